Source: an optimization exercise on an open RTL-to-GDS flow (aim: small area and a short achievable clock period). Production flows keep margins and buffers that such runs may drop.
RTL that was checked went through simulation tests only; none was proved equivalent to the original.
Order is by start time. A run may have started before the one above it ended, and the first run may already hold edits.
Some runs may be left out. An edit can pass the tests and still lose a function that they never use.
For runs 4 to 16, 30, 43 to 45 and 48, only the layout was checked, not whether the RTL still works.
No driver is modelled on the clock port, so clocking that relies on it looks cheaper here than on a real chip.

File: design/flow/config.mk
export PLATFORM = sky130hd
export DESIGN_NAME = cic_interpolator
export DESIGN_NICKNAME = cic_interpolator
export VERILOG_FILES = /design/flow/design.v
export SDC_FILE = /design/flow/constraint.sdc
export NUM_CORES = 4
export LEC_CHECK = 0
export CAP_MARGIN = 20
export CORE_MARGIN = 2
export CORE_UTILIZATION = 40
export PLACE_DENSITY = 0.6
export SLEW_MARGIN = 20
File: design/flow/constraint.sdc
create_clock -name core_clock -period 6.5 [get_ports {clock}]
set_input_delay 1.3000 -clock core_clock [delete_from_list [all_inputs] [get_ports {clock}]]
set_output_delay 1.3000 -clock core_clock [all_outputs]
set_load 0.01 [all_outputs]
File: design/flow/design.v
package cic_pkg;
  localparam int IN_WIDTH  = 18;
  localparam int OUT_WIDTH = 18;
  localparam int ACC_WIDTH = 42;
endpackage
module cic_round (
  input  logic [cic_pkg::ACC_WIDTH-1:0]        acc,
  input  logic [2:0]                           sel,
  output logic signed [cic_pkg::OUT_WIDTH-1:0] rounded
);
  logic [cic_pkg::OUT_WIDTH-1:0] slice;
  logic                          rnd_bit;
  always_comb begin
    case (sel)
      3'd0:    begin slice = acc[21:4];  rnd_bit = acc[3];  end
      3'd1:    begin slice = acc[25:8];  rnd_bit = acc[7];  end
      3'd2:    begin slice = acc[29:12]; rnd_bit = acc[11]; end
      3'd3:    begin slice = acc[33:16]; rnd_bit = acc[15]; end
      3'd4:    begin slice = acc[37:20]; rnd_bit = acc[19]; end
      default: begin slice = acc[41:24]; rnd_bit = acc[23]; end
    endcase
    rounded = slice + cic_pkg::OUT_WIDTH'(rnd_bit);
  end
endmodule
module cic_interpolator (
  input  logic                clock,
  input  logic                reset_n,
  input  logic [5:0]          interpolation,
  input  logic                clear_underflow,
  output logic                underflow,
  input  logic                out_strobe,
  input  logic                in_valid,
  input  logic signed [17:0]  in_data,
  output logic                in_ready,
  output logic                out_valid,
  output logic signed [17:0]  out_data
);
  localparam int AW = cic_pkg::ACC_WIDTH;
  logic [5:0]          phase_q;
  logic                phase_nz_q;
  logic signed [17:0]  comb_last0_q;
  logic signed [18:0]  comb1_q, comb_last1_q;
  logic signed [19:0]  comb2_q, comb_last2_q;
  logic signed [20:0]  comb3_q, comb_last3_q;
  logic signed [21:0]  comb4_q, comb_last4_q;
  logic signed [21:0]  integ1_q;
  logic [AW-1:0]       integ2_q, integ3_q, integ4_q, integ5_q;
  logic signed [17:0]  out_data_q;
  logic                out_valid_q;
  logic                underflow_q;
  logic                load_tick;
  logic                wrap;
  logic signed [17:0]  x;
  logic [2:0]          slice_sel;
  logic signed [17:0]  rounded;
  assign load_tick = out_strobe && !phase_nz_q;
  assign x         = in_valid ? in_data : 18'sd0;
  assign wrap      = ({1'b0, phase_q} + 7'd1) >= {1'b0, interpolation};
  always_comb begin
    if (interpolation < 6'd2 || interpolation > 6'd40) slice_sel = 3'd5;
    else if (interpolation <= 6'd2)  slice_sel = 3'd0;
    else if (interpolation <= 6'd4)  slice_sel = 3'd1;
    else if (interpolation <= 6'd8)  slice_sel = 3'd2;
    else if (interpolation <= 6'd16) slice_sel = 3'd3;
    else if (interpolation <= 6'd32) slice_sel = 3'd4;
    else                             slice_sel = 3'd5;
  end
  cic_round u_round (
    .acc     (integ5_q),
    .sel     (slice_sel),
    .rounded (rounded)
  );
  always_ff @(posedge clock or negedge reset_n) begin
    if (!reset_n) begin
      phase_q      <= '0;
      phase_nz_q   <= 1'b0;
      comb_last0_q <= '0;
      comb1_q      <= '0;
      comb_last1_q <= '0;
      comb2_q      <= '0;
      comb_last2_q <= '0;
      comb3_q      <= '0;
      comb_last3_q <= '0;
      comb4_q      <= '0;
      comb_last4_q <= '0;
      integ1_q     <= '0;
      integ2_q     <= '0;
      integ3_q     <= '0;
      integ4_q     <= '0;
      integ5_q     <= '0;
      out_valid_q  <= 1'b0;
      underflow_q  <= 1'b0;
    end else begin
      if (out_strobe) begin
        phase_q      <= wrap ? 6'd0 : phase_q + 6'd1;
        phase_nz_q   <= !wrap;
        integ2_q     <= integ2_q + AW'(integ1_q);
        integ3_q     <= integ3_q + integ2_q;
        integ4_q     <= integ4_q + integ3_q;
        integ5_q     <= integ5_q + integ4_q;
      end
      if (load_tick) begin
        comb_last0_q <= x;
        comb1_q      <= x - comb_last0_q;
        comb_last1_q <= comb1_q;
        comb2_q      <= comb1_q - comb_last1_q;
        comb_last2_q <= comb2_q;
        comb3_q      <= comb2_q - comb_last2_q;
        comb_last3_q <= comb3_q;
        comb4_q      <= comb3_q - comb_last3_q;
        comb_last4_q <= comb4_q;
        integ1_q     <= comb_last4_q;
      end
      out_valid_q <= out_strobe;
      if (load_tick && !in_valid) underflow_q <= 1'b1;
      else if (clear_underflow)   underflow_q <= 1'b0;
    end
  end
  always_ff @(posedge clock) begin
    out_data_q <= rounded;
  end
  assign in_ready  = load_tick;
  assign out_valid = out_valid_q;
  assign out_data  = out_data_q;
  assign underflow = underflow_q;
endmodule
File: design/flow/run.sh
#!/bin/bash
# synth_recipe.tcl (not shown) runs the flow's synth.tcl, then flattens the netlist and writes it again
# the make line also repeats each setting of config.mk as NAME=value (left out here)
make -C /OpenROAD-flow-scripts/flow DESIGN_CONFIG=/design/flow/config.mk WORK_HOME=/design/flow/orfs CLKGATE_MAP_FILE= SYNTH_SCRIPT=/design/flow/synth_recipe.tcl finish
==> results of run 1 <==
-- through the flow --
stage / instance area [um^2] / hold WS [ns]
2_1_floorplan: 27140 / 0.4334
3_3_place_gp: 28430 / 0.4493
3_5_place_dp: 28430 / 0.4506
4_1_cts: 30050 / 0.4666
5_1_grt: 30050 / 0.4808
6_report: 30050 / 0.4639
-- logic make-up (layout without fill, tap and decap cells) --
family          after synthesis  count (layout)  share of synthesized area
compound gates              840             840                     0.1995
xor+xnor                    215             215                    0.06939
fa+ha+maj                   260             260                     0.1221
buf+inv                     263             308                    0.03771
flops                       399             399                     0.3646
mux                         139             139                    0.05722
simple gates                877             877                     0.1494
-- layer usage --
| metal | vias to the layer above | global-route usage | share of wire |
|---|---|---|---|
| met5 | - | 0 | 0 |
| met4 | 0 | 0.05943 | 0.029 |
| met3 | 100 | 0.02304 | 0.032 |
| met2 | 323 | 0.3285 | 0.50 |
| met1 | 10300 | 0.2200 | 0.43 |
| li1 | 10700 | - | - |
-- worst register-to-register path, delay by kind of cell, from the launching register on --
family	cells	cell delay, ns
compound gates	7	2.19
xor+xnor	1	0.13
fa+ha+maj	2	0.65
buf+inv	1	0.07
flops	1	0.42
mux	1	0.26
simple gates	2	0.25
-- registers in the layout, indices dropped and copies added, names as in the netlist --
signal / cells
integ2_q: 42
integ3_q: 42
integ4_q: 42
integ5_q: 42
comb4_q: 22
comb_last4_q: 22
integ1_q: 22
comb3_q: 21
comb_last3_q: 21
comb2_q: 20
comb_last2_q: 20
comb1_q: 19
comb_last1_q: 19
comb_last0_q: 18
out_data_q: 18
phase_q: 6
out_valid_q: 1
phase_nz_q: 1
underflow_q: 1
-- area by class of cell --
| type | count | area [um^2] |
|---|---|---|
| multi-input combinational | 2331 | 16230 |
| fill | 6476 | 37110 |
| clock buffer | 68 | 1425 |
| timing repair buffer | 59 | 596.8 |
| tap | 873 | 1092 |
| clock inverter | 18 | 192.7 |
| inverter | 163 | 616.8 |
| sequential | 399 | 9894 |
-- cells in the mapped netlist, types with 43 or more instances --
cell type	count	share of area
sky130_fd_sc_hd__nand2_1	434	0.060
sky130_fd_sc_hd__dfrtp_1	381	0.35
sky130_fd_sc_hd__ha_1	252	0.12
sky130_fd_sc_hd__o21ai_0	242	0.045
sky130_fd_sc_hd__a21oi_1	185	0.034
sky130_fd_sc_hd__inv_1	162	0.022
sky130_fd_sc_hd__nor2_1	140	0.019
sky130_fd_sc_hd__xnor2_1	133	0.043
sky130_fd_sc_hd__mux2_2	129	0.054
sky130_fd_sc_hd__a21o_1	119	0.033
sky130_fd_sc_hd__xor2_1	82	0.026
sky130_fd_sc_hd__clkbuf_1	78	0.011
sky130_fd_sc_hd__nand3_1	47	0.0087
sky130_fd_sc_hd__nand2b_1	43	0.0099
-- worst max-delay path by stage --
stage	to	from	cells past startpoint
final	in_ready	out_strobe	4
after global placement	comb1_q[16]	in_valid	15
after global routing	in_ready	out_strobe	4
after detailed placement	comb1_q[16]	in_valid	15
after CTS	in_ready	out_strobe	4
after floorplan	comb1_q[16]	in_valid	15
==> run_results.csv, run 1 <==
group,metric,value,unit
die,floorplan.core_area,67160,um^2
timing,fin_crit,4.838,ns
worst_setup_path,critPathSlowestCell,"sky130_fd_sc_hd__clkdlybuf4s50_1",
drt,drt_pre_antenna_iters,10,
grt,grt_first_pass_wirelength,105900,um
worst_setup_path,reg2reg_depth,14,
die,start_util,0.4041,
drt,post-route-drc-count,0,
worst_setup_path,cp.buffers_inverters,3,
hold_path,timing.hold.worst_endpoint,"comb_last4_q[5]",
cells_and_area,finish.cell_count_without_fillers,3911,
placed_design,port_buffers,49,
drt,vias,21430,
grt,grt_antenna_before_repair,0,
run,cap_violations,0,
timing,setup_total_negative_slack,0,ns
cells_and_area,drive_above_1_share,0.09118,
grt,grt_max_degree,143,
worst_setup_path,worstSetupEndpointType,"output port",
hold_path,hold_path_startpoint,"comb4_q[5]",
cells_and_area,utilization,0.4474,
placed_design,place_ws,1.302,ns
grt,grt_overflow,0,
cells_and_area,nNetsFinal,3290,
worst_setup_path,cp_max_fo,112,
timing,final_critical_path_setup_slack,1.662,ns
cts,cts_root_buf,"sky130_fd_sc_hd__clkbuf_16",
drt,drt-total-wl,62420,um
cells_and_area,commonest_cells_after_routing_fill_and_taps_aside,"sky130_fd_sc_hd__nand2_1, sky130_fd_sc_hd__dfrtp_1, sky130_fd_sc_hd__ha_1",
timing,min_period_over_period,0.7443,
worst_setup_path,crit_arrival,3.54,ns
worst_setup_path,cell_chain_of_the_critical_path,"buf_6 > nand2_4 > inv_6 > clkdlybuf4s50_1",
cts,cts.clk_slew.worst_paths,0.06,ns
logic_synthesis,count_of_state_elements_after_synthesis,399,
logic_synthesis,yosysWarnings,2,
drt,detail_route.vias_per_cell,5.479,
cells_and_area,insertedDiodeCount,0,
logic_synthesis,synth_cells,2993,
cts,cts.repair.resized,0,
cts,worstSkewPairLatency,0.60,ns
logic_synthesis,netlist_area,27140,um^2
timing,tightest_slew,1.180,ns
cts,cts-buffers-inserted,47,
grt,grt_pass1_vias,21600,
drt,drt-wirelength-per-cell,15.96,um
timing,finalMaxSlewViolations,0,
worst_setup_path,worstPathRequired,5.20,ns
cts,cts_max_path_buffers,3,
die,die-area,69940,um^2
logic_synthesis,synthDistinctLibCells,96,
worst_setup_path,startpoint_type,"primary input",
die,die_w,264.5,um
logic_synthesis,synth_nets,3282,
timing,worst_slew_margin_rel,0.2136,
die,std_cell_rows,95,
logic_synthesis,async_flop_share,0.9549,
timing,timing.fmax,206.7,MHz
die,number_of_ports_placed_on_the_die_boundary,50,
cts,ctsHoldBuffers,0,
worst_setup_path,timing.rr.start,"integ1_q[0]",
cts,h-tree-depth,2,
worst_setup_path,r2r-end,"integ2_q[40]",
timing,final_hold_viol_count,0,
die,die_h,264.5,um
logic_synthesis,mean_instance_size_in_the_synthesized_netlist,9.067,um^2
worst_setup_path,timing.reg2reg.setup_slack,2.40,ns
hold_path,whs_path_depth,2,
grt,global_route.usage.total,0.1806,
drt,ant_nets,0,
cells_and_area,layout_commonest_cell,"sky130_fd_sc_hd__nand2_1",
placed_design,dp.cells,3825,
hold_path,hold_path.class,"flip-flop to flip-flop",
placed_design,gp_congestion,0.8705,
timing,rsz0062_at_grt,"no",
cells_and_area,layout-area-overhead-vs-synth,10.72,%
worst_setup_path,timing.setup.critical_path_class,"primary input to output port",
logic_synthesis,yosysSeqAreaShare,0.3646,
cts,cts_post_setup_buffers_inserted,0,
timing,timing.final.setup_violations,0,
timing,skew,0.03107,ns
worst_setup_path,crit_family,"buffers and inverters",
logic_synthesis,most_frequently_used_flop_master_after_synthesis,"sky130_fd_sc_hd__dfrtp_1",
placed_design,dpl.hpwl,45550,um
logic_synthesis,synth_edf_count,0,
drt,dr.first_iter.drc_count,1234,
outcome,status,"finished clean",
worst_setup_path,crit_path_max_incr_delay,0.71,ns
cts,cts_sinks,399,
cts,cts_tree,"built",
Power of run 1 is not shown: the default activity estimate is doubtful for this run.
==> run 2, diff against run 1 <==
--- a/design/flow/config.mk
+++ b/design/flow/config.mk
@@ -7,2 +7,3 @@
 export LEC_CHECK = 0
+export ABC_CLOCK_PERIOD_IN_PS = 3000
 export CAP_MARGIN = 20
@@ -11,2 +12,3 @@
 export PLACE_DENSITY = 0.6
+export SETUP_SLACK_MARGIN = 3.0
 export SLEW_MARGIN = 20
==> run 2 against run 1 <==
Global-route usage is 0.59 points higher; first-iteration DRC count is 10% higher; flip-flop and latch count stayed put; non-clock buffer count is 63 higher; die area stayed put; critical path depth stayed put; routed wire length is 5.4% higher; sequential share of layout area is 1.2 points lower; hold slack hardly changed; fmax is 39% higher; clock skew is 0.0094 ns lower; highest routed layer is now met5; critical endpoint unchanged.
==> run_results.csv, run 2 <==
group,metric,value,unit
worst_setup_path,timing.critical_path.from,"out_strobe",
timing,rsz0062_at_grt,"yes",
worst_setup_path,worstSetupEndpointType,"output port",
logic_synthesis,yosys.cell_count.top_type,"sky130_fd_sc_hd__nand2_1",
cells_and_area,layout_commonest_cell,"sky130_fd_sc_hd__nand2_1",
drt,dr.first_iter.drc_count,1359,
cells_and_area,sequential_cell_area,9906,um^2
logic_synthesis,synth_top_cells_by_area,"sky130_fd_sc_hd__dfrtp_1, sky130_fd_sc_hd__ha_1, sky130_fd_sc_hd__nand2_1",
cells_and_area,commonest_cells_after_routing_fill_and_taps_aside,"sky130_fd_sc_hd__nand2_1, sky130_fd_sc_hd__dfrtp_1, sky130_fd_sc_hd__ha_1",
cts,cts_tree,"built",
cells_and_area,multiInputGateArea,16950,um^2
outcome,status,"finished clean",
die,die_h,264.5,um
timing,worst_slew_margin_rel,0.3403,
cts,h-tree-depth,2,
worst_setup_path,crit_path_max_incr_delay,0.53,ns
cells_and_area,insertedDiodeCount,0,
run,cap_violations,0,
logic_synthesis,netlist_area,27140,um^2
worst_setup_path,critPathSlowestCell,"sky130_fd_sc_hd__clkdlybuf4s50_1",
logic_synthesis,async_flop_share,0.9549,
worst_setup_path,reg2reg_depth,12,
worst_setup_path,critical_path.endpoint,"in_ready",
cts,cts_sinks,399,
worst_setup_path,crit_arrival,2.17,ns
placed_design,gp_congestion,0.8627,
logic_synthesis,synth_cells,2993,
placed_design,dpl.hpwl,45300,um
logic_synthesis,count_of_state_elements_after_synthesis,399,
die,die-area,69940,um^2
logic_synthesis,synth_nets,3282,
cts,cts-buffers-inserted,45,
timing,setup_total_negative_slack,0,ns
logic_synthesis,mean_instance_size_in_the_synthesized_netlist,9.067,um^2
grt,global_route.usage.total,0.1864,
cts,ctsHoldBuffers,0,
drt,drt-total-wl,65780,um
logic_synthesis,synth_top_cells_by_count,"sky130_fd_sc_hd__nand2_1, sky130_fd_sc_hd__dfrtp_1, sky130_fd_sc_hd__ha_1",
drt,drt-wirelength-per-cell,16.58,um
timing,finalMaxSlewViolations,0,
placed_design,port_buffers,49,
logic_synthesis,yosysWarnings,2,
drt,ant_nets,0,
cells_and_area,drive_above_1_share,0.1409,
worst_setup_path,cp_max_fo,11,
logic_synthesis,post-synth-top-area-fraction,0.3513,
worst_setup_path,cell_chain_of_the_critical_path,"buf_16 > nand2_8 > inv_16 > clkdlybuf4s50_1",
worst_setup_path,worstPathRequired,5.20,ns
worst_setup_path,r2r-end,"integ4_q[41]",
hold_path,hold_path.class,"flip-flop to flip-flop",
worst_setup_path,timing.reg2reg.setup_slack,3.12,ns
grt,grt_max_degree,146,
timing,min_period_over_period,0.5336,
cts,cts.clk_slew.worst_paths,0.06,ns
logic_synthesis,synthDistinctLibCells,96,
drt,drt_pre_antenna_iters,6,
worst_setup_path,timing.rr.start,"integ3_q[6]",
die,die_w,264.5,um
timing,final_hold_viol_count,0,
timing,timing.fmax,288.3,MHz
die,std_cell_rows,95,
logic_synthesis,most_frequently_used_flop_master_after_synthesis,"sky130_fd_sc_hd__dfrtp_1",
logic_synthesis,synth_edf_count,0,
worst_setup_path,timing.setup.critical_path_class,"primary input to output port",
timing,skew,0.02168,ns
timing,fin_crit,3.469,ns
worst_setup_path,startpoint_type,"primary input",
logic_synthesis,yosysSeqAreaShare,0.3646,
drt,detail_route.vias_per_cell,5.499,
cts,worstSkewPairLatency,0.59,ns
grt,grt_pass1_vias,21720,
timing,tightest_slew,0.9895,ns
drt,post-route-drc-count,0,
die,start_util,0.4041,
cts,cts_max_path_buffers,3,
cts,cts_root_buf,"sky130_fd_sc_hd__clkbuf_16",
grt,grt_overflow,0,
logic_synthesis,synth_largest_area_cell,"sky130_fd_sc_hd__dfrtp_1",
grt,grt_antenna_before_repair,1,
cells_and_area,fill_count,6344,
drt,vias,21820,
cells_and_area,nNetsFinal,3356,
grt,grt_first_pass_wirelength,108500,um
timing,timing.final.setup_violations,0,
die,number_of_ports_placed_on_the_die_boundary,50,
die,floorplan.core_area,67160,um^2
cells_and_area,layout-area-overhead-vs-synth,15.05,%
==> run 2: cell counts after synthesis <==
No cell type changed its count.
==> run 2: worst min-delay path by stage <==
stage / start / end / slack (ns) / cells past startpoint
2_1_floorplan: comb4_q[19] / comb_last4_q[19] / 0.43 / 2
3_3_place_gp: comb_last4_q[10] / integ1_q[10] / 0.45 / 2
3_5_place_dp: comb4_q[18] / comb_last4_q[18] / 0.45 / 2
4_1_cts: comb_last4_q[10] / integ1_q[10] / 0.46 / 2
5_1_grt: comb_last4_q[10] / integ1_q[10] / 0.49 / 2
6_report: comb4_q[18] / comb_last4_q[18] / 0.46 / 2
==> run 2: routing by layer <==
metal	global-route usage	vias to the layer above	wire, um
met1	0.2294	10530	28300
li1	-	10860	-
met5	0	-	13
met4	0.05421	2	1590
met2	0.3368	335	33470
met3	0.02768	95	2407
==> run 2: repair_timing <==
action | CTS | global route
endpoints found under the setup margin | 61 | 59
resized for setup | 81 | 82
setup buffers | 32 | 28
pin swaps | 27 | 49
gates cloned | 7 | 0
==> run 2: per-stage QoR <==
step / instance area [um^2] / cells / setup slack, ns / hold slack (ns) / util
detailed placement: 28520 / 3825 / 1.435 / 0.4529 / 0.4246
global route: 31220 / 3968 / 2.866 / 0.4881 / 0.4649
floorplan: 27310 / 2993 / 2.838 / 0.4334 / -
global placement: 28520 / 3825 / 1.538 / 0.4489 / 0.4246
CTS: 30620 / 3939 / 2.999 / 0.4640 / 0.4559
finish: 31220 / 3968 / 3.031 / 0.4639 / 0.4649
==> run 2: kinds of logic after synthesis <==
kind of cell / Yosys count / share of synthesized area
simple gates: 877 / 0.1494
compound gates: 840 / 0.1995
flops: 399 / 0.3646
buf+inv: 263 / 0.03771
fa+ha+maj: 260 / 0.1221
xor+xnor: 215 / 0.06939
mux: 139 / 0.05722
==> run 2: worst max-delay path, delay by kind of cell <==
kind	cells	cell delay [ns]
simple gates	1	0.09
buf+inv	3	0.75
==> run 2: area by class of cell <==
class | instances | share of cell area
Clock buffer | 64 | 0.04224
Clock inverter | 11 | 0.004208
Inverter | 163 | 0.02012
Multi-Input combinational cell | 2333 | 0.5430
Sequential cell | 399 | 0.3173
Tap cell | 873 | 0.03499
Timing Repair Buffer | 122 | 0.03731
Timing Repair inverter | 3 | 0.0008416
Power of run 2 is not shown: the default activity estimate is doubtful for this run.
==> run 3, diff against run 2 <==
--- a/design/flow/config.mk
+++ b/design/flow/config.mk
@@ -7,8 +7,7 @@
 export LEC_CHECK = 0
-export ABC_CLOCK_PERIOD_IN_PS = 3000
 export CAP_MARGIN = 20
 export CORE_MARGIN = 2
-export CORE_UTILIZATION = 40
-export PLACE_DENSITY = 0.6
-export SETUP_SLACK_MARGIN = 3.0
+export CORE_UTILIZATION = 55
+export PLACE_DENSITY = 0.7
+export SETUP_SLACK_MARGIN = 3.4
 export SLEW_MARGIN = 20
==> run 3 against run 2 <==
Still clean; final area increased by 6.5%; fmax increased by 4.6%; die area decreased by 27%; critical path depth increased by 9; final cell count decreased by 2.2%; critical path type is now primary input to flip-flop; critical endpoint is now out_data_q[17]; largest cell class unchanged; highest routed layer is now met4.
==> run_results.csv, run 3 <==
group,metric,value,unit
die,floorplan.core_area,48850,um^2
cells_and_area,layout-area-overhead-vs-synth,22.55,%
worst_setup_path,startpoint_type,"primary input",
worst_setup_path,worstPathRequired,6.97,ns
worst_setup_path,crit_family,"simple AND/OR/NAND/NOR gates",
cts,cts-buffers-inserted,46,
timing,rsz0062_at_grt,"yes",
run,cap_violations,0,
timing,setup_total_negative_slack,0,ns
die,die-area,51130,um^2
logic_synthesis,synth_cells,2993,
timing,timing.final.setup_violations,0,
placed_design,gp_congestion,0.9058,
grt,grt_antenna_before_repair,0,
cts,ctsHoldBuffers,0,
grt,global_route.usage.total,0.2604,
cells_and_area,layout_commonest_cell,"sky130_fd_sc_hd__nand2_1",
logic_synthesis,synth_nets,3282,
die,number_of_ports_placed_on_the_die_boundary,50,
placed_design,dpl.hpwl,44020,um
drt,dr.first_iter.drc_count,1636,
drt,drt-total-wl,69490,um
die,start_util,0.5555,
cells_and_area,commonest_cells_after_routing_fill_and_taps_aside,"sky130_fd_sc_hd__nand2_1, sky130_fd_sc_hd__dfrtp_1, sky130_fd_sc_hd__o21ai_0",
logic_synthesis,count_of_state_elements_after_synthesis,399,
cts,worstSkewPairLatency,0.60,ns
die,die_h,226.1,um
timing,final_hold_viol_count,0,
worst_setup_path,critPathSlowestCell,"sky130_fd_sc_hd__or4_4",
logic_synthesis,synth_largest_area_cell,"sky130_fd_sc_hd__dfrtp_1",
grt,grt_overflow,0,
cells_and_area,nNetsFinal,3472,
logic_synthesis,yosys.cell_count.top_type,"sky130_fd_sc_hd__nand2_1",
logic_synthesis,async_flop_share,0.9549,
worst_setup_path,crit_path_max_incr_delay,0.58,ns
cts,cts_tree,"built",
worst_setup_path,timing.setup.critical_path_class,"primary input to flip-flop",
logic_synthesis,yosysWarnings,2,
timing,min_period_over_period,0.5102,
worst_setup_path,cell_chain_of_the_critical_path,"buf_12 > or4_4 > o22ai_4 > buf_6 > buf_12 > nand2_4 > a41oi_2 > nand3_2 > nor4_4 > and2_4 > nand3_4 > nor2_2 > xnor2_1",
cells_and_area,insertedDiodeCount,0,
logic_synthesis,synth_edf_count,0,
die,std_cell_rows,81,
timing,skew,0.01674,ns
drt,drt-wirelength-per-cell,17.91,um
drt,ant_nets,0,
logic_synthesis,netlist_area,27140,um^2
drt,post-route-drc-count,0,
cells_and_area,drive_above_1_share,0.2210,
logic_synthesis,mean_instance_size_in_the_synthesized_netlist,9.067,um^2
timing,worst_slew_margin_rel,0.3178,
timing,finalMaxSlewViolations,0,
cts,cts_sinks,399,
worst_setup_path,cp.buffers_inverters,3,
logic_synthesis,post-synth-top-area-fraction,0.3513,
cts,cts.clk_slew.worst_paths,0.06,ns
drt,detail_route.vias_per_cell,5.891,
worst_setup_path,worstSetupEndpointType,"flip-flop",
outcome,status,"finished clean",
logic_synthesis,synth_top_cells_by_count,"sky130_fd_sc_hd__nand2_1, sky130_fd_sc_hd__dfrtp_1, sky130_fd_sc_hd__ha_1",
hold_path,hold_path.class,"flip-flop to flip-flop",
worst_setup_path,critPathMostFrequentCell,"sky130_fd_sc_hd__buf_12",
cts,cts_root_buf,"sky130_fd_sc_hd__clkbuf_16",
grt,grt_first_pass_wirelength,109100,um
worst_setup_path,cp_max_fo,6,
worst_setup_path,crit_arrival,3.78,ns
timing,tightest_slew,1.023,ns
grt,grt_pass1_vias,22550,
placed_design,port_buffers,49,
logic_synthesis,synth_top_cells_by_area,"sky130_fd_sc_hd__dfrtp_1, sky130_fd_sc_hd__ha_1, sky130_fd_sc_hd__nand2_1",
logic_synthesis,synthDistinctLibCells,96,
grt,grt_max_degree,132,
timing,timing.fmax,301.5,MHz
drt,vias,22860,
logic_synthesis,yosysSeqAreaShare,0.3646,
die,die_w,226.1,um
timing,fin_crit,3.316,ns
drt,drt_pre_antenna_iters,9,
cts,cts_max_path_buffers,3,
logic_synthesis,most_frequently_used_flop_master_after_synthesis,"sky130_fd_sc_hd__dfrtp_1",
cts,h-tree-depth,2,
[run 3: area by class of cell]
| type | instances | area (um^2) |
|---|---|---|
| Sequential cell | 399 | 9931 |
| Clock inverter | 14 | 171.4 |
| Timing Repair Buffer | 233 | 2165 |
| Timing Repair inverter | 3 | 43.79 |
| Multi-Input combinational cell | 2337 | 18130 |
| Tap cell | 664 | 830.8 |
| Clock buffer | 68 | 1344 |
| Fill cell | 3759 | 15590 |
| Inverter | 163 | 640.6 |
[run 3: kinds of logic after synthesis]
kind of cell / after synthesis / share of synthesized area
AND/OR/NAND/NOR: 877 / 0.1494
AO/OA/AOI/OAI: 840 / 0.1995
flip-flops: 399 / 0.3646
buffers and inverters: 263 / 0.03771
adder cells (fa/ha/maj): 260 / 0.1221
XOR/XNOR: 215 / 0.06939
multiplexers: 139 / 0.05722
[run 3: repair_timing]
item,in CTS,in global routing
pin swaps,125,164
gates cloned,11,3
endpoints found under the setup margin,131,91
setup buffers,88,79
gates resized for setup,261,180
[run 3: layer usage]
metal	track usage	vias up	share of wire
li1	-	11060	-
met1	0.3083	11140	0.41
met2	0.4812	523	0.52
met3	0.03968	140	0.043
met4	0.08404	0	0.026
met5	0	-	0
[run 3: worst paths after layout]
check | start | endpoint | slack (ns) | depth (start not counted)
worst max register to register | integ2_q[0] | integ3_q[34] | 3.23 | 15
worst max-delay path | interpolation[3] | out_data_q[17] | 3.18 | 13
max in group asynchronous | reset_n | integ1_q[21] | 4.41 | 2
worst min-delay path | comb4_q[0] | comb_last4_q[0] | 0.46 | 2
min in group asynchronous | reset_n | integ2_q[37] | 0.62 | 1
worst min register to register | comb4_q[0] | comb_last4_q[0] | 0.46 | 2
[run 3: stage by stage]
step	utilization	worst slack (ns)	instances	hold WS [ns]	cell area (um^2)
final	0.6808	3.184	3881	0.4607	33260
after CTS	0.6522	3.258	3798	0.4617	31860
after global routing	0.6808	3.055	3881	0.4815	33260
after floorplan	-	2.838	2993	0.4334	27450
after detailed placement	0.5806	1.559	3617	0.4464	28360
after global placement	0.5806	1.667	3617	0.4502	28360
[run 3: tightest hold or removal path: stages, from the launching register on]
cell	delay (ns)
sky130_fd_sc_hd__dfrtp_1	0.34
sky130_fd_sc_hd__nand2_1	0.05
sky130_fd_sc_hd__nand2_1	0.05
Power of run 3 is not shown: the default activity estimate is doubtful for this run.
==> run 4, diff against run 3 <==
--- a/design/flow/design.v
+++ b/design/flow/design.v
@@ -6,8 +6,7 @@
 module cic_round (
-  input  logic [cic_pkg::ACC_WIDTH-1:0]        acc,
-  input  logic [2:0]                           sel,
-  output logic signed [cic_pkg::OUT_WIDTH-1:0] rounded
+  input  logic [cic_pkg::ACC_WIDTH-1:0]  acc,
+  input  logic [2:0]                     sel,
+  output logic [cic_pkg::OUT_WIDTH-1:0]  slice,
+  output logic                           rnd_bit
 );
-  logic [cic_pkg::OUT_WIDTH-1:0] slice;
-  logic                          rnd_bit;
   always_comb begin
@@ -21,4 +20,100 @@
     endcase
-    rounded = slice + cic_pkg::OUT_WIDTH'(rnd_bit);
-  end
+  end
+endmodule
+module cic_add #(
+  parameter int W    = 42,
+  parameter int KIND = 0
+) (
+  input  logic [W-1:0] a,
+  input  logic [W-1:0] b,
+  output logic [W-1:0] s
+);
+  localparam int L = $clog2(W);
+  logic [W-1:0] g [0:2*L+1];
+  logic [W-1:0] p [0:2*L+1];
+  logic [W-1:0] p0;
+  assign p0 = a ^ b;
+  assign g[0] = a & b;
+  assign p[0] = p0;
+  generate
+    if (KIND == 0) begin : g_sk
+      for (genvar l = 0; l < L; l++) begin : lv
+        for (genvar i = 0; i < W; i++) begin : bt
+          if ((i >> l) & 1) begin : m
+            localparam int J = ((i >> l) << l) - 1;
+            assign g[l+1][i] = g[l][i] | (p[l][i] & g[l][J]);
+            assign p[l+1][i] = p[l][i] & p[l][J];
+          end else begin : k
+            assign g[l+1][i] = g[l][i];
+            assign p[l+1][i] = p[l][i];
+          end
+        end
+      end
+      assign s[0] = p0[0];
+      assign s[W-1:1] = p0[W-1:1] ^ g[L][W-2:0];
+    end else if (KIND == 1) begin : g_ks
+      for (genvar l = 0; l < L; l++) begin : lv
+        for (genvar i = 0; i < W; i++) begin : bt
+          if (i >= (1 << l)) begin : m
+            assign g[l+1][i] = g[l][i] | (p[l][i] & g[l][i-(1<<l)]);
+            assign p[l+1][i] = p[l][i] & p[l][i-(1<<l)];
+          end else begin : k
+            assign g[l+1][i] = g[l][i];
+            assign p[l+1][i] = p[l][i];
+          end
+        end
+      end
+      assign s[0] = p0[0];
+      assign s[W-1:1] = p0[W-1:1] ^ g[L][W-2:0];
+    end else if (KIND == 2) begin : g_bk
+      for (genvar l = 0; l < L; l++) begin : up
+        for (genvar i = 0; i < W; i++) begin : bt
+          if ((i % (2 << l)) == (2 << l) - 1) begin : m
+            assign g[l+1][i] = g[l][i] | (p[l][i] & g[l][i-(1<<l)]);
+            assign p[l+1][i] = p[l][i] & p[l][i-(1<<l)];
+          end else begin : k
+            assign g[l+1][i] = g[l][i];
+            assign p[l+1][i] = p[l][i];
+          end
+        end
+      end
+      for (genvar l = L - 2; l >= 0; l--) begin : dn
+        for (genvar i = 0; i < W; i++) begin : bt
+          if ((i % (2 << l)) == (1 << l) - 1 && i >= (2 << l)) begin : m
+            assign g[2*L-1-l][i] = g[2*L-2-l][i] | (p[2*L-2-l][i] & g[2*L-2-l][i-(1<<l)]);
+            assign p[2*L-1-l][i] = p[2*L-2-l][i] & p[2*L-2-l][i-(1<<l)];
+          end else begin : k
+            assign g[2*L-1-l][i] = g[2*L-2-l][i];
+            assign p[2*L-1-l][i] = p[2*L-2-l][i];
+          end
+        end
+      end
+      assign s[0] = p0[0];
+      assign s[W-1:1] = p0[W-1:1] ^ g[2*L-1][W-2:0];
+    end else begin : g_hc
+      for (genvar l = 0; l < L; l++) begin : lv
+        for (genvar i = 0; i < W; i++) begin : bt
+          if (l == 0 && (i % 2) == 1) begin : m0
+            assign g[l+1][i] = g[l][i] | (p[l][i] & g[l][i-1]);
+            assign p[l+1][i] = p[l][i] & p[l][i-1];
+          end else if (l > 0 && (i % 2) == 1 && i >= (1 << l) + 1) begin : m
+            assign g[l+1][i] = g[l][i] | (p[l][i] & g[l][i-(1<<l)]);
+            assign p[l+1][i] = p[l][i] & p[l][i-(1<<l)];
+          end else begin : k
+            assign g[l+1][i] = g[l][i];
+            assign p[l+1][i] = p[l][i];
+          end
+        end
+      end
+      for (genvar i = 0; i < W; i++) begin : ev
+        if ((i % 2) == 0 && i >= 2) begin : m
+          assign g[L+1][i] = g[L][i] | (p[L][i] & g[L][i-1]);
+        end else begin : k
+          assign g[L+1][i] = g[L][i];
+        end
+      end
+      assign s[0] = p0[0];
+      assign s[W-1:1] = p0[W-1:1] ^ g[L+1][W-2:0];
+    end
+  endgenerate
 endmodule
@@ -38,2 +133,3 @@
   localparam int AW = cic_pkg::ACC_WIDTH;
+  localparam int ADD_KIND = 2;
   logic [5:0]          phase_q;
@@ -47,3 +143,4 @@
   logic [AW-1:0]       integ2_q, integ3_q, integ4_q, integ5_q;
-  logic signed [17:0]  out_data_q;
+  logic [17:0]         out_slice_q;
+  logic                out_rnd_q;
   logic                out_valid_q;
@@ -54,3 +151,5 @@
   logic [2:0]          slice_sel;
-  logic signed [17:0]  rounded;
+  logic [AW-1:0]       sum2, sum3, sum4, sum5;
+  logic [17:0]         slice;
+  logic                rnd_bit;
   assign load_tick = out_strobe && !phase_nz_q;
@@ -67,2 +166,6 @@
   end
+  cic_add #(.W(AW), .KIND(ADD_KIND)) u_add2 (.a(integ2_q), .b(AW'(integ1_q)), .s(sum2));
+  cic_add #(.W(AW), .KIND(ADD_KIND)) u_add3 (.a(integ3_q), .b(integ2_q), .s(sum3));
+  cic_add #(.W(AW), .KIND(ADD_KIND)) u_add4 (.a(integ4_q), .b(integ3_q), .s(sum4));
+  cic_add #(.W(AW), .KIND(ADD_KIND)) u_add5 (.a(integ5_q), .b(integ4_q), .s(sum5));
   cic_round u_round (
@@ -70,3 +173,4 @@
     .sel     (slice_sel),
-    .rounded (rounded)
+    .slice   (slice),
+    .rnd_bit (rnd_bit)
   );
@@ -96,6 +200,6 @@
         phase_nz_q   <= !wrap;
-        integ2_q     <= integ2_q + AW'(integ1_q);
-        integ3_q     <= integ3_q + integ2_q;
-        integ4_q     <= integ4_q + integ3_q;
-        integ5_q     <= integ5_q + integ4_q;
+        integ2_q     <= sum2;
+        integ3_q     <= sum3;
+        integ4_q     <= sum4;
+        integ5_q     <= sum5;
       end
@@ -119,3 +223,4 @@
   always_ff @(posedge clock) begin
-    out_data_q <= rounded;
+    out_slice_q <= slice;
+    out_rnd_q   <= rnd_bit;
   end
@@ -123,3 +228,3 @@
   assign out_valid = out_valid_q;
-  assign out_data  = out_data_q;
+  assign out_data  = out_slice_q + 18'(out_rnd_q);
   assign underflow = underflow_q;
--- a/design/flow/config.mk
+++ b/design/flow/config.mk
@@ -9,5 +9,5 @@
 export CORE_MARGIN = 2
-export CORE_UTILIZATION = 55
-export PLACE_DENSITY = 0.7
-export SETUP_SLACK_MARGIN = 3.4
+export CORE_UTILIZATION = 40
+export PLACE_DENSITY = 0.6
+export SETUP_SLACK_MARGIN = 3.2
 export SLEW_MARGIN = 20
==> run 4 against run 3 <==
Routed wire length decreased by 17%; sequential share of layout area up 3.1 points; via count decreased by 16%; global-route usage shrank 8.7 points; count of clock-buffer cells in the layout fell by 1; core utilization fell by 21 points; critical path depth rose by 1; worst setup slack lost 0.43 ns; critical endpoint is now integ3_q[41]; largest cell class unchanged.
==> run_results.csv, run 4 <==
group,metric,value,unit
outcome,status,"finished clean",
cells_and_area,drive_above_1_share,0.1514,
worst_setup_path,startpoint_type,"flip-flop",
worst_setup_path,timing.reg2reg.setup_slack,2.75,ns
drt,detail_route.vias_per_cell,5.329,
worst_setup_path,cell_chain_of_the_critical_path,"ha_2 > fa_2 > a211oi_2 > o211ai_1 > a311o_2 > o2111a_2 > o311ai_4 > o21ai_2 > o31a_1 > a31o_1 > fa_2 > xor2_1 > nand2_1 > xnor2_1",
hold_path,timing.hold.worst_endpoint,"integ1_q[7]",
grt,global_route.peak_usage_layer,"met2",
logic_synthesis,netlist_area,25740,um^2
cells_and_area,insertedDiodeCount,0,
worst_setup_path,crit_path_max_incr_delay,0.41,ns
logic_synthesis,yosys.cell_count.top_type,"sky130_fd_sc_hd__dfrtp_1",
logic_synthesis,count_of_state_elements_after_synthesis,400,
worst_setup_path,worstSetupEndpointType,"flip-flop",
logic_synthesis,async_flop_share,0.9525,
logic_synthesis,synthDistinctLibCells,84,
hold_path,whs_path_depth,2,
logic_synthesis,yosysSeqAreaShare,0.3851,
cts,worstSkewPairLatency,0.60,ns
worst_setup_path,cp_max_fo,3,
drt,drt-total-wl,57580,um
cts,cts.clk_slew.worst_paths,0.06,ns
cts,cts_tree,"built",
die,start_util,0.4022,
placed_design,dpl.hpwl,39250,um
die,std_cell_rows,93,
timing,finalMaxSlewViolations,0,
grt,grt_antenna_before_repair,0,
grt,grt_overflow,0,
drt,ant_nets,0,
worst_setup_path,critPathMostFrequentCell,"sky130_fd_sc_hd__fa_2",
logic_synthesis,yosysWarnings,5,
grt,grt_max_degree,137,
logic_synthesis,synth_comb_area_leader,"adder cells",
logic_synthesis,synth_top_cells_by_count,"sky130_fd_sc_hd__dfrtp_1, sky130_fd_sc_hd__nand2_1, sky130_fd_sc_hd__ha_1",
timing,timing.fmax,267.0,MHz
drt,vias,19160,
die,floorplan.core_area,64000,um^2
worst_setup_path,reg2reg_depth,14,
worst_setup_path,crit_arrival,4.22,ns
hold_path,hold_path_startpoint,"comb_last4_q[7]",
grt,grtUsageMet3,0.02159,
drt,highest-signal-layer,"met4",
die,die_h,257.7,um
placed_design,port_buffers,49,
worst_setup_path,crit_family,"compound AO/OA/AOI/OAI gates",
drt,drt-wirelength-per-cell,16.01,um
cts,cts_sinks,400,
logic_synthesis,yosys.area_share.xor_xnor,0.05138,
cts,cts_max_path_buffers,3,
cts,cts_root_buf,"sky130_fd_sc_hd__clkbuf_16",
logic_synthesis,post_synth_mux_area_share,0.05327,
logic_synthesis,most_frequently_used_flop_master_after_synthesis,"sky130_fd_sc_hd__dfrtp_1",
cells_and_area,layout_commonest_cell,"sky130_fd_sc_hd__dfrtp_1",
hold_path,hold_path.class,"flip-flop to flip-flop",
cts,ctsHoldBuffers,0,
timing,min_period_over_period,0.5762,
worst_setup_path,cp.buffers_inverters,0,
cells_and_area,commonest_cells_after_routing_fill_and_taps_aside,"sky130_fd_sc_hd__dfrtp_1, sky130_fd_sc_hd__nand2_1, sky130_fd_sc_hd__ha_1",
cells_and_area,nNetsFinal,3069,
die,die_w,257.7,um
worst_setup_path,worstPathRequired,6.98,ns
grt,grt_pass1_vias,19640,
worst_setup_path,critical_path_depth,14,
cts,h-tree-depth,2,
logic_synthesis,synth_fa_ha_area_frac,0.1865,
worst_setup_path,timing.rr.start,"integ3_q[0]",
logic_synthesis,post-synth-top-area-fraction,0.3704,
grt,grt_first_pass_wirelength,97770,um
cells_and_area,layout-area-overhead-vs-synth,16.82,%
drt,dr.first_iter.drc_count,1089,
grt,globalRouteMet1Util,0.2194,
cts,cts-buffers-inserted,47,
timing,fin_crit,3.745,ns
drt,met2WireLength,29370,um
timing,timing.final.setup_violations,0,
logic_synthesis,synth_simple_gate_area_frac,0.1219,
logic_synthesis,synth_nets,2971,
worst_setup_path,critPathSlowestCell,"sky130_fd_sc_hd__dfrtp_1",
timing,worst_slew_margin_rel,0.4082,
worst_setup_path,timing.setup.critical_path_class,"flip-flop to flip-flop",
logic_synthesis,synth_largest_area_cell,"sky130_fd_sc_hd__dfrtp_1",
timing,setup_total_negative_slack,0,ns
logic_synthesis,synth_compound_gate_area_share,0.1641,
logic_synthesis,mean_instance_size_in_the_synthesized_netlist,9.859,um^2
run,cap_violations,0,
logic_synthesis,synth_top_cells_by_area,"sky130_fd_sc_hd__dfrtp_1, sky130_fd_sc_hd__ha_1, sky130_fd_sc_hd__fa_1",
grt,global_route.usage.met2,0.3135,
placed_design,gp_congestion,0.8326,
timing,rsz0062_at_grt,"yes",
logic_synthesis,synth_cells,2611,
die,number_of_ports_placed_on_the_die_boundary,50,
timing,skew,0.03199,ns
drt,drt_pre_antenna_iters,5,
timing,tightest_slew,0.8877,ns
die,die-area,66400,um^2
worst_setup_path,r2r-end,"integ3_q[41]",
drt,post-route-drc-count,0,
timing,final_hold_viol_count,0,
drt,met1Wirelength,25420,um
logic_synthesis,synth_edf_count,0,
drt,dr_wl_met3,1557,um
grt,global_route.usage.total,0.1736,
==> run 4: cell count changes in the layout (fill, tap and decap cells not counted), sizes merged, moves of 41 or more <==
cell / before / now
buf: 189 / 91
nand2: 437 / 345
fa: 8 / 88
a21o: 119 / 68
xor2: 82 / 36
mux2: 129 / 88
==> run 4: what timing repair did <==
action                     CTS  global route
gates cloned                 2             1
pin swaps                   56            65
setup buffers               39            25
resized for setup          149            93
setup endpoints to repair   97           108
==> run 4: worst register-to-register path: stages, from the launching register on <==
cell	delay, ns
sky130_fd_sc_hd__dfrtp_1	0.41
sky130_fd_sc_hd__ha_2	0.19
sky130_fd_sc_hd__fa_2	0.38
sky130_fd_sc_hd__a211oi_2	0.24
sky130_fd_sc_hd__o211ai_1	0.18
sky130_fd_sc_hd__a311o_2	0.40
sky130_fd_sc_hd__o2111a_2	0.32
sky130_fd_sc_hd__o311ai_4	0.25
sky130_fd_sc_hd__o21ai_2	0.09
sky130_fd_sc_hd__o31a_1	0.28
sky130_fd_sc_hd__a31o_1	0.19
sky130_fd_sc_hd__fa_2	0.33
sky130_fd_sc_hd__xor2_1	0.14
sky130_fd_sc_hd__nand2_1	0.08
sky130_fd_sc_hd__xnor2_1	0.17
==> run 4: worst max-delay path by stage <==
| stage | from | to | slack [ns] |
|---|---|---|---|
| finish | integ3_q[0] | integ3_q[41] | 2.75 |
| global route | integ3_q[0] | integ3_q[41] | 2.60 |
| CTS | integ3_q[0] | integ3_q[41] | 2.70 |
| detailed placement | in_valid | comb1_q[12] | 2.00 |
| global placement | in_valid | comb1_q[12] | 2.05 |
| floorplan | integ2_q[0] | integ3_q[41] | 2.90 |
==> run 4: layout make-up <==
cell class                      count  area, um^2
Tap cell                          855        1070
Clock inverter                     14       153.9
Timing Repair inverter              1       8.758
Fill cell                        5910       33930
Clock buffer                       67        1334
Multi-Input combinational cell   1957       15660
Sequential cell                   400        9927
Timing Repair Buffer              130        1250
Inverter                          172       671.9
==> run 4: kinds of logic (layout without fill, tap and decap cells) <==
kind of cell               Yosys count  after routing
and+or+nand+nor                    688            688
AOI/OAI and AO/OA                  661            661
DFF                                400            400
adders and majority gates          331            331
buffers and inverters              254            384
xor gates and xnor gates           151            151
muxes                              126            126
==> run 4: metrics by stage <==
stage | instances | hold slack (ns) | util | setup slack [ns] | instance area, um^2
3_3_place_gp | 3448 | 0.4480 | 0.4255 | 2.053 | 27230
5_1_grt | 3596 | 0.4777 | 0.4699 | 2.599 | 30070
3_5_place_dp | 3448 | 0.4493 | 0.4255 | 2.003 | 27230
2_1_floorplan | 2611 | 0.4334 | - | 2.900 | 25850
4_1_cts | 3570 | 0.4520 | 0.4605 | 2.699 | 29470
6_report | 3596 | 0.4609 | 0.4699 | 2.755 | 30070
Power of run 4 is not shown: the default activity estimate is doubtful for this run.
==> run 5, diff against run 4 <==
--- a/design/flow/design.v
+++ b/design/flow/design.v
@@ -133,3 +133,3 @@
   localparam int AW = cic_pkg::ACC_WIDTH;
-  localparam int ADD_KIND = 2;
+  localparam int ADD_KIND = 0;
   logic [5:0]          phase_q;
==> run 5 against run 4 <==
Register-to-register slack better by 0.22 ns; synthesized cell count increased by 1.7%; die area shrank 1.6%; non-clock buffer count unchanged; clock skew is 0.012 ns lower; sequential share of layout area up 0.42 points; still clean on timing, DRC and antenna; routed wire length grew 0.10%; core utilization is 0.24 points higher; largest cell class unchanged; hold slack gained 0.0025 ns.
==> run_results.csv, run 5 <==
group,metric,value,unit
logic_synthesis,async_flop_share,0.9525,
timing,skew,0.01961,ns
drt,detail_route.vias_per_cell,5.270,
placed_design,port_buffers,49,
drt,dr.first_iter.drc_count,887,
cts,cts_root_buf,"sky130_fd_sc_hd__clkbuf_16",
placed_design,dp.cells,3480,
worst_setup_path,timing.rr.start,"integ4_q[0]",
logic_synthesis,synth_top_cells_by_count,"sky130_fd_sc_hd__nand2_1, sky130_fd_sc_hd__dfrtp_1, sky130_fd_sc_hd__ha_1",
logic_synthesis,synth_edf_count,0,
cells_and_area,insertedDiodeCount,0,
grt,grt_pass1_vias,19700,
hold_path,timing.hold.worst_endpoint,"comb_last4_q[2]",
grt,globalRouteMet1Util,0.2137,
timing,finalMaxSlewViolations,0,
logic_synthesis,most_frequently_used_flop_master_after_synthesis,"sky130_fd_sc_hd__dfrtp_1",
die,start_util,0.4028,
logic_synthesis,synth_nets,2960,
logic_synthesis,netlist_area,25320,um^2
die,floorplan.core_area,62850,um^2
cells_and_area,nNetsFinal,3058,
cts,h-tree-depth,2,
drt,drt-total-wl,57640,um
timing,min_period_over_period,0.5430,
drt,drt-wirelength-per-cell,15.87,um
die,number_of_ports_placed_on_the_die_boundary,50,
logic_synthesis,yosysSeqAreaShare,0.3916,
cts,cts_sinks,400,
logic_synthesis,synth_top_cells_by_area,"sky130_fd_sc_hd__dfrtp_1, sky130_fd_sc_hd__ha_1, sky130_fd_sc_hd__nand2_1",
placed_design,dpl.hpwl,38320,um
worst_setup_path,timing.reg2reg.setup_slack,2.97,ns
die,die_w,255.6,um
cts,worstSkewPairLatency,0.59,ns
logic_synthesis,mean_instance_size_in_the_synthesized_netlist,9.532,um^2
timing,timing.final.setup_violations,0,
outcome,status,"finished clean",
drt,post-route-drc-count,0,
logic_synthesis,synth_cells,2656,
run,cap_violations,0,
grt,global_route.usage.met2,0.3225,
placed_design,placement.cell_area,26810,um^2
worst_setup_path,startpoint_type,"flip-flop",
worst_setup_path,worstPathRequired,6.96,ns
cells_and_area,layout-area-overhead-vs-synth,17.24,%
grt,grt_first_pass_wirelength,97170,um
worst_setup_path,cp_max_fo,4,
cts,cts_max_path_buffers,3,
die,die-area,65320,um^2
grt,grt_antenna_before_repair,0,
cts,cts_tree,"built",
timing,setup_total_negative_slack,0,ns
logic_synthesis,synth_largest_area_cell,"sky130_fd_sc_hd__dfrtp_1",
cells_and_area,finish.cell_count_without_fillers,3632,
grt,grt_max_degree,144,
cells_and_area,stdcell_area,29680,um^2
logic_synthesis,yosysWarnings,5,
timing,final_hold_viol_count,0,
timing,worst_slew_margin_rel,0.3462,
timing,rsz0062_at_grt,"yes",
worst_setup_path,timing.setup.critical_path_class,"flip-flop to flip-flop",
drt,ant_nets,0,
hold_path,whs_path_depth,2,
drt,vias,19140,
timing,timing.fmax,283.3,MHz
logic_synthesis,synthDistinctLibCells,75,
logic_synthesis,count_of_state_elements_after_synthesis,400,
worst_setup_path,reg2reg_depth,13,
timing,fin_crit,3.530,ns
worst_setup_path,r2r-end,"integ4_q[32]",
cells_and_area,commonest_cells_after_routing_fill_and_taps_aside,"sky130_fd_sc_hd__nand2_1, sky130_fd_sc_hd__dfrtp_1, sky130_fd_sc_hd__ha_1",
logic_synthesis,post-synth-top-area-fraction,0.3766,
worst_setup_path,crit_arrival,3.99,ns
grt,grt_overflow,0,
hold_path,hold_path.class,"flip-flop to flip-flop",
timing,tightest_slew,0.9808,ns
cells_and_area,drive_above_1_share,0.1669,
worst_setup_path,worstSetupEndpointType,"flip-flop",
cells_and_area,layout_commonest_cell,"sky130_fd_sc_hd__nand2_1",
cts,cts-buffers-inserted,47,
drt,drt_pre_antenna_iters,5,
logic_synthesis,yosys.cell_count.top_type,"sky130_fd_sc_hd__nand2_1",
grt,grtUsageMet3,0.02307,
grt,global_route.usage.total,0.1763,
hold_path,hold_path_startpoint,"comb4_q[2]",
grt,global_route.peak_usage_layer,"met2",
cts,cts.clk_slew.worst_paths,0.06,ns
die,std_cell_rows,92,
timing,fin_worst_hold_slack,0.4635,ns
placed_design,gp_congestion,0.8178,
die,die_h,255.6,um
==> run 5: repair_timing <==
item,in CTS,in global routing
setup endpoints to repair,115,118
resized for setup,162,90
pin swaps,87,67
cloned,6,0
hold buffers,0,0
setup buffers,44,21
==> run 5: worst max-delay path by stage <==
stage | slack, ns | endpoint | start
floorplan | 2.56 | comb1_q[16] | in_valid
global placement | 1.68 | comb1_q[16] | in_valid
detailed placement | 1.67 | comb1_q[16] | in_valid
CTS | 2.96 | integ5_q[37] | integ5_q[0]
global route | 2.80 | integ5_q[37] | integ5_q[0]
finish | 2.97 | integ4_q[32] | integ4_q[0]
==> run 5: routing by layer <==
layer	wire [um]	share of wire
met5	0	0
met4	1525	0.026
met3	1660	0.029
met2	29720	0.52
met1	24740	0.43
==> run 5: layout make-up <==
cell class	instances	area, um^2
Inverter	167	645.6
Timing Repair Buffer	130	1211
Tap cell	846	1059
Timing Repair inverter	2	17.52
Sequential cell	400	9925
Multi-Input combinational cell	2006	15350
Clock inverter	13	161.4
Clock buffer	68	1315
Fill cell	5858	33170
==> run 5: stage by stage <==
stage | setup slack, ns | util
after floorplan | 2.565 | -
after global placement | 1.682 | 0.4263
after detailed placement | 1.674 | 0.4265
after CTS | 2.964 | 0.4643
after global routing | 2.795 | 0.4723
final | 2.970 | 0.4723
==> run 5: kinds of logic after synthesis <==
group                    synth area share
adder cells (fa/ha/maj)            0.1442
buffers and inverters             0.03736
AO/OA/AOI/OAI                      0.1673
XOR/XNOR                          0.06988
flip-flops                         0.3916
multiplexers                      0.06128
AND/OR/NAND/NOR                    0.1284
==> run 5: worst max-delay path, stage by stage, from the launching register on <==
cell and delay (ns):
sky130_fd_sc_hd__dfrtp_1 0.39, sky130_fd_sc_hd__buf_4 0.14, sky130_fd_sc_hd__ha_2 0.17, sky130_fd_sc_hd__fa_2 0.37, sky130_fd_sc_hd__a211oi_4 0.28, sky130_fd_sc_hd__o211ai_2 0.17, sky130_fd_sc_hd__a41oi_4 0.22, sky130_fd_sc_hd__a211o_1 0.21
sky130_fd_sc_hd__a41oi_4 0.17, sky130_fd_sc_hd__a221oi_4 0.34, sky130_fd_sc_hd__o21ba_4 0.23, sky130_fd_sc_hd__inv_2 0.06, sky130_fd_sc_hd__fa_2 0.41, sky130_fd_sc_hd__mux2_4 0.26
Power of run 5 is not shown: the default activity estimate is doubtful for this run.
==> run 6, diff against run 5 <==
--- a/design/flow/design.v
+++ b/design/flow/design.v
@@ -28,2 +28,3 @@
   input  logic [W-1:0] b,
+  input  logic         ci,
   output logic [W-1:0] s
@@ -35,3 +36,3 @@
   assign p0 = a ^ b;
-  assign g[0] = a & b;
+  assign g[0] = {a[W-1:1] & b[W-1:1], (a[0] & b[0]) | (p0[0] & ci)};
   assign p[0] = p0;
@@ -51,3 +52,3 @@
       end
-      assign s[0] = p0[0];
+      assign s[0] = p0[0] ^ ci;
       assign s[W-1:1] = p0[W-1:1] ^ g[L][W-2:0];
@@ -65,3 +66,3 @@
       end
-      assign s[0] = p0[0];
+      assign s[0] = p0[0] ^ ci;
       assign s[W-1:1] = p0[W-1:1] ^ g[L][W-2:0];
@@ -90,3 +91,3 @@
       end
-      assign s[0] = p0[0];
+      assign s[0] = p0[0] ^ ci;
       assign s[W-1:1] = p0[W-1:1] ^ g[2*L-1][W-2:0];
@@ -114,3 +115,3 @@
       end
-      assign s[0] = p0[0];
+      assign s[0] = p0[0] ^ ci;
       assign s[W-1:1] = p0[W-1:1] ^ g[L+1][W-2:0];
@@ -132,12 +133,12 @@
 );
-  localparam int AW = cic_pkg::ACC_WIDTH;
-  localparam int ADD_KIND = 0;
+  localparam int AW   = cic_pkg::ACC_WIDTH;
+  localparam int KIND = 0;
   logic [5:0]          phase_q;
   logic                phase_nz_q;
-  logic signed [17:0]  comb_last0_q;
-  logic signed [18:0]  comb1_q, comb_last1_q;
-  logic signed [19:0]  comb2_q, comb_last2_q;
-  logic signed [20:0]  comb3_q, comb_last3_q;
-  logic signed [21:0]  comb4_q, comb_last4_q;
-  logic signed [21:0]  integ1_q;
+  logic [17:0]         comb_last0_q;
+  logic [18:0]         comb1_q, comb_last1_q;
+  logic [19:0]         comb2_q, comb_last2_q;
+  logic [20:0]         comb3_q, comb_last3_q;
+  logic [21:0]         comb4_q, comb_last4_q;
+  logic [21:0]         integ1_q;
   logic [AW-1:0]       integ2_q, integ3_q, integ4_q, integ5_q;
@@ -149,5 +150,9 @@
   logic                wrap;
-  logic signed [17:0]  x;
+  logic [17:0]         x;
+  logic [18:0]         comb1_d;
+  logic [19:0]         comb2_d;
+  logic [20:0]         comb3_d;
+  logic [21:0]         comb4_d;
+  logic [AW-1:0]       sum2, sum3, sum4, sum5;
   logic [2:0]          slice_sel;
-  logic [AW-1:0]       sum2, sum3, sum4, sum5;
   logic [17:0]         slice;
@@ -155,4 +160,17 @@
   assign load_tick = out_strobe && !phase_nz_q;
-  assign x         = in_valid ? in_data : 18'sd0;
+  assign x         = in_valid ? in_data : 18'd0;
   assign wrap      = ({1'b0, phase_q} + 7'd1) >= {1'b0, interpolation};
+  cic_add #(.W(19), .KIND(KIND)) u_comb1 (
+    .a({x[17], x}), .b(~{comb_last0_q[17], comb_last0_q}), .ci(1'b1), .s(comb1_d));
+  cic_add #(.W(20), .KIND(KIND)) u_comb2 (
+    .a({comb1_q[18], comb1_q}), .b(~{comb_last1_q[18], comb_last1_q}), .ci(1'b1), .s(comb2_d));
+  cic_add #(.W(21), .KIND(KIND)) u_comb3 (
+    .a({comb2_q[19], comb2_q}), .b(~{comb_last2_q[19], comb_last2_q}), .ci(1'b1), .s(comb3_d));
+  cic_add #(.W(22), .KIND(KIND)) u_comb4 (
+    .a({comb3_q[20], comb3_q}), .b(~{comb_last3_q[20], comb_last3_q}), .ci(1'b1), .s(comb4_d));
+  cic_add #(.W(AW), .KIND(KIND)) u_add2 (
+    .a(integ2_q), .b({{(AW-22){integ1_q[21]}}, integ1_q}), .ci(1'b0), .s(sum2));
+  cic_add #(.W(AW), .KIND(KIND)) u_add3 (.a(integ3_q), .b(integ2_q), .ci(1'b0), .s(sum3));
+  cic_add #(.W(AW), .KIND(KIND)) u_add4 (.a(integ4_q), .b(integ3_q), .ci(1'b0), .s(sum4));
+  cic_add #(.W(AW), .KIND(KIND)) u_add5 (.a(integ5_q), .b(integ4_q), .ci(1'b0), .s(sum5));
   always_comb begin
@@ -166,6 +184,2 @@
   end
-  cic_add #(.W(AW), .KIND(ADD_KIND)) u_add2 (.a(integ2_q), .b(AW'(integ1_q)), .s(sum2));
-  cic_add #(.W(AW), .KIND(ADD_KIND)) u_add3 (.a(integ3_q), .b(integ2_q), .s(sum3));
-  cic_add #(.W(AW), .KIND(ADD_KIND)) u_add4 (.a(integ4_q), .b(integ3_q), .s(sum4));
-  cic_add #(.W(AW), .KIND(ADD_KIND)) u_add5 (.a(integ5_q), .b(integ4_q), .s(sum5));
   cic_round u_round (
@@ -198,8 +212,8 @@
       if (out_strobe) begin
-        phase_q      <= wrap ? 6'd0 : phase_q + 6'd1;
-        phase_nz_q   <= !wrap;
-        integ2_q     <= sum2;
-        integ3_q     <= sum3;
-        integ4_q     <= sum4;
-        integ5_q     <= sum5;
+        phase_q    <= wrap ? 6'd0 : phase_q + 6'd1;
+        phase_nz_q <= !wrap;
+        integ2_q   <= sum2;
+        integ3_q   <= sum3;
+        integ4_q   <= sum4;
+        integ5_q   <= sum5;
       end
@@ -207,9 +221,9 @@
         comb_last0_q <= x;
-        comb1_q      <= x - comb_last0_q;
+        comb1_q      <= comb1_d;
         comb_last1_q <= comb1_q;
-        comb2_q      <= comb1_q - comb_last1_q;
+        comb2_q      <= comb2_d;
         comb_last2_q <= comb2_q;
-        comb3_q      <= comb2_q - comb_last2_q;
+        comb3_q      <= comb3_d;
         comb_last3_q <= comb3_q;
-        comb4_q      <= comb3_q - comb_last3_q;
+        comb4_q      <= comb4_d;
         comb_last4_q <= comb4_q;
==> run 6 against run 5 <==
Still clean; largest cell class unchanged; count of clock-buffer cells in the layout up 4; clock skew hardly changed; critical endpoint is now out_data[11]; synthesized area decreased by 0.48%; register-to-register slack better by 0.09 ns; critical path depth fell by 5; sequential share of layout area grew 0.056 points; final cell count down 2.3%; hold slack worse by 0.0070 ns; routed wire length fell by 6.7%.
==> run_results.csv, run 6 <==
group,metric,value,unit
outcome,status,"finished clean",
die,die_w,255.0,um
timing,final_hold_viol_count,0,
timing,finalMaxSlewViolations,0,
logic_synthesis,synthDistinctLibCells,94,
die,start_util,0.4024,
logic_synthesis,most_frequently_used_flop_master_after_synthesis,"sky130_fd_sc_hd__dfrtp_1",
logic_synthesis,synth_largest_area_cell,"sky130_fd_sc_hd__dfrtp_1",
worst_setup_path,worstSetupEndpointType,"output port",
timing,final_critical_path_setup_slack,3.052,ns
die,die-area,65010,um^2
drt,drt-wirelength-per-cell,15.15,um
logic_synthesis,synth_edf_count,0,
hold_path,whs_path_depth,2,
timing,skew,0.01938,ns
logic_synthesis,async_flop_share,0.9525,
worst_setup_path,reg2reg_depth,12,
timing,fin_worst_hold_slack,0.4565,ns
cells_and_area,layout-area-overhead-vs-synth,17.59,%
worst_setup_path,timing.setup.critical_path_class,"flip-flop to output port",
drt,ant_nets,0,
cells_and_area,drive_above_1_share,0.1757,
cells_and_area,utilization,0.4732,
worst_setup_path,worstPathRequired,5.20,ns
cells_and_area,nNetsFinal,2979,
grt,grt_overflow,0,
logic_synthesis,post-synth-top-area-fraction,0.3784,
grt,grt_antenna_before_repair,0,
worst_setup_path,cp_max_fo,3,
timing,setup_total_negative_slack,0,ns
worst_setup_path,crit_arrival,2.15,ns
drt,drt_pre_antenna_iters,8,
cts,cts.clk_slew.worst_paths,0.06,ns
grt,global_route.usage.total,0.1680,
logic_synthesis,mean_instance_size_in_the_synthesized_netlist,9.831,um^2
logic_synthesis,yosysWarnings,17,
timing,min_period_over_period,0.5304,
cts,cts_max_path_buffers,3,
run,cap_violations,0,
timing,fin_crit,3.448,ns
hold_path,hold_path.class,"flip-flop to flip-flop",
grt,grt_max_degree,194,
logic_synthesis,synth_top_cells_by_area,"sky130_fd_sc_hd__dfrtp_1, sky130_fd_sc_hd__ha_1, sky130_fd_sc_hd__mux2_2",
cts,cts-buffers-inserted,49,
timing,rsz0062_at_grt,"yes",
worst_setup_path,startpoint_type,"flip-flop",
drt,detail_route.vias_per_cell,5.271,
placed_design,port_buffers,49,
logic_synthesis,netlist_area,25200,um^2
drt,drt-total-wl,53780,um
cells_and_area,commonest_cells_after_routing_fill_and_taps_aside,"sky130_fd_sc_hd__dfrtp_1, sky130_fd_sc_hd__nand2_1, sky130_fd_sc_hd__ha_1",
logic_synthesis,yosys.cell_count.top_type,"sky130_fd_sc_hd__dfrtp_1",
grt,grt_first_pass_wirelength,91620,um
timing,timing.final.setup_violations,0,
drt,vias,18710,
cts,ctsHoldBuffers,0,
die,die_h,255.0,um
cells_and_area,insertedDiodeCount,0,
logic_synthesis,count_of_state_elements_after_synthesis,400,
timing,timing.fmax,290.1,MHz
cts,h-tree-depth,2,
logic_synthesis,synth_cells,2563,
cells_and_area,layout_commonest_cell,"sky130_fd_sc_hd__dfrtp_1",
timing,worst_slew_margin_rel,0.3771,
drt,post-route-drc-count,0,
cts,worstSkewPairLatency,0.59,ns
timing,tightest_slew,0.9344,ns
cts,cts_sinks,400,
logic_synthesis,yosysSeqAreaShare,0.3935,
placed_design,gp_congestion,0.8224,
logic_synthesis,synth_nets,2879,
grt,grt_pass1_vias,18850,
cts,cts_tree,"built",
placed_design,dpl.hpwl,35800,um
logic_synthesis,synth_top_cells_by_count,"sky130_fd_sc_hd__dfrtp_1, sky130_fd_sc_hd__nand2_1, sky130_fd_sc_hd__ha_1",
die,std_cell_rows,92,
die,number_of_ports_placed_on_the_die_boundary,50,
cts,cts_root_buf,"sky130_fd_sc_hd__clkbuf_16",
placed_design,place_ws,1.310,ns
die,floorplan.core_area,62620,um^2
drt,dr.first_iter.drc_count,1168,
-- run 6: cell count changes after synthesis, sizes merged, moves of 14 or more --
cell / delta
nand2: -42
a21o: +14
xnor2: -35
fa: +16
a21oi: -25
nor2: -15
a221oi: -23
a222oi: +19
-- run 6: layout make-up --
cell class,instances,area [um^2]
fill,5845,32990
inverter,172,654.4
tap,846,1059
multi-input combinational,1906,15080
clock buffer,72,1433
timing repair buffer,134,1245
sequential,400,9923
clock inverter,19,232.7
-- run 6: layer usage --
metal / routed length, um / track usage / vias to the layer above
met3: 1661 / 0.02054 / 81
met1: 24120 / 0.2161 / 9072
met4: 1345 / 0.04812 / 0
li1: - / - / 9313
met2: 26660 / 0.2962 / 240
met5: 0 / 0 / -
-- run 6: cells by family after synthesis --
kind of cell	after synthesis	synth area share
compound gates	632	0.1680
xor+xnor	177	0.06153
fa+ha+maj	287	0.1556
buf+inv	259	0.03858
flops	400	0.3935
mux	135	0.05984
simple gates	673	0.1229
-- run 6: timing repair --
| item | 4_1_cts | 5_1_grt |
|---|---|---|
| pin swaps | 55 | 85 |
| gates cloned | 3 | 1 |
| setup buffers | 35 | 35 |
| gates resized for setup | 139 | 93 |
| endpoints found under the setup margin | 85 | 76 |
-- run 6: path summary, 6_finish.rpt --
path,from,endpoint,slack (ns)
worst min-delay path,comb_last4_q[11],integ1_q[11],0.46
max in group asynchronous,reset_n,comb_last2_q[0],4.59
worst min register to register,comb_last4_q[11],integ1_q[11],0.46
worst max register to register,integ3_q[0],integ4_q[32],3.06
worst max-delay path,out_slice_q[3],out_data[11],3.05
min in group asynchronous,reset_n,integ2_q[21],0.67
-- run 6: worst max-delay path: stages, from the launching register on --
cell and delay [ns]:
sky130_fd_sc_hd__dfxtp_2 0.34, sky130_fd_sc_hd__and3_4 0.18, sky130_fd_sc_hd__and3_4 0.21, sky130_fd_sc_hd__nand4_1 0.14, sky130_fd_sc_hd__buf_4 0.18, sky130_fd_sc_hd__buf_6 0.12
sky130_fd_sc_hd__nor2_4 0.08, sky130_fd_sc_hd__xor2_1 0.16, sky130_fd_sc_hd__buf_2 0.15
-- run 6: through the flow --
stage | area (um^2) | instances
after floorplan | 25260 | 2563
after global placement | 26630 | 3383
after detailed placement | 26640 | 3384
after CTS | 28960 | 3513
after global routing | 29630 | 3549
final | 29630 | 3549
Power of run 6 is not shown: the default activity estimate is doubtful for this run.
==> run 7, diff against run 6 <==
--- a/design/flow/config.mk
+++ b/design/flow/config.mk
@@ -9,4 +9,6 @@
 export CORE_MARGIN = 2
-export CORE_UTILIZATION = 40
-export PLACE_DENSITY = 0.6
+export CORE_UTILIZATION = 60
+export CTS_BUF_LIST = sky130_fd_sc_hd__clkbuf_8
+export CTS_CLUSTER_SIZE = 30
+export PLACE_DENSITY = 0.7
 export SETUP_SLACK_MARGIN = 3.2
==> run 7 against run 6 <==
Count of clock-buffer cells in the layout grew 16; core utilization grew 22 points; final cell count shrank 7.6%; synthesized cell count is the same.
==> run_results.csv, run 7 <==
group,metric,value,unit
grt,globalRouteMet1Util,0.3100,
cells_and_area,commonest_cells_after_routing_fill_and_taps_aside,"sky130_fd_sc_hd__dfrtp_1, sky130_fd_sc_hd__nand2_1, sky130_fd_sc_hd__ha_1",
timing,timing.final.setup_violations,0,
logic_synthesis,yosysSeqAreaShare,0.3935,
cells_and_area,layout-area-overhead-vs-synth,14.44,%
worst_setup_path,timing.critical_path.from,"out_slice_q[2]",
drt,drt_pre_antenna_iters,8,
cts,h-tree-depth,3,
worst_setup_path,worstSetupEndpointType,"output port",
cells_and_area,drive_above_1_share,0.1748,
die,die_h,208.9,um
logic_synthesis,synth_top_cells_by_count,"sky130_fd_sc_hd__dfrtp_1, sky130_fd_sc_hd__nand2_1, sky130_fd_sc_hd__ha_1",
cells_and_area,multiInputGateArea,14860,um^2
hold_path,hold_path.class,"flip-flop to flip-flop",
timing,final_hold_viol_count,0,
cts,cts_tree,"built",
logic_synthesis,synth_largest_area_cell,"sky130_fd_sc_hd__dfrtp_1",
worst_setup_path,crit_family,"simple AND/OR/NAND/NOR gates",
placed_design,port_buffers,49,
logic_synthesis,netlist_area,25200,um^2
drt,dr.first_iter.drc_count,1041,
grt,grt_first_pass_wirelength,92000,um
cells_and_area,layout_commonest_cell,"sky130_fd_sc_hd__dfrtp_1",
cts,cts_max_path_buffers,3,
placed_design,dpl.hpwl,36160,um
grt,grt_antenna_before_repair,0,
grt,global_route.usage.met2,0.4563,
worst_setup_path,crit_path_max_incr_delay,0.34,ns
die,number_of_ports_placed_on_the_die_boundary,50,
worst_setup_path,critPathSlowestCell,"sky130_fd_sc_hd__dfxtp_2",
logic_synthesis,count_of_state_elements_after_synthesis,400,
worst_setup_path,worstPathRequired,5.20,ns
logic_synthesis,yosysWarnings,17,
logic_synthesis,mean_instance_size_in_the_synthesized_netlist,9.831,um^2
timing,min_period_over_period,0.5392,
grt,grt_overflow,0,
timing,rsz0062_at_grt,"yes",
die,std_cell_rows,75,
grt,grt_max_degree,191,
die,die-area,43650,um^2
drt,post-route-drc-count,0,
logic_synthesis,synth_top_cells_by_area,"sky130_fd_sc_hd__dfrtp_1, sky130_fd_sc_hd__ha_1, sky130_fd_sc_hd__mux2_2",
die,die_w,208.9,um
worst_setup_path,cell_chain_of_the_critical_path,"and3_4 > and3_4 > nand4_1 > nor2_2 > buf_4 > buf_6 > nand4_1 > xnor2_1 > buf_2",
timing,finalMaxSlewViolations,0,
worst_setup_path,cp.buffers_inverters,3,
worst_setup_path,timing.setup.critical_path_class,"flip-flop to output port",
outcome,status,"finished clean",
grt,grtUsageMet3,0.03757,
worst_setup_path,cp_max_fo,3,
drt,detail_route.vias_per_cell,5.769,
cts,cts_root_buf,"sky130_fd_sc_hd__clkbuf_8",
cts,cts-buffers-inserted,72,
timing,fin_crit,3.505,ns
worst_setup_path,timing.rr.start,"integ3_q[0]",
drt,drt-total-wl,54550,um
hold_path,hold_path_startpoint,"comb4_q[0]",
die,floorplan.core_area,41670,um^2
logic_synthesis,yosys.cell_count.top_type,"sky130_fd_sc_hd__dfrtp_1",
logic_synthesis,synth_edf_count,0,
logic_synthesis,most_frequently_used_flop_master_after_synthesis,"sky130_fd_sc_hd__dfrtp_1",
run,cap_violations,0,
timing,timing.fmax,285.3,MHz
cells_and_area,sequential_cell_area,9923,um^2
logic_synthesis,post-synth-top-area-fraction,0.3784,
drt,ant_nets,0,
logic_synthesis,synth_nets,2879,
cts,ctsHoldBuffers,0,
cells_and_area,fill_count,3211,
logic_synthesis,synthDistinctLibCells,94,
logic_synthesis,synth_cells,2563,
worst_setup_path,crit_arrival,2.20,ns
worst_setup_path,startpoint_type,"flip-flop",
timing,skew,0.02820,ns
timing,tightest_slew,0.8618,ns
placed_design,gp_congestion,0.8400,
cells_and_area,nNetsFinal,3002,
timing,setup_total_negative_slack,0,ns
cts,worstSkewPairLatency,0.63,ns
die,start_util,0.6047,
grt,grt_pass1_vias,19090,
grt,global_route.peak_usage_layer,"met2",
drt,drt-wirelength-per-cell,16.64,um
cts,cts.clk_slew.worst_paths,0.06,ns
logic_synthesis,async_flop_share,0.9525,
cts,cts_sinks,400,
drt,vias,18920,
grt,global_route.usage.total,0.2541,
timing,worst_slew_margin_rel,0.4255,
cells_and_area,insertedDiodeCount,0,
[run 7: worst paths after layout]
check                             endpoint  slack [ns]  cells after the start
setup / recovery              out_data[17]        3.00                      9
hold / removal             comb_last4_q[0]        0.46                      2
setup reg to reg              integ4_q[38]        3.09                     14
hold reg to reg            comb_last4_q[0]        0.46                      2
max in group asynchronous  comb_last0_q[9]        4.51                      3
min in group asynchronous     integ2_q[37]        0.60                      1
[run 7: cells by family after synthesis]
family	share of synthesized area
buffers and inverters	0.03858
and+or+nand+nor	0.1229
xor gates and xnor gates	0.06153
AOI/OAI and AO/OA	0.1680
DFF	0.3935
adders and majority gates	0.1556
muxes	0.05984
[run 7: metrics by stage]
stage | setup slack, ns | cells | instance area, um^2 | util | hold slack, ns
after floorplan | 2.537 | 2563 | 25260 | - | 0.4348
after global placement | 1.472 | 3075 | 26230 | 0.6294 | 0.4475
after detailed placement | 1.427 | 3075 | 26230 | 0.6294 | 0.4503
after CTS | 2.933 | 3251 | 28400 | 0.6816 | 0.4643
after global routing | 2.874 | 3279 | 28840 | 0.6921 | 0.4753
final | 2.995 | 3279 | 28840 | 0.6921 | 0.4611
[run 7: routing by layer]
layer  vias to the layer above  routed length [um]
li1                       9322                   -
met1                      9201               22880
met2                       288               28210
met3                       106                1964
met4                         0                1501
met5                         -                   0
[run 7: cell type report]
class                      instances  share of cell area
clock buffer                      88             0.04200
tap                              539             0.02339
timing repair buffer             134             0.04413
clock inverter                    40            0.008505
inverter                         172             0.02261
multi-input combinational       1906              0.5152
sequential                       400              0.3441
[run 7: repair_timing]
action                     4_1_cts  5_1_grt
gates resized for setup        147       47
setup endpoints to repair      163       83
gates cloned                     4        0
pin swaps                       53       52
setup buffers                   44       26
[run 7: tightest hold or removal path: cells and delay by family (launching register included)]
| kind | cells | cell delay [ns] |
|---|---|---|
| flops | 1 | 0.34 |
| simple gates | 2 | 0.09 |
Power of run 7 is not shown: the default activity estimate is doubtful for this run.
==> run 8, diff against run 7 <==
--- a/design/flow/design.v
+++ b/design/flow/design.v
@@ -144,4 +144,3 @@
   logic [AW-1:0]       integ2_q, integ3_q, integ4_q, integ5_q;
-  logic [17:0]         out_slice_q;
-  logic                out_rnd_q;
+  logic [17:0]         out_data_q;
   logic                out_valid_q;
@@ -237,4 +236,3 @@
   always_ff @(posedge clock) begin
-    out_slice_q <= slice;
-    out_rnd_q   <= rnd_bit;
+    out_data_q <= slice + 18'(rnd_bit);
   end
@@ -242,3 +240,3 @@
   assign out_valid = out_valid_q;
-  assign out_data  = out_slice_q + 18'(out_rnd_q);
+  assign out_data  = out_data_q;
   assign underflow = underflow_q;
--- a/design/flow/config.mk
+++ b/design/flow/config.mk
@@ -9,6 +9,4 @@
 export CORE_MARGIN = 2
-export CORE_UTILIZATION = 60
-export CTS_BUF_LIST = sky130_fd_sc_hd__clkbuf_8
-export CTS_CLUSTER_SIZE = 30
-export PLACE_DENSITY = 0.7
+export CORE_UTILIZATION = 40
+export PLACE_DENSITY = 0.6
 export SETUP_SLACK_MARGIN = 3.2
==> run 8 against run 7 <==
Final cell count up 8.4%; critical endpoint is now comb1_q[16]; fmax down 0.53%; non-clock buffer count up 5; register-to-register slack better by 0.16 ns; clock skew down 0.0078 ns; still clean; synthesized cell count up 0.35%; synthesized area down 0.70%.
==> run_results.csv, run 8 <==
group,metric,value,unit
logic_synthesis,netlist_area,25020,um^2
grt,global_route.usage.total,0.1804,
timing,timing.final.setup_violations,0,
die,die_w,254.1,um
logic_synthesis,yosys.cell_count.top_type,"sky130_fd_sc_hd__dfrtp_1",
logic_synthesis,synth_edf_count,0,
drt,drt-total-wl,58120,um
drt,post-route-drc-count,0,
grt,grt_pass1_vias,19250,
drt,vias,18830,
timing,rsz0062_at_grt,"yes",
cts,ctsHoldBuffers,0,
hold_path,hold_path.class,"flip-flop to flip-flop",
drt,dr.first_iter.drc_count,1252,
logic_synthesis,yosysSeqAreaShare,0.3955,
cts,cts_tree,"built",
cells_and_area,stdcell_area,29390,um^2
die,die_h,254.1,um
placed_design,port_buffers,49,
placed_design,gp_congestion,0.8546,
cells_and_area,commonest_cells_after_routing_fill_and_taps_aside,"sky130_fd_sc_hd__dfrtp_1, sky130_fd_sc_hd__nand2_1, sky130_fd_sc_hd__ha_1",
cts,cts_max_path_buffers,3,
cts,cts_root_buf,"sky130_fd_sc_hd__clkbuf_16",
worst_setup_path,critPathSlowestCell,"sky130_fd_sc_hd__fa_2",
worst_setup_path,cp_max_fo,4,
timing,min_period_over_period,0.5421,
worst_setup_path,crit_arrival,3.97,ns
worst_setup_path,timing.setup.critical_path_class,"primary input to flip-flop",
timing,tightest_slew,1.022,ns
logic_synthesis,count_of_state_elements_after_synthesis,399,
outcome,status,"finished clean",
cells_and_area,nNetsFinal,2998,
grt,grt_first_pass_wirelength,95430,um
timing,final_hold_viol_count,0,
cts,cts_sinks,399,
drt,drt_pre_antenna_iters,8,
cts,worstSkewPairLatency,0.58,ns
placed_design,placement.cell_area,26490,um^2
logic_synthesis,most_frequently_used_flop_master_after_synthesis,"sky130_fd_sc_hd__dfrtp_1",
worst_setup_path,worstPathRequired,6.95,ns
placed_design,dpl.hpwl,38100,um
grt,grt_overflow,0,
die,start_util,0.4047,
drt,detail_route.vias_per_cell,5.299,
logic_synthesis,post-synth-top-area-fraction,0.3811,
worst_setup_path,crit_family,"compound AO/OA/AOI/OAI gates",
timing,finalMaxSlewViolations,0,
cells_and_area,fill_count,5687,
logic_synthesis,synth_top_cells_by_area,"sky130_fd_sc_hd__dfrtp_1, sky130_fd_sc_hd__ha_1, sky130_fd_sc_hd__nand2_1",
cells_and_area,utilization,0.4753,
drt,drt-wirelength-per-cell,16.35,um
timing,fin_crit,3.523,ns
die,number_of_ports_placed_on_the_die_boundary,50,
logic_synthesis,async_flop_share,0.9549,
logic_synthesis,mean_instance_size_in_the_synthesized_netlist,9.728,um^2
logic_synthesis,synth_nets,2888,
grt,grt_antenna_before_repair,1,
worst_setup_path,cp.buffers_inverters,2,
timing,timing.fmax,283.8,MHz
drt,ant_nets,0,
logic_synthesis,yosysWarnings,17,
worst_setup_path,crit_path_max_incr_delay,0.53,ns
cts,cts.clk_slew.worst_paths,0.06,ns
worst_setup_path,worstSetupEndpointType,"flip-flop",
cells_and_area,drive_above_1_share,0.1664,
logic_synthesis,synth_cells,2572,
cells_and_area,layout_commonest_cell,"sky130_fd_sc_hd__dfrtp_1",
die,die-area,64570,um^2
cts,cts-buffers-inserted,45,
die,std_cell_rows,91,
worst_setup_path,startpoint_type,"primary input",
cells_and_area,insertedDiodeCount,0,
logic_synthesis,synth_largest_area_cell,"sky130_fd_sc_hd__dfrtp_1",
worst_setup_path,cell_chain_of_the_critical_path,"buf_12 > nand2_4 > ha_4 > fa_2 > nor2b_2 > o21a_1 > o21a_1 > o21ai_4 > a211oi_2 > nor2_1 > a21oi_2 > a221oi_2 > o21bai_1 > inv_1 > fa_2 > o21ai_2",
logic_synthesis,synth_top_cells_by_count,"sky130_fd_sc_hd__dfrtp_1, sky130_fd_sc_hd__nand2_1, sky130_fd_sc_hd__ha_1",
grt,grt_max_degree,187,
timing,setup_total_negative_slack,0,ns
timing,skew,0.02035,ns
die,floorplan.core_area,61830,um^2
timing,worst_slew_margin_rel,0.3189,
logic_synthesis,synthDistinctLibCells,82,
cts,h-tree-depth,2,
run,cap_violations,0,
cells_and_area,layout-area-overhead-vs-synth,17.45,%
[run 8: path summary, 6_finish.rpt]
check | to | from | depth (start not counted) | slack [ns]
setup / recovery | comb1_q[16] | in_valid | 16 | 2.98
hold / removal | comb_last4_q[1] | comb4_q[1] | 2 | 0.46
setup reg to reg | integ5_q[22] | integ4_q[5] | 13 | 3.25
hold reg to reg | comb_last4_q[1] | comb4_q[1] | 2 | 0.46
max in group asynchronous | integ5_q[5] | reset_n | 2 | 4.33
min in group asynchronous | out_valid_q | reset_n | 1 | 0.68
[run 8: stage by stage]
| stage | worst slack, ns | hold slack [ns] | cells |
|---|---|---|---|
| detailed placement | 1.544 | 0.4520 | 3384 |
| global placement | 1.544 | 0.4489 | 3384 |
| floorplan | 2.538 | 0.4365 | 2572 |
| finish | 2.977 | 0.4637 | 3554 |
| CTS | 3.070 | 0.4670 | 3510 |
| global route | 2.866 | 0.4830 | 3554 |
[run 8: final cells by class]
type | count | area, um^2 | share of cell area
timing repair buffer | 139 | 1305 | 0.04441
inverter | 165 | 658.1 | 0.02240
multi-input combinational | 1932 | 14990 | 0.5102
tap | 837 | 1047 | 0.03564
clock inverter | 15 | 161.4 | 0.005492
sequential | 399 | 9905 | 0.3370
clock buffer | 67 | 1319 | 0.04488
[run 8: metal layers]
metal	wire length [um]	vias to the layer above	share of wire	GRT usage
met2	29550	320	0.51	0.3295
met1	24670	9105	0.42	0.2184
met3	2139	101	0.037	0.02458
met5	0	-	0	0
li1	-	9307	-	-
met4	1756	0	0.030	0.05815
[run 8: cell families after synthesis]
group                    count (synthesis)  synth area share
multiplexers                           119           0.05301
AND/OR/NAND/NOR                        694            0.1293
flip-flops                             399            0.3955
buffers and inverters                  248           0.03781
adder cells (fa/ha/maj)                287            0.1567
XOR/XNOR                               185           0.06476
AO/OA/AOI/OAI                          640            0.1629
[run 8: timing repair]
item                       4_1_cts  5_1_grt
setup endpoints to repair       70       43
pin swaps                       43       75
gates resized for setup        106       90
gates cloned                     7        2
hold endpoints to repair         0        0
setup buffers                   37       42
Power of run 8 is not shown: the default activity estimate is doubtful for this run.
==> run 9, diff against run 8 <==
--- a/design/flow/design.v
+++ b/design/flow/design.v
@@ -134,3 +134,3 @@
   localparam int AW   = cic_pkg::ACC_WIDTH;
-  localparam int KIND = 0;
+  localparam int KIND = 1;
   logic [5:0]          phase_q;
==> run 9 against run 8 <==
Clock skew grew 0.0096 ns; routed wire length grew 16%; first-iteration DRC count is essentially flat; core utilization grew 0.49 points; synthesized cell count grew 17%; sequential share of layout area shrank 2.9 points; global-route usage grew 1.0 points; hold slack lost 0.0023 ns; count of clock-buffer cells in the layout grew 2; critical path depth shrank 2.
==> run_results.csv, run 9 <==
group,metric,value,unit
cells_and_area,finish.cell_count_without_fillers,4045,
grt,grt_overflow,0,
timing,min_period_over_period,0.5123,
placed_design,port_buffers,49,
logic_synthesis,synthDistinctLibCells,89,
cells_and_area,commonest_cells_after_routing_fill_and_taps_aside,"sky130_fd_sc_hd__nand2_1, sky130_fd_sc_hd__dfrtp_1, sky130_fd_sc_hd__o21ai_0",
drt,vias,22110,
logic_synthesis,synth_largest_area_cell,"sky130_fd_sc_hd__dfrtp_1",
logic_synthesis,synth_comb_area_leader,"compound AO/OA/AOI/OAI gates",
worst_setup_path,timing.setup.critical_path_class,"flip-flop to flip-flop",
worst_setup_path,critical_path.endpoint,"integ2_q[41]",
timing,final_hold_viol_count,0,
logic_synthesis,synth_edf_count,0,
grt,grt_first_pass_wirelength,111200,um
worst_setup_path,cp.buffers_inverters,2,
run,cap_violations,0,
cts,worstSkewPairLatency,0.60,ns
grt,global_route.usage.met2,0.3404,
timing,finalMaxSlewViolations,0,
worst_setup_path,reg2reg_depth,14,
placed_design,dp.cells,3851,
logic_synthesis,synth_nets,3300,
die,std_cell_rows,95,
logic_synthesis,synth_fa_ha_area_frac,0.1215,
timing,timing.fmax,300.3,MHz
timing,fin_worst_hold_slack,0.4614,ns
placed_design,gp_congestion,0.8629,
drt,ant_nets,0,
drt,drt-total-wl,67290,um
die,start_util,0.4047,
cells_and_area,layout-area-overhead-vs-synth,18.67,%
logic_synthesis,synth_cells,3012,
worst_setup_path,worstPathRequired,6.96,ns
worst_setup_path,crit_arrival,3.79,ns
cells_and_area,nNetsFinal,3422,
logic_synthesis,netlist_area,27180,um^2
die,floorplan.core_area,67160,um^2
timing,setup_total_negative_slack,0,ns
logic_synthesis,post_synth_mux_area_share,0.05562,
logic_synthesis,yosys.area_share.xor_xnor,0.06897,
logic_synthesis,yosysSeqAreaShare,0.3641,
cts,cts-buffers-inserted,47,
logic_synthesis,synth_simple_gate_area_frac,0.1473,
cts,cts_tree,"built",
placed_design,dpl.hpwl,46310,um
worst_setup_path,critPathSlowestCell,"sky130_fd_sc_hd__dfrtp_2",
cells_and_area,fill_count,6255,
timing,worst_slew_margin_rel,0.3445,
logic_synthesis,async_flop_share,0.9549,
die,number_of_ports_placed_on_the_die_boundary,50,
logic_synthesis,most_frequently_used_flop_master_after_synthesis,"sky130_fd_sc_hd__dfrtp_1",
outcome,status,"finished clean",
grt,grt_max_degree,158,
timing,rsz0062_at_grt,"yes",
logic_synthesis,synth_top_cells_by_count,"sky130_fd_sc_hd__nand2_1, sky130_fd_sc_hd__dfrtp_1, sky130_fd_sc_hd__o21ai_0",
logic_synthesis,synth_top_cells_by_area,"sky130_fd_sc_hd__dfrtp_1, sky130_fd_sc_hd__ha_1, sky130_fd_sc_hd__nand2_1",
worst_setup_path,critical_path_depth,14,
drt,drt_pre_antenna_iters,5,
logic_synthesis,mean_instance_size_in_the_synthesized_netlist,9.023,um^2
die,die_w,264.7,um
cells_and_area,sequential_cell_area,9921,um^2
logic_synthesis,yosys.cell_count.top_type,"sky130_fd_sc_hd__nand2_1",
logic_synthesis,synth_compound_gate_area_share,0.2055,
grt,grt_antenna_before_repair,0,
cells_and_area,multiInputGateArea,17530,um^2
cts,cts_max_path_buffers,3,
worst_setup_path,cp_max_fo,4,
cts,cts_sinks,399,
drt,detail_route.vias_per_cell,5.466,
cts,cts_root_buf,"sky130_fd_sc_hd__clkbuf_16",
timing,tightest_slew,0.9832,ns
cells_and_area,insertedDiodeCount,0,
timing,fin_crit,3.330,ns
cells_and_area,drive_above_1_share,0.1803,
grt,grtUsageMet3,0.02285,
worst_setup_path,crit_path_max_incr_delay,0.43,ns
grt,globalRouteMet1Util,0.2403,
cts,h-tree-depth,2,
worst_setup_path,cell_chain_of_the_critical_path,"ha_4 > a21o_1 > a311o_1 > or3_4 > a221oi_4 > o41ai_4 > buf_4 > a311oi_2 > buf_4 > a21oi_4 > a211oi_2 > xnor2_1 > nand2_1 > xnor2_1",
drt,drt-wirelength-per-cell,16.64,um
cells_and_area,layout_commonest_cell,"sky130_fd_sc_hd__nand2_1",
hold_path,hold_path_startpoint,"comb4_q[5]",
logic_synthesis,yosysWarnings,17,
worst_setup_path,startpoint_type,"flip-flop",
grt,grt_pass1_vias,22120,
logic_synthesis,post-synth-top-area-fraction,0.3508,
die,die_h,264.7,um
worst_setup_path,crit_family,"compound AO/OA/AOI/OAI gates",
logic_synthesis,count_of_state_elements_after_synthesis,399,
die,die-area,70040,um^2
worst_setup_path,timing.critical_path.from,"integ2_q[16]",
grt,global_route.peak_usage_layer,"met2",
worst_setup_path,r2r-end,"integ2_q[41]",
cts,cts.clk_slew.worst_paths,0.06,ns
hold_path,hold_path.class,"flip-flop to flip-flop",
timing,skew,0.02998,ns
worst_setup_path,timing.rr.start,"integ2_q[16]",
drt,dr.first_iter.drc_count,1251,
worst_setup_path,timing.reg2reg.setup_slack,3.17,ns
timing,timing.final.setup_violations,0,
worst_setup_path,worstSetupEndpointType,"flip-flop",
drt,post-route-drc-count,0,
grt,global_route.usage.total,0.1905,
## run 9: routing by layer
layer | share of wire | vias up
met3 | 0.036 | 124
met1 | 0.44 | 10590
met4 | 0.026 | 0
met5 | 0 | -
met2 | 0.50 | 397
li1 | - | 11000
## run 9: logic make-up after synthesis
group                    Yosys count
AND/OR/NAND/NOR                  872
AO/OA/AOI/OAI                    869
flip-flops                       399
buffers and inverters            265
adder cells (fa/ha/maj)          259
XOR/XNOR                         214
multiplexers                     134
## run 9: cell type report
type | instances | area share
Clock buffer | 69 | 0.04310
Clock inverter | 18 | 0.007333
Tap cell | 873 | 0.03387
Inverter | 170 | 0.01994
Sequential cell | 399 | 0.3076
Multi-Input combinational cell | 2351 | 0.5435
Timing Repair Buffer | 165 | 0.04462
## run 9: worst min-delay path by stage
stage | end | slack, ns | depth (start not counted)
after detailed placement | integ1_q[7] | 0.45 | 2
after floorplan | integ5_q[41] | 0.44 | 1
final | comb_last4_q[5] | 0.46 | 2
after CTS | comb_last4_q[5] | 0.47 | 2
after global placement | integ1_q[5] | 0.45 | 2
after global routing | comb_last4_q[6] | 0.49 | 2
## run 9: stage by stage
stage               cell area [um^2]  utilization  worst slack [ns]
floorplan                      27350            -             2.811
global placement               28630       0.4262             1.571
detailed placement             28630       0.4262             1.448
CTS                            31210       0.4648             3.110
global route                   32250       0.4802             3.046
finish                         32250       0.4802             3.170
## run 9: what timing repair did
action	in CTS	in global routing
pin swaps	52	91
endpoints found under the setup margin	149	83
resized for setup	143	173
cloned	4	1
hold buffers	0	0
setup buffers	51	51
## run 9: worst min-delay path: stages (launching register included)
cell                      delay, ns
sky130_fd_sc_hd__dfrtp_1       0.34
sky130_fd_sc_hd__nand2_1       0.05
sky130_fd_sc_hd__nand2_1       0.04
Power of run 9 is not shown: the default activity estimate is doubtful for this run.
==> run 10, diff against run 9 <==
--- a/design/flow/design.v
+++ b/design/flow/design.v
@@ -134,7 +134,7 @@
   localparam int AW   = cic_pkg::ACC_WIDTH;
-  localparam int KIND = 1;
+  localparam int KIND = 0;
   logic [5:0]          phase_q;
   logic                phase_nz_q;
-  logic [17:0]         comb_last0_q;
-  logic [18:0]         comb1_q, comb_last1_q;
+  logic [17:0]         sample0_q, sample1_q;
+  logic [18:0]         comb_last1_q;
   logic [19:0]         comb2_q, comb_last2_q;
@@ -150,3 +150,4 @@
   logic [17:0]         x;
-  logic [18:0]         comb1_d;
+  logic [18:0]         comb1;
+  logic [19:0]         csa_s, csa_c;
   logic [19:0]         comb2_d;
@@ -162,5 +163,12 @@
   cic_add #(.W(19), .KIND(KIND)) u_comb1 (
-    .a({x[17], x}), .b(~{comb_last0_q[17], comb_last0_q}), .ci(1'b1), .s(comb1_d));
-  cic_add #(.W(20), .KIND(KIND)) u_comb2 (
-    .a({comb1_q[18], comb1_q}), .b(~{comb_last1_q[18], comb_last1_q}), .ci(1'b1), .s(comb2_d));
+    .a({sample0_q[17], sample0_q}), .b(~{sample1_q[17], sample1_q}), .ci(1'b1), .s(comb1));
+  always_comb begin
+    logic [19:0] a, b, c;
+    a = {{2{sample0_q[17]}}, sample0_q};
+    b = ~{{2{sample1_q[17]}}, sample1_q};
+    c = ~{comb_last1_q[18], comb_last1_q};
+    csa_s = a ^ b ^ c;
+    csa_c = {(a[18:0] & b[18:0]) | (a[18:0] & c[18:0]) | (b[18:0] & c[18:0]), 1'b1};
+  end
+  cic_add #(.W(20), .KIND(KIND)) u_comb2 (.a(csa_s), .b(csa_c), .ci(1'b1), .s(comb2_d));
   cic_add #(.W(21), .KIND(KIND)) u_comb3 (
@@ -193,4 +201,4 @@
       phase_nz_q   <= 1'b0;
-      comb_last0_q <= '0;
-      comb1_q      <= '0;
+      sample0_q    <= '0;
+      sample1_q    <= '0;
       comb_last1_q <= '0;
@@ -219,5 +227,5 @@
       if (load_tick) begin
-        comb_last0_q <= x;
-        comb1_q      <= comb1_d;
-        comb_last1_q <= comb1_q;
+        sample0_q    <= x;
+        sample1_q    <= sample0_q;
+        comb_last1_q <= comb1;
         comb2_q      <= comb2_d;
--- a/design/flow/config.mk
+++ b/design/flow/config.mk
@@ -9,5 +9,5 @@
 export CORE_MARGIN = 2
-export CORE_UTILIZATION = 40
-export PLACE_DENSITY = 0.6
-export SETUP_SLACK_MARGIN = 3.2
+export CORE_UTILIZATION = 55
+export PLACE_DENSITY = 0.65
+export SETUP_SLACK_MARGIN = 3.35
 export SLEW_MARGIN = 20
==> run 10 against run 9 <==
Count of clock-buffer cells in the layout decreased by 5; critical path depth decreased by 1; worst setup slack got worse by 0.34 ns; synthesized cell count decreased by 15%; first-iteration DRC count increased by 1.2%; final cell count decreased by 16%; clock skew decreased by 0.019 ns; non-clock buffer count increased by 64; fmax decreased by 9.3%; flip-flop and latch count decreased by 1; sequential share of layout area increased by 1.6 points; largest cell class unchanged.
==> run_results.csv, run 10 <==
group,metric,value,unit
grt,grt_antenna_before_repair,0,
die,std_cell_rows,78,
cts,cts_tree,"built",
die,die-area,47560,um^2
cells_and_area,multiInputGateArea,15790,um^2
drt,post-route-drc-count,0,
placed_design,dp.cells,3143,
cells_and_area,sequential_cell_area,9882,um^2
timing,final_hold_viol_count,0,
logic_synthesis,yosysWarnings,17,
drt,dr.first_iter.drc_count,1266,
cells_and_area,layout_commonest_cell,"sky130_fd_sc_hd__dfrtp_1",
timing,worst_slew_margin_rel,0.3737,
worst_setup_path,cp_max_fo,8,
outcome,status,"finished clean",
logic_synthesis,async_flop_share,0.9548,
logic_synthesis,count_of_state_elements_after_synthesis,398,
die,floorplan.core_area,45280,um^2
timing,setup_total_negative_slack,0,ns
hold_path,timing.hold.worst_endpoint,"comb_last4_q[0]",
cells_and_area,finish.cell_count_without_fillers,3398,
worst_setup_path,timing.setup.critical_path_class,"primary input to flip-flop",
cts,cts.clk_slew.worst_paths,0.06,ns
logic_synthesis,synth_top_cells_by_count,"sky130_fd_sc_hd__dfrtp_1, sky130_fd_sc_hd__nand2_1, sky130_fd_sc_hd__ha_1",
grt,grt_first_pass_wirelength,95820,um
cells_and_area,nNetsFinal,3101,
cells_and_area,drive_above_1_share,0.2273,
drt,detail_route.vias_per_cell,5.718,
placed_design,gp_congestion,0.8701,
worst_setup_path,crit_arrival,4.18,ns
grt,grt_overflow,0,
drt,vias,19430,
placed_design,port_buffers,49,
timing,finalMaxSlewViolations,0,
hold_path,whs_path_depth,2,
worst_setup_path,timing.reg2reg.setup_slack,3.13,ns
hold_path,hold_path.class,"flip-flop to flip-flop",
timing,fin_crit,3.671,ns
cells_and_area,utilization,0.6751,
cts,worstSkewPairLatency,0.58,ns
drt,drt-total-wl,59310,um
timing,timing.fmax,272.4,MHz
timing,fin_worst_hold_slack,0.4628,ns
timing,tightest_slew,0.9395,ns
logic_synthesis,netlist_area,25210,um^2
logic_synthesis,synthDistinctLibCells,84,
worst_setup_path,worstPathRequired,7.01,ns
worst_setup_path,startpoint_type,"primary input",
timing,min_period_over_period,0.5648,
worst_setup_path,r2r-end,"comb2_q[16]",
drt,ant_nets,0,
logic_synthesis,mean_instance_size_in_the_synthesized_netlist,9.804,um^2
timing,skew,0.01058,ns
grt,grt_pass1_vias,19510,
cells_and_area,commonest_cells_after_routing_fill_and_taps_aside,"sky130_fd_sc_hd__dfrtp_1, sky130_fd_sc_hd__nand2_1, sky130_fd_sc_hd__ha_1",
cts,cts-buffers-inserted,46,
die,die_w,218.1,um
drt,drt_pre_antenna_iters,11,
cts,cts_root_buf,"sky130_fd_sc_hd__clkbuf_16",
cts,cts_sinks,398,
timing,rsz0062_at_grt,"yes",
cells_and_area,insertedDiodeCount,0,
placed_design,dpl.hpwl,37400,um
logic_synthesis,most_frequently_used_flop_master_after_synthesis,"sky130_fd_sc_hd__dfrtp_1",
run,cap_violations,0,
die,start_util,0.5566,
drt,drt-wirelength-per-cell,17.46,um
logic_synthesis,synth_largest_area_cell,"sky130_fd_sc_hd__dfrtp_1",
cts,cts_max_path_buffers,3,
logic_synthesis,post-synth-top-area-fraction,0.3772,
worst_setup_path,timing.rr.start,"sample1_q[2]",
worst_setup_path,worstSetupEndpointType,"flip-flop",
logic_synthesis,yosys.cell_count.top_type,"sky130_fd_sc_hd__dfrtp_1",
cts,h-tree-depth,2,
worst_setup_path,reg2reg_depth,13,
cells_and_area,layout-area-overhead-vs-synth,21.28,%
logic_synthesis,synth_top_cells_by_area,"sky130_fd_sc_hd__dfrtp_1, sky130_fd_sc_hd__ha_1, sky130_fd_sc_hd__nand2_1",
die,die_h,218.1,um
logic_synthesis,synth_edf_count,0,
timing,timing.final.setup_violations,0,
logic_synthesis,synth_nets,2905,
hold_path,hold_path_startpoint,"comb4_q[0]",
die,number_of_ports_placed_on_the_die_boundary,50,
grt,global_route.usage.total,0.2474,
cells_and_area,fill_count,3445,
logic_synthesis,yosysSeqAreaShare,0.3915,
logic_synthesis,synth_cells,2571,
grt,grt_max_degree,139,
cts,ctsHoldBuffers,0,
## run 10: area by class of cell
cell class / instances / share of cell area
Multi-Input combinational cell: 1922 / 0.5165
Sequential cell: 398 / 0.3232
Timing Repair Buffer: 229 / 0.06556
Clock buffer: 64 / 0.04248
Tap cell: 600 / 0.02456
Inverter: 168 / 0.02124
Clock inverter: 15 / 0.005853
Timing Repair inverter: 2 / 0.0005730
## run 10: cells by family after synthesis
kind of cell               share of synthesized area
AOI/OAI and AO/OA                             0.1451
xor gates and xnor gates                     0.06984
adders and majority gates                     0.1699
buffers and inverters                        0.03956
DFF                                           0.3915
muxes                                        0.05932
and+or+nand+nor                               0.1247
## run 10: routing by layer
layer	part of all wire	vias up	track usage	routed length, um
li1	-	9401	-	-
met5	0	-	0	0
met4	0.040	0	0.09252	2356
met1	0.40	9429	0.2978	23890
met3	0.040	166	0.03389	2394
met2	0.52	434	0.4487	30670
## run 10: how the worst max path moves through the flow
stage / start / endpoint / depth (start not counted)
final: interpolation[2] / out_data_q[16] / 13
after CTS: interpolation[1] / out_data_q[17] / 13
after floorplan: interpolation[3] / out_data_q[16] / 15
after global placement: interpolation[3] / out_data_q[17] / 11
after global routing: interpolation[2] / out_data_q[16] / 13
after detailed placement: interpolation[3] / out_data_q[17] / 11
## run 10: critical path, cell delays in order
cell and delay [ns]:
sky130_fd_sc_hd__buf_8 0.11, sky130_fd_sc_hd__or4b_4 0.58, sky130_fd_sc_hd__a21boi_4 0.22, sky130_fd_sc_hd__buf_12 0.14, sky130_fd_sc_hd__buf_4 0.11, sky130_fd_sc_hd__a222oi_1 0.13, sky130_fd_sc_hd__a31oi_2 0.21, sky130_fd_sc_hd__ha_2 0.27
sky130_fd_sc_hd__ha_4 0.17, sky130_fd_sc_hd__inv_4 0.04, sky130_fd_sc_hd__or3_4 0.44, sky130_fd_sc_hd__nor4b_4 0.29, sky130_fd_sc_hd__xor2_1 0.15
## run 10: per-stage QoR
| stage | worst slack [ns] | cell area (um^2) |
|---|---|---|
| after floorplan | 2.438 | 25330 |
| after global placement | 1.446 | 26260 |
| after detailed placement | 1.291 | 26260 |
| after CTS | 3.105 | 29400 |
| after global routing | 2.819 | 30570 |
| final | 2.829 | 30570 |
## run 10: repair_timing
| item | 4_1_cts | 5_1_grt |
|---|---|---|
| gates resized for setup | 202 | 171 |
| cloned | 8 | 0 |
| pin swaps | 100 | 149 |
| setup buffers | 105 | 63 |
| setup endpoints to repair | 111 | 86 |
| endpoints found under the hold margin | 0 | 0 |
Power of run 10 is not shown: the default activity estimate is doubtful for this run.
==> run 11, diff against run 10 <==
--- a/design/flow/config.mk
+++ b/design/flow/config.mk
@@ -9,5 +9,5 @@
 export CORE_MARGIN = 2
-export CORE_UTILIZATION = 55
-export PLACE_DENSITY = 0.65
-export SETUP_SLACK_MARGIN = 3.35
+export CORE_UTILIZATION = 40
+export PLACE_DENSITY = 0.6
+export SETUP_SLACK_MARGIN = 3.2
 export SLEW_MARGIN = 20
==> run 11 against run 10 <==
Worst setup slack better by 0.056 ns; register-to-register slack better by 0.06 ns; final cell count up 5.3%; first-iteration DRC count up 0.63%; global-route usage down 6.9 points; final area down 1.7%; via count down 2.7%; critical endpoint is now out_data_q[17]; non-clock buffer count down 65; fmax up 1.5%; clock skew up 0.013 ns; synthesized cell count unchanged; flip-flop and latch count unchanged.
==> run_results.csv, run 11 <==
group,metric,value,unit
placed_design,gp_congestion,0.8465,
worst_setup_path,critical_path_depth,14,
logic_synthesis,count_of_state_elements_after_synthesis,398,
cells_and_area,insertedDiodeCount,0,
worst_setup_path,timing.setup.critical_path_class,"primary input to flip-flop",
logic_synthesis,synth_cells,2571,
die,die_w,255.0,um
grt,grt_antenna_before_repair,0,
timing,final_hold_viol_count,0,
cells_and_area,multiInputGateArea,15310,um^2
grt,grt_first_pass_wirelength,95160,um
cells_and_area,sequential_cell_area,9872,um^2
logic_synthesis,async_flop_share,0.9548,
timing,timing.final.setup_violations,0,
cts,cts-buffers-inserted,45,
logic_synthesis,synth_largest_area_cell,"sky130_fd_sc_hd__dfrtp_1",
worst_setup_path,reg2reg_depth,13,
worst_setup_path,startpoint_type,"primary input",
worst_setup_path,crit_family,"simple AND/OR/NAND/NOR gates",
cts,cts_max_path_buffers,3,
grt,grt_overflow,0,
logic_synthesis,netlist_area,25210,um^2
placed_design,dp.cells,3390,
run,cap_violations,0,
logic_synthesis,synth_top_cells_by_area,"sky130_fd_sc_hd__dfrtp_1, sky130_fd_sc_hd__ha_1, sky130_fd_sc_hd__nand2_1",
timing,tightest_slew,0.9698,ns
timing,fin_crit,3.616,ns
cells_and_area,commonest_cells_after_routing_fill_and_taps_aside,"sky130_fd_sc_hd__dfrtp_1, sky130_fd_sc_hd__nand2_1, sky130_fd_sc_hd__ha_1",
cts,h-tree-depth,2,
drt,ant_nets,0,
grt,global_route.usage.total,0.1785,
cts,ctsHoldBuffers,0,
drt,drt-total-wl,58160,um
logic_synthesis,synth_nets,2905,
logic_synthesis,most_frequently_used_flop_master_after_synthesis,"sky130_fd_sc_hd__dfrtp_1",
logic_synthesis,mean_instance_size_in_the_synthesized_netlist,9.804,um^2
grt,grt_pass1_vias,19160,
die,floorplan.core_area,62740,um^2
worst_setup_path,crit_path_max_incr_delay,0.47,ns
cells_and_area,nNetsFinal,3035,
die,std_cell_rows,92,
worst_setup_path,crit_arrival,4.08,ns
timing,setup_total_negative_slack,0,ns
drt,drt-wirelength-per-cell,16.25,um
die,start_util,0.4018,
placed_design,dpl.hpwl,37610,um
drt,post-route-drc-count,0,
hold_path,hold_path.class,"flip-flop to flip-flop",
timing,timing.fmax,276.6,MHz
timing,worst_slew_margin_rel,0.3535,
worst_setup_path,timing.critical_path.from,"interpolation[2]",
timing,skew,0.02322,ns
worst_setup_path,timing.reg2reg.setup_slack,3.19,ns
placed_design,placement.cell_area,26540,um^2
logic_synthesis,post-synth-top-area-fraction,0.3772,
timing,fin_worst_hold_slack,0.4629,ns
worst_setup_path,cell_chain_of_the_critical_path,"buf_12 > buf_4 > inv_2 > nand3_2 > a2111oi_4 > buf_4 > a222oi_1 > a31oi_1 > and3b_1 > nand2_1 > or3_4 > nor3_4 > nand3_2 > xor2_1",
drt,vias,18910,
cells_and_area,fill_count,5733,
cells_and_area,layout_commonest_cell,"sky130_fd_sc_hd__dfrtp_1",
cells_and_area,finish.cell_count_without_fillers,3579,
grt,grt_max_degree,186,
worst_setup_path,r2r-end,"integ2_q[41]",
die,die-area,65040,um^2
drt,dr.first_iter.drc_count,1274,
cts,worstSkewPairLatency,0.60,ns
worst_setup_path,cp.buffers_inverters,4,
logic_synthesis,yosysSeqAreaShare,0.3915,
cells_and_area,drive_above_1_share,0.1793,
logic_synthesis,synth_edf_count,0,
worst_setup_path,timing.rr.start,"integ2_q[3]",
worst_setup_path,critPathSlowestCell,"sky130_fd_sc_hd__a2111oi_4",
timing,finalMaxSlewViolations,0,
logic_synthesis,yosys.cell_count.top_type,"sky130_fd_sc_hd__dfrtp_1",
die,die_h,255.0,um
cts,cts_root_buf,"sky130_fd_sc_hd__clkbuf_16",
cells_and_area,stdcell_area,30050,um^2
placed_design,port_buffers,49,
outcome,status,"finished clean",
worst_setup_path,worstPathRequired,6.97,ns
logic_synthesis,synthDistinctLibCells,84,
cts,cts.clk_slew.worst_paths,0.06,ns
die,number_of_ports_placed_on_the_die_boundary,50,
drt,drt_pre_antenna_iters,9,
logic_synthesis,yosysWarnings,17,
cts,cts_sinks,398,
drt,detail_route.vias_per_cell,5.283,
cells_and_area,layout-area-overhead-vs-synth,19.20,%
worst_setup_path,worstSetupEndpointType,"flip-flop",
cts,cts_tree,"built",
worst_setup_path,critical_path.endpoint,"out_data_q[17]",
logic_synthesis,synth_top_cells_by_count,"sky130_fd_sc_hd__dfrtp_1, sky130_fd_sc_hd__nand2_1, sky130_fd_sc_hd__ha_1",
worst_setup_path,cp_max_fo,6,
timing,rsz0062_at_grt,"yes",
timing,min_period_over_period,0.5563,
## run 11: worst min-delay path, cell delays in order (launching register included)
cell,delay [ns]
sky130_fd_sc_hd__dfrtp_1,0.35
sky130_fd_sc_hd__nand2_1,0.05
sky130_fd_sc_hd__nand2_1,0.05
## run 11: area by class of cell
class	instances	area share
clock buffer	61	0.04247
clock inverter	18	0.009119
inverter	168	0.02161
multi-input combinational	1922	0.5095
sequential	398	0.3285
tap	846	0.03523
timing repair buffer	164	0.05293
timing repair inverter	2	0.0005830
## run 11: how the worst min path moves through the flow
stage                startpoint                to  cells past startpoint
2_1_floorplan        comb4_q[0]   comb_last4_q[0]                      2
3_3_place_gp        comb4_q[15]  comb_last4_q[15]                      2
3_5_place_dp        comb4_q[19]  comb_last4_q[19]                      2
4_1_cts             comb4_q[19]  comb_last4_q[19]                      2
5_1_grt        comb_last4_q[11]      integ1_q[11]                      2
6_report       comb_last4_q[14]      integ1_q[14]                      2
## run 11: cells by family (layout without fill, tap and decap cells)
group	after synthesis	in the layout	synth area share
buffers and inverters	256	413	0.03956
and+or+nand+nor	696	698	0.1247
DFF	398	398	0.3915
muxes	134	134	0.05932
AOI/OAI and AO/OA	581	584	0.1451
adders and majority gates	305	305	0.1699
xor gates and xnor gates	201	201	0.06984
## run 11: routing by layer
metal,up-vias,track usage,part of all wire
met4,0,0.05781,0.026
li1,9257,-,-
met1,9209,0.2231,0.43
met2,327,0.3171,0.50
met3,114,0.02532,0.036
met5,-,0,0
## run 11: timing repair
action                     4_1_cts  5_1_grt
cloned                          10        1
resized for setup              136      111
setup buffers                   63       35
setup endpoints to repair      133       71
pin swaps                       54       71
hold endpoints to repair         0        0
## run 11: stage by stage
stage	utilization	setup WS (ns)
final	0.4790	2.884
after global routing	0.4790	2.821
after CTS	0.4661	3.070
after detailed placement	0.4230	1.326
after global placement	0.4230	1.446
after floorplan	-	2.438
Power of run 11 is not shown: the default activity estimate is doubtful for this run.
==> run 12, diff against run 11 <==
--- a/design/flow/design.v
+++ b/design/flow/design.v
@@ -144,3 +144,4 @@
   logic [AW-1:0]       integ2_q, integ3_q, integ4_q, integ5_q;
-  logic [17:0]         out_data_q;
+  logic [17:0]         out_slice_q;
+  logic [2:0]          out_carry_q;
   logic                out_valid_q;
@@ -244,3 +245,6 @@
   always_ff @(posedge clock) begin
-    out_data_q <= slice + 18'(rnd_bit);
+    out_slice_q    <= slice;
+    out_carry_q[0] <= rnd_bit;
+    out_carry_q[1] <= rnd_bit & (&slice[5:0]);
+    out_carry_q[2] <= rnd_bit & (&slice[11:0]);
   end
@@ -248,3 +252,5 @@
   assign out_valid = out_valid_q;
-  assign out_data  = out_data_q;
+  assign out_data  = {out_slice_q[17:12] + 6'(out_carry_q[2]),
+                      out_slice_q[11:6]  + 6'(out_carry_q[1]),
+                      out_slice_q[5:0]   + 6'(out_carry_q[0])};
   assign underflow = underflow_q;
==> run 12 against run 11 <==
Still clean on timing, DRC and antenna; non-clock buffer count fell by 45; core utilization down 0.88 points; flip-flop and latch count increased by 3; fmax increased by 6.4%; global-route usage decreased by 0.37 points; critical path depth rose by 5; clock skew down 0.0029 ns; routed wire length shrank 2.2%; die area increased by 1.0%; hold slack got worse by 0.00063 ns; via count increased by 1.1%; synthesized cell count increased by 2.3%; critical path type is now flip-flop to flip-flop.
==> run_results.csv, run 12 <==
group,metric,value,unit
outcome,status,"finished clean",
logic_synthesis,synth_simple_gate_area_frac,0.1383,
logic_synthesis,synth_comb_area_leader,"adder cells",
worst_setup_path,timing.setup.critical_path_class,"flip-flop to flip-flop",
timing,timing.fmax,294.2,MHz
logic_synthesis,yosysWarnings,17,
hold_path,hold_path.class,"flip-flop to flip-flop",
timing,worst_slew_margin_rel,0.3454,
timing,setup_total_negative_slack,0,ns
logic_synthesis,mean_instance_size_in_the_synthesized_netlist,9.684,um^2
logic_synthesis,post-synth-top-area-fraction,0.3734,
logic_synthesis,yosys.area_share.xor_xnor,0.05502,
worst_setup_path,critical_path_depth,19,
drt,detail_route.vias_per_cell,5.315,
timing,final_critical_path_setup_slack,3.101,ns
drt,vias,19110,
timing,rsz0062_at_grt,"yes",
cts,cts-buffers-inserted,47,
logic_synthesis,synth_nets,2968,
worst_setup_path,worstPathRequired,6.97,ns
die,std_cell_rows,92,
drt,drt-total-wl,56910,um
cells_and_area,insertedDiodeCount,0,
die,start_util,0.4045,
worst_setup_path,cp.buffers_inverters,9,
logic_synthesis,synth_compound_gate_area_share,0.1621,
logic_synthesis,synthDistinctLibCells,74,
cts,cts_sinks,401,
placed_design,dpl.hpwl,39320,um
drt,drt_pre_antenna_iters,7,
logic_synthesis,netlist_area,25470,um^2
drt,dr.first_iter.drc_count,1271,
die,number_of_ports_placed_on_the_die_boundary,50,
grt,global_route.usage.total,0.1748,
logic_synthesis,synth_largest_area_cell,"sky130_fd_sc_hd__dfrtp_1",
logic_synthesis,most_frequently_used_flop_master_after_synthesis,"sky130_fd_sc_hd__dfrtp_1",
timing,fin_worst_hold_slack,0.4623,ns
cells_and_area,fill_count,5871,
grt,grt_first_pass_wirelength,97010,um
cts,ctsHoldBuffers,0,
worst_setup_path,critPathMostFrequentCell,"sky130_fd_sc_hd__buf_4",
logic_synthesis,synth_top_cells_by_area,"sky130_fd_sc_hd__dfrtp_1, sky130_fd_sc_hd__ha_1, sky130_fd_sc_hd__nand2_1",
logic_synthesis,count_of_state_elements_after_synthesis,401,
run,cap_violations,0,
logic_synthesis,yosysSeqAreaShare,0.3899,
cells_and_area,drive_above_1_share,0.1379,
timing,skew,0.02033,ns
placed_design,port_buffers,49,
placed_design,place_ws,2.250,ns
cts,h-tree-depth,2,
worst_setup_path,worstSetupEndpointType,"flip-flop",
grt,grt_max_degree,136,
logic_synthesis,yosys.cell_count.top_type,"sky130_fd_sc_hd__nand2_1",
cts,worstSkewPairLatency,0.59,ns
logic_synthesis,post_synth_mux_area_share,0.04815,
logic_synthesis,synth_fa_ha_area_frac,0.1701,
drt,post-route-drc-count,0,
timing,finalMaxSlewViolations,0,
cells_and_area,multiInputGateArea,15140,um^2
logic_synthesis,synth_cells,2630,
drt,ant_nets,0,
worst_setup_path,reg2reg_depth,19,
logic_synthesis,synth_edf_count,0,
grt,grt_antenna_before_repair,0,
placed_design,gp_congestion,0.8785,
die,die-area,65710,um^2
die,die_w,256.3,um
worst_setup_path,crit_path_max_incr_delay,0.43,ns
worst_setup_path,cp_max_fo,4,
timing,min_period_over_period,0.5230,
grt,grt_overflow,0,
timing,tightest_slew,0.9820,ns
die,floorplan.core_area,62970,um^2
worst_setup_path,crit_arrival,3.87,ns
cells_and_area,nNetsFinal,3048,
die,die_h,256.3,um
cts,cts_root_buf,"sky130_fd_sc_hd__clkbuf_16",
logic_synthesis,async_flop_share,0.9476,
worst_setup_path,startpoint_type,"flip-flop",
timing,timing.final.setup_violations,0,
cells_and_area,utilization,0.4701,
worst_setup_path,cell_chain_of_the_critical_path,"ha_4 > and3_1 > and3_2 > a22oi_2 > a21boi_4 > o21ai_2 > a21boi_2 > buf_4 > buf_4 > buf_4 > buf_4 > buf_4 > buf_4 > buf_4 > buf_4 > buf_4 > nor3_2 > nor3_2 > a21o_1",
cells_and_area,layout_commonest_cell,"sky130_fd_sc_hd__nand2_1",
cells_and_area,commonest_cells_after_routing_fill_and_taps_aside,"sky130_fd_sc_hd__nand2_1, sky130_fd_sc_hd__dfrtp_1, sky130_fd_sc_hd__ha_1",
cells_and_area,layout-area-overhead-vs-synth,16.23,%
worst_setup_path,critPathSlowestCell,"sky130_fd_sc_hd__dfrtp_2",
cts,cts_tree,"built",
hold_path,whs_path_depth,2,
grt,grt_pass1_vias,19410,
cells_and_area,sequential_cell_area,9941,um^2
timing,final_hold_viol_count,0,
logic_synthesis,synth_top_cells_by_count,"sky130_fd_sc_hd__nand2_1, sky130_fd_sc_hd__dfrtp_1, sky130_fd_sc_hd__ha_1",
timing,fin_crit,3.399,ns
cts,cts.clk_slew.worst_paths,0.06,ns
cts,cts_max_path_buffers,3,
worst_setup_path,crit_family,"buffers and inverters",
drt,drt-wirelength-per-cell,15.83,um
## run 12: area by class of cell
class | instances | share of cell area
multi-input cells | 1986 | 0.5114
flip-flops and latches | 401 | 0.3358
clock buffers | 63 | 0.04662
repair buffers | 119 | 0.03817
well taps | 846 | 0.03576
inverters | 154 | 0.01995
clock inverters | 25 | 0.01200
repair inverters | 1 | 0.0002959
## run 12: logic make-up (layout without fill, tap and decap cells)
kind of cell / Yosys count / in the layout
buf+inv: 243 / 362
fa+ha+maj: 309 / 309
compound gates: 635 / 635
mux: 110 / 110
flops: 401 / 401
xor+xnor: 160 / 160
simple gates: 772 / 772
## run 12: final timing paths
kind                                   start          endpoint  slack, ns
worst max-delay path            integ4_q[15]      integ5_q[30]       3.10
worst min-delay path             comb4_q[14]  comb_last4_q[14]       0.46
worst max register to register  integ4_q[15]      integ5_q[30]       3.10
worst min register to register   comb4_q[14]  comb_last4_q[14]       0.46
max in group asynchronous            reset_n     sample0_q[12]       4.49
min in group asynchronous            reset_n      integ2_q[41]       0.70
## run 12: worst register-to-register path: stages (launching register included)
cell and delay, ns:
sky130_fd_sc_hd__dfrtp_2 0.43, sky130_fd_sc_hd__ha_4 0.26, sky130_fd_sc_hd__and3_1 0.20, sky130_fd_sc_hd__and3_2 0.24, sky130_fd_sc_hd__a22oi_2 0.27, sky130_fd_sc_hd__a21boi_4 0.10, sky130_fd_sc_hd__o21ai_2 0.20, sky130_fd_sc_hd__a21boi_2 0.10
sky130_fd_sc_hd__buf_4 0.15, sky130_fd_sc_hd__buf_4 0.12, sky130_fd_sc_hd__buf_4 0.12, sky130_fd_sc_hd__buf_4 0.12, sky130_fd_sc_hd__buf_4 0.12, sky130_fd_sc_hd__buf_4 0.12, sky130_fd_sc_hd__buf_4 0.12, sky130_fd_sc_hd__buf_4 0.12
sky130_fd_sc_hd__buf_4 0.13, sky130_fd_sc_hd__nor3_2 0.13, sky130_fd_sc_hd__nor3_2 0.06, sky130_fd_sc_hd__a21o_1 0.16
## run 12: per-stage QoR
step                      area (um^2)  std cells
after floorplan                 25490       2630
after global placement          26820       3450
after global routing            29600       3595
after detailed placement        26820       3450
after CTS                       29050       3568
final                           29600       3595
## run 12: per-layer routing
metal / wire [um] / up-vias / GRT usage
met5: 0 / - / 0
met4: 1091 / 0 / 0.04613
met3: 1679 / 83 / 0.02570
met2: 28580 / 290 / 0.3098
met1: 25560 / 9285 / 0.2221
li1: - / 9448 / -
## run 12: timing repair
action,CTS,global route
pin swaps,29,48
endpoints found under the setup margin,44,82
resized for setup,68,77
setup buffers,29,26
cloned,1,1
Power of run 12 is not shown: the default activity estimate is doubtful for this run.
==> run 13, diff against run 12 <==
==> design/flow/flow/run.sh (new file) <==
#!/bin/bash
# Standard ORFS layout (standard.sh), with clock tree synthesis told
# not to add dummy loads. Make's full output goes to flow_make.log.
set -euo pipefail
bash standard.sh \
  "CTS_ARGS=-sink_clustering_enable -repair_clock_nets -dont_use_dummy_load" \
  finish > flow_make.log 2>&1
==> design/flow/standard.sh (new file) <==
#!/bin/bash
# synth_recipe.tcl (not shown) runs the flow's synth.tcl, then flattens the netlist and writes it again
# the make line also repeats each setting of config.mk as NAME=value (left out here)
make -C /OpenROAD-flow-scripts/flow DESIGN_CONFIG=/design/flow/config.mk WORK_HOME=/design/flow/orfs CLKGATE_MAP_FILE= SYNTH_SCRIPT=/design/flow/synth_recipe.tcl "${@:-finish}"
removed: design/flow/run.sh
==> run 13 against run 12 <==
Synthesized area stayed put; flip-flop and latch count unchanged; final area decreased by 1.6%; worst setup slack gained 0.084 ns; clock skew rose by 0.015 ns; first-iteration DRC count fell by 5.0%; final cell count fell by 1.1%.
==> run_results.csv, run 13 <==
group,metric,value,unit
outcome,status,"finished clean",
drt,post-route-drc-count,0,
die,die_w,256.3,um
logic_synthesis,count_of_state_elements_after_synthesis,401,
worst_setup_path,worstSetupEndpointType,"flip-flop",
worst_setup_path,timing.setup.critical_path_class,"flip-flop to flip-flop",
drt,drt-total-wl,56930,um
placed_design,gp_congestion,0.8785,
drt,drt-wirelength-per-cell,16.01,um
logic_synthesis,yosysWarnings,17,
grt,grt_pass1_vias,19370,
grt,grt_first_pass_wirelength,96600,um
worst_setup_path,critPathSlowestCell,"sky130_fd_sc_hd__fa_1",
cts,cts_root_buf,"sky130_fd_sc_hd__clkbuf_16",
die,std_cell_rows,92,
cells_and_area,drive_above_1_share,0.1295,
drt,detail_route.vias_per_cell,5.367,
cells_and_area,utilization,0.4624,
grt,grt_antenna_before_repair,0,
worst_setup_path,cp_max_fo,4,
cells_and_area,layout_commonest_cell,"sky130_fd_sc_hd__nand2_1",
cts,worstSkewPairLatency,0.58,ns
logic_synthesis,synth_cells,2630,
cells_and_area,commonest_cells_after_routing_fill_and_taps_aside,"sky130_fd_sc_hd__nand2_1, sky130_fd_sc_hd__dfrtp_1, sky130_fd_sc_hd__ha_1",
cts,cts-buffers-inserted,47,
die,die_h,256.3,um
logic_synthesis,mean_instance_size_in_the_synthesized_netlist,9.684,um^2
drt,vias,19090,
worst_setup_path,timing.critical_path.from,"sample1_q[2]",
timing,tightest_slew,1.003,ns
logic_synthesis,synthDistinctLibCells,74,
logic_synthesis,most_frequently_used_flop_master_after_synthesis,"sky130_fd_sc_hd__dfrtp_1",
logic_synthesis,async_flop_share,0.9476,
worst_setup_path,critical_path.endpoint,"comb2_q[16]",
die,number_of_ports_placed_on_the_die_boundary,50,
cells_and_area,finish.cell_count_without_fillers,3556,
timing,final_hold_viol_count,0,
cts,ctsHoldBuffers,0,
logic_synthesis,post-synth-top-area-fraction,0.3734,
logic_synthesis,synth_edf_count,0,
cells_and_area,layout-area-overhead-vs-synth,14.31,%
placed_design,port_buffers,49,
timing,finalMaxSlewViolations,0,
cts,h-tree-depth,2,
worst_setup_path,crit_arrival,3.82,ns
cts,cts_max_path_buffers,3,
timing,min_period_over_period,0.5101,
worst_setup_path,timing.reg2reg.setup_slack,3.18,ns
timing,rsz0062_at_grt,"yes",
placed_design,dpl.hpwl,39320,um
cts,cts.clk_slew.worst_paths,0.06,ns
worst_setup_path,startpoint_type,"flip-flop",
logic_synthesis,synth_nets,2968,
cts,cts_sinks,401,
worst_setup_path,critPathMostFrequentCell,"sky130_fd_sc_hd__o21a_1",
grt,grt_max_degree,136,
logic_synthesis,synth_largest_area_cell,"sky130_fd_sc_hd__dfrtp_1",
run,cap_violations,0,
drt,ant_nets,0,
worst_setup_path,reg2reg_depth,13,
worst_setup_path,worstPathRequired,7.00,ns
cells_and_area,fill_count,5924,
cts,cts_tree,"built",
logic_synthesis,yosys.cell_count.top_type,"sky130_fd_sc_hd__nand2_1",
cells_and_area,insertedDiodeCount,0,
cells_and_area,nNetsFinal,3050,
die,start_util,0.4045,
worst_setup_path,cell_chain_of_the_critical_path,"inv_2 > fa_1 > ha_1 > nor2b_1 > o21a_1 > o21ai_2 > a211oi_2 > o21a_1 > o31a_1 > o21a_1 > fa_2 > nand2_2 > o21ai_2",
logic_synthesis,synth_top_cells_by_count,"sky130_fd_sc_hd__nand2_1, sky130_fd_sc_hd__dfrtp_1, sky130_fd_sc_hd__ha_1",
timing,setup_total_negative_slack,0,ns
logic_synthesis,yosysSeqAreaShare,0.3899,
timing,fin_crit,3.316,ns
logic_synthesis,netlist_area,25470,um^2
grt,grt_overflow,0,
hold_path,hold_path.class,"flip-flop to flip-flop",
timing,timing.final.setup_violations,0,
worst_setup_path,timing.rr.start,"sample1_q[2]",
placed_design,dp.cells,3450,
drt,drt_pre_antenna_iters,8,
drt,dr.first_iter.drc_count,1208,
logic_synthesis,synth_top_cells_by_area,"sky130_fd_sc_hd__dfrtp_1, sky130_fd_sc_hd__ha_1, sky130_fd_sc_hd__nand2_1",
die,die-area,65710,um^2
grt,global_route.usage.total,0.1735,
timing,timing.fmax,301.6,MHz
worst_setup_path,r2r-end,"comb2_q[16]",
die,floorplan.core_area,62970,um^2
timing,skew,0.03534,ns
worst_setup_path,crit_path_max_incr_delay,0.58,ns
timing,worst_slew_margin_rel,0.3317,
[run 13: cell counts after synthesis]
Identical to the previous run, type by type.
[run 13: layout make-up]
cell class / instances / area [um^2] / area share
timing repair buffer: 121 / 1180 / 0.04053
multi-input combinational: 1986 / 15160 / 0.5207
tap: 846 / 1059 / 0.03636
clock buffer: 47 / 1176 / 0.04040
sequential: 401 / 9941 / 0.3415
inverter: 154 / 590.6 / 0.02029
timing repair inverter: 1 / 8.758 / 0.0003008
[run 13: cells by family (layout without fill, tap and decap cells)]
| group | after synthesis | count (layout) | synth area share |
|---|---|---|---|
| AOI/OAI and AO/OA | 635 | 635 | 0.1621 |
| xor gates and xnor gates | 160 | 160 | 0.05502 |
| adders and majority gates | 309 | 309 | 0.1701 |
| buffers and inverters | 243 | 323 | 0.03640 |
| DFF | 401 | 401 | 0.3899 |
| muxes | 110 | 110 | 0.04815 |
| and+or+nand+nor | 772 | 772 | 0.1383 |
[run 13: through the flow]
step	hold WS [ns]	cell area (um^2)	setup WS [ns]
3_3_place_gp	0.4494	26820	2.309
5_1_grt	0.4853	29110	3.019
4_1_cts	0.4504	28510	3.083
3_5_place_dp	0.4497	26820	2.250
2_1_floorplan	0.4381	25490	3.176
6_report	0.4463	29110	3.184
[run 13: worst min path at each step]
stage	from	endpoint	slack, ns	cells after the start
3_3_place_gp	comb_last4_q[19]	integ1_q[19]	0.45	2
2_1_floorplan	comb4_q[13]	comb_last4_q[13]	0.44	2
5_1_grt	comb4_q[15]	comb_last4_q[15]	0.49	2
6_report	comb4_q[14]	comb_last4_q[14]	0.45	2
4_1_cts	comb4_q[14]	comb_last4_q[14]	0.45	2
3_5_place_dp	comb4_q[18]	comb_last4_q[18]	0.45	2
[run 13: repair_timing]
item	CTS	global route
pin swaps	29	55
setup buffers	29	28
gates resized for setup	72	85
setup endpoints to repair	43	85
gates cloned	1	1
[run 13: critical path, delay by kind of cell (launching register included)]
kind | cells | cell delay (ns)
AO/OA/AOI/OAI | 7 | 1.28
buffers and inverters | 1 | 0.06
AND/OR/NAND/NOR | 2 | 0.19
flip-flops | 1 | 0.36
adder cells (fa/ha/maj) | 3 | 1.36
[run 13: layer usage]
layer  up-vias  wire [um]  track usage
li1       9404          -            -
met4         0       1215      0.04857
met5         -          0            0
met3        87       1720      0.02155
met1      9320      25440       0.2209
met2       275      28550       0.3089
Power of run 13 is not shown: the default activity estimate is doubtful for this run.
==> run 14, diff against run 13 <==
==> design/flow/flow/run.sh (replaced) <==
#!/bin/bash
# Standard ORFS layout (standard.sh) with: no dummy loads in clock
# tree synthesis, and buf_2 as the port buffer. Make's output: flow_make.log.
set -euo pipefail
bash standard.sh \
  "CTS_ARGS=-sink_clustering_enable -repair_clock_nets -dont_use_dummy_load" \
  "BUFFER_PORTS_ARGS=-buffer_cell sky130_fd_sc_hd__buf_2" \
  finish > flow_make.log 2>&1
==> run 14 against run 13 <==
First-iteration DRC count down 2.4%; count of clock-buffer cells in the layout up 1; critical path type unchanged; synthesized area unchanged; sequential share of layout area up 0.42 points; die area unchanged; synthesized cell count unchanged; core utilization down 0.56 points; largest cell class unchanged; still clean on timing, DRC and antenna; register-to-register slack worse by 0.04 ns; critical path depth unchanged; clock skew up 0.017 ns.
==> run_results.csv, run 14 <==
group,metric,value,unit
outcome,status,"finished clean",
timing,tightest_slew,0.9738,ns
worst_setup_path,timing.rr.start,"sample1_q[2]",
grt,grt_overflow,0,
hold_path,hold_path.class,"flip-flop to flip-flop",
die,std_cell_rows,92,
timing,timing.final.setup_violations,0,
cts,cts_max_path_buffers,3,
die,die-area,65710,um^2
logic_synthesis,synthDistinctLibCells,74,
timing,finalMaxSlewViolations,0,
drt,ant_nets,0,
grt,grt_antenna_before_repair,0,
logic_synthesis,netlist_area,25470,um^2
logic_synthesis,mean_instance_size_in_the_synthesized_netlist,9.684,um^2
placed_design,place_ws,2.509,ns
cts,cts_tree,"built",
drt,dr.first_iter.drc_count,1179,
logic_synthesis,post-synth-top-area-fraction,0.3734,
logic_synthesis,async_flop_share,0.9476,
logic_synthesis,count_of_state_elements_after_synthesis,401,
drt,drt_pre_antenna_iters,8,
worst_setup_path,crit_arrival,3.81,ns
worst_setup_path,timing.reg2reg.setup_slack,3.14,ns
cts,cts-buffers-inserted,48,
timing,final_critical_path_setup_slack,3.143,ns
logic_synthesis,synth_top_cells_by_count,"sky130_fd_sc_hd__nand2_1, sky130_fd_sc_hd__dfrtp_1, sky130_fd_sc_hd__ha_1",
cells_and_area,layout_commonest_cell,"sky130_fd_sc_hd__nand2_1",
cts,worstSkewPairLatency,0.59,ns
cts,cts.clk_slew.worst_paths,0.05,ns
drt,post-route-drc-count,0,
worst_setup_path,startpoint_type,"flip-flop",
timing,min_period_over_period,0.5165,
placed_design,gp_congestion,0.8307,
worst_setup_path,worstPathRequired,6.96,ns
worst_setup_path,timing.critical_path.from,"sample1_q[2]",
timing,setup_total_negative_slack,0,ns
cts,cts_root_buf,"sky130_fd_sc_hd__clkbuf_16",
timing,fin_crit,3.357,ns
cells_and_area,nNetsFinal,3044,
grt,grt_first_pass_wirelength,96940,um
timing,timing.fmax,297.9,MHz
cts,h-tree-depth,2,
die,number_of_ports_placed_on_the_die_boundary,50,
die,die_w,256.3,um
grt,global_route.usage.total,0.1743,
logic_synthesis,synth_cells,2630,
worst_setup_path,worstSetupEndpointType,"flip-flop",
logic_synthesis,synth_edf_count,0,
worst_setup_path,reg2reg_depth,13,
logic_synthesis,yosysWarnings,17,
logic_synthesis,synth_largest_area_cell,"sky130_fd_sc_hd__dfrtp_1",
drt,vias,19110,
hold_path,whs_path_depth,2,
die,die_h,256.3,um
worst_setup_path,r2r-end,"comb2_q[17]",
die,floorplan.core_area,62970,um^2
cells_and_area,insertedDiodeCount,0,
cts,ctsHoldBuffers,0,
logic_synthesis,yosys.cell_count.top_type,"sky130_fd_sc_hd__nand2_1",
placed_design,placement.cell_area,26570,um^2
logic_synthesis,synth_top_cells_by_area,"sky130_fd_sc_hd__dfrtp_1, sky130_fd_sc_hd__ha_1, sky130_fd_sc_hd__nand2_1",
cells_and_area,layout-area-overhead-vs-synth,12.94,%
timing,final_hold_viol_count,0,
timing,rsz0062_at_grt,"yes",
cells_and_area,stdcell_area,28760,um^2
timing,skew,0.05256,ns
placed_design,dpl.hpwl,39310,um
logic_synthesis,most_frequently_used_flop_master_after_synthesis,"sky130_fd_sc_hd__dfrtp_1",
worst_setup_path,timing.setup.critical_path_class,"flip-flop to flip-flop",
drt,drt-wirelength-per-cell,16.05,um
cts,cts_sinks,401,
grt,grt_max_degree,142,
worst_setup_path,critical_path.endpoint,"comb2_q[17]",
cells_and_area,commonest_cells_after_routing_fill_and_taps_aside,"sky130_fd_sc_hd__nand2_1, sky130_fd_sc_hd__dfrtp_1, sky130_fd_sc_hd__ha_1",
logic_synthesis,yosysSeqAreaShare,0.3899,
timing,worst_slew_margin_rel,0.3508,
drt,detail_route.vias_per_cell,5.384,
run,cap_violations,0,
drt,drt-total-wl,56990,um
logic_synthesis,synth_nets,2968,
cells_and_area,drive_above_1_share,0.1413,
worst_setup_path,cp_max_fo,4,
placed_design,port_buffers,49,
die,start_util,0.4045,
grt,grt_pass1_vias,19760,
-- run 14: metal layers --
metal | GRT usage | share of wire
met1 | 0.2196 | 0.45
met2 | 0.3111 | 0.50
met5 | 0 | 0
met3 | 0.02293 | 0.030
met4 | 0.05117 | 0.022
-- run 14: metrics by stage --
| step | utilization | hold WS [ns] | std cells |
|---|---|---|---|
| floorplan | - | 0.4381 | 2630 |
| global placement | 0.4220 | 0.4492 | 3450 |
| detailed placement | 0.4220 | 0.4502 | 3450 |
| CTS | 0.4483 | 0.4311 | 3525 |
| global route | 0.4568 | 0.4707 | 3550 |
| finish | 0.4568 | 0.4425 | 3550 |
-- run 14: critical path, cell delays in order, from the launching register on --
cell,delay [ns]
sky130_fd_sc_hd__dfrtp_1,0.37
sky130_fd_sc_hd__inv_2,0.05
sky130_fd_sc_hd__fa_1,0.58
sky130_fd_sc_hd__ha_1,0.25
sky130_fd_sc_hd__nor2b_4,0.13
sky130_fd_sc_hd__o21a_1,0.21
sky130_fd_sc_hd__o21ai_2,0.19
sky130_fd_sc_hd__a211oi_2,0.12
sky130_fd_sc_hd__o21a_1,0.24
sky130_fd_sc_hd__o31a_1,0.28
sky130_fd_sc_hd__o21a_1,0.20
sky130_fd_sc_hd__fa_1,0.37
sky130_fd_sc_hd__xnor2_1,0.14
sky130_fd_sc_hd__o21ai_0,0.09
-- run 14: worst min-delay path by stage --
stage                                   to        startpoint
after floorplan           comb_last4_q[13]       comb4_q[13]
after CTS                     integ1_q[10]  comb_last4_q[10]
final                         integ1_q[10]  comb_last4_q[10]
after detailed placement      integ1_q[21]  comb_last4_q[21]
after global placement        integ1_q[20]  comb_last4_q[20]
after global routing          integ1_q[10]  comb_last4_q[10]
-- run 14: layout make-up --
class                           instances  area (um^2)
Clock buffer                           48         1201
Fill cell                            5977        34200
Timing Repair Buffer                  112        823.3
Sequential cell                       401         9941
Tap cell                              846         1059
Inverter                              154        593.1
Timing Repair inverter                  1        8.758
Multi-Input combinational cell       1988        15140
-- run 14: cell families after synthesis --
logic type,Yosys count,share of synthesized area
multiplexers,110,0.04815
adder cells (fa/ha/maj),309,0.1701
flip-flops,401,0.3899
XOR/XNOR,160,0.05502
buffers and inverters,243,0.03640
AND/OR/NAND/NOR,772,0.1383
AO/OA/AOI/OAI,635,0.1621
-- run 14: repair_timing --
item	CTS	global route
pin swaps	24	57
gates resized for setup	46	76
setup buffers	24	24
cloned	3	1
setup endpoints to repair	30	43
Power of run 14 is not shown: the default activity estimate is doubtful for this run.
==> run 15, diff against run 14 <==
==> design/flow/flow/run.sh (replaced) <==
#!/bin/bash
# Standard ORFS layout (standard.sh) with: no dummy loads in clock
# tree synthesis, power (area) recovery after global routing.
set -euo pipefail
bash standard.sh \
  "CTS_ARGS=-sink_clustering_enable -repair_clock_nets -dont_use_dummy_load" \
  RECOVER_POWER=100 \
  finish > flow_make.log 2>&1
==> run 15 against run 14 <==
The layout now fails its checks (max-capacitance violations, max-slew violations); first-iteration DRC count is 10% higher; via count is 0.15% lower; count of clock-buffer cells in the layout is 1 lower; global-route usage is 0.081 points lower; final area is 0.37% lower; hold slack better by 0.0013 ns; critical path depth is 10 lower; worst setup slack worse by 1.2 ns; non-clock buffer count is 9 higher; core utilization is 0.17 points lower; die area stayed put; synthesized area stayed put; highest routed layer unchanged.
==> run_results.csv, run 15 <==
group,metric,value,unit
drt,dr.first_iter.drc_count,1299,
cts,cts_tree,"built",
worst_setup_path,cp_max_fo,78,
cts,cts.clk_slew.worst_paths,0.06,ns
cells_and_area,insertedDiodeCount,0,
logic_synthesis,netlist_area,25470,um^2
drt,post-route-drc-count,0,
grt,grt_max_degree,136,
grt,grt_first_pass_wirelength,96600,um
drt,drt-wirelength-per-cell,16.02,um
timing,timing.final.setup_violations,0,
cells_and_area,multiInputGateArea,14820,um^2
cells_and_area,commonest_cells_after_routing_fill_and_taps_aside,"sky130_fd_sc_hd__nand2_1, sky130_fd_sc_hd__dfrtp_1, sky130_fd_sc_hd__ha_1",
logic_synthesis,synth_cells,2630,
die,die_w,256.3,um
logic_synthesis,yosysSeqAreaShare,0.3899,
worst_setup_path,crit_family,"buffers and inverters",
worst_setup_path,crit_arrival,5.01,ns
timing,setup_total_negative_slack,0,ns
grt,grt_antenna_before_repair,0,
hold_path,hold_path.class,"flip-flop to flip-flop",
timing,min_period_over_period,0.6964,
logic_synthesis,synth_largest_area_cell,"sky130_fd_sc_hd__dfrtp_1",
cells_and_area,utilization,0.4551,
grt,global_route.usage.met2,0.3089,
logic_synthesis,synth_top_cells_by_count,"sky130_fd_sc_hd__nand2_1, sky130_fd_sc_hd__dfrtp_1, sky130_fd_sc_hd__ha_1",
worst_setup_path,timing.rr.start,"phase_nz_q",
cells_and_area,nNetsFinal,3050,
timing,tightest_slew,4.070,ns
die,die-area,65710,um^2
cells_and_area,layout_commonest_cell,"sky130_fd_sc_hd__nand2_1",
drt,ant_nets,0,
logic_synthesis,mean_instance_size_in_the_synthesized_netlist,9.684,um^2
worst_setup_path,reg2reg_depth,5,
cells_and_area,sequential_cell_area,9941,um^2
die,std_cell_rows,92,
logic_synthesis,synth_edf_count,0,
worst_setup_path,timing.reg2reg.setup_slack,2.86,ns
cells_and_area,drive_above_1_share,0.1059,
logic_synthesis,synth_nets,2968,
worst_setup_path,timing.setup.critical_path_class,"primary input to flip-flop",
cells_and_area,fill_count,6000,
grt,grt_pass1_vias,19370,
grt,globalRouteMet1Util,0.2209,
grt,global_route.usage.total,0.1735,
cts,h-tree-depth,2,
cts,cts_sinks,401,
die,die_h,256.3,um
worst_setup_path,worstPathRequired,6.98,ns
timing,fin_crit,4.526,ns
timing,skew,0.03539,ns
grt,global_route.peak_usage_layer,"met2",
hold_path,timing.hold.worst_endpoint,"comb_last4_q[14]",
worst_setup_path,startpoint_type,"primary input",
worst_setup_path,cp.buffers_inverters,2,
die,floorplan.core_area,62970,um^2
drt,drt_pre_antenna_iters,8,
worst_setup_path,cell_chain_of_the_critical_path,"buf_16 > clkbuf_1 > mux2_2",
worst_setup_path,worstSetupEndpointType,"flip-flop",
logic_synthesis,yosysWarnings,17,
timing,timing.fmax,220.9,MHz
logic_synthesis,synth_top_cells_by_area,"sky130_fd_sc_hd__dfrtp_1, sky130_fd_sc_hd__ha_1, sky130_fd_sc_hd__nand2_1",
worst_setup_path,critPathSlowestCell,"sky130_fd_sc_hd__clkbuf_1",
cts,cts_max_path_buffers,3,
placed_design,dpl.hpwl,39320,um
logic_synthesis,async_flop_share,0.9476,
grt,grt_overflow,0,
timing,worst_slew_margin_rel,-1.713,
cts,cts_root_buf,"sky130_fd_sc_hd__clkbuf_16",
cts,worstSkewPairLatency,0.58,ns
outcome,status,"failed layout checks",
cells_and_area,layout-area-overhead-vs-synth,12.52,%
cts,cts-buffers-inserted,47,
die,start_util,0.4045,
placed_design,port_buffers,49,
timing,final_hold_viol_count,0,
logic_synthesis,most_frequently_used_flop_master_after_synthesis,"sky130_fd_sc_hd__dfrtp_1",
logic_synthesis,post-synth-top-area-fraction,0.3734,
logic_synthesis,yosys.cell_count.top_type,"sky130_fd_sc_hd__nand2_1",
worst_setup_path,crit_path_max_incr_delay,2.84,ns
logic_synthesis,synthDistinctLibCells,74,
worst_setup_path,r2r-end,"comb_last1_q[7]",
placed_design,gp_congestion,0.8785,
hold_path,hold_path_startpoint,"comb4_q[14]",
drt,vias,19090,
timing,finalMaxSlewViolations,330,
cts,ctsHoldBuffers,0,
timing,rsz0062_at_grt,"yes",
hold_path,whs_path_depth,2,
run,cap_violations,4,
drt,detail_route.vias_per_cell,5.367,
grt,grtUsageMet3,0.02155,
drt,drt-total-wl,56960,um
outcome,causes_of_the_check_failure,"max-capacitance violations, max-slew violations",
logic_synthesis,count_of_state_elements_after_synthesis,401,
die,number_of_ports_placed_on_the_die_boundary,50,
[run 15: worst register-to-register path, cell delays in order, from the launching register on]
cell	delay, ns
sky130_fd_sc_hd__dfrtp_1	0.32
sky130_fd_sc_hd__inv_1	0.11
sky130_fd_sc_hd__nand2_1	0.30
sky130_fd_sc_hd__buf_4	0.73
sky130_fd_sc_hd__clkbuf_2	1.66
sky130_fd_sc_hd__o21ai_0	0.33
[run 15: area by class of cell]
cell class | instances | share of cell area
multi-input cells | 1986 | 0.5170
flip-flops and latches | 401 | 0.3469
clock buffers | 47 | 0.04104
repair buffers | 121 | 0.03759
well taps | 846 | 0.03694
inverters | 154 | 0.02022
repair inverters | 1 | 0.0003056
[run 15: what timing repair did]
action / in CTS / in global routing
resized for setup: 72 / 85
setup buffers: 29 / 28
endpoints found under the setup margin: 43 / 85
cloned: 1 / 1
pin swaps: 29 / 55
[run 15: routing by layer]
| metal | routed length, um | vias up | share of wire |
|---|---|---|---|
| li1 | - | 9408 | - |
| met1 | 25500 | 9291 | 0.45 |
| met2 | 28540 | 294 | 0.50 |
| met3 | 1711 | 93 | 0.030 |
| met4 | 1209 | 0 | 0.021 |
| met5 | 0 | - | 0 |
[run 15: worst max-delay path by stage]
stage / start / end / cells past startpoint
2_1_floorplan: out_strobe / in_ready / 6
3_3_place_gp: interpolation[5] / out_carry_q[2] / 9
3_5_place_dp: interpolation[5] / out_carry_q[2] / 9
4_1_cts: sample0_q[2] / comb2_q[16] / 12
5_1_grt: out_strobe / integ5_q[22] / 4
6_report: out_strobe / integ5_q[2] / 3
[run 15: per-stage QoR]
step | instance area (um^2) | setup WS [ns] | instances | hold slack [ns]
after floorplan | 25490 | 3.176 | 2630 | 0.4381
after global placement | 26820 | 2.309 | 3450 | 0.4494
after detailed placement | 26820 | 2.250 | 3450 | 0.4497
after CTS | 28510 | 3.083 | 3527 | 0.4504
after global routing | 28660 | 1.594 | 3556 | 0.4853
final | 28660 | 1.974 | 3556 | 0.4439
[run 15: cells by family (layout without fill, tap and decap cells)]
family                   after synthesis  in the layout  share of synthesized area
AO/OA/AOI/OAI                        635            635                     0.1621
XOR/XNOR                             160            160                    0.05502
adder cells (fa/ha/maj)              309            309                     0.1701
buffers and inverters                243            323                    0.03640
flip-flops                           401            401                     0.3899
multiplexers                         110            110                    0.04815
AND/OR/NAND/NOR                      772            772                     0.1383
Power of run 15 is not shown: the default activity estimate is doubtful for this run.
==> run 16, diff against run 15 <==
--- a/design/flow/design.v
+++ b/design/flow/design.v
@@ -119,2 +119,31 @@
   endgenerate
+endmodule
+module cic_acc #(
+  parameter int W = 42
+) (
+  input  logic [W-1:0] a,
+  input  logic [W-1:0] b,
+  input  logic         en,
+  output logic [W-1:0] d
+);
+  localparam int L = $clog2(W);
+  logic [W-1:0] g [0:L];
+  logic [W-1:0] p [0:L];
+  logic [W-1:0] carry;
+  assign g[0] = a & b;
+  assign p[0] = a ^ b;
+  for (genvar l = 0; l < L; l++) begin : lv
+    for (genvar i = 0; i < W; i++) begin : bt
+      if ((i >> l) & 1) begin : m
+        localparam int J = ((i >> l) << l) - 1;
+        assign g[l+1][i] = g[l][i] | (p[l][i] & g[l][J]);
+        assign p[l+1][i] = p[l][i] & p[l][J];
+      end else begin : k
+        assign g[l+1][i] = g[l][i];
+        assign p[l+1][i] = p[l][i];
+      end
+    end
+  end
+  assign carry = {g[L][W-2:0], 1'b0};
+  assign d = a ^ ({W{en}} & (b ^ carry));
 endmodule
@@ -156,3 +185,3 @@
   logic [21:0]         comb4_d;
-  logic [AW-1:0]       sum2, sum3, sum4, sum5;
+  logic [AW-1:0]       integ2_d, integ3_d, integ4_d, integ5_d;
   logic [2:0]          slice_sel;
@@ -178,7 +207,7 @@
     .a({comb3_q[20], comb3_q}), .b(~{comb_last3_q[20], comb_last3_q}), .ci(1'b1), .s(comb4_d));
-  cic_add #(.W(AW), .KIND(KIND)) u_add2 (
-    .a(integ2_q), .b({{(AW-22){integ1_q[21]}}, integ1_q}), .ci(1'b0), .s(sum2));
-  cic_add #(.W(AW), .KIND(KIND)) u_add3 (.a(integ3_q), .b(integ2_q), .ci(1'b0), .s(sum3));
-  cic_add #(.W(AW), .KIND(KIND)) u_add4 (.a(integ4_q), .b(integ3_q), .ci(1'b0), .s(sum4));
-  cic_add #(.W(AW), .KIND(KIND)) u_add5 (.a(integ5_q), .b(integ4_q), .ci(1'b0), .s(sum5));
+  cic_acc #(.W(AW)) u_acc2 (
+    .a(integ2_q), .b({{(AW-22){integ1_q[21]}}, integ1_q}), .en(out_strobe), .d(integ2_d));
+  cic_acc #(.W(AW)) u_acc3 (.a(integ3_q), .b(integ2_q), .en(out_strobe), .d(integ3_d));
+  cic_acc #(.W(AW)) u_acc4 (.a(integ4_q), .b(integ3_q), .en(out_strobe), .d(integ4_d));
+  cic_acc #(.W(AW)) u_acc5 (.a(integ5_q), .b(integ4_q), .en(out_strobe), .d(integ5_d));
   always_comb begin
@@ -222,7 +251,7 @@
         phase_nz_q <= !wrap;
-        integ2_q   <= sum2;
-        integ3_q   <= sum3;
-        integ4_q   <= sum4;
-        integ5_q   <= sum5;
-      end
+      end
+      integ2_q <= integ2_d;
+      integ3_q <= integ3_d;
+      integ4_q <= integ4_d;
+      integ5_q <= integ5_d;
       if (load_tick) begin
==> design/flow/flow/run.sh (replaced) <==
#!/bin/bash
# Standard ORFS layout (standard.sh), with clock tree synthesis told
# not to add dummy loads. Make's full output goes to flow_make.log.
set -euo pipefail
bash standard.sh \
  "CTS_ARGS=-sink_clustering_enable -repair_clock_nets -dont_use_dummy_load" \
  finish > flow_make.log 2>&1
==> run 16 against run 15 <==
Now clean on timing, DRC and antenna; sequential share of layout area shrank 1.1 points; fmax rose by 39%; flip-flop and latch count is the same; synthesized area increased by 1.6%; via count is 4.0% higher; die area increased by 1.6%; synthesized cell count increased by 6.2%; hold slack lost 0.050 ns; core utilization grew 0.58 points; clock skew rose by 0.072 ns.
==> run_results.csv, run 16 <==
group,metric,value,unit
cts,cts_tree,"built",
logic_synthesis,synth_largest_area_cell,"sky130_fd_sc_hd__dfrtp_1",
grt,grt_pass1_vias,19760,
timing,fin_crit,3.255,ns
timing,final_hold_viol_count,0,
timing,tightest_slew,0.8963,ns
die,die_h,258.3,um
logic_synthesis,yosysWarnings,17,
logic_synthesis,yosysSeqAreaShare,0.3838,
cts,cts-buffers-inserted,48,
hold_path,hold_path.class,"flip-flop to flip-flop",
cts,cts_max_path_buffers,3,
placed_design,dpl.hpwl,40090,um
cells_and_area,nNetsFinal,3200,
logic_synthesis,synth_top_cells_by_area,"sky130_fd_sc_hd__dfrtp_1, sky130_fd_sc_hd__ha_1, sky130_fd_sc_hd__xnor2_1",
drt,drt-total-wl,57760,um
timing,skew,0.1072,ns
logic_synthesis,synth_cells,2793,
cells_and_area,drive_above_1_share,0.09015,
cells_and_area,commonest_cells_after_routing_fill_and_taps_aside,"sky130_fd_sc_hd__nand2_1, sky130_fd_sc_hd__dfrtp_1, sky130_fd_sc_hd__xnor2_1",
cts,cts.clk_slew.worst_paths,0.06,ns
drt,drt-wirelength-per-cell,15.45,um
outcome,status,"finished clean",
grt,global_route.usage.total,0.1727,
die,die_w,258.3,um
cts,h-tree-depth,2,
worst_setup_path,cp_max_fo,8,
worst_setup_path,crit_arrival,3.66,ns
logic_synthesis,count_of_state_elements_after_synthesis,401,
cells_and_area,layout-area-overhead-vs-synth,14.41,%
timing,timing.fmax,307.2,MHz
logic_synthesis,synthDistinctLibCells,80,
die,die-area,66740,um^2
timing,rsz0062_at_grt,"yes",
cells_and_area,sequential_cell_area,9952,um^2
worst_setup_path,critPathSlowestCell,"sky130_fd_sc_hd__dfrtp_2",
timing,final_critical_path_setup_slack,3.245,ns
cts,cts_sinks,401,
logic_synthesis,synth_edf_count,0,
grt,grt_overflow,0,
grt,globalRouteMet1Util,0.2149,
placed_design,gp_congestion,0.8332,
drt,detail_route.vias_per_cell,5.310,
logic_synthesis,post-synth-top-area-fraction,0.3675,
drt,vias,19850,
cts,cts_root_buf,"sky130_fd_sc_hd__clkbuf_16",
logic_synthesis,yosys.cell_count.top_type,"sky130_fd_sc_hd__nand2_1",
drt,ant_nets,0,
drt,dr.first_iter.drc_count,1257,
logic_synthesis,async_flop_share,0.9476,
cts,worstSkewPairLatency,0.62,ns
worst_setup_path,crit_family,"compound AO/OA/AOI/OAI gates",
die,number_of_ports_placed_on_the_die_boundary,50,
grt,grtUsageMet3,0.02416,
timing,setup_total_negative_slack,0,ns
logic_synthesis,synth_nets,3107,
worst_setup_path,cell_chain_of_the_critical_path,"ha_4 > o21ai_2 > a211o_1 > or3_1 > o21a_2 > o31a_1 > o41a_4 > o21ai_4 > a31oi_4 > mux2i_1 > o21ai_1",
worst_setup_path,startpoint_type,"flip-flop",
cells_and_area,multiInputGateArea,15560,um^2
cts,ctsHoldBuffers,0,
die,start_util,0.4028,
timing,timing.final.setup_violations,0,
worst_setup_path,crit_path_max_incr_delay,0.45,ns
cells_and_area,insertedDiodeCount,0,
grt,global_route.peak_usage_layer,"met2",
timing,worst_slew_margin_rel,0.4025,
logic_synthesis,most_frequently_used_flop_master_after_synthesis,"sky130_fd_sc_hd__dfrtp_1",
drt,post-route-drc-count,0,
placed_design,port_buffers,49,
grt,grt_first_pass_wirelength,97080,um
worst_setup_path,worstSetupEndpointType,"flip-flop",
timing,min_period_over_period,0.5008,
placed_design,place_ws,1.984,ns
logic_synthesis,synth_top_cells_by_count,"sky130_fd_sc_hd__nand2_1, sky130_fd_sc_hd__dfrtp_1, sky130_fd_sc_hd__ha_1",
die,std_cell_rows,93,
die,floorplan.core_area,64230,um^2
worst_setup_path,cp.buffers_inverters,0,
timing,finalMaxSlewViolations,0,
drt,drt_pre_antenna_iters,11,
worst_setup_path,worstPathRequired,6.91,ns
cells_and_area,layout_commonest_cell,"sky130_fd_sc_hd__nand2_1",
run,cap_violations,0,
grt,global_route.usage.met2,0.3126,
logic_synthesis,mean_instance_size_in_the_synthesized_netlist,9.264,um^2
worst_setup_path,timing.setup.critical_path_class,"flip-flop to flip-flop",
grt,grt_antenna_before_repair,0,
logic_synthesis,netlist_area,25870,um^2
grt,grt_max_degree,139,
cells_and_area,fill_count,6087,
run 16: metrics by stage:
step | cells | util | area (um^2) | hold slack [ns]
final | 3739 | 0.4609 | 29600 | 0.3942
after global routing | 3739 | 0.4609 | 29600 | 0.4316
after CTS | 3697 | 0.4515 | 29000 | 0.3867
after detailed placement | 3622 | 0.4246 | 27270 | 0.4530
after global placement | 3622 | 0.4246 | 27270 | 0.4499
after floorplan | 2793 | - | 25880 | 0.4348
run 16: worst reg2reg max path, delay by kind of cell (launching register included):
family | cells | cell delay, ns
compound gates | 8 | 1.83
fa+ha+maj | 1 | 0.30
flops | 1 | 0.45
mux | 1 | 0.18
simple gates | 1 | 0.35
run 16: final cells by class:
cell class                 instances  area share
multi-input combinational       2149      0.5255
sequential                       401      0.3362
timing repair buffer             129     0.04070
clock buffer                      48     0.04057
tap                              855     0.03614
inverter                         155     0.02033
timing repair inverter             2   0.0005917
run 16: per-layer routing:
layer / vias to the layer above / wire (um)
met5: - / 0
met4: 0 / 1444
met3: 98 / 1957
met2: 336 / 29200
met1: 9563 / 25160
li1: 9856 / -
run 16: timing repair:
action / in CTS / in global routing
setup buffers: 22 / 42
pin swaps: 27 / 43
gates cloned: 5 / 0
endpoints found under the setup margin: 78 / 57
resized for setup: 68 / 77
run 16: worst paths after layout:
kind                       slack (ns)        start              end  cells after the start
min in group asynchronous        0.70      reset_n       phase_q[2]                      1
setup reg to reg                 3.25  integ3_q[7]     integ3_q[41]                     11
setup / recovery                 3.25  integ3_q[7]     integ3_q[41]                     11
max in group asynchronous        4.35      reset_n     integ1_q[21]                      2
hold / removal                   0.39   comb4_q[8]  comb_last4_q[8]                      2
hold reg to reg                  0.39   comb4_q[8]  comb_last4_q[8]                      2
run 16: cells by family (layout without fill, tap and decap cells):
kind of cell	after synthesis	in the layout	share of synthesized area
adder cells (fa/ha/maj)	285	285	0.1488
XOR/XNOR	350	350	0.1185
flip-flops	401	401	0.3838
AND/OR/NAND/NOR	882	884	0.1533
multiplexers	12	12	0.004739
AO/OA/AOI/OAI	618	618	0.1552
buffers and inverters	245	334	0.03569
Power of run 16 is not shown: the default activity estimate is doubtful for this run.
==> run 17, diff against run 16 <==
--- a/design/flow/design.v
+++ b/design/flow/design.v
@@ -4,2 +4,9 @@
   localparam int ACC_WIDTH = 42;
+  function automatic int clog2_int(input int v);
+    integer i;
+    clog2_int = 0;
+    for (i = 0; i < 31; i = i + 1) begin
+      if ((1 << i) < v) clog2_int = i + 1;
+    end
+  endfunction
 endpackage
@@ -31,3 +38,3 @@
 );
-  localparam int L = $clog2(W);
+  localparam int L = cic_pkg::clog2_int(W);
   logic [W-1:0] g [0:2*L+1];
@@ -128,3 +135,3 @@
 );
-  localparam int L = $clog2(W);
+  localparam int L = cic_pkg::clog2_int(W);
   logic [W-1:0] g [0:L];
==> run 17 against run 16 <==
Still clean on timing, DRC and antenna; first-iteration DRC count stayed put; sequential share of layout area stayed put; critical path depth is the same; synthesized area did not move; count of clock-buffer cells in the layout unchanged; routed wire length unchanged; hold slack did not move; flip-flop and latch count unchanged; critical path type unchanged.
==> run_results.csv, run 17 <==
group,metric,value,unit
grt,grt_overflow,0,
timing,rsz0062_at_grt,"yes",
cts,cts_max_path_buffers,3,
cts,cts.clk_slew.worst_paths,0.06,ns
logic_synthesis,synth_largest_area_cell,"sky130_fd_sc_hd__dfrtp_1",
grt,grt_first_pass_wirelength,97080,um
worst_setup_path,cp_max_fo,8,
cells_and_area,stdcell_area,29600,um^2
drt,drt_pre_antenna_iters,11,
timing,final_hold_viol_count,0,
timing,fin_crit,3.255,ns
die,floorplan.core_area,64230,um^2
cells_and_area,layout_commonest_cell,"sky130_fd_sc_hd__nand2_1",
cells_and_area,drive_above_1_share,0.09015,
logic_synthesis,synth_top_cells_by_area,"sky130_fd_sc_hd__dfrtp_1, sky130_fd_sc_hd__ha_1, sky130_fd_sc_hd__xnor2_1",
placed_design,gp_congestion,0.8332,
timing,setup_total_negative_slack,0,ns
run,cap_violations,0,
cells_and_area,insertedDiodeCount,0,
die,start_util,0.4028,
worst_setup_path,worstPathRequired,6.91,ns
logic_synthesis,async_flop_share,0.9476,
cells_and_area,layout-area-overhead-vs-synth,14.41,%
logic_synthesis,yosysSeqAreaShare,0.3838,
placed_design,dpl.hpwl,40090,um
timing,finalMaxSlewViolations,0,
cells_and_area,multiInputGateArea,15560,um^2
timing,timing.final.setup_violations,0,
timing,fin_worst_hold_slack,0.3942,ns
drt,detail_route.vias_per_cell,5.310,
logic_synthesis,synth_edf_count,0,
grt,global_route.usage.total,0.1727,
cells_and_area,fill_count,6087,
die,die_h,258.3,um
outcome,status,"finished clean",
drt,vias,19850,
logic_synthesis,synth_nets,3107,
timing,skew,0.1072,ns
cells_and_area,commonest_cells_after_routing_fill_and_taps_aside,"sky130_fd_sc_hd__nand2_1, sky130_fd_sc_hd__dfrtp_1, sky130_fd_sc_hd__xnor2_1",
die,die-area,66740,um^2
cells_and_area,finish.cell_count_without_fillers,3739,
placed_design,dp.cells,3622,
worst_setup_path,startpoint_type,"flip-flop",
logic_synthesis,yosysWarnings,17,
logic_synthesis,mean_instance_size_in_the_synthesized_netlist,9.264,um^2
logic_synthesis,synth_top_cells_by_count,"sky130_fd_sc_hd__nand2_1, sky130_fd_sc_hd__dfrtp_1, sky130_fd_sc_hd__ha_1",
cts,cts-buffers-inserted,48,
die,die_w,258.3,um
worst_setup_path,worstSetupEndpointType,"flip-flop",
drt,drt-total-wl,57760,um
cells_and_area,nNetsFinal,3200,
grt,grt_max_degree,139,
cts,h-tree-depth,2,
timing,min_period_over_period,0.5008,
die,number_of_ports_placed_on_the_die_boundary,50,
cts,cts_tree,"built",
die,std_cell_rows,93,
grt,grt_antenna_before_repair,0,
logic_synthesis,most_frequently_used_flop_master_after_synthesis,"sky130_fd_sc_hd__dfrtp_1",
drt,ant_nets,0,
cts,cts_root_buf,"sky130_fd_sc_hd__clkbuf_16",
drt,dr.first_iter.drc_count,1257,
logic_synthesis,netlist_area,25870,um^2
hold_path,hold_path.class,"flip-flop to flip-flop",
cts,cts_sinks,401,
logic_synthesis,synthDistinctLibCells,80,
timing,timing.fmax,307.2,MHz
logic_synthesis,count_of_state_elements_after_synthesis,401,
cells_and_area,sequential_cell_area,9952,um^2
worst_setup_path,crit_arrival,3.66,ns
cts,worstSkewPairLatency,0.62,ns
worst_setup_path,timing.setup.critical_path_class,"flip-flop to flip-flop",
placed_design,placement.cell_area,27270,um^2
timing,worst_slew_margin_rel,0.4025,
drt,drt-wirelength-per-cell,15.45,um
logic_synthesis,yosys.cell_count.top_type,"sky130_fd_sc_hd__nand2_1",
timing,tightest_slew,0.8963,ns
logic_synthesis,synth_cells,2793,
logic_synthesis,post-synth-top-area-fraction,0.3675,
grt,grt_pass1_vias,19760,
drt,post-route-drc-count,0,
placed_design,port_buffers,49,
run 17: logic make-up after synthesis:
family                   Yosys count  share of synthesized area
AO/OA/AOI/OAI                    618                     0.1552
AND/OR/NAND/NOR                  882                     0.1533
XOR/XNOR                         350                     0.1185
multiplexers                      12                   0.004739
flip-flops                       401                     0.3838
buffers and inverters            245                    0.03569
adder cells (fa/ha/maj)          285                     0.1488
run 17: final timing paths:
path,from,to,slack (ns),cells past startpoint
setup reg to reg,integ3_q[7],integ3_q[41],3.25,11
hold / removal,comb4_q[8],comb_last4_q[8],0.39,2
max in group asynchronous,reset_n,integ1_q[21],4.35,2
min in group asynchronous,reset_n,phase_q[2],0.70,1
hold reg to reg,comb4_q[8],comb_last4_q[8],0.39,2
setup / recovery,integ3_q[7],integ3_q[41],3.25,11
run 17: stage by stage:
step           utilization  setup WS [ns]
2_1_floorplan            -          3.140
3_3_place_gp        0.4246          2.008
3_5_place_dp        0.4246          1.984
4_1_cts             0.4515          3.190
5_1_grt             0.4609          3.133
6_report            0.4609          3.245
run 17: layout make-up:
class	count	share of cell area
multi-input combinational	2149	0.5255
sequential	401	0.3362
timing repair buffer	129	0.04070
clock buffer	48	0.04057
tap	855	0.03614
inverter	155	0.02033
timing repair inverter	2	0.0005917
run 17: per-layer routing:
layer | vias up | part of all wire | global-route usage
li1 | 9856 | - | -
met3 | 98 | 0.034 | 0.02416
met2 | 336 | 0.51 | 0.3126
met1 | 9563 | 0.44 | 0.2149
met5 | - | 0 | 0
met4 | 0 | 0.025 | 0.04705
run 17: what timing repair did:
action / CTS / global route
setup buffers: 22 / 42
resized for setup: 68 / 77
hold buffers: 0 / 0
gates cloned: 5 / 0
endpoints found under the setup margin: 78 / 57
pin swaps: 27 / 43
run 17: worst max-delay path, stage by stage, from the launching register on:
cell and delay, ns:
sky130_fd_sc_hd__dfrtp_2 0.45, sky130_fd_sc_hd__ha_4 0.30, sky130_fd_sc_hd__o21ai_2 0.05, sky130_fd_sc_hd__a211o_1 0.30, sky130_fd_sc_hd__or3_1 0.35, sky130_fd_sc_hd__o21a_2 0.24
sky130_fd_sc_hd__o31a_1 0.31, sky130_fd_sc_hd__o41a_4 0.45, sky130_fd_sc_hd__o21ai_4 0.24, sky130_fd_sc_hd__a31oi_4 0.14, sky130_fd_sc_hd__mux2i_1 0.18, sky130_fd_sc_hd__o21ai_1 0.09
Power of run 17 is not shown: the default activity estimate is doubtful for this run.
==> run 18, diff against run 17 <==
--- a/design/flow/config.mk
+++ b/design/flow/config.mk
@@ -11,3 +11,3 @@
 export PLACE_DENSITY = 0.6
-export SETUP_SLACK_MARGIN = 3.2
+export SETUP_SLACK_MARGIN = 3.45
 export SLEW_MARGIN = 20
==> run 18 against run 17 <==
Still clean on timing, DRC and antenna; fmax is 0.20% lower; count of clock-buffer cells in the layout grew 1; final area increased by 5.4%; synthesized area is the same; critical path depth is 1 higher; final cell count increased by 1.7%; clock skew fell by 0.057 ns; synthesized cell count is the same; first-iteration DRC count decreased by 14%; flip-flop and latch count stayed put; critical endpoint is now integ3_q[34].
==> run_results.csv, run 18 <==
group,metric,value,unit
logic_synthesis,most_frequently_used_flop_master_after_synthesis,"sky130_fd_sc_hd__dfrtp_1",
drt,ant_nets,0,
die,start_util,0.4028,
timing,tightest_slew,0.8328,ns
worst_setup_path,critPathSlowestCell,"sky130_fd_sc_hd__o41ai_1",
grt,global_route.usage.total,0.1772,
logic_synthesis,synth_top_cells_by_area,"sky130_fd_sc_hd__dfrtp_1, sky130_fd_sc_hd__ha_1, sky130_fd_sc_hd__xnor2_1",
cts,cts.clk_slew.worst_paths,0.06,ns
worst_setup_path,timing.setup.critical_path_class,"flip-flop to flip-flop",
cts,h-tree-depth,2,
worst_setup_path,crit_arrival,3.76,ns
timing,final_hold_viol_count,0,
cts,cts_max_path_buffers,3,
die,die_w,258.3,um
drt,dr.first_iter.drc_count,1080,
outcome,status,"finished clean",
cells_and_area,drive_above_1_share,0.1533,
logic_synthesis,synth_largest_area_cell,"sky130_fd_sc_hd__dfrtp_1",
cells_and_area,commonest_cells_after_routing_fill_and_taps_aside,"sky130_fd_sc_hd__nand2_1, sky130_fd_sc_hd__dfrtp_1, sky130_fd_sc_hd__xnor2_1",
die,die-area,66740,um^2
die,die_h,258.3,um
worst_setup_path,cell_chain_of_the_critical_path,"ha_1 > a21o_1 > a21oi_1 > o21ai_0 > o41ai_1 > a2bb2oi_1 > o41a_4 > buf_6 > a21boi_2 > or3_1 > nand3_2 > xnor2_1",
drt,drt-total-wl,60180,um
grt,grt_first_pass_wirelength,99370,um
drt,post-route-drc-count,0,
die,number_of_ports_placed_on_the_die_boundary,50,
grt,grt_pass1_vias,20370,
timing,skew,0.05025,ns
placed_design,gp_congestion,0.8253,
logic_synthesis,yosys.cell_count.top_type,"sky130_fd_sc_hd__nand2_1",
cells_and_area,insertedDiodeCount,0,
worst_setup_path,startpoint_type,"flip-flop",
cts,worstSkewPairLatency,0.59,ns
drt,detail_route.vias_per_cell,5.309,
cts,cts_sinks,401,
logic_synthesis,yosysWarnings,17,
logic_synthesis,synth_edf_count,0,
cts,cts-buffers-inserted,49,
worst_setup_path,cp_max_fo,8,
cts,cts_root_buf,"sky130_fd_sc_hd__clkbuf_16",
worst_setup_path,crit_path_max_incr_delay,0.59,ns
hold_path,hold_path.class,"flip-flop to flip-flop",
placed_design,port_buffers,49,
logic_synthesis,mean_instance_size_in_the_synthesized_netlist,9.264,um^2
logic_synthesis,yosysSeqAreaShare,0.3838,
cells_and_area,layout_commonest_cell,"sky130_fd_sc_hd__nand2_1",
logic_synthesis,synthDistinctLibCells,80,
timing,finalMaxSlewViolations,0,
cts,cts_tree,"built",
logic_synthesis,count_of_state_elements_after_synthesis,401,
worst_setup_path,worstSetupEndpointType,"flip-flop",
worst_setup_path,worstPathRequired,7.00,ns
drt,vias,20190,
logic_synthesis,synth_cells,2793,
cells_and_area,utilization,0.4857,
grt,grt_overflow,0,
cells_and_area,sequential_cell_area,9966,um^2
placed_design,dpl.hpwl,39550,um
logic_synthesis,post-synth-top-area-fraction,0.3675,
logic_synthesis,synth_nets,3107,
drt,drt_pre_antenna_iters,8,
worst_setup_path,cp.buffers_inverters,1,
die,std_cell_rows,93,
drt,drt-wirelength-per-cell,15.82,um
timing,timing.fmax,306.6,MHz
timing,worst_slew_margin_rel,0.4448,
run,cap_violations,0,
logic_synthesis,synth_top_cells_by_count,"sky130_fd_sc_hd__nand2_1, sky130_fd_sc_hd__dfrtp_1, sky130_fd_sc_hd__ha_1",
grt,grt_max_degree,143,
cells_and_area,nNetsFinal,3265,
cells_and_area,layout-area-overhead-vs-synth,20.57,%
logic_synthesis,netlist_area,25870,um^2
timing,fin_crit,3.262,ns
die,floorplan.core_area,64230,um^2
timing,setup_total_negative_slack,0,ns
cells_and_area,fill_count,5828,
logic_synthesis,async_flop_share,0.9476,
timing,timing.final.setup_violations,0,
timing,rsz0062_at_grt,"yes",
timing,min_period_over_period,0.5018,
worst_setup_path,crit_family,"compound AO/OA/AOI/OAI gates",
cells_and_area,multiInputGateArea,16530,um^2
grt,grt_antenna_before_repair,0,
[run 18: cell count changes in the layout (fill, tap and decap cells not counted), sizes merged]
cell	delta
clkbuf	+5
clkinv	+1
bufbuf	+1
dlygate4sd2	-2
inv	-1
clkdlybuf4s50	-10
dlymetal6s2s	+2
buf	+69
[run 18: cell type report]
type                            instances  share of cell area
Tap cell                              855             0.03429
Multi-Input combinational cell       2149              0.5299
Inverter                              155             0.01961
Timing Repair inverter                  2           0.0006417
Timing Repair Buffer                  193             0.05683
Sequential cell                       401              0.3195
Clock buffer                           49             0.03931
[run 18: worst min-delay path: stages, from the launching register on]
cell                      delay [ns]
sky130_fd_sc_hd__dfrtp_1        0.34
sky130_fd_sc_hd__nand2_1        0.05
sky130_fd_sc_hd__nand2_1        0.04
[run 18: routing by layer]
layer | global-route usage | vias up | routed length [um]
met3 | 0.02142 | 120 | 1921
met5 | 0 | - | 0
met2 | 0.3160 | 328 | 30190
met1 | 0.2225 | 9750 | 26320
li1 | - | 9996 | -
met4 | 0.05845 | 0 | 1749
[run 18: worst paths after layout]
check                            startpoint      endpoint  slack [ns]  cells after the start
min in group asynchronous           reset_n    phase_q[2]        0.69                      1
max reg2reg                    integ2_q[25]  integ3_q[34]        3.24                     12
max in group asynchronous           reset_n  integ1_q[21]        4.39                      2
min                        comb_last4_q[17]  integ1_q[17]        0.46                      2
max                            integ2_q[25]  integ3_q[34]        3.24                     12
min reg2reg                comb_last4_q[17]  integ1_q[17]        0.46                      2
[run 18: kinds of logic after synthesis]
| family | synth area share |
|---|---|
| AO/OA/AOI/OAI | 0.1552 |
| XOR/XNOR | 0.1185 |
| adder cells (fa/ha/maj) | 0.1488 |
| buffers and inverters | 0.03569 |
| flip-flops | 0.3838 |
| multiplexers | 0.004739 |
| AND/OR/NAND/NOR | 0.1533 |
[run 18: per-stage QoR]
step	worst slack (ns)	hold slack, ns	cell area [um^2]	cells
final	3.238	0.4630	31200	3804
after global routing	3.119	0.4798	31200	3804
after CTS	3.214	0.4632	29880	3741
after floorplan	3.306	0.4348	25970	2793
after detailed placement	1.852	0.4501	27310	3619
after global placement	1.888	0.4489	27310	3619
[run 18: timing repair]
| item | in CTS | in global routing |
|---|---|---|
| endpoints found under the setup margin | 239 | 104 |
| hold buffers | 0 | 0 |
| gates cloned | 5 | 1 |
| pin swaps | 83 | 142 |
| endpoints found under the hold margin | 0 | 0 |
| setup buffers | 68 | 62 |
| resized for setup | 178 | 180 |
Power of run 18 is not shown: the default activity estimate is doubtful for this run.
==> run 19, diff against run 18 <==
==> design/flow/flow/run.sh (replaced) <==
#!/bin/bash
# Standard ORFS layout (standard.sh) with clock tree synthesis using
# clkbuf_8 leaf buffers and no dummy loads. Make's output: flow_make.log.
set -euo pipefail
bash standard.sh \
  "CTS_ARGS=-sink_clustering_enable -repair_clock_nets -dont_use_dummy_load -buf_list sky130_fd_sc_hd__clkbuf_8" \
  finish > flow_make.log 2>&1
--- a/design/flow/config.mk
+++ b/design/flow/config.mk
@@ -11,3 +11,3 @@
 export PLACE_DENSITY = 0.6
-export SETUP_SLACK_MARGIN = 3.45
+export SETUP_SLACK_MARGIN = 3.2
 export SLEW_MARGIN = 20
==> run 19 against run 18 <==
Non-clock buffer count decreased by 68; synthesized area unchanged; routed wire length decreased by 4.2%; fmax decreased by 0.95%; register-to-register slack got worse by 0.03 ns; critical path depth increased by 1; worst setup slack got worse by 0.031 ns; hold slack got worse by 0.047 ns; via count decreased by 1.4%; die area unchanged; critical path type unchanged; synthesized cell count unchanged.
==> run_results.csv, run 19 <==
group,metric,value,unit
drt,dr.first_iter.drc_count,1028,
logic_synthesis,mean_instance_size_in_the_synthesized_netlist,9.264,um^2
timing,timing.fmax,303.7,MHz
cts,cts-buffers-inserted,75,
placed_design,port_buffers,49,
timing,final_critical_path_setup_slack,3.207,ns
cells_and_area,finish.cell_count_without_fillers,3763,
worst_setup_path,worstSetupEndpointType,"flip-flop",
logic_synthesis,synth_cells,2793,
cts,cts_tree,"built",
logic_synthesis,synth_edf_count,0,
die,die-area,66740,um^2
grt,grt_overflow,0,
worst_setup_path,timing.reg2reg.setup_slack,3.21,ns
timing,rsz0062_at_grt,"yes",
logic_synthesis,synth_nets,3107,
grt,grt_antenna_before_repair,1,
cts,ctsHoldBuffers,0,
worst_setup_path,reg2reg_depth,13,
cts,cts_root_buf,"sky130_fd_sc_hd__clkbuf_8",
logic_synthesis,yosys.cell_count.top_type,"sky130_fd_sc_hd__nand2_1",
logic_synthesis,synth_largest_area_cell,"sky130_fd_sc_hd__dfrtp_1",
cells_and_area,drive_above_1_share,0.1011,
logic_synthesis,async_flop_share,0.9476,
logic_synthesis,synth_top_cells_by_count,"sky130_fd_sc_hd__nand2_1, sky130_fd_sc_hd__dfrtp_1, sky130_fd_sc_hd__ha_1",
drt,drt_pre_antenna_iters,7,
timing,final_hold_viol_count,0,
die,die_h,258.3,um
timing,worst_slew_margin_rel,0.3949,
worst_setup_path,crit_arrival,3.79,ns
worst_setup_path,worstPathRequired,7.00,ns
timing,min_period_over_period,0.5066,
die,start_util,0.4028,
drt,post-route-drc-count,0,
cts,cts.clk_slew.worst_paths,0.06,ns
logic_synthesis,post-synth-top-area-fraction,0.3675,
cells_and_area,nNetsFinal,3223,
drt,drt-wirelength-per-cell,15.32,um
drt,vias,19910,
cts,cts_max_path_buffers,3,
grt,grt_max_degree,139,
placed_design,gp_congestion,0.8332,
timing,fin_crit,3.293,ns
placed_design,dp.cells,3622,
die,number_of_ports_placed_on_the_die_boundary,50,
cts,cts_sinks,401,
timing,tightest_slew,0.9076,ns
run,cap_violations,0,
cells_and_area,layout_commonest_cell,"sky130_fd_sc_hd__nand2_1",
cts,h-tree-depth,3,
cells_and_area,fill_count,6119,
cells_and_area,layout-area-overhead-vs-synth,13.91,%
timing,finalMaxSlewViolations,0,
logic_synthesis,netlist_area,25870,um^2
die,std_cell_rows,93,
logic_synthesis,synthDistinctLibCells,80,
logic_synthesis,yosysWarnings,17,
grt,grt_first_pass_wirelength,96960,um
drt,drt-total-wl,57640,um
die,floorplan.core_area,64230,um^2
logic_synthesis,synth_top_cells_by_area,"sky130_fd_sc_hd__dfrtp_1, sky130_fd_sc_hd__ha_1, sky130_fd_sc_hd__xnor2_1",
timing,timing.final.setup_violations,0,
worst_setup_path,cp_max_fo,3,
placed_design,place_ws,1.984,ns
worst_setup_path,r2r-end,"comb3_q[17]",
logic_synthesis,most_frequently_used_flop_master_after_synthesis,"sky130_fd_sc_hd__dfrtp_1",
worst_setup_path,startpoint_type,"flip-flop",
die,die_w,258.3,um
outcome,status,"finished clean",
cells_and_area,commonest_cells_after_routing_fill_and_taps_aside,"sky130_fd_sc_hd__nand2_1, sky130_fd_sc_hd__dfrtp_1, sky130_fd_sc_hd__xnor2_1",
hold_path,hold_path.class,"flip-flop to flip-flop",
drt,detail_route.vias_per_cell,5.290,
cts,worstSkewPairLatency,0.65,ns
timing,skew,0.06889,ns
worst_setup_path,timing.critical_path.from,"comb_last2_q[0]",
logic_synthesis,count_of_state_elements_after_synthesis,401,
worst_setup_path,critical_path.endpoint,"comb3_q[17]",
timing,setup_total_negative_slack,0,ns
hold_path,whs_path_depth,2,
grt,grt_pass1_vias,19930,
worst_setup_path,timing.rr.start,"comb_last2_q[0]",
logic_synthesis,yosysSeqAreaShare,0.3838,
placed_design,dpl.hpwl,40090,um
grt,global_route.usage.total,0.1733,
cells_and_area,utilization,0.4589,
drt,ant_nets,0,
worst_setup_path,timing.setup.critical_path_class,"flip-flop to flip-flop",
## run 19: layout make-up
| cell class | count | area, um^2 | share of cell area |
|---|---|---|---|
| multi-input cells | 2149 | 15670 | 0.5316 |
| flip-flops and latches | 401 | 9957 | 0.3378 |
| repair buffers | 125 | 1125 | 0.03816 |
| well taps | 855 | 1070 | 0.03630 |
| clock buffers | 75 | 1032 | 0.03502 |
| inverters | 155 | 601.8 | 0.02042 |
| repair inverters | 2 | 17.52 | 0.0005943 |
| diodes | 1 | 2.502 | 0.00008490 |
## run 19: kinds of logic (layout without fill, tap and decap cells)
kind of cell             Yosys count  count (layout)  synth area share
AO/OA/AOI/OAI                    618             618            0.1552
XOR/XNOR                         350             350            0.1185
adder cells (fa/ha/maj)          285             285            0.1488
buffers and inverters            245             357           0.03569
flip-flops                       401             401            0.3838
multiplexers                      12              12          0.004739
other                              0               1                 0
AND/OR/NAND/NOR                  882             884            0.1533
## run 19: worst min-delay path by stage
| stage | start | to |
|---|---|---|
| after floorplan | comb4_q[18] | comb_last4_q[18] |
| after global placement | comb4_q[15] | comb_last4_q[15] |
| after detailed placement | comb_last4_q[18] | integ1_q[18] |
| after CTS | comb4_q[9] | comb_last4_q[9] |
| after global routing | comb4_q[8] | comb_last4_q[8] |
| final | comb4_q[9] | comb_last4_q[9] |
## run 19: metal layers
metal / GRT usage / vias up / share of wire
met4: 0.05989 / 0 / 0.025
met5: 0 / - / 0
met1: 0.2133 / 9591 / 0.44
li1: - / 9893 / -
met3: 0.02973 / 109 / 0.037
met2: 0.3062 / 313 / 0.50
## run 19: per-stage QoR
step	area (um^2)	hold slack, ns
floorplan	25880	0.4348
global placement	27270	0.4499
detailed placement	27270	0.4530
CTS	28790	0.4266
global route	29470	0.4740
finish	29470	0.4155
## run 19: critical path, stage by stage, from the launching register on
cell	delay [ns]
sky130_fd_sc_hd__dfrtp_1	0.41
sky130_fd_sc_hd__ha_4	0.18
sky130_fd_sc_hd__fa_2	0.39
sky130_fd_sc_hd__nor2b_1	0.12
sky130_fd_sc_hd__o21a_1	0.20
sky130_fd_sc_hd__o21ai_4	0.10
sky130_fd_sc_hd__a2111oi_4	0.31
sky130_fd_sc_hd__buf_4	0.18
sky130_fd_sc_hd__o31a_1	0.22
sky130_fd_sc_hd__a41o_1	0.28
sky130_fd_sc_hd__nor2_1	0.07
sky130_fd_sc_hd__fa_1	0.38
sky130_fd_sc_hd__xor2_1	0.18
sky130_fd_sc_hd__o21ai_0	0.09
## run 19: what timing repair did
item,4_1_cts,5_1_grt
setup buffers,21,40
gates resized for setup,73,93
pin swaps,24,54
cloned,4,0
setup endpoints to repair,87,68
Power of run 19 is not shown: the default activity estimate is doubtful for this run.
==> run 20, diff against run 19 <==
==> design/flow/flow/run.sh (replaced) <==
#!/bin/bash
# Standard ORFS layout (standard.sh), with clock tree synthesis told
# not to add dummy loads. Make's full output goes to flow_make.log.
set -euo pipefail
bash standard.sh \
  "CTS_ARGS=-sink_clustering_enable -repair_clock_nets -dont_use_dummy_load" \
  finish > flow_make.log 2>&1
--- a/design/flow/config.mk
+++ b/design/flow/config.mk
@@ -9,4 +9,4 @@
 export CORE_MARGIN = 2
-export CORE_UTILIZATION = 40
-export PLACE_DENSITY = 0.6
+export CORE_UTILIZATION = 60
+export PLACE_DENSITY = 0.72
 export SETUP_SLACK_MARGIN = 3.2
==> run 20 against run 19 <==
Still clean on timing, DRC and antenna; fmax shrank 3.0%; via count rose by 0.51%; synthesized cell count stayed put; first-iteration DRC count grew 28%; clock skew down 0.023 ns; count of clock-buffer cells in the layout down 30; final area decreased by 0.57%; global-route usage rose by 7.9 points; die area is 33% lower; synthesized area is the same; non-clock buffer count up 14; worst setup slack lost 0.10 ns; critical path type unchanged; highest routed layer unchanged.
==> run_results.csv, run 20 <==
group,metric,value,unit
outcome,status,"finished clean",
worst_setup_path,worstPathRequired,6.92,ns
cts,ctsHoldBuffers,0,
worst_setup_path,startpoint_type,"flip-flop",
cts,cts_sinks,401,
timing,finalMaxSlewViolations,0,
timing,skew,0.04568,ns
run,cap_violations,0,
logic_synthesis,synth_edf_count,0,
logic_synthesis,synth_top_cells_by_count,"sky130_fd_sc_hd__nand2_1, sky130_fd_sc_hd__dfrtp_1, sky130_fd_sc_hd__ha_1",
cts,cts_tree,"built",
drt,drt_pre_antenna_iters,10,
grt,grt_overflow,0,
logic_synthesis,most_frequently_used_flop_master_after_synthesis,"sky130_fd_sc_hd__dfrtp_1",
cells_and_area,commonest_cells_after_routing_fill_and_taps_aside,"sky130_fd_sc_hd__nand2_1, sky130_fd_sc_hd__dfrtp_1, sky130_fd_sc_hd__xnor2_1",
logic_synthesis,synth_top_cells_by_area,"sky130_fd_sc_hd__dfrtp_1, sky130_fd_sc_hd__ha_1, sky130_fd_sc_hd__xnor2_1",
timing,rsz0062_at_grt,"yes",
drt,detail_route.vias_per_cell,5.824,
die,die_h,211.7,um
grt,global_route.usage.total,0.2523,
placed_design,dpl.hpwl,38510,um
logic_synthesis,synth_cells,2793,
cells_and_area,layout-area-overhead-vs-synth,13.26,%
logic_synthesis,synth_largest_area_cell,"sky130_fd_sc_hd__dfrtp_1",
grt,grt_pass1_vias,19750,
drt,vias,20010,
worst_setup_path,timing.rr.start,"integ2_q[9]",
cts,cts_max_path_buffers,3,
drt,drt-wirelength-per-cell,16.39,um
timing,timing.fmax,294.7,MHz
die,die-area,44800,um^2
cts,cts.clk_slew.worst_paths,0.06,ns
timing,timing.final.setup_violations,0,
timing,final_hold_viol_count,0,
cts,cts_root_buf,"sky130_fd_sc_hd__clkbuf_16",
grt,grt_first_pass_wirelength,92890,um
grt,grt_antenna_before_repair,0,
worst_setup_path,worstSetupEndpointType,"flip-flop",
logic_synthesis,yosysSeqAreaShare,0.3838,
timing,final_critical_path_setup_slack,3.107,ns
logic_synthesis,netlist_area,25870,um^2
cells_and_area,layout_commonest_cell,"sky130_fd_sc_hd__nand2_1",
worst_setup_path,timing.reg2reg.setup_slack,3.11,ns
logic_synthesis,async_flop_share,0.9476,
hold_path,timing.hold.worst_endpoint,"comb_last4_q[5]",
cells_and_area,insertedDiodeCount,0,
die,number_of_ports_placed_on_the_die_boundary,50,
timing,min_period_over_period,0.5221,
timing,tightest_slew,0.9747,ns
cells_and_area,sequential_cell_area,9955,um^2
drt,dr.first_iter.drc_count,1316,
worst_setup_path,reg2reg_depth,11,
timing,fin_crit,3.393,ns
logic_synthesis,yosysWarnings,17,
cts,worstSkewPairLatency,0.58,ns
drt,drt-total-wl,56300,um
hold_path,hold_path.class,"flip-flop to flip-flop",
cells_and_area,multiInputGateArea,15660,um^2
die,die_w,211.7,um
placed_design,gp_congestion,0.8679,
worst_setup_path,timing.critical_path.from,"integ2_q[9]",
logic_synthesis,synth_nets,3107,
drt,ant_nets,0,
hold_path,whs_path_depth,2,
logic_synthesis,post-synth-top-area-fraction,0.3675,
logic_synthesis,mean_instance_size_in_the_synthesized_netlist,9.264,um^2
cells_and_area,fill_count,3302,
cells_and_area,drive_above_1_share,0.09692,
logic_synthesis,yosys.cell_count.top_type,"sky130_fd_sc_hd__nand2_1",
logic_synthesis,count_of_state_elements_after_synthesis,401,
placed_design,dp.cells,3312,
die,std_cell_rows,76,
die,floorplan.core_area,42790,um^2
cts,h-tree-depth,2,
cells_and_area,nNetsFinal,3205,
worst_setup_path,crit_arrival,3.82,ns
hold_path,hold_path_startpoint,"comb4_q[5]",
worst_setup_path,cp_max_fo,8,
placed_design,port_buffers,49,
worst_setup_path,r2r-end,"integ3_q[41]",
placed_design,place_ws,2.081,ns
die,start_util,0.6047,
grt,grt_max_degree,126,
logic_synthesis,synthDistinctLibCells,80,
cells_and_area,finish.cell_count_without_fillers,3435,
timing,setup_total_negative_slack,0,ns
worst_setup_path,timing.setup.critical_path_class,"flip-flop to flip-flop",
cts,cts-buffers-inserted,45,
drt,post-route-drc-count,0,
timing,fin_worst_hold_slack,0.4593,ns
timing,worst_slew_margin_rel,0.3502,
[run 20: cell count changes in the layout (fill, tap and decap cells not counted), moves of 4 or more]
cell and delta:
sky130_fd_sc_hd__dlygate4sd2_1 -5, sky130_fd_sc_hd__clkbuf_8 -75, sky130_fd_sc_hd__ha_4 +4, sky130_fd_sc_hd__clkdlybuf4s50_1 +5, sky130_fd_sc_hd__clkbuf_16 +46, sky130_fd_sc_hd__buf_4 +10
sky130_fd_sc_hd__ha_1 -4
[run 20: cells by family (layout without fill, tap and decap cells)]
| kind of cell | Yosys count | count (layout) | share of synthesized area |
|---|---|---|---|
| AND/OR/NAND/NOR | 882 | 882 | 0.1533 |
| AO/OA/AOI/OAI | 618 | 618 | 0.1552 |
| flip-flops | 401 | 401 | 0.3838 |
| XOR/XNOR | 350 | 350 | 0.1185 |
| adder cells (fa/ha/maj) | 285 | 285 | 0.1488 |
| buffers and inverters | 245 | 341 | 0.03569 |
| multiplexers | 12 | 12 | 0.004739 |
[run 20: layer usage]
metal / GRT usage / vias to the layer above / share of wire
met5: 0 / - / 0
met1: 0.3040 / 9653 / 0.41
met3: 0.02804 / 135 / 0.031
li1: - / 9867 / -
met2: 0.4584 / 352 / 0.52
met4: 0.1049 / 0 / 0.038
[run 20: final cells by class]
class	instances	share of cell area
repair inverters	2	0.0005977
clock buffers	45	0.03843
flip-flops and latches	401	0.3397
well taps	546	0.02331
inverters	155	0.02041
repair buffers	139	0.04312
multi-input cells	2147	0.5345
[run 20: worst max path at each step]
stage,to,cells past startpoint
finish,integ3_q[41],11
global route,integ3_q[41],11
CTS,in_ready,4
detailed placement,in_ready,4
global placement,out_carry_q[2],9
floorplan,in_ready,4
[run 20: timing repair]
action                                  CTS  global route
pin swaps                                17            48
resized for setup                        66            96
hold endpoints to repair                  0             0
setup buffers                            15            60
cloned                                    2             1
endpoints found under the setup margin   94            77
[run 20: worst max-delay path, stage by stage (launching register included)]
cell                      delay, ns
sky130_fd_sc_hd__dfrtp_2       0.44
sky130_fd_sc_hd__ha_4          0.29
sky130_fd_sc_hd__nand2_1       0.05
sky130_fd_sc_hd__a211o_1       0.28
sky130_fd_sc_hd__or3_4         0.37
sky130_fd_sc_hd__o21a_4        0.22
sky130_fd_sc_hd__o31a_1        0.35
sky130_fd_sc_hd__o41a_4        0.56
sky130_fd_sc_hd__o21ai_4       0.25
sky130_fd_sc_hd__a41oi_1       0.17
sky130_fd_sc_hd__mux2i_1       0.18
sky130_fd_sc_hd__o21ai_1       0.09
[run 20: through the flow]
step                      utilization  area [um^2]
after detailed placement       0.6277        26860
after global placement         0.6277        26860
after CTS                      0.6630        28370
after global routing           0.6849        29310
final                          0.6849        29310
after floorplan                     -        25880
Power of run 20 is not shown: the default activity estimate is doubtful for this run.
==> run 21, diff against run 20 <==
==> design/flow/flow/run.sh (replaced) <==
#!/bin/bash
# Standard ORFS layout (standard.sh) with: no dummy loads in clock
# tree synthesis, and buf_2 as the port buffer. Make's output: flow_make.log.
set -euo pipefail
bash standard.sh \
  "CTS_ARGS=-sink_clustering_enable -repair_clock_nets -dont_use_dummy_load" \
  "BUFFER_PORTS_ARGS=-buffer_cell sky130_fd_sc_hd__buf_2" \
  finish > flow_make.log 2>&1
--- a/design/flow/config.mk
+++ b/design/flow/config.mk
@@ -9,5 +9,5 @@
 export CORE_MARGIN = 2
-export CORE_UTILIZATION = 60
-export PLACE_DENSITY = 0.72
-export SETUP_SLACK_MARGIN = 3.2
+export CORE_UTILIZATION = 40
+export PLACE_DENSITY = 0.6
+export SETUP_SLACK_MARGIN = 3.3
 export SLEW_MARGIN = 20
==> run 21 against run 20 <==
Final cell count is 8.9% higher; count of clock-buffer cells in the layout up 3; flip-flop and latch count unchanged; synthesized area unchanged; largest cell class unchanged.
==> run_results.csv, run 21 <==
group,metric,value,unit
logic_synthesis,synth_edf_count,0,
logic_synthesis,mean_instance_size_in_the_synthesized_netlist,9.264,um^2
grt,grt_pass1_vias,19880,
cts,cts-buffers-inserted,48,
timing,final_critical_path_setup_slack,3.299,ns
hold_path,hold_path_startpoint,"comb_last4_q[21]",
run,cap_violations,0,
timing,min_period_over_period,0.4925,
die,std_cell_rows,93,
logic_synthesis,synth_comb_area_leader,"compound AO/OA/AOI/OAI gates",
die,die_w,258.3,um
hold_path,hold_path.class,"flip-flop to flip-flop",
placed_design,port_buffers,49,
cts,cts_max_path_buffers,3,
drt,vias,19620,
cells_and_area,layout-area-overhead-vs-synth,14.43,%
cells_and_area,fill_count,6070,
grt,grt_first_pass_wirelength,97350,um
hold_path,timing.hold.worst_endpoint,"integ1_q[21]",
cells_and_area,drive_above_1_share,0.1210,
worst_setup_path,r2r-end,"comb_last1_q[17]",
cts,cts.clk_slew.worst_paths,0.05,ns
timing,timing.final.setup_violations,0,
placed_design,gp_congestion,0.8472,
logic_synthesis,most_frequently_used_flop_master_after_synthesis,"sky130_fd_sc_hd__dfrtp_1",
cells_and_area,commonest_cells_after_routing_fill_and_taps_aside,"sky130_fd_sc_hd__nand2_1, sky130_fd_sc_hd__dfrtp_1, sky130_fd_sc_hd__xnor2_1",
grt,global_route.usage.total,0.1734,
worst_setup_path,worstSetupEndpointType,"flip-flop",
timing,rsz0062_at_grt,"yes",
worst_setup_path,startpoint_type,"flip-flop",
logic_synthesis,post_synth_mux_area_share,0.004739,
timing,worst_slew_margin_rel,0.3908,
worst_setup_path,reg2reg_depth,15,
logic_synthesis,yosys.cell_count.top_type,"sky130_fd_sc_hd__nand2_1",
timing,timing.fmax,312.4,MHz
timing,tightest_slew,0.9137,ns
logic_synthesis,synth_fa_ha_area_frac,0.1488,
worst_setup_path,worstPathRequired,6.92,ns
cts,cts_root_buf,"sky130_fd_sc_hd__clkbuf_16",
drt,drt_pre_antenna_iters,7,
worst_setup_path,crit_arrival,3.62,ns
worst_setup_path,cp_max_fo,4,
placed_design,placement.cell_area,27030,um^2
grt,grt_antenna_before_repair,0,
logic_synthesis,synth_compound_gate_area_share,0.1552,
drt,drt-total-wl,57620,um
outcome,status,"finished clean",
cts,worstSkewPairLatency,0.58,ns
cells_and_area,utilization,0.4610,
die,die-area,66740,um^2
timing,skew,0.03773,ns
drt,post-route-drc-count,0,
logic_synthesis,synth_top_cells_by_area,"sky130_fd_sc_hd__dfrtp_1, sky130_fd_sc_hd__ha_1, sky130_fd_sc_hd__xnor2_1",
logic_synthesis,synth_largest_area_cell,"sky130_fd_sc_hd__dfrtp_1",
logic_synthesis,yosysWarnings,17,
logic_synthesis,synth_cells,2793,
logic_synthesis,yosys.area_share.xor_xnor,0.1185,
drt,ant_nets,0,
logic_synthesis,netlist_area,25870,um^2
cts,h-tree-depth,2,
die,floorplan.core_area,64230,um^2
logic_synthesis,synth_top_cells_by_count,"sky130_fd_sc_hd__nand2_1, sky130_fd_sc_hd__dfrtp_1, sky130_fd_sc_hd__ha_1",
cells_and_area,insertedDiodeCount,0,
logic_synthesis,post-synth-top-area-fraction,0.3675,
grt,grt_overflow,0,
worst_setup_path,timing.reg2reg.setup_slack,3.30,ns
die,start_util,0.4028,
timing,finalMaxSlewViolations,0,
placed_design,dpl.hpwl,39780,um
logic_synthesis,yosysSeqAreaShare,0.3838,
cells_and_area,stdcell_area,29610,um^2
drt,drt-wirelength-per-cell,15.41,um
drt,dr.first_iter.drc_count,997,
logic_synthesis,count_of_state_elements_after_synthesis,401,
drt,detail_route.vias_per_cell,5.245,
worst_setup_path,timing.rr.start,"sample1_q[0]",
logic_synthesis,async_flop_share,0.9476,
grt,grt_max_degree,152,
die,number_of_ports_placed_on_the_die_boundary,50,
placed_design,place_ws,2.408,ns
timing,final_hold_viol_count,0,
cts,cts_sinks,401,
logic_synthesis,synthDistinctLibCells,80,
cts,ctsHoldBuffers,0,
cts,cts_tree,"built",
logic_synthesis,synth_simple_gate_area_frac,0.1533,
logic_synthesis,synth_nets,3107,
worst_setup_path,timing.setup.critical_path_class,"flip-flop to flip-flop",
cells_and_area,layout_commonest_cell,"sky130_fd_sc_hd__nand2_1",
cells_and_area,nNetsFinal,3201,
cells_and_area,finish.cell_count_without_fillers,3740,
hold_path,whs_path_depth,2,
die,die_h,258.3,um
timing,setup_total_negative_slack,0,ns
timing,fin_worst_hold_slack,0.4560,ns
placed_design,dp.cells,3619,
timing,fin_crit,3.201,ns
[run 21: worst max-delay path: stages, from the launching register on]
cell and delay [ns]:
sky130_fd_sc_hd__dfrtp_1 0.41, sky130_fd_sc_hd__ha_4 0.18, sky130_fd_sc_hd__fa_2 0.36, sky130_fd_sc_hd__nor2b_2 0.13
sky130_fd_sc_hd__o21ai_2 0.07, sky130_fd_sc_hd__a21boi_2 0.16, sky130_fd_sc_hd__o311a_1 0.21, sky130_fd_sc_hd__o21ai_2 0.09
sky130_fd_sc_hd__a21oi_4 0.24, sky130_fd_sc_hd__o221ai_4 0.14, sky130_fd_sc_hd__o211ai_1 0.27, sky130_fd_sc_hd__a21oi_2 0.13
sky130_fd_sc_hd__fa_2 0.37, sky130_fd_sc_hd__xnor2_2 0.14, sky130_fd_sc_hd__nand2_1 0.08, sky130_fd_sc_hd__o21ai_1 0.08
[run 21: kinds of logic (layout without fill, tap and decap cells)]
| logic type | after synthesis | in the layout |
|---|---|---|
| AO/OA/AOI/OAI | 618 | 618 |
| AND/OR/NAND/NOR | 882 | 884 |
| XOR/XNOR | 350 | 350 |
| multiplexers | 12 | 12 |
| buffers and inverters | 245 | 335 |
| flip-flops | 401 | 401 |
| adder cells (fa/ha/maj) | 285 | 285 |
[run 21: layout make-up]
| cell class | count | area (um^2) | share of cell area |
|---|---|---|---|
| Timing Repair Buffer | 130 | 952.2 | 0.03216 |
| Tap cell | 855 | 1070 | 0.03613 |
| Clock buffer | 48 | 1201 | 0.04057 |
| Timing Repair inverter | 2 | 20.02 | 0.0006761 |
| Inverter | 155 | 611.8 | 0.02066 |
| Sequential cell | 401 | 9957 | 0.3363 |
| Multi-Input combinational cell | 2149 | 15800 | 0.5335 |
[run 21: what timing repair did]
| action | 4_1_cts | 5_1_grt |
|---|---|---|
| pin swaps | 31 | 60 |
| resized for setup | 83 | 89 |
| gates cloned | 4 | 1 |
| setup buffers | 33 | 35 |
| setup endpoints to repair | 83 | 71 |
[run 21: how the worst max path moves through the flow]
stage | from | slack (ns) | endpoint
final | sample1_q[0] | 3.30 | comb_last1_q[17]
after global routing | sample1_q[0] | 3.15 | comb_last1_q[17]
after CTS | out_strobe | 3.19 | in_ready
after detailed placement | out_strobe | 2.41 | in_ready
after global placement | out_strobe | 2.44 | in_ready
after floorplan | out_strobe | 3.29 | in_ready
[run 21: routing by layer]
metal  GRT usage  share of wire  vias to the layer above
met3     0.02162          0.026                       98
met5           0              0                        -
met4     0.05283          0.027                        0
li1            -              -                     9847
met1      0.2190           0.45                     9415
met2      0.3093           0.50                      258
Power of run 21 is not shown: the default activity estimate is doubtful for this run.
==> run 22, diff against run 21 <==
--- a/design/flow/config.mk
+++ b/design/flow/config.mk
@@ -7,2 +7,3 @@
 export LEC_CHECK = 0
+export ABC_AREA = 1
 export CAP_MARGIN = 20
@@ -11,3 +12,3 @@
 export PLACE_DENSITY = 0.6
-export SETUP_SLACK_MARGIN = 3.3
+export SETUP_SLACK_MARGIN = 3.35
 export SLEW_MARGIN = 20
==> run 22 against run 21 <==
Sequential share of layout area down 1.4 points; final area up 3.9%; highest routed layer unchanged; critical endpoint is now in_ready; count of clock-buffer cells in the layout up 2; clock skew up 0.058 ns; flip-flop and latch count unchanged; non-clock buffer count down 57; synthesized cell count up 30%; core utilization down 2.0 points; final cell count up 23%; fmax up 2.8%; largest cell class unchanged; first-iteration DRC count up 31%; global-route usage down 0.55 points.
==> run_results.csv, run 22 <==
group,metric,value,unit
worst_setup_path,worstPathRequired,5.20,ns
grt,global_route.usage.total,0.1679,
cts,cts_sinks,401,
worst_setup_path,critPathSlowestCell,"sky130_fd_sc_hd__buf_12",
logic_synthesis,synth_cells,3620,
timing,worst_slew_margin_rel,0.3648,
die,die_w,269.2,um
logic_synthesis,post-synth-top-area-fraction,0.3379,
timing,fin_crit,3.114,ns
drt,drt-total-wl,59500,um
cts,cts_tree,"built",
worst_setup_path,cell_chain_of_the_critical_path,"buf_16 > inv_4 > buf_12 > nor2_4 > buf_6",
worst_setup_path,worstSetupEndpointType,"output port",
drt,post-route-drc-count,0,
placed_design,dpl.hpwl,41340,um
timing,skew,0.09579,ns
cells_and_area,layout-area-overhead-vs-synth,9.341,%
grt,grt_antenna_before_repair,0,
worst_setup_path,crit_family,"buffers and inverters",
timing,timing.fmax,321.1,MHz
die,die-area,72490,um^2
cells_and_area,insertedDiodeCount,0,
cells_and_area,commonest_cells_after_routing_fill_and_taps_aside,"sky130_fd_sc_hd__nand2_1, sky130_fd_sc_hd__inv_1, sky130_fd_sc_hd__dfrtp_1",
drt,drt-wirelength-per-cell,12.94,um
worst_setup_path,timing.rr.start,"sample0_q[0]",
drt,dr.first_iter.drc_count,1302,
hold_path,hold_path.class,"flip-flop to flip-flop",
cts,cts-buffers-inserted,50,
cts,worstSkewPairLatency,0.61,ns
drt,ant_nets,0,
run,cap_violations,0,
grt,grt_first_pass_wirelength,104500,um
logic_synthesis,count_of_state_elements_after_synthesis,401,
cells_and_area,nNetsFinal,3973,
logic_synthesis,yosysSeqAreaShare,0.3528,
timing,finalMaxSlewViolations,0,
timing,timing.final.setup_violations,0,
placed_design,port_buffers,49,
hold_path,hold_path_startpoint,"comb4_q[19]",
logic_synthesis,synthDistinctLibCells,50,
die,floorplan.core_area,69790,um^2
drt,drt_pre_antenna_iters,5,
worst_setup_path,cp.buffers_inverters,4,
worst_setup_path,timing.critical_path.from,"out_strobe",
worst_setup_path,crit_path_max_incr_delay,0.13,ns
logic_synthesis,synth_top_cells_by_count,"sky130_fd_sc_hd__nand2_1, sky130_fd_sc_hd__inv_1, sky130_fd_sc_hd__dfrtp_1",
logic_synthesis,netlist_area,28140,um^2
worst_setup_path,crit_arrival,1.81,ns
logic_synthesis,synth_largest_area_cell,"sky130_fd_sc_hd__dfrtp_1",
drt,vias,22250,
worst_setup_path,startpoint_type,"primary input",
cells_and_area,drive_above_1_share,0.07930,
cts,cts_max_path_buffers,3,
logic_synthesis,async_flop_share,0.9476,
outcome,status,"finished clean",
cts,cts.clk_slew.worst_paths,0.05,ns
cts,cts_root_buf,"sky130_fd_sc_hd__clkbuf_16",
logic_synthesis,most_frequently_used_flop_master_after_synthesis,"sky130_fd_sc_hd__dfrtp_1",
die,std_cell_rows,97,
logic_synthesis,mean_instance_size_in_the_synthesized_netlist,7.774,um^2
timing,tightest_slew,0.9528,ns
grt,grt_overflow,0,
grt,grt_pass1_vias,21860,
die,number_of_ports_placed_on_the_die_boundary,50,
logic_synthesis,yosysWarnings,17,
drt,detail_route.vias_per_cell,4.840,
logic_synthesis,synth_top_cells_by_area,"sky130_fd_sc_hd__dfrtp_1, sky130_fd_sc_hd__nand2_1, sky130_fd_sc_hd__ha_1",
cts,h-tree-depth,2,
worst_setup_path,cp_max_fo,3,
grt,grt_max_degree,128,
die,die_h,269.2,um
logic_synthesis,yosys.cell_count.top_type,"sky130_fd_sc_hd__nand2_1",
die,start_util,0.4033,
worst_setup_path,timing.setup.critical_path_class,"primary input to output port",
timing,setup_total_negative_slack,0,ns
timing,min_period_over_period,0.4791,
cells_and_area,fill_count,6993,
timing,final_hold_viol_count,0,
placed_design,gp_congestion,0.8262,
cells_and_area,layout_commonest_cell,"sky130_fd_sc_hd__nand2_1",
logic_synthesis,synth_nets,3934,
timing,rsz0062_at_grt,"yes",
logic_synthesis,synth_edf_count,0,
run 22: cell count changes in the layout (fill, tap and decap cells not counted), sizes merged, moves of 46 or more:
| cell | previous run | this run |
|---|---|---|
| nor2 | 99 | 181 |
| nand2 | 512 | 939 |
| nand4 | 22 | 68 |
| buf | 129 | 70 |
| xnor2 | 241 | 44 |
| inv | 155 | 514 |
| a21oi | 109 | 213 |
| nand3 | 60 | 351 |
run 22: through the flow:
step                worst slack (ns)    util  area [um^2]  cells  hold slack [ns]
finish                         3.386  0.4409        30770   4597           0.3964
global route                   3.273  0.4409        30770   4597           0.4273
CTS                            3.375  0.4399        30700   4591           0.3966
detailed placement             2.343  0.4195        29270   4533           0.4564
global placement               2.351  0.4195        29270   4533           0.4538
floorplan                      3.218       -        28180   3620           0.4422
run 22: per-layer routing:
layer  share of wire  GRT usage  vias up
li1                -          -    11890
met1            0.52     0.2379     9997
met2            0.42     0.2676      265
met3           0.031    0.02084      101
met4           0.028    0.05043        0
met5               0          0        -
run 22: final cells by class:
cell class / instances / area (um^2) / share of cell area
clock buffers: 50 / 1251 / 0.04066
inverters: 514 / 1937 / 0.06294
multi-input cells: 2619 / 15890 / 0.5165
flip-flops and latches: 401 / 9930 / 0.3227
well taps: 940 / 1176 / 0.03822
repair buffers: 73 / 584.3 / 0.01899
run 22: what timing repair did:
| item | in CTS | in global routing |
|---|---|---|
| resized for setup | 8 | 9 |
| pin swaps | 1 | 3 |
| endpoints found under the setup margin | 94 | 23 |
| cloned | 4 | 0 |
| setup buffers | 4 | 6 |
| hold buffers | 0 | 0 |
run 22: logic make-up after synthesis:
logic type               Yosys count  synth area share
AND/OR/NAND/NOR                 1583            0.2584
buffers and inverters            601           0.08367
AO/OA/AOI/OAI                    575            0.1137
flip-flops                       401            0.3528
adder cells (fa/ha/maj)          285            0.1368
XOR/XNOR                         174           0.05415
multiplexers                       1         0.0003557
run 22: worst paths after layout:
check                                   end  slack (ns)  cells after the start
setup / recovery                   in_ready        3.39                      5
hold / removal             comb_last4_q[19]        0.40                      2
setup reg to reg           comb_last1_q[17]        3.52                     17
hold reg to reg            comb_last4_q[19]        0.40                      2
max in group asynchronous      integ2_q[14]        4.42                      2
min in group asynchronous      sample1_q[5]        0.68                      1
run 22: worst register-to-register path, delay by kind of cell, from the launching register on:
kind	cells	cell delay, ns
fa+ha+maj	3	1.02
simple gates	6	0.46
buf+inv	4	0.42
compound gates	3	0.38
flops	1	0.32
xor+xnor	1	0.13
Power of run 22 is not shown: the default activity estimate is doubtful for this run.
==> run 23, diff against run 22 <==
--- a/design/flow/config.mk
+++ b/design/flow/config.mk
@@ -10,4 +10,4 @@
 export CORE_MARGIN = 2
-export CORE_UTILIZATION = 40
-export PLACE_DENSITY = 0.6
+export CORE_UTILIZATION = 50
+export PLACE_DENSITY = 0.65
 export SETUP_SLACK_MARGIN = 3.35
==> run 23 against run 22 <==
Register-to-register slack improved by 0.02 ns; synthesized area did not move; fmax rose by 0.89%; first-iteration DRC count is 3.1% higher; global-route usage grew 3.9 points; non-clock buffer count decreased by 10; clock skew decreased by 0.036 ns; worst setup slack improved by 0.027 ns; die area fell by 20%; core utilization rose by 11 points; largest cell class unchanged.
==> run_results.csv, run 23 <==
group,metric,value,unit
logic_synthesis,async_flop_share,0.9476,
run,cap_violations,0,
cells_and_area,nNetsFinal,3959,
drt,dr.first_iter.drc_count,1342,
grt,global_route.usage.met2,0.3482,
die,number_of_ports_placed_on_the_die_boundary,50,
cells_and_area,drive_above_1_share,0.07521,
hold_path,hold_path.class,"flip-flop to flip-flop",
cells_and_area,commonest_cells_after_routing_fill_and_taps_aside,"sky130_fd_sc_hd__nand2_1, sky130_fd_sc_hd__inv_1, sky130_fd_sc_hd__dfrtp_1",
cells_and_area,sequential_cell_area,9931,um^2
drt,ant_nets,0,
worst_setup_path,worstSetupEndpointType,"output port",
timing,timing.fmax,324.0,MHz
placed_design,gp_congestion,0.8464,
logic_synthesis,synth_nets,3934,
worst_setup_path,crit_arrival,1.79,ns
cells_and_area,utilization,0.5472,
logic_synthesis,synth_cells,3620,
timing,tightest_slew,1.014,ns
cells_and_area,fill_count,5293,
logic_synthesis,mean_instance_size_in_the_synthesized_netlist,7.774,um^2
cts,worstSkewPairLatency,0.60,ns
logic_synthesis,netlist_area,28140,um^2
grt,grt_first_pass_wirelength,100900,um
cts,cts_root_buf,"sky130_fd_sc_hd__clkbuf_16",
logic_synthesis,synth_top_cells_by_area,"sky130_fd_sc_hd__dfrtp_1, sky130_fd_sc_hd__nand2_1, sky130_fd_sc_hd__ha_1",
grt,grt_antenna_before_repair,0,
grt,globalRouteMet1Util,0.2827,
die,die_w,241.2,um
cells_and_area,multiInputGateArea,15880,um^2
grt,grtUsageMet3,0.02678,
drt,drt_pre_antenna_iters,5,
logic_synthesis,synth_largest_area_cell,"sky130_fd_sc_hd__dfrtp_1",
cts,cts-buffers-inserted,47,
cts,cts_tree,"built",
grt,global_route.usage.total,0.2073,
logic_synthesis,yosysWarnings,17,
grt,grt_pass1_vias,21450,
cts,cts_sinks,401,
die,std_cell_rows,86,
placed_design,place_ws,2.719,ns
cells_and_area,stdcell_area,30320,um^2
drt,detail_route.vias_per_cell,5.091,
timing,fin_crit,3.087,ns
logic_synthesis,post-synth-top-area-fraction,0.3379,
outcome,status,"finished clean",
timing,timing.final.setup_violations,0,
cts,h-tree-depth,2,
die,start_util,0.5078,
placed_design,port_buffers,49,
timing,worst_slew_margin_rel,0.3240,
timing,setup_total_negative_slack,0,ns
logic_synthesis,synthDistinctLibCells,50,
cells_and_area,layout-area-overhead-vs-synth,7.749,%
die,die_h,241.2,um
placed_design,placement.cell_area,29030,um^2
timing,finalMaxSlewViolations,0,
drt,drt-total-wl,57700,um
grt,global_route.peak_usage_layer,"met2",
logic_synthesis,synth_edf_count,0,
logic_synthesis,count_of_state_elements_after_synthesis,401,
die,die-area,58200,um^2
worst_setup_path,timing.setup.critical_path_class,"primary input to output port",
timing,min_period_over_period,0.4749,
logic_synthesis,yosys.cell_count.top_type,"sky130_fd_sc_hd__nand2_1",
worst_setup_path,cp_max_fo,24,
worst_setup_path,worstPathRequired,5.20,ns
die,floorplan.core_area,55420,um^2
placed_design,dpl.hpwl,40680,um
cells_and_area,layout_commonest_cell,"sky130_fd_sc_hd__nand2_1",
logic_synthesis,synth_top_cells_by_count,"sky130_fd_sc_hd__nand2_1, sky130_fd_sc_hd__inv_1, sky130_fd_sc_hd__dfrtp_1",
cts,cts.clk_slew.worst_paths,0.05,ns
timing,rsz0062_at_grt,"yes",
cts,cts_max_path_buffers,3,
drt,vias,22350,
timing,skew,0.05944,ns
logic_synthesis,yosysSeqAreaShare,0.3528,
logic_synthesis,most_frequently_used_flop_master_after_synthesis,"sky130_fd_sc_hd__dfrtp_1",
drt,drt-wirelength-per-cell,13.14,um
drt,post-route-drc-count,0,
grt,grt_max_degree,226,
cells_and_area,insertedDiodeCount,0,
timing,final_critical_path_setup_slack,3.413,ns
worst_setup_path,startpoint_type,"primary input",
timing,final_hold_viol_count,0,
grt,grt_overflow,0,
run 23: cell counts after synthesis:
No cell type changed its count.
run 23: worst paths after layout:
kind / end / slack (ns) / cells past startpoint / startpoint
max reg2reg: comb2_q[17] / 3.54 / 9 / sample0_q[9]
min: comb_last4_q[17] / 0.45 / 2 / comb4_q[17]
min reg2reg: comb_last4_q[17] / 0.45 / 2 / comb4_q[17]
min in group asynchronous: sample0_q[5] / 0.66 / 1 / reset_n
max: in_ready / 3.41 / 4 / out_strobe
max in group asynchronous: integ5_q[11] / 4.48 / 2 / reset_n
run 23: layout make-up:
cell class                 count  share of cell area
clock buffer                  47             0.03879
inverter                     514             0.06379
timing repair buffer          63             0.01551
sequential                   401              0.3275
multi-input combinational   2618              0.5235
tap                          748             0.03086
run 23: logic make-up after synthesis:
group	synth area share
AND/OR/NAND/NOR	0.2584
buffers and inverters	0.08367
AO/OA/AOI/OAI	0.1137
flip-flops	0.3528
adder cells (fa/ha/maj)	0.1368
XOR/XNOR	0.05415
multiplexers	0.0003557
run 23: worst max-delay path, cell delays in order:
cell and delay (ns):
sky130_fd_sc_hd__buf_16 0.18, sky130_fd_sc_hd__inv_2 0.07, sky130_fd_sc_hd__nor2_4 0.08, sky130_fd_sc_hd__buf_2 0.13
run 23: layer usage:
metal / up-vias / share of wire
met5: - / 0
met4: 0 / 0.022
met3: 94 / 0.034
met2: 281 / 0.46
met1: 10130 / 0.49
li1: 11850 / -
run 23: per-stage QoR:
stage,hold slack [ns],cells
after detailed placement,0.4598,4339
after global routing,0.4894,4391
after floorplan,0.4422,3620
after CTS,0.4612,4389
final,0.4514,4391
after global placement,0.4542,4339
run 23: timing repair:
| item | CTS | global route |
|---|---|---|
| setup endpoints to repair | 1 | 6 |
| gates resized for setup | 3 | 6 |
| cloned | 2 | 0 |
| hold buffers | 0 | 0 |
| pin swaps | 1 | 1 |
| setup buffers | 1 | 2 |
Power of run 23 is not shown: the default activity estimate is doubtful for this run.
==> run 24, diff against run 23 <==
--- a/design/flow/config.mk
+++ b/design/flow/config.mk
@@ -10,5 +10,5 @@
 export CORE_MARGIN = 2
-export CORE_UTILIZATION = 50
-export PLACE_DENSITY = 0.65
-export SETUP_SLACK_MARGIN = 3.35
+export CORE_UTILIZATION = 40
+export PLACE_DENSITY = 0.6
+export SETUP_SLACK_MARGIN = 3.55
 export SLEW_MARGIN = 20
==> run 24 against run 23 <==
Clock skew increased by 0.036 ns; fmax shrank 0.42%; die area increased by 25%; final cell count increased by 4.9%; non-clock buffer count increased by 20; global-route usage is 3.9 points lower; first-iteration DRC count shrank 4.6%; register-to-register slack better by 0.19 ns; worst setup slack got worse by 0.013 ns; core utilization is 10 points lower; synthesized area unchanged; highest routed layer unchanged.
==> run_results.csv, run 24 <==
group,metric,value,unit
outcome,status,"finished clean",
logic_synthesis,yosysWarnings,17,
logic_synthesis,netlist_area,28140,um^2
timing,finalMaxSlewViolations,0,
cts,cts_root_buf,"sky130_fd_sc_hd__clkbuf_16",
drt,ant_nets,0,
logic_synthesis,synth_cells,3620,
drt,dr.first_iter.drc_count,1280,
logic_synthesis,synth_largest_area_cell,"sky130_fd_sc_hd__dfrtp_1",
drt,detail_route.vias_per_cell,4.849,
drt,post-route-drc-count,0,
cts,h-tree-depth,2,
cts,cts_tree,"built",
cts,cts.clk_slew.worst_paths,0.05,ns
timing,worst_slew_margin_rel,0.3655,
worst_setup_path,timing.critical_path.from,"out_strobe",
hold_path,hold_path.class,"flip-flop to flip-flop",
cells_and_area,commonest_cells_after_routing_fill_and_taps_aside,"sky130_fd_sc_hd__nand2_1, sky130_fd_sc_hd__inv_1, sky130_fd_sc_hd__dfrtp_1",
worst_setup_path,startpoint_type,"primary input",
cells_and_area,insertedDiodeCount,0,
grt,grt_antenna_before_repair,0,
logic_synthesis,synth_top_cells_by_area,"sky130_fd_sc_hd__dfrtp_1, sky130_fd_sc_hd__nand2_1, sky130_fd_sc_hd__ha_1",
cells_and_area,layout_commonest_cell,"sky130_fd_sc_hd__nand2_1",
cells_and_area,drive_above_1_share,0.09190,
cells_and_area,sequential_cell_area,9937,um^2
logic_synthesis,synthDistinctLibCells,50,
worst_setup_path,cp_max_fo,2,
placed_design,dpl.hpwl,41340,um
drt,drt-wirelength-per-cell,13.00,um
worst_setup_path,timing.rr.start,"sample0_q[9]",
cells_and_area,nNetsFinal,3983,
cts,cts-buffers-inserted,50,
grt,grt_overflow,0,
timing,fin_crit,3.100,ns
worst_setup_path,worstSetupEndpointType,"output port",
logic_synthesis,synth_nets,3934,
logic_synthesis,synth_top_cells_by_count,"sky130_fd_sc_hd__nand2_1, sky130_fd_sc_hd__inv_1, sky130_fd_sc_hd__dfrtp_1",
logic_synthesis,async_flop_share,0.9476,
run,cap_violations,0,
die,start_util,0.4033,
placed_design,gp_congestion,0.8262,
die,floorplan.core_area,69790,um^2
timing,skew,0.09537,ns
die,number_of_ports_placed_on_the_die_boundary,50,
timing,timing.fmax,322.6,MHz
worst_setup_path,worstPathRequired,5.20,ns
cells_and_area,fill_count,6965,
cts,worstSkewPairLatency,0.61,ns
logic_synthesis,synth_edf_count,0,
worst_setup_path,timing.setup.critical_path_class,"primary input to output port",
drt,drt-total-wl,59910,um
die,die_h,269.2,um
logic_synthesis,count_of_state_elements_after_synthesis,401,
drt,drt_pre_antenna_iters,6,
timing,final_hold_viol_count,0,
timing,setup_total_negative_slack,0,ns
logic_synthesis,post-synth-top-area-fraction,0.3379,
timing,tightest_slew,0.9518,ns
logic_synthesis,mean_instance_size_in_the_synthesized_netlist,7.774,um^2
grt,global_route.usage.total,0.1686,
worst_setup_path,crit_arrival,1.80,ns
cells_and_area,layout-area-overhead-vs-synth,10.32,%
grt,grt_max_degree,128,
die,std_cell_rows,97,
grt,grt_first_pass_wirelength,104900,um
logic_synthesis,yosysSeqAreaShare,0.3528,
timing,min_period_over_period,0.4769,
cells_and_area,multiInputGateArea,16070,um^2
timing,timing.final.setup_violations,0,
grt,grt_pass1_vias,21870,
logic_synthesis,yosys.cell_count.top_type,"sky130_fd_sc_hd__nand2_1",
hold_path,hold_path_startpoint,"comb4_q[19]",
drt,vias,22340,
die,die_w,269.2,um
cts,cts_sinks,401,
die,die-area,72490,um^2
cts,cts_max_path_buffers,3,
placed_design,port_buffers,49,
timing,rsz0062_at_grt,"yes",
logic_synthesis,most_frequently_used_flop_master_after_synthesis,"sky130_fd_sc_hd__dfrtp_1",
==> run 24: cell counts after synthesis <==
Identical to the previous run, type by type.
==> run 24: worst paths after layout <==
kind	cells after the start	to	slack [ns]
max in group asynchronous	2	integ2_q[14]	4.42
worst max register to register	9	comb2_q[16]	3.73
worst min-delay path	2	comb_last4_q[19]	0.40
worst min register to register	2	comb_last4_q[19]	0.40
min in group asynchronous	1	sample1_q[5]	0.68
worst max-delay path	5	in_ready	3.40
==> run 24: what timing repair did <==
item                                    4_1_cts  5_1_grt
cloned                                        4        0
endpoints found under the setup margin      197       66
hold buffers                                  0        0
pin swaps                                    10       11
setup buffers                                10       10
gates resized for setup                      33       39
==> run 24: cell type report <==
class,instances,area share
Multi-Input combinational cell,2619,0.5176
Sequential cell,401,0.3201
Inverter,514,0.06271
Clock buffer,50,0.04030
Tap cell,940,0.03788
Timing Repair Buffer,83,0.02144
==> run 24: logic make-up (layout without fill, tap and decap cells) <==
kind of cell,count (synthesis),after routing,share of synthesized area
flops,401,401,0.3528
buf+inv,601,647,0.08367
fa+ha+maj,285,285,0.1368
xor+xnor,174,174,0.05415
compound gates,575,575,0.1137
mux,1,1,0.0003557
simple gates,1583,1584,0.2584
==> run 24: per-stage QoR <==
stage,instances,utilization,worst slack (ns),hold WS (ns),instance area [um^2]
finish,4607,0.4449,3.400,0.3968,31050
global route,4607,0.4449,3.373,0.4273,31050
CTS,4597,0.4419,3.389,0.3966,30840
detailed placement,4533,0.4195,2.343,0.4564,29270
global placement,4533,0.4195,2.351,0.4538,29270
floorplan,3620,-,3.218,0.4422,28180
==> run 24: layer usage <==
metal	share of wire	global-route usage	wire (um)	vias to the layer above
met4	0.028	0.05131	1671	0
met2	0.43	0.2676	25520	261
met1	0.51	0.2388	30720	10070
met3	0.033	0.02226	1988	100
li1	-	-	-	11910
met5	0	0	0	-
==> run 24: critical path: stages <==
cell and delay [ns]:
sky130_fd_sc_hd__buf_16 0.10, sky130_fd_sc_hd__inv_8 0.03, sky130_fd_sc_hd__buf_12 0.12, sky130_fd_sc_hd__nor2_4 0.12, sky130_fd_sc_hd__buf_6 0.12
Power of run 24 is not shown: the default activity estimate is doubtful for this run.
==> run 25, diff against run 24 <==
--- a/design/flow/design.v
+++ b/design/flow/design.v
@@ -29,2 +29,94 @@
 endmodule
+module cic_carry #(
+  parameter int W    = 42,
+  parameter int KIND = 0
+) (
+  input  logic [W-1:0] g0,
+  input  logic [W-1:0] p0,
+  input  logic         ci,
+  output logic [W-1:0] c
+);
+  localparam int L = cic_pkg::clog2_int(W);
+  logic [W-1:0] g [0:2*L+1];
+  logic [W-1:0] p [0:2*L+1];
+  assign g[0] = {g0[W-1:1], g0[0] | (p0[0] & ci)};
+  assign p[0] = p0;
+  generate
+    if (KIND == 0) begin : g_sk
+      for (genvar l = 0; l < L; l++) begin : lv
+        for (genvar i = 0; i < W; i++) begin : bt
+          if ((i >> l) & 1) begin : m
+            localparam int J = ((i >> l) << l) - 1;
+            assign g[l+1][i] = g[l][i] | (p[l][i] & g[l][J]);
+            assign p[l+1][i] = p[l][i] & p[l][J];
+          end else begin : k
+            assign g[l+1][i] = g[l][i];
+            assign p[l+1][i] = p[l][i];
+          end
+        end
+      end
+      assign c = {g[L][W-2:0], ci};
+    end else if (KIND == 1) begin : g_ks
+      for (genvar l = 0; l < L; l++) begin : lv
+        for (genvar i = 0; i < W; i++) begin : bt
+          if (i >= (1 << l)) begin : m
+            assign g[l+1][i] = g[l][i] | (p[l][i] & g[l][i-(1<<l)]);
+            assign p[l+1][i] = p[l][i] & p[l][i-(1<<l)];
+          end else begin : k
+            assign g[l+1][i] = g[l][i];
+            assign p[l+1][i] = p[l][i];
+          end
+        end
+      end
+      assign c = {g[L][W-2:0], ci};
+    end else if (KIND == 2) begin : g_bk
+      for (genvar l = 0; l < L; l++) begin : up
+        for (genvar i = 0; i < W; i++) begin : bt
+          if ((i % (2 << l)) == (2 << l) - 1) begin : m
+            assign g[l+1][i] = g[l][i] | (p[l][i] & g[l][i-(1<<l)]);
+            assign p[l+1][i] = p[l][i] & p[l][i-(1<<l)];
+          end else begin : k
+            assign g[l+1][i] = g[l][i];
+            assign p[l+1][i] = p[l][i];
+          end
+        end
+      end
+      for (genvar l = L - 2; l >= 0; l--) begin : dn
+        for (genvar i = 0; i < W; i++) begin : bt
+          if ((i % (2 << l)) == (1 << l) - 1 && i >= (2 << l)) begin : m
+            assign g[2*L-1-l][i] = g[2*L-2-l][i] | (p[2*L-2-l][i] & g[2*L-2-l][i-(1<<l)]);
+            assign p[2*L-1-l][i] = p[2*L-2-l][i] & p[2*L-2-l][i-(1<<l)];
+          end else begin : k
+            assign g[2*L-1-l][i] = g[2*L-2-l][i];
+            assign p[2*L-1-l][i] = p[2*L-2-l][i];
+          end
+        end
+      end
+      assign c = {g[2*L-1][W-2:0], ci};
+    end else begin : g_hc
+      for (genvar l = 0; l < L; l++) begin : lv
+        for (genvar i = 0; i < W; i++) begin : bt
+          if (l == 0 && (i % 2) == 1) begin : m0
+            assign g[l+1][i] = g[l][i] | (p[l][i] & g[l][i-1]);
+            assign p[l+1][i] = p[l][i] & p[l][i-1];
+          end else if (l > 0 && (i % 2) == 1 && i >= (1 << l) + 1) begin : m
+            assign g[l+1][i] = g[l][i] | (p[l][i] & g[l][i-(1<<l)]);
+            assign p[l+1][i] = p[l][i] & p[l][i-(1<<l)];
+          end else begin : k
+            assign g[l+1][i] = g[l][i];
+            assign p[l+1][i] = p[l][i];
+          end
+        end
+      end
+      for (genvar i = 0; i < W; i++) begin : ev
+        if ((i % 2) == 0 && i >= 2) begin : m
+          assign g[L+1][i] = g[L][i] | (p[L][i] & g[L][i-1]);
+        end else begin : k
+          assign g[L+1][i] = g[L][i];
+        end
+      end
+      assign c = {g[L+1][W-2:0], ci};
+    end
+  endgenerate
+endmodule
 module cic_add #(
@@ -38,93 +130,9 @@
 );
-  localparam int L = cic_pkg::clog2_int(W);
-  logic [W-1:0] g [0:2*L+1];
-  logic [W-1:0] p [0:2*L+1];
-  logic [W-1:0] p0;
-  assign p0 = a ^ b;
-  assign g[0] = {a[W-1:1] & b[W-1:1], (a[0] & b[0]) | (p0[0] & ci)};
-  assign p[0] = p0;
-  generate
-    if (KIND == 0) begin : g_sk
-      for (genvar l = 0; l < L; l++) begin : lv
-        for (genvar i = 0; i < W; i++) begin : bt
-          if ((i >> l) & 1) begin : m
-            localparam int J = ((i >> l) << l) - 1;
-            assign g[l+1][i] = g[l][i] | (p[l][i] & g[l][J]);
-            assign p[l+1][i] = p[l][i] & p[l][J];
-          end else begin : k
-            assign g[l+1][i] = g[l][i];
-            assign p[l+1][i] = p[l][i];
-          end
-        end
-      end
-      assign s[0] = p0[0] ^ ci;
-      assign s[W-1:1] = p0[W-1:1] ^ g[L][W-2:0];
-    end else if (KIND == 1) begin : g_ks
-      for (genvar l = 0; l < L; l++) begin : lv
-        for (genvar i = 0; i < W; i++) begin : bt
-          if (i >= (1 << l)) begin : m
-            assign g[l+1][i] = g[l][i] | (p[l][i] & g[l][i-(1<<l)]);
-            assign p[l+1][i] = p[l][i] & p[l][i-(1<<l)];
-          end else begin : k
-            assign g[l+1][i] = g[l][i];
-            assign p[l+1][i] = p[l][i];
-          end
-        end
-      end
-      assign s[0] = p0[0] ^ ci;
-      assign s[W-1:1] = p0[W-1:1] ^ g[L][W-2:0];
-    end else if (KIND == 2) begin : g_bk
-      for (genvar l = 0; l < L; l++) begin : up
-        for (genvar i = 0; i < W; i++) begin : bt
-          if ((i % (2 << l)) == (2 << l) - 1) begin : m
-            assign g[l+1][i] = g[l][i] | (p[l][i] & g[l][i-(1<<l)]);
-            assign p[l+1][i] = p[l][i] & p[l][i-(1<<l)];
-          end else begin : k
-            assign g[l+1][i] = g[l][i];
-            assign p[l+1][i] = p[l][i];
-          end
-        end
-      end
-      for (genvar l = L - 2; l >= 0; l--) begin : dn
-        for (genvar i = 0; i < W; i++) begin : bt
-          if ((i % (2 << l)) == (1 << l) - 1 && i >= (2 << l)) begin : m
-            assign g[2*L-1-l][i] = g[2*L-2-l][i] | (p[2*L-2-l][i] & g[2*L-2-l][i-(1<<l)]);
-            assign p[2*L-1-l][i] = p[2*L-2-l][i] & p[2*L-2-l][i-(1<<l)];
-          end else begin : k
-            assign g[2*L-1-l][i] = g[2*L-2-l][i];
-            assign p[2*L-1-l][i] = p[2*L-2-l][i];
-          end
-        end
-      end
-      assign s[0] = p0[0] ^ ci;
-      assign s[W-1:1] = p0[W-1:1] ^ g[2*L-1][W-2:0];
-    end else begin : g_hc
-      for (genvar l = 0; l < L; l++) begin : lv
-        for (genvar i = 0; i < W; i++) begin : bt
-          if (l == 0 && (i % 2) == 1) begin : m0
-            assign g[l+1][i] = g[l][i] | (p[l][i] & g[l][i-1]);
-            assign p[l+1][i] = p[l][i] & p[l][i-1];
-          end else if (l > 0 && (i % 2) == 1 && i >= (1 << l) + 1) begin : m
-            assign g[l+1][i] = g[l][i] | (p[l][i] & g[l][i-(1<<l)]);
-            assign p[l+1][i] = p[l][i] & p[l][i-(1<<l)];
-          end else begin : k
-            assign g[l+1][i] = g[l][i];
-            assign p[l+1][i] = p[l][i];
-          end
-        end
-      end
-      for (genvar i = 0; i < W; i++) begin : ev
-        if ((i % 2) == 0 && i >= 2) begin : m
-          assign g[L+1][i] = g[L][i] | (p[L][i] & g[L][i-1]);
-        end else begin : k
-          assign g[L+1][i] = g[L][i];
-        end
-      end
-      assign s[0] = p0[0] ^ ci;
-      assign s[W-1:1] = p0[W-1:1] ^ g[L+1][W-2:0];
-    end
-  endgenerate
+  logic [W-1:0] c;
+  cic_carry #(.W(W), .KIND(KIND)) u_c (.g0(a & b), .p0(a ^ b), .ci(ci), .c(c));
+  assign s = a ^ b ^ c;
 endmodule
 module cic_acc #(
-  parameter int W = 42
+  parameter int W    = 42,
+  parameter int KIND = 0
 ) (
@@ -135,22 +143,5 @@
 );
-  localparam int L = cic_pkg::clog2_int(W);
-  logic [W-1:0] g [0:L];
-  logic [W-1:0] p [0:L];
-  logic [W-1:0] carry;
-  assign g[0] = a & b;
-  assign p[0] = a ^ b;
-  for (genvar l = 0; l < L; l++) begin : lv
-    for (genvar i = 0; i < W; i++) begin : bt
-      if ((i >> l) & 1) begin : m
-        localparam int J = ((i >> l) << l) - 1;
-        assign g[l+1][i] = g[l][i] | (p[l][i] & g[l][J]);
-        assign p[l+1][i] = p[l][i] & p[l][J];
-      end else begin : k
-        assign g[l+1][i] = g[l][i];
-        assign p[l+1][i] = p[l][i];
-      end
-    end
-  end
-  assign carry = {g[L][W-2:0], 1'b0};
-  assign d = a ^ ({W{en}} & (b ^ carry));
+  logic [W-1:0] c;
+  cic_carry #(.W(W), .KIND(KIND)) u_c (.g0(a & b), .p0(a ^ b), .ci(1'b0), .c(c));
+  assign d = a ^ ({W{en}} & (b ^ c));
 endmodule
@@ -170,3 +161,4 @@
   localparam int AW   = cic_pkg::ACC_WIDTH;
-  localparam int KIND = 0;
+  localparam int KIND  = 0;   
+  localparam int AKIND = 2;   
   logic [5:0]          phase_q;
@@ -214,7 +206,7 @@
     .a({comb3_q[20], comb3_q}), .b(~{comb_last3_q[20], comb_last3_q}), .ci(1'b1), .s(comb4_d));
-  cic_acc #(.W(AW)) u_acc2 (
+  cic_acc #(.W(AW), .KIND(AKIND)) u_acc2 (
     .a(integ2_q), .b({{(AW-22){integ1_q[21]}}, integ1_q}), .en(out_strobe), .d(integ2_d));
-  cic_acc #(.W(AW)) u_acc3 (.a(integ3_q), .b(integ2_q), .en(out_strobe), .d(integ3_d));
-  cic_acc #(.W(AW)) u_acc4 (.a(integ4_q), .b(integ3_q), .en(out_strobe), .d(integ4_d));
-  cic_acc #(.W(AW)) u_acc5 (.a(integ5_q), .b(integ4_q), .en(out_strobe), .d(integ5_d));
+  cic_acc #(.W(AW), .KIND(AKIND)) u_acc3 (.a(integ3_q), .b(integ2_q), .en(out_strobe), .d(integ3_d));
+  cic_acc #(.W(AW), .KIND(AKIND)) u_acc4 (.a(integ4_q), .b(integ3_q), .en(out_strobe), .d(integ4_d));
+  cic_acc #(.W(AW), .KIND(AKIND)) u_acc5 (.a(integ5_q), .b(integ4_q), .en(out_strobe), .d(integ5_d));
   always_comb begin
--- a/design/flow/config.mk
+++ b/design/flow/config.mk
@@ -12,3 +12,3 @@
 export PLACE_DENSITY = 0.6
-export SETUP_SLACK_MARGIN = 3.55
+export SETUP_SLACK_MARGIN = 3.35
 export SLEW_MARGIN = 20
==> run 25 against run 24 <==
Hold slack gained 0.025 ns; sequential share of layout area rose by 2.4 points; core utilization grew 0.18 points; final cell count down 11%; global-route usage shrank 0.50 points; register-to-register slack lost 0.19 ns.
==> run_results.csv, run 25 <==
group,metric,value,unit
die,die-area,67600,um^2
timing,skew,0.06754,ns
die,number_of_ports_placed_on_the_die_boundary,50,
drt,detail_route.vias_per_cell,4.845,
timing,min_period_over_period,0.4734,
logic_synthesis,yosys.cell_count.top_type,"sky130_fd_sc_hd__nand2_1",
hold_path,timing.hold.worst_endpoint,"integ1_q[3]",
cts,cts_tree,"built",
die,std_cell_rows,93,
worst_setup_path,reg2reg_depth,14,
timing,rsz0062_at_grt,"yes",
placed_design,gp_congestion,0.8784,
outcome,status,"finished clean",
grt,grt_overflow,0,
cells_and_area,drive_above_1_share,0.07014,
cells_and_area,insertedDiodeCount,0,
logic_synthesis,synth_comb_area_leader,"simple AND/OR/NAND/NOR gates",
grt,grt_antenna_before_repair,0,
hold_path,hold_path.class,"flip-flop to flip-flop",
logic_synthesis,count_of_state_elements_after_synthesis,401,
worst_setup_path,timing.reg2reg.setup_slack,3.54,ns
cells_and_area,utilization,0.4467,
cts,cts_root_buf,"sky130_fd_sc_hd__clkbuf_16",
timing,final_hold_viol_count,0,
drt,dr.first_iter.drc_count,891,
timing,fin_crit,3.077,ns
cts,cts_sinks,401,
logic_synthesis,yosysWarnings,17,
cts,h-tree-depth,2,
drt,drt-wirelength-per-cell,12.93,um
logic_synthesis,synth_simple_gate_area_frac,0.1958,
logic_synthesis,most_frequently_used_flop_master_after_synthesis,"sky130_fd_sc_hd__dfrtp_1",
worst_setup_path,timing.setup.critical_path_class,"primary input to output port",
cells_and_area,multiInputGateArea,14450,um^2
logic_synthesis,post_synth_mux_area_share,0.0003818,
die,floorplan.core_area,64580,um^2
logic_synthesis,yosysSeqAreaShare,0.3788,
worst_setup_path,r2r-end,"comb2_q[17]",
timing,timing.final.setup_violations,0,
drt,drt_pre_antenna_iters,4,
logic_synthesis,synth_compound_gate_area_share,0.1251,
timing,timing.fmax,325.0,MHz
cells_and_area,sequential_cell_area,9931,um^2
cells_and_area,layout-area-overhead-vs-synth,10.04,%
logic_synthesis,mean_instance_size_in_the_synthesized_netlist,8.134,um^2
logic_synthesis,synth_fa_ha_area_frac,0.1469,
cells_and_area,nNetsFinal,3581,
grt,grt_pass1_vias,19250,
grt,grt_first_pass_wirelength,93010,um
grt,grt_max_degree,216,
timing,finalMaxSlewViolations,0,
die,die_h,260.0,um
cells_and_area,commonest_cells_after_routing_fill_and_taps_aside,"sky130_fd_sc_hd__nand2_1, sky130_fd_sc_hd__inv_1, sky130_fd_sc_hd__dfrtp_1",
cts,cts_max_path_buffers,3,
die,start_util,0.4059,
logic_synthesis,synth_top_cells_by_count,"sky130_fd_sc_hd__nand2_1, sky130_fd_sc_hd__inv_1, sky130_fd_sc_hd__dfrtp_1",
worst_setup_path,startpoint_type,"primary input",
worst_setup_path,worstPathRequired,5.20,ns
cts,cts.clk_slew.worst_paths,0.06,ns
run,cap_violations,0,
logic_synthesis,synth_nets,3537,
logic_synthesis,async_flop_share,0.9476,
hold_path,whs_path_depth,2,
grt,global_route.usage.total,0.1636,
placed_design,dpl.hpwl,36690,um
logic_synthesis,synth_top_cells_by_area,"sky130_fd_sc_hd__dfrtp_1, sky130_fd_sc_hd__ha_1, sky130_fd_sc_hd__nand2_1",
drt,ant_nets,0,
cells_and_area,fill_count,6402,
worst_setup_path,timing.rr.start,"comb_last1_q[3]",
die,die_w,260.0,um
logic_synthesis,synth_largest_area_cell,"sky130_fd_sc_hd__dfrtp_1",
worst_setup_path,crit_arrival,1.78,ns
hold_path,hold_path_startpoint,"comb_last4_q[3]",
cells_and_area,layout_commonest_cell,"sky130_fd_sc_hd__nand2_1",
timing,tightest_slew,1.074,ns
cts,worstSkewPairLatency,0.59,ns
timing,worst_slew_margin_rel,0.2842,
logic_synthesis,synthDistinctLibCells,52,
cts,cts-buffers-inserted,48,
drt,drt-total-wl,53280,um
logic_synthesis,post-synth-top-area-fraction,0.3627,
timing,setup_total_negative_slack,0,ns
logic_synthesis,yosys.area_share.xor_xnor,0.08052,
worst_setup_path,cp_max_fo,14,
placed_design,port_buffers,49,
drt,vias,19960,
logic_synthesis,synth_cells,3223,
drt,post-route-drc-count,0,
worst_setup_path,worstSetupEndpointType,"output port",
logic_synthesis,synth_edf_count,0,
logic_synthesis,netlist_area,26220,um^2
-- run 25: final cells by class --
class                      instances  share of cell area
clock buffer                      48             0.04164
inverter                         421             0.05604
multi-input combinational       2322              0.5010
sequential                       401              0.3443
tap                              855             0.03709
timing repair buffer              72             0.01961
timing repair inverter             1           0.0003904
-- run 25: how the worst max path moves through the flow --
stage	start	endpoint	slack (ns)
detailed placement	out_strobe	in_ready	2.00
finish	out_strobe	in_ready	3.42
CTS	out_strobe	in_ready	3.32
global placement	out_strobe	in_ready	2.02
floorplan	out_strobe	in_ready	3.37
global route	interpolation[0]	out_carry_q[2]	3.28
-- run 25: kinds of logic after synthesis --
logic type      Yosys count
simple gates           1196
mux                       1
buf+inv                 500
fa+ha+maj               285
flops                   401
compound gates          599
xor+xnor                241
-- run 25: routing by layer --
layer / vias to the layer above / global-route usage / wire (um)
met3: 73 / 0.02251 / 1637
met5: - / 0 / 0
met4: 0 / 0.03704 / 991
li1: 10570 / - / -
met2: 214 / 0.2815 / 25140
met1: 9103 / 0.2176 / 25510
-- run 25: critical path, cell delays in order --
cell                        delay (ns)
sky130_fd_sc_hd__buf_16           0.11
sky130_fd_sc_hd__clkinv_16        0.08
sky130_fd_sc_hd__nor2_4           0.12
sky130_fd_sc_hd__buf_4            0.15
-- run 25: stage by stage --
stage               area [um^2]  worst slack (ns)  cells  hold slack (ns)
floorplan                 26250             3.368   3223           0.4422
global route              28850             3.275   4120           0.4884
finish                    28850             3.423   4120           0.4215
detailed placement        27340             2.002   4056           0.4593
global placement          27340             2.018   4056           0.4560
CTS                       28730             3.319   4110           0.4187
-- run 25: what timing repair did --
action | 4_1_cts | 5_1_grt
hold buffers | 0 | 0
setup buffers | 3 | 9
resized for setup | 15 | 9
gates cloned | 3 | 1
endpoints found under the setup margin | 215 | 13
pin swaps | 3 | 7
Power of run 25 is not shown: the default activity estimate is doubtful for this run.
==> run 26, diff against run 25 <==
--- a/design/flow/config.mk
+++ b/design/flow/config.mk
@@ -10,4 +10,4 @@
 export CORE_MARGIN = 2
-export CORE_UTILIZATION = 40
-export PLACE_DENSITY = 0.6
+export CORE_UTILIZATION = 50
+export PLACE_DENSITY = 0.65
 export SETUP_SLACK_MARGIN = 3.35
==> run 26 against run 25 <==
Still clean on timing, DRC and antenna; synthesized area stayed put; final cell count is 4.2% lower; non-clock buffer count is 3 lower; fmax is 0.78% lower; via count is 3.8% higher; routed wire length is 7.1% higher; final area is 0.66% lower; first-iteration DRC count is 27% higher; critical endpoint unchanged; largest cell class unchanged.
==> run_results.csv, run 26 <==
group,metric,value,unit
logic_synthesis,post-synth-top-area-fraction,0.3627,
timing,timing.final.setup_violations,0,
cells_and_area,fill_count,4734,
placed_design,port_buffers,49,
cells_and_area,sequential_cell_area,9931,um^2
cells_and_area,commonest_cells_after_routing_fill_and_taps_aside,"sky130_fd_sc_hd__nand2_1, sky130_fd_sc_hd__inv_1, sky130_fd_sc_hd__dfrtp_1",
timing,min_period_over_period,0.4771,
grt,grt_pass1_vias,20550,
cts,cts_root_buf,"sky130_fd_sc_hd__clkbuf_16",
logic_synthesis,synth_simple_gate_area_frac,0.1958,
cells_and_area,insertedDiodeCount,0,
timing,tightest_slew,0.9781,ns
cts,cts-buffers-inserted,49,
logic_synthesis,yosysSeqAreaShare,0.3788,
logic_synthesis,yosys.area_share.xor_xnor,0.08052,
timing,fin_worst_hold_slack,0.4685,ns
logic_synthesis,synth_cells,3223,
drt,detail_route.vias_per_cell,5.248,
grt,grt_max_degree,174,
timing,setup_total_negative_slack,0,ns
logic_synthesis,synthDistinctLibCells,52,
timing,fin_crit,3.101,ns
drt,dr.first_iter.drc_count,1129,
logic_synthesis,synth_fa_ha_area_frac,0.1469,
placed_design,dpl.hpwl,40480,um
grt,grt_first_pass_wirelength,98360,um
grt,grt_antenna_before_repair,0,
cts,cts_sinks,401,
logic_synthesis,synth_largest_area_cell,"sky130_fd_sc_hd__dfrtp_1",
timing,final_hold_viol_count,0,
die,start_util,0.5079,
logic_synthesis,synth_compound_gate_area_share,0.1251,
cells_and_area,nNetsFinal,3583,
logic_synthesis,synth_comb_area_leader,"simple AND/OR/NAND/NOR gates",
drt,post-route-drc-count,0,
cts,cts.clk_slew.worst_paths,0.05,ns
outcome,status,"finished clean",
drt,drt-wirelength-per-cell,14.46,um
logic_synthesis,async_flop_share,0.9476,
drt,vias,20710,
die,std_cell_rows,83,
cts,worstSkewPairLatency,0.59,ns
run,cap_violations,0,
logic_synthesis,yosysWarnings,17,
cells_and_area,drive_above_1_share,0.07346,
timing,rsz0062_at_grt,"yes",
die,die_h,233.0,um
drt,drt_pre_antenna_iters,5,
grt,grt_overflow,0,
logic_synthesis,netlist_area,26220,um^2
placed_design,gp_congestion,0.8404,
drt,drt-total-wl,57060,um
cells_and_area,layout-area-overhead-vs-synth,9.307,%
cells_and_area,multiInputGateArea,14520,um^2
die,die_w,233.0,um
cells_and_area,utilization,0.5552,
logic_synthesis,mean_instance_size_in_the_synthesized_netlist,8.134,um^2
worst_setup_path,worstSetupEndpointType,"output port",
hold_path,hold_path.class,"flip-flop to flip-flop",
drt,ant_nets,0,
die,number_of_ports_placed_on_the_die_boundary,50,
die,floorplan.core_area,51610,um^2
logic_synthesis,most_frequently_used_flop_master_after_synthesis,"sky130_fd_sc_hd__dfrtp_1",
cts,ctsHoldBuffers,0,
logic_synthesis,synth_top_cells_by_count,"sky130_fd_sc_hd__nand2_1, sky130_fd_sc_hd__inv_1, sky130_fd_sc_hd__dfrtp_1",
die,die-area,54280,um^2
timing,worst_slew_margin_rel,0.3479,
timing,skew,0.04360,ns
logic_synthesis,count_of_state_elements_after_synthesis,401,
cells_and_area,layout_commonest_cell,"sky130_fd_sc_hd__nand2_1",
logic_synthesis,synth_top_cells_by_area,"sky130_fd_sc_hd__dfrtp_1, sky130_fd_sc_hd__ha_1, sky130_fd_sc_hd__nand2_1",
logic_synthesis,post_synth_mux_area_share,0.0003818,
worst_setup_path,worstPathRequired,5.20,ns
timing,finalMaxSlewViolations,0,
logic_synthesis,synth_edf_count,0,
grt,global_route.usage.total,0.2186,
cts,h-tree-depth,2,
worst_setup_path,timing.setup.critical_path_class,"primary input to output port",
cts,cts_tree,"built",
cts,cts_max_path_buffers,3,
worst_setup_path,crit_arrival,1.80,ns
logic_synthesis,synth_nets,3537,
worst_setup_path,cp_max_fo,19,
logic_synthesis,yosys.cell_count.top_type,"sky130_fd_sc_hd__nand2_1",
worst_setup_path,startpoint_type,"primary input",
timing,timing.fmax,322.5,MHz
run 26: cell counts after synthesis:
Identical to the previous run, type by type.
run 26: final timing paths:
path	from	to	slack, ns	depth (start not counted)
setup / recovery	out_strobe	in_ready	3.40	4
max in group asynchronous	reset_n	integ2_q[6]	4.54	2
hold reg to reg	comb_last4_q[21]	comb_last4_q[21]	0.47	2
hold / removal	comb_last4_q[21]	comb_last4_q[21]	0.47	2
min in group asynchronous	reset_n	integ2_q[41]	0.66	1
setup reg to reg	sample1_q[2]	comb2_q[16]	3.49	14
run 26: through the flow:
step | area [um^2] | instances | worst slack, ns
finish | 28660 | 3947 | 3.399
global route | 28660 | 3947 | 3.274
detailed placement | 27120 | 3881 | 1.768
global placement | 27120 | 3881 | 1.825
floorplan | 26250 | 3223 | 3.368
CTS | 28520 | 3938 | 3.282
run 26: critical path, stage by stage:
cell and delay, ns:
sky130_fd_sc_hd__buf_16 0.11, sky130_fd_sc_hd__clkinv_16 0.09, sky130_fd_sc_hd__nor2_4 0.17, sky130_fd_sc_hd__buf_6 0.12
run 26: final cells by class:
type | count | area share
multi-input cells | 2326 | 0.5066
flip-flops and latches | 401 | 0.3466
inverters | 421 | 0.05641
clock buffers | 49 | 0.04279
well taps | 680 | 0.02969
repair buffers | 69 | 0.01733
repair inverters | 1 | 0.0005676
run 26: cells by family after synthesis:
group	count (synthesis)
adder cells (fa/ha/maj)	285
multiplexers	1
AND/OR/NAND/NOR	1196
buffers and inverters	500
XOR/XNOR	241
flip-flops	401
AO/OA/AOI/OAI	599
run 26: repair_timing:
item,4_1_cts,5_1_grt
setup buffers,4,7
pin swaps,4,10
cloned,4,2
resized for setup,20,14
setup endpoints to repair,202,15
run 26: routing by layer:
layer / share of wire / up-vias / wire length, um / global-route usage
met3: 0.027 / 81 / 1552 / 0.02365
li1: - / 10580 / - / -
met4: 0.023 / 0 / 1338 / 0.06350
met5: 0 / - / 0 / 0
met2: 0.50 / 227 / 28240 / 0.3903
met1: 0.45 / 9829 / 25920 / 0.2789
Power of run 26 is not shown: the default activity estimate is doubtful for this run.
==> run 27, diff against run 26 <==
==> design/flow/flow/run.sh (replaced) <==
#!/bin/bash
# Standard ORFS layout (standard.sh) with: clock tree synthesis
# without dummy loads and with larger sink clusters, and buf_2 as the port
# buffer. Make's output: flow_make.log.
set -euo pipefail
bash standard.sh \
  "CTS_ARGS=-sink_clustering_enable -repair_clock_nets -dont_use_dummy_load -sink_clustering_size 30 -sink_clustering_max_diameter 100" \
  "BUFFER_PORTS_ARGS=-buffer_cell sky130_fd_sc_hd__buf_2" \
  finish > flow_make.log 2>&1
==> run 27 against run 26 <==
Still clean; final cell count down 0.61%; flip-flop and latch count unchanged; clock skew up 0.0099 ns; synthesized cell count unchanged.
==> run_results.csv, run 27 <==
group,metric,value,unit
die,floorplan.core_area,51610,um^2
timing,final_hold_viol_count,0,
worst_setup_path,critical_path.endpoint,"in_ready",
logic_synthesis,synth_edf_count,0,
drt,vias,20650,
logic_synthesis,async_flop_share,0.9476,
worst_setup_path,r2r-end,"comb2_q[17]",
timing,rsz0062_at_grt,"yes",
hold_path,whs_path_depth,2,
die,die_w,233.0,um
cells_and_area,layout_commonest_cell,"sky130_fd_sc_hd__nand2_1",
cts,cts_tree,"built",
timing,final_critical_path_setup_slack,3.411,ns
worst_setup_path,timing.critical_path.from,"out_strobe",
logic_synthesis,synth_largest_area_cell,"sky130_fd_sc_hd__dfrtp_1",
logic_synthesis,most_frequently_used_flop_master_after_synthesis,"sky130_fd_sc_hd__dfrtp_1",
grt,grt_max_degree,174,
logic_synthesis,synth_cells,3223,
grt,grt_overflow,0,
die,std_cell_rows,83,
timing,tightest_slew,1.015,ns
logic_synthesis,synthDistinctLibCells,52,
worst_setup_path,worstSetupEndpointType,"output port",
drt,ant_nets,0,
worst_setup_path,timing.setup.critical_path_class,"primary input to output port",
logic_synthesis,synth_top_cells_by_count,"sky130_fd_sc_hd__nand2_1, sky130_fd_sc_hd__inv_1, sky130_fd_sc_hd__dfrtp_1",
grt,grt_antenna_before_repair,0,
logic_synthesis,yosys.cell_count.top_type,"sky130_fd_sc_hd__nand2_1",
placed_design,dpl.hpwl,40480,um
worst_setup_path,startpoint_type,"primary input",
cells_and_area,drive_above_1_share,0.06815,
cts,cts_max_path_buffers,3,
logic_synthesis,yosysWarnings,17,
cts,cts_root_buf,"sky130_fd_sc_hd__clkbuf_16",
timing,timing.final.setup_violations,0,
logic_synthesis,yosysSeqAreaShare,0.3788,
timing,setup_total_negative_slack,0,ns
worst_setup_path,timing.rr.start,"sample1_q[2]",
cells_and_area,nNetsFinal,3559,
cts,cts_sinks,401,
cells_and_area,layout-area-overhead-vs-synth,6.792,%
timing,timing.fmax,323.7,MHz
logic_synthesis,count_of_state_elements_after_synthesis,401,
placed_design,port_buffers,49,
worst_setup_path,timing.reg2reg.setup_slack,3.49,ns
logic_synthesis,synth_top_cells_by_area,"sky130_fd_sc_hd__dfrtp_1, sky130_fd_sc_hd__ha_1, sky130_fd_sc_hd__nand2_1",
grt,global_route.usage.total,0.2152,
logic_synthesis,post-synth-top-area-fraction,0.3627,
drt,drt-total-wl,56540,um
drt,detail_route.vias_per_cell,5.263,
run,cap_violations,0,
grt,grt_pass1_vias,20370,
drt,drt-wirelength-per-cell,14.41,um
timing,worst_slew_margin_rel,0.3234,
cts,h-tree-depth,1,
timing,skew,0.05346,ns
worst_setup_path,worstPathRequired,5.20,ns
cells_and_area,commonest_cells_after_routing_fill_and_taps_aside,"sky130_fd_sc_hd__nand2_1, sky130_fd_sc_hd__inv_1, sky130_fd_sc_hd__dfrtp_1",
placed_design,place_ws,1.768,ns
cts,worstSkewPairLatency,0.57,ns
timing,finalMaxSlewViolations,0,
logic_synthesis,synth_nets,3537,
die,die-area,54280,um^2
cts,cts.clk_slew.worst_paths,0.08,ns
die,die_h,233.0,um
cts,ctsHoldBuffers,0,
outcome,status,"finished clean",
hold_path,hold_path.class,"flip-flop to flip-flop",
logic_synthesis,netlist_area,26220,um^2
drt,post-route-drc-count,0,
timing,fin_crit,3.089,ns
worst_setup_path,cp_max_fo,19,
drt,drt_pre_antenna_iters,8,
logic_synthesis,mean_instance_size_in_the_synthesized_netlist,8.134,um^2
cts,cts-buffers-inserted,21,
worst_setup_path,crit_arrival,1.79,ns
grt,grt_first_pass_wirelength,97470,um
placed_design,gp_congestion,0.8404,
cells_and_area,insertedDiodeCount,0,
timing,min_period_over_period,0.4753,
worst_setup_path,reg2reg_depth,14,
die,number_of_ports_placed_on_the_die_boundary,50,
drt,dr.first_iter.drc_count,1169,
die,start_util,0.5079,
==> run 27: worst max-delay path, stage by stage <==
cell and delay, ns:
sky130_fd_sc_hd__buf_16 0.10, sky130_fd_sc_hd__clkinv_16 0.09, sky130_fd_sc_hd__nor2_4 0.13, sky130_fd_sc_hd__buf_2 0.15
==> run 27: cell families after synthesis <==
logic type | after synthesis | share of synthesized area
adder cells (fa/ha/maj) | 285 | 0.1469
buffers and inverters | 500 | 0.07255
flip-flops | 401 | 0.3788
XOR/XNOR | 241 | 0.08052
multiplexers | 1 | 0.0003818
AO/OA/AOI/OAI | 599 | 0.1251
AND/OR/NAND/NOR | 1196 | 0.1958
==> run 27: timing repair <==
item,in CTS,in global routing
setup buffers,15,2
hold endpoints to repair,0,0
pin swaps,6,6
gates cloned,4,0
endpoints found under the setup margin,203,16
resized for setup,21,18
==> run 27: area by class of cell <==
class,count,area (um^2)
timing repair buffer,75,535.5
inverter,421,1617
multi-input combinational,2324,14520
tap,680,850.8
fill,4783,23620
sequential,401,9931
clock buffer,21,525.5
timing repair inverter,1,16.27
==> run 27: how the worst min path moves through the flow <==
stage | to | startpoint
final | comb_last4_q[2] | comb4_q[2]
after floorplan | comb_last4_q[11] | comb_last4_q[11]
after global placement | comb_last4_q[3] | comb_last4_q[3]
after global routing | comb_last4_q[17] | comb4_q[17]
after detailed placement | comb_last4_q[13] | comb_last4_q[13]
after CTS | comb_last4_q[17] | comb4_q[17]
==> run 27: stage by stage <==
stage | area [um^2] | util | hold slack [ns] | instances
4_1_cts | 27910 | 0.5408 | 0.4622 | 3921
6_report | 28000 | 0.5424 | 0.4596 | 3923
3_3_place_gp | 27120 | 0.5254 | 0.4554 | 3881
2_1_floorplan | 26250 | - | 0.4422 | 3223
3_5_place_dp | 27120 | 0.5254 | 0.4591 | 3881
5_1_grt | 28000 | 0.5424 | 0.4782 | 3923
==> run 27: layer usage <==
metal / wire length (um) / GRT usage / vias up
met5: 0 / 0 / -
met4: 889 / 0.04220 / 0
met3: 1467 / 0.01752 / 47
met2: 28280 / 0.3948 / 256
met1: 25900 / 0.2773 / 9831
li1: - / - / 10510
Power of run 27 is not shown: the default activity estimate is doubtful for this run.
==> run 28, diff against run 27 <==
==> design/flow/flow/run.sh (replaced) <==
#!/bin/bash
# Standard ORFS layout (standard.sh) with: clock tree synthesis
# without dummy loads, buf_2 as the port buffer, and a tighter internal
# repair target on in_ready (flow/pre_cts.tcl). Make's output: flow_make.log.
set -euo pipefail
bash standard.sh \
  "CTS_ARGS=-sink_clustering_enable -repair_clock_nets -dont_use_dummy_load" \
  "BUFFER_PORTS_ARGS=-buffer_cell sky130_fd_sc_hd__buf_2" \
  "PRE_CTS_TCL=$PWD/flow/pre_cts.tcl" \
  finish > flow_make.log 2>&1
==> design/flow/flow/pre_cts.tcl (new file) <==
set_output_delay 1.65 -clock [get_clocks core_clock] [get_ports in_ready]
==> run 28 against run 27 <==
Core utilization rose by 1.3 points; first-iteration DRC count fell by 8.6%; register-to-register slack barely moved; synthesized area did not move; critical path type unchanged; fmax fell by 8.1%; global-route usage rose by 0.38 points; final cell count rose by 0.64%; synthesized cell count did not move; still clean.
==> run_results.csv, run 28 <==
group,metric,value,unit
outcome,status,"finished clean",
placed_design,dpl.hpwl,40480,um
logic_synthesis,mean_instance_size_in_the_synthesized_netlist,8.134,um^2
logic_synthesis,count_of_state_elements_after_synthesis,401,
drt,vias,20750,
placed_design,place_ws,1.768,ns
cells_and_area,drive_above_1_share,0.07405,
logic_synthesis,synth_comb_area_leader,"simple AND/OR/NAND/NOR gates",
logic_synthesis,synth_nets,3537,
logic_synthesis,synth_top_cells_by_area,"sky130_fd_sc_hd__dfrtp_1, sky130_fd_sc_hd__ha_1, sky130_fd_sc_hd__nand2_1",
timing,finalMaxSlewViolations,0,
cells_and_area,insertedDiodeCount,0,
die,die-area,54280,um^2
die,start_util,0.5079,
timing,final_hold_viol_count,0,
worst_setup_path,critical_path_depth,4,
worst_setup_path,critPathSlowestCell,"sky130_fd_sc_hd__nor2_4",
timing,rsz0062_at_grt,"yes",
worst_setup_path,timing.critical_path.from,"out_strobe",
timing,min_period_over_period,0.5171,
worst_setup_path,cp_max_fo,2,
run,cap_violations,0,
cts,worstSkewPairLatency,0.59,ns
logic_synthesis,synthDistinctLibCells,52,
grt,grt_antenna_before_repair,0,
timing,setup_total_negative_slack,0,ns
logic_synthesis,most_frequently_used_flop_master_after_synthesis,"sky130_fd_sc_hd__dfrtp_1",
cells_and_area,layout_commonest_cell,"sky130_fd_sc_hd__nand2_1",
cts,cts-buffers-inserted,49,
worst_setup_path,critical_path.endpoint,"in_ready",
worst_setup_path,crit_arrival,1.71,ns
worst_setup_path,worstPathRequired,4.85,ns
logic_synthesis,synth_top_cells_by_count,"sky130_fd_sc_hd__nand2_1, sky130_fd_sc_hd__inv_1, sky130_fd_sc_hd__dfrtp_1",
cts,ctsHoldBuffers,0,
cells_and_area,fill_count,4732,
timing,tightest_slew,0.9969,ns
drt,dr.first_iter.drc_count,1068,
cells_and_area,multiInputGateArea,14520,um^2
grt,grt_first_pass_wirelength,98500,um
logic_synthesis,synth_largest_area_cell,"sky130_fd_sc_hd__dfrtp_1",
hold_path,hold_path.class,"flip-flop to flip-flop",
die,number_of_ports_placed_on_the_die_boundary,50,
logic_synthesis,synth_cells,3223,
logic_synthesis,netlist_area,26220,um^2
drt,detail_route.vias_per_cell,5.255,
timing,skew,0.04493,ns
worst_setup_path,crit_path_max_incr_delay,0.13,ns
timing,timing.fmax,297.5,MHz
timing,fin_crit,3.361,ns
cts,cts_tree,"built",
worst_setup_path,r2r-end,"comb2_q[9]",
placed_design,port_buffers,49,
cells_and_area,nNetsFinal,3584,
grt,global_route.usage.total,0.2190,
logic_synthesis,synth_fa_ha_area_frac,0.1469,
logic_synthesis,synth_compound_gate_area_share,0.1251,
cells_and_area,layout-area-overhead-vs-synth,9.331,%
logic_synthesis,yosys.cell_count.top_type,"sky130_fd_sc_hd__nand2_1",
worst_setup_path,worstSetupEndpointType,"output port",
logic_synthesis,post-synth-top-area-fraction,0.3627,
placed_design,placement.cell_area,27120,um^2
worst_setup_path,cp.buffers_inverters,3,
cts,cts.clk_slew.worst_paths,0.05,ns
worst_setup_path,startpoint_type,"primary input",
worst_setup_path,timing.reg2reg.setup_slack,3.50,ns
cells_and_area,stdcell_area,28660,um^2
logic_synthesis,post_synth_mux_area_share,0.0003818,
die,std_cell_rows,83,
logic_synthesis,synth_edf_count,0,
worst_setup_path,crit_family,"buffers and inverters",
worst_setup_path,timing.setup.critical_path_class,"primary input to output port",
hold_path,hold_path_startpoint,"comb_last4_q[21]",
die,die_h,233.0,um
timing,worst_slew_margin_rel,0.3354,
logic_synthesis,synth_simple_gate_area_frac,0.1958,
worst_setup_path,timing.rr.start,"comb_last1_q[3]",
logic_synthesis,yosysWarnings,17,
drt,drt_pre_antenna_iters,7,
worst_setup_path,cell_chain_of_the_critical_path,"buf_16 > clkinv_16 > nor2_4 > buf_6",
timing,timing.final.setup_violations,0,
cts,cts_sinks,401,
die,floorplan.core_area,51610,um^2
grt,grt_max_degree,174,
grt,grt_pass1_vias,20560,
cells_and_area,sequential_cell_area,9931,um^2
timing,final_critical_path_setup_slack,3.139,ns
drt,ant_nets,0,
grt,grt_overflow,0,
logic_synthesis,yosys.area_share.xor_xnor,0.08052,
cells_and_area,commonest_cells_after_routing_fill_and_taps_aside,"sky130_fd_sc_hd__nand2_1, sky130_fd_sc_hd__inv_1, sky130_fd_sc_hd__dfrtp_1",
worst_setup_path,reg2reg_depth,13,
drt,drt-total-wl,57290,um
drt,drt-wirelength-per-cell,14.51,um
die,die_w,233.0,um
logic_synthesis,async_flop_share,0.9476,
placed_design,gp_congestion,0.8404,
timing,fin_worst_hold_slack,0.4677,ns
drt,post-route-drc-count,0,
logic_synthesis,yosysSeqAreaShare,0.3788,
## run 28: cell count changes in the layout (fill, tap and decap cells not counted), sizes merged
cell	before	now
nor2	142	144
buf	74	69
clkbuf	21	49
## run 28: kinds of logic after synthesis
kind of cell             Yosys count
AO/OA/AOI/OAI                    599
XOR/XNOR                         241
adder cells (fa/ha/maj)          285
buffers and inverters            500
flip-flops                       401
multiplexers                       1
AND/OR/NAND/NOR                 1196
## run 28: final cells by class
cell class | count | share of cell area
multi-input combinational | 2326 | 0.5065
sequential | 401 | 0.3465
inverter | 421 | 0.05640
timing repair inverter | 1 | 0.0005675
timing repair buffer | 70 | 0.01759
tap | 680 | 0.02969
clock buffer | 49 | 0.04278
## run 28: worst min-delay path by stage
stage / end / slack, ns / depth (start not counted)
5_1_grt: comb_last4_q[17] / 0.50 / 2
4_1_cts: comb_last4_q[13] / 0.47 / 2
2_1_floorplan: comb_last4_q[11] / 0.44 / 2
3_5_place_dp: comb_last4_q[13] / 0.46 / 2
6_report: comb_last4_q[21] / 0.47 / 2
3_3_place_gp: comb_last4_q[3] / 0.46 / 2
## run 28: repair_timing
| item | in CTS | in global routing |
|---|---|---|
| gates resized for setup | 21 | 14 |
| setup buffers | 6 | 6 |
| pin swaps | 4 | 10 |
| endpoints found under the setup margin | 202 | 15 |
| gates cloned | 4 | 2 |
## run 28: layer usage
| layer | GRT usage | part of all wire | wire, um | up-vias |
|---|---|---|---|---|
| li1 | - | - | - | 10580 |
| met2 | 0.3909 | 0.49 | 28310 | 236 |
| met3 | 0.02365 | 0.025 | 1431 | 84 |
| met5 | 0 | 0 | 0 | - |
| met4 | 0.06350 | 0.024 | 1372 | 0 |
| met1 | 0.2796 | 0.46 | 26180 | 9848 |
## run 28: worst register-to-register path: cells and delay by family (launching register included)
family	cells	cell delay, ns
buffers and inverters	2	0.26
AOI/OAI and AO/OA	2	0.25
and+or+nand+nor	5	0.52
adders and majority gates	3	1.19
DFF	1	0.35
xor gates and xnor gates	1	0.28
## run 28: stage by stage
stage,std cells,utilization
final,3948,0.5553
after global placement,3881,0.5254
after detailed placement,3881,0.5254
after floorplan,3223,-
after global routing,3948,0.5553
after CTS,3940,0.5531
Power of run 28 is not shown: the default activity estimate is doubtful for this run.
==> run 29, diff against run 28 <==
==> design/flow/flow/run.sh (replaced) <==
#!/bin/bash
# Standard ORFS layout (standard.sh) with: clock tree synthesis
# without dummy loads and with larger sink clusters, and buf_2 as the port
# buffer. Make's output: flow_make.log.
set -euo pipefail
bash standard.sh \
  "CTS_ARGS=-sink_clustering_enable -repair_clock_nets -dont_use_dummy_load -sink_clustering_size 22 -sink_clustering_max_diameter 80" \
  "BUFFER_PORTS_ARGS=-buffer_cell sky130_fd_sc_hd__buf_2" \
  finish > flow_make.log 2>&1
removed: design/flow/flow/pre_cts.tcl
==> run 29 against run 28 <==
Critical path depth stayed put; routed wire length is 0.62% lower; register-to-register slack worse by 0.10 ns; clock skew is 0.0013 ns lower; sequential share of layout area is 0.46 points higher; first-iteration DRC count is 11% higher; via count is 0.59% lower; die area stayed put; global-route usage is 0.53 points lower; largest cell class unchanged.
==> run_results.csv, run 29 <==
group,metric,value,unit
drt,drt_pre_antenna_iters,5,
die,die_w,233.0,um
cells_and_area,layout-area-overhead-vs-synth,7.909,%
drt,dr.first_iter.drc_count,1186,
logic_synthesis,async_flop_share,0.9476,
timing,worst_slew_margin_rel,0.3420,
timing,skew,0.04368,ns
cts,h-tree-depth,1,
cts,cts-buffers-inserted,30,
timing,rsz0062_at_grt,"yes",
timing,timing.fmax,321.1,MHz
cells_and_area,utilization,0.5481,
logic_synthesis,post-synth-top-area-fraction,0.3627,
worst_setup_path,timing.setup.critical_path_class,"primary input to output port",
die,number_of_ports_placed_on_the_die_boundary,50,
cts,worstSkewPairLatency,0.60,ns
logic_synthesis,mean_instance_size_in_the_synthesized_netlist,8.134,um^2
grt,grt_max_degree,174,
cells_and_area,drive_above_1_share,0.07459,
die,floorplan.core_area,51610,um^2
logic_synthesis,synth_nets,3537,
timing,tightest_slew,0.9870,ns
placed_design,placement.cell_area,27120,um^2
drt,ant_nets,0,
cells_and_area,nNetsFinal,3574,
logic_synthesis,yosys.cell_count.top_type,"sky130_fd_sc_hd__nand2_1",
drt,detail_route.vias_per_cell,5.237,
cts,cts_tree,"built",
logic_synthesis,yosysSeqAreaShare,0.3788,
die,die_h,233.0,um
logic_synthesis,netlist_area,26220,um^2
outcome,status,"finished clean",
die,start_util,0.5079,
drt,drt-total-wl,56930,um
die,die-area,54280,um^2
timing,setup_total_negative_slack,0,ns
hold_path,hold_path.class,"flip-flop to flip-flop",
logic_synthesis,synth_top_cells_by_area,"sky130_fd_sc_hd__dfrtp_1, sky130_fd_sc_hd__ha_1, sky130_fd_sc_hd__nand2_1",
worst_setup_path,startpoint_type,"primary input",
cts,cts_max_path_buffers,3,
worst_setup_path,worstSetupEndpointType,"output port",
cts,cts_sinks,401,
drt,post-route-drc-count,0,
drt,drt-wirelength-per-cell,14.46,um
grt,grt_pass1_vias,20350,
grt,grt_overflow,0,
cells_and_area,layout_commonest_cell,"sky130_fd_sc_hd__nand2_1",
logic_synthesis,synth_edf_count,0,
logic_synthesis,synth_top_cells_by_count,"sky130_fd_sc_hd__nand2_1, sky130_fd_sc_hd__inv_1, sky130_fd_sc_hd__dfrtp_1",
timing,min_period_over_period,0.4792,
grt,grt_antenna_before_repair,0,
logic_synthesis,most_frequently_used_flop_master_after_synthesis,"sky130_fd_sc_hd__dfrtp_1",
cells_and_area,stdcell_area,28290,um^2
worst_setup_path,cp_max_fo,19,
timing,final_hold_viol_count,0,
timing,finalMaxSlewViolations,0,
worst_setup_path,crit_arrival,1.81,ns
timing,fin_crit,3.115,ns
placed_design,port_buffers,49,
cells_and_area,insertedDiodeCount,0,
cts,cts_root_buf,"sky130_fd_sc_hd__clkbuf_16",
grt,global_route.usage.total,0.2138,
logic_synthesis,synth_cells,3223,
drt,vias,20620,
run,cap_violations,0,
grt,grt_first_pass_wirelength,97180,um
cells_and_area,commonest_cells_after_routing_fill_and_taps_aside,"sky130_fd_sc_hd__nand2_1, sky130_fd_sc_hd__inv_1, sky130_fd_sc_hd__dfrtp_1",
placed_design,gp_congestion,0.8404,
worst_setup_path,worstPathRequired,5.20,ns
logic_synthesis,synth_largest_area_cell,"sky130_fd_sc_hd__dfrtp_1",
die,std_cell_rows,83,
logic_synthesis,synthDistinctLibCells,52,
logic_synthesis,count_of_state_elements_after_synthesis,401,
cts,ctsHoldBuffers,0,
cts,cts.clk_slew.worst_paths,0.09,ns
logic_synthesis,yosysWarnings,17,
placed_design,dpl.hpwl,40480,um
timing,timing.final.setup_violations,0,
## run 29: cell counts after synthesis
No cell type changed its count.
## run 29: cell type report
type / instances / area (um^2)
sequential: 401 / 9931
tap: 680 / 850.8
fill: 4746 / 23320
multi-input combinational: 2324 / 14550
timing repair inverter: 1 / 11.26
inverter: 421 / 1617
clock buffer: 30 / 750.7
timing repair buffer: 81 / 579.3
## run 29: final timing paths
kind,start,endpoint,slack [ns],depth (start not counted)
min reg2reg,comb_last4_q[21],comb_last4_q[21],0.48,2
max in group asynchronous,reset_n,comb_last3_q[17],4.55,2
max,out_strobe,in_ready,3.39,4
max reg2reg,comb3_q[0],comb4_q[7],3.40,21
min,comb_last4_q[21],comb_last4_q[21],0.48,2
min in group asynchronous,reset_n,integ2_q[41],0.61,1
## run 29: worst max-delay path, cell delays in order
cell,delay [ns]
sky130_fd_sc_hd__buf_16,0.11
sky130_fd_sc_hd__clkinv_16,0.09
sky130_fd_sc_hd__nor2_4,0.18
sky130_fd_sc_hd__buf_6,0.13
## run 29: repair_timing
action | CTS | global route
resized for setup | 20 | 28
setup endpoints to repair | 201 | 21
cloned | 2 | 2
setup buffers | 15 | 8
pin swaps | 5 | 10
## run 29: cell families (layout without fill, tap and decap cells)
kind of cell	after synthesis	in the layout	share of synthesized area
buf+inv	500	533	0.07255
simple gates	1196	1198	0.1958
flops	401	401	0.3788
mux	1	1	0.0003818
compound gates	599	599	0.1251
xor+xnor	241	241	0.08052
fa+ha+maj	285	285	0.1469
## run 29: metal layers
metal  vias to the layer above  track usage  routed length [um]
met5                         -            0                   0
met4                         0      0.04260                1115
met3                        58      0.01961                1426
met2                       218       0.3889               28430
met1                      9814       0.2766               25970
li1                      10530            -                   -
## run 29: metrics by stage
stage	worst slack, ns	hold WS [ns]	cells
floorplan	3.368	0.4422	3223
global placement	1.825	0.4554	3881
detailed placement	1.768	0.4591	3881
CTS	3.220	0.4801	3928
global route	3.224	0.5034	3938
finish	3.385	0.4769	3938
Power of run 29 is not shown: the default activity estimate is doubtful for this run.
==> run 30, diff against run 29 <==
--- a/design/flow/design.v
+++ b/design/flow/design.v
@@ -173,3 +173,3 @@
   logic [17:0]         out_slice_q;
-  logic [2:0]          out_carry_q;
+  logic [5:0]          out_carry_q;
   logic                out_valid_q;
@@ -275,4 +275,7 @@
     out_carry_q[0] <= rnd_bit;
-    out_carry_q[1] <= rnd_bit & (&slice[5:0]);
-    out_carry_q[2] <= rnd_bit & (&slice[11:0]);
+    out_carry_q[1] <= rnd_bit & (&slice[2:0]);
+    out_carry_q[2] <= rnd_bit & (&slice[5:0]);
+    out_carry_q[3] <= rnd_bit & (&slice[8:0]);
+    out_carry_q[4] <= rnd_bit & (&slice[11:0]);
+    out_carry_q[5] <= rnd_bit & (&slice[14:0]);
   end
@@ -280,5 +283,8 @@
   assign out_valid = out_valid_q;
-  assign out_data  = {out_slice_q[17:12] + 6'(out_carry_q[2]),
-                      out_slice_q[11:6]  + 6'(out_carry_q[1]),
-                      out_slice_q[5:0]   + 6'(out_carry_q[0])};
+  assign out_data  = {out_slice_q[17:15] + 3'(out_carry_q[5]),
+                      out_slice_q[14:12] + 3'(out_carry_q[4]),
+                      out_slice_q[11:9]  + 3'(out_carry_q[3]),
+                      out_slice_q[8:6]   + 3'(out_carry_q[2]),
+                      out_slice_q[5:3]   + 3'(out_carry_q[1]),
+                      out_slice_q[2:0]   + 3'(out_carry_q[0])};
   assign underflow = underflow_q;
==> design/flow/flow/run.sh (replaced) <==
#!/bin/bash
# Standard ORFS layout (standard.sh) with: clock tree synthesis
# without dummy loads and with larger sink clusters, buf_2 as the port
# buffer, and a tighter internal repair target on in_ready
# (flow/pre_cts.tcl). Make's output: flow_make.log.
set -euo pipefail
bash standard.sh \
  "CTS_ARGS=-sink_clustering_enable -repair_clock_nets -dont_use_dummy_load -sink_clustering_size 22 -sink_clustering_max_diameter 80" \
  "BUFFER_PORTS_ARGS=-buffer_cell sky130_fd_sc_hd__buf_2" \
  "PRE_CTS_TCL=$PWD/flow/pre_cts.tcl" \
  finish > flow_make.log 2>&1
==> design/flow/flow/pre_cts.tcl (new file) <==
set_output_delay 1.65 -clock [get_clocks core_clock] [get_ports in_ready]
==> run 30 against run 29 <==
Critical endpoint unchanged; critical path depth up 1; highest routed layer unchanged; final area about the same; via count is 0.30% higher; largest cell class unchanged; final cell count is 0.53% lower; non-clock buffer count shrank 3.
==> run_results.csv, run 30 <==
group,metric,value,unit
cts,cts_tree,"built",
die,start_util,0.5029,
timing,skew,0.04193,ns
cts,cts-buffers-inserted,28,
logic_synthesis,yosysSeqAreaShare,0.3795,
drt,ant_nets,0,
worst_setup_path,crit_arrival,1.78,ns
placed_design,gp_congestion,0.8693,
cells_and_area,drive_above_1_share,0.07309,
worst_setup_path,cell_chain_of_the_critical_path,"buf_12 > inv_16 > nor2_4 > clkbuf_16 > buf_6",
logic_synthesis,yosys.cell_count.top_type,"sky130_fd_sc_hd__nand2_1",
grt,grt_first_pass_wirelength,99620,um
drt,drt-total-wl,58960,um
logic_synthesis,synth_nets,3520,
placed_design,dpl.hpwl,40470,um
worst_setup_path,crit_family,"buffers and inverters",
die,die-area,54490,um^2
drt,drt_pre_antenna_iters,5,
cells_and_area,layout_commonest_cell,"sky130_fd_sc_hd__nand2_1",
placed_design,dp.cells,3865,
timing,min_period_over_period,0.5284,
logic_synthesis,yosys.area_share.xor_xnor,0.07886,
logic_synthesis,mean_instance_size_in_the_synthesized_netlist,8.225,um^2
worst_setup_path,startpoint_type,"primary input",
logic_synthesis,post_synth_mux_area_share,0,
grt,grt_max_degree,169,
cells_and_area,sequential_cell_area,9990,um^2
cells_and_area,nNetsFinal,3551,
placed_design,place_ws,2.284,ns
worst_setup_path,worstPathRequired,4.85,ns
logic_synthesis,synth_compound_gate_area_share,0.1278,
hold_path,hold_path.class,"flip-flop to flip-flop",
timing,timing.fmax,291.2,MHz
logic_synthesis,synth_top_cells_by_area,"sky130_fd_sc_hd__dfrtp_1, sky130_fd_sc_hd__ha_1, sky130_fd_sc_hd__nand2_1",
logic_synthesis,synth_largest_area_cell,"sky130_fd_sc_hd__dfrtp_1",
timing,final_critical_path_setup_slack,3.066,ns
drt,detail_route.vias_per_cell,5.281,
run,cap_violations,0,
cts,cts_sinks,404,
logic_synthesis,count_of_state_elements_after_synthesis,404,
die,floorplan.core_area,52340,um^2
logic_synthesis,synth_cells,3200,
worst_setup_path,timing.setup.critical_path_class,"primary input to output port",
logic_synthesis,synth_simple_gate_area_frac,0.1919,
cts,ctsHoldBuffers,0,
cts,cts.clk_slew.worst_paths,0.09,ns
logic_synthesis,synthDistinctLibCells,53,
timing,worst_slew_margin_rel,0.2913,
timing,final_hold_viol_count,0,
drt,post-route-drc-count,0,
worst_setup_path,worstSetupEndpointType,"output port",
timing,setup_total_negative_slack,0,ns
worst_setup_path,crit_path_max_incr_delay,0.15,ns
cts,worstSkewPairLatency,0.60,ns
grt,grt_antenna_before_repair,0,
die,number_of_ports_placed_on_the_die_boundary,50,
logic_synthesis,synth_comb_area_leader,"simple AND/OR/NAND/NOR gates",
timing,timing.final.setup_violations,0,
grt,grt_pass1_vias,20610,
logic_synthesis,post-synth-top-area-fraction,0.3613,
timing,rsz0062_at_grt,"yes",
grt,global_route.usage.total,0.2213,
drt,drt-wirelength-per-cell,15.05,um
cells_and_area,fill_count,4804,
cells_and_area,commonest_cells_after_routing_fill_and_taps_aside,"sky130_fd_sc_hd__nand2_1, sky130_fd_sc_hd__inv_1, sky130_fd_sc_hd__dfrtp_1",
timing,fin_worst_hold_slack,0.4682,ns
logic_synthesis,synth_fa_ha_area_frac,0.1492,
die,std_cell_rows,84,
worst_setup_path,cp_max_fo,2,
placed_design,port_buffers,49,
die,die_h,233.4,um
drt,dr.first_iter.drc_count,993,
logic_synthesis,async_flop_share,0.9406,
cells_and_area,insertedDiodeCount,0,
drt,vias,20690,
logic_synthesis,yosysWarnings,17,
timing,finalMaxSlewViolations,0,
timing,fin_crit,3.434,ns
logic_synthesis,synth_edf_count,0,
logic_synthesis,most_frequently_used_flop_master_after_synthesis,"sky130_fd_sc_hd__dfrtp_1",
logic_synthesis,synth_top_cells_by_count,"sky130_fd_sc_hd__nand2_1, sky130_fd_sc_hd__inv_1, sky130_fd_sc_hd__dfrtp_1",
cells_and_area,layout-area-overhead-vs-synth,7.559,%
cells_and_area,multiInputGateArea,14500,um^2
die,die_w,233.4,um
grt,grt_overflow,0,
logic_synthesis,netlist_area,26320,um^2
timing,tightest_slew,1.063,ns
worst_setup_path,cp.buffers_inverters,4,
worst_setup_path,critPathSlowestCell,"sky130_fd_sc_hd__clkbuf_16",
cells_and_area,finish.cell_count_without_fillers,3917,
outcome,status,"finished clean",
run 30: final timing paths:
check	depth (start not counted)	startpoint	to	slack, ns
worst min-delay path	2	comb4_q[1]	comb_last4_q[1]	0.47
worst max register to register	13	comb3_q[0]	comb4_q[17]	3.50
max in group asynchronous	2	reset_n	integ3_q[14]	4.56
worst min register to register	2	comb4_q[1]	comb_last4_q[1]	0.47
min in group asynchronous	1	reset_n	comb_last2_q[0]	0.60
worst max-delay path	5	out_strobe	in_ready	3.07
run 30: final cells by class:
cell class,count,area share
multi-input combinational,2296,0.5122
sequential,404,0.3529
inverter,421,0.05666
tap,688,0.03041
clock buffer,28,0.02475
timing repair buffer,78,0.02250
timing repair inverter,2,0.0006188
run 30: routing by layer:
layer	share of wire	up-vias	track usage	wire length (um)
met4	0.023	0	0.05835	1377
met5	0	-	0	0
met3	0.026	93	0.02100	1531
met2	0.51	252	0.4110	30160
li1	-	10470	-	-
met1	0.44	9868	0.2733	25900
run 30: kinds of logic (layout without fill, tap and decap cells):
group                      Yosys count  in the layout
AOI/OAI and AO/OA                  608            608
xor gates and xnor gates           237            237
adders and majority gates          291            291
buffers and inverters              500            529
DFF                                404            404
and+or+nand+nor                   1160           1160
run 30: worst register-to-register path, stage by stage (launching register included):
cell	delay, ns
sky130_fd_sc_hd__dfrtp_1	0.35
sky130_fd_sc_hd__inv_1	0.05
sky130_fd_sc_hd__ha_1	0.20
sky130_fd_sc_hd__fa_1	0.40
sky130_fd_sc_hd__nand3b_1	0.18
sky130_fd_sc_hd__o211ai_1	0.15
sky130_fd_sc_hd__a21oi_2	0.14
sky130_fd_sc_hd__o21ai_2	0.21
sky130_fd_sc_hd__a21oi_1	0.21
sky130_fd_sc_hd__o21ai_2	0.26
sky130_fd_sc_hd__inv_1	0.08
sky130_fd_sc_hd__fa_1	0.38
sky130_fd_sc_hd__xor2_1	0.15
sky130_fd_sc_hd__o21ai_0	0.15
run 30: what timing repair did:
item	CTS	global route
setup endpoints to repair	56	15
setup buffers	12	6
pin swaps	5	10
resized for setup	18	13
gates cloned	6	0
run 30: per-stage QoR:
stage	util	area, um^2
after floorplan	-	26340
after global placement	0.5198	27210
after detailed placement	0.5198	27210
after CTS	0.5392	28220
after global routing	0.5409	28310
final	0.5409	28310
Power of run 30 is not shown: the default activity estimate is doubtful for this run.
==> run 31, diff against run 30 <==
--- a/design/flow/design.v
+++ b/design/flow/design.v
@@ -165,2 +165,3 @@
   logic                phase_nz_q;
+  logic                phase_zero_q;      
   logic [17:0]         sample0_q, sample1_q;
@@ -230,2 +231,3 @@
       phase_nz_q   <= 1'b0;
+      phase_zero_q <= 1'b1;
       sample0_q    <= '0;
@@ -249,3 +251,4 @@
         phase_q    <= wrap ? 6'd0 : phase_q + 6'd1;
-        phase_nz_q <= !wrap;
+        phase_nz_q   <= !wrap;
+        phase_zero_q <= wrap;
       end
@@ -281,3 +284,3 @@
   end
-  assign in_ready  = load_tick;
+  assign in_ready  = out_strobe && phase_zero_q;
   assign out_valid = out_valid_q;
==> run 31 against run 30 <==
Synthesized cell count rose by 0.38%; fmax increased by 5.5%; hold slack better by 0.0052 ns; via count is 0.48% lower; die area about the same; non-clock buffer count up 1; critical endpoint unchanged; count of clock-buffer cells in the layout is 1 higher; final area shrank 0.14%; core utilization shrank 0.074 points; still clean; clock skew shrank 0.0031 ns.
==> run_results.csv, run 31 <==
group,metric,value,unit
worst_setup_path,reg2reg_depth,14,
worst_setup_path,timing.setup.critical_path_class,"primary input to output port",
cells_and_area,finish.cell_count_without_fillers,3929,
timing,setup_total_negative_slack,0,ns
grt,grt_first_pass_wirelength,96300,um
logic_synthesis,synth_comb_area_leader,"simple AND/OR/NAND/NOR gates",
run,cap_violations,0,
placed_design,port_buffers,49,
cells_and_area,nNetsFinal,3563,
grt,grt_overflow,0,
logic_synthesis,yosysSeqAreaShare,0.3802,
logic_synthesis,synthDistinctLibCells,52,
timing,skew,0.03884,ns
grt,global_route.usage.total,0.2116,
timing,finalMaxSlewViolations,0,
drt,vias,20590,
logic_synthesis,netlist_area,26340,um^2
cells_and_area,insertedDiodeCount,0,
worst_setup_path,cp_max_fo,5,
die,die_w,233.5,um
cts,cts.clk_slew.worst_paths,0.07,ns
cts,worstSkewPairLatency,0.60,ns
outcome,status,"finished clean",
placed_design,dpl.hpwl,40790,um
logic_synthesis,synth_largest_area_cell,"sky130_fd_sc_hd__dfrtp_1",
logic_synthesis,most_frequently_used_flop_master_after_synthesis,"sky130_fd_sc_hd__dfrtp_1",
timing,fin_crit,3.255,ns
timing,timing.fmax,307.2,MHz
timing,worst_slew_margin_rel,0.3673,
drt,drt_pre_antenna_iters,5,
placed_design,gp_congestion,0.8699,
timing,timing.final.setup_violations,0,
timing,final_hold_viol_count,0,
cells_and_area,layout-area-overhead-vs-synth,7.319,%
logic_synthesis,synth_simple_gate_area_frac,0.1939,
logic_synthesis,synth_cells,3212,
timing,tightest_slew,0.9491,ns
logic_synthesis,mean_instance_size_in_the_synthesized_netlist,8.201,um^2
logic_synthesis,post_synth_mux_area_share,0.0003800,
worst_setup_path,timing.reg2reg.setup_slack,3.53,ns
die,die_h,233.5,um
worst_setup_path,worstSetupEndpointType,"output port",
drt,ant_nets,0,
die,number_of_ports_placed_on_the_die_boundary,50,
die,start_util,0.5033,
cells_and_area,layout_commonest_cell,"sky130_fd_sc_hd__nand2_1",
cts,cts_sinks,405,
worst_setup_path,critical_path.endpoint,"in_ready",
logic_synthesis,yosysWarnings,17,
logic_synthesis,yosys.cell_count.top_type,"sky130_fd_sc_hd__nand2_1",
logic_synthesis,synth_fa_ha_area_frac,0.1490,
die,floorplan.core_area,52340,um^2
hold_path,hold_path.class,"flip-flop to flip-flop",
worst_setup_path,crit_arrival,1.61,ns
placed_design,dp.cells,3881,
cts,cts_tree,"built",
worst_setup_path,r2r-end,"comb2_q[9]",
logic_synthesis,yosys.area_share.xor_xnor,0.07880,
die,die-area,54540,um^2
drt,dr.first_iter.drc_count,1037,
grt,grt_pass1_vias,20540,
logic_synthesis,synth_edf_count,0,
grt,grt_max_degree,214,
logic_synthesis,synth_nets,3532,
logic_synthesis,synth_compound_gate_area_share,0.1248,
timing,min_period_over_period,0.5008,
logic_synthesis,count_of_state_elements_after_synthesis,405,
logic_synthesis,synth_top_cells_by_count,"sky130_fd_sc_hd__nand2_1, sky130_fd_sc_hd__inv_1, sky130_fd_sc_hd__dfrtp_1",
cells_and_area,drive_above_1_share,0.07374,
cells_and_area,fill_count,4867,
worst_setup_path,worstPathRequired,4.85,ns
logic_synthesis,synth_top_cells_by_area,"sky130_fd_sc_hd__dfrtp_1, sky130_fd_sc_hd__ha_1, sky130_fd_sc_hd__nand2_1",
drt,drt-wirelength-per-cell,14.35,um
worst_setup_path,timing.critical_path.from,"out_strobe",
drt,drt-total-wl,56370,um
cts,cts-buffers-inserted,29,
timing,rsz0062_at_grt,"yes",
grt,grt_antenna_before_repair,0,
worst_setup_path,startpoint_type,"primary input",
logic_synthesis,async_flop_share,0.9407,
hold_path,hold_path_startpoint,"comb_last4_q[13]",
cells_and_area,commonest_cells_after_routing_fill_and_taps_aside,"sky130_fd_sc_hd__nand2_1, sky130_fd_sc_hd__inv_1, sky130_fd_sc_hd__dfrtp_1",
logic_synthesis,post-synth-top-area-fraction,0.3610,
drt,post-route-drc-count,0,
drt,detail_route.vias_per_cell,5.240,
worst_setup_path,timing.rr.start,"comb_last1_q[3]",
die,std_cell_rows,84,
-- run 31: changes by cell type after synthesis, sizes merged, moves of 3 or more --
cell,before,now
nand2,751,772
o21ai,267,277
nand3,196,205
nor2,150,141
a21oi,226,219
buf,22,16
clkbuf,57,63
nand4,29,23
a22o,3,0
-- run 31: cell families after synthesis --
family / Yosys count
AND/OR/NAND/NOR: 1175
buffers and inverters: 502
XOR/XNOR: 237
flip-flops: 405
multiplexers: 1
AO/OA/AOI/OAI: 601
adder cells (fa/ha/maj): 291
-- run 31: area by class of cell --
cell class                      count  area, um^2  share of cell area
Clock buffer                       29       725.7             0.02567
Multi-Input combinational cell   2305       14530              0.5140
Inverter                          423        1594             0.05638
Sequential cell                   405       10020              0.3543
Timing Repair Buffer               79       544.3             0.01925
Tap cell                          688       860.8             0.03045
-- run 31: worst min path at each step --
| stage | cells after the start | to | slack (ns) |
|---|---|---|---|
| CTS | 2 | integ1_q[13] | 0.48 |
| finish | 2 | integ1_q[13] | 0.47 |
| floorplan | 2 | comb_last4_q[11] | 0.44 |
| global route | 2 | comb_last4_q[7] | 0.50 |
| global placement | 2 | comb_last4_q[3] | 0.46 |
| detailed placement | 2 | comb_last4_q[3] | 0.46 |
-- run 31: routing by layer --
layer  share of wire  routed length (um)  GRT usage  vias up
met5               0                   0          0        -
met4           0.029                1646    0.06072        0
met3           0.029                1653    0.02405       91
met2            0.49               27620     0.3806      256
met1            0.45               25450     0.2668     9762
li1                -                   -          -    10480
-- run 31: timing repair --
item	CTS	global route
pin swaps	3	11
setup endpoints to repair	17	16
resized for setup	11	22
hold buffers	0	0
gates cloned	0	1
hold endpoints to repair	0	0
setup buffers	4	14
-- run 31: worst max-delay path, cell delays in order --
cell	delay [ns]
sky130_fd_sc_hd__buf_12	0.11
sky130_fd_sc_hd__nand2_4	0.05
sky130_fd_sc_hd__inv_2	0.03
sky130_fd_sc_hd__buf_6	0.11
-- run 31: per-stage QoR --
step	hold WS (ns)	setup slack, ns	instance area (um^2)	utilization
4_1_cts	0.4769	3.120	28040	0.5357
6_report	0.4734	3.245	28270	0.5401
3_3_place_gp	0.4565	2.523	27250	0.5206
2_1_floorplan	0.4422	3.422	26350	-
5_1_grt	0.4997	3.238	28270	0.5401
3_5_place_dp	0.4604	2.460	27250	0.5206
Power of run 31 is not shown: the default activity estimate is doubtful for this run.
==> run 32, diff against run 31 <==
--- a/design/flow/config.mk
+++ b/design/flow/config.mk
@@ -12,3 +12,3 @@
 export PLACE_DENSITY = 0.65
-export SETUP_SLACK_MARGIN = 3.35
+export SETUP_SLACK_MARGIN = 3.6
 export SLEW_MARGIN = 20
==> run 32 against run 31 <==
Still clean on timing, DRC and antenna; worst setup slack worse by 0.11 ns; non-clock buffer count up 28; core utilization up 1.4 points; hold slack better by 0.0037 ns; critical path type unchanged; critical endpoint unchanged.
==> run_results.csv, run 32 <==
group,metric,value,unit
outcome,status,"finished clean",
cells_and_area,drive_above_1_share,0.1014,
run,cap_violations,0,
die,die_w,233.5,um
die,number_of_ports_placed_on_the_die_boundary,50,
drt,ant_nets,0,
cts,ctsHoldBuffers,0,
die,std_cell_rows,84,
cts,cts-buffers-inserted,31,
die,die_h,233.5,um
placed_design,gp_congestion,0.8583,
hold_path,hold_path.class,"flip-flop to flip-flop",
logic_synthesis,count_of_state_elements_after_synthesis,405,
die,floorplan.core_area,52340,um^2
logic_synthesis,synth_largest_area_cell,"sky130_fd_sc_hd__dfrtp_1",
logic_synthesis,synthDistinctLibCells,52,
grt,grt_first_pass_wirelength,97940,um
logic_synthesis,most_frequently_used_flop_master_after_synthesis,"sky130_fd_sc_hd__dfrtp_1",
timing,skew,0.04884,ns
hold_path,whs_path_depth,2,
worst_setup_path,cp_max_fo,3,
logic_synthesis,synth_cells,3212,
cells_and_area,stdcell_area,28980,um^2
timing,setup_total_negative_slack,0,ns
cts,cts_sinks,405,
cells_and_area,insertedDiodeCount,0,
logic_synthesis,synth_top_cells_by_area,"sky130_fd_sc_hd__dfrtp_1, sky130_fd_sc_hd__ha_1, sky130_fd_sc_hd__nand2_1",
grt,grt_max_degree,158,
die,start_util,0.5033,
worst_setup_path,timing.setup.critical_path_class,"primary input to output port",
worst_setup_path,worstSetupEndpointType,"output port",
placed_design,dpl.hpwl,40710,um
grt,global_route.usage.total,0.2158,
drt,dr.first_iter.drc_count,1164,
logic_synthesis,netlist_area,26340,um^2
grt,grt_pass1_vias,20690,
logic_synthesis,synth_nets,3532,
hold_path,timing.hold.worst_endpoint,"comb_last4_q[11]",
worst_setup_path,timing.rr.start,"sample0_q[3]",
cells_and_area,layout-area-overhead-vs-synth,10.01,%
cts,worstSkewPairLatency,0.60,ns
timing,timing.final.setup_violations,0,
grt,grt_antenna_before_repair,0,
logic_synthesis,yosys.cell_count.top_type,"sky130_fd_sc_hd__nand2_1",
worst_setup_path,timing.reg2reg.setup_slack,3.51,ns
cells_and_area,nNetsFinal,3596,
die,die-area,54540,um^2
drt,drt_pre_antenna_iters,5,
timing,fin_crit,3.368,ns
timing,rsz0062_at_grt,"yes",
logic_synthesis,yosysWarnings,17,
placed_design,placement.cell_area,27250,um^2
worst_setup_path,worstPathRequired,4.85,ns
logic_synthesis,async_flop_share,0.9407,
cells_and_area,utilization,0.5537,
placed_design,port_buffers,49,
drt,detail_route.vias_per_cell,5.273,
cts,cts_tree,"built",
grt,grt_overflow,0,
hold_path,hold_path_startpoint,"comb4_q[11]",
drt,vias,20890,
timing,timing.fmax,296.9,MHz
cells_and_area,commonest_cells_after_routing_fill_and_taps_aside,"sky130_fd_sc_hd__nand2_1, sky130_fd_sc_hd__inv_1, sky130_fd_sc_hd__dfrtp_1",
worst_setup_path,crit_arrival,1.72,ns
drt,drt-wirelength-per-cell,14.59,um
logic_synthesis,post-synth-top-area-fraction,0.3610,
timing,fin_worst_hold_slack,0.4770,ns
logic_synthesis,yosysSeqAreaShare,0.3802,
logic_synthesis,synth_top_cells_by_count,"sky130_fd_sc_hd__nand2_1, sky130_fd_sc_hd__inv_1, sky130_fd_sc_hd__dfrtp_1",
timing,worst_slew_margin_rel,0.3743,
logic_synthesis,synth_edf_count,0,
logic_synthesis,mean_instance_size_in_the_synthesized_netlist,8.201,um^2
drt,post-route-drc-count,0,
worst_setup_path,timing.critical_path.from,"out_strobe",
worst_setup_path,startpoint_type,"primary input",
drt,drt-total-wl,57800,um
timing,min_period_over_period,0.5181,
timing,tightest_slew,0.9386,ns
timing,finalMaxSlewViolations,0,
cts,cts.clk_slew.worst_paths,0.09,ns
worst_setup_path,r2r-end,"comb2_q[16]",
worst_setup_path,reg2reg_depth,13,
cells_and_area,layout_commonest_cell,"sky130_fd_sc_hd__nand2_1",
timing,final_hold_viol_count,0,
run 32: cell counts after synthesis:
No cell type changed its count.
run 32: stage by stage:
stage / cells / worst slack [ns]
CTS: 3940 / 3.134
finish: 3962 / 3.132
global route: 3962 / 3.119
detailed placement: 3880 / 2.385
floorplan: 3212 / 3.528
global placement: 3880 / 2.420
run 32: final cells by class:
type | instances | area, um^2
repair buffers | 107 | 855.8
inverters | 423 | 1599
clock buffers | 31 | 775.7
multi-input cells | 2308 | 14860
flip-flops and latches | 405 | 10030
well taps | 688 | 860.8
fillers | 4714 | 23360
run 32: layer usage:
| metal | GRT usage | share of wire |
|---|---|---|
| met1 | 0.2736 | 0.45 |
| met2 | 0.3931 | 0.50 |
| met3 | 0.02063 | 0.025 |
| met4 | 0.05360 | 0.024 |
| met5 | 0 | 0 |
run 32: cell families after synthesis:
kind of cell,after synthesis,share of synthesized area
XOR/XNOR,237,0.07880
multiplexers,1,0.0003800
adder cells (fa/ha/maj),291,0.1490
AND/OR/NAND/NOR,1175,0.1939
AO/OA/AOI/OAI,601,0.1248
flip-flops,405,0.3802
buffers and inverters,502,0.07286
run 32: worst max-delay path by stage:
stage	endpoint	slack [ns]	cells after the start
6_report	in_ready	3.13	5
3_5_place_dp	comb4_q[21]	2.38	9
3_3_place_gp	comb4_q[21]	2.42	9
4_1_cts	in_ready	3.13	5
5_1_grt	in_ready	3.12	5
2_1_floorplan	in_ready	3.53	4
run 32: repair_timing:
action	in CTS	in global routing
gates resized for setup	53	87
pin swaps	23	41
setup endpoints to repair	191	139
setup buffers	27	20
gates cloned	2	2
run 32: critical path: stages:
cell and delay, ns:
sky130_fd_sc_hd__buf_12 0.11, sky130_fd_sc_hd__buf_12 0.12, sky130_fd_sc_hd__nand2_4 0.04, sky130_fd_sc_hd__inv_2 0.04, sky130_fd_sc_hd__buf_6 0.11
Power of run 32 is not shown: the default activity estimate is doubtful for this run.
==> run 33, diff against run 32 <==
--- a/design/flow/config.mk
+++ b/design/flow/config.mk
@@ -12,3 +12,3 @@
 export PLACE_DENSITY = 0.65
-export SETUP_SLACK_MARGIN = 3.6
+export SETUP_SLACK_MARGIN = 3.5
 export SLEW_MARGIN = 20
==> run 33 against run 32 <==
Worst setup slack better by 0.012 ns; hold slack got worse by 0.0011 ns; sequential share of layout area grew 0.32 points; critical endpoint unchanged; routed wire length decreased by 1.3%; flip-flop and latch count unchanged; first-iteration DRC count down 13%; register-to-register slack better by 0.03 ns; clock skew up 0.016 ns; die area did not move; core utilization fell by 0.55 points; global-route usage is 0.36 points lower; count of clock-buffer cells in the layout fell by 1.
==> run_results.csv, run 33 <==
group,metric,value,unit
timing,finalMaxSlewViolations,0,
cts,cts-buffers-inserted,30,
cts,cts.clk_slew.worst_paths,0.09,ns
cells_and_area,commonest_cells_after_routing_fill_and_taps_aside,"sky130_fd_sc_hd__nand2_1, sky130_fd_sc_hd__inv_1, sky130_fd_sc_hd__dfrtp_1",
logic_synthesis,synth_top_cells_by_area,"sky130_fd_sc_hd__dfrtp_1, sky130_fd_sc_hd__ha_1, sky130_fd_sc_hd__nand2_1",
cells_and_area,layout_commonest_cell,"sky130_fd_sc_hd__nand2_1",
worst_setup_path,timing.rr.start,"sample1_q[3]",
cells_and_area,drive_above_1_share,0.08999,
logic_synthesis,synthDistinctLibCells,52,
timing,timing.fmax,298.0,MHz
cts,cts_sinks,405,
drt,met1Wirelength,25700,um
timing,final_hold_viol_count,0,
logic_synthesis,synth_largest_area_cell,"sky130_fd_sc_hd__dfrtp_1",
grt,grt_overflow,0,
worst_setup_path,worstSetupEndpointType,"output port",
worst_setup_path,crit_path_max_incr_delay,0.12,ns
grt,grt_max_degree,132,
worst_setup_path,critPathMostFrequentCell,"sky130_fd_sc_hd__buf_12",
worst_setup_path,reg2reg_depth,14,
timing,fin_crit,3.356,ns
worst_setup_path,timing.critical_path.from,"out_strobe",
drt,drt_pre_antenna_iters,5,
cells_and_area,nNetsFinal,3589,
logic_synthesis,async_flop_share,0.9407,
worst_setup_path,crit_family,"buffers and inverters",
placed_design,port_buffers,49,
worst_setup_path,critical_path_depth,5,
worst_setup_path,cp_max_fo,2,
worst_setup_path,critPathSlowestCell,"sky130_fd_sc_hd__buf_12",
placed_design,dpl.hpwl,40960,um
logic_synthesis,mean_instance_size_in_the_synthesized_netlist,8.201,um^2
die,start_util,0.5033,
drt,drt-total-wl,57050,um
drt,dr.first_iter.drc_count,1011,
logic_synthesis,synth_top_cells_by_count,"sky130_fd_sc_hd__nand2_1, sky130_fd_sc_hd__inv_1, sky130_fd_sc_hd__dfrtp_1",
die,number_of_ports_placed_on_the_die_boundary,50,
die,die-area,54540,um^2
hold_path,hold_path_startpoint,"comb_last4_q[1]",
drt,post-route-drc-count,0,
cts,cts_tree,"built",
outcome,status,"finished clean",
run,cap_violations,0,
drt,ant_nets,0,
timing,tightest_slew,0.9533,ns
timing,setup_total_negative_slack,0,ns
drt,detail_route.vias_per_cell,5.227,
grt,grt_antenna_before_repair,0,
hold_path,timing.hold.worst_endpoint,"integ1_q[1]",
placed_design,gp_congestion,0.8385,
logic_synthesis,count_of_state_elements_after_synthesis,405,
worst_setup_path,timing.reg2reg.setup_slack,3.54,ns
timing,skew,0.06445,ns
die,die_h,233.5,um
drt,highest-signal-layer,"met4",
cells_and_area,fill_count,4776,
worst_setup_path,startpoint_type,"primary input",
hold_path,hold_path.class,"flip-flop to flip-flop",
logic_synthesis,yosysSeqAreaShare,0.3802,
die,std_cell_rows,84,
grt,global_route.usage.total,0.2121,
logic_synthesis,yosysWarnings,17,
worst_setup_path,worstPathRequired,4.85,ns
timing,min_period_over_period,0.5163,
drt,vias,20670,
logic_synthesis,most_frequently_used_flop_master_after_synthesis,"sky130_fd_sc_hd__dfrtp_1",
die,floorplan.core_area,52340,um^2
drt,met2WireLength,28040,um
timing,timing.final.setup_violations,0,
worst_setup_path,cell_chain_of_the_critical_path,"buf_12 > buf_12 > nand2_4 > inv_2 > buf_6",
logic_synthesis,synth_edf_count,0,
drt,dr_wl_met3,1807,um
worst_setup_path,r2r-end,"comb2_q[16]",
drt,drt-wirelength-per-cell,14.42,um
logic_synthesis,yosys.cell_count.top_type,"sky130_fd_sc_hd__nand2_1",
grt,grt_pass1_vias,20370,
worst_setup_path,timing.setup.critical_path_class,"primary input to output port",
logic_synthesis,post-synth-top-area-fraction,0.3610,
logic_synthesis,netlist_area,26340,um^2
cts,worstSkewPairLatency,0.60,ns
worst_setup_path,crit_arrival,1.71,ns
cells_and_area,insertedDiodeCount,0,
hold_path,whs_path_depth,2,
grt,grt_first_pass_wirelength,96370,um
timing,rsz0062_at_grt,"yes",
die,die_w,233.5,um
logic_synthesis,synth_cells,3212,
worst_setup_path,cp.buffers_inverters,4,
cells_and_area,layout-area-overhead-vs-synth,8.915,%
logic_synthesis,synth_nets,3532,
timing,fin_worst_hold_slack,0.4760,ns
timing,worst_slew_margin_rel,0.3645,
run 33: worst max-delay path by stage:
stage,to,slack [ns]
after floorplan,in_ready,3.51
after global routing,in_ready,3.13
after CTS,in_ready,3.14
after detailed placement,out_carry_q[4],2.43
after global placement,out_carry_q[4],2.45
final,in_ready,3.14
run 33: tightest hold or removal path, stage by stage (launching register included):
cell,delay (ns)
sky130_fd_sc_hd__dfrtp_1,0.35
sky130_fd_sc_hd__inv_1,0.05
sky130_fd_sc_hd__o21ai_0,0.07
run 33: per-stage QoR:
step | setup WS, ns | cell area [um^2] | cells | utilization
2_1_floorplan | 3.515 | 26370 | 3212 | -
3_3_place_gp | 2.446 | 27250 | 3882 | 0.5206
3_5_place_dp | 2.426 | 27250 | 3882 | 0.5206
4_1_cts | 3.144 | 28380 | 3939 | 0.5423
5_1_grt | 3.127 | 28690 | 3955 | 0.5482
6_report | 3.144 | 28690 | 3955 | 0.5482
run 33: repair_timing:
action	CTS	global route
pin swaps	14	20
cloned	2	1
endpoints found under the setup margin	94	109
setup buffers	25	15
resized for setup	32	54
hold buffers	0	0
run 33: cells by family (layout without fill, tap and decap cells):
| group | count (synthesis) | after routing | synth area share |
|---|---|---|---|
| simple gates | 1175 | 1176 | 0.1939 |
| compound gates | 601 | 601 | 0.1248 |
| buf+inv | 502 | 556 | 0.07286 |
| flops | 405 | 405 | 0.3802 |
| fa+ha+maj | 291 | 291 | 0.1490 |
| xor+xnor | 237 | 237 | 0.07880 |
| mux | 1 | 1 | 0.0003800 |
run 33: cell type report:
type / count / area (um^2) / share of cell area
multi-input cells: 2306 / 14670 / 0.5112
flip-flops and latches: 405 / 10020 / 0.3492
inverters: 423 / 1594 / 0.05556
well taps: 688 / 860.8 / 0.03000
repair buffers: 103 / 798.3 / 0.02782
clock buffers: 30 / 750.7 / 0.02617
run 33: layer usage:
| layer | vias to the layer above | GRT usage |
|---|---|---|
| met5 | - | 0 |
| met4 | 0 | 0.05854 |
| met3 | 81 | 0.02295 |
| met2 | 265 | 0.3797 |
| met1 | 9766 | 0.2705 |
| li1 | 10560 | - |
Power of run 33 is not shown: the default activity estimate is doubtful for this run.
==> run 34, diff against run 33 <==
--- a/design/flow/flow/run.sh
+++ b/design/flow/flow/run.sh
@@ -3,4 +3,5 @@
 # without dummy loads and with larger sink clusters, buf_2 as the port
-# buffer, and a tighter internal repair target on in_ready
-# (flow/pre_cts.tcl). Make's output: flow_make.log.
+# buffer, out_strobe and in_ready pins kept together (flow/pre_io.tcl), and a
+# tighter internal repair target on in_ready (flow/pre_cts.tcl).
+# Make's output: flow_make.log.
 set -euo pipefail
@@ -9,2 +10,3 @@
   "BUFFER_PORTS_ARGS=-buffer_cell sky130_fd_sc_hd__buf_2" \
+  "PRE_IO_PLACEMENT_TCL=$PWD/flow/pre_io.tcl" \
   "PRE_CTS_TCL=$PWD/flow/pre_cts.tcl" \
==> design/flow/flow/pre_io.tcl (new file) <==
# Keep the out_strobe input and the in_ready output, the two ends of the one
# combinational input-to-output path, next to each other on the die edge.
set_io_pin_constraint -pin_names {out_strobe in_ready} -group -order
==> run 34 against run 33 <==
Worst setup slack gained 0.0037 ns; synthesized cell count is the same; core utilization is 0.24 points lower; critical path type unchanged; sequential share of layout area grew 0.16 points; synthesized area did not move; highest routed layer unchanged; still clean on timing, DRC and antenna.
==> run_results.csv, run 34 <==
group,metric,value,unit
grt,grt_max_degree,155,
cts,cts_sinks,405,
worst_setup_path,timing.critical_path.from,"out_strobe",
logic_synthesis,yosys.cell_count.top_type,"sky130_fd_sc_hd__nand2_1",
drt,dr.first_iter.drc_count,1230,
drt,drt-wirelength-per-cell,14.51,um
placed_design,gp_congestion,0.8575,
timing,timing.fmax,298.3,MHz
logic_synthesis,netlist_area,26340,um^2
timing,setup_total_negative_slack,0,ns
cells_and_area,layout-area-overhead-vs-synth,8.431,%
timing,final_hold_viol_count,0,
drt,vias,20540,
worst_setup_path,timing.setup.critical_path_class,"primary input to output port",
worst_setup_path,worstSetupEndpointType,"output port",
timing,fin_crit,3.352,ns
cts,worstSkewPairLatency,0.60,ns
worst_setup_path,cp_max_fo,2,
outcome,status,"finished clean",
worst_setup_path,crit_arrival,1.70,ns
logic_synthesis,synthDistinctLibCells,52,
cells_and_area,sequential_cell_area,10020,um^2
worst_setup_path,crit_path_max_incr_delay,0.12,ns
grt,grt_pass1_vias,20160,
logic_synthesis,most_frequently_used_flop_master_after_synthesis,"sky130_fd_sc_hd__dfrtp_1",
die,number_of_ports_placed_on_the_die_boundary,50,
drt,detail_route.vias_per_cell,5.219,
cells_and_area,layout_commonest_cell,"sky130_fd_sc_hd__nand2_1",
die,die-area,54540,um^2
timing,rsz0062_at_grt,"yes",
logic_synthesis,async_flop_share,0.9407,
die,die_h,233.5,um
drt,ant_nets,0,
hold_path,hold_path.class,"flip-flop to flip-flop",
placed_design,port_buffers,49,
timing,finalMaxSlewViolations,0,
timing,timing.final.setup_violations,0,
timing,worst_slew_margin_rel,0.4162,
worst_setup_path,critPathSlowestCell,"sky130_fd_sc_hd__buf_16",
cells_and_area,nNetsFinal,3570,
die,die_w,233.5,um
logic_synthesis,synth_largest_area_cell,"sky130_fd_sc_hd__dfrtp_1",
cts,cts.clk_slew.worst_paths,0.08,ns
cells_and_area,multiInputGateArea,14630,um^2
drt,drt-total-wl,57110,um
cells_and_area,insertedDiodeCount,0,
hold_path,hold_path_startpoint,"comb4_q[9]",
logic_synthesis,yosysSeqAreaShare,0.3802,
run,cap_violations,0,
logic_synthesis,synth_nets,3532,
logic_synthesis,count_of_state_elements_after_synthesis,405,
die,std_cell_rows,84,
drt,post-route-drc-count,0,
worst_setup_path,worstPathRequired,4.85,ns
cells_and_area,commonest_cells_after_routing_fill_and_taps_aside,"sky130_fd_sc_hd__nand2_1, sky130_fd_sc_hd__inv_1, sky130_fd_sc_hd__dfrtp_1",
cts,cts_tree,"built",
cts,cts-buffers-inserted,30,
logic_synthesis,synth_cells,3212,
worst_setup_path,timing.rr.start,"sample0_q[3]",
placed_design,dpl.hpwl,40010,um
cells_and_area,drive_above_1_share,0.08159,
die,floorplan.core_area,52340,um^2
die,start_util,0.5033,
worst_setup_path,cell_chain_of_the_critical_path,"buf_12 > buf_16 > nand2_4 > inv_2 > buf_6",
logic_synthesis,mean_instance_size_in_the_synthesized_netlist,8.201,um^2
logic_synthesis,yosysWarnings,17,
logic_synthesis,synth_top_cells_by_count,"sky130_fd_sc_hd__nand2_1, sky130_fd_sc_hd__inv_1, sky130_fd_sc_hd__dfrtp_1",
logic_synthesis,post-synth-top-area-fraction,0.3610,
cells_and_area,fill_count,4707,
logic_synthesis,synth_edf_count,0,
timing,min_period_over_period,0.5158,
grt,grt_overflow,0,
drt,drt_pre_antenna_iters,5,
cells_and_area,utilization,0.5457,
cts,ctsHoldBuffers,0,
grt,global_route.usage.total,0.2131,
grt,grt_first_pass_wirelength,96870,um
logic_synthesis,synth_top_cells_by_area,"sky130_fd_sc_hd__dfrtp_1, sky130_fd_sc_hd__ha_1, sky130_fd_sc_hd__nand2_1",
grt,grt_antenna_before_repair,0,
timing,tightest_slew,0.8757,ns
worst_setup_path,startpoint_type,"primary input",
timing,skew,0.04668,ns
==> run 34: path summary, 6_finish.rpt <==
check | to | slack [ns] | cells after the start
setup / recovery | in_ready | 3.15 | 5
hold / removal | comb_last4_q[9] | 0.48 | 2
setup reg to reg | comb2_q[16] | 3.55 | 13
hold reg to reg | comb_last4_q[9] | 0.48 | 2
max in group asynchronous | integ2_q[31] | 4.48 | 2
min in group asynchronous | comb_last1_q[2] | 0.70 | 1
==> run 34: per-stage QoR <==
| stage | hold slack [ns] | setup slack [ns] | area [um^2] | cells |
|---|---|---|---|---|
| after CTS | 0.4798 | 3.151 | 28310 | 3924 |
| after detailed placement | 0.4597 | 2.163 | 27230 | 3878 |
| after global placement | 0.4599 | 2.198 | 27230 | 3878 |
| final | 0.4765 | 3.148 | 28560 | 3936 |
| after floorplan | 0.4422 | 3.515 | 26370 | 3212 |
| after global routing | 0.4997 | 3.141 | 28560 | 3936 |
==> run 34: worst max-delay path: cells and delay by family <==
kind | cells | cell delay (ns)
buffers and inverters | 4 | 0.36
and+or+nand+nor | 1 | 0.04
==> run 34: layout make-up <==
| type | count | share of cell area |
|---|---|---|
| multi-input combinational | 2307 | 0.5122 |
| inverter | 423 | 0.05603 |
| clock buffer | 30 | 0.02628 |
| tap | 688 | 0.03014 |
| timing repair buffer | 83 | 0.02449 |
| sequential | 405 | 0.3508 |
==> run 34: timing repair <==
item                       in CTS  in global routing
gates cloned                    3                  2
pin swaps                      10                 21
setup endpoints to repair      86                133
setup buffers                  13                 10
gates resized for setup        34                 47
==> run 34: cells by family after synthesis <==
logic type / count (synthesis) / synth area share
muxes: 1 / 0.0003800
and+or+nand+nor: 1175 / 0.1939
xor gates and xnor gates: 237 / 0.07880
adders and majority gates: 291 / 0.1490
DFF: 405 / 0.3802
AOI/OAI and AO/OA: 601 / 0.1248
buffers and inverters: 502 / 0.07286
==> run 34: metal layers <==
layer / track usage / share of wire
met5: 0 / 0
met4: 0.04193 / 0.016
met3: 0.01746 / 0.028
met2: 0.3839 / 0.49
met1: 0.2801 / 0.47
Power of run 34 is not shown: the default activity estimate is doubtful for this run.
==> run 35, diff against run 34 <==
==> design/flow/flow/run.sh (replaced) <==
#!/bin/bash
# Standard ORFS layout (standard.sh) with: clock tree synthesis
# without dummy loads and with larger sink clusters, buf_2 as the port
# buffer, and a tighter internal repair target on in_ready
# (flow/pre_cts.tcl). Make's output: flow_make.log.
set -euo pipefail
bash standard.sh \
  "CTS_ARGS=-sink_clustering_enable -repair_clock_nets -dont_use_dummy_load -sink_clustering_size 22 -sink_clustering_max_diameter 80" \
  "BUFFER_PORTS_ARGS=-buffer_cell sky130_fd_sc_hd__buf_2" \
  "PRE_CTS_TCL=$PWD/flow/pre_cts.tcl" \
  finish > flow_make.log 2>&1
--- a/design/flow/config.mk
+++ b/design/flow/config.mk
@@ -10,4 +10,4 @@
 export CORE_MARGIN = 2
-export CORE_UTILIZATION = 50
-export PLACE_DENSITY = 0.65
+export CORE_UTILIZATION = 60
+export PLACE_DENSITY = 0.7
 export SETUP_SLACK_MARGIN = 3.5
removed: design/flow/flow/pre_io.tcl
==> run 35 against run 34 <==
Fmax increased by 0.27%; final area fell by 0.64%; clock skew is 0.0034 ns higher; still clean.
==> run_results.csv, run 35 <==
group,metric,value,unit
logic_synthesis,yosysSeqAreaShare,0.3802,
timing,min_period_over_period,0.5144,
drt,drt_pre_antenna_iters,5,
timing,fin_crit,3.343,ns
worst_setup_path,timing.reg2reg.setup_slack,3.55,ns
placed_design,port_buffers,49,
die,die-area,45600,um^2
worst_setup_path,timing.rr.start,"sample0_q[3]",
logic_synthesis,synth_top_cells_by_count,"sky130_fd_sc_hd__nand2_1, sky130_fd_sc_hd__inv_1, sky130_fd_sc_hd__dfrtp_1",
logic_synthesis,synth_largest_area_cell,"sky130_fd_sc_hd__dfrtp_1",
logic_synthesis,post-synth-top-area-fraction,0.3610,
timing,skew,0.05010,ns
logic_synthesis,mean_instance_size_in_the_synthesized_netlist,8.201,um^2
logic_synthesis,synthDistinctLibCells,52,
logic_synthesis,most_frequently_used_flop_master_after_synthesis,"sky130_fd_sc_hd__dfrtp_1",
worst_setup_path,reg2reg_depth,13,
cells_and_area,insertedDiodeCount,0,
logic_synthesis,yosys.cell_count.top_type,"sky130_fd_sc_hd__nand2_1",
grt,grt_first_pass_wirelength,97680,um
timing,timing.fmax,299.1,MHz
placed_design,gp_congestion,0.9287,
worst_setup_path,timing.setup.critical_path_class,"primary input to output port",
drt,detail_route.vias_per_cell,5.447,
logic_synthesis,async_flop_share,0.9407,
worst_setup_path,critical_path.endpoint,"in_ready",
logic_synthesis,synth_cells,3212,
grt,grt_antenna_before_repair,0,
timing,final_hold_viol_count,0,
worst_setup_path,crit_path_max_incr_delay,0.11,ns
drt,post-route-drc-count,0,
cells_and_area,layout_commonest_cell,"sky130_fd_sc_hd__nand2_1",
logic_synthesis,synth_nets,3532,
grt,grt_overflow,0,
timing,finalMaxSlewViolations,0,
die,floorplan.core_area,43170,um^2
cells_and_area,layout-area-overhead-vs-synth,7.732,%
cts,cts_tree,"built",
worst_setup_path,startpoint_type,"primary input",
cts,worstSkewPairLatency,0.58,ns
drt,drt-wirelength-per-cell,15.36,um
cts,cts_sinks,405,
worst_setup_path,worstPathRequired,4.85,ns
placed_design,dpl.hpwl,42390,um
die,start_util,0.6102,
worst_setup_path,critPathSlowestCell,"sky130_fd_sc_hd__buf_12",
worst_setup_path,worstSetupEndpointType,"output port",
timing,rsz0062_at_grt,"yes",
logic_synthesis,count_of_state_elements_after_synthesis,405,
die,std_cell_rows,76,
die,die_w,213.5,um
drt,drt-total-wl,58920,um
logic_synthesis,synth_edf_count,0,
run,cap_violations,0,
logic_synthesis,synth_top_cells_by_area,"sky130_fd_sc_hd__dfrtp_1, sky130_fd_sc_hd__ha_1, sky130_fd_sc_hd__nand2_1",
timing,worst_slew_margin_rel,0.4513,
worst_setup_path,cp_max_fo,2,
cts,ctsHoldBuffers,0,
grt,grt_max_degree,214,
timing,timing.final.setup_violations,0,
timing,tightest_slew,0.8231,ns
drt,vias,20900,
cells_and_area,drive_above_1_share,0.08367,
cells_and_area,commonest_cells_after_routing_fill_and_taps_aside,"sky130_fd_sc_hd__nand2_1, sky130_fd_sc_hd__inv_1, sky130_fd_sc_hd__dfrtp_1",
cells_and_area,finish.cell_count_without_fillers,3836,
grt,grt_pass1_vias,20400,
outcome,status,"finished clean",
worst_setup_path,crit_arrival,1.69,ns
cells_and_area,fill_count,3650,
cts,cts-buffers-inserted,28,
logic_synthesis,yosysWarnings,17,
cells_and_area,nNetsFinal,3573,
drt,dr.first_iter.drc_count,1276,
die,die_h,213.5,um
placed_design,dp.cells,3776,
worst_setup_path,r2r-end,"comb2_q[16]",
drt,ant_nets,0,
worst_setup_path,timing.critical_path.from,"out_strobe",
logic_synthesis,netlist_area,26340,um^2
cts,cts.clk_slew.worst_paths,0.08,ns
worst_setup_path,cell_chain_of_the_critical_path,"buf_8 > buf_12 > nand2_4 > inv_2 > buf_6",
hold_path,hold_path.class,"flip-flop to flip-flop",
timing,setup_total_negative_slack,0,ns
die,number_of_ports_placed_on_the_die_boundary,50,
timing,fin_worst_hold_slack,0.4733,ns
grt,global_route.usage.total,0.2619,
==> run 35: cell counts after synthesis <==
No cell type changed its count.
==> run 35: metrics by stage <==
| step | util | setup slack (ns) | cell area [um^2] |
|---|---|---|---|
| after global routing | 0.6574 | 3.139 | 28380 |
| after floorplan | - | 3.515 | 26370 |
| after global placement | 0.6282 | 2.561 | 27120 |
| final | 0.6574 | 3.157 | 28380 |
| after detailed placement | 0.6282 | 2.562 | 27120 |
| after CTS | 0.6507 | 3.164 | 28090 |
==> run 35: logic make-up (layout without fill, tap and decap cells) <==
kind of cell               count (synthesis)  after routing  share of synthesized area
and+or+nand+nor                         1175           1176                     0.1939
AOI/OAI and AO/OA                        601            601                     0.1248
DFF                                      405            405                     0.3802
adders and majority gates                291            291                     0.1490
buffers and inverters                    502            540                    0.07286
muxes                                      1              1                  0.0003800
xor gates and xnor gates                 237            237                    0.07880
==> run 35: how the worst min path moves through the flow <==
stage	startpoint	to	slack, ns	depth (start not counted)
finish	comb_last4_q[13]	comb_last4_q[13]	0.47	2
global route	comb_last4_q[3]	comb_last4_q[3]	0.50	2
CTS	comb_last4_q[3]	integ1_q[3]	0.48	2
detailed placement	comb_last4_q[13]	comb_last4_q[13]	0.46	2
global placement	comb_last4_q[13]	comb_last4_q[13]	0.46	2
floorplan	comb_last4_q[11]	comb_last4_q[11]	0.44	2
==> run 35: final cells by class <==
| type | instances | area (um^2) | share of cell area |
|---|---|---|---|
| Multi-Input combinational cell | 2306 | 14660 | 0.5165 |
| Sequential cell | 405 | 10020 | 0.3530 |
| Inverter | 423 | 1603 | 0.05648 |
| Tap cell | 585 | 732.0 | 0.02579 |
| Clock buffer | 28 | 700.7 | 0.02469 |
| Timing Repair Buffer | 89 | 669.4 | 0.02359 |
==> run 35: what timing repair did <==
item	CTS	global route
setup buffers	17	13
gates resized for setup	31	40
gates cloned	1	1
pin swaps	12	22
setup endpoints to repair	151	60
==> run 35: critical path, delay by kind of cell <==
kind | cells | cell delay, ns
simple gates | 1 | 0.04
buf+inv | 4 | 0.34
==> run 35: per-layer routing <==
metal | share of wire | GRT usage
met5 | 0 | 0
met4 | 0.029 | 0.06873
met3 | 0.026 | 0.02343
met2 | 0.50 | 0.4713
met1 | 0.45 | 0.3398
Power of run 35 is not shown: the default activity estimate is doubtful for this run.
==> run 36, diff against run 35 <==
--- a/design/flow/flow/run.sh
+++ b/design/flow/flow/run.sh
@@ -3,4 +3,5 @@
 # without dummy loads and with larger sink clusters, buf_2 as the port
-# buffer, and a tighter internal repair target on in_ready
-# (flow/pre_cts.tcl). Make's output: flow_make.log.
+# buffer, out_strobe and in_ready pins kept together (flow/pre_io.tcl), and a
+# tighter internal repair target on in_ready (flow/pre_cts.tcl).
+# Make's output: flow_make.log.
 set -euo pipefail
@@ -9,2 +10,3 @@
   "BUFFER_PORTS_ARGS=-buffer_cell sky130_fd_sc_hd__buf_2" \
+  "PRE_IO_PLACEMENT_TCL=$PWD/flow/pre_io.tcl" \
   "PRE_CTS_TCL=$PWD/flow/pre_cts.tcl" \
==> design/flow/flow/pre_io.tcl (new file) <==
# Keep the out_strobe input and the in_ready output, the two ends of the one
# combinational input-to-output path, next to each other on the die edge.
set_io_pin_constraint -pin_names {out_strobe in_ready} -group -order
==> run 36 against run 35 <==
Core utilization up 0.52 points; worst setup slack got worse by 0.0073 ns; via count increased by 0.42%; first-iteration DRC count down 11%; final area increased by 0.79%; synthesized cell count unchanged; flip-flop and latch count is the same; count of clock-buffer cells in the layout stayed put; critical path type unchanged; largest cell class unchanged; highest routed layer unchanged.
==> run_results.csv, run 36 <==
group,metric,value,unit
placed_design,port_buffers,49,
logic_synthesis,mean_instance_size_in_the_synthesized_netlist,8.201,um^2
logic_synthesis,post-synth-top-area-fraction,0.3610,
timing,timing.final.setup_violations,0,
drt,drt-wirelength-per-cell,15.71,um
drt,ant_nets,0,
timing,final_hold_viol_count,0,
outcome,status,"finished clean",
timing,setup_total_negative_slack,0,ns
timing,fin_crit,3.351,ns
grt,grt_overflow,0,
die,die_w,213.5,um
timing,fin_worst_hold_slack,0.4791,ns
die,number_of_ports_placed_on_the_die_boundary,50,
drt,drt-total-wl,60510,um
timing,timing.fmax,298.4,MHz
cells_and_area,commonest_cells_after_routing_fill_and_taps_aside,"sky130_fd_sc_hd__nand2_1, sky130_fd_sc_hd__inv_1, sky130_fd_sc_hd__dfrtp_1",
drt,vias,20980,
logic_synthesis,synth_top_cells_by_area,"sky130_fd_sc_hd__dfrtp_1, sky130_fd_sc_hd__ha_1, sky130_fd_sc_hd__nand2_1",
grt,grt_first_pass_wirelength,98600,um
cts,cts_tree,"built",
timing,tightest_slew,1.085,ns
drt,post-route-drc-count,0,
die,std_cell_rows,76,
logic_synthesis,count_of_state_elements_after_synthesis,405,
cells_and_area,layout_commonest_cell,"sky130_fd_sc_hd__nand2_1",
cells_and_area,insertedDiodeCount,0,
timing,finalMaxSlewViolations,0,
cts,ctsHoldBuffers,0,
cts,cts-buffers-inserted,28,
logic_synthesis,synth_largest_area_cell,"sky130_fd_sc_hd__dfrtp_1",
cts,cts.clk_slew.worst_paths,0.09,ns
logic_synthesis,yosysWarnings,17,
cts,cts_sinks,405,
logic_synthesis,synth_cells,3212,
timing,worst_slew_margin_rel,0.2767,
cells_and_area,nNetsFinal,3589,
cells_and_area,utilization,0.6626,
logic_synthesis,synth_top_cells_by_count,"sky130_fd_sc_hd__nand2_1, sky130_fd_sc_hd__inv_1, sky130_fd_sc_hd__dfrtp_1",
worst_setup_path,cp_max_fo,2,
die,die-area,45600,um^2
timing,rsz0062_at_grt,"yes",
grt,grt_antenna_before_repair,0,
logic_synthesis,synthDistinctLibCells,52,
cells_and_area,layout-area-overhead-vs-synth,8.583,%
die,start_util,0.6102,
worst_setup_path,startpoint_type,"primary input",
drt,dr.first_iter.drc_count,1133,
worst_setup_path,worstPathRequired,4.85,ns
run,cap_violations,0,
hold_path,hold_path.class,"flip-flop to flip-flop",
timing,skew,0.04652,ns
cells_and_area,drive_above_1_share,0.08938,
placed_design,gp_congestion,0.8523,
placed_design,placement.cell_area,27110,um^2
cells_and_area,stdcell_area,28600,um^2
drt,detail_route.vias_per_cell,5.447,
timing,min_period_over_period,0.5155,
grt,grt_pass1_vias,20370,
worst_setup_path,worstSetupEndpointType,"output port",
logic_synthesis,netlist_area,26340,um^2
logic_synthesis,synth_edf_count,0,
drt,drt_pre_antenna_iters,6,
logic_synthesis,synth_nets,3532,
logic_synthesis,yosysSeqAreaShare,0.3802,
logic_synthesis,most_frequently_used_flop_master_after_synthesis,"sky130_fd_sc_hd__dfrtp_1",
worst_setup_path,timing.setup.critical_path_class,"primary input to output port",
die,die_h,213.5,um
placed_design,dpl.hpwl,42150,um
logic_synthesis,async_flop_share,0.9407,
grt,global_route.usage.total,0.2665,
grt,grt_max_degree,214,
logic_synthesis,yosys.cell_count.top_type,"sky130_fd_sc_hd__nand2_1",
die,floorplan.core_area,43170,um^2
cts,worstSkewPairLatency,0.60,ns
worst_setup_path,crit_arrival,1.70,ns
## run 36: repair_timing
action	in CTS	in global routing
pin swaps	15	29
setup endpoints to repair	38	69
setup buffers	15	28
resized for setup	38	46
gates cloned	3	3
## run 36: logic make-up after synthesis
group,synth area share
DFF,0.3802
muxes,0.0003800
xor gates and xnor gates,0.07880
and+or+nand+nor,0.1939
AOI/OAI and AO/OA,0.1248
adders and majority gates,0.1490
buffers and inverters,0.07286
## run 36: path summary, 6_finish.rpt
path,start,to,slack [ns],cells past startpoint
min in group asynchronous,reset_n,phase_q[0],0.68,1
setup / recovery,out_strobe,in_ready,3.15,5
hold / removal,comb_last4_q[11],comb_last4_q[11],0.48,2
hold reg to reg,comb_last4_q[11],comb_last4_q[11],0.48,2
setup reg to reg,sample1_q[3],comb2_q[16],3.59,14
max in group asynchronous,reset_n,sample0_q[5],4.44,2
## run 36: area by class of cell
| cell class | count | area (um^2) |
|---|---|---|
| sequential | 405 | 10020 |
| multi-input combinational | 2307 | 14670 |
| fill | 3653 | 14570 |
| inverter | 423 | 1597 |
| timing repair buffer | 104 | 879.6 |
| tap | 585 | 732.0 |
| clock buffer | 28 | 700.7 |
## run 36: layer usage
layer	GRT usage	wire length [um]
met5	0	0
met4	0.07639	1646
met3	0.03222	2250
met2	0.4646	29610
met1	0.3504	27010
## run 36: through the flow
| step | setup slack, ns | std cells |
|---|---|---|
| 3_5_place_dp | 2.412 | 3775 |
| 6_report | 3.149 | 3852 |
| 3_3_place_gp | 2.415 | 3775 |
| 4_1_cts | 3.151 | 3821 |
| 2_1_floorplan | 3.515 | 3212 |
| 5_1_grt | 3.138 | 3852 |
## run 36: critical path, cell delays in order
cell and delay [ns]:
sky130_fd_sc_hd__buf_12 0.10, sky130_fd_sc_hd__buf_16 0.12, sky130_fd_sc_hd__nand2_4 0.04, sky130_fd_sc_hd__inv_2 0.03
sky130_fd_sc_hd__buf_6 0.11
Power of run 36 is not shown: the default activity estimate is doubtful for this run.
==> run 37, diff against run 36 <==
==> design/flow/flow/run.sh (replaced) <==
#!/bin/bash
# Standard ORFS layout (standard.sh) with: clock tree synthesis
# without dummy loads and with larger sink clusters, buf_2 as the port
# buffer, and a tighter internal repair target on in_ready
# (flow/pre_cts.tcl). Make's output: flow_make.log.
set -euo pipefail
bash standard.sh \
  "CTS_ARGS=-sink_clustering_enable -repair_clock_nets -dont_use_dummy_load -sink_clustering_size 14 -sink_clustering_max_diameter 60 -buf_list sky130_fd_sc_hd__clkbuf_8" \
  "BUFFER_PORTS_ARGS=-buffer_cell sky130_fd_sc_hd__buf_2" \
  "PRE_CTS_TCL=$PWD/flow/pre_cts.tcl" \
  finish > flow_make.log 2>&1
removed: design/flow/flow/pre_io.tcl
==> run 37 against run 36 <==
Still clean; non-clock buffer count down 18; worst setup slack better by 0.0057 ns; die area unchanged; count of clock-buffer cells in the layout up 15; critical path type unchanged; largest cell class unchanged; highest routed layer unchanged.
==> run_results.csv, run 37 <==
group,metric,value,unit
logic_synthesis,yosysSeqAreaShare,0.3802,
timing,timing.fmax,299.0,MHz
die,floorplan.core_area,43170,um^2
logic_synthesis,synth_simple_gate_area_frac,0.1939,
placed_design,port_buffers,49,
worst_setup_path,cp_max_fo,2,
cells_and_area,nNetsFinal,3585,
logic_synthesis,count_of_state_elements_after_synthesis,405,
drt,vias,20960,
logic_synthesis,async_flop_share,0.9407,
drt,detail_route.vias_per_cell,5.448,
drt,dr.first_iter.drc_count,1286,
cts,ctsHoldBuffers,0,
logic_synthesis,synthDistinctLibCells,52,
logic_synthesis,most_frequently_used_flop_master_after_synthesis,"sky130_fd_sc_hd__dfrtp_1",
timing,tightest_slew,0.9336,ns
logic_synthesis,post_synth_mux_area_share,0.0003800,
grt,global_route.usage.total,0.2637,
drt,post-route-drc-count,0,
logic_synthesis,synth_cells,3212,
drt,drt-total-wl,58610,um
timing,timing.final.setup_violations,0,
drt,drt-wirelength-per-cell,15.23,um
die,die_h,213.5,um
drt,ant_nets,0,
logic_synthesis,post-synth-top-area-fraction,0.3610,
worst_setup_path,cell_chain_of_the_critical_path,"buf_8 > buf_12 > nand2_4 > inv_2 > buf_6",
logic_synthesis,netlist_area,26340,um^2
cells_and_area,insertedDiodeCount,0,
cells_and_area,layout_commonest_cell,"sky130_fd_sc_hd__nand2_1",
die,number_of_ports_placed_on_the_die_boundary,50,
logic_synthesis,synth_edf_count,0,
cts,cts_sinks,405,
logic_synthesis,synth_comb_area_leader,"simple AND/OR/NAND/NOR gates",
worst_setup_path,worstPathRequired,4.85,ns
timing,worst_slew_margin_rel,0.3776,
logic_synthesis,mean_instance_size_in_the_synthesized_netlist,8.201,um^2
cells_and_area,commonest_cells_after_routing_fill_and_taps_aside,"sky130_fd_sc_hd__nand2_1, sky130_fd_sc_hd__inv_1, sky130_fd_sc_hd__dfrtp_1",
timing,rsz0062_at_grt,"yes",
worst_setup_path,worstSetupEndpointType,"output port",
logic_synthesis,synth_top_cells_by_area,"sky130_fd_sc_hd__dfrtp_1, sky130_fd_sc_hd__ha_1, sky130_fd_sc_hd__nand2_1",
timing,final_hold_viol_count,0,
grt,grt_antenna_before_repair,0,
timing,min_period_over_period,0.5146,
worst_setup_path,crit_family,"buffers and inverters",
run,cap_violations,0,
logic_synthesis,synth_fa_ha_area_frac,0.1490,
logic_synthesis,yosysWarnings,17,
timing,finalMaxSlewViolations,0,
timing,setup_total_negative_slack,0,ns
grt,grt_overflow,0,
die,std_cell_rows,76,
hold_path,hold_path.class,"flip-flop to flip-flop",
die,start_util,0.6102,
grt,grt_max_degree,214,
logic_synthesis,yosys.cell_count.top_type,"sky130_fd_sc_hd__nand2_1",
worst_setup_path,crit_arrival,1.69,ns
worst_setup_path,critPathSlowestCell,"sky130_fd_sc_hd__buf_12",
placed_design,gp_congestion,0.9287,
cells_and_area,drive_above_1_share,0.08826,
die,die-area,45600,um^2
grt,grt_pass1_vias,20500,
grt,grt_first_pass_wirelength,97640,um
worst_setup_path,crit_path_max_incr_delay,0.11,ns
drt,drt_pre_antenna_iters,6,
logic_synthesis,synth_compound_gate_area_share,0.1248,
logic_synthesis,yosys.area_share.xor_xnor,0.07880,
cts,cts_tree,"built",
die,die_w,213.5,um
timing,fin_crit,3.345,ns
worst_setup_path,timing.setup.critical_path_class,"primary input to output port",
timing,skew,0.03857,ns
cts,cts.clk_slew.worst_paths,0.08,ns
logic_synthesis,synth_nets,3532,
placed_design,dpl.hpwl,42390,um
logic_synthesis,synth_top_cells_by_count,"sky130_fd_sc_hd__nand2_1, sky130_fd_sc_hd__inv_1, sky130_fd_sc_hd__dfrtp_1",
worst_setup_path,startpoint_type,"primary input",
cells_and_area,layout-area-overhead-vs-synth,7.295,%
cts,worstSkewPairLatency,0.63,ns
logic_synthesis,synth_largest_area_cell,"sky130_fd_sc_hd__dfrtp_1",
cts,cts-buffers-inserted,43,
outcome,status,"finished clean",
worst_setup_path,cp.buffers_inverters,4,
-- run 37: cell counts after synthesis --
Identical to the previous run, type by type.
-- run 37: worst min-delay path: cells and delay by family (launching register included) --
| kind | cells | cell delay (ns) |
|---|---|---|
| AO/OA/AOI/OAI | 1 | 0.06 |
| flip-flops | 1 | 0.35 |
| AND/OR/NAND/NOR | 1 | 0.05 |
-- run 37: worst paths after layout --
check | from | to | slack, ns | cells past startpoint
setup / recovery | out_strobe | in_ready | 3.16 | 5
hold / removal | comb4_q[12] | comb_last4_q[12] | 0.47 | 2
setup reg to reg | sample0_q[5] | comb2_q[9] | 3.56 | 11
hold reg to reg | comb4_q[12] | comb_last4_q[12] | 0.47 | 2
max in group asynchronous | reset_n | sample0_q[5] | 4.63 | 2
min in group asynchronous | reset_n | phase_q[1] | 0.60 | 1
-- run 37: area by class of cell --
class                           count  area (um^2)
Fill cell                        3665        14910
Clock buffer                       43        591.8
Timing Repair Buffer               86        649.4
Sequential cell                   405        10020
Multi-Input combinational cell   2306        14680
Inverter                          423         1594
Tap cell                          585        732.0
-- run 37: cells by family after synthesis --
family,count (synthesis)
muxes,1
and+or+nand+nor,1175
adders and majority gates,291
buffers and inverters,502
DFF,405
xor gates and xnor gates,237
AOI/OAI and AO/OA,601
-- run 37: metrics by stage --
| stage | util | hold slack, ns | instance area [um^2] | std cells | setup WS [ns] |
|---|---|---|---|---|---|
| CTS | 0.6476 | 0.4798 | 27960 | 3834 | 3.164 |
| global route | 0.6547 | 0.4986 | 28260 | 3848 | 3.145 |
| global placement | 0.6282 | 0.4551 | 27120 | 3776 | 2.561 |
| floorplan | - | 0.4422 | 26370 | 3212 | 3.515 |
| finish | 0.6547 | 0.4734 | 28260 | 3848 | 3.155 |
| detailed placement | 0.6282 | 0.4592 | 27120 | 3776 | 2.562 |
-- run 37: per-layer routing --
metal / GRT usage / part of all wire
met1: 0.3393 / 0.44
met2: 0.4671 / 0.50
met3: 0.02988 / 0.032
met4: 0.08214 / 0.028
met5: 0 / 0
-- run 37: timing repair --
action,4_1_cts,5_1_grt
cloned,1,1
gates resized for setup,30,47
pin swaps,11,27
setup endpoints to repair,81,42
setup buffers,14,13
Power of run 37 is not shown: the default activity estimate is doubtful for this run.
==> run 38, diff against run 37 <==
--- a/design/flow/flow/run.sh
+++ b/design/flow/flow/run.sh
@@ -7,3 +7,3 @@
 bash standard.sh \
-  "CTS_ARGS=-sink_clustering_enable -repair_clock_nets -dont_use_dummy_load -sink_clustering_size 14 -sink_clustering_max_diameter 60 -buf_list sky130_fd_sc_hd__clkbuf_8" \
+  "CTS_ARGS=-sink_clustering_enable -repair_clock_nets -dont_use_dummy_load -sink_clustering_size 22 -sink_clustering_max_diameter 80" \
   "BUFFER_PORTS_ARGS=-buffer_cell sky130_fd_sc_hd__buf_2" \
==> design/flow/flow/pre_cts.tcl (replaced) <==
set_output_delay 1.55 -clock [get_clocks core_clock] [get_ports in_ready]
--- a/design/flow/config.mk
+++ b/design/flow/config.mk
@@ -12,3 +12,3 @@
 export PLACE_DENSITY = 0.7
-export SETUP_SLACK_MARGIN = 3.5
+export SETUP_SLACK_MARGIN = 3.6
 export SLEW_MARGIN = 20
==> run 38 against run 37 <==
Sequential share of layout area down 0.88 points; routed wire length increased by 4.3%; register-to-register slack got worse by 0.09 ns; die area unchanged; via count grew 0.72%; count of clock-buffer cells in the layout decreased by 12; core utilization up 1.8 points; flip-flop and latch count stayed put; final area grew 2.7%.
==> run_results.csv, run 38 <==
group,metric,value,unit
die,floorplan.core_area,43170,um^2
timing,setup_total_negative_slack,0,ns
worst_setup_path,crit_arrival,1.71,ns
placed_design,gp_congestion,0.8718,
hold_path,hold_path.class,"flip-flop to flip-flop",
drt,dr.first_iter.drc_count,1191,
cts,cts-buffers-inserted,31,
outcome,status,"finished clean",
logic_synthesis,synth_edf_count,0,
placed_design,dpl.hpwl,42300,um
timing,worst_slew_margin_rel,0.2773,
worst_setup_path,worstSetupEndpointType,"output port",
grt,grt_max_degree,214,
timing,tightest_slew,1.084,ns
logic_synthesis,post-synth-top-area-fraction,0.3610,
grt,global_route.usage.total,0.2700,
die,die-area,45600,um^2
placed_design,place_ws,2.728,ns
timing,fin_crit,3.257,ns
logic_synthesis,yosysWarnings,17,
drt,drt-total-wl,61120,um
timing,final_critical_path_setup_slack,3.243,ns
cells_and_area,commonest_cells_after_routing_fill_and_taps_aside,"sky130_fd_sc_hd__nand2_1, sky130_fd_sc_hd__inv_1, sky130_fd_sc_hd__dfrtp_1",
worst_setup_path,timing.setup.critical_path_class,"primary input to output port",
grt,grt_pass1_vias,20610,
logic_synthesis,synth_top_cells_by_count,"sky130_fd_sc_hd__nand2_1, sky130_fd_sc_hd__inv_1, sky130_fd_sc_hd__dfrtp_1",
cts,ctsHoldBuffers,0,
cells_and_area,drive_above_1_share,0.1035,
logic_synthesis,synth_nets,3532,
grt,grt_overflow,0,
drt,ant_nets,0,
timing,timing.fmax,307.0,MHz
timing,finalMaxSlewViolations,0,
logic_synthesis,most_frequently_used_flop_master_after_synthesis,"sky130_fd_sc_hd__dfrtp_1",
timing,skew,0.05697,ns
logic_synthesis,synth_largest_area_cell,"sky130_fd_sc_hd__dfrtp_1",
logic_synthesis,yosysSeqAreaShare,0.3802,
grt,grt_antenna_before_repair,0,
logic_synthesis,synthDistinctLibCells,52,
die,die_h,213.5,um
logic_synthesis,yosys.cell_count.top_type,"sky130_fd_sc_hd__nand2_1",
cells_and_area,layout_commonest_cell,"sky130_fd_sc_hd__nand2_1",
worst_setup_path,startpoint_type,"primary input",
cts,cts_sinks,405,
cells_and_area,insertedDiodeCount,0,
drt,drt-wirelength-per-cell,15.84,um
drt,vias,21110,
timing,rsz0062_at_grt,"yes",
cells_and_area,layout-area-overhead-vs-synth,10.16,%
drt,detail_route.vias_per_cell,5.471,
worst_setup_path,cp_max_fo,2,
grt,grt_first_pass_wirelength,99890,um
drt,post-route-drc-count,0,
logic_synthesis,synth_top_cells_by_area,"sky130_fd_sc_hd__dfrtp_1, sky130_fd_sc_hd__ha_1, sky130_fd_sc_hd__nand2_1",
placed_design,port_buffers,49,
cts,worstSkewPairLatency,0.62,ns
logic_synthesis,synth_cells,3212,
logic_synthesis,netlist_area,26340,um^2
timing,min_period_over_period,0.5011,
logic_synthesis,count_of_state_elements_after_synthesis,405,
drt,drt_pre_antenna_iters,8,
cells_and_area,utilization,0.6722,
logic_synthesis,mean_instance_size_in_the_synthesized_netlist,8.201,um^2
run,cap_violations,0,
cts,cts.clk_slew.worst_paths,0.08,ns
die,die_w,213.5,um
timing,final_hold_viol_count,0,
die,number_of_ports_placed_on_the_die_boundary,50,
logic_synthesis,async_flop_share,0.9407,
timing,timing.final.setup_violations,0,
cts,cts_tree,"built",
cells_and_area,nNetsFinal,3596,
cells_and_area,fill_count,3593,
die,std_cell_rows,76,
die,start_util,0.6102,
worst_setup_path,worstPathRequired,4.95,ns
run 38: repair_timing:
action	CTS	global route
gates cloned	3	2
gates resized for setup	76	71
pin swaps	21	29
setup buffers	16	31
setup endpoints to repair	63	87
run 38: kinds of logic after synthesis:
family                   synth area share
flip-flops                         0.3802
multiplexers                    0.0003800
XOR/XNOR                          0.07880
AO/OA/AOI/OAI                      0.1248
buffers and inverters             0.07286
adder cells (fa/ha/maj)            0.1490
AND/OR/NAND/NOR                    0.1939
run 38: through the flow:
step	cell area (um^2)	hold slack, ns	cells
3_3_place_gp	27130	0.4540	3776
4_1_cts	28420	0.4789	3826
5_1_grt	29020	0.5049	3859
6_report	29020	0.4761	3859
3_5_place_dp	27130	0.4636	3776
2_1_floorplan	26370	0.4422	3212
run 38: routing by layer:
metal  up-vias  track usage  part of all wire
met5         -            0                 0
met4         0      0.06513             0.023
met3        70      0.03793             0.040
met2       349       0.4773              0.49
met1     10130       0.3509              0.44
li1      10560            -                 -
run 38: area by class of cell:
class | count | area [um^2] | share of cell area
multi-input combinational | 2306 | 14920 | 0.5141
clock buffer | 31 | 775.7 | 0.02673
timing repair buffer | 109 | 952.2 | 0.03281
sequential | 405 | 10030 | 0.3458
tap | 585 | 732.0 | 0.02522
inverter | 423 | 1605 | 0.05532
run 38: worst max-delay path, stage by stage:
cell	delay, ns
sky130_fd_sc_hd__buf_12	0.11
sky130_fd_sc_hd__buf_16	0.12
sky130_fd_sc_hd__nand2_4	0.05
sky130_fd_sc_hd__inv_2	0.03
sky130_fd_sc_hd__buf_6	0.10
run 38: path summary, 6_finish.rpt:
| path | start | end | slack (ns) | depth (start not counted) |
|---|---|---|---|---|
| setup / recovery | out_strobe | in_ready | 3.24 | 5 |
| hold / removal | comb_last4_q[3] | integ1_q[3] | 0.48 | 2 |
| setup reg to reg | sample1_q[3] | comb2_q[16] | 3.47 | 14 |
| hold reg to reg | comb_last4_q[3] | integ1_q[3] | 0.48 | 2 |
| max in group asynchronous | reset_n | integ3_q[15] | 4.62 | 2 |
| min in group asynchronous | reset_n | integ3_q[1] | 0.66 | 1 |
Power of run 38 is not shown: the default activity estimate is doubtful for this run.
==> run 39, diff against run 38 <==
==> design/flow/flow/run.sh (replaced) <==
#!/bin/bash
# Standard ORFS layout (standard.sh) with these changes:
#  - synthesis maps with flow/abc_area.script (one round of ABC's &nf
#    mapper, smaller than ORFS's scripts); ORFS's scripts are copied to
#    scripts_mod/ with only that file replaced
#  - clock tree synthesis without dummy loads, with clkbuf_8 buffers and
#    sink clusters of up to 14 flip-flops
#  - buf_2 as the port buffer
#  - a tighter internal repair target on in_ready (flow/pre_cts.tcl)
# Make's output goes to flow_make.log.
set -euo pipefail
rm -rf scripts_mod
cp -r "$FLOW_HOME/scripts" scripts_mod
cp flow/abc_area.script scripts_mod/abc_area.script
bash standard.sh \
  "SCRIPTS_DIR=$PWD/scripts_mod" \
  "CTS_ARGS=-sink_clustering_enable -repair_clock_nets -dont_use_dummy_load -sink_clustering_size 14 -sink_clustering_max_diameter 60 -buf_list sky130_fd_sc_hd__clkbuf_8" \
  "BUFFER_PORTS_ARGS=-buffer_cell sky130_fd_sc_hd__buf_2" \
  "PRE_CTS_TCL=$PWD/flow/pre_cts.tcl" \
  finish > flow_make.log 2>&1
==> design/flow/flow/abc_area.script (new file) <==
&get -n
&st
&dch
&nf
&put
buffer -c
topo
stime -c
upsize -c
dnsize -c
==> design/flow/flow/pre_cts.tcl (replaced) <==
set_output_delay 1.65 -clock [get_clocks core_clock] [get_ports in_ready]
--- a/design/flow/config.mk
+++ b/design/flow/config.mk
@@ -12,3 +12,3 @@
 export PLACE_DENSITY = 0.7
-export SETUP_SLACK_MARGIN = 3.6
+export SETUP_SLACK_MARGIN = 3.5
 export SLEW_MARGIN = 20
==> run 39 against run 38 <==
Still clean; count of clock-buffer cells in the layout grew 8; routed wire length shrank 7.9%; final cell count shrank 14%; global-route usage shrank 0.93 points; critical path depth grew 8; flip-flop and latch count is the same; core utilization grew 3.0 points; synthesized cell count shrank 18%; first-iteration DRC count shrank 8.7%; largest cell class unchanged.
==> run_results.csv, run 39 <==
group,metric,value,unit
outcome,status,"finished clean",
timing,skew,0.06453,ns
cells_and_area,commonest_cells_after_routing_fill_and_taps_aside,"sky130_fd_sc_hd__nand2_1, sky130_fd_sc_hd__dfrtp_1, sky130_fd_sc_hd__xnor2_1",
timing,finalMaxSlewViolations,0,
drt,drt-wirelength-per-cell,17.04,um
cts,cts_sinks,405,
cells_and_area,utilization,0.7025,
cells_and_area,nNetsFinal,3094,
cts,worstSkewPairLatency,0.64,ns
logic_synthesis,count_of_state_elements_after_synthesis,405,
cells_and_area,finish.cell_count_without_fillers,3304,
die,std_cell_rows,74,
timing,fin_worst_hold_slack,0.4538,ns
cells_and_area,insertedDiodeCount,0,
worst_setup_path,crit_arrival,4.00,ns
worst_setup_path,reg2reg_depth,13,
logic_synthesis,synth_top_cells_by_area,"sky130_fd_sc_hd__dfrtp_1, sky130_fd_sc_hd__ha_1, sky130_fd_sc_hd__xnor2_1",
worst_setup_path,timing.setup.critical_path_class,"primary input to flip-flop",
worst_setup_path,timing.reg2reg.setup_slack,3.26,ns
placed_design,place_ws,1.465,ns
grt,grt_overflow,0,
logic_synthesis,synth_edf_count,0,
cts,ctsHoldBuffers,0,
timing,setup_total_negative_slack,0,ns
timing,min_period_over_period,0.5347,
die,floorplan.core_area,40650,um^2
drt,ant_nets,0,
grt,global_route.usage.total,0.2607,
worst_setup_path,worstPathRequired,7.02,ns
cells_and_area,stdcell_area,28550,um^2
cts,cts-buffers-inserted,39,
cts,cts_tree,"built",
grt,grt_pass1_vias,18800,
die,start_util,0.6038,
grt,grt_first_pass_wirelength,90420,um
timing,worst_slew_margin_rel,0.3274,
drt,detail_route.vias_per_cell,5.785,
logic_synthesis,synth_top_cells_by_count,"sky130_fd_sc_hd__nand2_1, sky130_fd_sc_hd__dfrtp_1, sky130_fd_sc_hd__a21oi_1",
cells_and_area,layout-area-overhead-vs-synth,16.33,%
worst_setup_path,r2r-end,"integ2_q[41]",
timing,fin_crit,3.476,ns
logic_synthesis,yosysWarnings,17,
drt,drt_pre_antenna_iters,6,
timing,final_hold_viol_count,0,
drt,post-route-drc-count,0,
timing,tightest_slew,1.009,ns
worst_setup_path,timing.critical_path.from,"interpolation[3]",
placed_design,port_buffers,49,
worst_setup_path,timing.rr.start,"integ1_q[21]",
placed_design,dp.cells,3140,
logic_synthesis,netlist_area,24540,um^2
die,number_of_ports_placed_on_the_die_boundary,50,
drt,vias,19110,
placed_design,dpl.hpwl,36580,um
placed_design,gp_congestion,0.8640,
timing,timing.final.setup_violations,0,
logic_synthesis,synthDistinctLibCells,67,
logic_synthesis,mean_instance_size_in_the_synthesized_netlist,9.329,um^2
logic_synthesis,synth_largest_area_cell,"sky130_fd_sc_hd__dfrtp_1",
logic_synthesis,synth_cells,2631,
die,die_h,206.3,um
run,cap_violations,0,
grt,grt_antenna_before_repair,0,
logic_synthesis,async_flop_share,0.9407,
timing,rsz0062_at_grt,"yes",
logic_synthesis,yosysSeqAreaShare,0.4081,
die,die-area,42540,um^2
logic_synthesis,most_frequently_used_flop_master_after_synthesis,"sky130_fd_sc_hd__dfrtp_1",
placed_design,placement.cell_area,25400,um^2
worst_setup_path,startpoint_type,"primary input",
worst_setup_path,critical_path.endpoint,"out_carry_q[5]",
logic_synthesis,synth_nets,2951,
timing,timing.fmax,287.7,MHz
grt,grt_max_degree,154,
logic_synthesis,post-synth-top-area-fraction,0.3874,
logic_synthesis,yosys.cell_count.top_type,"sky130_fd_sc_hd__nand2_1",
cells_and_area,layout_commonest_cell,"sky130_fd_sc_hd__nand2_1",
worst_setup_path,cp_max_fo,5,
die,die_w,206.3,um
drt,dr.first_iter.drc_count,1087,
worst_setup_path,worstSetupEndpointType,"flip-flop",
timing,final_critical_path_setup_slack,3.024,ns
cts,cts.clk_slew.worst_paths,0.09,ns
drt,drt-total-wl,56290,um
cells_and_area,drive_above_1_share,0.1714,
hold_path,hold_path.class,"flip-flop to flip-flop",
-- run 39: cell types whose count changed after synthesis, moves of 16 or more --
cell	before	now
sky130_fd_sc_hd__a211oi_1	1	18
sky130_fd_sc_hd__a21oi_1	217	322
sky130_fd_sc_hd__xnor2_1	71	273
sky130_fd_sc_hd__o22ai_1	17	1
sky130_fd_sc_hd__nor2_1	133	115
sky130_fd_sc_hd__nand2_1	706	457
sky130_fd_sc_hd__nand3_1	200	29
sky130_fd_sc_hd__nand2_2	51	0
sky130_fd_sc_hd__a22oi_1	1	18
sky130_fd_sc_hd__inv_1	414	130
sky130_fd_sc_hd__o21ai_0	266	242
sky130_fd_sc_hd__xor2_1	166	51
-- run 39: per-layer routing --
metal,global-route usage,up-vias,wire length [um]
met4,0.09668,0,1791
met3,0.03721,117,1529
li1,-,9328,-
met1,0.3169,9385,23800
met2,0.4690,283,29170
met5,0,-,0
-- run 39: worst max-delay path, stage by stage --
cell and delay, ns:
sky130_fd_sc_hd__clkbuf_4 0.15, sky130_fd_sc_hd__or4b_4 0.48, sky130_fd_sc_hd__o211ai_2 0.16, sky130_fd_sc_hd__a21boi_4 0.21, sky130_fd_sc_hd__nor3b_4 0.29, sky130_fd_sc_hd__buf_6 0.18
sky130_fd_sc_hd__a22o_4 0.13, sky130_fd_sc_hd__a221oi_2 0.04, sky130_fd_sc_hd__a31oi_4 0.17, sky130_fd_sc_hd__and4_4 0.25, sky130_fd_sc_hd__nand2_2 0.06, sky130_fd_sc_hd__or4_4 0.47
sky130_fd_sc_hd__nor3_4 0.12
-- run 39: final cells by class --
class | instances | area, um^2
Timing Repair Buffer | 183 | 1607
Fill cell | 3023 | 12090
Multi-Input combinational cell | 2013 | 15220
Clock buffer | 39 | 536.8
Tap cell | 532 | 665.6
Inverter | 132 | 495.5
Sequential cell | 405 | 10030
-- run 39: logic make-up after synthesis --
kind of cell	Yosys count	synth area share
compound gates	729	0.1710
xor+xnor	324	0.1156
fa+ha+maj	291	0.1600
buf+inv	216	0.03375
flops	405	0.4081
mux	1	0.0004078
simple gates	665	0.1112
-- run 39: worst min-delay path by stage --
stage	from	end	slack [ns]	cells after the start
floorplan	comb4_q[0]	comb_last4_q[0]	0.44	2
global placement	comb_last4_q[3]	integ1_q[3]	0.45	2
detailed placement	comb4_q[11]	comb_last4_q[11]	0.45	2
CTS	comb_last4_q[11]	integ1_q[11]	0.46	2
global route	comb_last4_q[12]	integ1_q[12]	0.48	2
finish	comb_last4_q[11]	integ1_q[11]	0.45	2
-- run 39: repair_timing --
item	4_1_cts	5_1_grt
resized for setup	168	189
pin swaps	118	152
endpoints found under the hold margin	0	0
setup endpoints to repair	154	118
setup buffers	73	46
cloned	5	1
Power of run 39 is not shown: the default activity estimate is doubtful for this run.
==> run 40, diff against run 39 <==
--- a/design/flow/flow/run.sh
+++ b/design/flow/flow/run.sh
@@ -2,5 +2,5 @@
 # Standard ORFS layout (standard.sh) with these changes:
-#  - synthesis maps with flow/abc_area.script (one round of ABC's &nf
-#    mapper, smaller than ORFS's scripts); ORFS's scripts are copied to
-#    scripts_mod/ with only that file replaced
+#  - synthesis maps with flow/abc_area.script, ORFS's abc_area.script
+#    without its "buffer -c" step (placement-time repair buffers instead);
+#    ORFS's scripts are copied to scripts_mod/ with only that file replaced
 #  - clock tree synthesis without dummy loads, with clkbuf_8 buffers and
==> design/flow/flow/abc_area.script (replaced) <==
strash
dch
map -B 0.9
topo
stime -c
upsize -c
dnsize -c
==> run 40 against run 39 <==
Critical endpoint is now in_ready; clock skew grew 0.0079 ns; non-clock buffer count down 98; global-route usage decreased by 1.9 points; count of clock-buffer cells in the layout up 2; final cell count increased by 15%; still clean on timing, DRC and antenna; hold slack better by 0.018 ns; synthesized area up 4.8%; sequential share of layout area increased by 0.70 points; via count up 8.0%; first-iteration DRC count shrank 7.7%; die area rose by 4.7%.
==> run_results.csv, run 40 <==
group,metric,value,unit
logic_synthesis,netlist_area,25730,um^2
timing,timing.fmax,308.9,MHz
timing,timing.final.setup_violations,0,
timing,fin_worst_hold_slack,0.4715,ns
drt,ant_nets,0,
cells_and_area,utilization,0.6636,
cells_and_area,layout_commonest_cell,"sky130_fd_sc_hd__nand2_1",
drt,dr.first_iter.drc_count,1003,
worst_setup_path,cp_max_fo,2,
cts,cts_sinks,405,
drt,detail_route.vias_per_cell,5.431,
die,floorplan.core_area,42130,um^2
worst_setup_path,timing.reg2reg.setup_slack,3.55,ns
worst_setup_path,worstSetupEndpointType,"output port",
logic_synthesis,mean_instance_size_in_the_synthesized_netlist,8.212,um^2
placed_design,port_buffers,49,
logic_synthesis,synth_top_cells_by_count,"sky130_fd_sc_hd__nand2_1, sky130_fd_sc_hd__clkinv_1, sky130_fd_sc_hd__dfrtp_1",
timing,finalMaxSlewViolations,0,
die,die-area,44550,um^2
logic_synthesis,most_frequently_used_flop_master_after_synthesis,"sky130_fd_sc_hd__dfrtp_1",
drt,drt_pre_antenna_iters,8,
timing,final_hold_viol_count,0,
die,number_of_ports_placed_on_the_die_boundary,50,
timing,fin_crit,3.238,ns
worst_setup_path,reg2reg_depth,19,
timing,rsz0062_at_grt,"yes",
grt,grt_antenna_before_repair,0,
timing,setup_total_negative_slack,0,ns
drt,drt-wirelength-per-cell,13.72,um
worst_setup_path,r2r-end,"comb2_q[14]",
worst_setup_path,crit_arrival,1.59,ns
grt,global_route.usage.total,0.2417,
logic_synthesis,synth_cells,3133,
timing,tightest_slew,0.9610,ns
cells_and_area,layout-area-overhead-vs-synth,8.671,%
cells_and_area,drive_above_1_share,0.06810,
grt,grt_pass1_vias,20320,
cells_and_area,insertedDiodeCount,0,
logic_synthesis,post-synth-top-area-fraction,0.3696,
worst_setup_path,timing.rr.start,"comb_last1_q[1]",
worst_setup_path,critical_path.endpoint,"in_ready",
grt,grt_overflow,0,
hold_path,hold_path.class,"flip-flop to flip-flop",
logic_synthesis,yosysSeqAreaShare,0.3893,
logic_synthesis,synth_top_cells_by_area,"sky130_fd_sc_hd__dfrtp_1, sky130_fd_sc_hd__ha_1, sky130_fd_sc_hd__nand2_1",
placed_design,gp_congestion,0.8854,
cts,worstSkewPairLatency,0.64,ns
logic_synthesis,synth_largest_area_cell,"sky130_fd_sc_hd__dfrtp_1",
drt,vias,20630,
cts,cts.clk_slew.worst_paths,0.09,ns
worst_setup_path,timing.setup.critical_path_class,"primary input to output port",
drt,post-route-drc-count,0,
run,cap_violations,0,
grt,grt_max_degree,200,
timing,skew,0.07243,ns
worst_setup_path,worstPathRequired,4.85,ns
cells_and_area,commonest_cells_after_routing_fill_and_taps_aside,"sky130_fd_sc_hd__nand2_1, sky130_fd_sc_hd__clkinv_1, sky130_fd_sc_hd__dfrtp_1",
logic_synthesis,count_of_state_elements_after_synthesis,405,
logic_synthesis,async_flop_share,0.9407,
logic_synthesis,synth_edf_count,0,
timing,min_period_over_period,0.4981,
outcome,status,"finished clean",
grt,grt_first_pass_wirelength,90770,um
die,die_h,211.1,um
timing,worst_slew_margin_rel,0.3593,
die,std_cell_rows,75,
cells_and_area,stdcell_area,27960,um^2
die,die_w,211.1,um
worst_setup_path,startpoint_type,"primary input",
die,start_util,0.6106,
cells_and_area,nNetsFinal,3582,
worst_setup_path,timing.critical_path.from,"out_strobe",
placed_design,dpl.hpwl,36360,um
hold_path,hold_path_startpoint,"comb4_q[11]",
logic_synthesis,yosys.cell_count.top_type,"sky130_fd_sc_hd__nand2_1",
logic_synthesis,synth_nets,3453,
logic_synthesis,yosysWarnings,17,
cts,cts_tree,"built",
placed_design,placement.cell_area,26810,um^2
logic_synthesis,synthDistinctLibCells,38,
drt,drt-total-wl,52140,um
cts,cts-buffers-inserted,41,
## run 40: changes by cell type after synthesis, moves of 14 or more
cell                       change
sky130_fd_sc_hd__clkinv_1    +421
sky130_fd_sc_hd__nand2_1     +315
sky130_fd_sc_hd__xnor2_1     -202
sky130_fd_sc_hd__nand3_1     +176
sky130_fd_sc_hd__inv_1       -130
sky130_fd_sc_hd__xor2_1      +115
sky130_fd_sc_hd__a21oi_1     -105
sky130_fd_sc_hd__clkbuf_1     -66
sky130_fd_sc_hd__o21ai_0      +27
sky130_fd_sc_hd__nor2_1       +25
sky130_fd_sc_hd__a211oi_1     -17
sky130_fd_sc_hd__a22oi_1      -16
sky130_fd_sc_hd__o22ai_1      +16
sky130_fd_sc_hd__buf_1        -14
## run 40: per-stage QoR
step | std cells | worst slack [ns]
after floorplan | 3133 | 3.084
after global placement | 3726 | 2.758
after detailed placement | 3726 | 2.746
after CTS | 3779 | 3.247
after global routing | 3799 | 3.257
final | 3799 | 3.262
## run 40: worst min-delay path by stage
stage / endpoint / cells past startpoint
3_5_place_dp: comb_last4_q[5] / 2
6_report: comb_last4_q[11] / 2
3_3_place_gp: comb_last4_q[9] / 2
5_1_grt: integ5_q[1] / 1
4_1_cts: integ1_q[9] / 2
2_1_floorplan: comb_last4_q[11] / 2
## run 40: cell type report
| type | instances | area (um^2) |
|---|---|---|
| Sequential cell | 405 | 10020 |
| Fill cell | 3521 | 14170 |
| Tap cell | 539 | 674.4 |
| Multi-Input combinational cell | 2306 | 14450 |
| Inverter | 423 | 1650 |
| Clock buffer | 41 | 564.3 |
| Timing Repair Buffer | 85 | 606.8 |
## run 40: metal layers
layer | GRT usage | up-vias | wire (um) | part of all wire
li1 | - | 10620 | - | -
met1 | 0.3012 | 9654 | 23600 | 0.45
met2 | 0.4330 | 267 | 25500 | 0.49
met3 | 0.03613 | 96 | 1594 | 0.031
met4 | 0.07358 | 0 | 1447 | 0.028
met5 | 0 | - | 0 | 0
## run 40: cell families after synthesis
logic type / count (synthesis) / share of synthesized area
muxes: 1 / 0.0003891
DFF: 405 / 0.3893
xor gates and xnor gates: 237 / 0.08068
AOI/OAI and AO/OA: 601 / 0.1264
and+or+nand+nor: 1175 / 0.1868
adders and majority gates: 291 / 0.1526
buffers and inverters: 423 / 0.06376
## run 40: critical path: stages
cell and delay, ns:
sky130_fd_sc_hd__buf_16 0.10, sky130_fd_sc_hd__nand2_4 0.05, sky130_fd_sc_hd__inv_4 0.03, sky130_fd_sc_hd__buf_6 0.10
## run 40: repair_timing
action,4_1_cts,5_1_grt
setup buffers,12,19
hold buffers,0,0
gates cloned,0,1
endpoints found under the setup margin,18,54
resized for setup,34,68
pin swaps,12,30
Power of run 40 is not shown: the default activity estimate is doubtful for this run.
==> run 41, diff against run 40 <==
--- a/design/flow/flow/run.sh
+++ b/design/flow/flow/run.sh
@@ -3,3 +3,4 @@
 #  - synthesis maps with flow/abc_area.script, ORFS's abc_area.script
-#    without its "buffer -c" step (placement-time repair buffers instead);
+#    without its "buffer -c" and "upsize -c" steps (placement-time repair
+#    sizes and buffers instead);
 #    ORFS's scripts are copied to scripts_mod/ with only that file replaced
==> design/flow/flow/abc_area.script (replaced) <==
strash
dch
map -B 0.9
topo
stime -c
dnsize -c
==> run 41 against run 40 <==
Critical path depth rose by 1; register-to-register slack got worse by 0.02 ns; sequential share of layout area fell by 0.26 points; fmax fell by 3.5%; global-route usage rose by 0.26 points; clock skew fell by 0.0044 ns; non-clock buffer count rose by 8; synthesized area fell by 0.31%; final area rose by 0.72%; routed wire length rose by 0.71%; flip-flop and latch count did not move; die area fell by 0.30%.
==> run_results.csv, run 41 <==
group,metric,value,unit
die,die-area,44420,um^2
cts,cts_tree,"built",
cts,cts_sinks,405,
timing,final_hold_viol_count,0,
hold_path,whs_path_depth,2,
cts,worstSkewPairLatency,0.64,ns
logic_synthesis,synth_top_cells_by_area,"sky130_fd_sc_hd__dfrtp_1, sky130_fd_sc_hd__ha_1, sky130_fd_sc_hd__nand2_1",
timing,finalMaxSlewViolations,0,
timing,fin_worst_hold_slack,0.4359,ns
placed_design,port_buffers,49,
worst_setup_path,worstSetupEndpointType,"output port",
logic_synthesis,yosysSeqAreaShare,0.3905,
cells_and_area,drive_above_1_share,0.07191,
worst_setup_path,cp_max_fo,2,
logic_synthesis,synth_edf_count,0,
logic_synthesis,count_of_state_elements_after_synthesis,405,
worst_setup_path,r2r-end,"comb2_q[16]",
logic_synthesis,mean_instance_size_in_the_synthesized_netlist,8.187,um^2
worst_setup_path,timing.rr.start,"sample1_q[2]",
grt,grt_pass1_vias,20140,
timing,min_period_over_period,0.5164,
placed_design,gp_congestion,0.8785,
logic_synthesis,most_frequently_used_flop_master_after_synthesis,"sky130_fd_sc_hd__dfrtp_1",
die,start_util,0.6101,
worst_setup_path,timing.setup.critical_path_class,"primary input to output port",
die,number_of_ports_placed_on_the_die_boundary,50,
logic_synthesis,synth_largest_area_cell,"sky130_fd_sc_hd__dfrtp_1",
cells_and_area,commonest_cells_after_routing_fill_and_taps_aside,"sky130_fd_sc_hd__nand2_1, sky130_fd_sc_hd__clkinv_1, sky130_fd_sc_hd__dfrtp_1",
outcome,status,"finished clean",
worst_setup_path,worstPathRequired,4.85,ns
cells_and_area,fill_count,3568,
die,die_h,210.8,um
timing,skew,0.06800,ns
hold_path,hold_path.class,"flip-flop to flip-flop",
grt,grt_max_degree,214,
logic_synthesis,synth_nets,3453,
cells_and_area,insertedDiodeCount,0,
logic_synthesis,synthDistinctLibCells,33,
logic_synthesis,synth_top_cells_by_count,"sky130_fd_sc_hd__nand2_1, sky130_fd_sc_hd__clkinv_1, sky130_fd_sc_hd__dfrtp_1",
grt,grt_overflow,0,
drt,detail_route.vias_per_cell,5.445,
cells_and_area,nNetsFinal,3590,
timing,rsz0062_at_grt,"yes",
logic_synthesis,yosys.cell_count.top_type,"sky130_fd_sc_hd__nand2_1",
run,cap_violations,0,
worst_setup_path,startpoint_type,"primary input",
logic_synthesis,synth_cells,3133,
cts,cts.clk_slew.worst_paths,0.09,ns
drt,drt-total-wl,52510,um
placed_design,dpl.hpwl,35670,um
die,die_w,210.8,um
logic_synthesis,netlist_area,25650,um^2
drt,drt-wirelength-per-cell,13.79,um
hold_path,timing.hold.worst_endpoint,"comb_last4_q[11]",
cts,cts-buffers-inserted,41,
grt,grt_antenna_before_repair,0,
timing,tightest_slew,1.038,ns
grt,global_route.usage.total,0.2443,
cells_and_area,multiInputGateArea,14470,um^2
drt,dr.first_iter.drc_count,1061,
timing,timing.final.setup_violations,0,
die,std_cell_rows,75,
hold_path,hold_path_startpoint,"comb4_q[11]",
die,floorplan.core_area,42040,um^2
logic_synthesis,post-synth-top-area-fraction,0.3707,
logic_synthesis,async_flop_share,0.9407,
worst_setup_path,timing.reg2reg.setup_slack,3.53,ns
logic_synthesis,yosysWarnings,17,
drt,post-route-drc-count,0,
cells_and_area,sequential_cell_area,10020,um^2
drt,drt_pre_antenna_iters,5,
drt,ant_nets,0,
worst_setup_path,crit_arrival,1.71,ns
worst_setup_path,timing.critical_path.from,"out_strobe",
timing,timing.fmax,297.9,MHz
cells_and_area,layout-area-overhead-vs-synth,9.791,%
worst_setup_path,reg2reg_depth,14,
cells_and_area,layout_commonest_cell,"sky130_fd_sc_hd__nand2_1",
drt,vias,20730,
timing,worst_slew_margin_rel,0.3080,
timing,fin_crit,3.356,ns
grt,grt_first_pass_wirelength,91400,um
==> run 41: worst max-delay path by stage <==
| stage | to | slack [ns] | cells after the start |
|---|---|---|---|
| finish | in_ready | 3.14 | 5 |
| global route | in_ready | 3.13 | 5 |
| CTS | in_ready | 3.13 | 5 |
| detailed placement | in_ready | 2.64 | 5 |
| global placement | in_ready | 2.62 | 5 |
| floorplan | comb_last1_q[18] | -1.35 | 5 |
==> run 41: timing repair <==
item,4_1_cts,5_1_grt
hold buffers,0,0
setup buffers,16,19
endpoints found under the setup margin,25,100
gates resized for setup,41,79
pin swaps,12,33
cloned,3,1
==> run 41: critical path: stages <==
cell                      delay, ns
sky130_fd_sc_hd__buf_16        0.11
sky130_fd_sc_hd__buf_16        0.12
sky130_fd_sc_hd__nand2_4       0.05
sky130_fd_sc_hd__inv_4         0.03
sky130_fd_sc_hd__buf_6         0.10
==> run 41: per-stage QoR <==
stage | utilization | instance area (um^2) | std cells | setup TNS [ns] | setup slack [ns]
finish | 0.6698 | 28160 | 3807 | 0 | 3.144
global route | 0.6698 | 28160 | 3807 | 0 | 3.130
CTS | 0.6595 | 27730 | 3787 | 0 | 3.130
detailed placement | 0.6373 | 26790 | 3727 | 0 | 2.639
global placement | 0.6373 | 26790 | 3727 | 0 | 2.617
floorplan | - | 25770 | 3133 | -140.75 | -1.351
==> run 41: cells by family (layout without fill, tap and decap cells) <==
family / Yosys count / count (layout) / share of synthesized area
AO/OA/AOI/OAI: 601 / 601 / 0.1264
AND/OR/NAND/NOR: 1175 / 1176 / 0.1868
XOR/XNOR: 237 / 237 / 0.08093
flip-flops: 405 / 405 / 0.3905
adder cells (fa/ha/maj): 291 / 291 / 0.1531
buffers and inverters: 423 / 557 / 0.06191
multiplexers: 1 / 1 / 0.0003903
==> run 41: layer usage <==
layer  global-route usage  vias to the layer above  part of all wire
met5                    0                        -                 0
met2               0.4416                      273              0.50
met3              0.03583                       90             0.033
met4              0.06581                        0             0.025
li1                     -                    10610                 -
met1               0.3057                     9757              0.44
==> run 41: cell type report <==
type                    count  area share
clock buffers              41     0.02004
repair buffers             93     0.02808
inverters                 423     0.05825
flip-flops and latches    405      0.3557
well taps                 539     0.02395
multi-input cells        2306      0.5140
Power of run 41 is not shown: the default activity estimate is doubtful for this run.
==> run 42, diff against run 41 <==
--- a/design/flow/flow/run.sh
+++ b/design/flow/flow/run.sh
@@ -3,4 +3,3 @@
 #  - synthesis maps with flow/abc_area.script, ORFS's abc_area.script
-#    without its "buffer -c" and "upsize -c" steps (placement-time repair
-#    sizes and buffers instead);
+#    without its "buffer -c" step (placement-time repair buffers instead);
 #    ORFS's scripts are copied to scripts_mod/ with only that file replaced
==> design/flow/flow/abc_area.script (replaced) <==
strash
dch
map -B 0.9
topo
stime -c
upsize -c
dnsize -c
--- a/design/flow/config.mk
+++ b/design/flow/config.mk
@@ -10,4 +10,4 @@
 export CORE_MARGIN = 2
-export CORE_UTILIZATION = 60
-export PLACE_DENSITY = 0.7
+export CORE_UTILIZATION = 70
+export PLACE_DENSITY = 0.78
 export SETUP_SLACK_MARGIN = 3.5
==> run 42 against run 41 <==
Still clean; clock skew down 0.011 ns; count of clock-buffer cells in the layout shrank 1; synthesized cell count unchanged; critical path depth stayed put; critical path type unchanged; critical endpoint unchanged; largest cell class unchanged.
==> run_results.csv, run 42 <==
group,metric,value,unit
outcome,status,"finished clean",
grt,grt_first_pass_wirelength,92030,um
timing,tightest_slew,0.9675,ns
cts,cts-buffers-inserted,40,
cells_and_area,fill_count,2616,
die,start_util,0.7061,
drt,drt-wirelength-per-cell,14.15,um
worst_setup_path,timing.reg2reg.setup_slack,3.59,ns
logic_synthesis,yosysSeqAreaShare,0.3893,
worst_setup_path,crit_arrival,1.72,ns
placed_design,placement.cell_area,26730,um^2
die,die-area,38300,um^2
timing,skew,0.05651,ns
cells_and_area,layout-area-overhead-vs-synth,8.787,%
worst_setup_path,critPathSlowestCell,"sky130_fd_sc_hd__buf_16",
logic_synthesis,synthDistinctLibCells,38,
logic_synthesis,most_frequently_used_flop_master_after_synthesis,"sky130_fd_sc_hd__dfrtp_1",
placed_design,port_buffers,49,
timing,rsz0062_at_grt,"yes",
logic_synthesis,synth_top_cells_by_area,"sky130_fd_sc_hd__dfrtp_1, sky130_fd_sc_hd__ha_1, sky130_fd_sc_hd__nand2_1",
hold_path,whs_path_depth,2,
cells_and_area,finish.cell_count_without_fillers,3731,
cells_and_area,stdcell_area,27990,um^2
drt,dr.first_iter.drc_count,900,
timing,min_period_over_period,0.5179,
cts,worstSkewPairLatency,0.64,ns
timing,timing.final.setup_violations,0,
grt,grt_antenna_before_repair,0,
worst_setup_path,cp_max_fo,2,
placed_design,place_ws,2.675,ns
worst_setup_path,timing.setup.critical_path_class,"primary input to output port",
cts,cts_tree,"built",
drt,drt-total-wl,52800,um
worst_setup_path,worstPathRequired,4.85,ns
placed_design,dpl.hpwl,35700,um
die,std_cell_rows,70,
logic_synthesis,synth_edf_count,0,
cells_and_area,nNetsFinal,3585,
logic_synthesis,netlist_area,25730,um^2
placed_design,dp.cells,3656,
logic_synthesis,async_flop_share,0.9407,
placed_design,gp_congestion,0.8777,
grt,grt_max_degree,195,
die,number_of_ports_placed_on_the_die_boundary,50,
drt,ant_nets,0,
cts,cts.clk_slew.worst_paths,0.09,ns
timing,fin_crit,3.367,ns
cells_and_area,multiInputGateArea,14460,um^2
logic_synthesis,mean_instance_size_in_the_synthesized_netlist,8.212,um^2
cells_and_area,sequential_cell_area,10020,um^2
worst_setup_path,critPathMostFrequentCell,"sky130_fd_sc_hd__buf_16",
timing,setup_total_negative_slack,0,ns
worst_setup_path,worstSetupEndpointType,"output port",
grt,grt_pass1_vias,20690,
die,die_h,195.7,um
logic_synthesis,count_of_state_elements_after_synthesis,405,
die,floorplan.core_area,36430,um^2
grt,grt_overflow,0,
hold_path,hold_path.class,"flip-flop to flip-flop",
drt,post-route-drc-count,0,
worst_setup_path,cell_chain_of_the_critical_path,"buf_16 > buf_16 > nand2_4 > inv_4 > buf_6",
logic_synthesis,synth_nets,3453,
worst_setup_path,reg2reg_depth,14,
timing,timing.fmax,297.0,MHz
drt,vias,20890,
logic_synthesis,synth_cells,3133,
logic_synthesis,yosys.cell_count.top_type,"sky130_fd_sc_hd__nand2_1",
timing,final_hold_viol_count,0,
timing,finalMaxSlewViolations,0,
cells_and_area,drive_above_1_share,0.07018,
logic_synthesis,synth_largest_area_cell,"sky130_fd_sc_hd__dfrtp_1",
die,die_w,195.7,um
timing,final_critical_path_setup_slack,3.133,ns
logic_synthesis,synth_top_cells_by_count,"sky130_fd_sc_hd__nand2_1, sky130_fd_sc_hd__clkinv_1, sky130_fd_sc_hd__dfrtp_1",
run,cap_violations,0,
cts,cts_sinks,405,
cells_and_area,layout_commonest_cell,"sky130_fd_sc_hd__nand2_1",
logic_synthesis,yosysWarnings,17,
grt,global_route.usage.total,0.2862,
drt,drt_pre_antenna_iters,5,
worst_setup_path,crit_path_max_incr_delay,0.12,ns
timing,worst_slew_margin_rel,0.3550,
worst_setup_path,startpoint_type,"primary input",
logic_synthesis,post-synth-top-area-fraction,0.3696,
drt,detail_route.vias_per_cell,5.598,
cells_and_area,insertedDiodeCount,0,
cells_and_area,commonest_cells_after_routing_fill_and_taps_aside,"sky130_fd_sc_hd__nand2_1, sky130_fd_sc_hd__clkinv_1, sky130_fd_sc_hd__dfrtp_1",
==> run 42: routing by layer <==
metal  up-vias  track usage  share of wire
met5         -            0              0
met4         0       0.1094          0.038
met3       144      0.04091          0.035
met2       366       0.5095           0.49
met1      9785       0.3549           0.43
li1      10590            -              -
==> run 42: repair_timing <==
item                                    4_1_cts  5_1_grt
endpoints found under the setup margin       20       60
resized for setup                            30       74
cloned                                        3        1
setup buffers                                12       19
pin swaps                                     9       25
hold buffers                                  0        0
==> run 42: cell type report <==
cell class,instances,area share
multi-input combinational,2306,0.5167
sequential,405,0.3578
timing repair buffer,89,0.02602
inverter,423,0.05887
tap,468,0.02092
clock buffer,40,0.01967
==> run 42: cell families after synthesis <==
group	count (synthesis)	share of synthesized area
buffers and inverters	423	0.06376
muxes	1	0.0003891
AOI/OAI and AO/OA	601	0.1264
adders and majority gates	291	0.1526
DFF	405	0.3893
xor gates and xnor gates	237	0.08068
and+or+nand+nor	1175	0.1868
==> run 42: final timing paths <==
kind / startpoint / to
worst min-delay path: comb4_q[14] / comb_last4_q[14]
max in group asynchronous: reset_n / sample1_q[13]
worst max register to register: sample1_q[2] / comb2_q[16]
worst max-delay path: out_strobe / in_ready
min in group asynchronous: reset_n / phase_nz_q
worst min register to register: comb4_q[14] / comb_last4_q[14]
==> run 42: worst max-delay path: cells and delay by family <==
kind          cells  cell delay (ns)
buf+inv           4             0.36
simple gates      1             0.06
==> run 42: metrics by stage <==
step | utilization | hold slack (ns)
finish | 0.7682 | 0.4679
global route | 0.7682 | 0.4923
CTS | 0.7573 | 0.4646
detailed placement | 0.7336 | 0.4586
global placement | 0.7336 | 0.4559
floorplan | - | 0.4422
Power of run 42 is not shown: the default activity estimate is doubtful for this run.
==> run 43, diff against run 42 <==
--- a/design/flow/design.v
+++ b/design/flow/design.v
@@ -166,4 +166,4 @@
   logic                phase_zero_q;      
-  logic [17:0]         sample0_q, sample1_q;
-  logic [18:0]         comb_last1_q;
+  logic [17:0]         comb_last0_q;
+  logic [18:0]         comb1_q, comb_last1_q;
   logic [19:0]         comb2_q, comb_last2_q;
@@ -180,4 +180,3 @@
   logic [17:0]         x;
-  logic [18:0]         comb1;
-  logic [19:0]         csa_s, csa_c;
+  logic [18:0]         comb1_d;
   logic [19:0]         comb2_d;
@@ -193,12 +192,5 @@
   cic_add #(.W(19), .KIND(KIND)) u_comb1 (
-    .a({sample0_q[17], sample0_q}), .b(~{sample1_q[17], sample1_q}), .ci(1'b1), .s(comb1));
-  always_comb begin
-    logic [19:0] a, b, c;
-    a = {{2{sample0_q[17]}}, sample0_q};
-    b = ~{{2{sample1_q[17]}}, sample1_q};
-    c = ~{comb_last1_q[18], comb_last1_q};
-    csa_s = a ^ b ^ c;
-    csa_c = {(a[18:0] & b[18:0]) | (a[18:0] & c[18:0]) | (b[18:0] & c[18:0]), 1'b1};
-  end
-  cic_add #(.W(20), .KIND(KIND)) u_comb2 (.a(csa_s), .b(csa_c), .ci(1'b1), .s(comb2_d));
+    .a({x[17], x}), .b(~{comb_last0_q[17], comb_last0_q}), .ci(1'b1), .s(comb1_d));
+  cic_add #(.W(20), .KIND(KIND)) u_comb2 (
+    .a({comb1_q[18], comb1_q}), .b(~{comb_last1_q[18], comb_last1_q}), .ci(1'b1), .s(comb2_d));
   cic_add #(.W(21), .KIND(KIND)) u_comb3 (
@@ -232,4 +224,4 @@
       phase_zero_q <= 1'b1;
-      sample0_q    <= '0;
-      sample1_q    <= '0;
+      comb_last0_q <= '0;
+      comb1_q      <= '0;
       comb_last1_q <= '0;
@@ -259,5 +251,5 @@
       if (load_tick) begin
-        sample0_q    <= x;
-        sample1_q    <= sample0_q;
-        comb_last1_q <= comb1;
+        comb_last0_q <= x;
+        comb1_q      <= comb1_d;
+        comb_last1_q <= comb1_q;
         comb2_q      <= comb2_d;
--- a/design/flow/config.mk
+++ b/design/flow/config.mk
@@ -10,4 +10,4 @@
 export CORE_MARGIN = 2
-export CORE_UTILIZATION = 70
-export PLACE_DENSITY = 0.78
+export CORE_UTILIZATION = 60
+export PLACE_DENSITY = 0.7
 export SETUP_SLACK_MARGIN = 3.5
==> run 43 against run 42 <==
Register-to-register slack improved by 0.07 ns; die area increased by 17%; non-clock buffer count unchanged; critical path type unchanged; via count increased by 1.4%; final cell count increased by 6.6%; worst setup slack improved by 0.12 ns; highest routed layer unchanged; synthesized area increased by 0.69%; flip-flop and latch count increased by 1.
==> run_results.csv, run 43 <==
group,metric,value,unit
drt,post-route-drc-count,0,
timing,skew,0.05871,ns
worst_setup_path,critPathSlowestCell,"sky130_fd_sc_hd__buf_16",
worst_setup_path,crit_arrival,1.59,ns
worst_setup_path,worstPathRequired,4.85,ns
grt,grt_antenna_before_repair,0,
timing,worst_slew_margin_rel,0.3217,
logic_synthesis,post_synth_mux_area_share,0.0003864,
logic_synthesis,synth_simple_gate_area_frac,0.2156,
worst_setup_path,crit_path_max_incr_delay,0.10,ns
cts,cts_tree,"built",
die,floorplan.core_area,42890,um^2
logic_synthesis,yosys.area_share.xor_xnor,0.07235,
cts,worstSkewPairLatency,0.64,ns
logic_synthesis,yosysWarnings,17,
timing,final_hold_viol_count,0,
placed_design,port_buffers,49,
timing,finalMaxSlewViolations,0,
logic_synthesis,synth_largest_area_cell,"sky130_fd_sc_hd__dfrtp_1",
logic_synthesis,synth_nets,3563,
cells_and_area,fill_count,3715,
grt,grt_max_degree,198,
placed_design,gp_congestion,0.8572,
grt,grt_first_pass_wirelength,95440,um
timing,rsz0062_at_grt,"yes",
hold_path,hold_path.class,"flip-flop to flip-flop",
cells_and_area,commonest_cells_after_routing_fill_and_taps_aside,"sky130_fd_sc_hd__nand2_1, sky130_fd_sc_hd__clkinv_1, sky130_fd_sc_hd__dfrtp_1",
die,die_h,211.8,um
die,die-area,44860,um^2
timing,final_critical_path_setup_slack,3.255,ns
drt,drt-wirelength-per-cell,13.84,um
worst_setup_path,startpoint_type,"primary input",
logic_synthesis,yosysSeqAreaShare,0.3876,
placed_design,place_ws,2.245,ns
die,start_util,0.6041,
logic_synthesis,mean_instance_size_in_the_synthesized_netlist,7.944,um^2
logic_synthesis,synth_compound_gate_area_share,0.1151,
cells_and_area,drive_above_1_share,0.06808,
worst_setup_path,worstSetupEndpointType,"output port",
timing,fin_crit,3.245,ns
cells_and_area,multiInputGateArea,14350,um^2
logic_synthesis,async_flop_share,0.9409,
worst_setup_path,timing.setup.critical_path_class,"primary input to output port",
cells_and_area,layout_commonest_cell,"sky130_fd_sc_hd__nand2_1",
worst_setup_path,cp.buffers_inverters,3,
worst_setup_path,cell_chain_of_the_critical_path,"buf_16 > nand2_4 > inv_4 > buf_6",
placed_design,placement.cell_area,27110,um^2
drt,drt_pre_antenna_iters,4,
cells_and_area,stdcell_area,28260,um^2
die,std_cell_rows,76,
cells_and_area,layout-area-overhead-vs-synth,9.080,%
logic_synthesis,synth_comb_area_leader,"simple AND/OR/NAND/NOR gates",
drt,dr.first_iter.drc_count,977,
die,die_w,211.8,um
placed_design,dpl.hpwl,38240,um
cts,cts.clk_slew.worst_paths,0.09,ns
grt,grt_overflow,0,
cells_and_area,utilization,0.6589,
logic_synthesis,yosys.cell_count.top_type,"sky130_fd_sc_hd__nand2_1",
timing,setup_total_negative_slack,0,ns
cts,ctsHoldBuffers,0,
logic_synthesis,post-synth-top-area-fraction,0.3680,
drt,detail_route.vias_per_cell,5.325,
timing,timing.fmax,308.2,MHz
logic_synthesis,synth_fa_ha_area_frac,0.1376,
run,cap_violations,0,
grt,global_route.usage.total,0.2557,
timing,tightest_slew,1.015,ns
logic_synthesis,most_frequently_used_flop_master_after_synthesis,"sky130_fd_sc_hd__dfrtp_1",
cells_and_area,nNetsFinal,3697,
drt,ant_nets,0,
timing,timing.final.setup_violations,0,
cts,cts_sinks,406,
worst_setup_path,cp_max_fo,3,
drt,drt-total-wl,55060,um
logic_synthesis,synth_top_cells_by_area,"sky130_fd_sc_hd__dfrtp_1, sky130_fd_sc_hd__nand2_1, sky130_fd_sc_hd__ha_1",
logic_synthesis,synth_cells,3261,
logic_synthesis,synth_top_cells_by_count,"sky130_fd_sc_hd__nand2_1, sky130_fd_sc_hd__clkinv_1, sky130_fd_sc_hd__dfrtp_1",
cts,cts-buffers-inserted,42,
logic_synthesis,count_of_state_elements_after_synthesis,406,
cells_and_area,sequential_cell_area,10040,um^2
worst_setup_path,crit_family,"buffers and inverters",
cells_and_area,insertedDiodeCount,0,
drt,vias,21180,
logic_synthesis,netlist_area,25910,um^2
outcome,status,"finished clean",
logic_synthesis,synthDistinctLibCells,37,
timing,min_period_over_period,0.4992,
grt,grt_pass1_vias,20850,
logic_synthesis,synth_edf_count,0,
die,number_of_ports_placed_on_the_die_boundary,50,
## run 43: worst paths after layout
| check | startpoint | endpoint | slack [ns] | depth (start not counted) |
|---|---|---|---|---|
| max | out_strobe | in_ready | 3.26 | 4 |
| min | comb_last4_q[10] | integ1_q[10] | 0.45 | 2 |
| max reg2reg | comb3_q[0] | comb4_q[17] | 3.66 | 14 |
| min reg2reg | comb_last4_q[10] | integ1_q[10] | 0.45 | 2 |
| max in group asynchronous | reset_n | integ2_q[37] | 4.40 | 2 |
| min in group asynchronous | reset_n | integ4_q[5] | 0.67 | 1 |
## run 43: repair_timing
| item | 4_1_cts | 5_1_grt |
|---|---|---|
| gates cloned | 3 | 0 |
| setup buffers | 24 | 6 |
| pin swaps | 13 | 9 |
| hold endpoints to repair | 0 | 0 |
| setup endpoints to repair | 193 | 67 |
| resized for setup | 29 | 50 |
## run 43: final cells by class
cell class              instances  share of cell area
clock buffers                  42             0.02046
repair buffers                 89             0.02502
well taps                     585             0.02590
inverters                     478             0.06557
flip-flops and latches        406              0.3553
multi-input cells            2378              0.5077
## run 43: routing by layer
layer	GRT usage	part of all wire	up-vias	routed length [um]
met5	0	0	-	0
met4	0.07941	0.024	0	1332
met3	0.02715	0.027	85	1470
met2	0.4546	0.48	269	26690
met1	0.3277	0.46	9876	25560
li1	-	-	10950	-
## run 43: logic make-up after synthesis
family / count (synthesis)
multiplexers: 1
XOR/XNOR: 214
buffers and inverters: 478
AND/OR/NAND/NOR: 1352
AO/OA/AOI/OAI: 537
adder cells (fa/ha/maj): 273
flip-flops: 406
## run 43: worst reg2reg max path, stage by stage, from the launching register on
cell and delay [ns]:
sky130_fd_sc_hd__dfrtp_1 0.36, sky130_fd_sc_hd__clkinv_1 0.09, sky130_fd_sc_hd__ha_1 0.21, sky130_fd_sc_hd__fa_1 0.41, sky130_fd_sc_hd__clkinv_1 0.06, sky130_fd_sc_hd__nand3_1 0.05
sky130_fd_sc_hd__o211ai_1 0.15, sky130_fd_sc_hd__a21boi_2 0.13, sky130_fd_sc_hd__nor2_2 0.14, sky130_fd_sc_hd__o22ai_2 0.13, sky130_fd_sc_hd__o21ai_2 0.22, sky130_fd_sc_hd__clkinv_1 0.12
sky130_fd_sc_hd__fa_1 0.39, sky130_fd_sc_hd__xor2_1 0.15, sky130_fd_sc_hd__o21ai_1 0.13
## run 43: per-stage QoR
| stage | hold slack, ns | cells |
|---|---|---|
| 2_1_floorplan | 0.4422 | 3261 |
| 3_3_place_gp | 0.4534 | 3903 |
| 3_5_place_dp | 0.4586 | 3903 |
| 4_1_cts | 0.4587 | 3972 |
| 5_1_grt | 0.4904 | 3978 |
| 6_report | 0.4507 | 3978 |
Power of run 43 is not shown: the default activity estimate is doubtful for this run.
==> run 44, diff against run 43 <==
--- a/design/flow/design.v
+++ b/design/flow/design.v
@@ -166,4 +166,4 @@
   logic                phase_zero_q;      
-  logic [17:0]         comb_last0_q;
-  logic [18:0]         comb1_q, comb_last1_q;
+  logic [17:0]         sample0_q, sample1_q;
+  logic [18:0]         comb_last1_q;
   logic [19:0]         comb2_q, comb_last2_q;
@@ -180,3 +180,4 @@
   logic [17:0]         x;
-  logic [18:0]         comb1_d;
+  logic [18:0]         comb1;
+  logic [19:0]         csa_s, csa_c;
   logic [19:0]         comb2_d;
@@ -192,5 +193,12 @@
   cic_add #(.W(19), .KIND(KIND)) u_comb1 (
-    .a({x[17], x}), .b(~{comb_last0_q[17], comb_last0_q}), .ci(1'b1), .s(comb1_d));
-  cic_add #(.W(20), .KIND(KIND)) u_comb2 (
-    .a({comb1_q[18], comb1_q}), .b(~{comb_last1_q[18], comb_last1_q}), .ci(1'b1), .s(comb2_d));
+    .a({sample0_q[17], sample0_q}), .b(~{sample1_q[17], sample1_q}), .ci(1'b1), .s(comb1));
+  always_comb begin
+    logic [19:0] a, b, c;
+    a = {{2{sample0_q[17]}}, sample0_q};
+    b = ~{{2{sample1_q[17]}}, sample1_q};
+    c = ~{comb_last1_q[18], comb_last1_q};
+    csa_s = a ^ b ^ c;
+    csa_c = {(a[18:0] & b[18:0]) | (a[18:0] & c[18:0]) | (b[18:0] & c[18:0]), 1'b1};
+  end
+  cic_add #(.W(20), .KIND(1)) u_comb2 (.a(csa_s), .b(csa_c), .ci(1'b1), .s(comb2_d));
   cic_add #(.W(21), .KIND(KIND)) u_comb3 (
@@ -224,4 +232,4 @@
       phase_zero_q <= 1'b1;
-      comb_last0_q <= '0;
-      comb1_q      <= '0;
+      sample0_q    <= '0;
+      sample1_q    <= '0;
       comb_last1_q <= '0;
@@ -251,5 +259,5 @@
       if (load_tick) begin
-        comb_last0_q <= x;
-        comb1_q      <= comb1_d;
-        comb_last1_q <= comb1_q;
+        sample0_q    <= x;
+        sample1_q    <= sample0_q;
+        comb_last1_q <= comb1;
         comb2_q      <= comb2_d;
==> run 44 against run 43 <==
Sequential share of layout area is 0.78 points lower; flip-flop and latch count is 1 lower; synthesized cell count is 0.98% higher; die area is 1.9% higher; worst setup slack better by 0.0012 ns; critical path depth stayed put.
==> run_results.csv, run 44 <==
group,metric,value,unit
outcome,status,"finished clean",
hold_path,whs_path_depth,2,
die,die-area,45720,um^2
worst_setup_path,crit_arrival,1.59,ns
logic_synthesis,mean_instance_size_in_the_synthesized_netlist,8.022,um^2
logic_synthesis,synth_top_cells_by_count,"sky130_fd_sc_hd__nand2_1, sky130_fd_sc_hd__clkinv_1, sky130_fd_sc_hd__dfrtp_1",
hold_path,hold_path.class,"flip-flop to flip-flop",
logic_synthesis,synth_largest_area_cell,"sky130_fd_sc_hd__dfrtp_1",
logic_synthesis,yosysWarnings,17,
logic_synthesis,async_flop_share,0.9407,
cells_and_area,sequential_cell_area,10020,um^2
worst_setup_path,critPathSlowestCell,"sky130_fd_sc_hd__buf_6",
placed_design,placement.cell_area,27580,um^2
timing,final_critical_path_setup_slack,3.257,ns
grt,global_route.usage.total,0.2640,
logic_synthesis,yosys.cell_count.top_type,"sky130_fd_sc_hd__nand2_1",
timing,tightest_slew,0.8914,ns
logic_synthesis,synthDistinctLibCells,42,
drt,post-route-drc-count,0,
grt,grtUsageMet3,0.02885,
die,start_util,0.6105,
drt,dr.first_iter.drc_count,1066,
worst_setup_path,timing.setup.critical_path_class,"primary input to output port",
hold_path,hold_path_startpoint,"comb4_q[1]",
grt,grt_pass1_vias,21370,
worst_setup_path,worstPathRequired,4.85,ns
placed_design,gp_congestion,0.8430,
drt,drt-total-wl,58520,um
logic_synthesis,synth_cells,3293,
timing,min_period_over_period,0.4990,
drt,vias,21850,
logic_synthesis,synth_compound_gate_area_share,0.1207,
placed_design,dpl.hpwl,40700,um
grt,grt_max_degree,204,
cts,cts.clk_slew.worst_paths,0.08,ns
drt,met1Wirelength,26110,um
worst_setup_path,r2r-end,"comb2_q[16]",
cells_and_area,insertedDiodeCount,0,
timing,fin_crit,3.243,ns
worst_setup_path,crit_path_max_incr_delay,0.11,ns
die,number_of_ports_placed_on_the_die_boundary,50,
timing,fin_worst_hold_slack,0.4800,ns
logic_synthesis,synth_edf_count,0,
timing,timing.final.setup_violations,0,
die,std_cell_rows,76,
cells_and_area,nNetsFinal,3740,
logic_synthesis,netlist_area,26420,um^2
die,die_h,213.8,um
logic_synthesis,count_of_state_elements_after_synthesis,405,
timing,final_hold_viol_count,0,
worst_setup_path,timing.reg2reg.setup_slack,3.61,ns
die,floorplan.core_area,43270,um^2
logic_synthesis,most_frequently_used_flop_master_after_synthesis,"sky130_fd_sc_hd__dfrtp_1",
cts,cts-buffers-inserted,41,
worst_setup_path,startpoint_type,"primary input",
logic_synthesis,synth_fa_ha_area_frac,0.1461,
logic_synthesis,synth_comb_area_leader,"simple AND/OR/NAND/NOR gates",
cells_and_area,fill_count,3614,
timing,skew,0.06095,ns
placed_design,port_buffers,49,
drt,highest-signal-layer,"met4",
cells_and_area,commonest_cells_after_routing_fill_and_taps_aside,"sky130_fd_sc_hd__nand2_1, sky130_fd_sc_hd__clkinv_1, sky130_fd_sc_hd__dfrtp_1",
hold_path,timing.hold.worst_endpoint,"comb_last4_q[1]",
worst_setup_path,cp_max_fo,3,
run,cap_violations,0,
cells_and_area,stdcell_area,28820,um^2
logic_synthesis,synth_nets,3610,
worst_setup_path,reg2reg_depth,12,
drt,drt-wirelength-per-cell,14.61,um
cells_and_area,layout-area-overhead-vs-synth,9.109,%
timing,setup_total_negative_slack,0,ns
drt,drt_pre_antenna_iters,5,
cells_and_area,multiInputGateArea,14960,um^2
cts,worstSkewPairLatency,0.64,ns
grt,global_route.peak_usage_layer,"met2",
worst_setup_path,cp.buffers_inverters,3,
worst_setup_path,cell_chain_of_the_critical_path,"buf_16 > nand2_4 > inv_4 > buf_6",
logic_synthesis,post-synth-top-area-fraction,0.3600,
grt,grt_first_pass_wirelength,98930,um
drt,dr_wl_met3,1728,um
die,die_w,213.8,um
worst_setup_path,timing.rr.start,"sample0_q[3]",
worst_setup_path,worstSetupEndpointType,"output port",
cts,cts_sinks,405,
cells_and_area,layout_commonest_cell,"sky130_fd_sc_hd__nand2_1",
timing,worst_slew_margin_rel,0.4044,
worst_setup_path,crit_family,"buffers and inverters",
drt,met2WireLength,29000,um
drt,ant_nets,0,
grt,grt_overflow,0,
grt,grt_antenna_before_repair,0,
logic_synthesis,yosys.area_share.xor_xnor,0.07261,
logic_synthesis,post_synth_mux_area_share,0.0003789,
timing,finalMaxSlewViolations,0,
timing,timing.fmax,308.3,MHz
grt,globalRouteMet1Util,0.3301,
cts,cts_tree,"built",
timing,rsz0062_at_grt,"yes",
drt,detail_route.vias_per_cell,5.455,
logic_synthesis,synth_top_cells_by_area,"sky130_fd_sc_hd__dfrtp_1, sky130_fd_sc_hd__ha_1, sky130_fd_sc_hd__nand2_1",
logic_synthesis,synth_simple_gate_area_frac,0.2095,
grt,global_route.usage.met2,0.4755,
logic_synthesis,yosysSeqAreaShare,0.3792,
placed_design,place_ws,2.450,ns
cells_and_area,drive_above_1_share,0.07512,
[run 44: cell types whose count changed in the layout (fill, tap and decap cells not counted), moves of 5 or more]
| cell | previous run | this run |
|---|---|---|
| sky130_fd_sc_hd__fa_1 | 16 | 31 |
| sky130_fd_sc_hd__xnor2_1 | 55 | 60 |
| sky130_fd_sc_hd__clkinv_1 | 467 | 476 |
| sky130_fd_sc_hd__nand2_1 | 869 | 785 |
| sky130_fd_sc_hd__o21ai_0 | 212 | 246 |
| sky130_fd_sc_hd__nand4_1 | 34 | 50 |
| sky130_fd_sc_hd__nand3_1 | 240 | 268 |
| sky130_fd_sc_hd__nor2_1 | 118 | 109 |
[run 44: cell families after synthesis]
family,after synthesis
and+or+nand+nor,1315
AOI/OAI and AO/OA,575
buffers and inverters,490
DFF,405
adders and majority gates,288
xor gates and xnor gates,219
muxes,1
[run 44: worst max-delay path by stage]
stage | endpoint | startpoint | cells after the start | slack (ns)
2_1_floorplan | comb_last1_q[18] | out_strobe | 5 | 3.18
3_3_place_gp | out_carry_q[4] | interpolation[0] | 15 | 2.51
3_5_place_dp | sample0_q[2] | out_strobe | 6 | 2.45
4_1_cts | in_ready | out_strobe | 4 | 3.25
5_1_grt | in_ready | out_strobe | 4 | 3.25
6_report | in_ready | out_strobe | 4 | 3.26
[run 44: through the flow]
stage	std cells	util
global placement	3934	0.6374
global route	4006	0.6661
detailed placement	3934	0.6374
floorplan	3293	-
finish	4006	0.6661
CTS	3988	0.6575
[run 44: what timing repair did]
item,4_1_cts,5_1_grt
setup buffers,9,17
gates cloned,4,1
setup endpoints to repair,203,67
hold buffers,0,0
hold endpoints to repair,0,0
resized for setup,39,68
pin swaps,9,13
[run 44: worst reg2reg max path: stages (launching register included)]
cell,delay [ns]
sky130_fd_sc_hd__dfrtp_1,0.43
sky130_fd_sc_hd__fa_1,0.51
sky130_fd_sc_hd__ha_2,0.39
sky130_fd_sc_hd__nand2_1,0.12
sky130_fd_sc_hd__o21ai_1,0.17
sky130_fd_sc_hd__nand2_1,0.09
sky130_fd_sc_hd__nand2_1,0.11
sky130_fd_sc_hd__a21oi_4,0.08
sky130_fd_sc_hd__o21ai_2,0.26
sky130_fd_sc_hd__a21oi_2,0.12
sky130_fd_sc_hd__o21ai_0,0.22
sky130_fd_sc_hd__xor2_1,0.16
sky130_fd_sc_hd__o21ai_0,0.08
[run 44: cell type report]
class	count	share of cell area
clock buffer	41	0.01958
tap	585	0.02540
multi-input combinational	2401	0.5189
inverter	490	0.06616
timing repair buffer	84	0.02240
sequential	405	0.3476
Power of run 44 is not shown: the default activity estimate is doubtful for this run.
==> run 45, diff against run 44 <==
--- a/design/flow/design.v
+++ b/design/flow/design.v
@@ -161,3 +161,3 @@
   localparam int AW   = cic_pkg::ACC_WIDTH;
-  localparam int KIND  = 0;   
+  localparam int KIND  = 1;   
   localparam int AKIND = 2;   
@@ -202,3 +202,3 @@
   end
-  cic_add #(.W(20), .KIND(1)) u_comb2 (.a(csa_s), .b(csa_c), .ci(1'b1), .s(comb2_d));
+  cic_add #(.W(20), .KIND(KIND)) u_comb2 (.a(csa_s), .b(csa_c), .ci(1'b1), .s(comb2_d));
   cic_add #(.W(21), .KIND(KIND)) u_comb3 (
==> run 45 against run 44 <==
Clock skew down 0.011 ns; core utilization decreased by 0.16 points; flip-flop and latch count unchanged; hold slack worse by 0.032 ns; via count rose by 5.8%; register-to-register slack about the same; final area is 2.2% higher; final cell count is 4.2% higher; critical endpoint unchanged.
==> run_results.csv, run 45 <==
group,metric,value,unit
outcome,status,"finished clean",
placed_design,port_buffers,49,
drt,dr.first_iter.drc_count,1374,
logic_synthesis,netlist_area,27010,um^2
worst_setup_path,r2r-end,"comb2_q[16]",
cells_and_area,nNetsFinal,3893,
logic_synthesis,count_of_state_elements_after_synthesis,405,
timing,final_hold_viol_count,0,
timing,rsz0062_at_grt,"yes",
drt,drt-wirelength-per-cell,15.68,um
drt,post-route-drc-count,0,
grt,global_route.usage.total,0.2841,
cells_and_area,fill_count,3676,
timing,timing.final.setup_violations,0,
die,std_cell_rows,77,
die,floorplan.core_area,44320,um^2
drt,detail_route.vias_per_cell,5.539,
drt,vias,23130,
die,die_w,216.2,um
logic_synthesis,most_frequently_used_flop_master_after_synthesis,"sky130_fd_sc_hd__dfrtp_1",
logic_synthesis,synth_cells,3461,
logic_synthesis,yosysWarnings,17,
hold_path,hold_path.class,"flip-flop to flip-flop",
cts,cts-buffers-inserted,40,
cells_and_area,drive_above_1_share,0.07591,
logic_synthesis,post-synth-top-area-fraction,0.3521,
placed_design,placement.cell_area,28210,um^2
logic_synthesis,synth_edf_count,0,
logic_synthesis,yosysSeqAreaShare,0.3708,
timing,finalMaxSlewViolations,0,
logic_synthesis,async_flop_share,0.9407,
timing,fin_crit,3.242,ns
logic_synthesis,synthDistinctLibCells,42,
worst_setup_path,timing.rr.start,"sample0_q[3]",
timing,timing.fmax,308.4,MHz
cells_and_area,layout_commonest_cell,"sky130_fd_sc_hd__nand2_1",
drt,drt_pre_antenna_iters,5,
logic_synthesis,synth_top_cells_by_count,"sky130_fd_sc_hd__nand2_1, sky130_fd_sc_hd__clkinv_1, sky130_fd_sc_hd__dfrtp_1",
cells_and_area,layout-area-overhead-vs-synth,9.033,%
logic_synthesis,yosys.cell_count.top_type,"sky130_fd_sc_hd__nand2_1",
worst_setup_path,cp_max_fo,3,
cts,cts_sinks,405,
hold_path,hold_path_startpoint,"comb_last4_q[15]",
cells_and_area,stdcell_area,29450,um^2
hold_path,whs_path_depth,2,
hold_path,timing.hold.worst_endpoint,"integ1_q[15]",
logic_synthesis,synth_top_cells_by_area,"sky130_fd_sc_hd__dfrtp_1, sky130_fd_sc_hd__nand2_1, sky130_fd_sc_hd__ha_1",
cts,worstSkewPairLatency,0.61,ns
cells_and_area,utilization,0.6645,
worst_setup_path,timing.setup.critical_path_class,"primary input to output port",
die,number_of_ports_placed_on_the_die_boundary,50,
cts,cts.clk_slew.worst_paths,0.09,ns
worst_setup_path,worstSetupEndpointType,"output port",
timing,tightest_slew,0.8679,ns
worst_setup_path,timing.reg2reg.setup_slack,3.60,ns
grt,grt_antenna_before_repair,0,
worst_setup_path,startpoint_type,"primary input",
worst_setup_path,worstPathRequired,4.85,ns
cells_and_area,commonest_cells_after_routing_fill_and_taps_aside,"sky130_fd_sc_hd__nand2_1, sky130_fd_sc_hd__clkinv_1, sky130_fd_sc_hd__dfrtp_1",
grt,grt_pass1_vias,22040,
drt,drt-total-wl,65480,um
grt,grt_max_degree,199,
run,cap_violations,0,
cells_and_area,insertedDiodeCount,0,
die,die_h,216.2,um
logic_synthesis,mean_instance_size_in_the_synthesized_netlist,7.804,um^2
logic_synthesis,synth_largest_area_cell,"sky130_fd_sc_hd__dfrtp_1",
timing,skew,0.05039,ns
die,die-area,46730,um^2
worst_setup_path,reg2reg_depth,12,
timing,worst_slew_margin_rel,0.4214,
logic_synthesis,synth_nets,3769,
timing,min_period_over_period,0.4988,
timing,setup_total_negative_slack,0,ns
placed_design,gp_congestion,0.9131,
cts,cts_tree,"built",
worst_setup_path,crit_arrival,1.59,ns
grt,grt_first_pass_wirelength,109900,um
die,start_util,0.6095,
placed_design,dpl.hpwl,48220,um
grt,grt_overflow,0,
drt,ant_nets,0,
run 45: changes by cell type after synthesis, moves of 11 or more:
cell	change
sky130_fd_sc_hd__nand2_1	+137
sky130_fd_sc_hd__a21oi_1	+26
sky130_fd_sc_hd__o21ai_0	-22
sky130_fd_sc_hd__clkinv_1	-15
sky130_fd_sc_hd__nand3_1	+14
sky130_fd_sc_hd__xnor2_1	+14
sky130_fd_sc_hd__o21ai_1	+13
sky130_fd_sc_hd__fa_1	-12
sky130_fd_sc_hd__xor2_1	-11
run 45: kinds of logic after synthesis:
kind of cell,synth area share
flops,0.3708
buf+inv,0.06796
mux,0.0003706
fa+ha+maj,0.1354
compound gates,0.1259
simple gates,0.2276
xor+xnor,0.07199
run 45: worst max path at each step:
stage                           startpoint             end  slack, ns  depth (start not counted)
after floorplan                 out_strobe      comb4_q[2]       3.12                          6
after global placement    interpolation[0]  out_carry_q[4]       2.68                         15
after detailed placement  interpolation[0]  out_carry_q[4]       2.65                         15
after CTS                       out_strobe        in_ready       3.25                          4
after global routing            out_strobe        in_ready       3.25                          4
final                           out_strobe        in_ready       3.26                          4
run 45: repair_timing:
action                                  in CTS  in global routing
gates cloned                                 2                  3
gates resized for setup                     23                 92
setup buffers                                3                 19
endpoints found under the setup margin      38                 59
pin swaps                                    4                 19
hold buffers                                 0                  0
run 45: critical path, cell delays in order:
cell,delay (ns)
sky130_fd_sc_hd__buf_16,0.10
sky130_fd_sc_hd__nand2_4,0.05
sky130_fd_sc_hd__inv_4,0.03
sky130_fd_sc_hd__buf_6,0.10
run 45: cell type report:
type	instances	area [um^2]	share of cell area
clock buffers	40	550.5	0.01869
inverters	475	1846	0.06267
multi-input cells	2584	15660	0.5318
flip-flops and latches	405	10030	0.3406
well taps	592	740.7	0.02515
repair buffers	79	619.3	0.02103
run 45: through the flow:
step | cells | setup slack [ns] | hold slack [ns]
global route | 4175 | 3.246 | 0.4753
detailed placement | 4108 | 2.652 | 0.4584
global placement | 4108 | 2.676 | 0.4544
CTS | 4153 | 3.248 | 0.4391
finish | 4175 | 3.258 | 0.4478
floorplan | 3461 | 3.120 | 0.4422
run 45: layer usage:
layer | vias to the layer above | wire length [um] | GRT usage
met5 | - | 0 | 0
met4 | 0 | 1453 | 0.07237
met3 | 93 | 2462 | 0.02807
met2 | 453 | 30270 | 0.4611
met1 | 10850 | 31290 | 0.4099
li1 | 11730 | - | -
Power of run 45 is not shown: the default activity estimate is doubtful for this run.
==> run 46, diff against run 45 <==
--- a/design/flow/design.v
+++ b/design/flow/design.v
@@ -161,3 +161,3 @@
   localparam int AW   = cic_pkg::ACC_WIDTH;
-  localparam int KIND  = 1;   
+  localparam int KIND  = 0;   
   localparam int AKIND = 2;   
--- a/design/flow/flow/run.sh
+++ b/design/flow/flow/run.sh
@@ -8,3 +8,2 @@
 #  - buf_2 as the port buffer
-#  - a tighter internal repair target on in_ready (flow/pre_cts.tcl)
 # Make's output goes to flow_make.log.
@@ -18,3 +17,2 @@
   "BUFFER_PORTS_ARGS=-buffer_cell sky130_fd_sc_hd__buf_2" \
-  "PRE_CTS_TCL=$PWD/flow/pre_cts.tcl" \
   finish > flow_make.log 2>&1
--- a/design/flow/config.mk
+++ b/design/flow/config.mk
@@ -12,3 +12,3 @@
 export PLACE_DENSITY = 0.7
-export SETUP_SLACK_MARGIN = 3.5
+export SETUP_SLACK_MARGIN = 3.58
 export SLEW_MARGIN = 20
removed: design/flow/flow/pre_cts.tcl
==> run 46 against run 45 <==
Non-clock buffer count increased by 24; critical endpoint unchanged; still clean; die area down 4.7%; final cell count is 8.5% lower; highest routed layer unchanged; global-route usage down 3.9 points; final area shrank 3.8%; critical path type unchanged; core utilization increased by 0.79 points.
==> run_results.csv, run 46 <==
group,metric,value,unit
worst_setup_path,crit_arrival,1.60,ns
drt,drt_pre_antenna_iters,7,
logic_synthesis,netlist_area,25730,um^2
drt,drt-wirelength-per-cell,14.07,um
placed_design,port_buffers,49,
cts,ctsHoldBuffers,0,
logic_synthesis,synth_largest_area_cell,"sky130_fd_sc_hd__dfrtp_1",
cells_and_area,commonest_cells_after_routing_fill_and_taps_aside,"sky130_fd_sc_hd__nand2_1, sky130_fd_sc_hd__clkinv_1, sky130_fd_sc_hd__dfrtp_1",
die,die_h,211.1,um
timing,fin_crit,2.902,ns
cts,cts-buffers-inserted,41,
drt,post-route-drc-count,0,
logic_synthesis,synthDistinctLibCells,38,
logic_synthesis,synth_top_cells_by_count,"sky130_fd_sc_hd__nand2_1, sky130_fd_sc_hd__clkinv_1, sky130_fd_sc_hd__dfrtp_1",
timing,rsz0062_at_grt,"yes",
worst_setup_path,startpoint_type,"primary input",
timing,tightest_slew,0.8849,ns
logic_synthesis,yosysSeqAreaShare,0.3893,
timing,setup_total_negative_slack,0,ns
die,die-area,44550,um^2
worst_setup_path,cp_max_fo,2,
grt,grt_max_degree,195,
logic_synthesis,async_flop_share,0.9407,
drt,dr.first_iter.drc_count,1054,
cells_and_area,fill_count,3497,
hold_path,hold_path.class,"flip-flop to flip-flop",
timing,worst_slew_margin_rel,0.4101,
timing,finalMaxSlewViolations,0,
timing,timing.final.setup_violations,0,
cts,worstSkewPairLatency,0.63,ns
drt,drt-total-wl,53770,um
worst_setup_path,worstSetupEndpointType,"output port",
logic_synthesis,synth_top_cells_by_area,"sky130_fd_sc_hd__dfrtp_1, sky130_fd_sc_hd__ha_1, sky130_fd_sc_hd__nand2_1",
logic_synthesis,yosys.cell_count.top_type,"sky130_fd_sc_hd__nand2_1",
timing,min_period_over_period,0.4464,
drt,vias,20720,
grt,grt_first_pass_wirelength,92180,um
drt,detail_route.vias_per_cell,5.424,
placed_design,gp_congestion,0.8980,
logic_synthesis,most_frequently_used_flop_master_after_synthesis,"sky130_fd_sc_hd__dfrtp_1",
worst_setup_path,worstPathRequired,5.20,ns
cts,cts.clk_slew.worst_paths,0.08,ns
cells_and_area,layout-area-overhead-vs-synth,10.12,%
logic_synthesis,synth_cells,3133,
cts,cts_root_buf,"sky130_fd_sc_hd__clkbuf_8",
logic_synthesis,count_of_state_elements_after_synthesis,405,
timing,timing.fmax,344.6,MHz
cts,cts_sinks,405,
cts,cts_max_path_buffers,3,
logic_synthesis,yosysWarnings,17,
placed_design,dpl.hpwl,36620,um
timing,final_hold_viol_count,0,
drt,ant_nets,0,
cts,cts_tree,"built",
die,start_util,0.6106,
logic_synthesis,mean_instance_size_in_the_synthesized_netlist,8.212,um^2
grt,grt_antenna_before_repair,1,
grt,global_route.usage.total,0.2452,
die,floorplan.core_area,42130,um^2
die,number_of_ports_placed_on_the_die_boundary,50,
cells_and_area,drive_above_1_share,0.08445,
outcome,status,"finished clean",
die,std_cell_rows,75,
grt,grt_pass1_vias,20400,
grt,grt_overflow,0,
cells_and_area,layout_commonest_cell,"sky130_fd_sc_hd__nand2_1",
die,die_w,211.1,um
cells_and_area,nNetsFinal,3602,
logic_synthesis,post-synth-top-area-fraction,0.3696,
timing,skew,0.03704,ns
run,cap_violations,0,
worst_setup_path,timing.setup.critical_path_class,"primary input to output port",
cts,h-tree-depth,2,
logic_synthesis,synth_nets,3453,
logic_synthesis,synth_edf_count,0,
-- run 46: timing repair --
action	4_1_cts	5_1_grt
gates cloned	0	5
setup buffers	16	31
endpoints found under the setup margin	32	79
gates resized for setup	49	101
pin swaps	16	33
-- run 46: worst max-delay path, stage by stage --
cell	delay [ns]
sky130_fd_sc_hd__buf_16	0.10
sky130_fd_sc_hd__nand2_4	0.04
sky130_fd_sc_hd__clkinv_2	0.04
sky130_fd_sc_hd__buf_6	0.11
-- run 46: final cells by class --
| cell class | count | area (um^2) | share of cell area |
|---|---|---|---|
| Multi-Input combinational cell | 2308 | 14610 | 0.5156 |
| Clock buffer | 41 | 564.3 | 0.01992 |
| Sequential cell | 405 | 10030 | 0.3539 |
| Inverter | 423 | 1654 | 0.05838 |
| Antenna cell | 1 | 2.502 | 0.00008832 |
| Timing Repair Buffer | 103 | 802.0 | 0.02831 |
| Tap cell | 539 | 674.4 | 0.02380 |
-- run 46: logic make-up (layout without fill, tap and decap cells) --
| kind of cell | after synthesis | after routing | share of synthesized area |
|---|---|---|---|
| xor+xnor | 237 | 237 | 0.08068 |
| simple gates | 1175 | 1178 | 0.1868 |
| compound gates | 601 | 601 | 0.1264 |
| buf+inv | 423 | 567 | 0.06376 |
| fa+ha+maj | 291 | 291 | 0.1526 |
| mux | 1 | 1 | 0.0003891 |
| other cells | 0 | 1 | 0 |
| flops | 405 | 405 | 0.3893 |
-- run 46: metal layers --
layer	GRT usage	share of wire	wire length [um]	up-vias
li1	-	-	-	10640
met1	0.3122	0.45	24200	9686
met2	0.4360	0.50	26640	301
met3	0.03524	0.033	1801	90
met4	0.06702	0.021	1126	0
met5	0	0	0	-
-- run 46: final timing paths --
path,start,end,slack [ns],depth (start not counted)
worst max-delay path,out_strobe,in_ready,3.60,4
worst min-delay path,comb_last4_q[5],comb_last4_q[5],0.48,2
worst max register to register,sample1_q[3],comb2_q[16],3.61,14
worst min register to register,comb_last4_q[5],comb_last4_q[5],0.48,2
max in group asynchronous,reset_n,comb2_q[13],4.41,2
min in group asynchronous,reset_n,integ5_q[0],0.71,1
-- run 46: per-stage QoR --
stage          std cells  utilization  instance area [um^2]  worst slack, ns  hold slack [ns]
5_1_grt             3820       0.6724                 28330            3.432           0.5058
2_1_floorplan       3133            -                 25800            3.084           0.4422
4_1_cts             3783       0.6568                 27670            3.488           0.4807
3_3_place_gp        3726       0.6363                 26810            2.792           0.4535
3_5_place_dp        3726       0.6363                 26810            2.731           0.4609
6_report            3820       0.6724                 28330            3.598           0.4761
Power of run 46 is not shown: the default activity estimate is doubtful for this run.
==> run 47, diff against run 46 <==
--- a/design/flow/flow/run.sh
+++ b/design/flow/flow/run.sh
@@ -5,4 +5,4 @@
 #    ORFS's scripts are copied to scripts_mod/ with only that file replaced
-#  - clock tree synthesis without dummy loads, with clkbuf_8 buffers and
-#    sink clusters of up to 14 flip-flops
+#  - clock tree synthesis without dummy loads, with clkbuf_4 and clkbuf_8 buffers and
+#    sink clusters of up to 10 flip-flops
 #  - buf_2 as the port buffer
@@ -15,3 +15,3 @@
   "SCRIPTS_DIR=$PWD/scripts_mod" \
-  "CTS_ARGS=-sink_clustering_enable -repair_clock_nets -dont_use_dummy_load -sink_clustering_size 14 -sink_clustering_max_diameter 60 -buf_list sky130_fd_sc_hd__clkbuf_8" \
+  "CTS_ARGS=-sink_clustering_enable -repair_clock_nets -dont_use_dummy_load -sink_clustering_size 10 -sink_clustering_max_diameter 50 -buf_list {sky130_fd_sc_hd__clkbuf_4 sky130_fd_sc_hd__clkbuf_8}" \
   "BUFFER_PORTS_ARGS=-buffer_cell sky130_fd_sc_hd__buf_2" \
==> run 47 against run 46 <==
Synthesized area is the same; final cell count is essentially flat; critical path depth is the same; non-clock buffer count shrank 7; synthesized cell count is the same; first-iteration DRC count shrank 1.6%; critical path type unchanged; largest cell class unchanged; highest routed layer unchanged.
==> run_results.csv, run 47 <==
group,metric,value,unit
outcome,status,"finished clean",
drt,drt-total-wl,52900,um
drt,vias,20680,
logic_synthesis,most_frequently_used_flop_master_after_synthesis,"sky130_fd_sc_hd__dfrtp_1",
logic_synthesis,post-synth-top-area-fraction,0.3696,
worst_setup_path,critical_path_depth,4,
worst_setup_path,worstPathRequired,5.20,ns
die,floorplan.core_area,42130,um^2
timing,timing.fmax,343.4,MHz
hold_path,hold_path.class,"flip-flop to flip-flop",
logic_synthesis,synth_largest_area_cell,"sky130_fd_sc_hd__dfrtp_1",
grt,grt_max_degree,195,
logic_synthesis,synth_edf_count,0,
hold_path,timing.hold.worst_endpoint,"comb_last4_q[5]",
die,number_of_ports_placed_on_the_die_boundary,50,
cts,cts_max_path_buffers,3,
timing,skew,0.04351,ns
cts,cts_root_buf,"sky130_fd_sc_hd__clkbuf_8",
logic_synthesis,yosysSeqAreaShare,0.3893,
logic_synthesis,count_of_state_elements_after_synthesis,405,
logic_synthesis,mean_instance_size_in_the_synthesized_netlist,8.212,um^2
timing,setup_total_negative_slack,0,ns
cells_and_area,layout_commonest_cell,"sky130_fd_sc_hd__nand2_1",
cells_and_area,nNetsFinal,3605,
timing,final_hold_viol_count,0,
worst_setup_path,timing.rr.start,"comb_last1_q[3]",
logic_synthesis,synth_top_cells_by_count,"sky130_fd_sc_hd__nand2_1, sky130_fd_sc_hd__clkinv_1, sky130_fd_sc_hd__dfrtp_1",
timing,worst_slew_margin_rel,0.4168,
worst_setup_path,crit_family,"buffers and inverters",
hold_path,whs_path_depth,2,
drt,post-route-drc-count,0,
logic_synthesis,synth_cells,3133,
grt,grtUsageMet3,0.03613,
die,start_util,0.6106,
cells_and_area,commonest_cells_after_routing_fill_and_taps_aside,"sky130_fd_sc_hd__nand2_1, sky130_fd_sc_hd__clkinv_1, sky130_fd_sc_hd__dfrtp_1",
timing,tightest_slew,0.8748,ns
die,die-area,44550,um^2
cts,cts_sinks,405,
die,die_h,211.1,um
placed_design,port_buffers,49,
cts,h-tree-depth,2,
logic_synthesis,yosysWarnings,17,
grt,grt_pass1_vias,20460,
worst_setup_path,cp_max_fo,2,
worst_setup_path,r2r-end,"comb2_q[16]",
timing,finalMaxSlewViolations,0,
timing,rsz0062_at_grt,"yes",
logic_synthesis,synthDistinctLibCells,38,
drt,drt_pre_antenna_iters,8,
logic_synthesis,yosys.cell_count.top_type,"sky130_fd_sc_hd__nand2_1",
worst_setup_path,timing.setup.critical_path_class,"primary input to output port",
grt,grt_antenna_before_repair,0,
worst_setup_path,critPathSlowestCell,"sky130_fd_sc_hd__buf_6",
die,die_w,211.1,um
logic_synthesis,netlist_area,25730,um^2
worst_setup_path,timing.reg2reg.setup_slack,3.61,ns
logic_synthesis,async_flop_share,0.9407,
cts,worstSkewPairLatency,0.64,ns
grt,grt_first_pass_wirelength,92120,um
die,std_cell_rows,75,
grt,global_route.usage.total,0.2447,
cells_and_area,multiInputGateArea,14600,um^2
worst_setup_path,startpoint_type,"primary input",
cells_and_area,layout-area-overhead-vs-synth,10.25,%
cts,cts_tree,"built",
drt,dr.first_iter.drc_count,1037,
worst_setup_path,worstSetupEndpointType,"output port",
cts,cts.clk_slew.worst_paths,0.07,ns
drt,ant_nets,0,
logic_synthesis,synth_top_cells_by_area,"sky130_fd_sc_hd__dfrtp_1, sky130_fd_sc_hd__ha_1, sky130_fd_sc_hd__nand2_1",
worst_setup_path,crit_path_max_incr_delay,0.11,ns
hold_path,hold_path_startpoint,"comb4_q[5]",
run,cap_violations,0,
timing,min_period_over_period,0.4481,
grt,grt_overflow,0,
timing,fin_crit,2.912,ns
cts,cts-buffers-inserted,51,
placed_design,dpl.hpwl,36620,um
drt,detail_route.vias_per_cell,5.411,
grt,global_route.usage.met2,0.4366,
grt,globalRouteMet1Util,0.3108,
cells_and_area,fill_count,3489,
worst_setup_path,cp.buffers_inverters,3,
cts,ctsHoldBuffers,0,
worst_setup_path,crit_arrival,1.61,ns
timing,timing.final.setup_violations,0,
cells_and_area,insertedDiodeCount,0,
worst_setup_path,cell_chain_of_the_critical_path,"buf_16 > nand2_2 > clkinv_2 > buf_6",
cells_and_area,sequential_cell_area,10030,um^2
placed_design,gp_congestion,0.8980,
logic_synthesis,synth_nets,3453,
drt,drt-wirelength-per-cell,13.84,um
cells_and_area,drive_above_1_share,0.08529,
worst_setup_path,reg2reg_depth,14,
grt,global_route.peak_usage_layer,"met2",
[run 47: cell counts after synthesis]
No cell type changed its count.
[run 47: logic make-up (layout without fill, tap and decap cells)]
logic type                 count (synthesis)  count (layout)  synth area share
AOI/OAI and AO/OA                        601             601            0.1264
xor gates and xnor gates                 237             237           0.08068
adders and majority gates                291             291            0.1526
buffers and inverters                    423             570           0.06376
DFF                                      405             405            0.3893
muxes                                      1               1         0.0003891
and+or+nand+nor                         1175            1178            0.1868
[run 47: metrics by stage]
stage	setup slack (ns)	util	cells	hold WS [ns]	area [um^2]
2_1_floorplan	3.084	-	3133	0.4422	25800
3_3_place_gp	2.792	0.6363	3726	0.4535	26810
3_5_place_dp	2.731	0.6363	3726	0.4609	26810
4_1_cts	3.531	0.6607	3795	0.4715	27840
5_1_grt	3.437	0.6732	3822	0.4906	28360
6_report	3.588	0.6732	3822	0.4728	28360
[run 47: timing repair]
action                                 CTS  global route
resized for setup                       56            91
endpoints found under the hold margin    0             0
pin swaps                               20            35
gates cloned                             0             3
setup endpoints to repair               38            74
setup buffers                           18            24
[run 47: cell type report]
cell class | count | share of cell area
Tap cell | 539 | 0.02378
Multi-Input combinational cell | 2308 | 0.5146
Clock buffer | 51 | 0.02475
Sequential cell | 405 | 0.3535
Inverter | 423 | 0.05832
Timing Repair Buffer | 96 | 0.02506
[run 47: worst max-delay path by stage]
stage	startpoint	endpoint	slack, ns
floorplan	out_strobe	comb_last1_q[18]	3.08
detailed placement	interpolation[0]	out_carry_q[5]	2.73
global placement	interpolation[0]	out_carry_q[4]	2.79
CTS	comb3_q[0]	comb4_q[17]	3.53
finish	out_strobe	in_ready	3.59
global route	comb_last1_q[3]	comb2_q[16]	3.44
[run 47: tightest hold or removal path: stages (launching register included)]
cell and delay, ns:
sky130_fd_sc_hd__dfrtp_1 0.34, sky130_fd_sc_hd__nand2_1 0.05, sky130_fd_sc_hd__nand2_1 0.05
[run 47: routing by layer]
metal / wire length, um / share of wire
met2: 26130 / 0.49
met3: 1772 / 0.033
met1: 23810 / 0.45
met4: 1187 / 0.022
met5: 0 / 0
Power of run 47 is not shown: the default activity estimate is doubtful for this run.
==> run 48, diff against run 47 <==
--- a/design/flow/design.v
+++ b/design/flow/design.v
@@ -147,2 +147,15 @@
 endmodule
+module cic_acc_mux #(
+  parameter int W    = 42,
+  parameter int KIND = 0
+) (
+  input  logic [W-1:0] a,
+  input  logic [W-1:0] b,
+  input  logic         en,
+  output logic [W-1:0] d
+);
+  logic [W-1:0] c;
+  cic_carry #(.W(W), .KIND(KIND)) u_c (.g0(a & b), .p0(a ^ b), .ci(1'b0), .c(c));
+  assign d = en ? (a ^ b ^ c) : a;
+endmodule
 module cic_interpolator (
@@ -210,4 +223,4 @@
   cic_acc #(.W(AW), .KIND(AKIND)) u_acc3 (.a(integ3_q), .b(integ2_q), .en(out_strobe), .d(integ3_d));
-  cic_acc #(.W(AW), .KIND(AKIND)) u_acc4 (.a(integ4_q), .b(integ3_q), .en(out_strobe), .d(integ4_d));
-  cic_acc #(.W(AW), .KIND(AKIND)) u_acc5 (.a(integ5_q), .b(integ4_q), .en(out_strobe), .d(integ5_d));
+  cic_acc_mux #(.W(AW), .KIND(AKIND)) u_acc4 (.a(integ4_q), .b(integ3_q), .en(out_strobe), .d(integ4_d));
+  cic_acc_mux #(.W(AW), .KIND(AKIND)) u_acc5 (.a(integ5_q), .b(integ4_q), .en(out_strobe), .d(integ5_d));
   always_comb begin
==> design/flow/flow/run.sh (replaced) <==
#!/bin/bash
# Standard ORFS layout (standard.sh) with these changes:
#  - synthesis maps with flow/abc_area.script, ORFS's abc_area.script
#    without its "buffer -c" step (placement-time repair buffers instead);
#    ORFS's scripts are copied to scripts_mod/ with only that file replaced
#  - clock tree synthesis without dummy loads, with clkbuf_8 buffers and
#    sink clusters of up to 14 flip-flops
#  - buf_2 as the port buffer
# Make's output goes to flow_make.log.
set -euo pipefail
rm -rf scripts_mod
cp -r "$FLOW_HOME/scripts" scripts_mod
cp flow/abc_area.script scripts_mod/abc_area.script
bash standard.sh \
  "SCRIPTS_DIR=$PWD/scripts_mod" \
  "CTS_ARGS=-sink_clustering_enable -repair_clock_nets -dont_use_dummy_load -sink_clustering_size 14 -sink_clustering_max_diameter 60 -buf_list sky130_fd_sc_hd__clkbuf_8" \
  "BUFFER_PORTS_ARGS=-buffer_cell sky130_fd_sc_hd__buf_2" \
  finish > flow_make.log 2>&1
==> run 48 against run 47 <==
Critical path depth up 17; synthesized cell count down 6.1%; flip-flop and latch count unchanged; core utilization up 1.4 points; largest cell class unchanged.
==> run_results.csv, run 48 <==
group,metric,value,unit
outcome,status,"finished clean",
cts,worstSkewPairLatency,0.63,ns
worst_setup_path,crit_arrival,3.69,ns
logic_synthesis,synth_top_cells_by_area,"sky130_fd_sc_hd__dfrtp_1, sky130_fd_sc_hd__ha_1, sky130_fd_sc_hd__nand2_1",
timing,timing.final.setup_violations,0,
logic_synthesis,most_frequently_used_flop_master_after_synthesis,"sky130_fd_sc_hd__dfrtp_1",
logic_synthesis,synthDistinctLibCells,41,
cells_and_area,layout-area-overhead-vs-synth,13.33,%
die,die-area,43830,um^2
cts,cts_sinks,405,
logic_synthesis,count_of_state_elements_after_synthesis,405,
drt,drt-wirelength-per-cell,14.16,um
logic_synthesis,yosys.cell_count.top_type,"sky130_fd_sc_hd__nand2_1",
cells_and_area,nNetsFinal,3505,
drt,dr.first_iter.drc_count,1136,
die,die_h,209.4,um
placed_design,dp.cells,3537,
logic_synthesis,mean_instance_size_in_the_synthesized_netlist,8.599,um^2
worst_setup_path,critPathMostFrequentCell,"sky130_fd_sc_hd__nand2_1",
timing,fin_crit,3.218,ns
cts,ctsHoldBuffers,0,
worst_setup_path,worstPathRequired,6.97,ns
logic_synthesis,synth_nets,3303,
grt,grt_pass1_vias,19820,
cts,cts_root_buf,"sky130_fd_sc_hd__clkbuf_8",
worst_setup_path,crit_family,"adder cells",
drt,ant_nets,0,
worst_setup_path,crit_path_max_incr_delay,0.42,ns
logic_synthesis,synth_cells,2943,
timing,timing.fmax,310.8,MHz
placed_design,port_buffers,49,
grt,global_route.usage.total,0.2428,
grt,grt_antenna_before_repair,0,
timing,tightest_slew,0.9944,ns
logic_synthesis,post-synth-top-area-fraction,0.3758,
timing,setup_total_negative_slack,0,ns
drt,detail_route.vias_per_cell,5.460,
cells_and_area,commonest_cells_after_routing_fill_and_taps_aside,"sky130_fd_sc_hd__nand2_1, sky130_fd_sc_hd__dfrtp_1, sky130_fd_sc_hd__clkinv_1",
logic_synthesis,yosysSeqAreaShare,0.3958,
grt,grt_first_pass_wirelength,89980,um
timing,skew,0.05097,ns
die,floorplan.core_area,41760,um^2
timing,fin_worst_hold_slack,0.4764,ns
grt,grt_overflow,0,
timing,min_period_over_period,0.4950,
worst_setup_path,critPathSlowestCell,"sky130_fd_sc_hd__dfrtp_1",
cells_and_area,finish.cell_count_without_fillers,3682,
logic_synthesis,synth_largest_area_cell,"sky130_fd_sc_hd__dfrtp_1",
cells_and_area,insertedDiodeCount,0,
placed_design,dpl.hpwl,34920,um
cts,cts_tree,"built",
logic_synthesis,synth_edf_count,0,
worst_setup_path,worstSetupEndpointType,"flip-flop",
drt,post-route-drc-count,0,
timing,final_hold_viol_count,0,
logic_synthesis,yosysWarnings,17,
worst_setup_path,startpoint_type,"flip-flop",
die,die_w,209.4,um
drt,vias,20100,
drt,drt-total-wl,52130,um
logic_synthesis,async_flop_share,0.9407,
cells_and_area,layout_commonest_cell,"sky130_fd_sc_hd__nand2_1",
cts,cts.clk_slew.worst_paths,0.10,ns
logic_synthesis,synth_top_cells_by_count,"sky130_fd_sc_hd__nand2_1, sky130_fd_sc_hd__dfrtp_1, sky130_fd_sc_hd__clkinv_1",
die,number_of_ports_placed_on_the_die_boundary,50,
timing,worst_slew_margin_rel,0.3370,
die,start_util,0.6060,
worst_setup_path,cell_chain_of_the_critical_path,"buf_4 > ha_4 > fa_2 > inv_4 > nor2_4 > a211oi_2 > o21ai_2 > nand2_1 > nand2_2 > nand3_2 > nand2_4 > nand3_2 > nand2_2 > clkinv_1 > o21ai_2 > nand2_1 > nand2_1 > fa_2 > a21oi_1 > o21ai_1 > xnor2_1",
worst_setup_path,cp.buffers_inverters,3,
drt,drt_pre_antenna_iters,5,
worst_setup_path,cp_max_fo,3,
worst_setup_path,timing.setup.critical_path_class,"flip-flop to flip-flop",
cells_and_area,drive_above_1_share,0.1346,
cts,cts_max_path_buffers,3,
hold_path,hold_path.class,"flip-flop to flip-flop",
timing,finalMaxSlewViolations,0,
cts,h-tree-depth,2,
cells_and_area,utilization,0.6868,
grt,grt_max_degree,206,
timing,rsz0062_at_grt,"yes",
cts,cts-buffers-inserted,40,
run,cap_violations,0,
die,std_cell_rows,75,
logic_synthesis,netlist_area,25310,um^2
placed_design,gp_congestion,0.9120,
run 48: cell types whose count changed after synthesis, moves of 10 or more:
cell	change
sky130_fd_sc_hd__nor3_1	-10
sky130_fd_sc_hd__nand3_1	-61
sky130_fd_sc_hd__o21ai_0	+15
sky130_fd_sc_hd__xnor2_1	+16
sky130_fd_sc_hd__fa_1	+42
sky130_fd_sc_hd__a21oi_1	-52
sky130_fd_sc_hd__clkinv_1	-72
sky130_fd_sc_hd__xor2_1	-71
run 48: worst paths after layout:
path,startpoint,to,slack [ns],cells past startpoint
setup / recovery,integ4_q[0],integ4_q[41],3.28,21
hold / removal,comb_last4_q[17],comb_last4_q[17],0.48,2
setup reg to reg,integ4_q[0],integ4_q[41],3.28,21
hold reg to reg,comb_last4_q[17],comb_last4_q[17],0.48,2
max in group asynchronous,reset_n,sample0_q[4],4.45,2
min in group asynchronous,reset_n,integ5_q[3],0.69,1
run 48: area by class of cell:
| type | instances | area (um^2) |
|---|---|---|
| Fill cell | 3323 | 13080 |
| Timing Repair Buffer | 157 | 1231 |
| Tap cell | 539 | 674.4 |
| Clock buffer | 40 | 550.5 |
| Sequential cell | 405 | 10030 |
| Multi-Input combinational cell | 2190 | 14800 |
| Inverter | 351 | 1395 |
run 48: cell families (layout without fill, tap and decap cells):
logic type,Yosys count,after routing,share of synthesized area
compound gates,565,565,0.1224
simple gates,1108,1111,0.1769
flops,405,405,0.3958
mux,1,1,0.0003956
fa+ha+maj,331,331,0.1874
buf+inv,351,548,0.05414
xor+xnor,182,182,0.06299
run 48: worst register-to-register path: cells and delay by family (launching register included):
family                   cells  cell delay (ns)
adder cells (fa/ha/maj)      3             0.92
AND/OR/NAND/NOR              9             0.70
AO/OA/AOI/OAI                5             0.60
flip-flops                   1             0.42
buffers and inverters        3             0.29
XOR/XNOR                     1             0.13
run 48: layer usage:
layer | wire (um) | track usage | share of wire | up-vias
met5 | 0 | 0 | 0 | -
met2 | 26650 | 0.4371 | 0.51 | 239
met1 | 23050 | 0.3097 | 0.44 | 9615
met4 | 1140 | 0.07291 | 0.022 | 0
li1 | - | - | - | 10160
met3 | 1288 | 0.02559 | 0.025 | 87
run 48: per-stage QoR:
stage	setup slack [ns]	cell area, um^2
after floorplan	3.032	25420
after global placement	2.850	26440
after detailed placement	2.800	26440
after CTS	3.362	27670
after global routing	3.099	28680
final	3.282	28680
run 48: timing repair:
item                                    in CTS  in global routing
hold endpoints to repair                     0                  0
gates cloned                                 0                  3
resized for setup                          106                179
pin swaps                                   39                 73
setup buffers                               52                 50
endpoints found under the setup margin      86                 99
Power of run 48 is not shown: the default activity estimate is doubtful for this run.
==> run 49, diff against run 48 <==
--- a/design/flow/design.v
+++ b/design/flow/design.v
@@ -147,15 +147,2 @@
 endmodule
-module cic_acc_mux #(
-  parameter int W    = 42,
-  parameter int KIND = 0
-) (
-  input  logic [W-1:0] a,
-  input  logic [W-1:0] b,
-  input  logic         en,
-  output logic [W-1:0] d
-);
-  logic [W-1:0] c;
-  cic_carry #(.W(W), .KIND(KIND)) u_c (.g0(a & b), .p0(a ^ b), .ci(1'b0), .c(c));
-  assign d = en ? (a ^ b ^ c) : a;
-endmodule
 module cic_interpolator (
@@ -223,4 +210,4 @@
   cic_acc #(.W(AW), .KIND(AKIND)) u_acc3 (.a(integ3_q), .b(integ2_q), .en(out_strobe), .d(integ3_d));
-  cic_acc_mux #(.W(AW), .KIND(AKIND)) u_acc4 (.a(integ4_q), .b(integ3_q), .en(out_strobe), .d(integ4_d));
-  cic_acc_mux #(.W(AW), .KIND(AKIND)) u_acc5 (.a(integ5_q), .b(integ4_q), .en(out_strobe), .d(integ5_d));
+  cic_acc #(.W(AW), .KIND(AKIND)) u_acc4 (.a(integ4_q), .b(integ3_q), .en(out_strobe), .d(integ4_d));
+  cic_acc #(.W(AW), .KIND(AKIND)) u_acc5 (.a(integ5_q), .b(integ4_q), .en(out_strobe), .d(integ5_d));
   always_comb begin
--- a/design/flow/flow/run.sh
+++ b/design/flow/flow/run.sh
@@ -3,3 +3,4 @@
 #  - synthesis maps with flow/abc_area.script, ORFS's abc_area.script
-#    without its "buffer -c" step (placement-time repair buffers instead);
+#    without its "buffer -c" step (placement-time repair buffers instead)
+#    and with map -B 0.5 in place of map -B 0.9;
 #    ORFS's scripts are copied to scripts_mod/ with only that file replaced
==> design/flow/flow/abc_area.script (replaced) <==
strash
dch
map -B 0.5
topo
stime -c
upsize -c
dnsize -c
==> run 49 against run 48 <==
First-iteration DRC count rose by 0.44%; global-route usage rose by 2.6 points; die area rose by 0.29%; synthesized area rose by 0.29%; via count rose by 2.7%; synthesized cell count rose by 3.1%; non-clock buffer count fell by 36; routed wire length rose by 10%; clock skew fell by 0.011 ns; core utilization fell by 1.0 points; hold slack got worse by 0.00067 ns; critical endpoint is now in_ready.
==> run_results.csv, run 49 <==
group,metric,value,unit
outcome,status,"finished clean",
worst_setup_path,crit_arrival,1.71,ns
logic_synthesis,synth_fa_ha_area_frac,0.1547,
cts,cts_max_path_buffers,3,
cts,ctsHoldBuffers,0,
logic_synthesis,synth_nets,3354,
timing,skew,0.04021,ns
logic_synthesis,synthDistinctLibCells,40,
cts,cts.clk_slew.worst_paths,0.09,ns
logic_synthesis,post-synth-top-area-fraction,0.3747,
cts,cts_tree,"built",
worst_setup_path,crit_family,"buffers and inverters",
cells_and_area,layout-area-overhead-vs-synth,11.59,%
die,die_w,209.7,um
logic_synthesis,yosys.cell_count.top_type,"sky130_fd_sc_hd__nand2_1",
cells_and_area,commonest_cells_after_routing_fill_and_taps_aside,"sky130_fd_sc_hd__nand2_1, sky130_fd_sc_hd__clkinv_1, sky130_fd_sc_hd__dfrtp_1",
worst_setup_path,cp_max_fo,2,
logic_synthesis,mean_instance_size_in_the_synthesized_netlist,8.365,um^2
grt,grt_overflow,0,
worst_setup_path,startpoint_type,"primary input",
timing,final_hold_viol_count,0,
timing,setup_total_negative_slack,0,ns
logic_synthesis,yosys.area_share.xor_xnor,0.07178,
worst_setup_path,worstSetupEndpointType,"output port",
timing,worst_slew_margin_rel,0.4164,
logic_synthesis,yosysWarnings,17,
drt,drt-wirelength-per-cell,15.36,um
worst_setup_path,cp.buffers_inverters,4,
timing,rsz0062_at_grt,"yes",
cts,cts-buffers-inserted,42,
timing,timing.final.setup_violations,0,
logic_synthesis,netlist_area,25380,um^2
logic_synthesis,synth_comb_area_leader,"simple AND/OR/NAND/NOR gates",
timing,finalMaxSlewViolations,0,
cts,h-tree-depth,2,
cells_and_area,insertedDiodeCount,0,
logic_synthesis,synth_edf_count,0,
die,number_of_ports_placed_on_the_die_boundary,50,
cells_and_area,nNetsFinal,3523,
worst_setup_path,crit_path_max_incr_delay,0.12,ns
cts,cts_sinks,405,
timing,min_period_over_period,0.4637,
drt,ant_nets,0,
placed_design,port_buffers,49,
placed_design,dpl.hpwl,39240,um
grt,grt_antenna_before_repair,0,
logic_synthesis,synth_simple_gate_area_frac,0.1600,
logic_synthesis,synth_top_cells_by_area,"sky130_fd_sc_hd__dfrtp_1, sky130_fd_sc_hd__ha_1, sky130_fd_sc_hd__nand2_1",
worst_setup_path,cell_chain_of_the_critical_path,"buf_12 > buf_16 > nand2_4 > inv_4 > buf_6",
timing,timing.fmax,331.7,MHz
logic_synthesis,post_synth_mux_area_share,0.0003944,
drt,drt-total-wl,57430,um
logic_synthesis,synth_compound_gate_area_share,0.1568,
grt,global_route.usage.total,0.2683,
die,floorplan.core_area,41850,um^2
timing,fin_crit,3.014,ns
grt,grt_max_degree,193,
cells_and_area,layout_commonest_cell,"sky130_fd_sc_hd__nand2_1",
logic_synthesis,synth_cells,3034,
die,die_h,209.7,um
logic_synthesis,yosysSeqAreaShare,0.3946,
logic_synthesis,synth_largest_area_cell,"sky130_fd_sc_hd__dfrtp_1",
cts,cts_root_buf,"sky130_fd_sc_hd__clkbuf_8",
timing,tightest_slew,0.8754,ns
logic_synthesis,most_frequently_used_flop_master_after_synthesis,"sky130_fd_sc_hd__dfrtp_1",
hold_path,hold_path.class,"flip-flop to flip-flop",
placed_design,gp_congestion,0.8666,
logic_synthesis,count_of_state_elements_after_synthesis,405,
drt,vias,20650,
logic_synthesis,async_flop_share,0.9407,
drt,detail_route.vias_per_cell,5.521,
worst_setup_path,critPathSlowestCell,"sky130_fd_sc_hd__buf_16",
drt,drt_pre_antenna_iters,5,
worst_setup_path,timing.setup.critical_path_class,"primary input to output port",
die,die-area,43960,um^2
grt,grt_pass1_vias,20340,
run,cap_violations,0,
drt,dr.first_iter.drc_count,1141,
die,std_cell_rows,75,
die,start_util,0.6064,
worst_setup_path,worstPathRequired,5.20,ns
cells_and_area,drive_above_1_share,0.1028,
cts,worstSkewPairLatency,0.63,ns
drt,post-route-drc-count,0,
grt,grt_first_pass_wirelength,97010,um
logic_synthesis,synth_top_cells_by_count,"sky130_fd_sc_hd__nand2_1, sky130_fd_sc_hd__clkinv_1, sky130_fd_sc_hd__dfrtp_1",
-- run 49: changes by cell type after synthesis, moves of 33 or more --
| cell | delta |
|---|---|
| sky130_fd_sc_hd__xor2_1 | +33 |
| sky130_fd_sc_hd__fa_1 | -42 |
| sky130_fd_sc_hd__nand2_1 | -156 |
| sky130_fd_sc_hd__clkinv_1 | +52 |
| sky130_fd_sc_hd__a21oi_1 | +167 |
-- run 49: kinds of logic (layout without fill, tap and decap cells) --
kind of cell,count (synthesis),count (layout)
and+or+nand+nor,983,986
AOI/OAI and AO/OA,743,743
DFF,405,405
buffers and inverters,403,567
adders and majority gates,291,291
xor gates and xnor gates,208,208
muxes,1,1
-- run 49: metrics by stage --
step	std cells	utilization	instance area, um^2	hold slack, ns	setup WS (ns)
floorplan	3034	-	25480	0.4422	2.690
global placement	3629	0.6332	26500	0.4538	2.631
detailed placement	3629	0.6332	26500	0.4585	2.583
CTS	3704	0.6622	27710	0.4711	3.484
global route	3740	0.6767	28320	0.5009	3.472
finish	3740	0.6767	28320	0.4757	3.486
-- run 49: worst paths after layout --
| kind | slack [ns] | from | endpoint | cells past startpoint |
|---|---|---|---|---|
| setup / recovery | 3.49 | out_strobe | in_ready | 5 |
| hold / removal | 0.48 | comb_last4_q[3] | comb_last4_q[3] | 2 |
| setup reg to reg | 3.65 | sample1_q[2] | comb2_q[16] | 14 |
| hold reg to reg | 0.48 | comb_last4_q[3] | comb_last4_q[3] | 2 |
| max in group asynchronous | 4.42 | reset_n | sample1_q[17] | 2 |
| min in group asynchronous | 0.63 | reset_n | phase_q[4] | 1 |
-- run 49: what timing repair did --
item	CTS	global route
setup endpoints to repair	225	104
pin swaps	29	40
setup buffers	29	34
gates resized for setup	95	87
gates cloned	4	2
-- run 49: final cells by class --
| type | instances | area [um^2] |
|---|---|---|
| Tap cell | 539 | 674.4 |
| Timing Repair inverter | 1 | 5.005 |
| Clock buffer | 42 | 578.1 |
| Timing Repair Buffer | 121 | 932.1 |
| Fill cell | 3494 | 13530 |
| Multi-Input combinational cell | 2229 | 14500 |
| Sequential cell | 405 | 10030 |
| Inverter | 403 | 1605 |
-- run 49: routing by layer --
metal | up-vias | track usage | part of all wire
met3 | 108 | 0.03157 | 0.028
met2 | 265 | 0.4799 | 0.50
met5 | - | 0 | 0
met1 | 9750 | 0.3244 | 0.42
met4 | 0 | 0.1245 | 0.046
li1 | 10530 | - | -
Power of run 49 is not shown: the default activity estimate is doubtful for this run.

==> re-timing with driven ports <==
In the flow no input, the clock included, has a driving cell. The finished layouts below were timed again as built, in two steps. Step 1 assumes that a clkbuf_16 drives the clock port and a buf_2 every other input. Step 2 times the ports against the registers' clock, not the clock port: input delays grow and output delays shrink by t, the midpoint of the rising clock arrivals with the driver on. Slacks: ideal ports / drivers / drivers and shift; pairs: ideal ports / drivers.
run | t (ns) | slack for setup (ns) | hold WS [ns] | worst setup path at the end | cell pins on the clock port's net
run 1 | 0.645 | 1.662 / 1.619 / 1.302 | 0.464 / 0.464 / 0.464 | input to register | 1
run 2 | 0.643 | 3.031 / 2.817 / 2.480 | 0.464 / 0.464 / 0.464 | input to register | 1
run 3 | 0.651 | 3.184 / 3.194 / 2.543 | 0.461 / 0.461 / 0.461 | input to register | 1
run 4 | 0.644 | 2.755 / 2.755 / 2.740 | 0.461 / 0.461 / 0.461 | input to register | 1
run 5 | 0.641 | 2.970 / 2.970 / 2.359 | 0.463 / 0.463 / 0.463 | input to register | 1
run 6 | 0.635 | 3.052 / 2.997 / 2.486 | 0.457 / 0.457 / 0.457 | input to register | 1
run 7 | 0.673 | 2.995 / 2.939 / 2.392 | 0.461 / 0.461 / 0.461 | input to register | 1
run 8 | 0.631 | 2.977 / 2.964 / 2.333 | 0.464 / 0.464 / 0.464 | input to register | 1
run 9 | 0.649 | 3.170 / 3.077 / 2.612 | 0.461 / 0.461 / 0.461 | input to register | 1
run 10 | 0.637 | 2.829 / 2.823 / 2.186 | 0.463 / 0.463 / 0.463 | input to register | 1
run 11 | 0.642 | 2.884 / 2.886 / 2.244 | 0.463 / 0.463 / 0.463 | input to register | 1
run 12 | 0.645 | 3.101 / 3.101 / 2.741 | 0.462 / 0.462 / 0.462 | input to register | 1
run 13 | 0.625 | 3.184 / 3.140 / 2.744 | 0.446 / 0.446 / 0.446 | input to register | 1
run 14 | 0.623 | 3.143 / 3.138 / 2.851 | 0.443 / 0.443 / 0.443 | input to register | 1
run 15 | 0.625 | 1.974 / 1.892 / 1.267 | 0.444 / 0.444 / 0.444 | input to register | 1
run 16 | 0.635 | 3.245 / 3.130 / 2.722 | 0.394 / 0.394 / 0.394 | input to register | 1
run 17 | 0.635 | 3.245 / 3.130 / 2.722 | 0.394 / 0.394 / 0.394 | input to register | 1
run 18 | 0.635 | 3.238 / 3.238 / 2.925 | 0.463 / 0.463 / 0.463 | input to register | 1
run 19 | 0.685 | 3.207 / 3.156 / 2.666 | 0.415 / 0.415 / 0.415 | input to register | 1
run 20 | 0.616 | 3.107 / 3.099 / 2.611 | 0.459 / 0.459 / 0.459 | input to register | 1
run 21 | 0.628 | 3.299 / 3.189 / 3.036 | 0.456 / 0.456 / 0.456 | input to register | 1
run 22 | 0.618 | 3.386 / 3.233 / 2.940 | 0.396 / 0.396 / 0.396 | input to register | 1
run 23 | 0.626 | 3.413 / 3.185 / 3.042 | 0.451 / 0.451 / 0.451 | input to register | 1
run 24 | 0.619 | 3.400 / 3.247 / 3.114 | 0.397 / 0.397 / 0.397 | input to register | 1
run 25 | 0.619 | 3.423 / 3.204 / 2.903 | 0.422 / 0.421 / 0.421 | input to register | 1
run 26 | 0.627 | 3.399 / 3.252 / 2.966 | 0.469 / 0.469 / 0.469 | input to register | 1
run 27 | 0.606 | 3.411 / 3.265 / 2.941 | 0.460 / 0.460 / 0.460 | input to register | 1
run 29 | 0.643 | 3.385 / 3.215 / 2.915 | 0.477 / 0.477 / 0.477 | input to register | 1
run 39 | 0.655 | 3.024 / 3.037 / 2.381 | 0.454 / 0.454 / 0.454 | input to register | 1
run 46 | 0.665 | 3.598 / 3.533 / 2.942 | 0.476 / 0.476 / 0.476 | input to register | 1
run 47 | 0.670 | 3.588 / 3.524 / 2.993 | 0.473 / 0.473 / 0.473 | input to register | 1
run 48 | 0.655 | 3.282 / 3.282 / 3.135 | 0.476 / 0.476 / 0.476 | input to register | 1
run 49 | 0.662 | 3.486 / 3.437 / 2.986 | 0.476 / 0.476 / 0.476 | input to register | 1
For run 15, which loses most, drivers alone change the setup slack by -0.082 ns; drivers and shift together by -0.707 ns.
